This design comes from an exercise in tuning for small area, a short achievable clock period and few clock cycles on the open sky130 flow, not from production work. Where RTL was checked, it was by simulation tests only, not by an equivalence proof against the original. The runs stand in the order in which they began. Some may have run side by side, so a run need not build on the results above it, and the first need not be the original design. The series may have gaps, and a smaller design here may also do less where the tests do not look. For runs 7, 8, 12 and 16, only the layout was checked, not whether the RTL still works. Power is estimated from default activity; no workload was simulated.

**flow/config.mk**
```make
export PLATFORM = sky130hd
export DESIGN_NAME = matmul_top
export DESIGN_NICKNAME = matmul_top
export VERILOG_FILES = /design/flow/design.v
export SDC_FILE = /design/flow/constraint.sdc
export NUM_CORES = 4
export LEC_CHECK = 0
export CAP_MARGIN = 20
export CORE_MARGIN = 2
export CORE_UTILIZATION = 40
export SLEW_MARGIN = 20
```
**flow/constraint.sdc**
```tcl
create_clock -name core_clock -period 11.0 [get_ports {clk}]
set_input_delay 2.2000 -clock core_clock [delete_from_list [all_inputs] [get_ports {clk}]]
set_output_delay 2.2000 -clock core_clock [all_outputs]
set_load 0.01 [all_outputs]
```
**flow/design.v**
```verilog
package matmul_pkg;
  localparam int DATA_W = 32;
  localparam int DIM_W = 16;
  typedef struct packed {
    logic [DIM_W-1:0] rows;
    logic [DIM_W-1:0] cols;
  } dims_t;
  typedef union packed {
    dims_t             dims;
    logic [DATA_W-1:0] data;
  } sram_word_u;
  typedef struct packed {
    logic valid;
    logic first;
    logic last;
    logic is_final;
  } op_tag_t;
  typedef struct packed {
    logic              valid;
    logic              is_final;
    logic [DATA_W-1:0] data;
  } result_t;
endpackage
`timescale 1ns/1ns
module matmul_ctrl (
  input  logic                   clk,
  input  logic                   reset_n,
  input  logic                   dut_valid,
  input  matmul_pkg::sram_word_u input_header,
  input  matmul_pkg::sram_word_u weight_header,
  input  logic                   job_done,
  output logic                   dut_ready,
  output logic                   header_select,
  output logic                   start_stream,
  output matmul_pkg::dims_t      dims_a,
  output matmul_pkg::dims_t      dims_b
);
  typedef enum logic [2:0] {
    IDLE     = 3'd0,
    HDR_ADDR = 3'd1,
    HDR_CAP  = 3'd2,
    STREAM   = 3'd3,
    DONE     = 3'd4
  } state_t;
  state_t state;
  state_t state_next;
  always_comb begin
    state_next = state;
    case (state)
      IDLE, DONE: begin
        if (dut_valid) begin
          state_next = HDR_ADDR;
        end else begin
          state_next = IDLE;
        end
      end
      HDR_ADDR: begin
        state_next = HDR_CAP;
      end
      HDR_CAP: begin
        state_next = STREAM;
      end
      STREAM: begin
        if (job_done) begin
          state_next = DONE;
        end
      end
      default: begin
        state_next = IDLE;
      end
    endcase
  end
  always_ff @(posedge clk) begin
    if (!reset_n) begin
      state        <= IDLE;
      start_stream <= 1'b0;
    end else begin
      state        <= state_next;
      start_stream <= (state == HDR_CAP);
    end
  end
  always_ff @(posedge clk) begin
    if (state == HDR_CAP) begin
      dims_a <= input_header.dims;
      dims_b <= weight_header.dims;
    end
  end
  assign dut_ready     = (state == IDLE) || (state == DONE);
  assign header_select = (state == HDR_ADDR);
endmodule
`timescale 1ns/1ns
module operand_addr_gen #(
  parameter int ADDR_W = 16
) (
  input  logic                    clk,
  input  logic                    reset_n,
  input  logic                    start_stream,
  input  logic                    header_select,
  input  matmul_pkg::dims_t       dims_a,
  input  matmul_pkg::dims_t       dims_b,
  output logic [ADDR_W-1:0]       input_read_address,
  output logic [ADDR_W-1:0]       weight_read_address,
  output matmul_pkg::op_tag_t     tag
);
  logic [matmul_pkg::DIM_W-1:0] i_cnt, j_cnt, k_cnt;
  logic [matmul_pkg::DIM_W-1:0] i_next, j_next, k_next;
  logic [matmul_pkg::DIM_W-1:0] i_max, j_max, k_max;
  logic [ADDR_W-1:0]            a_row_base, b_col_base;
  logic [ADDR_W-1:0]            a_base_next, b_base_next;
  logic [ADDR_W-1:0]            a_addr, b_addr;
  logic [ADDR_W-1:0]            a_addr_next, b_addr_next;
  logic [ADDR_W-1:0]            k_step;
  logic                         advance;
  assign i_max  = dims_a.rows - 1'b1;
  assign j_max  = dims_b.cols - 1'b1;
  assign k_max  = dims_a.cols - 1'b1;
  assign k_step = ADDR_W'(dims_a.cols);
  assign advance = start_stream || (tag.valid && !tag.is_final);
  always_comb begin
    i_next      = i_cnt;
    j_next      = j_cnt;
    k_next      = k_cnt + 1'b1;
    a_base_next = a_row_base;
    b_base_next = b_col_base;
    a_addr_next = a_addr + 1'b1;
    b_addr_next = b_addr + 1'b1;
    if (start_stream) begin
      i_next      = '0;
      j_next      = '0;
      k_next      = '0;
      a_base_next = ADDR_W'(1);
      b_base_next = ADDR_W'(1);
      a_addr_next = ADDR_W'(1);
      b_addr_next = ADDR_W'(1);
    end else if (k_cnt == k_max) begin
      k_next = '0;
      if (j_cnt == j_max) begin
        j_next      = '0;
        i_next      = i_cnt + 1'b1;
        a_base_next = a_row_base + k_step;
        b_base_next = ADDR_W'(1);
      end else begin
        j_next      = j_cnt + 1'b1;
        b_base_next = b_col_base + k_step;
      end
      a_addr_next = a_base_next;
      b_addr_next = b_base_next;
    end
  end
  always_ff @(posedge clk) begin
    if (!reset_n) begin
      i_cnt      <= '0;
      j_cnt      <= '0;
      k_cnt      <= '0;
      a_row_base <= '0;
      b_col_base <= '0;
      a_addr     <= '0;
      b_addr     <= '0;
      tag        <= '0;
    end else if (advance) begin
      i_cnt          <= i_next;
      j_cnt          <= j_next;
      k_cnt          <= k_next;
      a_row_base     <= a_base_next;
      b_col_base     <= b_base_next;
      a_addr         <= a_addr_next;
      b_addr         <= b_addr_next;
      tag.valid      <= 1'b1;
      tag.first      <= (k_next == '0);
      tag.last       <= (k_next == k_max);
      tag.is_final   <= (k_next == k_max) && (j_next == j_max) && (i_next == i_max);
    end else begin
      tag <= '0;
    end
  end
  assign input_read_address  = header_select ? '0 : a_addr;
  assign weight_read_address = header_select ? '0 : b_addr;
endmodule
`timescale 1ns/1ns
module mac_unit (
  input  logic                   clk,
  input  logic                   reset_n,
  input  matmul_pkg::op_tag_t    tag,
  input  matmul_pkg::sram_word_u a_word,
  input  matmul_pkg::sram_word_u b_word,
  output matmul_pkg::result_t    result
);
  matmul_pkg::op_tag_t          tag_d;
  logic [matmul_pkg::DATA_W-1:0] product;
  logic [matmul_pkg::DATA_W-1:0] sum;
  logic [matmul_pkg::DATA_W-1:0] acc;
  always_ff @(posedge clk) begin
    if (!reset_n) begin
      tag_d <= '0;
    end else begin
      tag_d <= tag;
    end
  end
  assign product = a_word.data * b_word.data;
  assign sum     = tag_d.first ? product : acc + product;
  always_ff @(posedge clk) begin
    if (tag_d.valid) begin
      acc <= sum;
    end
  end
  always_ff @(posedge clk) begin
    if (!reset_n) begin
      result <= '0;
    end else begin
      result.valid    <= tag_d.valid && tag_d.last;
      result.is_final <= tag_d.valid && tag_d.last && tag_d.is_final;
      result.data     <= sum;
    end
  end
endmodule
`timescale 1ns/1ns
module result_writer #(
  parameter int ADDR_W = 16
) (
  input  logic                          clk,
  input  logic                          reset_n,
  input  matmul_pkg::result_t           result,
  output logic                          result_write_enable,
  output logic [ADDR_W-1:0]             result_write_address,
  output logic [matmul_pkg::DATA_W-1:0] result_write_data,
  output logic                          job_done
);
  logic [ADDR_W-1:0] wr_cnt;
  always_ff @(posedge clk) begin
    if (!reset_n) begin
      result_write_enable <= 1'b0;
      job_done            <= 1'b0;
      wr_cnt              <= '0;
    end else begin
      result_write_enable <= result.valid;
      job_done            <= result.valid && result.is_final;
      if (result.valid) begin
        if (result.is_final) begin
          wr_cnt <= '0;
        end else begin
          wr_cnt <= wr_cnt + 1'b1;
        end
      end
    end
  end
  always_ff @(posedge clk) begin
    if (result.valid) begin
      result_write_address <= wr_cnt;
      result_write_data    <= result.data;
    end
  end
endmodule
`timescale 1ns/1ns
module matmul_top #(
  parameter int ADDR_W = 16
) (
  input  logic                          clk,
  input  logic                          reset_n,
  input  logic                          dut_valid,
  output logic                          dut_ready,
  output logic [ADDR_W-1:0]             input_read_address,
  input  matmul_pkg::sram_word_u        input_read_data,
  output logic [ADDR_W-1:0]             weight_read_address,
  input  matmul_pkg::sram_word_u        weight_read_data,
  output logic                          result_write_enable,
  output logic [ADDR_W-1:0]             result_write_address,
  output logic [matmul_pkg::DATA_W-1:0] result_write_data
);
  matmul_pkg::dims_t   dims_a;
  matmul_pkg::dims_t   dims_b;
  matmul_pkg::op_tag_t tag;
  matmul_pkg::result_t result;
  logic                header_select;
  logic                start_stream;
  logic                job_done;
  matmul_ctrl u_ctrl (
    .clk           (clk),
    .reset_n       (reset_n),
    .dut_valid     (dut_valid),
    .input_header  (input_read_data),
    .weight_header (weight_read_data),
    .job_done      (job_done),
    .dut_ready     (dut_ready),
    .header_select (header_select),
    .start_stream  (start_stream),
    .dims_a        (dims_a),
    .dims_b        (dims_b)
  );
  operand_addr_gen #(
    .ADDR_W (ADDR_W)
  ) u_addr_gen (
    .clk                 (clk),
    .reset_n             (reset_n),
    .start_stream        (start_stream),
    .header_select       (header_select),
    .dims_a              (dims_a),
    .dims_b              (dims_b),
    .input_read_address  (input_read_address),
    .weight_read_address (weight_read_address),
    .tag                 (tag)
  );
  mac_unit u_mac (
    .clk     (clk),
    .reset_n (reset_n),
    .tag     (tag),
    .a_word  (input_read_data),
    .b_word  (weight_read_data),
    .result  (result)
  );
  result_writer #(
    .ADDR_W (ADDR_W)
  ) u_writer (
    .clk                  (clk),
    .reset_n              (reset_n),
    .result               (result),
    .result_write_enable  (result_write_enable),
    .result_write_address (result_write_address),
    .result_write_data    (result_write_data),
    .job_done             (job_done)
  );
endmodule
```
**flow/run.sh**
```bash
#!/bin/bash
# synth_recipe.tcl (not shown) runs the flow's synth.tcl, then flattens the netlist and writes it again
# the make line also repeats each setting of config.mk as NAME=value (left out here)
make -C /OpenROAD-flow-scripts/flow DESIGN_CONFIG=/design/flow/config.mk WORK_HOME=/design/flow/orfs CLKGATE_MAP_FILE= SYNTH_SCRIPT=/design/flow/synth_recipe.tcl finish
```
==> impl_metrics.py, run 1 <==
metrics = {
    "critical_path": {
        "slowest_stage": "fa_1",
        "ff2ff_path_depth": 14,
        "cp-end-kind": "register",
        "cpMostUsedCell": "fa_1",
        "critical_path_required_ps": 11450,
        "arrival_ps": 11010,
        "crit_fanout": 11,
        "path_class": "primary input to register",
        "startpoint_type": "primary input",
        "critPathMaxStageDelay_ps": 560,
    },
    "global_route": {
        "grt_overflow": 0,
        "grt_pass1_wl_mm": 154,
        "grt_pass1_vias": 27100,
        "grt_max_degree": 58,
        "antenna_found_initial": 4,
        "grtUsageTotal_pct": 22.6,
    },
    "clocking": {
        "cts_buffer_depth": 3,
        "cts_buffers": 37,
        "postCtsHoldBufs": 0,
        "clk_latency_ps": 570,
        "htree_levels": 2,
        "cts.clk_slew.worst_paths_ps": 60,
        "cts.sinks": 304,
        "cts_tree": "done",
        "cts_root_buf": "clkbuf_16",
    },
    "placement": {
        "port_buffers": 148,
        "gp_congestion": 0.926,
        "dpl.hpwl_mm": 76.1,
        "place_ws_ps": -413,
    },
    "die": {
        "die_area_um2": 86800,
        "boundaryPins": 149,
        "num_rows": 106,
        "die-height_um": 295,
        "initial_utilization_pct": 40.4,
        "die_w_um": 295,
        "core_area_um2": 83700,
    },
    "timing": {
        "finalCritPeriodShare_pct": 96.0,
        "hold_viol_final": 0,
        "skew_ps": 25.3,
        "hold_ws_ps": 399,
        "fin_crit_ps": 10570,
        "timing.setup.tns_ps": 0,
        "slew-limit-headroom_pct": 34.2,
        "rsz0062_at_grt": "no",
        "max_freq_mhz": 94.6,
        "finalSetupViolCount": 0,
        "maxSlewViolCount": 0,
        "tightest_slew_ps": 985,
        "fin_ws_ps": 435,
    },
    "synth": {
        "syn_inst": 3776,
        "synth_top_cell_by_area": "fa_1",
        "synthDistinctLibCells": 91,
        "synth_area_leaders": "fa_1 24%, edfxtp_1 11%, dfxtp_1 10%, ha_1 7.2%, and2_1 6.0%",
        "ys_ff_latch": 304,
        "syn_nets": 4449,
        "ys_warn_count": 4,
        "synth_ff_type": "dfxtp_1",
        "synth.avg_cell_area_um2": 8.95,
        "synth-edff-count": 128,
        "synth_area_um2": 33800,
        "synth_top_area_share_pct": 24.3,
        "async_flop_share_pct": 0,
        "seq_area_frac_synth_pct": 21.8,
    },
    "worst_hold_path": {
        "whs_path_depth": 0,
        "worstHoldPathType": "register to register",
    },
    "layout": {
        "area_delta_synth_final_pct": 14.7,
        "final_nets": 4636,
        "mostFrequentLayoutCell": "inv_1",
        "drive_above_1_share_pct": 7.74,
        "final_cell_mix": "454 x inv_1, 429 x nand2_1, 411 x fa_1",
    },
    "route": {
        "drc": 0,
        "drt_iter0_drc": 1612,
        "via_per_inst": 5.26,
        "drtPass1Iterations": 5,
        "ant_nets": 0,
        "vias": 27000,
        "routedWlPerCell_um": 18.9,
        "routed_wl_mm": 96.9,
    },
    "outcome": {
        "status": "finished clean",
    },
    "run": {
        "cap_viol_max_count": 0,
    },
}
## what timing repair did
| item | CTS | global route |
|---|---|---|
| gates resized for setup | 0 | 8 |
| setup buffers | 0 | 0 |
| hold endpoints to repair | 0 | 0 |
| setup endpoints to repair | 0 | 6 |
## per-layer routing
metal | vias to the layer above | track usage [%] | wire length, µm
met5 | - | 0 | 0
met4 | 0 | 8.74 | 3900
met3 | 171 | 2.41 | 5060
met2 | 774 | 38.4 | 46600
met1 | 13300 | 29.7 | 41300
li1 | 12700 | - | -
## kinds of logic after synthesis
kind of cell,share of synthesized area [%]
multiplexers,1.09
AO/OA/AOI/OAI,9.41
adder cells (fa/ha/maj),31.6
flip-flops,21.8
buffers and inverters,7.23
AND/OR/NAND/NOR,21.1
XOR/XNOR,7.78
## state kept, by name (all words and copies together) (netlist names)
name / count
u_addr_gen.a_addr: 16
u_addr_gen.a_row_base: 16
u_addr_gen.b_addr: 16
u_addr_gen.b_col_base: 16
u_addr_gen.i_cnt: 16
u_addr_gen.j_cnt: 16
u_addr_gen.k_cnt: 16
u_addr_gen.tag: 4
u_ctrl.dims_a: 32
u_ctrl.dims_b: 16
u_ctrl.start_stream: 1
u_ctrl.state: 3
u_mac.acc: 32
u_mac.result: 34
u_mac.tag_d: 4
u_writer.job_done: 1
u_writer.result_write_address: 16
u_writer.result_write_data: 32
u_writer.result_write_enable: 1
u_writer.wr_cnt: 16
## path summary, 6_finish.rpt
path | startpoint | slack [ps] | end
max reg2reg | u_ctrl.dims_a[0] | 4790 | u_addr_gen.tag[0]
min | u_mac.result[26] | 400 | u_writer.result_write_data[26]
min reg2reg | u_mac.result[26] | 400 | u_writer.result_write_data[26]
max | weight_read_data[2] | 430 | u_mac.result[31]
## layout make-up
| class | instances | area [µm²] |
|---|---|---|
| clock buffers | 46 | 1010 |
| well taps | 1134 | 1420 |
| diodes | 3 | 7.51 |
| fillers | 8100 | 44900 |
| flip-flops and latches | 304 | 7370 |
| clock inverters | 21 | 223 |
| multi-input cells | 2829 | 24000 |
| inverters | 457 | 1720 |
| repair buffers | 334 | 2990 |
## cell usage after synthesis, drive strengths merged (17+ instances only)
| library cell | number |
|---|---|
| a21oi | 186 |
| nor2 | 215 |
| nand4 | 35 |
| mux2i | 21 |
| xor2 | 78 |
| nand3 | 66 |
| a21o | 32 |
| or3 | 29 |
| nor4 | 37 |
| and3 | 39 |
| o21a | 24 |
| inv | 456 |
| edfxtp | 128 |
| clkbuf | 167 |
| nor2b | 52 |
| nand2b | 17 |
| nor3 | 65 |
| buf | 19 |
| o211ai | 17 |
| and2 | 324 |
| ha | 195 |
| o21ai | 123 |
| dfxtp | 176 |
| xnor2 | 196 |
| fa | 411 |
| a31oi | 22 |
| nand2 | 430 |
## stage by stage
stage          instances  cell area (µm²)  util [%]
2_1_floorplan       3776            33800         -
3_3_place_gp        5058            37500      44.8
3_5_place_dp        5058            37500      44.8
4_1_cts             5125            38700      46.3
5_1_grt             5126            38800      46.3
6_report            5128            38800      46.3
## worst max-delay path, delay by kind of cell
family          cells  cell delay (ps)
compound gates      8             1840
buf+inv             8             1190
simple gates        8             1480
mux                 1              250
fa+ha+maj          10             3970
xor+xnor            1              100
Testbench counts, summed over its fixed seeds: cycles 33,844.
Power of run 1 is left out: the tool's default activity adds up to more than one toggle a clock period on the data nets, which glitch-free logic cannot reach.
--- run 2: outline of the changes from run 1 ---
flow/design.v: 321 -> 2020 lines; modules unchanged: 0
  matmul_ctrl: edited, 66 -> 43 lines
  operand_addr_gen: edited, 87 -> 117 lines
  mac_unit: edited, 36 -> 1730 lines, shown in part
  result_writer: edited, 36 -> 29 lines
  matmul_top: edited, 68 -> 79 lines
  code outside the modules changed too, not shown
==> module matmul_ctrl as of run 2 <==
module matmul_ctrl (
  input  logic                   clk,
  input  logic                   reset_n,
  input  logic                   dut_valid,
  input  matmul_pkg::sram_word_u input_header,
  input  matmul_pkg::sram_word_u weight_header,
  input  logic                   issue_final,
  input  logic                   write_final,
  output logic                   dut_ready,
  output logic                   st_hdr,
  output logic                   st_spec,
  output logic                   st_run,
  output matmul_pkg::dims_t      dims_a,
  output logic [15:0]            n_cols,
  output logic                   k_one,
  output logic                   mn_one
);
  logic st_idle, st_drain;
  always_ff @(posedge clk) begin
    if (!reset_n) begin
      st_idle  <= 1'b1;
      st_hdr   <= 1'b0;
      st_spec  <= 1'b0;
      st_run   <= 1'b0;
      st_drain <= 1'b0;
    end else begin
      st_idle  <= (st_idle && !dut_valid) || (st_drain && write_final);
      st_hdr   <= st_idle && dut_valid;
      st_spec  <= st_hdr;
      st_run   <= (st_spec || st_run) && !issue_final;
      st_drain <= ((st_spec || st_run) && issue_final) || (st_drain && !write_final);
    end
  end
  always_ff @(posedge clk) begin
    if (st_hdr) begin
      dims_a <= input_header.dims;
      n_cols <= weight_header.dims.cols;
      k_one  <= (input_header.dims.cols == 16'd1);
      mn_one <= (input_header.dims.rows == 16'd1) && (weight_header.dims.cols == 16'd1);
    end
  end
  assign dut_ready = st_idle;
endmodule
==> module operand_addr_gen as of run 2 <==
module operand_addr_gen #(
  parameter int ADDR_W = 16
) (
  input  logic                    clk,
  input  logic                    reset_n,
  input  logic                    dut_valid,
  input  logic                    st_idle,
  input  logic                    st_hdr,
  input  logic                    st_spec,
  input  logic                    st_run,
  input  matmul_pkg::dims_t       dims_a,
  input  logic [15:0]             n_cols,
  input  logic                    k_one,
  input  logic                    mn_one,
  output logic [ADDR_W-1:0]       input_read_address,
  output logic [ADDR_W-1:0]       weight_read_address,
  output logic                    issue_final,
  output logic                    first_m2,
  output logic                    last_wr,
  output logic                    final_wr
);
  logic [15:0]       k1, j1, i1;
  logic [ADDR_W-1:0] a_addr, b_addr, a_row;
  logic              k_first;
  logic              spec_void;
  logic [15:0]       k1_e;
  logic [ADDR_W-1:0] a_e, b_e;
  logic              k_last, j_last, i_last;
  logic              issuing;
  assign spec_void = st_spec && k_one;
  assign k1_e      = spec_void ? 16'd1 : k1;
  assign a_e       = spec_void ? ADDR_W'(1) : a_addr;
  assign b_e       = spec_void ? ADDR_W'(1) : b_addr;
  assign k_last      = (k1_e == dims_a.cols);
  assign j_last      = (j1 == n_cols);
  assign i_last      = (i1 == dims_a.rows);
  assign issue_final = k_last && j_last && i_last;
  assign issuing     = st_spec || st_run;
  always_ff @(posedge clk) begin
    if (!reset_n) begin
      a_addr <= '0;
      b_addr <= '0;
    end else if (st_idle) begin
      a_addr <= ADDR_W'(dut_valid);
      b_addr <= ADDR_W'(dut_valid);
    end else if (st_hdr) begin
      a_addr <= ADDR_W'(2);
      b_addr <= ADDR_W'(2);
    end else if (issuing) begin
      if (issue_final) begin
        a_addr <= '0;
        b_addr <= '0;
      end else if (!k_last) begin
        a_addr <= a_e + 1'b1;
        b_addr <= b_e + 1'b1;
      end else if (!j_last) begin
        a_addr <= a_row;
        b_addr <= b_e + 1'b1;
      end else begin
        a_addr <= a_e + 1'b1;
        b_addr <= ADDR_W'(1);
      end
    end
  end
  always_ff @(posedge clk) begin
    if (st_hdr) begin
      k1      <= 16'd2;
      j1      <= 16'd1;
      i1      <= 16'd1;
      a_row   <= ADDR_W'(1);
      k_first <= 1'b0;
    end else if (issuing) begin
      k_first <= k_last;
      if (!k_last) begin
        k1 <= k1_e + 1'b1;
      end else begin
        k1 <= 16'd1;
        if (!j_last) begin
          j1 <= j1 + 1'b1;
        end else begin
          j1    <= 16'd1;
          i1    <= i1 + 1'b1;
          a_row <= a_e + 1'b1;
        end
      end
    end
  end
  matmul_pkg::op_tag_t tg1, tg2, tg3, tg4;
  always_ff @(posedge clk) begin
    if (!reset_n) begin
      tg1.last     <= 1'b0;
      tg2.last     <= 1'b0;
      tg3.last     <= 1'b0;
      tg4.last     <= 1'b0;
    end else begin
      tg1.last     <= issuing && !spec_void && k_last;
      tg2.last     <= st_spec ? k_one : tg1.last;
      tg3.last     <= tg2.last;
      tg4.last     <= tg3.last;
    end
  end
  always_ff @(posedge clk) begin
    tg1.first    <= k_first;
    tg1.is_final <= issue_final;
    tg2.first    <= st_spec ? 1'b1 : tg1.first;
    tg2.is_final <= st_spec ? mn_one : tg1.is_final;
    tg3.first    <= tg2.first;
    tg3.is_final <= tg2.is_final;
    tg4.first    <= tg3.first;
    tg4.is_final <= tg3.is_final;
  end
  assign input_read_address  = a_addr;
  assign weight_read_address = b_addr;
  assign first_m2            = tg3.first;
  assign last_wr             = tg4.last;
  assign final_wr            = tg4.is_final;
endmodule
==> module mac_unit, changes in run 2, first 51 of 1758 lines <==
@@ -1,36 +1,1730 @@
 module mac_unit (
-  input  logic                   clk,
-  input  logic                   reset_n,
-  input  matmul_pkg::op_tag_t    tag,
-  input  matmul_pkg::sram_word_u a_word,
-  input  matmul_pkg::sram_word_u b_word,
-  output matmul_pkg::result_t    result
+  input  logic        clk,
+  input  logic [31:0] a_in,       
+  input  logic [31:0] b_in,       
+  input  logic        first_m2,   
+  output logic [31:0] sum_out     
 );
-  matmul_pkg::op_tag_t          tag_d;
-  logic [matmul_pkg::DATA_W-1:0] product;
-  logic [matmul_pkg::DATA_W-1:0] sum;
-  logic [matmul_pkg::DATA_W-1:0] acc;
+  logic [31:0] a_q;
+  logic [15:0] bq_neg, bq_one, bq_two;
+  logic [15:0] be_neg, be_one, be_two;
+  logic [31:0] pp0;
+  logic [29:0] pp1;
+  logic [27:0] pp2;
+  logic [25:0] pp3;
+  logic [23:0] pp4;
+  logic [21:0] pp5;
+  logic [19:0] pp6;
+  logic [17:0] pp7;
+  logic [15:0] pp8;
+  logic [13:0] pp9;
+  logic [11:0] pp10;
+  logic [9:0] pp11;
+  logic [7:0] pp12;
+  logic [5:0] pp13;
+  logic [3:0] pp14;
+  logic [1:0] pp15;
+  logic [118:0] m1_d, m1;
+  logic [31:0] acc_s, acc_c, accm_s, accm_c, nxt_s, nxt_c;
+  assign be_neg[0] = b_in[1];
+  assign be_one[0] = b_in[0] ^ 1'b0;
+  assign be_two[0] = (b_in[1] & ~b_in[0] & ~1'b0) | (~b_in[1] & b_in[0] & 1'b0);
+  assign be_neg[1] = b_in[3];
+  assign be_one[1] = b_in[2] ^ b_in[1];
+  assign be_two[1] = (b_in[3] & ~b_in[2] & ~b_in[1]) | (~b_in[3] & b_in[2] & b_in[1]);
+  assign be_neg[2] = b_in[5];
+  assign be_one[2] = b_in[4] ^ b_in[3];
+  assign be_two[2] = (b_in[5] & ~b_in[4] & ~b_in[3]) | (~b_in[5] & b_in[4] & b_in[3]);
+  assign be_neg[3] = b_in[7];
+  assign be_one[3] = b_in[6] ^ b_in[5];
+  assign be_two[3] = (b_in[7] & ~b_in[6] & ~b_in[5]) | (~b_in[7] & b_in[6] & b_in[5]);
==> module result_writer as of run 2 <==
module result_writer #(
  parameter int ADDR_W = 16
) (
  input  logic              clk,
  input  logic              reset_n,
  input  logic              st_hdr,
  input  logic              last_wr,
  input  logic              final_wr,
  output logic              result_write_enable,
  output logic [ADDR_W-1:0] result_write_address,
  output logic              write_final
);
  always_ff @(posedge clk) begin
    if (!reset_n) begin
      result_write_enable <= 1'b0;
      write_final         <= 1'b0;
    end else begin
      result_write_enable <= last_wr;
      write_final         <= last_wr && final_wr;
    end
  end
  always_ff @(posedge clk) begin
    if (st_hdr) begin
      result_write_address <= '0;
    end else if (result_write_enable) begin
      result_write_address <= result_write_address + 1'b1;
    end
  end
endmodule
==> module matmul_top as of run 2 <==
module matmul_top #(
  parameter int ADDR_W = 16
) (
  input  logic                          clk,
  input  logic                          reset_n,
  input  logic                          dut_valid,
  output logic                          dut_ready,
  output logic [ADDR_W-1:0]             input_read_address,
  input  matmul_pkg::sram_word_u        input_read_data,
  output logic [ADDR_W-1:0]             weight_read_address,
  input  matmul_pkg::sram_word_u        weight_read_data,
  output logic                          result_write_enable,
  output logic [ADDR_W-1:0]             result_write_address,
  output logic [matmul_pkg::DATA_W-1:0] result_write_data
);
  matmul_pkg::dims_t dims_a;
  logic [15:0]       n_cols;
  logic              k_one, mn_one;
  logic              st_hdr, st_spec, st_run;
  logic              issue_final, write_final;
  logic              first_m2, last_wr, final_wr;
  matmul_ctrl u_ctrl (
    .clk           (clk),
    .reset_n       (reset_n),
    .dut_valid     (dut_valid),
    .input_header  (input_read_data),
    .weight_header (weight_read_data),
    .issue_final   (issue_final),
    .write_final   (write_final),
    .dut_ready     (dut_ready),
    .st_hdr        (st_hdr),
    .st_spec       (st_spec),
    .st_run        (st_run),
    .dims_a        (dims_a),
    .n_cols        (n_cols),
    .k_one         (k_one),
    .mn_one        (mn_one)
  );
  operand_addr_gen #(
    .ADDR_W (ADDR_W)
  ) u_addr_gen (
    .clk                 (clk),
    .reset_n             (reset_n),
    .dut_valid           (dut_valid),
    .st_idle             (dut_ready),
    .st_hdr              (st_hdr),
    .st_spec             (st_spec),
    .st_run              (st_run),
    .dims_a              (dims_a),
    .n_cols              (n_cols),
    .k_one               (k_one),
    .mn_one              (mn_one),
    .input_read_address  (input_read_address),
    .weight_read_address (weight_read_address),
    .issue_final         (issue_final),
    .first_m2            (first_m2),
    .last_wr             (last_wr),
    .final_wr            (final_wr)
  );
  mac_unit u_mac (
    .clk      (clk),
    .a_in     (input_read_data.data),
    .b_in     (weight_read_data.data),
    .first_m2 (first_m2),
    .sum_out  (result_write_data)
  );
  result_writer #(
    .ADDR_W (ADDR_W)
  ) u_writer (
    .clk                  (clk),
    .reset_n              (reset_n),
    .st_hdr               (st_hdr),
    .last_wr              (last_wr),
    .final_wr             (final_wr),
    .result_write_enable  (result_write_enable),
    .result_write_address (result_write_address),
    .write_final          (write_final)
  );
endmodule
==> run 2 against run 1 <==
Cell count shrank 27%. Synthesized cell count shrank 27%. Count of clock-buffer cells in the layout grew 21. Core utilization is essentially flat. Area after synthesis shrank 17%. Highest routed layer is now met5. Still clean. Non-clock buffer count shrank 164. Setup slack gained 6700 ps. Wire length shrank 28%. Sequential cell count grew 171.
==> impl_metrics.py, run 2 <==
metrics = {
    "critical_path": {
        "critPathMaxStageDelay_ps": 720,
        "crit_chain": "clkdlybuf4s50_1, nand2b_1, or2_2, nor2_1, nand2_1, o21ai_0",
        "arrival_ps": 4420,
        "slowest_stage": "nor2_1",
        "path_class": "primary input to register",
        "cp-end-kind": "register",
        "critical_path_required_ps": 11530,
        "startpoint_type": "primary input",
        "crit_fanout": 17,
    },
    "clocking": {
        "cts_root_buf": "clkbuf_16",
        "cts.sinks": 475,
        "cts_buffer_depth": 3,
        "postCtsHoldBufs": 0,
        "cts_setup_buffers": 0,
        "cts_buffers": 53,
        "cts.clk_slew.worst_paths_ps": 60,
        "clk_latency_ps": 620,
        "postCtsResizedCells": 0,
        "htree_levels": 2,
        "cts_tree": "done",
    },
    "synth": {
        "synth_area_um2": 27900,
        "synth_commonest_cells": "425 x dfxtp_1, 269 x inv_1, 258 x a22oi_1",
        "synthDistinctLibCells": 70,
        "ys_ff_latch": 475,
        "ys_warn_count": 4,
        "synth.avg_cell_area_um2": 10.2,
        "synth_top_cell_by_area": "dfxtp_1",
        "seq_area_frac_synth_pct": 35.9,
        "synth_ff_type": "dfxtp_1",
        "syn_nets": 3123,
        "synth-edff-count": 50,
        "yosysMostFrequentCell": "dfxtp_1",
        "async_flop_share_pct": 0,
        "synth_area_leaders": "dfxtp_1 30%, fa_1 18%, xnor2_1 7.7%, a22oi_1 6.9%, xor2_1 6.2%",
        "syn_inst": 2738,
        "synth_top_area_share_pct": 30.5,
    },
    "outcome": {
        "status": "finished clean",
    },
    "layout": {
        "largest_reg_flops": 119,
        "final_nets": 3165,
        "postLayoutCoreUtil_pct": 46.4,
        "area_delta_synth_final_pct": 14.3,
        "mostFrequentLayoutCell": "dfxtp_1",
        "final_cell_mix": "418 x dfxtp_1, 269 x inv_1, 258 x a22oi_1",
        "top_register": "u_mac.m1",
        "layoutNonFillerInstCount": 3756,
        "fin_area_um2": 31900,
        "drive_above_1_share_pct": 5.49,
    },
    "placement": {
        "dpl.hpwl_mm": 49.9,
        "post_dp_cell_area_um2": 30000,
        "gp_congestion": 0.848,
        "dp_cells": 3656,
        "port_buffers": 148,
    },
    "power": {
        "pwr-share-clk_pct": 22.9,
        "total_power_mw": 8.28,
        "comb_power_share_pct": 46.8,
        "internal_power_mw": 5.15,
        "p_sw_mw": 3.13,
        "cellLeakagePower_nw": 12.7,
        "powerDensity_nw_per_um2": 260,
        "switching_share_pct": 37.8,
        "ir_drop_mv": 0.114,
        "power.share.sequential_pct": 30.3,
    },
    "timing": {
        "timing.setup.tns_ps": 0,
        "fin_crit_ps": 3890,
        "max_freq_mhz": 257,
        "tightest_slew_ps": 1200,
        "finalCritPeriodShare_pct": 35.3,
        "slew-limit-headroom_pct": 19.9,
        "maxSlewViolCount": 0,
        "rsz0062_at_grt": "no",
        "hold_viol_final": 0,
        "skew_ps": 35.6,
        "finalSetupViolCount": 0,
    },
    "die": {
        "initial_utilization_pct": 40.5,
        "die_w_um": 268,
        "die-height_um": 268,
        "boundaryPins": 149,
        "die_area_um2": 71900,
        "num_rows": 96,
        "core_area_um2": 68800,
    },
    "route": {
        "vias": 19800,
        "drt_iter0_drc": 1512,
        "drtPass1Iterations": 6,
        "drc": 0,
        "ant_nets": 0,
        "via_per_inst": 5.27,
        "routed_wl_mm": 70.0,
        "routedWlPerCell_um": 18.6,
    },
    "run": {
        "cap_viol_max_count": 0,
    },
    "worst_hold_path": {
        "worstHoldPathType": "register to register",
    },
    "global_route": {
        "grt_max_degree": 75,
        "grtUsageTotal_pct": 19.8,
        "grt_overflow": 0,
        "grt_pass1_vias": 20700,
        "antenna_found_initial": 3,
        "grt_pass1_wl_mm": 113,
    },
}
-- run 2: changes by cell type in the layout (fill, tap and decap cells not counted), sizes merged, moves of 78 or more --
cell / change
a21oi: -133
a22oi: +247
and2: -311
buf: -165
dfxtp: +249
edfxtp: -78
fa: -161
ha: -127
inv: -185
nand2: -304
nor2: -87
xor2: +118
-- run 2: power groups by stage --
stage	registers, mW	clock network [mW]	logic, mW
after floorplan	2.45	0	2.83
after global placement	2.54	0	3.78
after detailed placement	2.55	0	3.94
after CTS	2.51	1.95	3.97
after global routing	2.55	2.01	4.55
final	2.51	1.90	3.87
-- run 2: worst max-delay path: cells and delay by family --
kind,cells,cell delay [ps]
compound gates,1,100
buf+inv,1,650
simple gates,4,1450
-- run 2: area by class of cell --
cell class                      instances  area, µm²
Multi-Input combinational cell       1811      16200
Clock inverter                         32        379
Timing Repair Buffer                  170       1650
Antenna cell                            1       2.50
Tap cell                              931       1160
Inverter                              269       1010
Sequential cell                       475      10000
Clock buffer                           67       1520
Fill cell                            6352      36900
-- run 2: path summary, 6_finish.rpt --
| path | slack [ps] | startpoint | end | cells past startpoint |
|---|---|---|---|---|
| worst min-delay path | 330 | u_addr_gen.tg2[0] | u_addr_gen.tg3[0] | 0 |
| worst min register to register | 330 | u_addr_gen.tg2[0] | u_addr_gen.tg3[0] | 0 |
| worst max-delay path | 7110 | reset_n | u_addr_gen.a_addr[13] | 6 |
| worst max register to register | 7220 | u_ctrl.st_spec | u_addr_gen.i1[14] | 9 |
-- run 2: cell families after synthesis --
group	synth area share (%)
mux	1.22
compound gates	11.5
simple gates	10.3
buf+inv	6.26
fa+ha+maj	21.0
xor+xnor	13.9
flops	35.9
-- run 2: stage by stage --
step	hold WS, ps	worst slack, ps
3_3_place_gp	317	6540
6_report	327	7110
5_1_grt	339	6870
3_5_place_dp	316	6470
2_1_floorplan	310	7330
4_1_cts	331	7100
-- run 2: metal layers --
layer  GRT usage (%)  vias to the layer above  part of all wire (%)
met1            24.4                     9823                    41
met4            7.04                        6                   3.0
met5               0                        -                 0.044
met3            3.58                      158                   5.5
met2            34.6                      638                    50
li1                -                     9157                     -
Testbench counts for the RTL of run 2, summed over its fixed seeds: cycles 33,512.
--- run 3: outline of the changes from run 2 ---
flow/design.v: 2020 -> 2268 lines; modules unchanged: 1
  matmul_ctrl: edited, 43 -> 56 lines
  operand_addr_gen: edited, 117 -> 111 lines
  mac_unit: edited, 1730 -> 1960 lines, shown in part
  matmul_top: edited, 79 -> 90 lines
==> module matmul_ctrl as of run 3 <==
module matmul_ctrl (
  input  logic                   clk,
  input  logic                   reset_n,
  input  logic                   dut_valid,
  input  matmul_pkg::sram_word_u input_header,
  input  matmul_pkg::sram_word_u weight_header,
  input  logic                   issue_final,
  input  logic                   write_final,
  output logic                   dut_ready,
  output logic                   st_hdr,
  output logic                   st_spec,
  output logic                   st_run,
  output matmul_pkg::dims_t      dims_a,
  output logic [15:0]            n_cols,
  output logic                   k_one,
  output logic                   k_le2,
  output logic                   n_one,
  output logic                   m_one,
  output logic                   hdr_k_le2,
  output logic                   hdr_n_one,
  output logic                   hdr_m_one
);
  logic st_rst, st_idle, st_drain;
  always_ff @(posedge clk) begin
    if (!reset_n) begin
      st_rst   <= 1'b1;
      st_idle  <= 1'b0;
      st_hdr   <= 1'b0;
      st_spec  <= 1'b0;
      st_run   <= 1'b0;
      st_drain <= 1'b0;
    end else begin
      st_rst   <= 1'b0;
      st_idle  <= st_rst || (st_idle && !dut_valid) || (st_drain && write_final);
      st_hdr   <= st_idle && dut_valid;
      st_spec  <= st_hdr;
      st_run   <= (st_spec || st_run) && !issue_final;
      st_drain <= ((st_spec || st_run) && issue_final) || (st_drain && !write_final);
    end
  end
  always_ff @(posedge clk) begin
    if (st_hdr) begin
      dims_a <= input_header.dims;
      n_cols <= weight_header.dims.cols;
      k_one  <= (input_header.dims.cols == 16'd1);
      k_le2  <= hdr_k_le2;
      n_one  <= hdr_n_one;
      m_one  <= hdr_m_one;
    end
  end
  assign hdr_k_le2 = (input_header.dims.cols[15:2] == 14'd0) &&
                     (input_header.dims.cols[1] ^ input_header.dims.cols[0]);
  assign hdr_n_one = (weight_header.dims.cols == 16'd1);
  assign hdr_m_one = (input_header.dims.rows == 16'd1);
  assign dut_ready = st_idle;
endmodule
==> module operand_addr_gen as of run 3 <==
module operand_addr_gen #(
  parameter int ADDR_W = 16
) (
  input  logic                    clk,
  input  logic                    reset_n,
  input  logic                    dut_valid,
  input  logic                    st_idle,
  input  logic                    st_hdr,
  input  logic                    st_spec,
  input  logic                    st_run,
  input  matmul_pkg::dims_t       dims_a,
  input  logic [15:0]             n_cols,
  input  logic                    k_one,
  input  logic                    k_le2,
  input  logic                    n_one,
  input  logic                    m_one,
  input  logic                    hdr_k_le2,
  input  logic                    hdr_n_one,
  input  logic                    hdr_m_one,
  output logic [ADDR_W-1:0]       input_read_address,
  output logic [ADDR_W-1:0]       weight_read_address,
  output logic                    issue_final,
  output logic                    first_m2,
  output logic                    last_wr,
  output logic                    final_wr
);
  logic [15:0]       k1, j1, i1;
  logic [ADDR_W-1:0] a_addr, b_addr, a_row;
  logic              k_first, k_last, j_last, i_last;
  logic              spec_void;
  logic [15:0]       k1_e;
  logic [ADDR_W-1:0] a_e, b_e;
  logic              issuing;
  assign spec_void   = st_spec && k_one;
  assign k1_e        = spec_void ? 16'd1 : k1;
  assign a_e         = spec_void ? ADDR_W'(1) : a_addr;
  assign b_e         = spec_void ? ADDR_W'(1) : b_addr;
  assign issue_final = k_last && j_last && i_last;
  assign issuing     = st_spec || st_run;
  always_ff @(posedge clk) begin
    if (st_idle) begin
      a_addr <= ADDR_W'(dut_valid);
      b_addr <= ADDR_W'(dut_valid);
    end else if (st_hdr) begin
      a_addr <= ADDR_W'(2);
      b_addr <= ADDR_W'(2);
    end else if (issuing && !issue_final) begin
      a_addr <= (k_last && !j_last) ? a_row : a_e + 1'b1;
      b_addr <= (k_last && j_last) ? ADDR_W'(1) : b_e + 1'b1;
    end else begin
      a_addr <= '0;
      b_addr <= '0;
    end
  end
  always_ff @(posedge clk) begin
    if (st_hdr) begin
      k1      <= 16'd2;
      j1      <= 16'd1;
      i1      <= 16'd1;
      a_row   <= ADDR_W'(1);
      k_first <= 1'b0;
      k_last  <= hdr_k_le2;
      j_last  <= hdr_n_one;
      i_last  <= hdr_m_one;
    end else if (issuing) begin
      k_first <= k_last;
      if (!k_last) begin
        k1     <= k1_e + 1'b1;
        k_last <= (k1_e + 1'b1 == dims_a.cols);
      end else begin
        k1     <= 16'd1;
        k_last <= k_one;
        if (!j_last) begin
          j1     <= j1 + 1'b1;
          j_last <= (j1 + 1'b1 == n_cols);
        end else begin
          j1     <= 16'd1;
          j_last <= n_one;
          i1     <= i1 + 1'b1;
          i_last <= (i1 + 1'b1 == dims_a.rows);
          a_row  <= a_e + 1'b1;
        end
      end
    end
  end
  matmul_pkg::op_tag_t tg1, tg2, tg3;
  always_ff @(posedge clk) begin
    if (!reset_n) begin
      tg1.last <= 1'b0;
      tg2.last <= 1'b0;
      tg3.last <= 1'b0;
    end else begin
      tg1.last <= issuing && !spec_void && k_last;
      tg2.last <= st_spec ? k_one : tg1.last;
      tg3.last <= tg2.last;
    end
  end
  always_ff @(posedge clk) begin
    tg1.first    <= k_first;
    tg1.is_final <= j_last && i_last;
    tg2.first    <= st_spec ? 1'b1 : tg1.first;
    tg2.is_final <= st_spec ? (n_one && m_one) : tg1.is_final;
    tg3.first    <= tg2.first;
    tg3.is_final <= tg2.is_final;
  end
  assign input_read_address  = a_addr;
  assign weight_read_address = b_addr;
  assign first_m2            = tg3.first;
  assign last_wr             = tg3.last;
  assign final_wr            = tg3.is_final;
endmodule
==> module mac_unit, changes in run 3, first 85 of 1243 lines <==
@@ -4,5 +4,5 @@
   input  logic [31:0] b_in,       
   input  logic        first_m2,   
-  output logic [31:0] sum_out     
+  output logic [31:0] acc         
 );
   logic [31:0] a_q;
@@ -26,5 +26,5 @@
   logic [1:0] pp15;
   logic [118:0] m1_d, m1;
-  logic [31:0] acc_s, acc_c, accm_s, accm_c, nxt_s, nxt_c;
+  logic [31:0] accm, nxt_s, nxt_c, g0, p0, sum;
   assign be_neg[0] = b_in[1];
   assign be_one[0] = b_in[0] ^ 1'b0;
@@ -1177,6 +1177,5 @@
     m1 <= m1_d;
   end
-  assign accm_s = first_m2 ? 32'd0 : acc_s;
-  assign accm_c = first_m2 ? 32'd0 : acc_c;
+  assign accm = first_m2 ? 32'd0 : acc;
   logic y0_s352;
   logic y0_c353;
@@ -1234,497 +1233,728 @@
   logic y0_c405;
   logic y0_s406;
-  logic y0_c407;
-  logic y0_s408;
-  logic y0_c409;
-  logic y0_s410;
-  logic y0_c411;
-  logic y0_s412;
-  logic y0_c413;
-  logic y0_s414;
-  logic y0_c415;
-  logic y0_s416;
-  logic y0_c417;
-  logic y0_s418;
-  logic y0_c419;
-  logic y0_s420;
-  logic y0_c421;
-  logic y0_s422;
-  logic y0_c423;
-  logic y0_s424;
-  logic y0_c425;
-  logic y0_s426;
-  logic y0_c427;
-  logic y0_s428;
-  logic y0_c429;
-  logic y0_s430;
-  logic y0_c431;
-  logic y0_s432;
-  logic y0_c433;
-  logic y0_s434;
-  logic y0_c435;
-  logic y0_s436;
-  logic y0_c437;
-  logic y0_s438;
-  logic y0_c439;
-  logic y0_s440;
-  logic y0_c441;
-  logic y0_s442;
-  logic y0_c443;
-  logic y0_s444;
-  logic y0_c445;
-  logic y0_s446;
-  logic y0_c447;
-  logic y0_s448;
-  logic y0_c449;
-  logic y0_s450;
-  logic y0_c451;
-  logic y0_s452;
-  logic y0_c453;
-  logic y0_s454;
-  logic y0_c455;
-  logic y0_s456;
-  logic y0_c457;
-  logic y0_s458;
-  logic y0_c459;
-  logic y0_s460;
-  logic y0_c461;
-  logic y0_s462;
-  logic y0_c463;
-  logic y0_s464;
-  logic y0_s465;
-  logic y1_s466;
==> module matmul_top, changes in run 3 <==
@@ -16,5 +16,6 @@
   matmul_pkg::dims_t dims_a;
   logic [15:0]       n_cols;
-  logic              k_one, mn_one;
+  logic              k_one, k_le2, n_one, m_one;
+  logic              hdr_k_le2, hdr_n_one, hdr_m_one;
   logic              st_hdr, st_spec, st_run;
   logic              issue_final, write_final;
@@ -35,5 +36,10 @@
     .n_cols        (n_cols),
     .k_one         (k_one),
-    .mn_one        (mn_one)
+    .k_le2         (k_le2),
+    .n_one         (n_one),
+    .m_one         (m_one),
+    .hdr_k_le2     (hdr_k_le2),
+    .hdr_n_one     (hdr_n_one),
+    .hdr_m_one     (hdr_m_one)
   );
   operand_addr_gen #(
@@ -50,5 +56,10 @@
     .n_cols              (n_cols),
     .k_one               (k_one),
-    .mn_one              (mn_one),
+    .k_le2               (k_le2),
+    .n_one               (n_one),
+    .m_one               (m_one),
+    .hdr_k_le2           (hdr_k_le2),
+    .hdr_n_one           (hdr_n_one),
+    .hdr_m_one           (hdr_m_one),
     .input_read_address  (input_read_address),
     .weight_read_address (weight_read_address),
@@ -63,5 +74,5 @@
     .b_in     (weight_read_data.data),
     .first_m2 (first_m2),
-    .sum_out  (result_write_data)
+    .acc      (result_write_data)
   );
   result_writer #(
==> run 3 against run 2 <==
First-iteration DRC count shrank 12%. Wire length decreased by 4.2%. Critical path depth up 10. Non-clock buffer count rose by 5. Via count fell by 2.3%. Clock skew up 15 ps. Worst hold slack lost 12 ps. Critical path type is now register to register. Critical endpoint is now u_mac.acc[19].
==> impl_metrics.py, run 3 <==
metrics = {
    "timing": {
        "max_freq_mhz": 230,
        "fin_crit_ps": 4360,
        "rsz0062_at_grt": "no",
        "slew-limit-headroom_pct": 20.8,
        "timing.setup.tns_ps": 0,
        "maxSlewViolCount": 0,
        "hold_viol_final": 0,
        "fin_ws_ps": 6640,
        "skew_ps": 50.9,
        "tightest_slew_ps": 1190,
        "finalSetupViolCount": 0,
        "finalCritPeriodShare_pct": 39.6,
    },
    "die": {
        "die_area_um2": 68400,
        "boundaryPins": 149,
        "die-height_um": 262,
        "core_area_um2": 65700,
        "num_rows": 94,
        "initial_utilization_pct": 40.4,
        "die_w_um": 262,
    },
    "route": {
        "drc": 0,
        "drt_iter0_drc": 1325,
        "ant_nets": 0,
        "routed_wl_mm": 67.1,
        "drtPass1Iterations": 6,
        "vias": 19300,
        "routedWlPerCell_um": 18.1,
        "via_per_inst": 5.23,
    },
    "critical_path": {
        "cp_num_cells": 16,
        "r2r_start": "u_mac.m1[23]",
        "critical_path_required_ps": 11500,
        "path_class": "register to register",
        "startpoint_type": "register",
        "path_delay_family": "adder cells",
        "path_buf_inv": 4,
        "critPathMaxStageDelay_ps": 540,
        "crit_chain": "inv_1, fa_1, inv_1, fa_1, inv_1, fa_1, inv_1, ha_1, a21oi_1, a21oi_1, a211oi_1, a21oi_1, o41a_1, a21o_1, a21oi_1, xnor2_1",
        "ff2ff_path_depth": 16,
        "crit_fanout": 6,
        "arrival_ps": 4860,
        "cp-startpoint": "u_mac.m1[23]",
        "slowest_stage": "fa_1",
        "cp-end-kind": "register",
    },
    "synth": {
        "ys_ff_latch": 415,
        "ys_warn_count": 4,
        "seq_area_frac_synth_pct": 33.3,
        "yosysMostFrequentCell": "dfxtp_1",
        "synth_area_leaders": "dfxtp_1 27%, fa_1 17%, xnor2_1 8.1%, a22oi_1 7.3%, xor2_1 7.0%",
        "synth_ff_type": "dfxtp_1",
        "syn_inst": 2748,
        "synth_commonest_cells": "361 x dfxtp_1, 341 x inv_1, 257 x a22oi_1",
        "async_flop_share_pct": 0,
        "synth_area_um2": 26500,
        "syn_nets": 3104,
        "synth.avg_cell_area_um2": 9.66,
        "synth_top_cell_by_area": "dfxtp_1",
        "synth-edff-count": 54,
        "synth_top_area_share_pct": 27.2,
        "synthDistinctLibCells": 74,
    },
    "outcome": {
        "status": "finished clean",
    },
    "global_route": {
        "grt_max_degree": 78,
        "grt_pass1_wl_mm": 108,
        "globalRouteMet1Util_pct": 25.7,
        "met3_usage_pct": 2.56,
        "grt_pass1_vias": 19600,
        "antenna_found_initial": 1,
        "use_met2_pct": 33.2,
        "grtUsageTotal_pct": 19.7,
        "grt_overflow": 0,
        "grt.busiest_layer": "met2",
    },
    "worst_hold_path": {
        "holdCritStartpoint": "u_addr_gen.tg2[2]",
        "whs_path_depth": 0,
        "worstHoldPathType": "register to register",
    },
    "placement": {
        "gp_congestion": 0.841,
        "dp_cells": 3612,
        "place_ws_ps": 6680,
        "port_buffers": 148,
        "dpl.hpwl_mm": 49.5,
    },
    "layout": {
        "largest_reg_flops": 119,
        "top_register": "u_mac.m1",
        "drive_above_1_share_pct": 5.05,
        "mostFrequentLayoutCell": "dfxtp_1",
        "final_cell_mix": "350 x dfxtp_1, 341 x inv_1, 257 x a22oi_1",
        "layoutNonFillerInstCount": 3695,
        "final_nets": 3152,
        "area_delta_synth_final_pct": 14.1,
    },
    "clocking": {
        "clk_latency_ps": 620,
        "postCtsHoldBufs": 0,
        "cts_tree": "done",
        "cts.clk_slew.worst_paths_ps": 60,
        "cts_buffer_depth": 3,
        "postCtsResizedCells": 0,
        "cts.sinks": 415,
        "cts_buffers": 46,
        "htree_levels": 2,
        "cts_setup_buffers": 0,
        "cts_root_buf": "clkbuf_16",
    },
    "run": {
        "cap_viol_max_count": 0,
    },
}
-- run 3: routing by layer --
metal | vias up | routed length, µm
li1 | 9143 | -
met1 | 9455 | 28900
met2 | 594 | 32500
met3 | 139 | 3160
met4 | 0 | 2480
met5 | - | 0
-- run 3: logic make-up after synthesis --
group,share of synthesized area (%)
xor+xnor,15.1
simple gates,10.3
mux,0.684
flops,33.3
buf+inv,7.38
fa+ha+maj,19.8
compound gates,13.3
-- run 3: worst paths after layout --
| kind | end | slack (ps) |
|---|---|---|
| worst min register to register | u_addr_gen.tg3[2] | 320 |
| worst min-delay path | u_addr_gen.tg3[2] | 320 |
| worst max-delay path | u_mac.acc[19] | 6640 |
| worst max register to register | u_mac.acc[19] | 6640 |
-- run 3: area by class of cell --
class | instances | area (µm²)
Clock buffer | 55 | 1240
Multi-Input combinational cell | 1817 | 15700
Timing Repair Buffer | 175 | 1680
Inverter | 341 | 1280
Fill cell | 6077 | 35500
Tap cell | 864 | 1080
Clock inverter | 27 | 389
Sequential cell | 415 | 8860
Antenna cell | 1 | 2.50
-- run 3: through the flow --
| step | hold slack, ps | instance area [µm²] | utilization (%) |
|---|---|---|---|
| after floorplan | 310 | 26500 | - |
| after global placement | 314 | 28600 | 43.5 |
| after detailed placement | 312 | 28600 | 43.6 |
| after CTS | 312 | 30300 | 46.0 |
| after global routing | 328 | 30300 | 46.0 |
| final | 315 | 30300 | 46.0 |
Testbench counts for the RTL of run 3, summed over its fixed seeds: cycles 33,128.
Power of run 3 is not shown: the default activity estimate is doubtful for this run.
==> run 4, diff against run 3 <==
==> flow/flow/run.sh (new file) <==
#!/bin/bash
# Standard ORFS layout at the design's clock and constraints, with faster
# port buffers and timing repair aimed below the clock period.
set -euo pipefail
bash standard.sh \
  "BUFFER_PORTS_ARGS=-buffer_cell sky130_fd_sc_hd__buf_4" \
  SETUP_SLACK_MARGIN=7.6 \
  TNS_END_PERCENT=0 \
  finish > standard_flow.log 2>&1
==> flow/standard.sh (new file) <==
#!/bin/bash
# synth_recipe.tcl (not shown) runs the flow's synth.tcl, then flattens the netlist and writes it again
# the make line also repeats each setting of config.mk as NAME=value (left out here)
make -C /OpenROAD-flow-scripts/flow DESIGN_CONFIG=/design/flow/config.mk WORK_HOME=/design/flow/orfs CLKGATE_MAP_FILE= SYNTH_SCRIPT=/design/flow/synth_recipe.tcl "${@:-finish}"
removed: flow/run.sh
==> run 4 against run 3 <==
Critical path depth stayed put. Clock skew is 7.3 ps lower. Count of clock-buffer cells in the layout grew 5. Sequential cell count did not move. Sequential share of layout area is essentially flat. Core utilization barely moved. First-iteration DRC count decreased by 1.6%. Design area barely moved. Maximum frequency grew 12%.
==> impl_metrics.py, run 4 <==
metrics = {
    "critical_path": {
        "r2r_start": "u_mac.m1[23]",
        "path_class": "register to register",
        "rrSetupSlack_ps": 7120,
        "r2r_end": "u_mac.acc[19]",
        "startpoint_type": "register",
        "cp-startpoint": "u_mac.m1[23]",
        "crit_fanout": 6,
        "ff2ff_path_depth": 16,
        "critical_path_required_ps": 11520,
        "setup.worst_path.end": "u_mac.acc[19]",
        "arrival_ps": 4400,
        "cp-end-kind": "register",
    },
    "synth": {
        "ys_ff_latch": 415,
        "synth_area_um2": 26500,
        "synth-edff-count": 54,
        "ys_warn_count": 4,
        "syn_nets": 3104,
        "syn_inst": 2748,
        "synth_top_cell_by_area": "dfxtp_1",
        "synth_area_leaders": "dfxtp_1 27%, fa_1 17%, xnor2_1 8.1%, a22oi_1 7.3%, xor2_1 7.0%",
        "synth_top_area_share_pct": 27.2,
        "synthDistinctLibCells": 74,
        "synth_commonest_cells": "361 x dfxtp_1, 341 x inv_1, 257 x a22oi_1",
        "async_flop_share_pct": 0,
        "synth_ff_type": "dfxtp_1",
        "seq_area_frac_synth_pct": 33.3,
        "yosysMostFrequentCell": "dfxtp_1",
        "synth.avg_cell_area_um2": 9.66,
    },
    "layout": {
        "largest_reg_flops": 119,
        "drive_above_1_share_pct": 12.2,
        "area_delta_synth_final_pct": 14.1,
        "final_cell_mix": "350 x dfxtp_1, 337 x inv_1, 257 x a22oi_1",
        "mostFrequentLayoutCell": "dfxtp_1",
        "top_register": "u_mac.m1",
        "final_nets": 3160,
    },
    "route": {
        "via_per_inst": 5.28,
        "drt_iter0_drc": 1304,
        "drtPass1Iterations": 6,
        "drc": 0,
        "routed_wl_mm": 68.5,
        "vias": 19600,
        "routedWlPerCell_um": 18.5,
        "ant_nets": 0,
    },
    "clocking": {
        "cts_tree": "done",
        "clk_latency_ps": 620,
        "cts.sinks": 415,
        "postCtsHoldBufs": 0,
        "htree_levels": 2,
        "cts_buffers": 47,
        "cts_buffer_depth": 3,
        "cts.clk_slew.worst_paths_ps": 60,
        "cts_root_buf": "clkbuf_16",
    },
    "timing": {
        "fin_crit_ps": 3880,
        "finalSetupViolCount": 0,
        "rsz0062_at_grt": "yes",
        "maxSlewViolCount": 0,
        "max_freq_mhz": 258,
        "slew-limit-headroom_pct": 20.5,
        "tightest_slew_ps": 1190,
        "finalCritPeriodShare_pct": 35.3,
        "timing.setup.tns_ps": 0,
        "hold_viol_final": 0,
        "skew_ps": 43.6,
        "hold_ws_ps": 327,
        "fin_ws_ps": 7120,
    },
    "run": {
        "cap_viol_max_count": 0,
    },
    "placement": {
        "port_buffers": 148,
        "dpl.hpwl_mm": 49.6,
        "gp_congestion": 0.850,
        "place_ws_ps": 6730,
    },
    "die": {
        "num_rows": 94,
        "die-height_um": 262,
        "die_area_um2": 68400,
        "boundaryPins": 149,
        "initial_utilization_pct": 40.4,
        "die_w_um": 262,
        "core_area_um2": 65700,
    },
    "worst_hold_path": {
        "worstHoldPathType": "register to register",
    },
    "global_route": {
        "grt_max_degree": 82,
        "antenna_found_initial": 1,
        "grt_pass1_wl_mm": 111,
        "grtUsageTotal_pct": 20.2,
        "grt_pass1_vias": 20200,
        "grt_overflow": 0,
    },
    "outcome": {
        "status": "finished clean",
    },
}
## run 4: changes by cell type in the layout (fill, tap and decap cells not counted), moves of 4 or more
cell             before  now
a21oi_1              78   72
a21oi_2               0    6
buf_4                27  181
clkbuf_8              3    8
clkdlybuf4s50_1     148    0
ha_1                 69   55
ha_4                  0   13
inv_1               341  337
inv_2                 0    4
inv_6                 0    4
## run 4: worst min-delay path by stage
stage,startpoint,end,cells after the start
after floorplan,u_addr_gen.tg2[0],u_addr_gen.tg3[0],0
after global placement,u_addr_gen.tg2[0],u_addr_gen.tg3[0],0
after detailed placement,u_addr_gen.tg2[2],u_addr_gen.tg3[2],0
after CTS,u_addr_gen.tg2[2],u_addr_gen.tg3[2],0
after global routing,u_addr_gen.tg2[2],u_addr_gen.tg3[2],0
final,u_addr_gen.tg2[2],u_addr_gen.tg3[2],0
## run 4: cell type report
cell class / instances / area, µm²
fill: 6118 / 35500
multi-input combinational: 1817 / 16100
sequential: 415 / 8860
timing repair buffer: 182 / 1380
clock buffer: 60 / 1310
inverter: 341 / 1280
tap: 864 / 1080
clock inverter: 27 / 325
antenna: 1 / 2.50
## run 4: cells by family (layout without fill, tap and decap cells)
| logic type | count (synthesis) | in the layout | synth area share, % |
|---|---|---|---|
| other | 0 | 1 | 0 |
| flip-flops | 415 | 415 | 33.3 |
| AND/OR/NAND/NOR | 538 | 538 | 10.3 |
| buffers and inverters | 516 | 610 | 7.38 |
| multiplexers | 17 | 17 | 0.684 |
| adder cells (fa/ha/maj) | 289 | 289 | 19.8 |
| AO/OA/AOI/OAI | 514 | 514 | 13.3 |
| XOR/XNOR | 459 | 459 | 15.1 |
## run 4: metal layers
metal | routed length [µm] | global-route usage (%) | vias to the layer above
li1 | - | - | 9149
met1 | 29300 | 26.2 | 9655
met2 | 33400 | 34.5 | 609
met3 | 3350 | 2.59 | 146
met4 | 2440 | 7.72 | 0
met5 | 0 | 0 | -
## run 4: stage by stage
stage          std cells  cell area, µm²  utilization, %
6_report            3707           30300            46.1
5_1_grt             3707           30300            46.1
4_1_cts             3706           30300            46.1
3_5_place_dp        3612           28400            43.2
3_3_place_gp        3612           28400            43.2
2_1_floorplan       2748           26700               -
## run 4: repair_timing
action	in CTS	in global routing
cloned	0	0
setup endpoints to repair	77	77
pin swaps	30	0
setup buffers	7	0
gates resized for setup	39	3
## run 4: critical path: stages (launching register included)
cell and delay (ps):
dfxtp_1 300, inv_1 50, fa_1 520, inv_1 50, fa_1 470, inv_1 50
fa_1 480, inv_2 50, ha_4 260, a21oi_2 160, a21oi_2 70, a211oi_2 260
a21oi_2 120, o41a_1 460, a21o_1 210, a21oi_2 160, xnor2_1 130
Power of run 4 is not shown: the default activity estimate is doubtful for this run.
==> run 5: too many edits to list; what changed since run 4 <==
flow/design.v: 2268 -> 2405 lines; modules unchanged: 2
  operand_addr_gen: edited, 111 -> 114 lines
  mac_unit: edited, 1960 -> 2094 lines, shown in part
  matmul_top: edited, 90 -> 90 lines
==> module operand_addr_gen, changes in run 5 <==
@@ -84,5 +84,5 @@
     end
   end
-  matmul_pkg::op_tag_t tg1, tg2, tg3;
+  matmul_pkg::op_tag_t tg1, tg2, tg3, tg4;
   always_ff @(posedge clk) begin
     if (!reset_n) begin
@@ -90,8 +90,10 @@
       tg2.last <= 1'b0;
       tg3.last <= 1'b0;
+      tg4.last <= 1'b0;
     end else begin
       tg1.last <= issuing && !spec_void && k_last;
       tg2.last <= st_spec ? k_one : tg1.last;
       tg3.last <= tg2.last;
+      tg4.last <= tg3.last;
     end
   end
@@ -103,9 +105,10 @@
     tg3.first    <= tg2.first;
     tg3.is_final <= tg2.is_final;
+    tg4.is_final <= tg3.is_final;
   end
   assign input_read_address  = a_addr;
   assign weight_read_address = b_addr;
   assign first_m2            = tg3.first;
-  assign last_wr             = tg3.last;
-  assign final_wr            = tg3.is_final;
+  assign last_wr             = tg4.last;
+  assign final_wr            = tg4.is_final;
 endmodule
==> module mac_unit as of run 5, first 50 of 2094 lines <==
module mac_unit (
  input  logic        clk,
  input  logic [31:0] a_in,       
  input  logic [31:0] b_in,       
  input  logic        first_m2,   
  output logic [31:0] sum_out     
);
  logic [31:0] a_q;
  logic [15:0] bq_neg, bq_one, bq_two;
  logic [15:0] be_neg, be_one, be_two;
  logic [31:0] pp0;
  logic [29:0] pp1;
  logic [27:0] pp2;
  logic [25:0] pp3;
  logic [23:0] pp4;
  logic [21:0] pp5;
  logic [19:0] pp6;
  logic [17:0] pp7;
  logic [15:0] pp8;
  logic [13:0] pp9;
  logic [11:0] pp10;
  logic [9:0] pp11;
  logic [7:0] pp12;
  logic [5:0] pp13;
  logic [3:0] pp14;
  logic [1:0] pp15;
  logic [118:0] m1_d, m1;
  logic [31:0] nxt_s, nxt_c;
  assign be_neg[0] = b_in[1];
  assign be_one[0] = b_in[0] ^ 1'b0;
  assign be_two[0] = (b_in[1] & ~b_in[0] & ~1'b0) | (~b_in[1] & b_in[0] & 1'b0);
  assign be_neg[1] = b_in[3];
  assign be_one[1] = b_in[2] ^ b_in[1];
  assign be_two[1] = (b_in[3] & ~b_in[2] & ~b_in[1]) | (~b_in[3] & b_in[2] & b_in[1]);
  assign be_neg[2] = b_in[5];
  assign be_one[2] = b_in[4] ^ b_in[3];
  assign be_two[2] = (b_in[5] & ~b_in[4] & ~b_in[3]) | (~b_in[5] & b_in[4] & b_in[3]);
  assign be_neg[3] = b_in[7];
  assign be_one[3] = b_in[6] ^ b_in[5];
  assign be_two[3] = (b_in[7] & ~b_in[6] & ~b_in[5]) | (~b_in[7] & b_in[6] & b_in[5]);
  assign be_neg[4] = b_in[9];
  assign be_one[4] = b_in[8] ^ b_in[7];
  assign be_two[4] = (b_in[9] & ~b_in[8] & ~b_in[7]) | (~b_in[9] & b_in[8] & b_in[7]);
  assign be_neg[5] = b_in[11];
  assign be_one[5] = b_in[10] ^ b_in[9];
  assign be_two[5] = (b_in[11] & ~b_in[10] & ~b_in[9]) | (~b_in[11] & b_in[10] & b_in[9]);
  assign be_neg[6] = b_in[13];
  assign be_one[6] = b_in[12] ^ b_in[11];
  assign be_two[6] = (b_in[13] & ~b_in[12] & ~b_in[11]) | (~b_in[13] & b_in[12] & b_in[11]);
  assign be_neg[7] = b_in[15];
==> module matmul_top, changes in run 5 <==
@@ -74,5 +74,5 @@
     .b_in     (weight_read_data.data),
     .first_m2 (first_m2),
-    .acc      (result_write_data)
+    .sum_out  (result_write_data)
   );
   result_writer #(
removed: flow/flow/run.sh
removed: flow/standard.sh
==> flow/run.sh (new file) <==
#!/bin/bash
# synth_recipe.tcl (not shown) runs the flow's synth.tcl, then flattens the netlist and writes it again
# the make line also repeats each setting of config.mk as NAME=value (left out here)
make -C /OpenROAD-flow-scripts/flow DESIGN_CONFIG=/design/flow/config.mk WORK_HOME=/design/flow/orfs CLKGATE_MAP_FILE= SYNTH_SCRIPT=/design/flow/synth_recipe.tcl finish
==> run 5 against run 4 <==
Die area grew 6.1%. Maximum frequency decreased by 7.0%. Count of clock-buffer cells in the layout up 16. Sequential cell count rose by 66. Design area rose by 6.5%. Via count is 1.7% higher. Critical path depth down 4. Setup slack got worse by 290 ps. Register-to-register slack worse by 290 ps.
==> impl_metrics.py, run 5 <==
metrics = {
    "synth": {
        "async_flop_share_pct": 0,
        "syn_inst": 2803,
        "ys_warn_count": 4,
        "syn_nets": 3188,
        "synth_ff_type": "dfxtp_1",
        "synthDistinctLibCells": 64,
        "synth_top_area_share_pct": 30.3,
        "synth-edff-count": 54,
        "yosysMostFrequentCell": "dfxtp_1",
        "synth_area_um2": 28200,
        "synth.avg_cell_area_um2": 10.1,
        "synth_commonest_cells": "427 x dfxtp_1, 285 x inv_1, 268 x xnor2_1",
        "synth_area_leaders": "dfxtp_1 30%, fa_1 18%, xnor2_1 8.3%, a22oi_1 6.8%, xor2_1 6.3%",
        "seq_area_frac_synth_pct": 36.1,
        "ys_ff_latch": 481,
        "synth_top_cell_by_area": "dfxtp_1",
    },
    "timing": {
        "tightest_slew_ps": 1120,
        "rsz0062_at_grt": "no",
        "slew-limit-headroom_pct": 24.9,
        "skew_ps": 28.8,
        "finalSetupViolCount": 0,
        "hold_ws_ps": 325,
        "maxSlewViolCount": 0,
        "hold_viol_final": 0,
        "finalCritPeriodShare_pct": 37.9,
        "timing.setup.tns_ps": 0,
        "fin_crit_ps": 4170,
        "max_freq_mhz": 240,
    },
    "outcome": {
        "status": "finished clean",
    },
    "critical_path": {
        "path_class": "register to register",
        "startpoint_type": "register",
        "arrival_ps": 4560,
        "cp-startpoint": "u_ctrl.st_spec",
        "crit_chain": "and2_1, nor2_1, inv_1, ha_1, nand3_1, nor4b_1, nand3_1, xor2_1, xor2_1, a31oi_1, o21ai_0, a21bo_2",
        "critPathMaxStageDelay_ps": 870,
        "critical_path_required_ps": 11390,
        "crit_fanout": 25,
        "cp-end-kind": "register",
        "r2r_start": "u_ctrl.st_spec",
        "slowest_stage": "nor4b_1",
    },
    "die": {
        "die_area_um2": 72600,
        "num_rows": 97,
        "core_area_um2": 69900,
        "die_w_um": 269,
        "boundaryPins": 149,
        "die-height_um": 269,
        "initial_utilization_pct": 40.3,
    },
    "worst_hold_path": {
        "worstHoldPathType": "register to register",
        "holdCritStartpoint": "u_addr_gen.tg2[2]",
    },
    "clocking": {
        "postCtsHoldBufs": 0,
        "cts_buffers": 53,
        "cts_tree": "done",
        "cts_buffer_depth": 3,
        "cts_setup_buffers": 0,
        "clk_latency_ps": 630,
        "cts_root_buf": "clkbuf_16",
        "cts.clk_slew.worst_paths_ps": 60,
        "htree_levels": 2,
        "postCtsResizedCells": 0,
        "cts.sinks": 481,
    },
    "route": {
        "ant_nets": 0,
        "routedWlPerCell_um": 18.3,
        "routed_wl_mm": 70.2,
        "drc": 0,
        "drt_iter0_drc": 1435,
        "vias": 19900,
        "via_per_inst": 5.18,
        "drtPass1Iterations": 6,
    },
    "layout": {
        "mostFrequentLayoutCell": "dfxtp_1",
        "final_cell_mix": "421 x dfxtp_1, 285 x inv_1, 268 x xnor2_1",
        "fin_area_um2": 32300,
        "drive_above_1_share_pct": 4.76,
        "top_register": "u_mac.m1",
        "n_antenna_cell": 0,
        "regArea_um2": 10200,
        "multi_input_area_um2": 16300,
        "area_delta_synth_final_pct": 14.4,
        "final_nets": 3243,
        "fillers": 6529,
        "largest_reg_flops": 119,
    },
    "placement": {
        "gp_congestion": 0.823,
        "port_buffers": 148,
        "post_dp_cell_area_um2": 30400,
        "dpl.hpwl_mm": 51.8,
    },
    "global_route": {
        "grt_pass1_wl_mm": 114,
        "grt_pass1_vias": 20900,
        "grt_max_degree": 72,
        "antenna_found_initial": 0,
        "grtUsageTotal_pct": 19.4,
        "grt_overflow": 0,
    },
    "power": {
        "p_sw_mw": 3.08,
        "power.share.sequential_pct": 31.5,
        "pwr-share-clk_pct": 22.8,
        "total_power_mw": 8.15,
        "cellLeakagePower_nw": 13.0,
        "switching_share_pct": 37.8,
        "comb_power_share_pct": 45.8,
        "ir_drop_mv": 0.112,
        "powerDensity_nw_per_um2": 253,
        "internal_power_mw": 5.07,
    },
    "run": {
        "cap_viol_max_count": 0,
    },
}
run 5: cell count changes after synthesis, sizes merged, moves of 7 or more:
cell,change
clkbuf,+19
xor2,-9
inv,-56
dfxtp,+66
nand3,+7
buf,-17
a21oi,-7
fa,+28
nand2b,+27
xnor2,+22
run 5: stage by stage:
step	util [%]	worst slack (ps)	std cells
floorplan	-	7340	2803
global placement	43.5	6830	3743
detailed placement	43.5	6860	3743
CTS	46.1	6870	3840
global route	46.1	6500	3840
finish	46.1	6830	3840
run 5: power by group through the flow:
stage / combinational (mW) / sequential [mW] / clock [mW]
6_report: 3.73 / 2.56 / 1.85
5_1_grt: 4.43 / 2.61 / 1.99
4_1_cts: 3.85 / 2.57 / 1.91
3_5_place_dp: 3.81 / 2.60 / 0
3_3_place_gp: 3.65 / 2.60 / 0
2_1_floorplan: 2.75 / 2.51 / 0
run 5: logic make-up (layout without fill, tap and decap cells):
family	count (synthesis)	count (layout)	synth area share [%]
flip-flops	481	481	36.1
AO/OA/AOI/OAI	490	490	11.8
XOR/XNOR	472	472	14.7
multiplexers	9	9	0.342
adder cells (fa/ha/maj)	318	318	20.7
AND/OR/NAND/NOR	570	570	10.2
buffers and inverters	463	560	6.18
run 5: layout make-up:
type                    instances  area share, %
well taps                     940           3.65
clock buffers                  76           4.72
flip-flops and latches        481           31.6
clock inverters                21           1.02
multi-input cells            1859           50.5
repair buffers                177           5.27
inverters                     286           3.33
run 5: metal layers:
layer | track usage (%) | part of all wire [%] | vias up | wire length (µm)
li1 | - | - | 9336 | -
met5 | 0 | 0 | - | 0
met4 | 7.59 | 3.7 | 0 | 2580
met2 | 33.2 | 48 | 590 | 34000
met1 | 24.7 | 43 | 9835 | 29900
met3 | 2.97 | 5.2 | 125 | 3660
run 5: final timing paths:
kind	endpoint	slack, ps	depth (start not counted)
hold reg to reg	u_addr_gen.tg3[2]	320	0
setup / recovery	u_addr_gen.k_last	6830	12
setup reg to reg	u_addr_gen.k_last	6830	12
hold / removal	u_addr_gen.tg3[2]	320	0
run 5: worst max-delay path, delay by kind of cell, from the launching register on:
family	cells	cell delay [ps]
xor+xnor	2	440
simple gates	5	2210
compound gates	3	520
fa+ha+maj	1	230
buf+inv	1	110
flops	1	430
Testbench counts for the RTL of run 5, summed over its fixed seeds: cycles 33,512.
==> run 6, diff against run 5 <==
==> flow/flow/run.sh (new file) <==
#!/bin/bash
# Standard ORFS layout at the design's clock and constraints, with faster
# port buffers and timing repair aimed below the clock period.
set -euo pipefail
bash standard.sh \
  "BUFFER_PORTS_ARGS=-buffer_cell sky130_fd_sc_hd__buf_4" \
  SETUP_SLACK_MARGIN=7.7 \
  TNS_END_PERCENT=100 \
  finish > standard_flow.log 2>&1
==> flow/standard.sh (new file) <==
#!/bin/bash
# synth_recipe.tcl (not shown) runs the flow's synth.tcl, then flattens the netlist and writes it again
# the make line also repeats each setting of config.mk as NAME=value (left out here)
make -C /OpenROAD-flow-scripts/flow DESIGN_CONFIG=/design/flow/config.mk WORK_HOME=/design/flow/orfs CLKGATE_MAP_FILE= SYNTH_SCRIPT=/design/flow/synth_recipe.tcl "${@:-finish}"
removed: flow/run.sh
==> run 6 against run 5 <==
Via count grew 0.82%. Clock skew grew 1.5 ps. Wire length shrank 0.25%. Sequential power is essentially flat. Critical endpoint is now input_read_address[5].
==> impl_metrics.py, run 6 <==
metrics = {
    "timing": {
        "max_freq_mhz": 302,
        "maxSlewViolCount": 0,
        "timing.setup.tns_ps": 0,
        "hold_viol_final": 0,
        "skew_ps": 30.3,
        "tightest_slew_ps": 1000,
        "finalCritPeriodShare_pct": 30.1,
        "finalSetupViolCount": 0,
        "slew-limit-headroom_pct": 33.3,
        "rsz0062_at_grt": "yes",
        "fin_crit_ps": 3310,
    },
    "synth": {
        "synth_area_um2": 28200,
        "synth_ff_type": "dfxtp_1",
        "ys_ff_latch": 481,
        "syn_nets": 3188,
        "seq_area_frac_synth_pct": 36.1,
        "async_flop_share_pct": 0,
        "synth-edff-count": 54,
        "synth_top_area_share_pct": 30.3,
        "yosysMostFrequentCell": "dfxtp_1",
        "synth.avg_cell_area_um2": 10.1,
        "synthDistinctLibCells": 64,
        "synth_top_cell_by_area": "dfxtp_1",
        "syn_inst": 2803,
        "synth_area_leaders": "dfxtp_1 30%, fa_1 18%, xnor2_1 8.3%, a22oi_1 6.8%, xor2_1 6.3%",
        "synth_commonest_cells": "427 x dfxtp_1, 285 x inv_1, 268 x xnor2_1",
        "ys_warn_count": 4,
    },
    "global_route": {
        "grt_max_degree": 64,
        "grt_pass1_wl_mm": 113,
        "antenna_found_initial": 4,
        "grt_pass1_vias": 20900,
        "grt_overflow": 0,
        "grtUsageTotal_pct": 19.3,
    },
    "critical_path": {
        "ff2ff_path_depth": 7,
        "arrival_ps": 1110,
        "r2r_end": "u_mac.m1[114]",
        "path_class": "register to primary output",
        "r2r_start": "u_mac.bq_two[8]",
        "rrSetupSlack_ps": 7770,
        "slowest_stage": "dfxtp_4",
        "critical_path_required_ps": 8800,
        "path_buf_inv": 1,
        "critPathMaxStageDelay_ps": 360,
        "cp-startpoint": "u_addr_gen.a_addr[5]",
        "cp-end-kind": "primary output",
        "startpoint_type": "register",
        "crit_fanout": 4,
        "path_delay_family": "flip-flops",
        "crit_chain": "buf_6",
    },
    "placement": {
        "post_dp_cell_area_um2": 30100,
        "dpl.hpwl_mm": 51.4,
        "port_buffers": 148,
        "gp_congestion": 0.856,
        "dp_cells": 3746,
    },
    "die": {
        "num_rows": 97,
        "die-height_um": 269,
        "core_area_um2": 69900,
        "die_w_um": 269,
        "initial_utilization_pct": 40.3,
        "die_area_um2": 72600,
        "boundaryPins": 149,
    },
    "layout": {
        "largest_reg_flops": 119,
        "final_cell_mix": "351 x dfxtp_1, 285 x inv_1, 268 x xnor2_1",
        "layoutNonFillerInstCount": 3902,
        "fin_area_um2": 32700,
        "drive_above_1_share_pct": 14.2,
        "final_nets": 3301,
        "top_register": "u_mac.m1",
        "area_delta_synth_final_pct": 16.0,
        "mostFrequentLayoutCell": "dfxtp_1",
    },
    "worst_hold_path": {
        "hold_end": "u_addr_gen.tg3[2]",
        "holdCritStartpoint": "u_addr_gen.tg2[2]",
        "whs_path_depth": 0,
        "worstHoldPathType": "register to register",
    },
    "route": {
        "routed_wl_mm": 70.0,
        "drtPass1Iterations": 6,
        "vias": 20000,
        "drc": 0,
        "via_per_inst": 5.14,
        "drt_iter0_drc": 1532,
        "ant_nets": 0,
        "routedWlPerCell_um": 17.9,
    },
    "clocking": {
        "clk_latency_ps": 630,
        "cts.clk_slew.worst_paths_ps": 60,
        "cts.sinks": 481,
        "cts_root_buf": "clkbuf_16",
        "postCtsHoldBufs": 0,
        "htree_levels": 2,
        "cts_buffer_depth": 3,
        "cts_buffers": 53,
        "cts_tree": "done",
    },
    "power": {
        "switching_share_pct": 38.2,
        "power.share.sequential_pct": 31.6,
        "ir_drop_mv": 0.137,
        "p_sw_mw": 3.10,
        "pwr-share-clk_pct": 22.3,
        "powerDensity_nw_per_um2": 248,
        "cellLeakagePower_nw": 13.5,
        "comb_power_share_pct": 46.1,
        "internal_power_mw": 5.01,
    },
    "outcome": {
        "status": "finished clean",
    },
    "run": {
        "cap_viol_max_count": 0,
    },
}
[run 6: cell counts after synthesis]
No cell type changed its count.
[run 6: metal layers]
| layer | vias up | wire [µm] | track usage [%] | part of all wire (%) |
|---|---|---|---|---|
| met5 | - | 0 | 0 | 0 |
| met4 | 0 | 2150 | 6.93 | 3.1 |
| met3 | 101 | 3720 | 2.48 | 5.3 |
| met2 | 581 | 34400 | 33.2 | 49 |
| met1 | 9917 | 29700 | 24.8 | 42 |
| li1 | 9450 | - | - | - |
[run 6: final cells by class]
class	count	area, µm²
fillers	6534	37200
multi-input cells	1859	16300
flip-flops and latches	481	10300
repair buffers	235	1980
clock buffers	77	1520
well taps	940	1180
inverters	286	1080
clock inverters	20	285
diodes	4	10.0
[run 6: cell families after synthesis]
logic type      count (synthesis)  share of synthesized area (%)
flops                         481                           36.1
mux                             9                          0.342
buf+inv                       463                           6.18
fa+ha+maj                     318                           20.7
xor+xnor                      472                           14.7
compound gates                490                           11.8
simple gates                  570                           10.2
[run 6: metrics by stage]
stage | utilization, % | setup slack, ps | hold WS [ps] | power [mW]
after floorplan | - | 7630 | 310 | 5.27
after global placement | 43.0 | 7320 | 314 | 6.23
after detailed placement | 43.0 | 7260 | 315 | 6.40
after CTS | 46.5 | 7660 | 330 | 8.25
after global routing | 46.8 | 7580 | 332 | 8.99
final | 46.8 | 7690 | 330 | 8.12
[run 6: timing repair]
action                                  CTS  global route
pin swaps                                 1             1
setup buffers                            41            14
endpoints found under the setup margin   87            65
gates resized for setup                 145            19
[run 6: power groups by stage]
stage	Sequential, mW	Combinational [mW]	Clock (mW)
global route	2.61	4.46	1.92
floorplan	2.51	2.76	0
CTS	2.57	3.83	1.86
finish	2.56	3.74	1.81
detailed placement	2.60	3.80	0
global placement	2.59	3.64	0
[run 6: worst max-delay path by stage]
| stage | to | slack [ps] | cells after the start |
|---|---|---|---|
| final | input_read_address[5] | 7690 | 1 |
| after global routing | u_mac.sum_out[30] | 7580 | 10 |
| after CTS | result_write_address[8] | 7660 | 1 |
| after detailed placement | u_mac.sum_out[29] | 7260 | 10 |
| after global placement | u_mac.sum_out[29] | 7320 | 10 |
| after floorplan | u_addr_gen.k_last | 7630 | 14 |
==> run 7, diff against run 6 <==
--- a/flow/design.v
+++ b/flow/design.v
@@ -29,8 +29,7 @@
   output logic                   st_spec,
   output logic                   st_run,
-  output matmul_pkg::dims_t      dims_a,
-  output logic [15:0]            n_cols,
+  output logic [15:0]            k_dim,
+  output logic [15:0]            n_dim,
   output logic                   k_one,
-  output logic                   k_le2,
   output logic                   n_one,
   output logic                   m_one,
@@ -59,8 +58,7 @@
   always_ff @(posedge clk) begin
     if (st_hdr) begin
-      dims_a <= input_header.dims;
-      n_cols <= weight_header.dims.cols;
+      k_dim  <= input_header.dims.cols;
+      n_dim  <= weight_header.dims.cols;
       k_one  <= (input_header.dims.cols == 16'd1);
-      k_le2  <= hdr_k_le2;
       n_one  <= hdr_n_one;
       m_one  <= hdr_m_one;
@@ -84,8 +82,9 @@
   input  logic                    st_spec,
   input  logic                    st_run,
-  input  matmul_pkg::dims_t       dims_a,
-  input  logic [15:0]             n_cols,
+  input  matmul_pkg::sram_word_u  input_header,
+  input  matmul_pkg::sram_word_u  weight_header,
+  input  logic [15:0]             k_dim,
+  input  logic [15:0]             n_dim,
   input  logic                    k_one,
-  input  logic                    k_le2,
   input  logic                    n_one,
   input  logic                    m_one,
@@ -100,13 +99,13 @@
   output logic                    final_wr
 );
-  logic [15:0]       k1, j1, i1;
+  logic [15:0]       k_rem, j_rem, i_rem;
   logic [ADDR_W-1:0] a_addr, b_addr, a_row;
   logic              k_first, k_last, j_last, i_last;
   logic              spec_void;
-  logic [15:0]       k1_e;
+  logic [15:0]       k_rem_e;
   logic [ADDR_W-1:0] a_e, b_e;
   logic              issuing;
   assign spec_void   = st_spec && k_one;
-  assign k1_e        = spec_void ? 16'd1 : k1;
+  assign k_rem_e     = spec_void ? 16'd1 : k_rem;
   assign a_e         = spec_void ? ADDR_W'(1) : a_addr;
   assign b_e         = spec_void ? ADDR_W'(1) : b_addr;
@@ -130,7 +129,7 @@
   always_ff @(posedge clk) begin
     if (st_hdr) begin
-      k1      <= 16'd2;
-      j1      <= 16'd1;
-      i1      <= 16'd1;
+      k_rem   <= input_header.dims.cols - 1'b1;
+      j_rem   <= weight_header.dims.cols;
+      i_rem   <= input_header.dims.rows;
       a_row   <= ADDR_W'(1);
       k_first <= 1'b0;
@@ -141,17 +140,17 @@
       k_first <= k_last;
       if (!k_last) begin
-        k1     <= k1_e + 1'b1;
-        k_last <= (k1_e + 1'b1 == dims_a.cols);
+        k_rem  <= k_rem_e - 1'b1;
+        k_last <= (k_rem_e == 16'd2);
       end else begin
-        k1     <= 16'd1;
+        k_rem  <= k_dim;
         k_last <= k_one;
         if (!j_last) begin
-          j1     <= j1 + 1'b1;
-          j_last <= (j1 + 1'b1 == n_cols);
+          j_rem  <= j_rem - 1'b1;
+          j_last <= (j_rem == 16'd2);
         end else begin
-          j1     <= 16'd1;
+          j_rem  <= n_dim;
           j_last <= n_one;
-          i1     <= i1 + 1'b1;
-          i_last <= (i1 + 1'b1 == dims_a.rows);
+          i_rem  <= i_rem - 1'b1;
+          i_last <= (i_rem == 16'd2);
           a_row  <= a_e + 1'b1;
         end
@@ -2329,7 +2328,6 @@
   output logic [matmul_pkg::DATA_W-1:0] result_write_data
 );
-  matmul_pkg::dims_t dims_a;
-  logic [15:0]       n_cols;
-  logic              k_one, k_le2, n_one, m_one;
+  logic [15:0]       k_dim, n_dim;
+  logic              k_one, n_one, m_one;
   logic              hdr_k_le2, hdr_n_one, hdr_m_one;
   logic              st_hdr, st_spec, st_run;
@@ -2348,8 +2346,7 @@
     .st_spec       (st_spec),
     .st_run        (st_run),
-    .dims_a        (dims_a),
-    .n_cols        (n_cols),
+    .k_dim         (k_dim),
+    .n_dim         (n_dim),
     .k_one         (k_one),
-    .k_le2         (k_le2),
     .n_one         (n_one),
     .m_one         (m_one),
@@ -2368,8 +2365,9 @@
     .st_spec             (st_spec),
     .st_run              (st_run),
-    .dims_a              (dims_a),
-    .n_cols              (n_cols),
+    .input_header        (input_read_data),
+    .weight_header       (weight_read_data),
+    .k_dim               (k_dim),
+    .n_dim               (n_dim),
     .k_one               (k_one),
-    .k_le2               (k_le2),
     .n_one               (n_one),
     .m_one               (m_one),
==> run 7 against run 6 <==
Worst hold slack lost 1.4 ps. Wire length increased by 0.35%. Area after synthesis is 0.12% lower. Sequential share of layout area down 0.11 points. Setup slack barely moved. Register-to-register slack about the same. Die area decreased by 0.12%. Largest cell class unchanged. Highest routed layer unchanged.
==> impl_metrics.py, run 7 <==
metrics = {
    "global_route": {
        "grt_pass1_wl_mm": 113,
        "grt_max_degree": 97,
        "grtUsageTotal_pct": 19.3,
        "grt_overflow": 0,
        "grt_pass1_vias": 20700,
        "antenna_found_initial": 0,
    },
    "outcome": {
        "status": "finished clean",
    },
    "placement": {
        "gp_congestion": 0.859,
        "port_buffers": 148,
        "dpl.hpwl_mm": 50.4,
    },
    "layout": {
        "final_cell_mix": "298 x inv_1, 298 x dfxtp_1, 262 x xnor2_1",
        "final_nets": 3295,
        "fillers": 6519,
        "area_delta_synth_final_pct": 16.1,
        "drive_above_1_share_pct": 15.4,
        "multi_input_area_um2": 16200,
        "largest_reg_flops": 119,
        "regArea_um2": 10300,
        "top_register": "u_mac.m1",
        "n_antenna_cell": 0,
        "postLayoutCoreUtil_pct": 46.8,
    },
    "die": {
        "initial_utilization_pct": 40.3,
        "core_area_um2": 69900,
        "boundaryPins": 149,
        "die_w_um": 269,
        "die-height_um": 269,
        "die_area_um2": 72500,
        "num_rows": 97,
    },
    "synth": {
        "seq_area_frac_synth_pct": 36.1,
        "synth_area_um2": 28100,
        "synth_ff_type": "dfxtp_1",
        "synth_commonest_cells": "379 x dfxtp_1, 298 x inv_1, 262 x xnor2_1",
        "synth_area_leaders": "dfxtp_1 27%, fa_1 18%, edfxtp_1 9.2%, xnor2_1 8.2%, a22oi_1 6.8%",
        "yosysMostFrequentCell": "dfxtp_1",
        "async_flop_share_pct": 0,
        "synth.avg_cell_area_um2": 10.1,
        "synth_top_area_share_pct": 27.0,
        "syn_inst": 2796,
        "ys_ff_latch": 465,
        "ys_warn_count": 4,
        "synthDistinctLibCells": 64,
        "syn_nets": 3185,
        "synth-edff-count": 86,
        "synth_top_cell_by_area": "dfxtp_1",
    },
    "critical_path": {
        "arrival_ps": 1110,
        "crit_fanout": 5,
        "critical_path_required_ps": 8800,
        "path_delay_family": "flip-flops",
        "startpoint_type": "register",
        "slowest_stage": "dfxtp_4",
        "critPathMaxStageDelay_ps": 360,
        "crit_chain": "buf_6",
        "cp-end-kind": "primary output",
        "path_class": "register to primary output",
        "path_buf_inv": 1,
    },
    "route": {
        "vias": 20000,
        "ant_nets": 0,
        "drc": 0,
        "routedWlPerCell_um": 18.0,
        "routed_wl_mm": 70.2,
        "drt_iter0_drc": 1391,
        "via_per_inst": 5.13,
        "drtPass1Iterations": 6,
    },
    "clocking": {
        "cts.clk_slew.worst_paths_ps": 60,
        "htree_levels": 2,
        "cts_tree": "done",
        "cts.sinks": 465,
        "cts_buffers": 53,
        "clk_latency_ps": 630,
        "cts_buffer_depth": 3,
        "cts_root_buf": "clkbuf_16",
    },
    "timing": {
        "maxSlewViolCount": 0,
        "max_freq_mhz": 302,
        "skew_ps": 45.3,
        "fin_crit_ps": 3310,
        "rsz0062_at_grt": "yes",
        "slew-limit-headroom_pct": 34.1,
        "finalCritPeriodShare_pct": 30.1,
        "finalSetupViolCount": 0,
        "tightest_slew_ps": 987,
        "hold_viol_final": 0,
        "timing.setup.tns_ps": 0,
    },
    "worst_hold_path": {
        "worstHoldPathType": "register to register",
    },
    "run": {
        "cap_viol_max_count": 0,
    },
    "power": {
        "cellLeakagePower_nw": 13.4,
        "ir_drop_mv": 0.132,
        "powerDensity_nw_per_um2": 257,
    },
}
==> run 7: cell types whose count changed after synthesis, sizes merged, moves of 15 or more <==
cell / change
edfxtp: +32
and3: -18
nand4: -15
xor2: -30
nand2: +20
nor2: +19
a21oi: +22
dfxtp: -48
buf: +19
==> run 7: logic make-up (layout without fill, tap and decap cells) <==
group                    after synthesis  count (layout)  share of synthesized area [%]
AND/OR/NAND/NOR                      572             572                           10.0
AO/OA/AOI/OAI                        506             506                           12.3
buffers and inverters                482             637                           6.52
flip-flops                           465             465                           36.1
XOR/XNOR                             436             436                           13.6
adder cells (fa/ha/maj)              322             322                           20.9
multiplexers                          13              13                          0.489
==> run 7: path summary, 6_finish.rpt <==
path | startpoint | endpoint | slack, ps | cells after the start
worst min register to register | u_addr_gen.tg2[0] | u_addr_gen.tg3[0] | 330 | 0
worst max-delay path | u_addr_gen.b_addr[5] | weight_read_address[5] | 7690 | 1
worst min-delay path | u_addr_gen.tg2[0] | u_addr_gen.tg3[0] | 330 | 0
worst max register to register | u_mac.a_q[23] | u_mac.m1[98] | 7780 | 8
==> run 7: repair_timing <==
item                                    4_1_cts  5_1_grt
endpoints found under the setup margin       67       68
setup buffers                                45       12
resized for setup                           128       34
hold buffers                                  0        0
pin swaps                                     0        2
==> run 7: where the power goes <==
part	switching, mW	total, mW	internal, mW
clock network	0.754	1.84	1.09
registers	0.265	2.53	2.27
logic	2.28	4.01	1.74
==> run 7: stage by stage <==
step	cell area, µm²	cells	hold slack, ps	power [mW]	setup WS, ps
final	32700	3891	329	8.39	7690
after CTS	32500	3879	335	8.53	7640
after floorplan	28200	2796	310	5.44	7390
after global routing	32700	3891	342	9.26	7650
after detailed placement	30000	3734	317	6.64	7050
after global placement	30000	3734	315	6.47	7030
==> run 7: metal layers <==
layer	track usage [%]	vias to the layer above	routed length, µm	share of wire [%]
met2	33.6	557	34800	50
met3	2.85	143	3400	4.8
met1	24.4	9848	29500	42
met5	0	-	0	0
li1	-	9419	-	-
met4	7.16	0	2490	3.5
==> run 7: area by class of cell <==
class / instances / area share, %
Clock inverter: 26 / 0.957
Multi-Input combinational cell: 1849 / 49.5
Tap cell: 940 / 3.60
Timing Repair Buffer: 238 / 6.28
Inverter: 299 / 3.43
Sequential cell: 465 / 31.5
Clock buffer: 74 / 4.73
## Run 8: large edit since run 7, in outline
flow/design.v: 2403 -> 2026 lines; modules unchanged: 3
  operand_addr_gen: edited, 115 -> 112 lines
  mac_unit: edited, 2094 -> 1706 lines, shown in part
  mac_fa: new, 7 lines
  mac_ha: new, 7 lines
==> module operand_addr_gen, changes in run 8 <==
@@ -85,5 +85,5 @@
     end
   end
-  matmul_pkg::op_tag_t tg1, tg2, tg3, tg4;
+  matmul_pkg::op_tag_t tg1, tg2, tg3;
   always_ff @(posedge clk) begin
     if (!reset_n) begin
@@ -91,10 +91,8 @@
       tg2.last <= 1'b0;
       tg3.last <= 1'b0;
-      tg4.last <= 1'b0;
     end else begin
       tg1.last <= issuing && !spec_void && k_last;
       tg2.last <= st_spec ? k_one : tg1.last;
       tg3.last <= tg2.last;
-      tg4.last <= tg3.last;
     end
   end
@@ -106,10 +104,9 @@
     tg3.first    <= tg2.first;
     tg3.is_final <= tg2.is_final;
-    tg4.is_final <= tg3.is_final;
   end
   assign input_read_address  = a_addr;
   assign weight_read_address = b_addr;
   assign first_m2            = tg3.first;
-  assign last_wr             = tg4.last;
-  assign final_wr            = tg4.is_final;
+  assign last_wr             = tg3.last;
+  assign final_wr            = tg3.is_final;
 endmodule
==> module mac_unit as of run 8, first 50 of 1706 lines <==
module mac_unit (
  input  logic        clk,
  input  logic [31:0] a_in,       
  input  logic [31:0] b_in,       
  input  logic        first_m2,   
  output logic [31:0] sum_out     
);
  logic [31:0] a_q;
  logic [15:0] bq_neg, bq_one, bq_two;
  logic [15:0] be_neg, be_one, be_two;
  logic [31:0] pp0;
  logic [29:0] pp1;
  logic [27:0] pp2;
  logic [25:0] pp3;
  logic [23:0] pp4;
  logic [21:0] pp5;
  logic [19:0] pp6;
  logic [17:0] pp7;
  logic [15:0] pp8;
  logic [13:0] pp9;
  logic [11:0] pp10;
  logic [9:0] pp11;
  logic [7:0] pp12;
  logic [5:0] pp13;
  logic [3:0] pp14;
  logic [1:0] pp15;
  logic [118:0] m1_d, m1;
  logic [31:0] nxt_s, nxt_c;
  assign be_neg[0] = b_in[1];
  assign be_one[0] = b_in[0] ^ 1'b0;
  assign be_two[0] = (b_in[1] & ~b_in[0] & ~1'b0) | (~b_in[1] & b_in[0] & 1'b0);
  assign be_neg[1] = b_in[3];
  assign be_one[1] = b_in[2] ^ b_in[1];
  assign be_two[1] = (b_in[3] & ~b_in[2] & ~b_in[1]) | (~b_in[3] & b_in[2] & b_in[1]);
  assign be_neg[2] = b_in[5];
  assign be_one[2] = b_in[4] ^ b_in[3];
  assign be_two[2] = (b_in[5] & ~b_in[4] & ~b_in[3]) | (~b_in[5] & b_in[4] & b_in[3]);
  assign be_neg[3] = b_in[7];
  assign be_one[3] = b_in[6] ^ b_in[5];
  assign be_two[3] = (b_in[7] & ~b_in[6] & ~b_in[5]) | (~b_in[7] & b_in[6] & b_in[5]);
  assign be_neg[4] = b_in[9];
  assign be_one[4] = b_in[8] ^ b_in[7];
  assign be_two[4] = (b_in[9] & ~b_in[8] & ~b_in[7]) | (~b_in[9] & b_in[8] & b_in[7]);
  assign be_neg[5] = b_in[11];
  assign be_one[5] = b_in[10] ^ b_in[9];
  assign be_two[5] = (b_in[11] & ~b_in[10] & ~b_in[9]) | (~b_in[11] & b_in[10] & b_in[9]);
  assign be_neg[6] = b_in[13];
  assign be_one[6] = b_in[12] ^ b_in[11];
  assign be_two[6] = (b_in[13] & ~b_in[12] & ~b_in[11]) | (~b_in[13] & b_in[12] & b_in[11]);
  assign be_neg[7] = b_in[15];
==> module mac_fa as of run 8 <==
module mac_fa (
  input  logic a, b, c,
  output logic s, co
);
  assign s  = a ^ b ^ c;
  assign co = (a & b) | (a & c) | (b & c);
endmodule
==> module mac_ha as of run 8 <==
module mac_ha (
  input  logic a, b,
  output logic s, co
);
  assign s  = a ^ b;
  assign co = a & b;
endmodule
--- a/flow/config.mk
+++ b/flow/config.mk
@@ -10,2 +10,3 @@
 export CORE_UTILIZATION = 40
 export SLEW_MARGIN = 20
+export SYNTH_HIERARCHICAL = 1
==> run 8 against run 7 <==
Sequential share of layout area decreased by 1.1 points. First-iteration DRC count decreased by 1.0%. Core utilization increased by 1.6 points. Register-to-register slack got worse by 530 ps. Maximum frequency decreased by 12%. Sequential cell count decreased by 66. Clock skew decreased by 12 ps. Critical path type is now register to register. Critical endpoint is now u_mac.sum_out[30].
==> impl_metrics.py, run 8 <==
metrics = {
    "synth": {
        "synth_area_um2": 24800,
        "synth_commonest_cells": "359 x xnor2_1, 313 x dfxtp_1, 262 x a22oi_1",
        "yosysMostFrequentCell": "xnor2_1",
        "synth_area_leaders": "dfxtp_1 25%, fa_1 18%, xnor2_1 13%, edfxtp_1 10%, a22oi_1 7.9%",
        "seq_area_frac_synth_pct": 35.6,
        "synth_ff_type": "dfxtp_1",
        "synth.avg_cell_area_um2": 10.9,
        "ys_warn_count": 10,
        "synthDistinctLibCells": 82,
        "synth_top_area_share_pct": 25.2,
        "synth_top_cell_by_area": "dfxtp_1",
        "syn_inst": 2285,
        "syn_nets": 2650,
        "ys_ff_latch": 399,
        "synth-edff-count": 86,
        "async_flop_share_pct": 0,
    },
    "route": {
        "ant_nets": 0,
        "via_per_inst": 5.60,
        "drtPass1Iterations": 6,
        "met2_length_mm": 33.7,
        "routedWlPerCell_um": 21.4,
        "dr_wl_met3_mm": 4.46,
        "top_layer": "met5",
        "drc": 0,
        "drt_iter0_drc": 1377,
        "vias": 18400,
        "wl_met1_mm": 29.4,
        "routed_wl_mm": 70.3,
    },
    "critical_path": {
        "rrSetupSlack_ps": 7250,
        "ff2ff_path_depth": 12,
        "crit_fanout": 3,
        "cp-end-kind": "register",
        "r2r_end": "u_mac.sum_out[30]",
        "critical_path_required_ps": 11500,
        "r2r_start": "u_mac.m1[27]",
        "path_class": "register to register",
        "arrival_ps": 4240,
        "startpoint_type": "register",
    },
    "layout": {
        "fillers": 5549,
        "final_cell_mix": "358 x xnor2_1, 262 x a22oi_1, 215 x dfxtp_1",
        "top_register": "u_mac.m1",
        "fin_area_um2": 29800,
        "top_regs": "u_mac.m1 (119), u_mac.a_q (32), u_mac.sum_out (32)",
        "mostFrequentLayoutCell": "xnor2_1",
        "final_nets": 2779,
        "largest_reg_flops": 119,
        "area_delta_synth_final_pct": 20.0,
        "drive_above_1_share_pct": 22.6,
        "n_antenna_cell": 0,
    },
    "timing": {
        "rsz0062_at_grt": "yes",
        "finalSetupViolCount": 0,
        "timing.setup.tns_ps": 0,
        "slew-limit-headroom_pct": 29.9,
        "fin_ws_ps": 7250,
        "max_freq_mhz": 267,
        "hold_viol_final": 0,
        "tightest_slew_ps": 1050,
        "maxSlewViolCount": 0,
        "fin_crit_ps": 3750,
        "finalCritPeriodShare_pct": 34.1,
        "skew_ps": 33.4,
    },
    "die": {
        "die_area_um2": 64100,
        "die_w_um": 253,
        "die-height_um": 253,
        "core_area_um2": 61600,
        "initial_utilization_pct": 40.3,
        "num_rows": 91,
        "boundaryPins": 149,
    },
    "placement": {
        "post_dp_cell_area_um2": 26700,
        "gp_congestion": 0.865,
        "place_ws_ps": 6860,
        "dpl.hpwl_mm": 48.0,
        "port_buffers": 148,
    },
    "clocking": {
        "clk_latency_ps": 590,
        "postCtsHoldBufs": 0,
        "cts.clk_slew.worst_paths_ps": 60,
        "cts_buffer_depth": 3,
        "cts_buffers": 44,
        "cts.sinks": 399,
        "htree_levels": 2,
        "cts_tree": "done",
        "cts_root_buf": "clkbuf_16",
    },
    "outcome": {
        "status": "finished clean",
    },
    "worst_hold_path": {
        "hold_end": "u_addr_gen.tg3[0]",
        "holdCritStartpoint": "u_addr_gen.tg2[0]",
        "whs_path_depth": 0,
        "worstHoldPathType": "register to register",
    },
    "global_route": {
        "grtUsageTotal_pct": 21.9,
        "grt_pass1_vias": 19300,
        "antenna_found_initial": 2,
        "grt_max_degree": 92,
        "grt_overflow": 0,
        "grt_pass1_wl_mm": 111,
    },
    "run": {
        "cap_viol_max_count": 0,
    },
}
-- run 8: cell families (layout without fill, tap and decap cells) --
kind of cell	count (synthesis)	after routing	synth area share, %
buffers and inverters	198	362	3.06
flip-flops	399	399	35.6
multiplexers	15	15	0.655
AO/OA/AOI/OAI	513	513	14.4
adder cells (fa/ha/maj)	298	298	21.8
XOR/XNOR	418	418	14.7
AND/OR/NAND/NOR	444	444	9.68
-- run 8: final cells by class --
class                      count  area (µm²)  area share, %
clock buffer                  54        1210           4.07
clock inverter                27         317           1.06
inverter                      27         101          0.340
multi-input combinational   1688       15900           53.3
sequential                   399        9050           30.4
tap                          837        1050           3.51
timing repair buffer         254        2200           7.37
-- run 8: worst max-delay path by stage --
stage                      endpoint  depth (start not counted)               start  slack (ps)
5_1_grt           u_mac.sum_out[30]                         12        u_mac.m1[39]        7160
2_1_floorplan  u_addr_gen.k_rem[15]                          5  input_read_data[9]        7120
6_report          u_mac.sum_out[30]                         12        u_mac.m1[27]        7250
4_1_cts           u_mac.sum_out[30]                         12        u_mac.m1[55]        7180
3_5_place_dp   u_addr_gen.k_rem[15]                          6  input_read_data[9]        6860
3_3_place_gp   u_addr_gen.k_rem[15]                          6  input_read_data[9]        6850
-- run 8: worst max-delay path, stage by stage, from the launching register on --
cell and delay (ps):
dfxtp_2 320, fa_2 390, fa_1 500, fa_1 450, ha_4 310, inv_1 70, o32ai_2 310, a31oi_2 170
a21boi_4 260, a311oi_4 160, or3_4 430, o21ai_2 130, xor2_1 140
-- run 8: modules after synthesis (local to each module, per instance), a selection --
module	times used	flip-flops and latches	area [µm²]
mac_fa	225	0	20.0
mac_ha	31	0	12.5
mac_unit	1	231	12000
matmul_ctrl	1	41	1380
-- run 8: repair_timing --
item,CTS,global route
resized for setup,207,89
setup endpoints to repair,103,54
setup buffers,45,25
pin swaps,33,32
cloned,1,1
-- run 8: routing by layer --
layer	vias to the layer above	GRT usage, %
met5	-	0
met4	4	8.40
met3	168	3.97
met2	676	36.7
met1	9233	28.1
li1	8325	-
-- run 8: per-stage QoR --
stage                     hold slack, ps  instances  util, %
after global routing                 335       3286     48.4
after CTS                            332       3260     47.5
after floorplan                      310       2285        -
after global placement               328       3133     43.4
after detailed placement             317       3133     43.4
final                                328       3286     48.4
Power of run 8 is not shown: the default activity estimate is doubtful for this run.
==> run 9, diff against run 8 <==
--- a/flow/design.v
+++ b/flow/design.v
@@ -158,5 +158,5 @@
     end
   end
-  matmul_pkg::op_tag_t tg1, tg2, tg3;
+  matmul_pkg::op_tag_t tg1, tg2, tg3, tg4;
   always_ff @(posedge clk) begin
     if (!reset_n) begin
@@ -164,8 +164,10 @@
       tg2.last <= 1'b0;
       tg3.last <= 1'b0;
+      tg4.last <= 1'b0;
     end else begin
       tg1.last <= issuing && !spec_void && k_last;
       tg2.last <= st_spec ? k_one : tg1.last;
       tg3.last <= tg2.last;
+      tg4.last <= tg3.last;
     end
   end
@@ -177,10 +179,11 @@
     tg3.first    <= tg2.first;
     tg3.is_final <= tg2.is_final;
+    tg4.is_final <= tg3.is_final;
   end
   assign input_read_address  = a_addr;
   assign weight_read_address = b_addr;
   assign first_m2            = tg3.first;
-  assign last_wr             = tg3.last;
-  assign final_wr            = tg3.is_final;
+  assign last_wr             = tg4.last;
+  assign final_wr            = tg4.is_final;
 endmodule
 `timescale 1ns/1ns
@@ -1194,6 +1197,7 @@
     m1 <= m1_d;
   end
-  logic [31:0] accm, sum;
-  assign accm = first_m2 ? 32'd0 : sum_out;
+  logic [31:0] acc_s, acc_c, accm_s, accm_c;
+  assign accm_s = first_m2 ? 32'd0 : acc_s;
+  assign accm_c = first_m2 ? 32'd0 : acc_c;
   logic y0_s352;
   logic y0_c353;
@@ -1251,283 +1255,383 @@
   logic y0_c405;
   logic y0_s406;
-  logic y1_s407;
-  logic y1_c408;
-  logic y1_s409;
-  logic y1_c410;
-  logic y1_s411;
-  logic y1_c412;
-  logic y1_s413;
-  logic y1_c414;
-  logic y1_s415;
-  logic y1_c416;
-  logic y1_s417;
-  logic y1_c418;
-  logic y1_s419;
-  logic y1_c420;
-  logic y1_s421;
-  logic y1_c422;
-  logic y1_s423;
-  logic y1_c424;
-  logic y1_s425;
-  logic y1_c426;
-  logic y1_s427;
-  logic y1_c428;
-  logic y1_s429;
-  logic y1_c430;
-  logic y1_s431;
-  logic y1_c432;
-  logic y1_s433;
-  logic y1_c434;
-  logic y1_s435;
-  logic y1_c436;
-  logic y1_s437;
-  logic y1_c438;
-  logic y1_s439;
-  logic y1_c440;
-  logic y1_s441;
-  logic y1_c442;
-  logic y1_s443;
-  logic y1_c444;
-  logic y1_s445;
-  logic y1_c446;
-  logic y1_s447;
-  logic y1_c448;
-  logic y1_s449;
-  logic y1_c450;
-  logic y1_s451;
-  logic y1_c452;
-  logic y1_s453;
-  logic y1_c454;
-  logic y1_s455;
-  logic y1_c456;
-  logic y1_s457;
-  logic y1_c458;
-  logic y1_s459;
-  logic y1_c460;
-  logic y1_s461;
-  logic y1_c462;
-  logic y1_s463;
-  logic y1_c464;
-  logic y1_s465;
-  logic y2_s466;
-  logic y2_c467;
-  logic y2_s468;
-  logic y2_c469;
-  logic y2_s470;
-  logic y2_c471;
-  logic y2_s472;
-  logic y2_c473;
-  logic y2_s474;
-  logic y2_c475;
-  logic y2_s476;
-  logic y2_c477;
-  logic y2_s478;
-  logic y2_c479;
-  logic y2_s480;
-  logic y2_c481;
-  logic y2_s482;
-  logic y2_c483;
-  logic y2_s484;
-  logic y2_c485;
-  logic y2_s486;
-  logic y2_c487;
-  logic y2_s488;
-  logic y2_c489;
-  logic y2_s490;
-  logic y2_c491;
-  logic y2_s492;
-  logic y2_c493;
-  logic y2_s494;
-  logic y2_c495;
-  logic y2_s496;
-  logic y2_c497;
-  logic y2_s498;
-  logic y2_c499;
-  logic y2_s500;
-  logic y2_c501;
-  logic y2_s502;
-  logic y2_c503;
-  logic y2_s504;
-  logic y2_c505;
-  logic y2_s506;
-  logic y2_c507;
-  logic y2_s508;
-  logic y2_c509;
-  logic y2_s510;
-  logic y2_c511;
-  logic y2_s512;
-  logic y2_c513;
-  logic y2_s514;
-  logic y2_c515;
-  logic y2_s516;
-  logic y2_c517;
-  logic y2_s518;
-  logic y2_c519;
-  logic y2_s520;
-  logic y2_c521;
-  logic y2_s522;
-  logic y2_c523;
-  logic y2_s524;
-  logic y2_c525;
-  logic y2_s526;
-  logic y2_c527;
-  logic y2_s528;
-  mac_ha u_y0_s352 (.a(m1[8]), .b(m1[9]), .s(y0_s352), .co(y0_c353));
-  mac_ha u_y0_s354 (.a(m1[12]), .b(m1[13]), .s(y0_s354), .co(y0_c355));
-  mac_fa u_y0_s356 (.a(m1[15]), .b(m1[16]), .c(m1[17]), .s(y0_s356), .co(y0_c357));
-  mac_fa u_y0_s358 (.a(m1[19]), .b(m1[20]), .c(m1[21]), .s(y0_s358), .co(y0_c359));
-  mac_fa u_y0_s360 (.a(m1[23]), .b(m1[24]), .c(m1[25]), .s(y0_s360), .co(y0_c361));
-  mac_fa u_y0_s362 (.a(m1[27]), .b(m1[28]), .c(m1[29]), .s(y0_s362), .co(y0_c363));
-  mac_fa u_y0_s364 (.a(m1[31]), .b(m1[32]), .c(m1[33]), .s(y0_s364), .co(y0_c365));
-  mac_fa u_y0_s366 (.a(m1[35]), .b(m1[36]), .c(m1[37]), .s(y0_s366), .co(y0_c367));
-  mac_fa u_y0_s368 (.a(m1[39]), .b(m1[40]), .c(m1[41]), .s(y0_s368), .co(y0_c369));
-  mac_fa u_y0_s370 (.a(m1[43]), .b(m1[44]), .c(m1[45]), .s(y0_s370), .co(y0_c371));
-  mac_fa u_y0_s372 (.a(m1[47]), .b(m1[48]), .c(m1[49]), .s(y0_s372), .co(y0_c373));
-  mac_fa u_y0_s374 (.a(m1[51]), .b(m1[52]), .c(m1[53]), .s(y0_s374), .co(y0_c375));
-  mac_fa u_y0_s376 (.a(m1[55]), .b(m1[56]), .c(m1[57]), .s(y0_s376), .co(y0_c377));
-  mac_fa u_y0_s378 (.a(m1[59]), .b(m1[60]), .c(m1[61]), .s(y0_s378), .co(y0_c379));
-  mac_fa u_y0_s380 (.a(m1[63]), .b(m1[64]), .c(m1[65]), .s(y0_s380), .co(y0_c381));
-  mac_fa u_y0_s382 (.a(m1[67]), .b(m1[68]), .c(m1[69]), .s(y0_s382), .co(y0_c383));
-  mac_fa u_y0_s384 (.a(m1[71]), .b(m1[72]), .c(m1[73]), .s(y0_s384), .co(y0_c385));
-  mac_fa u_y0_s386 (.a(m1[75]), .b(m1[76]), .c(m1[77]), .s(y0_s386), .co(y0_c387));
-  mac_fa u_y0_s388 (.a(m1[79]), .b(m1[80]), .c(m1[81]), .s(y0_s388), .co(y0_c389));
-  mac_fa u_y0_s390 (.a(m1[83]), .b(m1[84]), .c(m1[85]), .s(y0_s390), .co(y0_c391));
-  mac_fa u_y0_s392 (.a(m1[87]), .b(m1[88]), .c(m1[89]), .s(y0_s392), .co(y0_c393));
-  mac_fa u_y0_s394 (.a(m1[91]), .b(m1[92]), .c(m1[93]), .s(y0_s394), .co(y0_c395));
-  mac_fa u_y0_s396 (.a(m1[95]), .b(m1[96]), .c(m1[97]), .s(y0_s396), .co(y0_c397));
-  mac_fa u_y0_s398 (.a(m1[99]), .b(m1[100]), .c(m1[101]), .s(y0_s398), .co(y0_c399));
-  mac_fa u_y0_s400 (.a(m1[103]), .b(m1[104]), .c(m1[105]), .s(y0_s400), .co(y0_c401));
-  mac_fa u_y0_s402 (.a(m1[107]), .b(m1[108]), .c(m1[109]), .s(y0_s402), .co(y0_c403));
-  mac_fa u_y0_s404 (.a(m1[111]), .b(m1[112]), .c(m1[113]), .s(y0_s404), .co(y0_c405));
-  assign y0_s406 = m1[115] ^ m1[116] ^ m1[117];
-  mac_ha u_y1_s407 (.a(m1[3]), .b(m1[4]), .s(y1_s407), .co(y1_c408));
-  mac_ha u_y1_s409 (.a(m1[6]), .b(m1[7]), .s(y1_s409), .co(y1_c410));
-  mac_fa u_y1_s411 (.a(m1[10]), .b(m1[11]), .c(accm[4]), .s(y1_s411), .co(y1_c412));
-  mac_fa u_y1_s413 (.a(m1[14]), .b(accm[5]), .c(y0_c353), .s(y1_s413), .co(y1_c414));
-  mac_fa u_y1_s415 (.a(m1[18]), .b(accm[6]), .c(y0_c355), .s(y1_s415), .co(y1_c416));
-  mac_fa u_y1_s417 (.a(m1[22]), .b(accm[7]), .c(y0_c357), .s(y1_s417), .co(y1_c418));
-  mac_fa u_y1_s419 (.a(m1[26]), .b(accm[8]), .c(y0_c359), .s(y1_s419), .co(y1_c420));
-  mac_fa u_y1_s421 (.a(m1[30]), .b(accm[9]), .c(y0_c361), .s(y1_s421), .co(y1_c422));
-  mac_fa u_y1_s423 (.a(m1[34]), .b(accm[10]), .c(y0_c363), .s(y1_s423), .co(y1_c424));
-  mac_fa u_y1_s425 (.a(m1[38]), .b(accm[11]), .c(y0_c365), .s(y1_s425), .co(y1_c426));
-  mac_fa u_y1_s427 (.a(m1[42]), .b(accm[12]), .c(y0_c367), .s(y1_s427), .co(y1_c428));
-  mac_fa u_y1_s429 (.a(m1[46]), .b(accm[13]), .c(y0_c369), .s(y1_s429), .co(y1_c430));
-  mac_fa u_y1_s431 (.a(m1[50]), .b(accm[14]), .c(y0_c371), .s(y1_s431), .co(y1_c432));
-  mac_fa u_y1_s433 (.a(m1[54]), .b(accm[15]), .c(y0_c373), .s(y1_s433), .co(y1_c434));
-  mac_fa u_y1_s435 (.a(m1[58]), .b(accm[16]), .c(y0_c375), .s(y1_s435), .co(y1_c436));
-  mac_fa u_y1_s437 (.a(m1[62]), .b(accm[17]), .c(y0_c377), .s(y1_s437), .co(y1_c438));
-  mac_fa u_y1_s439 (.a(m1[66]), .b(accm[18]), .c(y0_c379), .s(y1_s439), .co(y1_c440));
-  mac_fa u_y1_s441 (.a(m1[70]), .b(accm[19]), .c(y0_c381), .s(y1_s441), .co(y1_c442));
-  mac_fa u_y1_s443 (.a(m1[74]), .b(accm[20]), .c(y0_c383), .s(y1_s443), .co(y1_c444));
-  mac_fa u_y1_s445 (.a(m1[78]), .b(accm[21]), .c(y0_c385), .s(y1_s445), .co(y1_c446));
-  mac_fa u_y1_s447 (.a(m1[82]), .b(accm[22]), .c(y0_c387), .s(y1_s447), .co(y1_c448));
-  mac_fa u_y1_s449 (.a(m1[86]), .b(accm[23]), .c(y0_c389), .s(y1_s449), .co(y1_c450));
-  mac_fa u_y1_s451 (.a(m1[90]), .b(accm[24]), .c(y0_c391), .s(y1_s451), .co(y1_c452));
-  mac_fa u_y1_s453 (.a(m1[94]), .b(accm[25]), .c(y0_c393), .s(y1_s453), .co(y1_c454));
-  mac_fa u_y1_s455 (.a(m1[98]), .b(accm[26]), .c(y0_c395), .s(y1_s455), .co(y1_c456));
-  mac_fa u_y1_s457 (.a(m1[102]), .b(accm[27]), .c(y0_c397), .s(y1_s457), .co(y1_c458));
-  mac_fa u_y1_s459 (.a(m1[106]), .b(accm[28]), .c(y0_c399), .s(y1_s459), .co(y1_c460));
-  mac_fa u_y1_s461 (.a(m1[110]), .b(accm[29]), .c(y0_c401), .s(y1_s461), .co(y1_c462));
-  mac_fa u_y1_s463 (.a(m1[114]), .b(accm[30]), .c(y0_c403), .s(y1_s463), .co(y1_c464));
-  assign y1_s465 = m1[118] ^ accm[31] ^ y0_c405;
-  mac_ha u_y2_s466 (.a(m1[0]), .b(m1[1]), .s(y2_s466), .co(y2_c467));
-  mac_ha u_y2_s468 (.a(m1[2]), .b(accm[1]), .s(y2_s468), .co(y2_c469));
-  mac_fa u_y2_s470 (.a(m1[5]), .b(accm[2]), .c(y1_s407), .s(y2_s470), .co(y2_c471));
-  mac_fa u_y2_s472 (.a(accm[3]), .b(y1_c408), .c(y1_s409), .s(y2_s472), .co(y2_c473));
-  mac_fa u_y2_s474 (.a(y0_s352), .b(y1_c410), .c(y1_s411), .s(y2_s474), .co(y2_c475));
-  mac_fa u_y2_s476 (.a(y0_s354), .b(y1_c412), .c(y1_s413), .s(y2_s476), .co(y2_c477));
-  mac_fa u_y2_s478 (.a(y0_s356), .b(y1_c414), .c(y1_s415), .s(y2_s478), .co(y2_c479));
-  mac_fa u_y2_s480 (.a(y0_s358), .b(y1_c416), .c(y1_s417), .s(y2_s480), .co(y2_c481));
-  mac_fa u_y2_s482 (.a(y0_s360), .b(y1_c418), .c(y1_s419), .s(y2_s482), .co(y2_c483));
-  mac_fa u_y2_s484 (.a(y0_s362), .b(y1_c420), .c(y1_s421), .s(y2_s484), .co(y2_c485));
-  mac_fa u_y2_s486 (.a(y0_s364), .b(y1_c422), .c(y1_s423), .s(y2_s486), .co(y2_c487));
-  mac_fa u_y2_s488 (.a(y0_s366), .b(y1_c424), .c(y1_s425), .s(y2_s488), .co(y2_c489));
-  mac_fa u_y2_s490 (.a(y0_s368), .b(y1_c426), .c(y1_s427), .s(y2_s490), .co(y2_c491));
-  mac_fa u_y2_s492 (.a(y0_s370), .b(y1_c428), .c(y1_s429), .s(y2_s492), .co(y2_c493));
-  mac_fa u_y2_s494 (.a(y0_s372), .b(y1_c430), .c(y1_s431), .s(y2_s494), .co(y2_c495));
-  mac_fa u_y2_s496 (.a(y0_s374), .b(y1_c432), .c(y1_s433), .s(y2_s496), .co(y2_c497));
-  mac_fa u_y2_s498 (.a(y0_s376), .b(y1_c434), .c(y1_s435), .s(y2_s498), .co(y2_c499));
-  mac_fa u_y2_s500 (.a(y0_s378), .b(y1_c436), .c(y1_s437), .s(y2_s500), .co(y2_c501));
-  mac_fa u_y2_s502 (.a(y0_s380), .b(y1_c438), .c(y1_s439), .s(y2_s502), .co(y2_c503));
-  mac_fa u_y2_s504 (.a(y0_s382), .b(y1_c440), .c(y1_s441), .s(y2_s504), .co(y2_c505));
-  mac_fa u_y2_s506 (.a(y0_s384), .b(y1_c442), .c(y1_s443), .s(y2_s506), .co(y2_c507));
-  mac_fa u_y2_s508 (.a(y0_s386), .b(y1_c444), .c(y1_s445), .s(y2_s508), .co(y2_c509));
-  mac_fa u_y2_s510 (.a(y0_s388), .b(y1_c446), .c(y1_s447), .s(y2_s510), .co(y2_c511));
-  mac_fa u_y2_s512 (.a(y0_s390), .b(y1_c448), .c(y1_s449), .s(y2_s512), .co(y2_c513));
-  mac_fa u_y2_s514 (.a(y0_s392), .b(y1_c450), .c(y1_s451), .s(y2_s514), .co(y2_c515));
-  mac_fa u_y2_s516 (.a(y0_s394), .b(y1_c452), .c(y1_s453), .s(y2_s516), .co(y2_c517));
-  mac_fa u_y2_s518 (.a(y0_s396), .b(y1_c454), .c(y1_s455), .s(y2_s518), .co(y2_c519));
-  mac_fa u_y2_s520 (.a(y0_s398), .b(y1_c456), .c(y1_s457), .s(y2_s520), .co(y2_c521));
-  mac_fa u_y2_s522 (.a(y0_s400), .b(y1_c458), .c(y1_s459), .s(y2_s522), .co(y2_c523));
-  mac_fa u_y2_s524 (.a(y0_s402), .b(y1_c460), .c(y1_s461), .s(y2_s524), .co(y2_c525));
-  mac_fa u_y2_s526 (.a(y0_s404), .b(y1_c462), .c(y1_s463), .s(y2_s526), .co(y2_c527));
-  assign y2_s528 = y0_s406 ^ y1_c464 ^ y1_s465;
-  assign nxt_s[0] = accm[0];
-  assign nxt_c[0] = y2_s466;
-  assign nxt_s[1] = y2_c467;
-  assign nxt_c[1] = y2_s468;
-  assign nxt_s[2] = y2_c469;
-  assign nxt_c[2] = y2_s470;
-  assign nxt_s[3] = y2_c471;
-  assign nxt_c[3] = y2_s472;
-  assign nxt_s[4] = y2_c473;
-  assign nxt_c[4] = y2_s474;
-  assign nxt_s[5] = y2_c475;
-  assign nxt_c[5] = y2_s476;
-  assign nxt_s[6] = y2_c477;
-  assign nxt_c[6] = y2_s478;
-  assign nxt_s[7] = y2_c479;
-  assign nxt_c[7] = y2_s480;
-  assign nxt_s[8] = y2_c481;
-  assign nxt_c[8] = y2_s482;
-  assign nxt_s[9] = y2_c483;
-  assign nxt_c[9] = y2_s484;
-  assign nxt_s[10] = y2_c485;
-  assign nxt_c[10] = y2_s486;
-  assign nxt_s[11] = y2_c487;
-  assign nxt_c[11] = y2_s488;
-  assign nxt_s[12] = y2_c489;
-  assign nxt_c[12] = y2_s490;
-  assign nxt_s[13] = y2_c491;
-  assign nxt_c[13] = y2_s492;
-  assign nxt_s[14] = y2_c493;
-  assign nxt_c[14] = y2_s494;
-  assign nxt_s[15] = y2_c495;
-  assign nxt_c[15] = y2_s496;
-  assign nxt_s[16] = y2_c497;
-  assign nxt_c[16] = y2_s498;
-  assign nxt_s[17] = y2_c499;
-  assign nxt_c[17] = y2_s500;
-  assign nxt_s[18] = y2_c501;
-  assign nxt_c[18] = y2_s502;
-  assign nxt_s[19] = y2_c503;
-  assign nxt_c[19] = y2_s504;
-  assign nxt_s[20] = y2_c505;
-  assign nxt_c[20] = y2_s506;
-  assign nxt_s[21] = y2_c507;
-  assign nxt_c[21] = y2_s508;
-  assign nxt_s[22] = y2_c509;
-  assign nxt_c[22] = y2_s510;
-  assign nxt_s[23] = y2_c511;
-  assign nxt_c[23] = y2_s512;
-  assign nxt_s[24] = y2_c513;
-  assign nxt_c[24] = y2_s514;
-  assign nxt_s[25] = y2_c515;
-  assign nxt_c[25] = y2_s516;
-  assign nxt_s[26] = y2_c517;
-  assign nxt_c[26] = y2_s518;
-  assign nxt_s[27] = y2_c519;
-  assign nxt_c[27] = y2_s520;
-  assign nxt_s[28] = y2_c521;
-  assign nxt_c[28] = y2_s522;
-  assign nxt_s[29] = y2_c523;
-  assign nxt_c[29] = y2_s524;
-  assign nxt_s[30] = y2_c525;
-  assign nxt_c[30] = y2_s526;
-  assign nxt_s[31] = y2_c527;
-  assign nxt_c[31] = y2_s528;
+  logic y0_c407;
+  logic y0_s408;
+  logic y0_c409;
+  logic y0_s410;
+  logic y0_c411;
+  logic y0_s412;
+  logic y0_c413;
+  logic y0_s414;
+  logic y0_c415;
+  logic y0_s416;
+  logic y0_c417;
+  logic y0_s418;
+  logic y0_c419;
+  logic y0_s420;
+  logic y0_c421;
+  logic y0_s422;
+  logic y0_c423;
+  logic y0_s424;
+  logic y0_c425;
+  logic y0_s426;
+  logic y0_c427;
+  logic y0_s428;
+  logic y0_c429;
+  logic y0_s430;
+  logic y0_c431;
+  logic y0_s432;
+  logic y0_c433;
+  logic y0_s434;
+  logic y0_c435;
+  logic y0_s436;
+  logic y0_c437;
+  logic y0_s438;
+  logic y0_c439;
+  logic y0_s440;
+  logic y0_c441;
+  logic y0_s442;
+  logic y0_c443;
+  logic y0_s444;
+  logic y0_c445;
+  logic y0_s446;
+  logic y0_c447;
+  logic y0_s448;
+  logic y0_c449;
+  logic y0_s450;
+  logic y0_c451;
+  logic y0_s452;
+  logic y0_c453;
+  logic y0_s454;
+  logic y0_c455;
+  logic y0_s456;
+  logic y0_c457;
+  logic y0_s458;
+  logic y0_c459;
+  logic y0_s460;
+  logic y0_c461;
+  logic y0_s462;
+  logic y0_c463;
+  logic y0_s464;
+  logic y0_s465;
+  logic y1_s466;
+  logic y1_c467;
+  logic y1_s468;
+  logic y1_c469;
+  logic y1_s470;
+  logic y1_c471;
+  logic y1_s472;
+  logic y1_c473;
+  logic y1_s474;
+  logic y1_c475;
+  logic y1_s476;
+  logic y1_c477;
+  logic y1_s478;
+  logic y1_c479;
+  logic y1_s480;
+  logic y1_c481;
+  logic y1_s482;
+  logic y1_c483;
+  logic y1_s484;
+  logic y1_c485;
+  logic y1_s486;
+  logic y1_c487;
+  logic y1_s488;
+  logic y1_c489;
+  logic y1_s490;
+  logic y1_c491;
+  logic y1_s492;
+  logic y1_c493;
+  logic y1_s494;
+  logic y1_c495;
+  logic y1_s496;
+  logic y1_c497;
+  logic y1_s498;
+  logic y1_c499;
+  logic y1_s500;
+  logic y1_c501;
+  logic y1_s502;
+  logic y1_c503;
+  logic y1_s504;
+  logic y1_c505;
+  logic y1_s506;
+  logic y1_c507;
+  logic y1_s508;
+  logic y1_c509;
+  logic y1_s510;
+  logic y1_c511;
+  logic y1_s512;
+  logic y1_c513;
+  logic y1_s514;
+  logic y1_c515;
+  logic y1_s516;
+  logic y1_c517;
+  logic y1_s518;
+  logic y1_c519;
+  logic y1_s520;
+  logic y1_c521;
+  logic y1_s522;
+  logic y1_c523;
+  logic y1_s524;
+  logic y1_c525;
+  logic y1_s526;
+  logic y1_c527;
+  logic y1_s528;
+  logic y2_s529;
+  logic y2_c530;
+  logic y2_s531;
+  logic y2_c532;
+  logic y2_s533;
+  logic y2_c534;
+  logic y2_s535;
+  logic y2_c536;
+  logic y2_s537;
+  logic y2_c538;
+  logic y2_s539;
+  logic y2_c540;
+  logic y2_s541;
+  logic y2_c542;
+  logic y2_s543;
+  logic y2_c544;
+  logic y2_s545;
+  logic y2_c546;
+  logic y2_s547;
+  logic y2_c548;
+  logic y2_s549;
+  logic y2_c550;
+  logic y2_s551;
+  logic y2_c552;
+  logic y2_s553;
+  logic y2_c554;
+  logic y2_s555;
+  logic y2_c556;
+  logic y2_s557;
+  logic y2_c558;
+  logic y2_s559;
+  logic y2_c560;
+  logic y2_s561;
+  logic y2_c562;
+  logic y2_s563;
+  logic y2_c564;
+  logic y2_s565;
+  logic y2_c566;
+  logic y2_s567;
+  logic y2_c568;
+  logic y2_s569;
+  logic y2_c570;
+  logic y2_s571;
+  logic y2_c572;
+  logic y2_s573;
+  logic y2_c574;
+  logic y2_s575;
+  logic y2_c576;
+  logic y2_s577;
+  logic y2_c578;
+  logic y2_s579;
+  logic y2_c580;
+  logic y2_s581;
+  logic y2_c582;
+  logic y2_s583;
+  logic y2_c584;
+  logic y2_s585;
+  logic y2_c586;
+  logic y2_s587;
+  logic y2_c588;
+  logic y2_s589;
+  logic y2_c590;
+  logic y2_s591;
+  mac_ha u_y0_s352 (.a(m1[3]), .b(m1[4]), .s(y0_s352), .co(y0_c353));
+  mac_ha u_y0_s354 (.a(m1[6]), .b(m1[7]), .s(y0_s354), .co(y0_c355));
+  mac_fa u_y0_s356 (.a(m1[8]), .b(m1[9]), .c(m1[10]), .s(y0_s356), .co(y0_c357));
+  mac_ha u_y0_s358 (.a(m1[11]), .b(accm_s[4]), .s(y0_s358), .co(y0_c359));
+  mac_fa u_y0_s360 (.a(m1[12]), .b(m1[13]), .c(m1[14]), .s(y0_s360), .co(y0_c361));
+  mac_ha u_y0_s362 (.a(accm_s[5]), .b(accm_c[5]), .s(y0_s362), .co(y0_c363));
+  mac_fa u_y0_s364 (.a(m1[15]), .b(m1[16]), .c(m1[17]), .s(y0_s364), .co(y0_c365));
+  mac_fa u_y0_s366 (.a(m1[18]), .b(accm_s[6]), .c(accm_c[6]), .s(y0_s366), .co(y0_c367));
+  mac_fa u_y0_s368 (.a(m1[19]), .b(m1[20]), .c(m1[21]), .s(y0_s368), .co(y0_c369));
+  mac_fa u_y0_s370 (.a(m1[22]), .b(accm_s[7]), .c(accm_c[7]), .s(y0_s370), .co(y0_c371));
+  mac_fa u_y0_s372 (.a(m1[23]), .b(m1[24]), .c(m1[25]), .s(y0_s372), .co(y0_c373));
+  mac_fa u_y0_s374 (.a(m1[26]), .b(accm_s[8]), .c(accm_c[8]), .s(y0_s374), .co(y0_c375));
+  mac_fa u_y0_s376 (.a(m1[27]), .b(m1[28]), .c(m1[29]), .s(y0_s376), .co(y0_c377));
+  mac_fa u_y0_s378 (.a(m1[30]), .b(accm_s[9]), .c(accm_c[9]), .s(y0_s378), .co(y0_c379));
+  mac_fa u_y0_s380 (.a(m1[31]), .b(m1[32]), .c(m1[33]), .s(y0_s380), .co(y0_c381));
+  mac_fa u_y0_s382 (.a(m1[34]), .b(accm_s[10]), .c(accm_c[10]), .s(y0_s382), .co(y0_c383));
+  mac_fa u_y0_s384 (.a(m1[35]), .b(m1[36]), .c(m1[37]), .s(y0_s384), .co(y0_c385));
+  mac_fa u_y0_s386 (.a(m1[38]), .b(accm_s[11]), .c(accm_c[11]), .s(y0_s386), .co(y0_c387));
+  mac_fa u_y0_s388 (.a(m1[39]), .b(m1[40]), .c(m1[41]), .s(y0_s388), .co(y0_c389));
+  mac_fa u_y0_s390 (.a(m1[42]), .b(accm_s[12]), .c(accm_c[12]), .s(y0_s390), .co(y0_c391));
+  mac_fa u_y0_s392 (.a(m1[43]), .b(m1[44]), .c(m1[45]), .s(y0_s392), .co(y0_c393));
+  mac_fa u_y0_s394 (.a(m1[46]), .b(accm_s[13]), .c(accm_c[13]), .s(y0_s394), .co(y0_c395));
+  mac_fa u_y0_s396 (.a(m1[47]), .b(m1[48]), .c(m1[49]), .s(y0_s396), .co(y0_c397));
+  mac_fa u_y0_s398 (.a(m1[50]), .b(accm_s[14]), .c(accm_c[14]), .s(y0_s398), .co(y0_c399));
+  mac_fa u_y0_s400 (.a(m1[51]), .b(m1[52]), .c(m1[53]), .s(y0_s400), .co(y0_c401));
+  mac_fa u_y0_s402 (.a(m1[54]), .b(accm_s[15]), .c(accm_c[15]), .s(y0_s402), .co(y0_c403));
+  mac_fa u_y0_s404 (.a(m1[55]), .b(m1[56]), .c(m1[57]), .s(y0_s404), .co(y0_c405));
+  mac_fa u_y0_s406 (.a(m1[58]), .b(accm_s[16]), .c(accm_c[16]), .s(y0_s406), .co(y0_c407));
+  mac_fa u_y0_s408 (.a(m1[59]), .b(m1[60]), .c(m1[61]), .s(y0_s408), .co(y0_c409));
+  mac_fa u_y0_s410 (.a(m1[62]), .b(accm_s[17]), .c(accm_c[17]), .s(y0_s410), .co(y0_c411));
+  mac_fa u_y0_s412 (.a(m1[63]), .b(m1[64]), .c(m1[65]), .s(y0_s412), .co(y0_c413));
+  mac_fa u_y0_s414 (.a(m1[66]), .b(accm_s[18]), .c(accm_c[18]), .s(y0_s414), .co(y0_c415));
+  mac_fa u_y0_s416 (.a(m1[67]), .b(m1[68]), .c(m1[69]), .s(y0_s416), .co(y0_c417));
+  mac_fa u_y0_s418 (.a(m1[70]), .b(accm_s[19]), .c(accm_c[19]), .s(y0_s418), .co(y0_c419));
+  mac_fa u_y0_s420 (.a(m1[71]), .b(m1[72]), .c(m1[73]), .s(y0_s420), .co(y0_c421));
+  mac_fa u_y0_s422 (.a(m1[74]), .b(accm_s[20]), .c(accm_c[20]), .s(y0_s422), .co(y0_c423));
+  mac_fa u_y0_s424 (.a(m1[75]), .b(m1[76]), .c(m1[77]), .s(y0_s424), .co(y0_c425));
+  mac_fa u_y0_s426 (.a(m1[78]), .b(accm_s[21]), .c(accm_c[21]), .s(y0_s426), .co(y0_c427));
+  mac_fa u_y0_s428 (.a(m1[79]), .b(m1[80]), .c(m1[81]), .s(y0_s428), .co(y0_c429));
+  mac_fa u_y0_s430 (.a(m1[82]), .b(accm_s[22]), .c(accm_c[22]), .s(y0_s430), .co(y0_c431));
+  mac_fa u_y0_s432 (.a(m1[83]), .b(m1[84]), .c(m1[85]), .s(y0_s432), .co(y0_c433));
+  mac_fa u_y0_s434 (.a(m1[86]), .b(accm_s[23]), .c(accm_c[23]), .s(y0_s434), .co(y0_c435));
+  mac_fa u_y0_s436 (.a(m1[87]), .b(m1[88]), .c(m1[89]), .s(y0_s436), .co(y0_c437));
+  mac_fa u_y0_s438 (.a(m1[90]), .b(accm_s[24]), .c(accm_c[24]), .s(y0_s438), .co(y0_c439));
+  mac_fa u_y0_s440 (.a(m1[91]), .b(m1[92]), .c(m1[93]), .s(y0_s440), .co(y0_c441));
+  mac_fa u_y0_s442 (.a(m1[94]), .b(accm_s[25]), .c(accm_c[25]), .s(y0_s442), .co(y0_c443));
+  mac_fa u_y0_s444 (.a(m1[95]), .b(m1[96]), .c(m1[97]), .s(y0_s444), .co(y0_c445));
+  mac_fa u_y0_s446 (.a(m1[98]), .b(accm_s[26]), .c(accm_c[26]), .s(y0_s446), .co(y0_c447));
+  mac_fa u_y0_s448 (.a(m1[99]), .b(m1[100]), .c(m1[101]), .s(y0_s448), .co(y0_c449));
+  mac_fa u_y0_s450 (.a(m1[102]), .b(accm_s[27]), .c(accm_c[27]), .s(y0_s450), .co(y0_c451));
+  mac_fa u_y0_s452 (.a(m1[103]), .b(m1[104]), .c(m1[105]), .s(y0_s452), .co(y0_c453));
+  mac_fa u_y0_s454 (.a(m1[106]), .b(accm_s[28]), .c(accm_c[28]), .s(y0_s454), .co(y0_c455));
+  mac_fa u_y0_s456 (.a(m1[107]), .b(m1[108]), .c(m1[109]), .s(y0_s456), .co(y0_c457));
+  mac_fa u_y0_s458 (.a(m1[110]), .b(accm_s[29]), .c(accm_c[29]), .s(y0_s458), .co(y0_c459));
+  mac_fa u_y0_s460 (.a(m1[111]), .b(m1[112]), .c(m1[113]), .s(y0_s460), .co(y0_c461));
+  mac_fa u_y0_s462 (.a(m1[114]), .b(accm_s[30]), .c(accm_c[30]), .s(y0_s462), .co(y0_c463));
+  assign y0_s464 = m1[115] ^ m1[116] ^ m1[117];
+  assign y0_s465 = m1[118] ^ accm_s[31] ^ accm_c[31];
+  mac_ha u_y1_s466 (.a(m1[0]), .b(m1[1]), .s(y1_s466), .co(y1_c467));
+  mac_ha u_y1_s468 (.a(m1[2]), .b(accm_s[1]), .s(y1_s468), .co(y1_c469));
+  mac_fa u_y1_s470 (.a(m1[5]), .b(accm_s[2]), .c(accm_c[2]), .s(y1_s470), .co(y1_c471));
+  mac_fa u_y1_s472 (.a(accm_s[3]), .b(accm_c[3]), .c(y0_c353), .s(y1_s472), .co(y1_c473));
+  mac_fa u_y1_s474 (.a(accm_c[4]), .b(y0_c355), .c(y0_s356), .s(y1_s474), .co(y1_c475));
+  mac_fa u_y1_s476 (.a(y0_c357), .b(y0_c359), .c(y0_s360), .s(y1_s476), .co(y1_c477));
+  mac_fa u_y1_s478 (.a(y0_c361), .b(y0_c363), .c(y0_s364), .s(y1_s478), .co(y1_c479));
+  mac_fa u_y1_s480 (.a(y0_c365), .b(y0_c367), .c(y0_s368), .s(y1_s480), .co(y1_c481));
+  mac_fa u_y1_s482 (.a(y0_c369), .b(y0_c371), .c(y0_s372), .s(y1_s482), .co(y1_c483));
+  mac_fa u_y1_s484 (.a(y0_c373), .b(y0_c375), .c(y0_s376), .s(y1_s484), .co(y1_c485));
+  mac_fa u_y1_s486 (.a(y0_c377), .b(y0_c379), .c(y0_s380), .s(y1_s486), .co(y1_c487));
+  mac_fa u_y1_s488 (.a(y0_c381), .b(y0_c383), .c(y0_s384), .s(y1_s488), .co(y1_c489));
+  mac_fa u_y1_s490 (.a(y0_c385), .b(y0_c387), .c(y0_s388), .s(y1_s490), .co(y1_c491));
+  mac_fa u_y1_s492 (.a(y0_c389), .b(y0_c391), .c(y0_s392), .s(y1_s492), .co(y1_c493));
+  mac_fa u_y1_s494 (.a(y0_c393), .b(y0_c395), .c(y0_s396), .s(y1_s494), .co(y1_c495));
+  mac_fa u_y1_s496 (.a(y0_c397), .b(y0_c399), .c(y0_s400), .s(y1_s496), .co(y1_c497));
+  mac_fa u_y1_s498 (.a(y0_c401), .b(y0_c403), .c(y0_s404), .s(y1_s498), .co(y1_c499));
+  mac_fa u_y1_s500 (.a(y0_c405), .b(y0_c407), .c(y0_s408), .s(y1_s500), .co(y1_c501));
+  mac_fa u_y1_s502 (.a(y0_c409), .b(y0_c411), .c(y0_s412), .s(y1_s502), .co(y1_c503));
+  mac_fa u_y1_s504 (.a(y0_c413), .b(y0_c415), .c(y0_s416), .s(y1_s504), .co(y1_c505));
+  mac_fa u_y1_s506 (.a(y0_c417), .b(y0_c419), .c(y0_s420), .s(y1_s506), .co(y1_c507));
+  mac_fa u_y1_s508 (.a(y0_c421), .b(y0_c423), .c(y0_s424), .s(y1_s508), .co(y1_c509));
+  mac_fa u_y1_s510 (.a(y0_c425), .b(y0_c427), .c(y0_s428), .s(y1_s510), .co(y1_c511));
+  mac_fa u_y1_s512 (.a(y0_c429), .b(y0_c431), .c(y0_s432), .s(y1_s512), .co(y1_c513));
+  mac_fa u_y1_s514 (.a(y0_c433), .b(y0_c435), .c(y0_s436), .s(y1_s514), .co(y1_c515));
+  mac_fa u_y1_s516 (.a(y0_c437), .b(y0_c439), .c(y0_s440), .s(y1_s516), .co(y1_c517));
+  mac_fa u_y1_s518 (.a(y0_c441), .b(y0_c443), .c(y0_s444), .s(y1_s518), .co(y1_c519));
+  mac_fa u_y1_s520 (.a(y0_c445), .b(y0_c447), .c(y0_s448), .s(y1_s520), .co(y1_c521));
+  mac_fa u_y1_s522 (.a(y0_c449), .b(y0_c451), .c(y0_s452), .s(y1_s522), .co(y1_c523));
+  mac_fa u_y1_s524 (.a(y0_c453), .b(y0_c455), .c(y0_s456), .s(y1_s524), .co(y1_c525));
+  mac_fa u_y1_s526 (.a(y0_c457), .b(y0_c459), .c(y0_s460), .s(y1_s526), .co(y1_c527));
+  assign y1_s528 = y0_c461 ^ y0_c463 ^ y0_s464;
+  mac_ha u_y2_s529 (.a(accm_s[0]), .b(accm_c[0]), .s(y2_s529), .co(y2_c530));
+  mac_fa u_y2_s531 (.a(accm_c[1]), .b(y1_c467), .c(y1_s468), .s(y2_s531), .co(y2_c532));
+  mac_fa u_y2_s533 (.a(y0_s352), .b(y1_c469), .c(y1_s470), .s(y2_s533), .co(y2_c534));
+  mac_fa u_y2_s535 (.a(y0_s354), .b(y1_c471), .c(y1_s472), .s(y2_s535), .co(y2_c536));
+  mac_fa u_y2_s537 (.a(y0_s358), .b(y1_c473), .c(y1_s474), .s(y2_s537), .co(y2_c538));
+  mac_fa u_y2_s539 (.a(y0_s362), .b(y1_c475), .c(y1_s476), .s(y2_s539), .co(y2_c540));
+  mac_fa u_y2_s541 (.a(y0_s366), .b(y1_c477), .c(y1_s478), .s(y2_s541), .co(y2_c542));
+  mac_fa u_y2_s543 (.a(y0_s370), .b(y1_c479), .c(y1_s480), .s(y2_s543), .co(y2_c544));
+  mac_fa u_y2_s545 (.a(y0_s374), .b(y1_c481), .c(y1_s482), .s(y2_s545), .co(y2_c546));
+  mac_fa u_y2_s547 (.a(y0_s378), .b(y1_c483), .c(y1_s484), .s(y2_s547), .co(y2_c548));
+  mac_fa u_y2_s549 (.a(y0_s382), .b(y1_c485), .c(y1_s486), .s(y2_s549), .co(y2_c550));
+  mac_fa u_y2_s551 (.a(y0_s386), .b(y1_c487), .c(y1_s488), .s(y2_s551), .co(y2_c552));
+  mac_fa u_y2_s553 (.a(y0_s390), .b(y1_c489), .c(y1_s490), .s(y2_s553), .co(y2_c554));
+  mac_fa u_y2_s555 (.a(y0_s394), .b(y1_c491), .c(y1_s492), .s(y2_s555), .co(y2_c556));
+  mac_fa u_y2_s557 (.a(y0_s398), .b(y1_c493), .c(y1_s494), .s(y2_s557), .co(y2_c558));
+  mac_fa u_y2_s559 (.a(y0_s402), .b(y1_c495), .c(y1_s496), .s(y2_s559), .co(y2_c560));
+  mac_fa u_y2_s561 (.a(y0_s406), .b(y1_c497), .c(y1_s498), .s(y2_s561), .co(y2_c562));
+  mac_fa u_y2_s563 (.a(y0_s410), .b(y1_c499), .c(y1_s500), .s(y2_s563), .co(y2_c564));
+  mac_fa u_y2_s565 (.a(y0_s414), .b(y1_c501), .c(y1_s502), .s(y2_s565), .co(y2_c566));
+  mac_fa u_y2_s567 (.a(y0_s418), .b(y1_c503), .c(y1_s504), .s(y2_s567), .co(y2_c568));
+  mac_fa u_y2_s569 (.a(y0_s422), .b(y1_c505), .c(y1_s506), .s(y2_s569), .co(y2_c570));
+  mac_fa u_y2_s571 (.a(y0_s426), .b(y1_c507), .c(y1_s508), .s(y2_s571), .co(y2_c572));
+  mac_fa u_y2_s573 (.a(y0_s430), .b(y1_c509), .c(y1_s510), .s(y2_s573), .co(y2_c574));
+  mac_fa u_y2_s575 (.a(y0_s434), .b(y1_c511), .c(y1_s512), .s(y2_s575), .co(y2_c576));
+  mac_fa u_y2_s577 (.a(y0_s438), .b(y1_c513), .c(y1_s514), .s(y2_s577), .co(y2_c578));
+  mac_fa u_y2_s579 (.a(y0_s442), .b(y1_c515), .c(y1_s516), .s(y2_s579), .co(y2_c580));
+  mac_fa u_y2_s581 (.a(y0_s446), .b(y1_c517), .c(y1_s518), .s(y2_s581), .co(y2_c582));
+  mac_fa u_y2_s583 (.a(y0_s450), .b(y1_c519), .c(y1_s520), .s(y2_s583), .co(y2_c584));
+  mac_fa u_y2_s585 (.a(y0_s454), .b(y1_c521), .c(y1_s522), .s(y2_s585), .co(y2_c586));
+  mac_fa u_y2_s587 (.a(y0_s458), .b(y1_c523), .c(y1_s524), .s(y2_s587), .co(y2_c588));
+  mac_fa u_y2_s589 (.a(y0_s462), .b(y1_c525), .c(y1_s526), .s(y2_s589), .co(y2_c590));
+  assign y2_s591 = y0_s465 ^ y1_c527 ^ y1_s528;
+  assign nxt_s[0] = y1_s466;
+  assign nxt_c[0] = y2_s529;
+  assign nxt_s[1] = y2_c530;
+  assign nxt_c[1] = y2_s531;
+  assign nxt_s[2] = y2_c532;
+  assign nxt_c[2] = y2_s533;
+  assign nxt_s[3] = y2_c534;
+  assign nxt_c[3] = y2_s535;
+  assign nxt_s[4] = y2_c536;
+  assign nxt_c[4] = y2_s537;
+  assign nxt_s[5] = y2_c538;
+  assign nxt_c[5] = y2_s539;
+  assign nxt_s[6] = y2_c540;
+  assign nxt_c[6] = y2_s541;
+  assign nxt_s[7] = y2_c542;
+  assign nxt_c[7] = y2_s543;
+  assign nxt_s[8] = y2_c544;
+  assign nxt_c[8] = y2_s545;
+  assign nxt_s[9] = y2_c546;
+  assign nxt_c[9] = y2_s547;
+  assign nxt_s[10] = y2_c548;
+  assign nxt_c[10] = y2_s549;
+  assign nxt_s[11] = y2_c550;
+  assign nxt_c[11] = y2_s551;
+  assign nxt_s[12] = y2_c552;
+  assign nxt_c[12] = y2_s553;
+  assign nxt_s[13] = y2_c554;
+  assign nxt_c[13] = y2_s555;
+  assign nxt_s[14] = y2_c556;
+  assign nxt_c[14] = y2_s557;
+  assign nxt_s[15] = y2_c558;
+  assign nxt_c[15] = y2_s559;
+  assign nxt_s[16] = y2_c560;
+  assign nxt_c[16] = y2_s561;
+  assign nxt_s[17] = y2_c562;
+  assign nxt_c[17] = y2_s563;
+  assign nxt_s[18] = y2_c564;
+  assign nxt_c[18] = y2_s565;
+  assign nxt_s[19] = y2_c566;
+  assign nxt_c[19] = y2_s567;
+  assign nxt_s[20] = y2_c568;
+  assign nxt_c[20] = y2_s569;
+  assign nxt_s[21] = y2_c570;
+  assign nxt_c[21] = y2_s571;
+  assign nxt_s[22] = y2_c572;
+  assign nxt_c[22] = y2_s573;
+  assign nxt_s[23] = y2_c574;
+  assign nxt_c[23] = y2_s575;
+  assign nxt_s[24] = y2_c576;
+  assign nxt_c[24] = y2_s577;
+  assign nxt_s[25] = y2_c578;
+  assign nxt_c[25] = y2_s579;
+  assign nxt_s[26] = y2_c580;
+  assign nxt_c[26] = y2_s581;
+  assign nxt_s[27] = y2_c582;
+  assign nxt_c[27] = y2_s583;
+  assign nxt_s[28] = y2_c584;
+  assign nxt_c[28] = y2_s585;
+  assign nxt_s[29] = y2_c586;
+  assign nxt_c[29] = y2_s587;
+  assign nxt_s[30] = y2_c588;
+  assign nxt_c[30] = y2_s589;
+  assign nxt_s[31] = y2_c590;
+  assign nxt_c[31] = y2_s591;
+  always_ff @(posedge clk) begin
+    acc_s <= nxt_s;
+    acc_c <= nxt_c;
+  end
+  logic [31:0] sum;
   logic [31:0] kg0, kp0;
-  assign kg0 = nxt_s & nxt_c;
-  assign kp0 = nxt_s ^ nxt_c;
+  assign kg0 = acc_s & acc_c;
+  assign kp0 = acc_s ^ acc_c;
   logic [31:0] kg1, kp1;
   assign kg1[0] = kg0[0];
--- a/flow/flow/run.sh
+++ b/flow/flow/run.sh
@@ -5,5 +5,5 @@
 bash standard.sh \
   "BUFFER_PORTS_ARGS=-buffer_cell sky130_fd_sc_hd__buf_4" \
-  SETUP_SLACK_MARGIN=7.7 \
+  SETUP_SLACK_MARGIN=8.0 \
   TNS_END_PERCENT=100 \
   finish > standard_flow.log 2>&1
--- a/flow/config.mk
+++ b/flow/config.mk
@@ -8,5 +8,6 @@
 export CAP_MARGIN = 20
 export CORE_MARGIN = 2
-export CORE_UTILIZATION = 40
+export CORE_UTILIZATION = 55
+export PLACE_DENSITY = 0.7
 export SLEW_MARGIN = 20
 export SYNTH_HIERARCHICAL = 1
==> run 9 against run 8 <==
Largest cell class unchanged. Synthesized cell count up 8.1%. First-iteration DRC count up 13%. Cell count about the same. Area after synthesis up 9.2%. Global-route usage up 5.1 points. Clock skew up 1.4 ps. Worst hold slack worse by 2.0 ps. Sequential share of layout area up 2.3 points. Critical path depth down 11. Core utilization up 17 points.
==> impl_metrics.py, run 9 <==
metrics = {
    "die": {
        "num_rows": 81,
        "initial_utilization_pct": 55.6,
        "die_area_um2": 51100,
        "die-height_um": 226,
        "boundaryPins": 149,
        "core_area_um2": 48800,
        "die_w_um": 226,
    },
    "synth": {
        "ys_warn_count": 10,
        "synth_top_cell_by_area": "dfxtp_1",
        "synth_commonest_cells": "379 x dfxtp_1, 358 x xnor2_1, 259 x a22oi_1",
        "synth_xor_area_share_pct": 13.7,
        "synthDistinctLibCells": 75,
        "yosys.area_share.adder_pct": 22.3,
        "yosysMostFrequentCell": "dfxtp_1",
        "synthSimpleGateAreaFrac_pct": 9.89,
        "synth-compound-area-share_pct": 13.0,
        "synth_area_um2": 27100,
        "synth_mux_area_share_pct": 0.590,
        "synth.avg_cell_area_um2": 11.0,
        "async_flop_share_pct": 0,
        "ys_ff_latch": 465,
        "synth-edff-count": 86,
        "syn_inst": 2469,
        "synth_comb_area_leader": "adder cells",
        "seq_area_frac_synth_pct": 37.5,
        "syn_nets": 2865,
        "synth_top_area_share_pct": 28.0,
        "synth_area_leaders": "dfxtp_1 28%, fa_1 19%, xnor2_1 12%, edfxtp_1 9.5%, a22oi_1 7.2%",
        "synth_ff_type": "dfxtp_1",
    },
    "route": {
        "drc": 0,
        "drt_iter0_drc": 1555,
        "vias": 19400,
        "routed_wl_mm": 68.2,
        "ant_nets": 0,
        "drtPass1Iterations": 7,
        "via_per_inst": 5.89,
        "routedWlPerCell_um": 20.8,
    },
    "layout": {
        "final_nets": 2978,
        "final_cell_mix": "351 x xnor2_1, 253 x fa_1, 252 x dfxtp_1",
        "fin_area_um2": 32000,
        "fillers": 3721,
        "drive_above_1_share_pct": 19.9,
        "layoutNonFillerInstCount": 3287,
        "top_register": "u_mac.m1",
        "mostFrequentLayoutCell": "xnor2_1",
        "largest_reg_flops": 119,
        "area_delta_synth_final_pct": 17.7,
    },
    "timing": {
        "rsz0062_at_grt": "yes",
        "tightest_slew_ps": 1030,
        "skew_ps": 34.7,
        "fin_crit_ps": 3300,
        "timing.setup.tns_ps": 0,
        "max_freq_mhz": 303,
        "hold_ws_ps": 326,
        "slew-limit-headroom_pct": 31.3,
        "hold_viol_final": 0,
        "finalCritPeriodShare_pct": 30.0,
        "finalSetupViolCount": 0,
        "maxSlewViolCount": 0,
    },
    "critical_path": {
        "arrival_ps": 1100,
        "slowest_stage": "dfxtp_4",
        "path_delay_family": "flip-flops",
        "critPathMaxStageDelay_ps": 360,
        "crit_chain": "buf_6",
        "cp-end-kind": "primary output",
        "crit_fanout": 3,
        "path_class": "register to primary output",
        "startpoint_type": "register",
        "critical_path_required_ps": 8800,
        "path_buf_inv": 1,
    },
    "power": {
        "powerDensity_nw_per_um2": 255,
        "cellLeakagePower_nw": 11.9,
        "ir_drop_mv": 0.147,
        "total_power_mw": 8.16,
    },
    "placement": {
        "gp_congestion": 0.902,
        "dp_cells": 3123,
        "port_buffers": 148,
        "dpl.hpwl_mm": 46.5,
        "post_dp_cell_area_um2": 28700,
    },
    "global_route": {
        "grt_pass1_wl_mm": 109,
        "grt_overflow": 0,
        "antenna_found_initial": 1,
        "grt_max_degree": 90,
        "grt_pass1_vias": 19900,
        "grtUsageTotal_pct": 27.0,
    },
    "run": {
        "cap_viol_max_count": 0,
    },
    "clocking": {
        "cts.clk_slew.worst_paths_ps": 60,
        "cts.sinks": 465,
        "htree_levels": 2,
        "cts_tree": "done",
        "cts_buffers": 49,
        "postCtsHoldBufs": 0,
        "cts_buffer_depth": 3,
        "cts_root_buf": "clkbuf_16",
        "clk_latency_ps": 620,
    },
    "worst_hold_path": {
        "worstHoldPathType": "register to register",
    },
    "outcome": {
        "status": "finished clean",
    },
}
run 9: cell types whose count changed after synthesis, moves of 8 or more:
| cell | before | now |
|---|---|---|
| a211oi_1 | 16 | 6 |
| inv_1 | 26 | 34 |
| nor2b_1 | 42 | 72 |
| fa_1 | 226 | 256 |
| o21ai_0 | 67 | 82 |
| dfxtp_1 | 313 | 379 |
| nand2_1 | 99 | 128 |
run 9: cells by family (layout without fill, tap and decap cells):
family,Yosys count,count (layout)
AO/OA/AOI/OAI,513,513
AND/OR/NAND/NOR,506,506
flip-flops,465,465
XOR/XNOR,424,424
adder cells (fa/ha/maj),329,329
buffers and inverters,217,370
multiplexers,15,15
other,0,1
run 9: path summary, 6_finish.rpt:
| path | startpoint | to | slack [ps] | cells past startpoint |
|---|---|---|---|---|
| setup reg to reg | u_mac.bq_one[1] | u_mac.m1[102] | 7960 | 7 |
| hold reg to reg | u_addr_gen.tg2[2] | u_addr_gen.tg3[2] | 330 | 0 |
| hold / removal | u_addr_gen.tg2[2] | u_addr_gen.tg3[2] | 330 | 0 |
| setup / recovery | u_addr_gen.a_addr[3] | input_read_address[3] | 7700 | 1 |
run 9: what timing repair did:
| action | in CTS | in global routing |
|---|---|---|
| setup buffers | 46 | 21 |
| cloned | 3 | 2 |
| pin swaps | 4 | 31 |
| gates resized for setup | 239 | 76 |
| endpoints found under the setup margin | 123 | 131 |
run 9: per-stage QoR:
stage / util (%) / setup slack (ps)
6_report: 65.4 / 7700
2_1_floorplan: - / 7690
3_5_place_dp: 58.7 / 7360
5_1_grt: 65.4 / 7680
4_1_cts: 64.4 / 7670
3_3_place_gp: 58.7 / 7380
run 9: routing by layer:
| layer | wire length, µm | GRT usage [%] | share of wire [%] |
|---|---|---|---|
| met5 | 0 | 0 | 0 |
| met4 | 2310 | 10.0 | 3.4 |
| met3 | 4690 | 4.66 | 6.9 |
| met2 | 33700 | 45.9 | 49 |
| met1 | 27500 | 34.7 | 40 |
run 9: cell type report:
class,instances,area (µm²),area share [%]
flip-flops and latches,465,10400,32.7
well taps,664,831,2.60
inverters,35,151,0.474
clock inverters,28,318,0.995
clock buffers,63,1360,4.26
repair buffers,244,2450,7.67
diodes,1,2.50,0.00783
multi-input cells,1787,16400,51.3
run 9: per-module statistics from Yosys, one instance, submodules excluded, a selection:
module	times used	flip-flops and latches	cells inside
mac_unit	1	295	1372
mac_fa	255	0	1
matmul_ctrl	1	41	72
mac_ha	32	0	1
run 9: report_power, final:
part	internal, mW	total [mW]	switching, mW
logic	1.86	3.90	2.03
clock network	0.982	1.70	0.722
registers	2.27	2.56	0.288
Testbench counts for the RTL of run 9, summed over its fixed seeds: cycles 33,512.
==> run 10, diff against run 9 <==
--- a/flow/flow/run.sh
+++ b/flow/flow/run.sh
@@ -5,5 +5,5 @@
 bash standard.sh \
   "BUFFER_PORTS_ARGS=-buffer_cell sky130_fd_sc_hd__buf_4" \
-  SETUP_SLACK_MARGIN=8.0 \
+  SETUP_SLACK_MARGIN=7.7 \
   TNS_END_PERCENT=100 \
   finish > standard_flow.log 2>&1
--- a/flow/config.mk
+++ b/flow/config.mk
@@ -8,6 +8,5 @@
 export CAP_MARGIN = 20
 export CORE_MARGIN = 2
-export CORE_UTILIZATION = 55
-export PLACE_DENSITY = 0.7
+export CORE_UTILIZATION = 40
 export SLEW_MARGIN = 20
 export SYNTH_HIERARCHICAL = 1
==> run 10 against run 9 <==
Sequential share of layout area increased by 0.13 points. First-iteration DRC count decreased by 7.7%. Non-clock buffer count decreased by 18. Power increased by 0.32%. Global-route usage decreased by 6.7 points. Synthesized cell count unchanged. Clock power increased by 7%. Design area decreased by 1.2%. Via count decreased by 0.69%. Sequential cell count unchanged. Critical path type unchanged. Critical endpoint is now result_write_enable.
==> impl_metrics.py, run 10 <==
metrics = {
    "outcome": {
        "status": "finished clean",
    },
    "layout": {
        "largest_reg_flops": 119,
        "regArea_um2": 10400,
        "final_nets": 2963,
        "area_delta_synth_final_pct": 16.3,
        "fillers": 6054,
        "final_cell_mix": "354 x xnor2_1, 292 x dfxtp_1, 259 x a22oi_1",
        "drive_above_1_share_pct": 16.7,
        "multi_input_area_um2": 16200,
        "mostFrequentLayoutCell": "xnor2_1",
        "n_antenna_cell": 0,
        "top_register": "u_mac.m1",
        "fin_area_um2": 31600,
    },
    "synth": {
        "synth_area_um2": 27100,
        "ys_warn_count": 10,
        "synthSimpleGateAreaFrac_pct": 9.89,
        "yosysMostFrequentCell": "dfxtp_1",
        "synth_area_leaders": "dfxtp_1 28%, fa_1 19%, xnor2_1 12%, edfxtp_1 9.5%, a22oi_1 7.2%",
        "synth-compound-area-share_pct": 13.0,
        "yosys.area_share.adder_pct": 22.3,
        "synth.avg_cell_area_um2": 11.0,
        "synth_top_cell_by_area": "dfxtp_1",
        "synth_commonest_cells": "379 x dfxtp_1, 358 x xnor2_1, 259 x a22oi_1",
        "async_flop_share_pct": 0,
        "synthDistinctLibCells": 75,
        "synth_ff_type": "dfxtp_1",
        "synth_top_area_share_pct": 28.0,
        "synth_mux_area_share_pct": 0.590,
        "ys_ff_latch": 465,
        "synth_xor_area_share_pct": 13.7,
        "synth-edff-count": 86,
        "syn_nets": 2865,
        "synth_comb_area_leader": "adder cells",
        "seq_area_frac_synth_pct": 37.5,
        "syn_inst": 2469,
    },
    "placement": {
        "dpl.hpwl_mm": 51.1,
        "port_buffers": 148,
        "post_dp_cell_area_um2": 28900,
        "gp_congestion": 0.866,
    },
    "power": {
        "powerDensity_nw_per_um2": 259,
        "ir_drop_mv": 0.133,
        "cellLeakagePower_nw": 11.7,
    },
    "global_route": {
        "grt_overflow": 0,
        "grtUsageTotal_pct": 20.4,
        "grt_pass1_vias": 20000,
        "antenna_found_initial": 4,
        "grt_max_degree": 90,
        "grt_pass1_wl_mm": 113,
    },
    "clocking": {
        "cts_tree": "done",
        "cts_buffer_depth": 3,
        "htree_levels": 2,
        "cts_root_buf": "clkbuf_16",
        "cts.sinks": 465,
        "clk_latency_ps": 630,
        "cts_buffers": 52,
        "postCtsHoldBufs": 0,
        "cts.clk_slew.worst_paths_ps": 60,
    },
    "timing": {
        "hold_viol_final": 0,
        "finalCritPeriodShare_pct": 30.4,
        "timing.setup.tns_ps": 0,
        "rsz0062_at_grt": "yes",
        "max_freq_mhz": 299,
        "tightest_slew_ps": 1110,
        "maxSlewViolCount": 0,
        "finalSetupViolCount": 0,
        "fin_crit_ps": 3340,
        "skew_ps": 45.0,
        "slew-limit-headroom_pct": 25.6,
    },
    "worst_hold_path": {
        "worstHoldPathType": "register to register",
        "hold_end": "u_addr_gen.tg4[0]",
        "holdCritStartpoint": "u_addr_gen.tg3[0]",
        "whs_path_depth": 0,
    },
    "route": {
        "drt_iter0_drc": 1436,
        "drtPass1Iterations": 6,
        "ant_nets": 0,
        "via_per_inst": 5.53,
        "routed_wl_mm": 71.6,
        "drc": 0,
        "vias": 19200,
        "routedWlPerCell_um": 20.6,
    },
    "critical_path": {
        "r2r_start": "u_mac.a_q[18]",
        "path_buf_inv": 1,
        "critical_path_required_ps": 8800,
        "ff2ff_path_depth": 6,
        "r2r_end": "u_mac.m1[114]",
        "path_delay_family": "flip-flops",
        "path_class": "register to primary output",
        "slowest_stage": "dfxtp_4",
        "startpoint_type": "register",
        "critPathMaxStageDelay_ps": 390,
        "crit_chain": "buf_6",
        "cp-end-kind": "primary output",
        "rrSetupSlack_ps": 7730,
        "arrival_ps": 1140,
        "crit_fanout": 6,
    },
    "die": {
        "die-height_um": 264,
        "die_w_um": 264,
        "die_area_um2": 69900,
        "initial_utilization_pct": 40.4,
        "num_rows": 95,
        "boundaryPins": 149,
        "core_area_um2": 67200,
    },
    "run": {
        "cap_viol_max_count": 0,
    },
}
-- run 10: cell counts after synthesis --
Identical to the previous run, type by type.
-- run 10: cells by family (layout without fill, tap and decap cells) --
group,count (synthesis),after routing
AO/OA/AOI/OAI,513,513
buffers and inverters,217,357
adder cells (fa/ha/maj),329,329
AND/OR/NAND/NOR,506,506
flip-flops,465,465
multiplexers,15,15
XOR/XNOR,424,424
-- run 10: area by class of cell --
class,instances,share of cell area [%]
flip-flops and latches,465,32.8
clock inverters,19,0.931
clock buffers,77,4.86
well taps,873,3.46
repair buffers,226,6.05
inverters,35,0.424
multi-input cells,1787,51.5
-- run 10: routing by layer --
metal	track usage (%)	up-vias	part of all wire, %
met5	0	-	0.075
met4	8.81	8	3.9
met3	3.95	168	6.6
li1	-	8788	-
met2	34.3	653	48
met1	25.5	9625	41
-- run 10: stage by stage --
stage / worst slack (ps) / total power, mW / instances / util (%) / hold WS [ps]
global placement: 7380 / 6.27 / 3332 / 43.0 / 317
floorplan: 7700 / 5.28 / 2469 / - / 310
finish: 7660 / 8.19 / 3482 / 47.0 / 338
CTS: 7490 / 8.31 / 3467 / 46.7 / 342
global route: 7610 / 8.95 / 3482 / 47.0 / 352
detailed placement: 7370 / 6.44 / 3332 / 43.0 / 318
-- run 10: where the power goes --
group | leakage, nW | internal [mW] | switching [mW]
Combinational | 6.80 | 1.80 | 2.02
Clock | 0.893 | 1.09 | 0.726
Sequential | 4.00 | 2.26 | 0.291
Total | 11.7 | 5.15 | 3.04
-- run 10: worst max-delay path by stage --
stage	from	end	cells past startpoint
after floorplan	input_read_data[0]	u_addr_gen.k_rem[10]	7
after global placement	input_read_data[0]	u_addr_gen.k_rem[10]	8
after detailed placement	input_read_data[0]	u_addr_gen.k_rem[12]	8
after CTS	u_writer.result_write_enable	result_write_enable	1
after global routing	u_writer.result_write_enable	result_write_enable	1
final	u_writer.result_write_enable	result_write_enable	1
-- run 10: per-module statistics from Yosys, one instance, submodules excluded, excerpt --
module / times used / flip-flops and latches
mac_fa: 255 / 0
mac_ha: 32 / 0
mac_unit: 1 / 295
matmul_ctrl: 1 / 41
-- run 10: repair_timing --
action,CTS,global route
endpoints found under the setup margin,78,57
gates cloned,0,0
setup buffers,39,15
resized for setup,148,23
==> run 11, diff against run 10 <==
--- a/flow/flow/run.sh
+++ b/flow/flow/run.sh
@@ -5,5 +5,5 @@
 bash standard.sh \
   "BUFFER_PORTS_ARGS=-buffer_cell sky130_fd_sc_hd__buf_4" \
-  SETUP_SLACK_MARGIN=7.7 \
+  SETUP_SLACK_MARGIN=7.8 \
   TNS_END_PERCENT=100 \
   finish > standard_flow.log 2>&1
--- a/flow/config.mk
+++ b/flow/config.mk
@@ -9,4 +9,6 @@
 export CORE_MARGIN = 2
 export CORE_UTILIZATION = 40
+export CTS_CLUSTER_DIAMETER = 120
+export CTS_CLUSTER_SIZE = 22
 export SLEW_MARGIN = 20
 export SYNTH_HIERARCHICAL = 1
==> run 11 against run 10 <==
Sequential power is essentially flat. Cell count shrank 1.8%. Power shrank 9.3%. Die area is the same. Clock power shrank 43%. Combinational power is essentially flat. Clock skew shrank 20 ps. Count of clock-buffer cells in the layout shrank 41. Area after synthesis is the same. Highest routed layer unchanged.
==> impl_metrics.py, run 11 <==
metrics = {
    "timing": {
        "finalSetupViolCount": 0,
        "fin_ws_ps": 7700,
        "hold_ws_ps": 339,
        "hold_viol_final": 0,
        "maxSlewViolCount": 0,
        "tightest_slew_ps": 1010,
        "timing.setup.tns_ps": 0,
        "slew-limit-headroom_pct": 32.3,
        "rsz0062_at_grt": "yes",
        "fin_crit_ps": 3300,
        "max_freq_mhz": 303,
        "finalCritPeriodShare_pct": 30.0,
        "skew_ps": 25.0,
    },
    "clocking": {
        "cts_root_buf": "clkbuf_16",
        "cts_buffers": 25,
        "clk_latency_ps": 610,
        "cts_buffer_depth": 3,
        "htree_levels": 1,
        "cts.clk_slew.worst_paths_ps": 90,
        "cts.sinks": 465,
        "cts_tree": "done",
    },
    "global_route": {
        "grt_max_degree": 90,
        "grtUsageTotal_pct": 19.8,
        "antenna_found_initial": 4,
        "grt_pass1_vias": 19700,
        "grt_pass1_wl_mm": 111,
        "grt_overflow": 0,
    },
    "synth": {
        "async_flop_share_pct": 0,
        "synthDistinctLibCells": 75,
        "synth_area_leaders": "dfxtp_1 28%, fa_1 19%, xnor2_1 12%, edfxtp_1 9.5%, a22oi_1 7.2%",
        "ys_warn_count": 10,
        "synth_commonest_cells": "379 x dfxtp_1, 358 x xnor2_1, 259 x a22oi_1",
        "seq_area_frac_synth_pct": 37.5,
        "syn_nets": 2865,
        "synth_comb_area_leader": "adder cells",
        "yosysMostFrequentCell": "dfxtp_1",
        "synth-compound-area-share_pct": 13.0,
        "synth_ff_type": "dfxtp_1",
        "synth_top_area_share_pct": 28.0,
        "synth_xor_area_share_pct": 13.7,
        "synth_top_cell_by_area": "dfxtp_1",
        "yosys.area_share.adder_pct": 22.3,
        "synthSimpleGateAreaFrac_pct": 9.89,
        "ys_ff_latch": 465,
        "syn_inst": 2469,
        "synth_mux_area_share_pct": 0.590,
        "synth-edff-count": 86,
        "synth.avg_cell_area_um2": 11.0,
        "synth_area_um2": 27100,
    },
    "critical_path": {
        "path_buf_inv": 1,
        "cp-end-kind": "primary output",
        "critPathMaxStageDelay_ps": 390,
        "path_delay_family": "flip-flops",
        "crit_fanout": 4,
        "path_class": "register to primary output",
        "critical_path_required_ps": 8800,
        "arrival_ps": 1100,
        "startpoint_type": "register",
        "crit_chain": "buf_6",
        "slowest_stage": "dfxtp_4",
    },
    "layout": {
        "final_cell_mix": "357 x xnor2_1, 265 x dfxtp_1, 259 x a22oi_1",
        "top_register": "u_mac.m1",
        "drive_above_1_share_pct": 15.8,
        "layoutNonFillerInstCount": 3418,
        "largest_reg_flops": 119,
        "final_nets": 2929,
        "postLayoutCoreUtil_pct": 45.6,
        "mostFrequentLayoutCell": "xnor2_1",
        "fin_area_um2": 30600,
        "area_delta_synth_final_pct": 12.8,
        "n_antenna_cell": 0,
    },
    "die": {
        "die_w_um": 264,
        "num_rows": 95,
        "initial_utilization_pct": 40.4,
        "die-height_um": 264,
        "die_area_um2": 69900,
        "boundaryPins": 149,
        "core_area_um2": 67200,
    },
    "placement": {
        "post_dp_cell_area_um2": 29000,
        "dpl.hpwl_mm": 50.6,
        "dp_cells": 3333,
        "gp_congestion": 0.865,
        "place_ws_ps": 7340,
        "port_buffers": 148,
    },
    "power": {
        "total_power_mw": 7.42,
        "ir_drop_mv": 0.122,
        "powerDensity_nw_per_um2": 243,
        "cellLeakagePower_nw": 11.1,
    },
    "route": {
        "vias": 18800,
        "routedWlPerCell_um": 20.3,
        "drc": 0,
        "ant_nets": 0,
        "drt_iter0_drc": 1554,
        "drtPass1Iterations": 6,
        "via_per_inst": 5.50,
        "routed_wl_mm": 69.3,
    },
    "outcome": {
        "status": "finished clean",
    },
    "worst_hold_path": {
        "worstHoldPathType": "register to register",
    },
    "run": {
        "cap_viol_max_count": 0,
    },
}
run 11: cell count changes in the layout (fill, tap and decap cells not counted), moves of 4 or more:
cell,delta
dfxtp_1,-27
clkbuf_8,-14
clkbuf_16,-27
bufinv_16,-4
dfxtp_2,+22
buf_4,-36
buf_6,+27
clkinv_2,-8
dfxtp_4,+5
run 11: logic make-up after synthesis:
family,count (synthesis)
compound gates,513
xor+xnor,424
fa+ha+maj,329
buf+inv,217
flops,465
mux,15
simple gates,506
run 11: final timing paths:
check             cells past startpoint                    end            startpoint  slack, ps
setup / recovery                      1  input_read_address[3]  u_addr_gen.a_addr[3]       7700
hold reg to reg                       0      u_addr_gen.tg3[2]     u_addr_gen.tg2[2]        340
setup reg to reg                      7           u_mac.m1[98]       u_mac.bq_one[0]       7850
hold / removal                        0      u_addr_gen.tg3[2]     u_addr_gen.tg2[2]        340
run 11: area by class of cell:
class | instances | area, µm²
Fill cell | 6207 | 36600
Multi-Input combinational cell | 1787 | 16300
Sequential cell | 465 | 10400
Timing Repair Buffer | 219 | 1970
Tap cell | 873 | 1090
Clock buffer | 36 | 667
Inverter | 35 | 151
Clock inverter | 3 | 66.3
run 11: per-layer routing:
layer  GRT usage [%]  routed length (µm)
met3            3.42                3980
met5               0                  46
met4            6.42                2210
met1            25.3               29000
met2            34.2               34000
run 11: Yosys stat by module, one instance, submodules excluded, a selection:
module	cells	flip-flops and latches	times used	cell area [µm²]
mac_fa	1	0	255	20.0
mac_ha	1	0	32	12.5
matmul_ctrl	72	41	1	1380
mac_unit	1372	295	1	13600
run 11: repair_timing:
action,CTS,global route
hold buffers,0,0
setup buffers,43,3
resized for setup,211,23
pin swaps,0,1
endpoints found under the setup margin,103,97
run 11: power by group:
group | internal [mW] | switching, mW
clock | 0.453 | 0.580
sequential | 2.26 | 0.301
combinational | 1.82 | 2.01
total | 4.54 | 2.89
==> run 12, diff against run 11 <==
--- a/flow/design.v
+++ b/flow/design.v
@@ -1197,7 +1197,8 @@
     m1 <= m1_d;
   end
-  logic [31:0] acc_s, acc_c, accm_s, accm_c;
+  logic [31:0] acc_s, accm_s, blk_s;
+  logic [2:0] acc_c, accm_c, blk_c;   
   assign accm_s = first_m2 ? 32'd0 : acc_s;
-  assign accm_c = first_m2 ? 32'd0 : acc_c;
+  assign accm_c = first_m2 ? 3'd0 : acc_c;
   logic y0_s352;
   logic y0_c353;
@@ -1301,17 +1302,17 @@
   logic y0_c451;
   logic y0_s452;
-  logic y0_c453;
-  logic y0_s454;
-  logic y0_c455;
-  logic y0_s456;
-  logic y0_c457;
-  logic y0_s458;
-  logic y0_c459;
-  logic y0_s460;
-  logic y0_c461;
-  logic y0_s462;
-  logic y0_c463;
-  logic y0_s464;
-  logic y0_s465;
+  logic y0_s453;
+  logic y1_s454;
+  logic y1_c455;
+  logic y1_s456;
+  logic y1_c457;
+  logic y1_s458;
+  logic y1_c459;
+  logic y1_s460;
+  logic y1_c461;
+  logic y1_s462;
+  logic y1_c463;
+  logic y1_s464;
+  logic y1_c465;
   logic y1_s466;
   logic y1_c467;
@@ -1361,20 +1362,20 @@
   logic y1_c511;
   logic y1_s512;
-  logic y1_c513;
-  logic y1_s514;
-  logic y1_c515;
-  logic y1_s516;
-  logic y1_c517;
-  logic y1_s518;
-  logic y1_c519;
-  logic y1_s520;
-  logic y1_c521;
-  logic y1_s522;
-  logic y1_c523;
-  logic y1_s524;
-  logic y1_c525;
-  logic y1_s526;
-  logic y1_c527;
-  logic y1_s528;
+  logic y2_s513;
+  logic y2_c514;
+  logic y2_s515;
+  logic y2_c516;
+  logic y2_s517;
+  logic y2_c518;
+  logic y2_s519;
+  logic y2_c520;
+  logic y2_s521;
+  logic y2_c522;
+  logic y2_s523;
+  logic y2_c524;
+  logic y2_s525;
+  logic y2_c526;
+  logic y2_s527;
+  logic y2_c528;
   logic y2_s529;
   logic y2_c530;
@@ -1424,214 +1425,481 @@
   logic y2_c574;
   logic y2_s575;
-  logic y2_c576;
-  logic y2_s577;
-  logic y2_c578;
-  logic y2_s579;
-  logic y2_c580;
-  logic y2_s581;
-  logic y2_c582;
-  logic y2_s583;
-  logic y2_c584;
-  logic y2_s585;
-  logic y2_c586;
-  logic y2_s587;
-  logic y2_c588;
-  logic y2_s589;
-  logic y2_c590;
-  logic y2_s591;
-  mac_ha u_y0_s352 (.a(m1[3]), .b(m1[4]), .s(y0_s352), .co(y0_c353));
-  mac_ha u_y0_s354 (.a(m1[6]), .b(m1[7]), .s(y0_s354), .co(y0_c355));
-  mac_fa u_y0_s356 (.a(m1[8]), .b(m1[9]), .c(m1[10]), .s(y0_s356), .co(y0_c357));
-  mac_ha u_y0_s358 (.a(m1[11]), .b(accm_s[4]), .s(y0_s358), .co(y0_c359));
-  mac_fa u_y0_s360 (.a(m1[12]), .b(m1[13]), .c(m1[14]), .s(y0_s360), .co(y0_c361));
-  mac_ha u_y0_s362 (.a(accm_s[5]), .b(accm_c[5]), .s(y0_s362), .co(y0_c363));
-  mac_fa u_y0_s364 (.a(m1[15]), .b(m1[16]), .c(m1[17]), .s(y0_s364), .co(y0_c365));
-  mac_fa u_y0_s366 (.a(m1[18]), .b(accm_s[6]), .c(accm_c[6]), .s(y0_s366), .co(y0_c367));
-  mac_fa u_y0_s368 (.a(m1[19]), .b(m1[20]), .c(m1[21]), .s(y0_s368), .co(y0_c369));
-  mac_fa u_y0_s370 (.a(m1[22]), .b(accm_s[7]), .c(accm_c[7]), .s(y0_s370), .co(y0_c371));
-  mac_fa u_y0_s372 (.a(m1[23]), .b(m1[24]), .c(m1[25]), .s(y0_s372), .co(y0_c373));
-  mac_fa u_y0_s374 (.a(m1[26]), .b(accm_s[8]), .c(accm_c[8]), .s(y0_s374), .co(y0_c375));
-  mac_fa u_y0_s376 (.a(m1[27]), .b(m1[28]), .c(m1[29]), .s(y0_s376), .co(y0_c377));
-  mac_fa u_y0_s378 (.a(m1[30]), .b(accm_s[9]), .c(accm_c[9]), .s(y0_s378), .co(y0_c379));
-  mac_fa u_y0_s380 (.a(m1[31]), .b(m1[32]), .c(m1[33]), .s(y0_s380), .co(y0_c381));
-  mac_fa u_y0_s382 (.a(m1[34]), .b(accm_s[10]), .c(accm_c[10]), .s(y0_s382), .co(y0_c383));
-  mac_fa u_y0_s384 (.a(m1[35]), .b(m1[36]), .c(m1[37]), .s(y0_s384), .co(y0_c385));
-  mac_fa u_y0_s386 (.a(m1[38]), .b(accm_s[11]), .c(accm_c[11]), .s(y0_s386), .co(y0_c387));
-  mac_fa u_y0_s388 (.a(m1[39]), .b(m1[40]), .c(m1[41]), .s(y0_s388), .co(y0_c389));
-  mac_fa u_y0_s390 (.a(m1[42]), .b(accm_s[12]), .c(accm_c[12]), .s(y0_s390), .co(y0_c391));
-  mac_fa u_y0_s392 (.a(m1[43]), .b(m1[44]), .c(m1[45]), .s(y0_s392), .co(y0_c393));
-  mac_fa u_y0_s394 (.a(m1[46]), .b(accm_s[13]), .c(accm_c[13]), .s(y0_s394), .co(y0_c395));
-  mac_fa u_y0_s396 (.a(m1[47]), .b(m1[48]), .c(m1[49]), .s(y0_s396), .co(y0_c397));
-  mac_fa u_y0_s398 (.a(m1[50]), .b(accm_s[14]), .c(accm_c[14]), .s(y0_s398), .co(y0_c399));
-  mac_fa u_y0_s400 (.a(m1[51]), .b(m1[52]), .c(m1[53]), .s(y0_s400), .co(y0_c401));
-  mac_fa u_y0_s402 (.a(m1[54]), .b(accm_s[15]), .c(accm_c[15]), .s(y0_s402), .co(y0_c403));
-  mac_fa u_y0_s404 (.a(m1[55]), .b(m1[56]), .c(m1[57]), .s(y0_s404), .co(y0_c405));
-  mac_fa u_y0_s406 (.a(m1[58]), .b(accm_s[16]), .c(accm_c[16]), .s(y0_s406), .co(y0_c407));
-  mac_fa u_y0_s408 (.a(m1[59]), .b(m1[60]), .c(m1[61]), .s(y0_s408), .co(y0_c409));
-  mac_fa u_y0_s410 (.a(m1[62]), .b(accm_s[17]), .c(accm_c[17]), .s(y0_s410), .co(y0_c411));
-  mac_fa u_y0_s412 (.a(m1[63]), .b(m1[64]), .c(m1[65]), .s(y0_s412), .co(y0_c413));
-  mac_fa u_y0_s414 (.a(m1[66]), .b(accm_s[18]), .c(accm_c[18]), .s(y0_s414), .co(y0_c415));
-  mac_fa u_y0_s416 (.a(m1[67]), .b(m1[68]), .c(m1[69]), .s(y0_s416), .co(y0_c417));
-  mac_fa u_y0_s418 (.a(m1[70]), .b(accm_s[19]), .c(accm_c[19]), .s(y0_s418), .co(y0_c419));
-  mac_fa u_y0_s420 (.a(m1[71]), .b(m1[72]), .c(m1[73]), .s(y0_s420), .co(y0_c421));
-  mac_fa u_y0_s422 (.a(m1[74]), .b(accm_s[20]), .c(accm_c[20]), .s(y0_s422), .co(y0_c423));
-  mac_fa u_y0_s424 (.a(m1[75]), .b(m1[76]), .c(m1[77]), .s(y0_s424), .co(y0_c425));
-  mac_fa u_y0_s426 (.a(m1[78]), .b(accm_s[21]), .c(accm_c[21]), .s(y0_s426), .co(y0_c427));
-  mac_fa u_y0_s428 (.a(m1[79]), .b(m1[80]), .c(m1[81]), .s(y0_s428), .co(y0_c429));
-  mac_fa u_y0_s430 (.a(m1[82]), .b(accm_s[22]), .c(accm_c[22]), .s(y0_s430), .co(y0_c431));
-  mac_fa u_y0_s432 (.a(m1[83]), .b(m1[84]), .c(m1[85]), .s(y0_s432), .co(y0_c433));
-  mac_fa u_y0_s434 (.a(m1[86]), .b(accm_s[23]), .c(accm_c[23]), .s(y0_s434), .co(y0_c435));
-  mac_fa u_y0_s436 (.a(m1[87]), .b(m1[88]), .c(m1[89]), .s(y0_s436), .co(y0_c437));
-  mac_fa u_y0_s438 (.a(m1[90]), .b(accm_s[24]), .c(accm_c[24]), .s(y0_s438), .co(y0_c439));
-  mac_fa u_y0_s440 (.a(m1[91]), .b(m1[92]), .c(m1[93]), .s(y0_s440), .co(y0_c441));
-  mac_fa u_y0_s442 (.a(m1[94]), .b(accm_s[25]), .c(accm_c[25]), .s(y0_s442), .co(y0_c443));
-  mac_fa u_y0_s444 (.a(m1[95]), .b(m1[96]), .c(m1[97]), .s(y0_s444), .co(y0_c445));
-  mac_fa u_y0_s446 (.a(m1[98]), .b(accm_s[26]), .c(accm_c[26]), .s(y0_s446), .co(y0_c447));
-  mac_fa u_y0_s448 (.a(m1[99]), .b(m1[100]), .c(m1[101]), .s(y0_s448), .co(y0_c449));
-  mac_fa u_y0_s450 (.a(m1[102]), .b(accm_s[27]), .c(accm_c[27]), .s(y0_s450), .co(y0_c451));
-  mac_fa u_y0_s452 (.a(m1[103]), .b(m1[104]), .c(m1[105]), .s(y0_s452), .co(y0_c453));
-  mac_fa u_y0_s454 (.a(m1[106]), .b(accm_s[28]), .c(accm_c[28]), .s(y0_s454), .co(y0_c455));
-  mac_fa u_y0_s456 (.a(m1[107]), .b(m1[108]), .c(m1[109]), .s(y0_s456), .co(y0_c457));
-  mac_fa u_y0_s458 (.a(m1[110]), .b(accm_s[29]), .c(accm_c[29]), .s(y0_s458), .co(y0_c459));
-  mac_fa u_y0_s460 (.a(m1[111]), .b(m1[112]), .c(m1[113]), .s(y0_s460), .co(y0_c461));
-  mac_fa u_y0_s462 (.a(m1[114]), .b(accm_s[30]), .c(accm_c[30]), .s(y0_s462), .co(y0_c463));
-  assign y0_s464 = m1[115] ^ m1[116] ^ m1[117];
-  assign y0_s465 = m1[118] ^ accm_s[31] ^ accm_c[31];
-  mac_ha u_y1_s466 (.a(m1[0]), .b(m1[1]), .s(y1_s466), .co(y1_c467));
-  mac_ha u_y1_s468 (.a(m1[2]), .b(accm_s[1]), .s(y1_s468), .co(y1_c469));
-  mac_fa u_y1_s470 (.a(m1[5]), .b(accm_s[2]), .c(accm_c[2]), .s(y1_s470), .co(y1_c471));
-  mac_fa u_y1_s472 (.a(accm_s[3]), .b(accm_c[3]), .c(y0_c353), .s(y1_s472), .co(y1_c473));
-  mac_fa u_y1_s474 (.a(accm_c[4]), .b(y0_c355), .c(y0_s356), .s(y1_s474), .co(y1_c475));
-  mac_fa u_y1_s476 (.a(y0_c357), .b(y0_c359), .c(y0_s360), .s(y1_s476), .co(y1_c477));
-  mac_fa u_y1_s478 (.a(y0_c361), .b(y0_c363), .c(y0_s364), .s(y1_s478), .co(y1_c479));
-  mac_fa u_y1_s480 (.a(y0_c365), .b(y0_c367), .c(y0_s368), .s(y1_s480), .co(y1_c481));
-  mac_fa u_y1_s482 (.a(y0_c369), .b(y0_c371), .c(y0_s372), .s(y1_s482), .co(y1_c483));
-  mac_fa u_y1_s484 (.a(y0_c373), .b(y0_c375), .c(y0_s376), .s(y1_s484), .co(y1_c485));
-  mac_fa u_y1_s486 (.a(y0_c377), .b(y0_c379), .c(y0_s380), .s(y1_s486), .co(y1_c487));
-  mac_fa u_y1_s488 (.a(y0_c381), .b(y0_c383), .c(y0_s384), .s(y1_s488), .co(y1_c489));
-  mac_fa u_y1_s490 (.a(y0_c385), .b(y0_c387), .c(y0_s388), .s(y1_s490), .co(y1_c491));
-  mac_fa u_y1_s492 (.a(y0_c389), .b(y0_c391), .c(y0_s392), .s(y1_s492), .co(y1_c493));
-  mac_fa u_y1_s494 (.a(y0_c393), .b(y0_c395), .c(y0_s396), .s(y1_s494), .co(y1_c495));
-  mac_fa u_y1_s496 (.a(y0_c397), .b(y0_c399), .c(y0_s400), .s(y1_s496), .co(y1_c497));
-  mac_fa u_y1_s498 (.a(y0_c401), .b(y0_c403), .c(y0_s404), .s(y1_s498), .co(y1_c499));
-  mac_fa u_y1_s500 (.a(y0_c405), .b(y0_c407), .c(y0_s408), .s(y1_s500), .co(y1_c501));
-  mac_fa u_y1_s502 (.a(y0_c409), .b(y0_c411), .c(y0_s412), .s(y1_s502), .co(y1_c503));
-  mac_fa u_y1_s504 (.a(y0_c413), .b(y0_c415), .c(y0_s416), .s(y1_s504), .co(y1_c505));
-  mac_fa u_y1_s506 (.a(y0_c417), .b(y0_c419), .c(y0_s420), .s(y1_s506), .co(y1_c507));
-  mac_fa u_y1_s508 (.a(y0_c421), .b(y0_c423), .c(y0_s424), .s(y1_s508), .co(y1_c509));
-  mac_fa u_y1_s510 (.a(y0_c425), .b(y0_c427), .c(y0_s428), .s(y1_s510), .co(y1_c511));
-  mac_fa u_y1_s512 (.a(y0_c429), .b(y0_c431), .c(y0_s432), .s(y1_s512), .co(y1_c513));
-  mac_fa u_y1_s514 (.a(y0_c433), .b(y0_c435), .c(y0_s436), .s(y1_s514), .co(y1_c515));
-  mac_fa u_y1_s516 (.a(y0_c437), .b(y0_c439), .c(y0_s440), .s(y1_s516), .co(y1_c517));
-  mac_fa u_y1_s518 (.a(y0_c441), .b(y0_c443), .c(y0_s444), .s(y1_s518), .co(y1_c519));
-  mac_fa u_y1_s520 (.a(y0_c445), .b(y0_c447), .c(y0_s448), .s(y1_s520), .co(y1_c521));
-  mac_fa u_y1_s522 (.a(y0_c449), .b(y0_c451), .c(y0_s452), .s(y1_s522), .co(y1_c523));
-  mac_fa u_y1_s524 (.a(y0_c453), .b(y0_c455), .c(y0_s456), .s(y1_s524), .co(y1_c525));
-  mac_fa u_y1_s526 (.a(y0_c457), .b(y0_c459), .c(y0_s460), .s(y1_s526), .co(y1_c527));
-  assign y1_s528 = y0_c461 ^ y0_c463 ^ y0_s464;
-  mac_ha u_y2_s529 (.a(accm_s[0]), .b(accm_c[0]), .s(y2_s529), .co(y2_c530));
-  mac_fa u_y2_s531 (.a(accm_c[1]), .b(y1_c467), .c(y1_s468), .s(y2_s531), .co(y2_c532));
-  mac_fa u_y2_s533 (.a(y0_s352), .b(y1_c469), .c(y1_s470), .s(y2_s533), .co(y2_c534));
-  mac_fa u_y2_s535 (.a(y0_s354), .b(y1_c471), .c(y1_s472), .s(y2_s535), .co(y2_c536));
-  mac_fa u_y2_s537 (.a(y0_s358), .b(y1_c473), .c(y1_s474), .s(y2_s537), .co(y2_c538));
-  mac_fa u_y2_s539 (.a(y0_s362), .b(y1_c475), .c(y1_s476), .s(y2_s539), .co(y2_c540));
-  mac_fa u_y2_s541 (.a(y0_s366), .b(y1_c477), .c(y1_s478), .s(y2_s541), .co(y2_c542));
-  mac_fa u_y2_s543 (.a(y0_s370), .b(y1_c479), .c(y1_s480), .s(y2_s543), .co(y2_c544));
-  mac_fa u_y2_s545 (.a(y0_s374), .b(y1_c481), .c(y1_s482), .s(y2_s545), .co(y2_c546));
-  mac_fa u_y2_s547 (.a(y0_s378), .b(y1_c483), .c(y1_s484), .s(y2_s547), .co(y2_c548));
-  mac_fa u_y2_s549 (.a(y0_s382), .b(y1_c485), .c(y1_s486), .s(y2_s549), .co(y2_c550));
-  mac_fa u_y2_s551 (.a(y0_s386), .b(y1_c487), .c(y1_s488), .s(y2_s551), .co(y2_c552));
-  mac_fa u_y2_s553 (.a(y0_s390), .b(y1_c489), .c(y1_s490), .s(y2_s553), .co(y2_c554));
-  mac_fa u_y2_s555 (.a(y0_s394), .b(y1_c491), .c(y1_s492), .s(y2_s555), .co(y2_c556));
-  mac_fa u_y2_s557 (.a(y0_s398), .b(y1_c493), .c(y1_s494), .s(y2_s557), .co(y2_c558));
-  mac_fa u_y2_s559 (.a(y0_s402), .b(y1_c495), .c(y1_s496), .s(y2_s559), .co(y2_c560));
-  mac_fa u_y2_s561 (.a(y0_s406), .b(y1_c497), .c(y1_s498), .s(y2_s561), .co(y2_c562));
-  mac_fa u_y2_s563 (.a(y0_s410), .b(y1_c499), .c(y1_s500), .s(y2_s563), .co(y2_c564));
-  mac_fa u_y2_s565 (.a(y0_s414), .b(y1_c501), .c(y1_s502), .s(y2_s565), .co(y2_c566));
-  mac_fa u_y2_s567 (.a(y0_s418), .b(y1_c503), .c(y1_s504), .s(y2_s567), .co(y2_c568));
-  mac_fa u_y2_s569 (.a(y0_s422), .b(y1_c505), .c(y1_s506), .s(y2_s569), .co(y2_c570));
-  mac_fa u_y2_s571 (.a(y0_s426), .b(y1_c507), .c(y1_s508), .s(y2_s571), .co(y2_c572));
-  mac_fa u_y2_s573 (.a(y0_s430), .b(y1_c509), .c(y1_s510), .s(y2_s573), .co(y2_c574));
-  mac_fa u_y2_s575 (.a(y0_s434), .b(y1_c511), .c(y1_s512), .s(y2_s575), .co(y2_c576));
-  mac_fa u_y2_s577 (.a(y0_s438), .b(y1_c513), .c(y1_s514), .s(y2_s577), .co(y2_c578));
-  mac_fa u_y2_s579 (.a(y0_s442), .b(y1_c515), .c(y1_s516), .s(y2_s579), .co(y2_c580));
-  mac_fa u_y2_s581 (.a(y0_s446), .b(y1_c517), .c(y1_s518), .s(y2_s581), .co(y2_c582));
-  mac_fa u_y2_s583 (.a(y0_s450), .b(y1_c519), .c(y1_s520), .s(y2_s583), .co(y2_c584));
-  mac_fa u_y2_s585 (.a(y0_s454), .b(y1_c521), .c(y1_s522), .s(y2_s585), .co(y2_c586));
-  mac_fa u_y2_s587 (.a(y0_s458), .b(y1_c523), .c(y1_s524), .s(y2_s587), .co(y2_c588));
-  mac_fa u_y2_s589 (.a(y0_s462), .b(y1_c525), .c(y1_s526), .s(y2_s589), .co(y2_c590));
-  assign y2_s591 = y0_s465 ^ y1_c527 ^ y1_s528;
-  assign nxt_s[0] = y1_s466;
-  assign nxt_c[0] = y2_s529;
-  assign nxt_s[1] = y2_c530;
-  assign nxt_c[1] = y2_s531;
-  assign nxt_s[2] = y2_c532;
-  assign nxt_c[2] = y2_s533;
-  assign nxt_s[3] = y2_c534;
-  assign nxt_c[3] = y2_s535;
-  assign nxt_s[4] = y2_c536;
-  assign nxt_c[4] = y2_s537;
-  assign nxt_s[5] = y2_c538;
-  assign nxt_c[5] = y2_s539;
-  assign nxt_s[6] = y2_c540;
-  assign nxt_c[6] = y2_s541;
-  assign nxt_s[7] = y2_c542;
-  assign nxt_c[7] = y2_s543;
-  assign nxt_s[8] = y2_c544;
-  assign nxt_c[8] = y2_s545;
-  assign nxt_s[9] = y2_c546;
-  assign nxt_c[9] = y2_s547;
-  assign nxt_s[10] = y2_c548;
-  assign nxt_c[10] = y2_s549;
-  assign nxt_s[11] = y2_c550;
-  assign nxt_c[11] = y2_s551;
-  assign nxt_s[12] = y2_c552;
-  assign nxt_c[12] = y2_s553;
-  assign nxt_s[13] = y2_c554;
-  assign nxt_c[13] = y2_s555;
-  assign nxt_s[14] = y2_c556;
-  assign nxt_c[14] = y2_s557;
-  assign nxt_s[15] = y2_c558;
-  assign nxt_c[15] = y2_s559;
-  assign nxt_s[16] = y2_c560;
-  assign nxt_c[16] = y2_s561;
-  assign nxt_s[17] = y2_c562;
-  assign nxt_c[17] = y2_s563;
-  assign nxt_s[18] = y2_c564;
-  assign nxt_c[18] = y2_s565;
-  assign nxt_s[19] = y2_c566;
-  assign nxt_c[19] = y2_s567;
-  assign nxt_s[20] = y2_c568;
-  assign nxt_c[20] = y2_s569;
-  assign nxt_s[21] = y2_c570;
-  assign nxt_c[21] = y2_s571;
-  assign nxt_s[22] = y2_c572;
-  assign nxt_c[22] = y2_s573;
-  assign nxt_s[23] = y2_c574;
-  assign nxt_c[23] = y2_s575;
-  assign nxt_s[24] = y2_c576;
-  assign nxt_c[24] = y2_s577;
-  assign nxt_s[25] = y2_c578;
-  assign nxt_c[25] = y2_s579;
-  assign nxt_s[26] = y2_c580;
-  assign nxt_c[26] = y2_s581;
-  assign nxt_s[27] = y2_c582;
-  assign nxt_c[27] = y2_s583;
-  assign nxt_s[28] = y2_c584;
-  assign nxt_c[28] = y2_s585;
-  assign nxt_s[29] = y2_c586;
-  assign nxt_c[29] = y2_s587;
-  assign nxt_s[30] = y2_c588;
-  assign nxt_c[30] = y2_s589;
-  assign nxt_s[31] = y2_c590;
-  assign nxt_c[31] = y2_s591;
+  mac_ha u_y0_s352 (.a(m1[8]), .b(m1[9]), .s(y0_s352), .co(y0_c353));
+  mac_ha u_y0_s354 (.a(m1[12]), .b(m1[13]), .s(y0_s354), .co(y0_c355));
+  mac_fa u_y0_s356 (.a(m1[15]), .b(m1[16]), .c(m1[17]), .s(y0_s356), .co(y0_c357));
+  mac_fa u_y0_s358 (.a(m1[19]), .b(m1[20]), .c(m1[21]), .s(y0_s358), .co(y0_c359));
+  mac_fa u_y0_s360 (.a(m1[23]), .b(m1[24]), .c(m1[25]), .s(y0_s360), .co(y0_c361));
+  mac_ha u_y0_s362 (.a(m1[26]), .b(accm_s[8]), .s(y0_s362), .co(y0_c363));
+  mac_fa u_y0_s364 (.a(m1[27]), .b(m1[28]), .c(m1[29]), .s(y0_s364), .co(y0_c365));
+  mac_ha u_y0_s366 (.a(m1[30]), .b(accm_s[9]), .s(y0_s366), .co(y0_c367));
+  mac_fa u_y0_s368 (.a(m1[31]), .b(m1[32]), .c(m1[33]), .s(y0_s368), .co(y0_c369));
+  mac_ha u_y0_s370 (.a(m1[34]), .b(accm_s[10]), .s(y0_s370), .co(y0_c371));
+  mac_fa u_y0_s372 (.a(m1[35]), .b(m1[36]), .c(m1[37]), .s(y0_s372), .co(y0_c373));
+  mac_ha u_y0_s374 (.a(m1[38]), .b(accm_s[11]), .s(y0_s374), .co(y0_c375));
+  mac_fa u_y0_s376 (.a(m1[39]), .b(m1[40]), .c(m1[41]), .s(y0_s376), .co(y0_c377));
+  mac_ha u_y0_s378 (.a(m1[42]), .b(accm_s[12]), .s(y0_s378), .co(y0_c379));
+  mac_fa u_y0_s380 (.a(m1[43]), .b(m1[44]), .c(m1[45]), .s(y0_s380), .co(y0_c381));
+  mac_ha u_y0_s382 (.a(m1[46]), .b(accm_s[13]), .s(y0_s382), .co(y0_c383));
+  mac_fa u_y0_s384 (.a(m1[47]), .b(m1[48]), .c(m1[49]), .s(y0_s384), .co(y0_c385));
+  mac_ha u_y0_s386 (.a(m1[50]), .b(accm_s[14]), .s(y0_s386), .co(y0_c387));
+  mac_fa u_y0_s388 (.a(m1[51]), .b(m1[52]), .c(m1[53]), .s(y0_s388), .co(y0_c389));
+  mac_ha u_y0_s390 (.a(m1[54]), .b(accm_s[15]), .s(y0_s390), .co(y0_c391));
+  mac_fa u_y0_s392 (.a(m1[55]), .b(m1[56]), .c(m1[57]), .s(y0_s392), .co(y0_c393));
+  mac_fa u_y0_s394 (.a(m1[58]), .b(accm_s[16]), .c(accm_c[1]), .s(y0_s394), .co(y0_c395));
+  mac_fa u_y0_s396 (.a(m1[59]), .b(m1[60]), .c(m1[61]), .s(y0_s396), .co(y0_c397));
+  mac_ha u_y0_s398 (.a(m1[62]), .b(accm_s[17]), .s(y0_s398), .co(y0_c399));
+  mac_fa u_y0_s400 (.a(m1[63]), .b(m1[64]), .c(m1[65]), .s(y0_s400), .co(y0_c401));
+  mac_ha u_y0_s402 (.a(m1[66]), .b(accm_s[18]), .s(y0_s402), .co(y0_c403));
+  mac_fa u_y0_s404 (.a(m1[67]), .b(m1[68]), .c(m1[69]), .s(y0_s404), .co(y0_c405));
+  mac_ha u_y0_s406 (.a(m1[70]), .b(accm_s[19]), .s(y0_s406), .co(y0_c407));
+  mac_fa u_y0_s408 (.a(m1[71]), .b(m1[72]), .c(m1[73]), .s(y0_s408), .co(y0_c409));
+  mac_ha u_y0_s410 (.a(m1[74]), .b(accm_s[20]), .s(y0_s410), .co(y0_c411));
+  mac_fa u_y0_s412 (.a(m1[75]), .b(m1[76]), .c(m1[77]), .s(y0_s412), .co(y0_c413));
+  mac_ha u_y0_s414 (.a(m1[78]), .b(accm_s[21]), .s(y0_s414), .co(y0_c415));
+  mac_fa u_y0_s416 (.a(m1[79]), .b(m1[80]), .c(m1[81]), .s(y0_s416), .co(y0_c417));
+  mac_ha u_y0_s418 (.a(m1[82]), .b(accm_s[22]), .s(y0_s418), .co(y0_c419));
+  mac_fa u_y0_s420 (.a(m1[83]), .b(m1[84]), .c(m1[85]), .s(y0_s420), .co(y0_c421));
+  mac_ha u_y0_s422 (.a(m1[86]), .b(accm_s[23]), .s(y0_s422), .co(y0_c423));
+  mac_fa u_y0_s424 (.a(m1[87]), .b(m1[88]), .c(m1[89]), .s(y0_s424), .co(y0_c425));
+  mac_fa u_y0_s426 (.a(m1[90]), .b(accm_s[24]), .c(accm_c[2]), .s(y0_s426), .co(y0_c427));
+  mac_fa u_y0_s428 (.a(m1[91]), .b(m1[92]), .c(m1[93]), .s(y0_s428), .co(y0_c429));
+  mac_ha u_y0_s430 (.a(m1[94]), .b(accm_s[25]), .s(y0_s430), .co(y0_c431));
+  mac_fa u_y0_s432 (.a(m1[95]), .b(m1[96]), .c(m1[97]), .s(y0_s432), .co(y0_c433));
+  mac_ha u_y0_s434 (.a(m1[98]), .b(accm_s[26]), .s(y0_s434), .co(y0_c435));
+  mac_fa u_y0_s436 (.a(m1[99]), .b(m1[100]), .c(m1[101]), .s(y0_s436), .co(y0_c437));
+  mac_ha u_y0_s438 (.a(m1[102]), .b(accm_s[27]), .s(y0_s438), .co(y0_c439));
+  mac_fa u_y0_s440 (.a(m1[103]), .b(m1[104]), .c(m1[105]), .s(y0_s440), .co(y0_c441));
+  mac_ha u_y0_s442 (.a(m1[106]), .b(accm_s[28]), .s(y0_s442), .co(y0_c443));
+  mac_fa u_y0_s444 (.a(m1[107]), .b(m1[108]), .c(m1[109]), .s(y0_s444), .co(y0_c445));
+  mac_ha u_y0_s446 (.a(m1[110]), .b(accm_s[29]), .s(y0_s446), .co(y0_c447));
+  mac_fa u_y0_s448 (.a(m1[111]), .b(m1[112]), .c(m1[113]), .s(y0_s448), .co(y0_c449));
+  mac_ha u_y0_s450 (.a(m1[114]), .b(accm_s[30]), .s(y0_s450), .co(y0_c451));
+  assign y0_s452 = m1[115] ^ m1[116] ^ m1[117];
+  assign y0_s453 = m1[118] ^ accm_s[31];
+  mac_ha u_y1_s454 (.a(m1[3]), .b(m1[4]), .s(y1_s454), .co(y1_c455));
+  mac_ha u_y1_s456 (.a(m1[6]), .b(m1[7]), .s(y1_s456), .co(y1_c457));
+  mac_fa u_y1_s458 (.a(m1[10]), .b(m1[11]), .c(accm_s[4]), .s(y1_s458), .co(y1_c459));
+  mac_fa u_y1_s460 (.a(m1[14]), .b(accm_s[5]), .c(y0_c353), .s(y1_s460), .co(y1_c461));
+  mac_fa u_y1_s462 (.a(m1[18]), .b(accm_s[6]), .c(y0_c355), .s(y1_s462), .co(y1_c463));
+  mac_fa u_y1_s464 (.a(m1[22]), .b(accm_s[7]), .c(y0_c357), .s(y1_s464), .co(y1_c465));
+  mac_fa u_y1_s466 (.a(accm_c[0]), .b(y0_c359), .c(y0_s360), .s(y1_s466), .co(y1_c467));
+  mac_fa u_y1_s468 (.a(y0_c361), .b(y0_c363), .c(y0_s364), .s(y1_s468), .co(y1_c469));
+  mac_fa u_y1_s470 (.a(y0_c365), .b(y0_c367), .c(y0_s368), .s(y1_s470), .co(y1_c471));
+  mac_fa u_y1_s472 (.a(y0_c369), .b(y0_c371), .c(y0_s372), .s(y1_s472), .co(y1_c473));
+  mac_fa u_y1_s474 (.a(y0_c373), .b(y0_c375), .c(y0_s376), .s(y1_s474), .co(y1_c475));
+  mac_fa u_y1_s476 (.a(y0_c377), .b(y0_c379), .c(y0_s380), .s(y1_s476), .co(y1_c477));
+  mac_fa u_y1_s478 (.a(y0_c381), .b(y0_c383), .c(y0_s384), .s(y1_s478), .co(y1_c479));
+  mac_fa u_y1_s480 (.a(y0_c385), .b(y0_c387), .c(y0_s388), .s(y1_s480), .co(y1_c481));
+  mac_fa u_y1_s482 (.a(y0_c389), .b(y0_c391), .c(y0_s392), .s(y1_s482), .co(y1_c483));
+  mac_fa u_y1_s484 (.a(y0_c393), .b(y0_c395), .c(y0_s396), .s(y1_s484), .co(y1_c485));
+  mac_fa u_y1_s486 (.a(y0_c397), .b(y0_c399), .c(y0_s400), .s(y1_s486), .co(y1_c487));
+  mac_fa u_y1_s488 (.a(y0_c401), .b(y0_c403), .c(y0_s404), .s(y1_s488), .co(y1_c489));
+  mac_fa u_y1_s490 (.a(y0_c405), .b(y0_c407), .c(y0_s408), .s(y1_s490), .co(y1_c491));
+  mac_fa u_y1_s492 (.a(y0_c409), .b(y0_c411), .c(y0_s412), .s(y1_s492), .co(y1_c493));
+  mac_fa u_y1_s494 (.a(y0_c413), .b(y0_c415), .c(y0_s416), .s(y1_s494), .co(y1_c495));
+  mac_fa u_y1_s496 (.a(y0_c417), .b(y0_c419), .c(y0_s420), .s(y1_s496), .co(y1_c497));
+  mac_fa u_y1_s498 (.a(y0_c421), .b(y0_c423), .c(y0_s424), .s(y1_s498), .co(y1_c499));
+  mac_fa u_y1_s500 (.a(y0_c425), .b(y0_c427), .c(y0_s428), .s(y1_s500), .co(y1_c501));
+  mac_fa u_y1_s502 (.a(y0_c429), .b(y0_c431), .c(y0_s432), .s(y1_s502), .co(y1_c503));
+  mac_fa u_y1_s504 (.a(y0_c433), .b(y0_c435), .c(y0_s436), .s(y1_s504), .co(y1_c505));
+  mac_fa u_y1_s506 (.a(y0_c437), .b(y0_c439), .c(y0_s440), .s(y1_s506), .co(y1_c507));
+  mac_fa u_y1_s508 (.a(y0_c441), .b(y0_c443), .c(y0_s444), .s(y1_s508), .co(y1_c509));
+  mac_fa u_y1_s510 (.a(y0_c445), .b(y0_c447), .c(y0_s448), .s(y1_s510), .co(y1_c511));
+  assign y1_s512 = y0_c449 ^ y0_c451 ^ y0_s452;
+  mac_ha u_y2_s513 (.a(m1[0]), .b(m1[1]), .s(y2_s513), .co(y2_c514));
+  mac_ha u_y2_s515 (.a(m1[2]), .b(accm_s[1]), .s(y2_s515), .co(y2_c516));
+  mac_fa u_y2_s517 (.a(m1[5]), .b(accm_s[2]), .c(y1_s454), .s(y2_s517), .co(y2_c518));
+  mac_fa u_y2_s519 (.a(accm_s[3]), .b(y1_c455), .c(y1_s456), .s(y2_s519), .co(y2_c520));
+  mac_fa u_y2_s521 (.a(y0_s352), .b(y1_c457), .c(y1_s458), .s(y2_s521), .co(y2_c522));
+  mac_fa u_y2_s523 (.a(y0_s354), .b(y1_c459), .c(y1_s460), .s(y2_s523), .co(y2_c524));
+  mac_fa u_y2_s525 (.a(y0_s356), .b(y1_c461), .c(y1_s462), .s(y2_s525), .co(y2_c526));
+  mac_fa u_y2_s527 (.a(y0_s358), .b(y1_c463), .c(y1_s464), .s(y2_s527), .co(y2_c528));
+  mac_fa u_y2_s529 (.a(y0_s362), .b(y1_c465), .c(y1_s466), .s(y2_s529), .co(y2_c530));
+  mac_fa u_y2_s531 (.a(y0_s366), .b(y1_c467), .c(y1_s468), .s(y2_s531), .co(y2_c532));
+  mac_fa u_y2_s533 (.a(y0_s370), .b(y1_c469), .c(y1_s470), .s(y2_s533), .co(y2_c534));
+  mac_fa u_y2_s535 (.a(y0_s374), .b(y1_c471), .c(y1_s472), .s(y2_s535), .co(y2_c536));
+  mac_fa u_y2_s537 (.a(y0_s378), .b(y1_c473), .c(y1_s474), .s(y2_s537), .co(y2_c538));
+  mac_fa u_y2_s539 (.a(y0_s382), .b(y1_c475), .c(y1_s476), .s(y2_s539), .co(y2_c540));
+  mac_fa u_y2_s541 (.a(y0_s386), .b(y1_c477), .c(y1_s478), .s(y2_s541), .co(y2_c542));
+  mac_fa u_y2_s543 (.a(y0_s390), .b(y1_c479), .c(y1_s480), .s(y2_s543), .co(y2_c544));
+  mac_fa u_y2_s545 (.a(y0_s394), .b(y1_c481), .c(y1_s482), .s(y2_s545), .co(y2_c546));
+  mac_fa u_y2_s547 (.a(y0_s398), .b(y1_c483), .c(y1_s484), .s(y2_s547), .co(y2_c548));
+  mac_fa u_y2_s549 (.a(y0_s402), .b(y1_c485), .c(y1_s486), .s(y2_s549), .co(y2_c550));
+  mac_fa u_y2_s551 (.a(y0_s406), .b(y1_c487), .c(y1_s488), .s(y2_s551), .co(y2_c552));
+  mac_fa u_y2_s553 (.a(y0_s410), .b(y1_c489), .c(y1_s490), .s(y2_s553), .co(y2_c554));
+  mac_fa u_y2_s555 (.a(y0_s414), .b(y1_c491), .c(y1_s492), .s(y2_s555), .co(y2_c556));
+  mac_fa u_y2_s557 (.a(y0_s418), .b(y1_c493), .c(y1_s494), .s(y2_s557), .co(y2_c558));
+  mac_fa u_y2_s559 (.a(y0_s422), .b(y1_c495), .c(y1_s496), .s(y2_s559), .co(y2_c560));
+  mac_fa u_y2_s561 (.a(y0_s426), .b(y1_c497), .c(y1_s498), .s(y2_s561), .co(y2_c562));
+  mac_fa u_y2_s563 (.a(y0_s430), .b(y1_c499), .c(y1_s500), .s(y2_s563), .co(y2_c564));
+  mac_fa u_y2_s565 (.a(y0_s434), .b(y1_c501), .c(y1_s502), .s(y2_s565), .co(y2_c566));
+  mac_fa u_y2_s567 (.a(y0_s438), .b(y1_c503), .c(y1_s504), .s(y2_s567), .co(y2_c568));
+  mac_fa u_y2_s569 (.a(y0_s442), .b(y1_c505), .c(y1_s506), .s(y2_s569), .co(y2_c570));
+  mac_fa u_y2_s571 (.a(y0_s446), .b(y1_c507), .c(y1_s508), .s(y2_s571), .co(y2_c572));
+  mac_fa u_y2_s573 (.a(y0_s450), .b(y1_c509), .c(y1_s510), .s(y2_s573), .co(y2_c574));
+  assign y2_s575 = y0_s453 ^ y1_c511 ^ y1_s512;
+  assign nxt_s[0] = accm_s[0];
+  assign nxt_c[0] = y2_s513;
+  assign nxt_s[1] = y2_c514;
+  assign nxt_c[1] = y2_s515;
+  assign nxt_s[2] = y2_c516;
+  assign nxt_c[2] = y2_s517;
+  assign nxt_s[3] = y2_c518;
+  assign nxt_c[3] = y2_s519;
+  assign nxt_s[4] = y2_c520;
+  assign nxt_c[4] = y2_s521;
+  assign nxt_s[5] = y2_c522;
+  assign nxt_c[5] = y2_s523;
+  assign nxt_s[6] = y2_c524;
+  assign nxt_c[6] = y2_s525;
+  assign nxt_s[7] = y2_c526;
+  assign nxt_c[7] = y2_s527;
+  assign nxt_s[8] = y2_c528;
+  assign nxt_c[8] = y2_s529;
+  assign nxt_s[9] = y2_c530;
+  assign nxt_c[9] = y2_s531;
+  assign nxt_s[10] = y2_c532;
+  assign nxt_c[10] = y2_s533;
+  assign nxt_s[11] = y2_c534;
+  assign nxt_c[11] = y2_s535;
+  assign nxt_s[12] = y2_c536;
+  assign nxt_c[12] = y2_s537;
+  assign nxt_s[13] = y2_c538;
+  assign nxt_c[13] = y2_s539;
+  assign nxt_s[14] = y2_c540;
+  assign nxt_c[14] = y2_s541;
+  assign nxt_s[15] = y2_c542;
+  assign nxt_c[15] = y2_s543;
+  assign nxt_s[16] = y2_c544;
+  assign nxt_c[16] = y2_s545;
+  assign nxt_s[17] = y2_c546;
+  assign nxt_c[17] = y2_s547;
+  assign nxt_s[18] = y2_c548;
+  assign nxt_c[18] = y2_s549;
+  assign nxt_s[19] = y2_c550;
+  assign nxt_c[19] = y2_s551;
+  assign nxt_s[20] = y2_c552;
+  assign nxt_c[20] = y2_s553;
+  assign nxt_s[21] = y2_c554;
+  assign nxt_c[21] = y2_s555;
+  assign nxt_s[22] = y2_c556;
+  assign nxt_c[22] = y2_s557;
+  assign nxt_s[23] = y2_c558;
+  assign nxt_c[23] = y2_s559;
+  assign nxt_s[24] = y2_c560;
+  assign nxt_c[24] = y2_s561;
+  assign nxt_s[25] = y2_c562;
+  assign nxt_c[25] = y2_s563;
+  assign nxt_s[26] = y2_c564;
+  assign nxt_c[26] = y2_s565;
+  assign nxt_s[27] = y2_c566;
+  assign nxt_c[27] = y2_s567;
+  assign nxt_s[28] = y2_c568;
+  assign nxt_c[28] = y2_s569;
+  assign nxt_s[29] = y2_c570;
+  assign nxt_c[29] = y2_s571;
+  assign nxt_s[30] = y2_c572;
+  assign nxt_c[30] = y2_s573;
+  assign nxt_s[31] = y2_c574;
+  assign nxt_c[31] = y2_s575;
+  logic [7:0] b0_sum;
+  logic [7:0] b0_g0, b0_p0;
+  assign b0_g0 = nxt_s[7:0] & nxt_c[7:0];
+  assign b0_p0 = nxt_s[7:0] ^ nxt_c[7:0];
+  logic [7:0] b0_g1, b0_p1;
+  assign b0_g1[0] = b0_g0[0];
+  assign b0_p1[0] = b0_p0[0];
+  assign b0_g1[1] = b0_g0[1] | (b0_p0[1] & b0_g0[0]);
+  assign b0_p1[1] = b0_p0[1] & b0_p0[0];
+  assign b0_g1[2] = b0_g0[2] | (b0_p0[2] & b0_g0[1]);
+  assign b0_p1[2] = b0_p0[2] & b0_p0[1];
+  assign b0_g1[3] = b0_g0[3] | (b0_p0[3] & b0_g0[2]);
+  assign b0_p1[3] = b0_p0[3] & b0_p0[2];
+  assign b0_g1[4] = b0_g0[4] | (b0_p0[4] & b0_g0[3]);
+  assign b0_p1[4] = b0_p0[4] & b0_p0[3];
+  assign b0_g1[5] = b0_g0[5] | (b0_p0[5] & b0_g0[4]);
+  assign b0_p1[5] = b0_p0[5] & b0_p0[4];
+  assign b0_g1[6] = b0_g0[6] | (b0_p0[6] & b0_g0[5]);
+  assign b0_p1[6] = b0_p0[6] & b0_p0[5];
+  assign b0_g1[7] = b0_g0[7] | (b0_p0[7] & b0_g0[6]);
+  assign b0_p1[7] = b0_p0[7] & b0_p0[6];
+  logic [7:0] b0_g2, b0_p2;
+  assign b0_g2[0] = b0_g1[0];
+  assign b0_p2[0] = b0_p1[0];
+  assign b0_g2[1] = b0_g1[1];
+  assign b0_p2[1] = b0_p1[1];
+  assign b0_g2[2] = b0_g1[2] | (b0_p1[2] & b0_g1[0]);
+  assign b0_p2[2] = b0_p1[2] & b0_p1[0];
+  assign b0_g2[3] = b0_g1[3] | (b0_p1[3] & b0_g1[1]);
+  assign b0_p2[3] = b0_p1[3] & b0_p1[1];
+  assign b0_g2[4] = b0_g1[4] | (b0_p1[4] & b0_g1[2]);
+  assign b0_p2[4] = b0_p1[4] & b0_p1[2];
+  assign b0_g2[5] = b0_g1[5] | (b0_p1[5] & b0_g1[3]);
+  assign b0_p2[5] = b0_p1[5] & b0_p1[3];
+  assign b0_g2[6] = b0_g1[6] | (b0_p1[6] & b0_g1[4]);
+  assign b0_p2[6] = b0_p1[6] & b0_p1[4];
+  assign b0_g2[7] = b0_g1[7] | (b0_p1[7] & b0_g1[5]);
+  assign b0_p2[7] = b0_p1[7] & b0_p1[5];
+  logic [7:0] b0_g3, b0_p3;
+  assign b0_g3[0] = b0_g2[0];
+  assign b0_p3[0] = b0_p2[0];
+  assign b0_g3[1] = b0_g2[1];
+  assign b0_p3[1] = b0_p2[1];
+  assign b0_g3[2] = b0_g2[2];
+  assign b0_p3[2] = b0_p2[2];
+  assign b0_g3[3] = b0_g2[3];
+  assign b0_p3[3] = b0_p2[3];
+  assign b0_g3[4] = b0_g2[4] | (b0_p2[4] & b0_g2[0]);
+  assign b0_p3[4] = b0_p2[4] & b0_p2[0];
+  assign b0_g3[5] = b0_g2[5] | (b0_p2[5] & b0_g2[1]);
+  assign b0_p3[5] = b0_p2[5] & b0_p2[1];
+  assign b0_g3[6] = b0_g2[6] | (b0_p2[6] & b0_g2[2]);
+  assign b0_p3[6] = b0_p2[6] & b0_p2[2];
+  assign b0_g3[7] = b0_g2[7] | (b0_p2[7] & b0_g2[3]);
+  assign b0_p3[7] = b0_p2[7] & b0_p2[3];
+  assign b0_sum[0] = b0_p0[0];
+  assign b0_sum[1] = b0_p0[1] ^ b0_g3[0];
+  assign b0_sum[2] = b0_p0[2] ^ b0_g3[1];
+  assign b0_sum[3] = b0_p0[3] ^ b0_g3[2];
+  assign b0_sum[4] = b0_p0[4] ^ b0_g3[3];
+  assign b0_sum[5] = b0_p0[5] ^ b0_g3[4];
+  assign b0_sum[6] = b0_p0[6] ^ b0_g3[5];
+  assign b0_sum[7] = b0_p0[7] ^ b0_g3[6];
+  assign blk_c[0] = b0_g3[7];
+  assign blk_s[7:0] = b0_sum;
+  logic [7:0] b1_sum;
+  logic [7:0] b1_g0, b1_p0;
+  assign b1_g0 = nxt_s[15:8] & nxt_c[15:8];
+  assign b1_p0 = nxt_s[15:8] ^ nxt_c[15:8];
+  logic [7:0] b1_g1, b1_p1;
+  assign b1_g1[0] = b1_g0[0];
+  assign b1_p1[0] = b1_p0[0];
+  assign b1_g1[1] = b1_g0[1] | (b1_p0[1] & b1_g0[0]);
+  assign b1_p1[1] = b1_p0[1] & b1_p0[0];
+  assign b1_g1[2] = b1_g0[2] | (b1_p0[2] & b1_g0[1]);
+  assign b1_p1[2] = b1_p0[2] & b1_p0[1];
+  assign b1_g1[3] = b1_g0[3] | (b1_p0[3] & b1_g0[2]);
+  assign b1_p1[3] = b1_p0[3] & b1_p0[2];
+  assign b1_g1[4] = b1_g0[4] | (b1_p0[4] & b1_g0[3]);
+  assign b1_p1[4] = b1_p0[4] & b1_p0[3];
+  assign b1_g1[5] = b1_g0[5] | (b1_p0[5] & b1_g0[4]);
+  assign b1_p1[5] = b1_p0[5] & b1_p0[4];
+  assign b1_g1[6] = b1_g0[6] | (b1_p0[6] & b1_g0[5]);
+  assign b1_p1[6] = b1_p0[6] & b1_p0[5];
+  assign b1_g1[7] = b1_g0[7] | (b1_p0[7] & b1_g0[6]);
+  assign b1_p1[7] = b1_p0[7] & b1_p0[6];
+  logic [7:0] b1_g2, b1_p2;
+  assign b1_g2[0] = b1_g1[0];
+  assign b1_p2[0] = b1_p1[0];
+  assign b1_g2[1] = b1_g1[1];
+  assign b1_p2[1] = b1_p1[1];
+  assign b1_g2[2] = b1_g1[2] | (b1_p1[2] & b1_g1[0]);
+  assign b1_p2[2] = b1_p1[2] & b1_p1[0];
+  assign b1_g2[3] = b1_g1[3] | (b1_p1[3] & b1_g1[1]);
+  assign b1_p2[3] = b1_p1[3] & b1_p1[1];
+  assign b1_g2[4] = b1_g1[4] | (b1_p1[4] & b1_g1[2]);
+  assign b1_p2[4] = b1_p1[4] & b1_p1[2];
+  assign b1_g2[5] = b1_g1[5] | (b1_p1[5] & b1_g1[3]);
+  assign b1_p2[5] = b1_p1[5] & b1_p1[3];
+  assign b1_g2[6] = b1_g1[6] | (b1_p1[6] & b1_g1[4]);
+  assign b1_p2[6] = b1_p1[6] & b1_p1[4];
+  assign b1_g2[7] = b1_g1[7] | (b1_p1[7] & b1_g1[5]);
+  assign b1_p2[7] = b1_p1[7] & b1_p1[5];
+  logic [7:0] b1_g3, b1_p3;
+  assign b1_g3[0] = b1_g2[0];
+  assign b1_p3[0] = b1_p2[0];
+  assign b1_g3[1] = b1_g2[1];
+  assign b1_p3[1] = b1_p2[1];
+  assign b1_g3[2] = b1_g2[2];
+  assign b1_p3[2] = b1_p2[2];
+  assign b1_g3[3] = b1_g2[3];
+  assign b1_p3[3] = b1_p2[3];
+  assign b1_g3[4] = b1_g2[4] | (b1_p2[4] & b1_g2[0]);
+  assign b1_p3[4] = b1_p2[4] & b1_p2[0];
+  assign b1_g3[5] = b1_g2[5] | (b1_p2[5] & b1_g2[1]);
+  assign b1_p3[5] = b1_p2[5] & b1_p2[1];
+  assign b1_g3[6] = b1_g2[6] | (b1_p2[6] & b1_g2[2]);
+  assign b1_p3[6] = b1_p2[6] & b1_p2[2];
+  assign b1_g3[7] = b1_g2[7] | (b1_p2[7] & b1_g2[3]);
+  assign b1_p3[7] = b1_p2[7] & b1_p2[3];
+  assign b1_sum[0] = b1_p0[0];
+  assign b1_sum[1] = b1_p0[1] ^ b1_g3[0];
+  assign b1_sum[2] = b1_p0[2] ^ b1_g3[1];
+  assign b1_sum[3] = b1_p0[3] ^ b1_g3[2];
+  assign b1_sum[4] = b1_p0[4] ^ b1_g3[3];
+  assign b1_sum[5] = b1_p0[5] ^ b1_g3[4];
+  assign b1_sum[6] = b1_p0[6] ^ b1_g3[5];
+  assign b1_sum[7] = b1_p0[7] ^ b1_g3[6];
+  assign blk_c[1] = b1_g3[7];
+  assign blk_s[15:8] = b1_sum;
+  logic [7:0] b2_sum;
+  logic [7:0] b2_g0, b2_p0;
+  assign b2_g0 = nxt_s[23:16] & nxt_c[23:16];
+  assign b2_p0 = nxt_s[23:16] ^ nxt_c[23:16];
+  logic [7:0] b2_g1, b2_p1;
+  assign b2_g1[0] = b2_g0[0];
+  assign b2_p1[0] = b2_p0[0];
+  assign b2_g1[1] = b2_g0[1] | (b2_p0[1] & b2_g0[0]);
+  assign b2_p1[1] = b2_p0[1] & b2_p0[0];
+  assign b2_g1[2] = b2_g0[2] | (b2_p0[2] & b2_g0[1]);
+  assign b2_p1[2] = b2_p0[2] & b2_p0[1];
+  assign b2_g1[3] = b2_g0[3] | (b2_p0[3] & b2_g0[2]);
+  assign b2_p1[3] = b2_p0[3] & b2_p0[2];
+  assign b2_g1[4] = b2_g0[4] | (b2_p0[4] & b2_g0[3]);
+  assign b2_p1[4] = b2_p0[4] & b2_p0[3];
+  assign b2_g1[5] = b2_g0[5] | (b2_p0[5] & b2_g0[4]);
+  assign b2_p1[5] = b2_p0[5] & b2_p0[4];
+  assign b2_g1[6] = b2_g0[6] | (b2_p0[6] & b2_g0[5]);
+  assign b2_p1[6] = b2_p0[6] & b2_p0[5];
+  assign b2_g1[7] = b2_g0[7] | (b2_p0[7] & b2_g0[6]);
+  assign b2_p1[7] = b2_p0[7] & b2_p0[6];
+  logic [7:0] b2_g2, b2_p2;
+  assign b2_g2[0] = b2_g1[0];
+  assign b2_p2[0] = b2_p1[0];
+  assign b2_g2[1] = b2_g1[1];
+  assign b2_p2[1] = b2_p1[1];
+  assign b2_g2[2] = b2_g1[2] | (b2_p1[2] & b2_g1[0]);
+  assign b2_p2[2] = b2_p1[2] & b2_p1[0];
+  assign b2_g2[3] = b2_g1[3] | (b2_p1[3] & b2_g1[1]);
+  assign b2_p2[3] = b2_p1[3] & b2_p1[1];
+  assign b2_g2[4] = b2_g1[4] | (b2_p1[4] & b2_g1[2]);
+  assign b2_p2[4] = b2_p1[4] & b2_p1[2];
+  assign b2_g2[5] = b2_g1[5] | (b2_p1[5] & b2_g1[3]);
+  assign b2_p2[5] = b2_p1[5] & b2_p1[3];
+  assign b2_g2[6] = b2_g1[6] | (b2_p1[6] & b2_g1[4]);
+  assign b2_p2[6] = b2_p1[6] & b2_p1[4];
+  assign b2_g2[7] = b2_g1[7] | (b2_p1[7] & b2_g1[5]);
+  assign b2_p2[7] = b2_p1[7] & b2_p1[5];
+  logic [7:0] b2_g3, b2_p3;
+  assign b2_g3[0] = b2_g2[0];
+  assign b2_p3[0] = b2_p2[0];
+  assign b2_g3[1] = b2_g2[1];
+  assign b2_p3[1] = b2_p2[1];
+  assign b2_g3[2] = b2_g2[2];
+  assign b2_p3[2] = b2_p2[2];
+  assign b2_g3[3] = b2_g2[3];
+  assign b2_p3[3] = b2_p2[3];
+  assign b2_g3[4] = b2_g2[4] | (b2_p2[4] & b2_g2[0]);
+  assign b2_p3[4] = b2_p2[4] & b2_p2[0];
+  assign b2_g3[5] = b2_g2[5] | (b2_p2[5] & b2_g2[1]);
+  assign b2_p3[5] = b2_p2[5] & b2_p2[1];
+  assign b2_g3[6] = b2_g2[6] | (b2_p2[6] & b2_g2[2]);
+  assign b2_p3[6] = b2_p2[6] & b2_p2[2];
+  assign b2_g3[7] = b2_g2[7] | (b2_p2[7] & b2_g2[3]);
+  assign b2_p3[7] = b2_p2[7] & b2_p2[3];
+  assign b2_sum[0] = b2_p0[0];
+  assign b2_sum[1] = b2_p0[1] ^ b2_g3[0];
+  assign b2_sum[2] = b2_p0[2] ^ b2_g3[1];
+  assign b2_sum[3] = b2_p0[3] ^ b2_g3[2];
+  assign b2_sum[4] = b2_p0[4] ^ b2_g3[3];
+  assign b2_sum[5] = b2_p0[5] ^ b2_g3[4];
+  assign b2_sum[6] = b2_p0[6] ^ b2_g3[5];
+  assign b2_sum[7] = b2_p0[7] ^ b2_g3[6];
+  assign blk_c[2] = b2_g3[7];
+  assign blk_s[23:16] = b2_sum;
+  logic [7:0] b3_sum;
+  logic [7:0] b3_g0, b3_p0;
+  assign b3_g0 = nxt_s[31:24] & nxt_c[31:24];
+  assign b3_p0 = nxt_s[31:24] ^ nxt_c[31:24];
+  logic [7:0] b3_g1, b3_p1;
+  assign b3_g1[0] = b3_g0[0];
+  assign b3_p1[0] = b3_p0[0];
+  assign b3_g1[1] = b3_g0[1] | (b3_p0[1] & b3_g0[0]);
+  assign b3_p1[1] = b3_p0[1] & b3_p0[0];
+  assign b3_g1[2] = b3_g0[2] | (b3_p0[2] & b3_g0[1]);
+  assign b3_p1[2] = b3_p0[2] & b3_p0[1];
+  assign b3_g1[3] = b3_g0[3] | (b3_p0[3] & b3_g0[2]);
+  assign b3_p1[3] = b3_p0[3] & b3_p0[2];
+  assign b3_g1[4] = b3_g0[4] | (b3_p0[4] & b3_g0[3]);
+  assign b3_p1[4] = b3_p0[4] & b3_p0[3];
+  assign b3_g1[5] = b3_g0[5] | (b3_p0[5] & b3_g0[4]);
+  assign b3_p1[5] = b3_p0[5] & b3_p0[4];
+  assign b3_g1[6] = b3_g0[6] | (b3_p0[6] & b3_g0[5]);
+  assign b3_p1[6] = b3_p0[6] & b3_p0[5];
+  assign b3_g1[7] = b3_g0[7] | (b3_p0[7] & b3_g0[6]);
+  assign b3_p1[7] = b3_p0[7] & b3_p0[6];
+  logic [7:0] b3_g2, b3_p2;
+  assign b3_g2[0] = b3_g1[0];
+  assign b3_p2[0] = b3_p1[0];
+  assign b3_g2[1] = b3_g1[1];
+  assign b3_p2[1] = b3_p1[1];
+  assign b3_g2[2] = b3_g1[2] | (b3_p1[2] & b3_g1[0]);
+  assign b3_p2[2] = b3_p1[2] & b3_p1[0];
+  assign b3_g2[3] = b3_g1[3] | (b3_p1[3] & b3_g1[1]);
+  assign b3_p2[3] = b3_p1[3] & b3_p1[1];
+  assign b3_g2[4] = b3_g1[4] | (b3_p1[4] & b3_g1[2]);
+  assign b3_p2[4] = b3_p1[4] & b3_p1[2];
+  assign b3_g2[5] = b3_g1[5] | (b3_p1[5] & b3_g1[3]);
+  assign b3_p2[5] = b3_p1[5] & b3_p1[3];
+  assign b3_g2[6] = b3_g1[6] | (b3_p1[6] & b3_g1[4]);
+  assign b3_p2[6] = b3_p1[6] & b3_p1[4];
+  assign b3_g2[7] = b3_g1[7] | (b3_p1[7] & b3_g1[5]);
+  assign b3_p2[7] = b3_p1[7] & b3_p1[5];
+  logic [7:0] b3_g3, b3_p3;
+  assign b3_g3[0] = b3_g2[0];
+  assign b3_p3[0] = b3_p2[0];
+  assign b3_g3[1] = b3_g2[1];
+  assign b3_p3[1] = b3_p2[1];
+  assign b3_g3[2] = b3_g2[2];
+  assign b3_p3[2] = b3_p2[2];
+  assign b3_g3[3] = b3_g2[3];
+  assign b3_p3[3] = b3_p2[3];
+  assign b3_g3[4] = b3_g2[4] | (b3_p2[4] & b3_g2[0]);
+  assign b3_p3[4] = b3_p2[4] & b3_p2[0];
+  assign b3_g3[5] = b3_g2[5] | (b3_p2[5] & b3_g2[1]);
+  assign b3_p3[5] = b3_p2[5] & b3_p2[1];
+  assign b3_g3[6] = b3_g2[6] | (b3_p2[6] & b3_g2[2]);
+  assign b3_p3[6] = b3_p2[6] & b3_p2[2];
+  assign b3_g3[7] = b3_g2[7] | (b3_p2[7] & b3_g2[3]);
+  assign b3_p3[7] = b3_p2[7] & b3_p2[3];
+  assign b3_sum[0] = b3_p0[0];
+  assign b3_sum[1] = b3_p0[1] ^ b3_g3[0];
+  assign b3_sum[2] = b3_p0[2] ^ b3_g3[1];
+  assign b3_sum[3] = b3_p0[3] ^ b3_g3[2];
+  assign b3_sum[4] = b3_p0[4] ^ b3_g3[3];
+  assign b3_sum[5] = b3_p0[5] ^ b3_g3[4];
+  assign b3_sum[6] = b3_p0[6] ^ b3_g3[5];
+  assign b3_sum[7] = b3_p0[7] ^ b3_g3[6];
+  assign blk_s[31:24] = b3_sum;
   always_ff @(posedge clk) begin
-    acc_s <= nxt_s;
-    acc_c <= nxt_c;
+    acc_s <= blk_s;
+    acc_c <= blk_c;
   end
-  logic [31:0] sum;
+  logic [31:0] sum, acc_cw;
+  assign acc_cw[0] = 1'b0;
+  assign acc_cw[1] = 1'b0;
+  assign acc_cw[2] = 1'b0;
+  assign acc_cw[3] = 1'b0;
+  assign acc_cw[4] = 1'b0;
+  assign acc_cw[5] = 1'b0;
+  assign acc_cw[6] = 1'b0;
+  assign acc_cw[7] = 1'b0;
+  assign acc_cw[8] = acc_c[0];
+  assign acc_cw[9] = 1'b0;
+  assign acc_cw[10] = 1'b0;
+  assign acc_cw[11] = 1'b0;
+  assign acc_cw[12] = 1'b0;
+  assign acc_cw[13] = 1'b0;
+  assign acc_cw[14] = 1'b0;
+  assign acc_cw[15] = 1'b0;
+  assign acc_cw[16] = acc_c[1];
+  assign acc_cw[17] = 1'b0;
+  assign acc_cw[18] = 1'b0;
+  assign acc_cw[19] = 1'b0;
+  assign acc_cw[20] = 1'b0;
+  assign acc_cw[21] = 1'b0;
+  assign acc_cw[22] = 1'b0;
+  assign acc_cw[23] = 1'b0;
+  assign acc_cw[24] = acc_c[2];
+  assign acc_cw[25] = 1'b0;
+  assign acc_cw[26] = 1'b0;
+  assign acc_cw[27] = 1'b0;
+  assign acc_cw[28] = 1'b0;
+  assign acc_cw[29] = 1'b0;
+  assign acc_cw[30] = 1'b0;
+  assign acc_cw[31] = 1'b0;
   logic [31:0] kg0, kp0;
-  assign kg0 = acc_s & acc_c;
-  assign kp0 = acc_s ^ acc_c;
+  assign kg0 = acc_s & acc_cw;
+  assign kp0 = acc_s ^ acc_cw;
   logic [31:0] kg1, kp1;
   assign kg1[0] = kg0[0];
==> run 12 against run 11 <==
Sequential power fell by 6%. Still clean on timing, DRC and antenna. Via count fell by 1.6%. Largest power group unchanged. Largest cell class unchanged. Die area fell by 4.2%.
==> impl_metrics.py, run 12 <==
metrics = {
    "synth": {
        "synth_xor_area_share_pct": 14.8,
        "ys_ff_latch": 436,
        "seq_area_frac_synth_pct": 36.9,
        "synth-edff-count": 86,
        "synth.avg_cell_area_um2": 11.0,
        "ys_warn_count": 10,
        "synthDistinctLibCells": 65,
        "synth-compound-area-share_pct": 12.7,
        "synth_area_um2": 26000,
        "synth_top_cell_by_area": "dfxtp_1",
        "synth_ff_type": "dfxtp_1",
        "synth_commonest_cells": "372 x xnor2_1, 350 x dfxtp_1, 256 x a22oi_1",
        "syn_inst": 2361,
        "async_flop_share_pct": 0,
        "synthSimpleGateAreaFrac_pct": 9.34,
        "synth_comb_area_leader": "adder cells",
        "synth_mux_area_share_pct": 0.540,
        "syn_nets": 2756,
        "synth_area_leaders": "dfxtp_1 27%, fa_1 18%, xnor2_1 13%, edfxtp_1 9.9%, a22oi_1 7.4%",
        "synth_top_area_share_pct": 27.0,
        "yosys.area_share.adder_pct": 22.5,
        "yosysMostFrequentCell": "xnor2_1",
    },
    "global_route": {
        "antenna_found_initial": 3,
        "grt_pass1_vias": 19500,
        "globalRouteMet1Util_pct": 26.9,
        "grt_pass1_wl_mm": 111,
        "grtUsageTotal_pct": 20.9,
        "grt_max_degree": 106,
        "use_met2_pct": 35.6,
        "grt.busiest_layer": "met2",
        "met3_usage_pct": 3.28,
        "grt_overflow": 0,
    },
    "timing": {
        "hold_viol_final": 0,
        "fin_ws_ps": 7710,
        "rsz0062_at_grt": "yes",
        "tightest_slew_ps": 1140,
        "max_freq_mhz": 304,
        "finalSetupViolCount": 0,
        "finalCritPeriodShare_pct": 29.9,
        "timing.setup.tns_ps": 0,
        "fin_crit_ps": 3290,
        "hold_ws_ps": 331,
        "skew_ps": 14.7,
        "maxSlewViolCount": 0,
        "slew-limit-headroom_pct": 23.2,
    },
    "layout": {
        "drive_above_1_share_pct": 19.0,
        "multi_input_area_um2": 15800,
        "final_cell_mix": "368 x xnor2_1, 256 x a22oi_1, 241 x dfxtp_1",
        "final_nets": 2865,
        "fillers": 5934,
        "top_register": "u_mac.m1",
        "fin_area_um2": 29800,
        "postLayoutCoreUtil_pct": 46.3,
        "layoutNonFillerInstCount": 3338,
        "area_delta_synth_final_pct": 14.8,
        "regArea_um2": 9790,
        "mostFrequentLayoutCell": "xnor2_1",
        "largest_reg_flops": 119,
    },
    "route": {
        "drt_iter0_drc": 1356,
        "routedWlPerCell_um": 21.1,
        "via_per_inst": 5.54,
        "vias": 18500,
        "routed_wl_mm": 70.4,
        "ant_nets": 0,
        "drtPass1Iterations": 5,
        "drc": 0,
    },
    "clocking": {
        "cts_buffers": 23,
        "cts_root_buf": "clkbuf_16",
        "cts_buffer_depth": 3,
        "clk_latency_ps": 580,
        "cts.clk_slew.worst_paths_ps": 100,
        "cts.sinks": 436,
        "cts_tree": "done",
        "htree_levels": 1,
    },
    "power": {
        "cellLeakagePower_nw": 11.0,
        "powerDensity_nw_per_um2": 337,
        "total_power_mw": 10.0,
        "ir_drop_mv": 0.344,
    },
    "critical_path": {
        "ff2ff_path_depth": 11,
        "cp-startpoint": "u_mac.m1[23]",
        "cp-end-kind": "register",
        "slowest_stage": "fa_1",
        "crit_chain": "fa_1, fa_1, fa_1, ha_2, fa_2, a21o_1, a21oi_2, o21bai_1, a21oi_2, o21bai_1, a21o_1",
        "cpMostUsedCell": "fa_1",
        "r2r_start": "u_mac.m1[23]",
        "startpoint_type": "register",
        "arrival_ps": 3770,
        "critPathMaxStageDelay_ps": 560,
        "path_class": "register to register",
        "critical_path_required_ps": 11480,
        "crit_fanout": 2,
    },
    "placement": {
        "port_buffers": 148,
        "gp_congestion": 0.890,
        "place_ws_ps": 7200,
        "dp_cells": 3226,
        "post_dp_cell_area_um2": 27800,
        "dpl.hpwl_mm": 48.4,
    },
    "die": {
        "die_area_um2": 67000,
        "die_w_um": 259,
        "core_area_um2": 64300,
        "initial_utilization_pct": 40.4,
        "boundaryPins": 149,
        "die-height_um": 259,
        "num_rows": 93,
    },
    "worst_hold_path": {
        "whs_path_depth": 0,
        "holdCritStartpoint": "u_addr_gen.tg2[2]",
        "worstHoldPathType": "register to register",
    },
    "outcome": {
        "status": "finished clean",
    },
    "run": {
        "cap_viol_max_count": 0,
    },
}
-- run 12: path summary, 6_finish.rpt --
| path | end | slack (ps) |
|---|---|---|
| setup / recovery | u_mac.acc_c[1] | 7710 |
| hold / removal | u_addr_gen.tg3[2] | 330 |
| setup reg to reg | u_mac.acc_c[1] | 7710 |
| hold reg to reg | u_addr_gen.tg3[2] | 330 |
-- run 12: modules after synthesis (local to each module, per instance), a selection --
module,cell area (µm²),copies in the design
mac_ha,12.5,52
mac_fa,20.0,227
matmul_ctrl,1380,1
mac_unit,12700,1
-- run 12: kinds of logic after synthesis --
family / count (synthesis)
compound gates: 480
simple gates: 458
xor+xnor: 438
mux: 13
fa+ha+maj: 328
flops: 436
buf+inv: 208
-- run 12: layer usage --
metal	share of wire [%]	vias up
met2	48	680
met1	42	9238
met4	3.5	2
li1	-	8407
met5	0.016	-
met3	6.2	157
-- run 12: worst max-delay path: cells and delay by family (launching register included) --
family,cells,cell delay (ps)
AOI/OAI and AO/OA,6,870
DFF,1,340
adders and majority gates,5,1990
-- run 12: cell type report --
type                       count  area share [%]
clock inverter                 1          0.0294
sequential                   436            32.9
timing repair buffer         255            7.91
multi-input combinational   1717            53.0
tap                          855            3.59
antenna                        2          0.0168
inverter                      37           0.474
clock buffer                  35            2.15
-- run 12: repair_timing --
action / in CTS / in global routing
setup buffers: 58 / 16
pin swaps: 23 / 30
resized for setup: 223 / 47
hold buffers: 0 / 0
setup endpoints to repair: 103 / 110
-- run 12: where the power goes --
group / switching, mW / internal (mW) / total (mW) / leakage, nW
Combinational: 3.23 / 3.47 / 6.70 / 6.90
Sequential: 0.266 / 2.14 / 2.41 / 3.75
Clock: 0.539 / 0.406 / 0.945 / 0.313
--- run 13: outline of the changes from run 12 ---
flow/design.v: 2398 -> 2286 lines; modules unchanged: 6
  mac_unit: edited, 2075 -> 1963 lines, shown in part
==> module mac_unit as of run 13, first 50 of 1963 lines <==
module mac_unit (
  input  logic        clk,
  input  logic [31:0] a_in,       
  input  logic [31:0] b_in,       
  input  logic        first_m2,   
  output logic [31:0] sum_out     
);
  logic [31:0] a_q;
  logic [15:0] bq_neg, bq_one, bq_two;
  logic [15:0] be_neg, be_one, be_two;
  logic [31:0] pp0;
  logic [29:0] pp1;
  logic [27:0] pp2;
  logic [25:0] pp3;
  logic [23:0] pp4;
  logic [21:0] pp5;
  logic [19:0] pp6;
  logic [17:0] pp7;
  logic [15:0] pp8;
  logic [13:0] pp9;
  logic [11:0] pp10;
  logic [9:0] pp11;
  logic [7:0] pp12;
  logic [5:0] pp13;
  logic [3:0] pp14;
  logic [1:0] pp15;
  logic [77:0] m1_d, m1;
  logic [31:0] nxt_s, nxt_c;
  assign be_neg[0] = b_in[1];
  assign be_one[0] = b_in[0] ^ 1'b0;
  assign be_two[0] = (b_in[1] & ~b_in[0] & ~1'b0) | (~b_in[1] & b_in[0] & 1'b0);
  assign be_neg[1] = b_in[3];
  assign be_one[1] = b_in[2] ^ b_in[1];
  assign be_two[1] = (b_in[3] & ~b_in[2] & ~b_in[1]) | (~b_in[3] & b_in[2] & b_in[1]);
  assign be_neg[2] = b_in[5];
  assign be_one[2] = b_in[4] ^ b_in[3];
  assign be_two[2] = (b_in[5] & ~b_in[4] & ~b_in[3]) | (~b_in[5] & b_in[4] & b_in[3]);
  assign be_neg[3] = b_in[7];
  assign be_one[3] = b_in[6] ^ b_in[5];
  assign be_two[3] = (b_in[7] & ~b_in[6] & ~b_in[5]) | (~b_in[7] & b_in[6] & b_in[5]);
  assign be_neg[4] = b_in[9];
  assign be_one[4] = b_in[8] ^ b_in[7];
  assign be_two[4] = (b_in[9] & ~b_in[8] & ~b_in[7]) | (~b_in[9] & b_in[8] & b_in[7]);
  assign be_neg[5] = b_in[11];
  assign be_one[5] = b_in[10] ^ b_in[9];
  assign be_two[5] = (b_in[11] & ~b_in[10] & ~b_in[9]) | (~b_in[11] & b_in[10] & b_in[9]);
  assign be_neg[6] = b_in[13];
  assign be_one[6] = b_in[12] ^ b_in[11];
  assign be_two[6] = (b_in[13] & ~b_in[12] & ~b_in[11]) | (~b_in[13] & b_in[12] & b_in[11]);
  assign be_neg[7] = b_in[15];
==> run 13 against run 12 <==
Maximum frequency increased by 1.2%. Synthesized cell count decreased by 3.0%. Area after synthesis decreased by 4.1%. Setup slack improved by 39 ps. Die area decreased by 4.1%. Sequential cell count decreased by 41. Design area decreased by 3.4%. Via count decreased by 2.2%. Register-to-register slack improved by 70 ps. Sequential power decreased by 11%.
==> impl_metrics.py, run 13 <==
metrics = {
    "layout": {
        "largest_reg_flops": 78,
        "mostFrequentLayoutCell": "xnor2_1",
        "area_delta_synth_final_pct": 15.6,
        "postLayoutCoreUtil_pct": 46.7,
        "final_nets": 2761,
        "n_antenna_cell": 0,
        "final_cell_mix": "375 x xnor2_1, 254 x a22oi_1, 226 x fa_1",
        "top_register": "u_mac.m1",
        "drive_above_1_share_pct": 18.8,
    },
    "route": {
        "ant_nets": 0,
        "via_per_inst": 5.59,
        "vias": 18100,
        "routed_wl_mm": 69.0,
        "drt_iter0_drc": 1529,
        "routedWlPerCell_um": 21.3,
        "drtPass1Iterations": 7,
        "drc": 0,
    },
    "timing": {
        "tightest_slew_ps": 1070,
        "skew_ps": 26.0,
        "slew-limit-headroom_pct": 29.0,
        "finalCritPeriodShare_pct": 29.6,
        "finalSetupViolCount": 0,
        "maxSlewViolCount": 0,
        "max_freq_mhz": 308,
        "fin_crit_ps": 3250,
        "rsz0062_at_grt": "yes",
        "timing.setup.tns_ps": 0,
        "hold_viol_final": 0,
    },
    "clocking": {
        "htree_levels": 1,
        "cts_buffer_depth": 3,
        "cts_tree": "done",
        "cts.clk_slew.worst_paths_ps": 100,
        "cts_root_buf": "clkbuf_16",
        "clk_latency_ps": 570,
        "postCtsHoldBufs": 0,
        "cts_buffers": 21,
        "cts.sinks": 395,
    },
    "synth": {
        "synth_top_area_share_pct": 24.8,
        "synth_area_leaders": "dfxtp_1 25%, fa_1 19%, xnor2_1 13%, edfxtp_1 10%, a22oi_1 7.7%",
        "yosysMostFrequentCell": "xnor2_1",
        "synth_top_cell_by_area": "dfxtp_1",
        "seq_area_frac_synth_pct": 35.2,
        "synth-edff-count": 86,
        "synth_ff_type": "dfxtp_1",
        "async_flop_share_pct": 0,
        "synth_area_um2": 24900,
        "ys_ff_latch": 395,
        "syn_inst": 2291,
        "ys_warn_count": 10,
        "synth.avg_cell_area_um2": 10.9,
        "synthDistinctLibCells": 66,
        "syn_nets": 2663,
        "synth_commonest_cells": "375 x xnor2_1, 309 x dfxtp_1, 256 x a22oi_1",
    },
    "power": {
        "switching_share_pct": 39.4,
        "cellLeakagePower_nw": 10.4,
        "internal_power_mw": 4.48,
        "comb_power_share_pct": 59.6,
        "powerDensity_nw_per_um2": 257,
        "power.share.sequential_pct": 28.9,
        "pwr-share-clk_pct": 11.5,
        "ir_drop_mv": 0.205,
        "p_sw_mw": 2.91,
    },
    "die": {
        "initial_utilization_pct": 40.4,
        "die_w_um": 253,
        "die-height_um": 253,
        "num_rows": 91,
        "boundaryPins": 149,
        "die_area_um2": 64300,
        "core_area_um2": 61600,
    },
    "global_route": {
        "grt_max_degree": 57,
        "antenna_found_initial": 4,
        "grt_overflow": 0,
        "grt_pass1_vias": 18600,
        "grtUsageTotal_pct": 20.9,
        "grt_pass1_wl_mm": 106,
    },
    "critical_path": {
        "crit_chain": "buf_6",
        "critical_path_required_ps": 8800,
        "path_buf_inv": 1,
        "startpoint_type": "register",
        "path_delay_family": "flip-flops",
        "crit_fanout": 4,
        "critPathMaxStageDelay_ps": 370,
        "path_class": "register to primary output",
        "cp-end-kind": "primary output",
        "arrival_ps": 1050,
        "slowest_stage": "dfxtp_4",
    },
    "placement": {
        "port_buffers": 148,
        "gp_congestion": 0.861,
        "dpl.hpwl_mm": 46.6,
    },
    "worst_hold_path": {
        "worstHoldPathType": "register to register",
    },
    "run": {
        "cap_viol_max_count": 0,
    },
    "outcome": {
        "status": "finished clean",
    },
}
run 13: logic make-up after synthesis:
logic type	count (synthesis)	share of synthesized area, %
adders and majority gates	305	22.3
muxes	13	0.563
and+or+nand+nor	457	9.81
buffers and inverters	204	3.46
AOI/OAI and AO/OA	480	13.3
DFF	395	35.2
xor gates and xnor gates	437	15.4
run 13: layout make-up:
class | count | area [µm²]
Clock buffer | 29 | 556
Clock inverter | 1 | 17.5
Fill cell | 5583 | 32800
Inverter | 34 | 130
Multi-Input combinational cell | 1692 | 15400
Sequential cell | 395 | 9020
Tap cell | 837 | 1050
Timing Repair Buffer | 245 | 2590
run 13: repair_timing:
action,in CTS,in global routing
setup buffers,43,6
resized for setup,239,98
endpoints found under the setup margin,130,94
pin swaps,1,17
cloned,1,7
hold endpoints to repair,0,0
run 13: metrics by stage:
step | power [mW] | hold WS (ps) | area [µm²] | instances | setup slack (ps)
finish | 7.39 | 327 | 28800 | 3233 | 7750
global route | 8.12 | 350 | 28800 | 3233 | 7690
CTS | 7.37 | 332 | 28300 | 3220 | 7720
detailed placement | 6.37 | 312 | 26700 | 3146 | 7280
global placement | 6.25 | 314 | 26700 | 3146 | 7300
floorplan | 5.31 | 310 | 25000 | 2291 | 7530
run 13: power by group through the flow:
stage | sequential, mW | clock (mW) | combinational [mW]
6_report | 2.14 | 0.853 | 4.40
5_1_grt | 2.18 | 0.939 | 5.00
4_1_cts | 2.13 | 0.888 | 4.34
3_5_place_dp | 2.15 | 0 | 4.22
3_3_place_gp | 2.14 | 0 | 4.11
2_1_floorplan | 2.10 | 0 | 3.20
run 13: layer usage:
layer | part of all wire [%] | wire, µm | global-route usage, % | vias up
met2 | 46 | 32100 | 34.7 | 797
met1 | 42 | 28700 | 27.3 | 8966
met5 | 0.049 | 34 | 0 | -
li1 | - | - | - | 8151
met3 | 8.6 | 5900 | 4.38 | 155
met4 | 3.4 | 2340 | 6.66 | 6
run 13: Yosys stat by module, one instance, submodules excluded, a selection:
module / cells inside / flops+latches
mac_fa: 1 / 0
mac_ha: 1 / 0
mac_unit: 1213 / 225
matmul_ctrl: 72 / 41
run 13: path summary, 6_finish.rpt:
kind                         from                      to  slack (ps)  cells past startpoint
max reg2reg          u_mac.a_q[0]            u_mac.m1[76]        7780                     11
max          u_addr_gen.b_addr[8]  weight_read_address[8]        7750                      1
min             u_addr_gen.tg3[0]       u_addr_gen.tg4[0]         330                      0
min reg2reg     u_addr_gen.tg3[0]       u_addr_gen.tg4[0]         330                      0
Testbench counts for the RTL of run 13, summed over its fixed seeds: cycles 33,512.
==> run 14, diff against run 13 <==
--- a/flow/flow/run.sh
+++ b/flow/flow/run.sh
@@ -4,5 +4,5 @@
 set -euo pipefail
 bash standard.sh \
-  "BUFFER_PORTS_ARGS=-buffer_cell sky130_fd_sc_hd__buf_4" \
+  "BUFFER_PORTS_ARGS=-buffer_cell sky130_fd_sc_hd__buf_2" \
   SETUP_SLACK_MARGIN=7.8 \
   TNS_END_PERCENT=100 \
==> run 14 against run 13 <==
Still clean. Setup slack worse by 16 ps. Count of clock-buffer cells in the layout up 2. Non-clock buffer count up 8. Critical path depth unchanged. Synthesized cell count unchanged. Clock power about the same. Critical path type unchanged.
==> impl_metrics.py, run 14 <==
metrics = {
    "synth": {
        "synth_area_leaders": "dfxtp_1 25%, fa_1 19%, xnor2_1 13%, edfxtp_1 10%, a22oi_1 7.7%",
        "synth_area_um2": 24900,
        "synth.avg_cell_area_um2": 10.9,
        "synth_top_cell_by_area": "dfxtp_1",
        "async_flop_share_pct": 0,
        "synth_top_area_share_pct": 24.8,
        "ys_warn_count": 10,
        "syn_nets": 2663,
        "synth_commonest_cells": "375 x xnor2_1, 309 x dfxtp_1, 256 x a22oi_1",
        "syn_inst": 2291,
        "ys_ff_latch": 395,
        "synth-edff-count": 86,
        "synthDistinctLibCells": 66,
        "seq_area_frac_synth_pct": 35.2,
        "synth_ff_type": "dfxtp_1",
        "yosysMostFrequentCell": "xnor2_1",
    },
    "clocking": {
        "htree_levels": 1,
        "postCtsHoldBufs": 0,
        "cts.clk_slew.worst_paths_ps": 100,
        "cts.sinks": 395,
        "cts_tree": "done",
        "cts_root_buf": "clkbuf_16",
        "cts_buffers": 21,
        "cts_buffer_depth": 3,
        "clk_latency_ps": 570,
    },
    "layout": {
        "mostFrequentLayoutCell": "xnor2_1",
        "area_delta_synth_final_pct": 15.2,
        "top_register": "u_mac.m1",
        "final_cell_mix": "375 x xnor2_1, 249 x a22oi_1, 225 x fa_1",
        "drive_above_1_share_pct": 18.7,
        "final_nets": 2769,
        "largest_reg_flops": 78,
    },
    "placement": {
        "port_buffers": 148,
        "dpl.hpwl_mm": 46.3,
        "gp_congestion": 0.875,
    },
    "route": {
        "vias": 18200,
        "drt_iter0_drc": 1998,
        "ant_nets": 0,
        "routed_wl_mm": 70.2,
        "drc": 0,
        "via_per_inst": 5.60,
        "routedWlPerCell_um": 21.6,
        "drtPass1Iterations": 6,
    },
    "timing": {
        "max_freq_mhz": 306,
        "hold_viol_final": 0,
        "finalCritPeriodShare_pct": 29.7,
        "maxSlewViolCount": 0,
        "fin_crit_ps": 3270,
        "rsz0062_at_grt": "yes",
        "tightest_slew_ps": 933,
        "finalSetupViolCount": 0,
        "skew_ps": 31.7,
        "timing.setup.tns_ps": 0,
        "slew-limit-headroom_pct": 37.2,
    },
    "critical_path": {
        "slowest_stage": "dfxtp_4",
        "critPathMaxStageDelay_ps": 370,
        "cp-end-kind": "primary output",
        "critical_path_required_ps": 8800,
        "rrSetupSlack_ps": 7810,
        "r2r_start": "u_mac.bq_two[4]",
        "cp-startpoint": "u_addr_gen.b_addr[10]",
        "path_class": "register to primary output",
        "startpoint_type": "register",
        "r2r_end": "u_mac.m1[76]",
        "arrival_ps": 1070,
        "path_buf_inv": 1,
        "ff2ff_path_depth": 11,
        "crit_fanout": 4,
        "crit_chain": "buf_6",
        "path_delay_family": "flip-flops",
    },
    "global_route": {
        "antenna_found_initial": 11,
        "grtUsageTotal_pct": 20.9,
        "grt_pass1_wl_mm": 106,
        "grt_pass1_vias": 18500,
        "grt_overflow": 0,
        "grt_max_degree": 65,
    },
    "die": {
        "num_rows": 91,
        "die-height_um": 253,
        "die_w_um": 253,
        "core_area_um2": 61600,
        "initial_utilization_pct": 40.4,
        "boundaryPins": 149,
        "die_area_um2": 64300,
    },
    "worst_hold_path": {
        "whs_path_depth": 0,
        "holdCritStartpoint": "u_addr_gen.tg3[0]",
        "worstHoldPathType": "register to register",
        "hold_end": "u_addr_gen.tg4[0]",
    },
    "power": {
        "total_power_mw": 7.36,
        "powerDensity_nw_per_um2": 257,
        "ir_drop_mv": 0.263,
        "cellLeakagePower_nw": 10.4,
    },
    "outcome": {
        "status": "finished clean",
    },
    "run": {
        "cap_viol_max_count": 0,
    },
}
## run 14: layout make-up
class                      instances  area (µm²)
antenna                            3        7.51
clock buffer                      31         563
sequential                       395        9010
tap                              837        1050
multi-input combinational       1692       15400
timing repair buffer             253        2460
fill                            5669       32900
inverter                          34         130
clock inverter                     2        26.3
## run 14: metrics by stage
step	setup slack (ps)	std cells	area, µm²	hold WS, ps	utilization (%)
floorplan	7530	2291	25000	310	-
global placement	7290	3146	26400	315	42.8
detailed placement	7270	3146	26400	312	42.8
CTS	7700	3223	27900	331	45.3
global route	7670	3246	28700	337	46.6
finish	7730	3247	28700	325	46.6
## run 14: how the worst max path moves through the flow
stage	cells after the start	slack, ps	to
global route	11	7670	u_mac.m1[76]
detailed placement	6	7270	u_addr_gen.k_rem[14]
CTS	1	7700	dut_ready
global placement	6	7290	u_addr_gen.k_rem[14]
finish	1	7730	weight_read_address[10]
floorplan	5	7530	u_addr_gen.k_rem[14]
## run 14: power by group
group	switching, mW	internal, mW
Combinational	2.22	2.17
Clock	0.484	0.370
Sequential	0.212	1.91
Total	2.91	4.45
## run 14: timing repair
action / in CTS / in global routing
setup buffers: 43 / 9
endpoints found under the setup margin: 127 / 92
gates resized for setup: 187 / 128
gates cloned: 1 / 11
pin swaps: 0 / 11
## run 14: Yosys stat by module (local to each module, per instance), a selection
module       cells  area, µm²  flip-flops and latches
matmul_ctrl     72       1380                      41
mac_fa           1       20.0                       0
mac_unit      1213      11900                     225
mac_ha           1       12.5                       0
## run 14: cells by family (layout without fill, tap and decap cells)
family,count (synthesis),after routing,share of synthesized area [%]
compound gates,480,480,13.3
mux,13,13,0.563
buf+inv,204,320,3.46
fa+ha+maj,305,305,22.3
simple gates,457,457,9.81
xor+xnor,437,437,15.4
flops,395,395,35.2
other cells,0,3,0
## run 14: layer usage
layer | track usage [%] | vias to the layer above | routed length, µm
met5 | 0 | - | 78
met4 | 6.42 | 14 | 2160
met3 | 4.04 | 157 | 5950
met2 | 35.2 | 818 | 33500
met1 | 27.0 | 9008 | 28500
li1 | - | 8190 | -
==> run 15, diff against run 14 <==
==> flow/flow/run.sh (replaced) <==
#!/bin/bash
# Standard ORFS layout at the design's clock and constraints, with faster
# port buffers, a clock tree with fewer branch buffers, and timing repair
# aimed below the clock period.
set -euo pipefail
bash standard.sh \
  "BUFFER_PORTS_ARGS=-buffer_cell sky130_fd_sc_hd__buf_2" \
  "CTS_ARGS=-sink_clustering_enable -repair_clock_nets -sink_clustering_size 22 -sink_clustering_max_diameter 120 -branching_point_buffers_distance 2000 -distance_between_buffers 2000" \
  SETUP_SLACK_MARGIN=7.8 \
  TNS_END_PERCENT=100 \
  finish > standard_flow.log 2>&1
==> run 15 against run 14 <==
Still clean on timing, DRC and antenna. Via count unchanged. Wire length unchanged. Area after synthesis unchanged. Critical endpoint unchanged. Highest routed layer unchanged.
==> impl_metrics.py, run 15 <==
metrics = {
    "die": {
        "core_area_um2": 61600,
        "num_rows": 91,
        "initial_utilization_pct": 40.4,
        "boundaryPins": 149,
        "die_w_um": 253,
        "die-height_um": 253,
        "die_area_um2": 64300,
    },
    "critical_path": {
        "cp-end-kind": "primary output",
        "critical_path_required_ps": 8800,
        "r2r_start": "u_mac.bq_two[4]",
        "path_delay_family": "flip-flops",
        "cp-startpoint": "u_addr_gen.b_addr[10]",
        "crit_fanout": 4,
        "critPathMaxStageDelay_ps": 370,
        "ff2ff_path_depth": 11,
        "path_class": "register to primary output",
        "path_buf_inv": 1,
        "startpoint_type": "register",
        "slowest_stage": "dfxtp_4",
        "arrival_ps": 1070,
        "crit_chain": "buf_6",
        "cp_num_cells": 1,
    },
    "layout": {
        "postLayoutCoreUtil_pct": 46.6,
        "top_register": "u_mac.m1",
        "final_cell_mix": "375 x xnor2_1, 249 x a22oi_1, 225 x fa_1",
        "area_delta_synth_final_pct": 15.2,
        "layoutNonFillerInstCount": 3247,
        "mostFrequentLayoutCell": "xnor2_1",
        "largest_reg_flops": 78,
        "drive_above_1_share_pct": 18.7,
        "final_nets": 2769,
    },
    "timing": {
        "tightest_slew_ps": 933,
        "skew_ps": 31.7,
        "rsz0062_at_grt": "yes",
        "fin_crit_ps": 3270,
        "max_freq_mhz": 306,
        "maxSlewViolCount": 0,
        "hold_viol_final": 0,
        "finalCritPeriodShare_pct": 29.7,
        "slew-limit-headroom_pct": 37.2,
        "timing.setup.tns_ps": 0,
        "finalSetupViolCount": 0,
    },
    "outcome": {
        "status": "finished clean",
    },
    "route": {
        "drt_iter0_drc": 1998,
        "drtPass1Iterations": 6,
        "ant_nets": 0,
        "routed_wl_mm": 70.2,
        "vias": 18200,
        "drc": 0,
        "via_per_inst": 5.60,
        "routedWlPerCell_um": 21.6,
    },
    "clocking": {
        "cts.clk_slew.worst_paths_ps": 100,
        "cts_buffer_depth": 3,
        "htree_levels": 1,
        "cts_tree": "done",
        "cts.sinks": 395,
        "cts_root_buf": "clkbuf_16",
        "postCtsHoldBufs": 0,
        "clk_latency_ps": 570,
        "cts_buffers": 21,
    },
    "global_route": {
        "antenna_found_initial": 11,
        "grt_max_degree": 65,
        "grt_pass1_wl_mm": 106,
        "grt_overflow": 0,
        "grt_pass1_vias": 18500,
        "grtUsageTotal_pct": 20.9,
    },
    "synth": {
        "seq_area_frac_synth_pct": 35.2,
        "synth_area_leaders": "dfxtp_1 25%, fa_1 19%, xnor2_1 13%, edfxtp_1 10%, a22oi_1 7.7%",
        "synth_top_cell_by_area": "dfxtp_1",
        "syn_nets": 2663,
        "synth_commonest_cells": "375 x xnor2_1, 309 x dfxtp_1, 256 x a22oi_1",
        "synth.avg_cell_area_um2": 10.9,
        "synth-edff-count": 86,
        "synth_area_um2": 24900,
        "yosysMostFrequentCell": "xnor2_1",
        "ys_warn_count": 10,
        "async_flop_share_pct": 0,
        "synth_ff_type": "dfxtp_1",
        "syn_inst": 2291,
        "ys_ff_latch": 395,
        "synth_top_area_share_pct": 24.8,
        "synthDistinctLibCells": 66,
    },
    "power": {
        "internal_power_mw": 4.45,
        "powerDensity_nw_per_um2": 257,
        "power.share.sequential_pct": 28.9,
        "comb_power_share_pct": 59.5,
        "total_power_mw": 7.36,
        "switching_share_pct": 39.5,
        "cellLeakagePower_nw": 10.4,
        "ir_drop_mv": 0.263,
        "p_sw_mw": 2.91,
        "pwr-share-clk_pct": 11.6,
    },
    "worst_hold_path": {
        "whs_path_depth": 0,
        "holdCritStartpoint": "u_addr_gen.tg3[0]",
        "worstHoldPathType": "register to register",
    },
    "placement": {
        "gp_congestion": 0.875,
        "dpl.hpwl_mm": 46.3,
        "dp_cells": 3146,
        "port_buffers": 148,
    },
    "run": {
        "cap_viol_max_count": 0,
    },
}
## run 15: area by class of cell
class                   instances  area, µm²
fillers                      5669      32900
multi-input cells            1692      15400
diodes                          3       7.51
clock inverters                 2       26.3
flip-flops and latches        395       9010
inverters                      34        130
clock buffers                  31        563
repair buffers                253       2460
well taps                     837       1050
## run 15: what timing repair did
| item | CTS | global route |
|---|---|---|
| gates cloned | 1 | 11 |
| setup endpoints to repair | 127 | 92 |
| pin swaps | 0 | 11 |
| gates resized for setup | 187 | 128 |
| setup buffers | 43 | 9 |
## run 15: kinds of logic (layout without fill, tap and decap cells)
| group | after synthesis | after routing | synth area share (%) |
|---|---|---|---|
| AO/OA/AOI/OAI | 480 | 480 | 13.3 |
| other | 0 | 3 | 0 |
| AND/OR/NAND/NOR | 457 | 457 | 9.81 |
| buffers and inverters | 204 | 320 | 3.46 |
| adder cells (fa/ha/maj) | 305 | 305 | 22.3 |
| flip-flops | 395 | 395 | 35.2 |
| multiplexers | 13 | 13 | 0.563 |
| XOR/XNOR | 437 | 437 | 15.4 |
## run 15: power groups by stage
stage | combinational, mW | clock (mW) | sequential (mW)
final | 4.38 | 0.853 | 2.13
after global routing | 5.01 | 0.939 | 2.17
after CTS | 4.29 | 0.893 | 2.12
after detailed placement | 4.19 | 0 | 2.15
after global placement | 4.07 | 0 | 2.14
after floorplan | 3.20 | 0 | 2.10
## run 15: per-module statistics from Yosys (local to each module, per instance), excerpt
module       cells  times used
mac_fa           1         228
mac_ha           1          28
mac_unit      1213           1
matmul_ctrl     72           1
## run 15: layer usage
metal  global-route usage, %  share of wire [%]
met5                       0               0.11
met4                    6.42                3.1
met3                    4.04                8.5
met2                    35.2                 48
met1                    27.0                 41
## run 15: final timing paths
kind	endpoint	slack (ps)
max	weight_read_address[10]	7730
min	u_addr_gen.tg4[0]	330
max reg2reg	u_mac.m1[76]	7810
min reg2reg	u_addr_gen.tg4[0]	330
## run 15: stage by stage
stage | area (µm²) | hold WS (ps) | worst slack [ps]
4_1_cts | 27900 | 331 | 7700
3_3_place_gp | 26400 | 315 | 7290
2_1_floorplan | 25000 | 310 | 7530
5_1_grt | 28700 | 337 | 7670
6_report | 28700 | 325 | 7730
3_5_place_dp | 26400 | 312 | 7270
==> run 16, diff against run 15 <==
--- a/flow/design.v
+++ b/flow/design.v
@@ -158,5 +158,5 @@
     end
   end
-  matmul_pkg::op_tag_t tg1, tg2, tg3, tg4;
+  matmul_pkg::op_tag_t tg1, tg2, tg3;
   always_ff @(posedge clk) begin
     if (!reset_n) begin
@@ -164,10 +164,8 @@
       tg2.last <= 1'b0;
       tg3.last <= 1'b0;
-      tg4.last <= 1'b0;
     end else begin
       tg1.last <= issuing && !spec_void && k_last;
       tg2.last <= st_spec ? k_one : tg1.last;
       tg3.last <= tg2.last;
-      tg4.last <= tg3.last;
     end
   end
@@ -179,11 +177,10 @@
     tg3.first    <= tg2.first;
     tg3.is_final <= tg2.is_final;
-    tg4.is_final <= tg3.is_final;
   end
   assign input_read_address  = a_addr;
   assign weight_read_address = b_addr;
   assign first_m2            = tg3.first;
-  assign last_wr             = tg4.last;
-  assign final_wr            = tg4.is_final;
+  assign last_wr             = tg3.last;
+  assign final_wr            = tg3.is_final;
 endmodule
 `timescale 1ns/1ns
@@ -1213,8 +1210,6 @@
     m1 <= m1_d;
   end
-  logic [31:0] acc_s, accm_s, blk_s;
-  logic [2:0] acc_c, accm_c, blk_c;   
-  assign accm_s = first_m2 ? 32'd0 : acc_s;
-  assign accm_c = first_m2 ? 3'd0 : acc_c;
+  logic [31:0] accm, sum;
+  assign accm = first_m2 ? 32'd0 : sum_out;
   logic y0_s390;
   logic y0_c391;
@@ -1361,5 +1356,5 @@
   mac_ha u_y0_s396 (.a(m1[44]), .b(m1[45]), .s(y0_s396), .co(y0_c397));
   mac_ha u_y0_s398 (.a(m1[47]), .b(m1[48]), .s(y0_s398), .co(y0_c399));
-  mac_fa u_y0_s400 (.a(m1[50]), .b(m1[51]), .c(m1[52]), .s(y0_s400), .co(y0_c401));
+  mac_ha u_y0_s400 (.a(m1[50]), .b(m1[51]), .s(y0_s400), .co(y0_c401));
   mac_ha u_y0_s402 (.a(m1[53]), .b(m1[54]), .s(y0_s402), .co(y0_c403));
   mac_ha u_y0_s404 (.a(m1[56]), .b(m1[57]), .s(y0_s404), .co(y0_c405));
@@ -1371,5 +1366,5 @@
   mac_ha u_y1_s415 (.a(m1[7]), .b(m1[8]), .s(y1_s415), .co(y1_c416));
   mac_ha u_y1_s417 (.a(m1[10]), .b(m1[11]), .s(y1_s417), .co(y1_c418));
-  mac_fa u_y1_s419 (.a(m1[12]), .b(m1[13]), .c(accm_s[8]), .s(y1_s419), .co(y1_c420));
+  mac_ha u_y1_s419 (.a(m1[12]), .b(m1[13]), .s(y1_s419), .co(y1_c420));
   mac_ha u_y1_s421 (.a(m1[14]), .b(m1[15]), .s(y1_s421), .co(y1_c422));
   mac_ha u_y1_s423 (.a(m1[16]), .b(m1[17]), .s(y1_s423), .co(y1_c424));
@@ -1379,39 +1374,39 @@
   mac_ha u_y1_s431 (.a(m1[24]), .b(m1[25]), .s(y1_s431), .co(y1_c432));
   mac_ha u_y1_s433 (.a(m1[26]), .b(m1[27]), .s(y1_s433), .co(y1_c434));
-  mac_fa u_y1_s435 (.a(m1[28]), .b(m1[29]), .c(accm_s[16]), .s(y1_s435), .co(y1_c436));
+  mac_ha u_y1_s435 (.a(m1[28]), .b(m1[29]), .s(y1_s435), .co(y1_c436));
   mac_ha u_y1_s437 (.a(m1[30]), .b(m1[31]), .s(y1_s437), .co(y1_c438));
   mac_ha u_y1_s439 (.a(m1[32]), .b(m1[33]), .s(y1_s439), .co(y1_c440));
-  mac_fa u_y1_s441 (.a(m1[36]), .b(m1[37]), .c(accm_s[19]), .s(y1_s441), .co(y1_c442));
-  mac_fa u_y1_s443 (.a(m1[40]), .b(accm_s[20]), .c(y0_c391), .s(y1_s443), .co(y1_c444));
-  mac_fa u_y1_s445 (.a(m1[43]), .b(accm_s[21]), .c(y0_c393), .s(y1_s445), .co(y1_c446));
-  mac_fa u_y1_s447 (.a(m1[46]), .b(accm_s[22]), .c(y0_c395), .s(y1_s447), .co(y1_c448));
-  mac_fa u_y1_s449 (.a(m1[49]), .b(accm_s[23]), .c(y0_c397), .s(y1_s449), .co(y1_c450));
-  mac_fa u_y1_s451 (.a(accm_s[24]), .b(accm_c[2]), .c(y0_c399), .s(y1_s451), .co(y1_c452));
-  mac_fa u_y1_s453 (.a(m1[55]), .b(accm_s[25]), .c(y0_c401), .s(y1_s453), .co(y1_c454));
-  mac_fa u_y1_s455 (.a(m1[58]), .b(accm_s[26]), .c(y0_c403), .s(y1_s455), .co(y1_c456));
-  mac_fa u_y1_s457 (.a(m1[61]), .b(accm_s[27]), .c(y0_c405), .s(y1_s457), .co(y1_c458));
-  mac_fa u_y1_s459 (.a(m1[65]), .b(accm_s[28]), .c(y0_c407), .s(y1_s459), .co(y1_c460));
-  mac_fa u_y1_s461 (.a(m1[69]), .b(accm_s[29]), .c(y0_c409), .s(y1_s461), .co(y1_c462));
-  mac_fa u_y1_s463 (.a(m1[73]), .b(accm_s[30]), .c(y0_c411), .s(y1_s463), .co(y1_c464));
-  assign y1_s465 = m1[77] ^ accm_s[31] ^ y0_c413;
+  mac_fa u_y1_s441 (.a(m1[36]), .b(m1[37]), .c(accm[19]), .s(y1_s441), .co(y1_c442));
+  mac_fa u_y1_s443 (.a(m1[40]), .b(accm[20]), .c(y0_c391), .s(y1_s443), .co(y1_c444));
+  mac_fa u_y1_s445 (.a(m1[43]), .b(accm[21]), .c(y0_c393), .s(y1_s445), .co(y1_c446));
+  mac_fa u_y1_s447 (.a(m1[46]), .b(accm[22]), .c(y0_c395), .s(y1_s447), .co(y1_c448));
+  mac_fa u_y1_s449 (.a(m1[49]), .b(accm[23]), .c(y0_c397), .s(y1_s449), .co(y1_c450));
+  mac_fa u_y1_s451 (.a(m1[52]), .b(accm[24]), .c(y0_c399), .s(y1_s451), .co(y1_c452));
+  mac_fa u_y1_s453 (.a(m1[55]), .b(accm[25]), .c(y0_c401), .s(y1_s453), .co(y1_c454));
+  mac_fa u_y1_s455 (.a(m1[58]), .b(accm[26]), .c(y0_c403), .s(y1_s455), .co(y1_c456));
+  mac_fa u_y1_s457 (.a(m1[61]), .b(accm[27]), .c(y0_c405), .s(y1_s457), .co(y1_c458));
+  mac_fa u_y1_s459 (.a(m1[65]), .b(accm[28]), .c(y0_c407), .s(y1_s459), .co(y1_c460));
+  mac_fa u_y1_s461 (.a(m1[69]), .b(accm[29]), .c(y0_c409), .s(y1_s461), .co(y1_c462));
+  mac_fa u_y1_s463 (.a(m1[73]), .b(accm[30]), .c(y0_c411), .s(y1_s463), .co(y1_c464));
+  assign y1_s465 = m1[77] ^ accm[31] ^ y0_c413;
   mac_ha u_y2_s466 (.a(m1[0]), .b(m1[1]), .s(y2_s466), .co(y2_c467));
-  mac_ha u_y2_s468 (.a(m1[2]), .b(accm_s[1]), .s(y2_s468), .co(y2_c469));
-  mac_ha u_y2_s470 (.a(m1[3]), .b(accm_s[2]), .s(y2_s470), .co(y2_c471));
-  mac_ha u_y2_s472 (.a(m1[4]), .b(accm_s[3]), .s(y2_s472), .co(y2_c473));
-  mac_ha u_y2_s474 (.a(m1[5]), .b(accm_s[4]), .s(y2_s474), .co(y2_c475));
-  mac_ha u_y2_s476 (.a(m1[6]), .b(accm_s[5]), .s(y2_s476), .co(y2_c477));
-  mac_fa u_y2_s478 (.a(m1[9]), .b(accm_s[6]), .c(y1_s415), .s(y2_s478), .co(y2_c479));
-  mac_fa u_y2_s480 (.a(accm_s[7]), .b(y1_c416), .c(y1_s417), .s(y2_s480), .co(y2_c481));
-  mac_fa u_y2_s482 (.a(accm_c[0]), .b(y1_c418), .c(y1_s419), .s(y2_s482), .co(y2_c483));
-  mac_fa u_y2_s484 (.a(accm_s[9]), .b(y1_c420), .c(y1_s421), .s(y2_s484), .co(y2_c485));
-  mac_fa u_y2_s486 (.a(accm_s[10]), .b(y1_c422), .c(y1_s423), .s(y2_s486), .co(y2_c487));
-  mac_fa u_y2_s488 (.a(accm_s[11]), .b(y1_c424), .c(y1_s425), .s(y2_s488), .co(y2_c489));
-  mac_fa u_y2_s490 (.a(accm_s[12]), .b(y1_c426), .c(y1_s427), .s(y2_s490), .co(y2_c491));
-  mac_fa u_y2_s492 (.a(accm_s[13]), .b(y1_c428), .c(y1_s429), .s(y2_s492), .co(y2_c493));
-  mac_fa u_y2_s494 (.a(accm_s[14]), .b(y1_c430), .c(y1_s431), .s(y2_s494), .co(y2_c495));
-  mac_fa u_y2_s496 (.a(accm_s[15]), .b(y1_c432), .c(y1_s433), .s(y2_s496), .co(y2_c497));
-  mac_fa u_y2_s498 (.a(accm_c[1]), .b(y1_c434), .c(y1_s435), .s(y2_s498), .co(y2_c499));
-  mac_fa u_y2_s500 (.a(accm_s[17]), .b(y1_c436), .c(y1_s437), .s(y2_s500), .co(y2_c501));
-  mac_fa u_y2_s502 (.a(accm_s[18]), .b(y1_c438), .c(y1_s439), .s(y2_s502), .co(y2_c503));
+  mac_ha u_y2_s468 (.a(m1[2]), .b(accm[1]), .s(y2_s468), .co(y2_c469));
+  mac_ha u_y2_s470 (.a(m1[3]), .b(accm[2]), .s(y2_s470), .co(y2_c471));
+  mac_ha u_y2_s472 (.a(m1[4]), .b(accm[3]), .s(y2_s472), .co(y2_c473));
+  mac_ha u_y2_s474 (.a(m1[5]), .b(accm[4]), .s(y2_s474), .co(y2_c475));
+  mac_ha u_y2_s476 (.a(m1[6]), .b(accm[5]), .s(y2_s476), .co(y2_c477));
+  mac_fa u_y2_s478 (.a(m1[9]), .b(accm[6]), .c(y1_s415), .s(y2_s478), .co(y2_c479));
+  mac_fa u_y2_s480 (.a(accm[7]), .b(y1_c416), .c(y1_s417), .s(y2_s480), .co(y2_c481));
+  mac_fa u_y2_s482 (.a(accm[8]), .b(y1_c418), .c(y1_s419), .s(y2_s482), .co(y2_c483));
+  mac_fa u_y2_s484 (.a(accm[9]), .b(y1_c420), .c(y1_s421), .s(y2_s484), .co(y2_c485));
+  mac_fa u_y2_s486 (.a(accm[10]), .b(y1_c422), .c(y1_s423), .s(y2_s486), .co(y2_c487));
+  mac_fa u_y2_s488 (.a(accm[11]), .b(y1_c424), .c(y1_s425), .s(y2_s488), .co(y2_c489));
+  mac_fa u_y2_s490 (.a(accm[12]), .b(y1_c426), .c(y1_s427), .s(y2_s490), .co(y2_c491));
+  mac_fa u_y2_s492 (.a(accm[13]), .b(y1_c428), .c(y1_s429), .s(y2_s492), .co(y2_c493));
+  mac_fa u_y2_s494 (.a(accm[14]), .b(y1_c430), .c(y1_s431), .s(y2_s494), .co(y2_c495));
+  mac_fa u_y2_s496 (.a(accm[15]), .b(y1_c432), .c(y1_s433), .s(y2_s496), .co(y2_c497));
+  mac_fa u_y2_s498 (.a(accm[16]), .b(y1_c434), .c(y1_s435), .s(y2_s498), .co(y2_c499));
+  mac_fa u_y2_s500 (.a(accm[17]), .b(y1_c436), .c(y1_s437), .s(y2_s500), .co(y2_c501));
+  mac_fa u_y2_s502 (.a(accm[18]), .b(y1_c438), .c(y1_s439), .s(y2_s502), .co(y2_c503));
   mac_fa u_y2_s504 (.a(y0_s390), .b(y1_c440), .c(y1_s441), .s(y2_s504), .co(y2_c505));
   mac_fa u_y2_s506 (.a(y0_s392), .b(y1_c442), .c(y1_s443), .s(y2_s506), .co(y2_c507));
@@ -1427,5 +1422,5 @@
   mac_fa u_y2_s526 (.a(y0_s412), .b(y1_c462), .c(y1_s463), .s(y2_s526), .co(y2_c527));
   assign y2_s528 = y0_s414 ^ y1_c464 ^ y1_s465;
-  assign nxt_s[0] = accm_s[0];
+  assign nxt_s[0] = accm[0];
   assign nxt_c[0] = y2_s466;
   assign nxt_s[1] = y2_c467;
@@ -1491,303 +1486,7 @@
   assign nxt_s[31] = y2_c527;
   assign nxt_c[31] = y2_s528;
-  logic [7:0] b0_sum;
-  logic [7:0] b0_g0, b0_p0;
-  assign b0_g0 = nxt_s[7:0] & nxt_c[7:0];
-  assign b0_p0 = nxt_s[7:0] ^ nxt_c[7:0];
-  logic [7:0] b0_g1, b0_p1;
-  assign b0_g1[0] = b0_g0[0];
-  assign b0_p1[0] = b0_p0[0];
-  assign b0_g1[1] = b0_g0[1] | (b0_p0[1] & b0_g0[0]);
-  assign b0_p1[1] = b0_p0[1] & b0_p0[0];
-  assign b0_g1[2] = b0_g0[2] | (b0_p0[2] & b0_g0[1]);
-  assign b0_p1[2] = b0_p0[2] & b0_p0[1];
-  assign b0_g1[3] = b0_g0[3] | (b0_p0[3] & b0_g0[2]);
-  assign b0_p1[3] = b0_p0[3] & b0_p0[2];
-  assign b0_g1[4] = b0_g0[4] | (b0_p0[4] & b0_g0[3]);
-  assign b0_p1[4] = b0_p0[4] & b0_p0[3];
-  assign b0_g1[5] = b0_g0[5] | (b0_p0[5] & b0_g0[4]);
-  assign b0_p1[5] = b0_p0[5] & b0_p0[4];
-  assign b0_g1[6] = b0_g0[6] | (b0_p0[6] & b0_g0[5]);
-  assign b0_p1[6] = b0_p0[6] & b0_p0[5];
-  assign b0_g1[7] = b0_g0[7] | (b0_p0[7] & b0_g0[6]);
-  assign b0_p1[7] = b0_p0[7] & b0_p0[6];
-  logic [7:0] b0_g2, b0_p2;
-  assign b0_g2[0] = b0_g1[0];
-  assign b0_p2[0] = b0_p1[0];
-  assign b0_g2[1] = b0_g1[1];
-  assign b0_p2[1] = b0_p1[1];
-  assign b0_g2[2] = b0_g1[2] | (b0_p1[2] & b0_g1[0]);
-  assign b0_p2[2] = b0_p1[2] & b0_p1[0];
-  assign b0_g2[3] = b0_g1[3] | (b0_p1[3] & b0_g1[1]);
-  assign b0_p2[3] = b0_p1[3] & b0_p1[1];
-  assign b0_g2[4] = b0_g1[4] | (b0_p1[4] & b0_g1[2]);
-  assign b0_p2[4] = b0_p1[4] & b0_p1[2];
-  assign b0_g2[5] = b0_g1[5] | (b0_p1[5] & b0_g1[3]);
-  assign b0_p2[5] = b0_p1[5] & b0_p1[3];
-  assign b0_g2[6] = b0_g1[6] | (b0_p1[6] & b0_g1[4]);
-  assign b0_p2[6] = b0_p1[6] & b0_p1[4];
-  assign b0_g2[7] = b0_g1[7] | (b0_p1[7] & b0_g1[5]);
-  assign b0_p2[7] = b0_p1[7] & b0_p1[5];
-  logic [7:0] b0_g3, b0_p3;
-  assign b0_g3[0] = b0_g2[0];
-  assign b0_p3[0] = b0_p2[0];
-  assign b0_g3[1] = b0_g2[1];
-  assign b0_p3[1] = b0_p2[1];
-  assign b0_g3[2] = b0_g2[2];
-  assign b0_p3[2] = b0_p2[2];
-  assign b0_g3[3] = b0_g2[3];
-  assign b0_p3[3] = b0_p2[3];
-  assign b0_g3[4] = b0_g2[4] | (b0_p2[4] & b0_g2[0]);
-  assign b0_p3[4] = b0_p2[4] & b0_p2[0];
-  assign b0_g3[5] = b0_g2[5] | (b0_p2[5] & b0_g2[1]);
-  assign b0_p3[5] = b0_p2[5] & b0_p2[1];
-  assign b0_g3[6] = b0_g2[6] | (b0_p2[6] & b0_g2[2]);
-  assign b0_p3[6] = b0_p2[6] & b0_p2[2];
-  assign b0_g3[7] = b0_g2[7] | (b0_p2[7] & b0_g2[3]);
-  assign b0_p3[7] = b0_p2[7] & b0_p2[3];
-  assign b0_sum[0] = b0_p0[0];
-  assign b0_sum[1] = b0_p0[1] ^ b0_g3[0];
-  assign b0_sum[2] = b0_p0[2] ^ b0_g3[1];
-  assign b0_sum[3] = b0_p0[3] ^ b0_g3[2];
-  assign b0_sum[4] = b0_p0[4] ^ b0_g3[3];
-  assign b0_sum[5] = b0_p0[5] ^ b0_g3[4];
-  assign b0_sum[6] = b0_p0[6] ^ b0_g3[5];
-  assign b0_sum[7] = b0_p0[7] ^ b0_g3[6];
-  assign blk_c[0] = b0_g3[7];
-  assign blk_s[7:0] = b0_sum;
-  logic [7:0] b1_sum;
-  logic [7:0] b1_g0, b1_p0;
-  assign b1_g0 = nxt_s[15:8] & nxt_c[15:8];
-  assign b1_p0 = nxt_s[15:8] ^ nxt_c[15:8];
-  logic [7:0] b1_g1, b1_p1;
-  assign b1_g1[0] = b1_g0[0];
-  assign b1_p1[0] = b1_p0[0];
-  assign b1_g1[1] = b1_g0[1] | (b1_p0[1] & b1_g0[0]);
-  assign b1_p1[1] = b1_p0[1] & b1_p0[0];
-  assign b1_g1[2] = b1_g0[2] | (b1_p0[2] & b1_g0[1]);
-  assign b1_p1[2] = b1_p0[2] & b1_p0[1];
-  assign b1_g1[3] = b1_g0[3] | (b1_p0[3] & b1_g0[2]);
-  assign b1_p1[3] = b1_p0[3] & b1_p0[2];
-  assign b1_g1[4] = b1_g0[4] | (b1_p0[4] & b1_g0[3]);
-  assign b1_p1[4] = b1_p0[4] & b1_p0[3];
-  assign b1_g1[5] = b1_g0[5] | (b1_p0[5] & b1_g0[4]);
-  assign b1_p1[5] = b1_p0[5] & b1_p0[4];
-  assign b1_g1[6] = b1_g0[6] | (b1_p0[6] & b1_g0[5]);
-  assign b1_p1[6] = b1_p0[6] & b1_p0[5];
-  assign b1_g1[7] = b1_g0[7] | (b1_p0[7] & b1_g0[6]);
-  assign b1_p1[7] = b1_p0[7] & b1_p0[6];
-  logic [7:0] b1_g2, b1_p2;
-  assign b1_g2[0] = b1_g1[0];
-  assign b1_p2[0] = b1_p1[0];
-  assign b1_g2[1] = b1_g1[1];
-  assign b1_p2[1] = b1_p1[1];
-  assign b1_g2[2] = b1_g1[2] | (b1_p1[2] & b1_g1[0]);
-  assign b1_p2[2] = b1_p1[2] & b1_p1[0];
-  assign b1_g2[3] = b1_g1[3] | (b1_p1[3] & b1_g1[1]);
-  assign b1_p2[3] = b1_p1[3] & b1_p1[1];
-  assign b1_g2[4] = b1_g1[4] | (b1_p1[4] & b1_g1[2]);
-  assign b1_p2[4] = b1_p1[4] & b1_p1[2];
-  assign b1_g2[5] = b1_g1[5] | (b1_p1[5] & b1_g1[3]);
-  assign b1_p2[5] = b1_p1[5] & b1_p1[3];
-  assign b1_g2[6] = b1_g1[6] | (b1_p1[6] & b1_g1[4]);
-  assign b1_p2[6] = b1_p1[6] & b1_p1[4];
-  assign b1_g2[7] = b1_g1[7] | (b1_p1[7] & b1_g1[5]);
-  assign b1_p2[7] = b1_p1[7] & b1_p1[5];
-  logic [7:0] b1_g3, b1_p3;
-  assign b1_g3[0] = b1_g2[0];
-  assign b1_p3[0] = b1_p2[0];
-  assign b1_g3[1] = b1_g2[1];
-  assign b1_p3[1] = b1_p2[1];
-  assign b1_g3[2] = b1_g2[2];
-  assign b1_p3[2] = b1_p2[2];
-  assign b1_g3[3] = b1_g2[3];
-  assign b1_p3[3] = b1_p2[3];
-  assign b1_g3[4] = b1_g2[4] | (b1_p2[4] & b1_g2[0]);
-  assign b1_p3[4] = b1_p2[4] & b1_p2[0];
-  assign b1_g3[5] = b1_g2[5] | (b1_p2[5] & b1_g2[1]);
-  assign b1_p3[5] = b1_p2[5] & b1_p2[1];
-  assign b1_g3[6] = b1_g2[6] | (b1_p2[6] & b1_g2[2]);
-  assign b1_p3[6] = b1_p2[6] & b1_p2[2];
-  assign b1_g3[7] = b1_g2[7] | (b1_p2[7] & b1_g2[3]);
-  assign b1_p3[7] = b1_p2[7] & b1_p2[3];
-  assign b1_sum[0] = b1_p0[0];
-  assign b1_sum[1] = b1_p0[1] ^ b1_g3[0];
-  assign b1_sum[2] = b1_p0[2] ^ b1_g3[1];
-  assign b1_sum[3] = b1_p0[3] ^ b1_g3[2];
-  assign b1_sum[4] = b1_p0[4] ^ b1_g3[3];
-  assign b1_sum[5] = b1_p0[5] ^ b1_g3[4];
-  assign b1_sum[6] = b1_p0[6] ^ b1_g3[5];
-  assign b1_sum[7] = b1_p0[7] ^ b1_g3[6];
-  assign blk_c[1] = b1_g3[7];
-  assign blk_s[15:8] = b1_sum;
-  logic [7:0] b2_sum;
-  logic [7:0] b2_g0, b2_p0;
-  assign b2_g0 = nxt_s[23:16] & nxt_c[23:16];
-  assign b2_p0 = nxt_s[23:16] ^ nxt_c[23:16];
-  logic [7:0] b2_g1, b2_p1;
-  assign b2_g1[0] = b2_g0[0];
-  assign b2_p1[0] = b2_p0[0];
-  assign b2_g1[1] = b2_g0[1] | (b2_p0[1] & b2_g0[0]);
-  assign b2_p1[1] = b2_p0[1] & b2_p0[0];
-  assign b2_g1[2] = b2_g0[2] | (b2_p0[2] & b2_g0[1]);
-  assign b2_p1[2] = b2_p0[2] & b2_p0[1];
-  assign b2_g1[3] = b2_g0[3] | (b2_p0[3] & b2_g0[2]);
-  assign b2_p1[3] = b2_p0[3] & b2_p0[2];
-  assign b2_g1[4] = b2_g0[4] | (b2_p0[4] & b2_g0[3]);
-  assign b2_p1[4] = b2_p0[4] & b2_p0[3];
-  assign b2_g1[5] = b2_g0[5] | (b2_p0[5] & b2_g0[4]);
-  assign b2_p1[5] = b2_p0[5] & b2_p0[4];
-  assign b2_g1[6] = b2_g0[6] | (b2_p0[6] & b2_g0[5]);
-  assign b2_p1[6] = b2_p0[6] & b2_p0[5];
-  assign b2_g1[7] = b2_g0[7] | (b2_p0[7] & b2_g0[6]);
-  assign b2_p1[7] = b2_p0[7] & b2_p0[6];
-  logic [7:0] b2_g2, b2_p2;
-  assign b2_g2[0] = b2_g1[0];
-  assign b2_p2[0] = b2_p1[0];
-  assign b2_g2[1] = b2_g1[1];
-  assign b2_p2[1] = b2_p1[1];
-  assign b2_g2[2] = b2_g1[2] | (b2_p1[2] & b2_g1[0]);
-  assign b2_p2[2] = b2_p1[2] & b2_p1[0];
-  assign b2_g2[3] = b2_g1[3] | (b2_p1[3] & b2_g1[1]);
-  assign b2_p2[3] = b2_p1[3] & b2_p1[1];
-  assign b2_g2[4] = b2_g1[4] | (b2_p1[4] & b2_g1[2]);
-  assign b2_p2[4] = b2_p1[4] & b2_p1[2];
-  assign b2_g2[5] = b2_g1[5] | (b2_p1[5] & b2_g1[3]);
-  assign b2_p2[5] = b2_p1[5] & b2_p1[3];
-  assign b2_g2[6] = b2_g1[6] | (b2_p1[6] & b2_g1[4]);
-  assign b2_p2[6] = b2_p1[6] & b2_p1[4];
-  assign b2_g2[7] = b2_g1[7] | (b2_p1[7] & b2_g1[5]);
-  assign b2_p2[7] = b2_p1[7] & b2_p1[5];
-  logic [7:0] b2_g3, b2_p3;
-  assign b2_g3[0] = b2_g2[0];
-  assign b2_p3[0] = b2_p2[0];
-  assign b2_g3[1] = b2_g2[1];
-  assign b2_p3[1] = b2_p2[1];
-  assign b2_g3[2] = b2_g2[2];
-  assign b2_p3[2] = b2_p2[2];
-  assign b2_g3[3] = b2_g2[3];
-  assign b2_p3[3] = b2_p2[3];
-  assign b2_g3[4] = b2_g2[4] | (b2_p2[4] & b2_g2[0]);
-  assign b2_p3[4] = b2_p2[4] & b2_p2[0];
-  assign b2_g3[5] = b2_g2[5] | (b2_p2[5] & b2_g2[1]);
-  assign b2_p3[5] = b2_p2[5] & b2_p2[1];
-  assign b2_g3[6] = b2_g2[6] | (b2_p2[6] & b2_g2[2]);
-  assign b2_p3[6] = b2_p2[6] & b2_p2[2];
-  assign b2_g3[7] = b2_g2[7] | (b2_p2[7] & b2_g2[3]);
-  assign b2_p3[7] = b2_p2[7] & b2_p2[3];
-  assign b2_sum[0] = b2_p0[0];
-  assign b2_sum[1] = b2_p0[1] ^ b2_g3[0];
-  assign b2_sum[2] = b2_p0[2] ^ b2_g3[1];
-  assign b2_sum[3] = b2_p0[3] ^ b2_g3[2];
-  assign b2_sum[4] = b2_p0[4] ^ b2_g3[3];
-  assign b2_sum[5] = b2_p0[5] ^ b2_g3[4];
-  assign b2_sum[6] = b2_p0[6] ^ b2_g3[5];
-  assign b2_sum[7] = b2_p0[7] ^ b2_g3[6];
-  assign blk_c[2] = b2_g3[7];
-  assign blk_s[23:16] = b2_sum;
-  logic [7:0] b3_sum;
-  logic [7:0] b3_g0, b3_p0;
-  assign b3_g0 = nxt_s[31:24] & nxt_c[31:24];
-  assign b3_p0 = nxt_s[31:24] ^ nxt_c[31:24];
-  logic [7:0] b3_g1, b3_p1;
-  assign b3_g1[0] = b3_g0[0];
-  assign b3_p1[0] = b3_p0[0];
-  assign b3_g1[1] = b3_g0[1] | (b3_p0[1] & b3_g0[0]);
-  assign b3_p1[1] = b3_p0[1] & b3_p0[0];
-  assign b3_g1[2] = b3_g0[2] | (b3_p0[2] & b3_g0[1]);
-  assign b3_p1[2] = b3_p0[2] & b3_p0[1];
-  assign b3_g1[3] = b3_g0[3] | (b3_p0[3] & b3_g0[2]);
-  assign b3_p1[3] = b3_p0[3] & b3_p0[2];
-  assign b3_g1[4] = b3_g0[4] | (b3_p0[4] & b3_g0[3]);
-  assign b3_p1[4] = b3_p0[4] & b3_p0[3];
-  assign b3_g1[5] = b3_g0[5] | (b3_p0[5] & b3_g0[4]);
-  assign b3_p1[5] = b3_p0[5] & b3_p0[4];
-  assign b3_g1[6] = b3_g0[6] | (b3_p0[6] & b3_g0[5]);
-  assign b3_p1[6] = b3_p0[6] & b3_p0[5];
-  assign b3_g1[7] = b3_g0[7] | (b3_p0[7] & b3_g0[6]);
-  assign b3_p1[7] = b3_p0[7] & b3_p0[6];
-  logic [7:0] b3_g2, b3_p2;
-  assign b3_g2[0] = b3_g1[0];
-  assign b3_p2[0] = b3_p1[0];
-  assign b3_g2[1] = b3_g1[1];
-  assign b3_p2[1] = b3_p1[1];
-  assign b3_g2[2] = b3_g1[2] | (b3_p1[2] & b3_g1[0]);
-  assign b3_p2[2] = b3_p1[2] & b3_p1[0];
-  assign b3_g2[3] = b3_g1[3] | (b3_p1[3] & b3_g1[1]);
-  assign b3_p2[3] = b3_p1[3] & b3_p1[1];
-  assign b3_g2[4] = b3_g1[4] | (b3_p1[4] & b3_g1[2]);
-  assign b3_p2[4] = b3_p1[4] & b3_p1[2];
-  assign b3_g2[5] = b3_g1[5] | (b3_p1[5] & b3_g1[3]);
-  assign b3_p2[5] = b3_p1[5] & b3_p1[3];
-  assign b3_g2[6] = b3_g1[6] | (b3_p1[6] & b3_g1[4]);
-  assign b3_p2[6] = b3_p1[6] & b3_p1[4];
-  assign b3_g2[7] = b3_g1[7] | (b3_p1[7] & b3_g1[5]);
-  assign b3_p2[7] = b3_p1[7] & b3_p1[5];
-  logic [7:0] b3_g3, b3_p3;
-  assign b3_g3[0] = b3_g2[0];
-  assign b3_p3[0] = b3_p2[0];
-  assign b3_g3[1] = b3_g2[1];
-  assign b3_p3[1] = b3_p2[1];
-  assign b3_g3[2] = b3_g2[2];
-  assign b3_p3[2] = b3_p2[2];
-  assign b3_g3[3] = b3_g2[3];
-  assign b3_p3[3] = b3_p2[3];
-  assign b3_g3[4] = b3_g2[4] | (b3_p2[4] & b3_g2[0]);
-  assign b3_p3[4] = b3_p2[4] & b3_p2[0];
-  assign b3_g3[5] = b3_g2[5] | (b3_p2[5] & b3_g2[1]);
-  assign b3_p3[5] = b3_p2[5] & b3_p2[1];
-  assign b3_g3[6] = b3_g2[6] | (b3_p2[6] & b3_g2[2]);
-  assign b3_p3[6] = b3_p2[6] & b3_p2[2];
-  assign b3_g3[7] = b3_g2[7] | (b3_p2[7] & b3_g2[3]);
-  assign b3_p3[7] = b3_p2[7] & b3_p2[3];
-  assign b3_sum[0] = b3_p0[0];
-  assign b3_sum[1] = b3_p0[1] ^ b3_g3[0];
-  assign b3_sum[2] = b3_p0[2] ^ b3_g3[1];
-  assign b3_sum[3] = b3_p0[3] ^ b3_g3[2];
-  assign b3_sum[4] = b3_p0[4] ^ b3_g3[3];
-  assign b3_sum[5] = b3_p0[5] ^ b3_g3[4];
-  assign b3_sum[6] = b3_p0[6] ^ b3_g3[5];
-  assign b3_sum[7] = b3_p0[7] ^ b3_g3[6];
-  assign blk_s[31:24] = b3_sum;
-  always_ff @(posedge clk) begin
-    acc_s <= blk_s;
-    acc_c <= blk_c;
-  end
-  logic [31:0] sum, acc_cw;
-  assign acc_cw[0] = 1'b0;
-  assign acc_cw[1] = 1'b0;
-  assign acc_cw[2] = 1'b0;
-  assign acc_cw[3] = 1'b0;
-  assign acc_cw[4] = 1'b0;
-  assign acc_cw[5] = 1'b0;
-  assign acc_cw[6] = 1'b0;
-  assign acc_cw[7] = 1'b0;
-  assign acc_cw[8] = acc_c[0];
-  assign acc_cw[9] = 1'b0;
-  assign acc_cw[10] = 1'b0;
-  assign acc_cw[11] = 1'b0;
-  assign acc_cw[12] = 1'b0;
-  assign acc_cw[13] = 1'b0;
-  assign acc_cw[14] = 1'b0;
-  assign acc_cw[15] = 1'b0;
-  assign acc_cw[16] = acc_c[1];
-  assign acc_cw[17] = 1'b0;
-  assign acc_cw[18] = 1'b0;
-  assign acc_cw[19] = 1'b0;
-  assign acc_cw[20] = 1'b0;
-  assign acc_cw[21] = 1'b0;
-  assign acc_cw[22] = 1'b0;
-  assign acc_cw[23] = 1'b0;
-  assign acc_cw[24] = acc_c[2];
-  assign acc_cw[25] = 1'b0;
-  assign acc_cw[26] = 1'b0;
-  assign acc_cw[27] = 1'b0;
-  assign acc_cw[28] = 1'b0;
-  assign acc_cw[29] = 1'b0;
-  assign acc_cw[30] = 1'b0;
-  assign acc_cw[31] = 1'b0;
   logic [31:0] kg0, kp0;
-  assign kg0 = acc_s & acc_cw;
-  assign kp0 = acc_s ^ acc_cw;
+  assign kg0 = nxt_s & nxt_c;
+  assign kp0 = nxt_s ^ nxt_c;
   logic [31:0] kg1, kp1;
   assign kg1[0] = kg0[0];
==> flow/flow/run.sh (replaced) <==
#!/bin/bash
# Standard ORFS layout at the design's clock and constraints, with faster
# port buffers and timing repair aimed below the clock period.
set -euo pipefail
bash standard.sh \
  "BUFFER_PORTS_ARGS=-buffer_cell sky130_fd_sc_hd__buf_2" \
  SETUP_SLACK_MARGIN=7.8 \
  TNS_END_PERCENT=100 \
  finish > standard_flow.log 2>&1
==> run 16 against run 15 <==
Clock skew fell by 13 ps. Wire length decreased by 0.21%. Design area increased by 0.70%. Power grew 32%. Maximum frequency shrank 5.5%. Synthesized cell count fell by 2.1%. Global-route usage increased by 0.62 points. Count of clock-buffer cells in the layout unchanged. Sequential cell count fell by 37. Critical endpoint is now u_mac.sum_out[31]. Die area fell by 3.5%. Largest power group unchanged. Still clean. Area after synthesis fell by 3.5%.
==> impl_metrics.py, run 16 <==
metrics = {
    "critical_path": {
        "r2r_start": "u_addr_gen.tg3[2]",
        "path_class": "register to register",
        "startpoint_type": "register",
        "cpMostUsedCell": "fa_1",
        "arrival_ps": 3890,
        "slowest_stage": "fa_1",
        "crit_fanout": 6,
        "rrSetupSlack_ps": 7540,
        "critPathMaxStageDelay_ps": 600,
        "critical_path_required_ps": 11430,
        "ff2ff_path_depth": 13,
        "crit_chain": "buf_8, nor2b_4, fa_1, fa_1, ha_4, a21o_1, nor2_1, o21ai_1, o22ai_2, o2111a_2, o31ai_4, nor4_2, a311oi_1",
        "cp-end-kind": "register",
        "r2r_end": "u_mac.sum_out[31]",
    },
    "route": {
        "drc": 0,
        "via_per_inst": 5.74,
        "vias": 18400,
        "ant_nets": 0,
        "routed_wl_mm": 70.1,
        "drt_iter0_drc": 1610,
        "routedWlPerCell_um": 21.9,
        "drtPass1Iterations": 6,
    },
    "timing": {
        "hold_viol_final": 0,
        "rsz0062_at_grt": "yes",
        "maxSlewViolCount": 0,
        "hold_ws_ps": 351,
        "finalCritPeriodShare_pct": 31.4,
        "tightest_slew_ps": 906,
        "slew-limit-headroom_pct": 39.5,
        "max_freq_mhz": 289,
        "skew_ps": 18.8,
        "fin_ws_ps": 7540,
        "fin_crit_ps": 3460,
        "finalSetupViolCount": 0,
        "timing.setup.tns_ps": 0,
    },
    "placement": {
        "dp_cells": 3021,
        "place_ws_ps": 6850,
        "gp_congestion": 0.846,
        "port_buffers": 148,
        "dpl.hpwl_mm": 45.9,
    },
    "global_route": {
        "grt_max_degree": 87,
        "antenna_found_initial": 12,
        "use_met2_pct": 36.8,
        "met3_usage_pct": 3.29,
        "grt_overflow": 0,
        "grtUsageTotal_pct": 21.5,
        "globalRouteMet1Util_pct": 27.4,
        "grt.busiest_layer": "met2",
        "grt_pass1_wl_mm": 107,
        "grt_pass1_vias": 18600,
    },
    "clocking": {
        "htree_levels": 1,
        "cts_tree": "done",
        "cts_root_buf": "clkbuf_16",
        "postCtsHoldBufs": 0,
        "cts_buffer_depth": 3,
        "cts_buffers": 20,
        "cts.sinks": 358,
        "clk_latency_ps": 560,
        "cts.clk_slew.worst_paths_ps": 90,
    },
    "synth": {
        "syn_inst": 2243,
        "synth.avg_cell_area_um2": 10.7,
        "ys_warn_count": 10,
        "synth_top_cell_by_area": "dfxtp_1",
        "yosysMostFrequentCell": "xnor2_1",
        "ys_ff_latch": 358,
        "synth_area_leaders": "dfxtp_1 23%, fa_1 19%, xnor2_1 13%, edfxtp_1 11%, a22oi_1 8.2%",
        "synth_ff_type": "dfxtp_1",
        "synth_commonest_cells": "361 x xnor2_1, 272 x dfxtp_1, 262 x a22oi_1",
        "synth_area_um2": 24000,
        "synthDistinctLibCells": 82,
        "async_flop_share_pct": 0,
        "syn_nets": 2608,
        "synth-edff-count": 86,
        "synth_top_area_share_pct": 22.7,
        "seq_area_frac_synth_pct": 33.4,
    },
    "worst_hold_path": {
        "worstHoldPathType": "register to register",
        "holdCritStartpoint": "u_addr_gen.tg2[0]",
        "hold_end": "u_addr_gen.tg3[0]",
        "whs_path_depth": 0,
    },
    "outcome": {
        "status": "finished clean",
    },
    "layout": {
        "final_nets": 2771,
        "drive_above_1_share_pct": 24.9,
        "final_cell_mix": "358 x xnor2_1, 255 x a22oi_1, 215 x fa_1",
        "layoutNonFillerInstCount": 3198,
        "top_regs": "u_mac.m1 (78), u_mac.a_q (32), u_mac.sum_out (32)",
        "mostFrequentLayoutCell": "xnor2_1",
        "largest_reg_flops": 78,
        "top_register": "u_mac.m1",
        "area_delta_synth_final_pct": 20.2,
    },
    "die": {
        "initial_utilization_pct": 40.5,
        "core_area_um2": 59200,
        "die-height_um": 249,
        "die_area_um2": 62000,
        "die_w_um": 249,
        "num_rows": 89,
        "boundaryPins": 149,
    },
    "power": {
        "cellLeakagePower_nw": 10.5,
        "ir_drop_mv": 0.270,
        "powerDensity_nw_per_um2": 337,
        "total_power_mw": 9.73,
    },
    "run": {
        "cap_viol_max_count": 0,
    },
}
run 16: cell types whose count changed after synthesis, moves of 14 or more:
cell,previous run,this run
nor2_1,70,87
xnor2_1,375,361
clkbuf_1,94,124
dfxtp_1,309,272
buf_2,34,3
nand2_1,124,99
run 16: power breakdown:
part / internal, mW / total, mW / switching [mW]
clock: 0.350 / 0.804 / 0.455
combinational: 3.41 / 7.02 / 3.60
sequential: 1.72 / 1.91 / 0.193
total: 5.48 / 9.73 / 4.25
run 16: routing by layer:
layer	vias to the layer above	wire length, µm
li1	8251	-
met1	9204	28300
met2	738	34100
met3	152	4770
met4	10	2770
met5	-	69
run 16: what timing repair did:
item / CTS / global route
pin swaps: 34 / 65
setup buffers: 75 / 55
cloned: 2 / 4
endpoints found under the setup margin: 151 / 107
endpoints found under the hold margin: 0 / 0
resized for setup: 347 / 109
run 16: cells by family (layout without fill, tap and decap cells):
group	Yosys count	after routing	share of synthesized area, %
and+or+nand+nor	444	444	10.0
buffers and inverters	197	372	3.15
xor gates and xnor gates	418	418	15.2
AOI/OAI and AO/OA	513	513	14.9
DFF	358	358	33.4
adders and majority gates	298	298	22.6
muxes	15	15	0.677
other	0	7	0
run 16: Yosys stat by module, one instance, submodules excluded, a selection:
module,times used,cells inside
mac_fa,225,1
mac_unit,1,1201
mac_ha,31,1
matmul_ctrl,1,72
run 16: final cells by class:
class | instances | area (µm²)
fill | 5321 | 30400
multi-input combinational | 1688 | 15900
sequential | 358 | 8340
timing repair buffer | 311 | 2920
tap | 773 | 967
clock buffer | 31 | 542
inverter | 27 | 121
clock inverter | 3 | 51.3
antenna | 7 | 17.5
run 16: how the worst max path moves through the flow:
stage	startpoint	end	slack, ps
3_5_place_dp	input_read_data[9]	u_addr_gen.k_rem[15]	6850
3_3_place_gp	input_read_data[9]	u_addr_gen.k_rem[15]	6840
4_1_cts	input_read_data[8]	u_addr_gen.k_rem[15]	7480
6_report	u_addr_gen.tg3[2]	u_mac.sum_out[31]	7540
5_1_grt	u_addr_gen.tg3[2]	u_mac.sum_out[31]	7410
2_1_floorplan	input_read_data[9]	u_addr_gen.k_rem[15]	7120
run 16: critical path: cells and delay by family (launching register included):
family                     cells  cell delay (ps)
AOI/OAI and AO/OA              6             1000
adders and majority gates      3             1300
buffers and inverters          1              160
DFF                            1              450
and+or+nand+nor                3              400
run 16: through the flow:
stage | util [%] | cell area (µm²)
after detailed placement | 42.9 | 25400
final | 48.8 | 28900
after floorplan | - | 24200
after global placement | 42.9 | 25400
after CTS | 47.1 | 27900
after global routing | 48.7 | 28900
==> run 17, diff against run 16 <==
==> flow/design.v: back to that of run 13 <==
--- a/flow/flow/run.sh
+++ b/flow/flow/run.sh
@@ -5,5 +5,5 @@
 bash standard.sh \
   "BUFFER_PORTS_ARGS=-buffer_cell sky130_fd_sc_hd__buf_2" \
-  SETUP_SLACK_MARGIN=7.8 \
+  SETUP_SLACK_MARGIN=7.7 \
   TNS_END_PERCENT=100 \
   finish > standard_flow.log 2>&1
==> run 17 against run 16 <==
Largest cell class unchanged. Sequential cell count rose by 37. Design area shrank 3.8%. Count of clock-buffer cells in the layout grew 1. Global-route usage decreased by 0.79 points. Clock power increased by 5.5%. Sequential power grew 11%. Register-to-register slack improved by 210 ps.
==> impl_metrics.py, run 17 <==
metrics = {
    "outcome": {
        "status": "finished clean",
    },
    "synth": {
        "seq_area_frac_synth_pct": 35.2,
        "synth_top_area_share_pct": 24.8,
        "synth_area_um2": 24900,
        "ys_ff_latch": 395,
        "syn_inst": 2291,
        "synth.avg_cell_area_um2": 10.9,
        "async_flop_share_pct": 0,
        "synth_top_cell_by_area": "dfxtp_1",
        "synth-edff-count": 86,
        "synth_ff_type": "dfxtp_1",
        "synth_commonest_cells": "375 x xnor2_1, 309 x dfxtp_1, 256 x a22oi_1",
        "yosysMostFrequentCell": "xnor2_1",
        "synth_area_leaders": "dfxtp_1 25%, fa_1 19%, xnor2_1 13%, edfxtp_1 10%, a22oi_1 7.7%",
        "syn_nets": 2663,
        "ys_warn_count": 10,
        "synthDistinctLibCells": 66,
    },
    "layout": {
        "top_register": "u_mac.m1",
        "area_delta_synth_final_pct": 11.6,
        "drive_above_1_share_pct": 16.0,
        "mostFrequentLayoutCell": "xnor2_1",
        "fillers": 5716,
        "layoutNonFillerInstCount": 3214,
        "final_nets": 2739,
        "largest_reg_flops": 78,
        "final_cell_mix": "375 x xnor2_1, 255 x a22oi_1, 229 x fa_1",
    },
    "timing": {
        "skew_ps": 30.8,
        "timing.setup.tns_ps": 0,
        "tightest_slew_ps": 1050,
        "rsz0062_at_grt": "yes",
        "hold_viol_final": 0,
        "finalSetupViolCount": 0,
        "max_freq_mhz": 306,
        "slew-limit-headroom_pct": 29.0,
        "finalCritPeriodShare_pct": 29.7,
        "maxSlewViolCount": 0,
        "fin_crit_ps": 3270,
    },
    "global_route": {
        "grt_overflow": 0,
        "antenna_found_initial": 6,
        "grt_pass1_vias": 18400,
        "grtUsageTotal_pct": 20.7,
        "grt_pass1_wl_mm": 106,
        "grt_max_degree": 105,
    },
    "clocking": {
        "cts_buffer_depth": 3,
        "cts_buffers": 21,
        "clk_latency_ps": 580,
        "postCtsHoldBufs": 0,
        "cts.clk_slew.worst_paths_ps": 100,
        "cts.sinks": 395,
        "htree_levels": 1,
        "cts_tree": "done",
        "cts_root_buf": "clkbuf_16",
    },
    "critical_path": {
        "startpoint_type": "register",
        "path_buf_inv": 1,
        "critPathMaxStageDelay_ps": 380,
        "crit_chain": "buf_6",
        "path_class": "register to primary output",
        "path_delay_family": "flip-flops",
        "arrival_ps": 1070,
        "cp-end-kind": "primary output",
        "critical_path_required_ps": 8800,
        "crit_fanout": 4,
        "slowest_stage": "dfxtp_4",
    },
    "placement": {
        "port_buffers": 148,
        "gp_congestion": 0.899,
        "dpl.hpwl_mm": 47.3,
        "dp_cells": 3142,
    },
    "die": {
        "initial_utilization_pct": 40.4,
        "die_area_um2": 64300,
        "die-height_um": 253,
        "num_rows": 91,
        "core_area_um2": 61600,
        "die_w_um": 253,
        "boundaryPins": 149,
    },
    "route": {
        "drtPass1Iterations": 7,
        "ant_nets": 0,
        "via_per_inst": 5.58,
        "drt_iter0_drc": 1771,
        "vias": 17900,
        "routedWlPerCell_um": 21.2,
        "routed_wl_mm": 68.1,
        "drc": 0,
    },
    "power": {
        "powerDensity_nw_per_um2": 262,
        "ir_drop_mv": 0.188,
        "cellLeakagePower_nw": 10.1,
    },
    "worst_hold_path": {
        "worstHoldPathType": "register to register",
    },
    "run": {
        "cap_viol_max_count": 0,
    },
}
-- run 17: final timing paths --
check	slack, ps	to	start	depth (start not counted)
worst min-delay path	340	u_addr_gen.tg3[2]	u_addr_gen.tg2[2]	0
worst min register to register	340	u_addr_gen.tg3[2]	u_addr_gen.tg2[2]	0
worst max register to register	7750	u_mac.m1[76]	u_mac.a_q[19]	10
worst max-delay path	7730	input_read_address[0]	u_addr_gen.a_addr[0]	1
-- run 17: per-module statistics from Yosys (local to each module, per instance), excerpt --
module,times used,area (µm²),flip-flops and latches
matmul_ctrl,1,1380,41
mac_fa,228,20.0,0
mac_unit,1,11900,225
mac_ha,28,12.5,0
-- run 17: power by group --
group          internal (mW)  total, mW  switching, mW
clock network          0.360      0.848          0.488
registers               1.91       2.12          0.215
logic                   2.10       4.31           2.21
-- run 17: metrics by stage --
stage	hold slack [ps]	total power, mW	worst slack (ps)	instance area, µm²	utilization, %
after detailed placement	319	6.38	7220	26300	42.6
final	338	7.28	7730	27800	45.1
after global placement	320	6.22	7260	26300	42.6
after floorplan	310	5.30	7530	24900	-
after CTS	338	7.28	7660	27300	44.4
after global routing	349	7.99	7620	27800	45.1
-- run 17: cells by family (layout without fill, tap and decap cells) --
kind of cell / Yosys count / after routing / share of synthesized area (%)
buffers and inverters: 204 / 289 / 3.46
and+or+nand+nor: 457 / 457 / 9.81
other: 0 / 1 / 0
muxes: 13 / 13 / 0.563
AOI/OAI and AO/OA: 480 / 480 / 13.3
DFF: 395 / 395 / 35.2
adders and majority gates: 305 / 305 / 22.3
xor gates and xnor gates: 437 / 437 / 15.4
-- run 17: what timing repair did --
action                     CTS  global route
hold endpoints to repair     0             0
pin swaps                    0             8
setup buffers               27             6
setup endpoints to repair   88            17
gates resized for setup    128            92
gates cloned                 0             6
-- run 17: final cells by class --
type | count | area [µm²] | area share [%]
tap | 837 | 1050 | 3.77
multi-input combinational | 1692 | 15300 | 55.2
sequential | 395 | 9000 | 32.4
inverter | 34 | 128 | 0.459
timing repair buffer | 223 | 1700 | 6.13
clock buffer | 32 | 571 | 2.05
antenna | 1 | 2.50 | 0.00900
-- run 17: per-layer routing --
| metal | share of wire, % | vias to the layer above | global-route usage [%] |
|---|---|---|---|
| li1 | - | 8107 | - |
| met1 | 42 | 8976 | 27.5 |
| met2 | 48 | 685 | 34.5 |
| met3 | 6.9 | 146 | 2.92 |
| met4 | 3.2 | 10 | 7.24 |
| met5 | 0.10 | - | 0 |
Testbench counts for the RTL of run 17, summed over its fixed seeds: cycles 33,512.
==> run 18, diff against run 17 <==
--- a/flow/flow/run.sh
+++ b/flow/flow/run.sh
@@ -5,5 +5,5 @@
 bash standard.sh \
   "BUFFER_PORTS_ARGS=-buffer_cell sky130_fd_sc_hd__buf_2" \
-  SETUP_SLACK_MARGIN=7.7 \
+  SETUP_SLACK_MARGIN=7.6 \
   TNS_END_PERCENT=100 \
   finish > standard_flow.log 2>&1
==> run 18 against run 17 <==
Wire length fell by 4.8%. Sequential cell count did not move. Power fell by 1.2%. Register-to-register slack got worse by 90 ps. First-iteration DRC count fell by 18%. Global-route usage fell by 0.52 points. Critical path type unchanged. Critical endpoint is now input_read_address[13].
==> impl_metrics.py, run 18 <==
metrics = {
    "outcome": {
        "status": "finished clean",
    },
    "synth": {
        "synth_commonest_cells": "375 x xnor2_1, 309 x dfxtp_1, 256 x a22oi_1",
        "ys_ff_latch": 395,
        "synth.avg_cell_area_um2": 10.9,
        "yosysMostFrequentCell": "xnor2_1",
        "synth_area_um2": 24900,
        "synth_top_cell_by_area": "dfxtp_1",
        "ys_warn_count": 10,
        "seq_area_frac_synth_pct": 35.2,
        "synth_ff_type": "dfxtp_1",
        "synthDistinctLibCells": 66,
        "synth_area_leaders": "dfxtp_1 25%, fa_1 19%, xnor2_1 13%, edfxtp_1 10%, a22oi_1 7.7%",
        "syn_nets": 2663,
        "syn_inst": 2291,
        "synth-edff-count": 86,
        "async_flop_share_pct": 0,
        "synth_top_area_share_pct": 24.8,
    },
    "timing": {
        "slew-limit-headroom_pct": 31.6,
        "finalSetupViolCount": 0,
        "timing.setup.tns_ps": 0,
        "tightest_slew_ps": 1020,
        "rsz0062_at_grt": "yes",
        "maxSlewViolCount": 0,
        "max_freq_mhz": 298,
        "hold_viol_final": 0,
        "skew_ps": 39.9,
        "fin_crit_ps": 3360,
        "finalCritPeriodShare_pct": 30.5,
    },
    "global_route": {
        "grt_max_degree": 105,
        "grt_pass1_vias": 18100,
        "antenna_found_initial": 5,
        "grtUsageTotal_pct": 20.2,
        "grt_pass1_wl_mm": 103,
        "grt_overflow": 0,
    },
    "critical_path": {
        "arrival_ps": 1160,
        "cp-end-kind": "primary output",
        "critPathMaxStageDelay_ps": 440,
        "path_buf_inv": 1,
        "crit_chain": "buf_2",
        "startpoint_type": "register",
        "slowest_stage": "dfxtp_1",
        "crit_fanout": 5,
        "critical_path_required_ps": 8800,
        "path_delay_family": "flip-flops",
        "path_class": "register to primary output",
    },
    "layout": {
        "postLayoutCoreUtil_pct": 43.9,
        "final_nets": 2700,
        "mostFrequentLayoutCell": "xnor2_1",
        "top_register": "u_mac.m1",
        "area_delta_synth_final_pct": 8.53,
        "largest_reg_flops": 78,
        "drive_above_1_share_pct": 12.5,
        "final_cell_mix": "375 x xnor2_1, 256 x a22oi_1, 255 x dfxtp_1",
    },
    "die": {
        "boundaryPins": 149,
        "core_area_um2": 61600,
        "die_area_um2": 64300,
        "die_w_um": 253,
        "die-height_um": 253,
        "initial_utilization_pct": 40.4,
        "num_rows": 91,
    },
    "route": {
        "via_per_inst": 5.57,
        "ant_nets": 0,
        "drtPass1Iterations": 6,
        "drc": 0,
        "routedWlPerCell_um": 20.4,
        "vias": 17700,
        "drt_iter0_drc": 1446,
        "routed_wl_mm": 64.9,
    },
    "power": {
        "powerDensity_nw_per_um2": 266,
        "total_power_mw": 7.20,
        "cellLeakagePower_nw": 9.80,
        "ir_drop_mv": 0.225,
    },
    "run": {
        "cap_viol_max_count": 0,
    },
    "placement": {
        "port_buffers": 148,
        "dpl.hpwl_mm": 46.7,
        "gp_congestion": 0.895,
    },
    "clocking": {
        "postCtsHoldBufs": 0,
        "htree_levels": 1,
        "clk_latency_ps": 580,
        "cts_buffer_depth": 3,
        "cts.clk_slew.worst_paths_ps": 90,
        "cts_tree": "done",
        "cts.sinks": 395,
        "cts_buffers": 21,
        "cts_root_buf": "clkbuf_16",
    },
    "worst_hold_path": {
        "worstHoldPathType": "register to register",
    },
}
-- run 18: cell types whose count changed in the layout (fill, tap and decap cells not counted), moves of 2 or more --
cell	previous run	this run
buf_12	14	2
buf_2	138	148
dfxtp_1	215	255
clkbuf_8	2	0
fa_2	3	1
dfxtp_4	47	8
buf_8	5	2
buf_4	46	20
fa_1	229	231
clkbuf_16	27	21
-- run 18: final timing paths --
path,cells past startpoint,end,start,slack (ps)
min,0,u_addr_gen.tg3[2],u_addr_gen.tg2[2],330
min reg2reg,0,u_addr_gen.tg3[2],u_addr_gen.tg2[2],330
max reg2reg,10,u_mac.m1[76],u_mac.bq_neg[2],7660
max,1,input_read_address[13],u_addr_gen.a_addr[13],7640
-- run 18: cells by family after synthesis --
logic type                 count (synthesis)  synth area share (%)
muxes                                     13                 0.563
xor gates and xnor gates                 437                  15.4
AOI/OAI and AO/OA                        480                  13.3
and+or+nand+nor                          457                  9.81
adders and majority gates                305                  22.3
buffers and inverters                    204                  3.46
DFF                                      395                  35.2
-- run 18: what timing repair did --
| item | 4_1_cts | 5_1_grt |
|---|---|---|
| resized for setup | 29 | 56 |
| setup endpoints to repair | 26 | 22 |
| setup buffers | 0 | 1 |
-- run 18: layout make-up --
type	instances	area [µm²]
Clock buffer	31	563
Fill cell	5819	34600
Antenna cell	2	5.00
Tap cell	837	1050
Timing Repair Buffer	184	1100
Clock inverter	1	17.5
Inverter	34	128
Multi-Input combinational cell	1692	15300
Sequential cell	395	8860
-- run 18: routing by layer --
| layer | up-vias | share of wire (%) | global-route usage (%) |
|---|---|---|---|
| met1 | 8851 | 43 | 27.0 |
| met4 | 6 | 2.9 | 6.71 |
| li1 | 8028 | - | - |
| met3 | 125 | 6.7 | 3.24 |
| met5 | - | 0.054 | 0 |
| met2 | 678 | 47 | 33.2 |
-- run 18: metrics by stage --
stage                     setup slack, ps  instance area [µm²]  hold slack (ps)  std cells
after floorplan                      7530                24900              310       2291
after global placement               7230                26200              318       3141
after detailed placement             7230                26200              314       3141
after CTS                            7510                26900              338       3173
after global routing                 7500                27000              344       3175
final                                7640                27000              334       3176
-- run 18: Yosys stat by module (local to each module, per instance), excerpt --
module | times used | cells inside | flops+latches
matmul_ctrl | 1 | 72 | 41
mac_fa | 228 | 1 | 0
mac_unit | 1 | 1213 | 225
mac_ha | 28 | 1 | 0
-- run 18: power by group --
group	leakage (nW)	total (mW)	switching (mW)	internal [mW]
sequential	3.38	2.12	0.209	1.91
combinational	6.13	4.23	2.17	2.06
clock	0.283	0.850	0.482	0.368
total	9.80	7.20	2.86	4.34
==> run 19, diff against run 18 <==
--- a/flow/flow/run.sh
+++ b/flow/flow/run.sh
@@ -5,5 +5,5 @@
 bash standard.sh \
   "BUFFER_PORTS_ARGS=-buffer_cell sky130_fd_sc_hd__buf_2" \
-  SETUP_SLACK_MARGIN=7.6 \
+  SETUP_SLACK_MARGIN=7.4 \
   TNS_END_PERCENT=100 \
   finish > standard_flow.log 2>&1
==> run 19 against run 18 <==
Clock skew shrank 25 ps. Setup slack lost 170 ps. Count of clock-buffer cells in the layout grew 2. Critical path depth grew 9. Combinational power is essentially flat. Critical endpoint is now u_mac.m1[76]. Largest cell class unchanged. Highest routed layer unchanged.
==> impl_metrics.py, run 19 <==
metrics = {
    "placement": {
        "port_buffers": 148,
        "place_ws_ps": 7090,
        "dpl.hpwl_mm": 46.7,
        "gp_congestion": 0.883,
    },
    "timing": {
        "finalCritPeriodShare_pct": 32.1,
        "hold_viol_final": 0,
        "fin_ws_ps": 7470,
        "tightest_slew_ps": 1020,
        "fin_crit_ps": 3530,
        "max_freq_mhz": 284,
        "timing.setup.tns_ps": 0,
        "skew_ps": 14.4,
        "maxSlewViolCount": 0,
        "finalSetupViolCount": 0,
        "slew-limit-headroom_pct": 31.8,
        "rsz0062_at_grt": "yes",
    },
    "critical_path": {
        "path_class": "register to register",
        "r2r_start": "u_mac.bq_two[6]",
        "rrSetupSlack_ps": 7470,
        "cpMostUsedCell": "xnor2_1",
        "path_delay_family": "adder cells",
        "crit_fanout": 19,
        "cp-end-kind": "register",
        "slowest_stage": "dfxtp_1",
        "crit_chain": "a22oi_1, xnor2_1, fa_1, fa_1, fa_1, xor2_1, xnor2_1, xnor2_1, xnor2_1, xnor2_1",
        "path_buf_inv": 0,
        "arrival_ps": 3990,
        "critical_path_required_ps": 11460,
        "critPathMaxStageDelay_ps": 840,
        "r2r_end": "u_mac.m1[76]",
        "ff2ff_path_depth": 10,
        "startpoint_type": "register",
    },
    "die": {
        "num_rows": 91,
        "die_w_um": 253,
        "initial_utilization_pct": 40.4,
        "boundaryPins": 149,
        "die_area_um2": 64300,
        "core_area_um2": 61600,
        "die-height_um": 253,
    },
    "clocking": {
        "cts_buffers": 21,
        "cts.sinks": 395,
        "clk_latency_ps": 570,
        "htree_levels": 1,
        "cts.clk_slew.worst_paths_ps": 100,
        "cts_tree": "done",
        "postCtsHoldBufs": 0,
        "cts_buffer_depth": 3,
        "cts_root_buf": "clkbuf_16",
        "cts_setup_buffers": 0,
    },
    "route": {
        "drt_iter0_drc": 1404,
        "via_per_inst": 5.56,
        "drc": 0,
        "routed_wl_mm": 65.5,
        "vias": 17700,
        "routedWlPerCell_um": 20.6,
        "drtPass1Iterations": 7,
        "ant_nets": 0,
    },
    "synth": {
        "synth_area_leaders": "dfxtp_1 25%, fa_1 19%, xnor2_1 13%, edfxtp_1 10%, a22oi_1 7.7%",
        "yosysMostFrequentCell": "xnor2_1",
        "seq_area_frac_synth_pct": 35.2,
        "synth_top_area_share_pct": 24.8,
        "synth.avg_cell_area_um2": 10.9,
        "synth_top_cell_by_area": "dfxtp_1",
        "syn_inst": 2291,
        "synth_ff_type": "dfxtp_1",
        "async_flop_share_pct": 0,
        "synth_area_um2": 24900,
        "ys_warn_count": 10,
        "synthDistinctLibCells": 66,
        "synth-edff-count": 86,
        "syn_nets": 2663,
        "synth_commonest_cells": "375 x xnor2_1, 309 x dfxtp_1, 256 x a22oi_1",
        "ys_ff_latch": 395,
    },
    "power": {
        "switching_share_pct": 39.9,
        "cellLeakagePower_nw": 9.75,
        "comb_power_share_pct": 58.8,
        "powerDensity_nw_per_um2": 268,
        "ir_drop_mv": 0.161,
        "internal_power_mw": 4.32,
        "pwr-share-clk_pct": 11.7,
        "power.share.sequential_pct": 29.5,
        "p_sw_mw": 2.87,
    },
    "outcome": {
        "status": "finished clean",
    },
    "layout": {
        "top_register": "u_mac.m1",
        "area_delta_synth_final_pct": 7.79,
        "drive_above_1_share_pct": 10.4,
        "largest_reg_flops": 78,
        "final_nets": 2701,
        "mostFrequentLayoutCell": "xnor2_1",
        "final_cell_mix": "375 x xnor2_1, 298 x dfxtp_1, 256 x a22oi_1",
    },
    "global_route": {
        "antenna_found_initial": 4,
        "grt_max_degree": 105,
        "grt_overflow": 0,
        "grt_pass1_vias": 17900,
        "grt_pass1_wl_mm": 103,
        "grtUsageTotal_pct": 20.2,
    },
    "worst_hold_path": {
        "worstHoldPathType": "register to register",
        "whs_path_depth": 0,
        "hold_end": "u_addr_gen.tg3[0]",
        "holdCritStartpoint": "u_addr_gen.tg2[0]",
    },
    "run": {
        "cap_viol_max_count": 0,
    },
}
[run 19: changes by cell type in the layout (fill, tap and decap cells not counted), sizes merged]
cell	delta
inv	+1
clkbuf	+3
bufinv	-1
[run 19: final cells by class]
| cell class | instances | area [µm²] |
|---|---|---|
| tap | 837 | 1050 |
| antenna | 2 | 5.00 |
| inverter | 34 | 128 |
| clock inverter | 1 | 8.76 |
| timing repair buffer | 185 | 1020 |
| multi-input combinational | 1692 | 15300 |
| sequential | 395 | 8780 |
| fill | 5814 | 34800 |
| clock buffer | 33 | 571 |
[run 19: per-layer routing]
metal / GRT usage (%) / wire length, µm
met1: 26.7 / 27600
met2: 34.1 / 31400
met3: 3.26 / 4920
met4: 5.73 / 1570
met5: 0 / 30
[run 19: timing repair]
| action | in CTS | in global routing |
|---|---|---|
| endpoints found under the setup margin | 2 | 6 |
| hold endpoints to repair | 0 | 0 |
| gates resized for setup | 2 | 7 |
[run 19: power groups by stage]
stage                     Sequential, mW  Clock (mW)  Combinational [mW]
after global placement              2.15           0                4.10
final                               2.12       0.844                4.23
after global routing                2.16       0.921                4.81
after CTS                           2.13       0.877                4.28
after detailed placement            2.16           0                4.24
after floorplan                     2.10           0                3.20
[run 19: stage by stage]
stage	cells	instance area, µm²	utilization [%]	power, mW	hold slack (ps)
floorplan	2291	24900	-	5.30	310
global placement	3142	26200	42.6	6.25	316
detailed placement	3142	26200	42.6	6.39	312
CTS	3176	26800	43.5	7.28	334
global route	3178	26800	43.6	7.89	342
finish	3179	26800	43.6	7.19	333
[run 19: per-module statistics from Yosys, one instance, submodules excluded, excerpt]
| module | flops+latches | cells inside | area (µm²) | copies in the design |
|---|---|---|---|---|
| mac_ha | 0 | 1 | 12.5 | 28 |
| mac_fa | 0 | 1 | 20.0 | 228 |
| matmul_ctrl | 41 | 72 | 1380 | 1 |
| mac_unit | 225 | 1213 | 11900 | 1 |
[run 19: logic make-up after synthesis]
logic type | count (synthesis) | share of synthesized area [%]
xor+xnor | 437 | 15.4
fa+ha+maj | 305 | 22.3
compound gates | 480 | 13.3
mux | 13 | 0.563
buf+inv | 204 | 3.46
flops | 395 | 35.2
simple gates | 457 | 9.81
[run 19: worst max-delay path by stage]
stage                        from              endpoint  slack [ps]  cells after the start
2_1_floorplan  input_read_data[9]  u_addr_gen.k_rem[14]        7440                      5
3_3_place_gp   input_read_data[9]  u_addr_gen.k_rem[14]        7130                      6
3_5_place_dp   input_read_data[9]  u_addr_gen.k_rem[14]        7090                      6
4_1_cts             u_mac.a_q[10]          u_mac.m1[76]        7370                     10
5_1_grt           u_mac.bq_two[6]          u_mac.m1[76]        7320                     10
6_report          u_mac.bq_two[6]          u_mac.m1[76]        7470                     10
==> run 20, diff against run 19 <==
--- a/flow/flow/run.sh
+++ b/flow/flow/run.sh
@@ -5,5 +5,5 @@
 bash standard.sh \
   "BUFFER_PORTS_ARGS=-buffer_cell sky130_fd_sc_hd__buf_2" \
-  SETUP_SLACK_MARGIN=7.4 \
+  SETUP_SLACK_MARGIN=7.0 \
   TNS_END_PERCENT=100 \
   finish > standard_flow.log 2>&1
==> run 20 against run 19 <==
First-iteration DRC count rose by 0.36%. Critical endpoint unchanged. Critical path depth is the same. Largest cell class unchanged. Non-clock buffer count down 3.
==> impl_metrics.py, run 20 <==
metrics = {
    "layout": {
        "area_delta_synth_final_pct": 7.63,
        "fin_area_um2": 26800,
        "postLayoutCoreUtil_pct": 43.5,
        "final_cell_mix": "375 x xnor2_1, 305 x dfxtp_1, 256 x a22oi_1",
        "fillers": 5814,
        "n_antenna_cell": 0,
        "top_register": "u_mac.m1",
        "mostFrequentLayoutCell": "xnor2_1",
        "drive_above_1_share_pct": 10.0,
        "largest_reg_flops": 78,
        "final_nets": 2698,
    },
    "timing": {
        "finalSetupViolCount": 0,
        "slew-limit-headroom_pct": 27.2,
        "timing.setup.tns_ps": 0,
        "tightest_slew_ps": 1090,
        "hold_viol_final": 0,
        "finalCritPeriodShare_pct": 34.0,
        "max_freq_mhz": 268,
        "rsz0062_at_grt": "no",
        "skew_ps": 21.9,
        "maxSlewViolCount": 0,
        "fin_crit_ps": 3740,
    },
    "synth": {
        "synth_top_area_share_pct": 24.8,
        "synth_top_cell_by_area": "dfxtp_1",
        "syn_nets": 2663,
        "synth.avg_cell_area_um2": 10.9,
        "synth_area_um2": 24900,
        "seq_area_frac_synth_pct": 35.2,
        "async_flop_share_pct": 0,
        "ys_warn_count": 10,
        "synth-edff-count": 86,
        "synth_commonest_cells": "375 x xnor2_1, 309 x dfxtp_1, 256 x a22oi_1",
        "syn_inst": 2291,
        "ys_ff_latch": 395,
        "yosysMostFrequentCell": "xnor2_1",
        "synth_ff_type": "dfxtp_1",
        "synth_area_leaders": "dfxtp_1 25%, fa_1 19%, xnor2_1 13%, edfxtp_1 10%, a22oi_1 7.7%",
        "synthDistinctLibCells": 66,
    },
    "clocking": {
        "cts_setup_buffers": 0,
        "clk_latency_ps": 570,
        "cts.clk_slew.worst_paths_ps": 110,
        "htree_levels": 1,
        "postCtsHoldBufs": 0,
        "cts_tree": "done",
        "postCtsResizedCells": 0,
        "cts.sinks": 395,
        "cts_buffer_depth": 3,
        "cts_buffers": 21,
        "cts_root_buf": "clkbuf_16",
    },
    "route": {
        "ant_nets": 0,
        "drtPass1Iterations": 6,
        "drc": 0,
        "routed_wl_mm": 64.4,
        "vias": 17700,
        "routedWlPerCell_um": 20.3,
        "via_per_inst": 5.56,
        "drt_iter0_drc": 1409,
    },
    "critical_path": {
        "r2r_end": "u_mac.m1[76]",
        "r2r_start": "u_mac.a_q[10]",
        "path_buf_inv": 0,
        "critPathMaxStageDelay_ps": 1050,
        "ff2ff_path_depth": 10,
        "cpMostUsedCell": "xnor2_1",
        "cp-end-kind": "register",
        "path_delay_family": "adder cells",
        "slowest_stage": "dfxtp_1",
        "crit_chain": "a22oi_1, xnor2_1, fa_1, fa_1, fa_1, xnor2_1, xnor2_1, xnor2_1, xnor2_1, xnor2_1",
        "path_class": "register to register",
        "arrival_ps": 4200,
        "critical_path_required_ps": 11470,
        "startpoint_type": "register",
        "rrSetupSlack_ps": 7260,
        "crit_fanout": 22,
    },
    "power": {
        "cellLeakagePower_nw": 9.73,
        "ir_drop_mv": 0.177,
        "internal_power_mw": 4.30,
        "powerDensity_nw_per_um2": 266,
        "pwr-share-clk_pct": 11.8,
        "p_sw_mw": 2.82,
        "power.share.sequential_pct": 29.7,
        "switching_share_pct": 39.6,
        "comb_power_share_pct": 58.4,
    },
    "die": {
        "die-height_um": 253,
        "initial_utilization_pct": 40.4,
        "die_w_um": 253,
        "num_rows": 91,
        "die_area_um2": 64300,
        "core_area_um2": 61600,
        "boundaryPins": 149,
    },
    "global_route": {
        "grt_pass1_wl_mm": 103,
        "grt_pass1_vias": 18000,
        "grtUsageTotal_pct": 20.0,
        "antenna_found_initial": 3,
        "grt_max_degree": 105,
        "grt_overflow": 0,
    },
    "worst_hold_path": {
        "whs_path_depth": 0,
        "worstHoldPathType": "register to register",
        "hold_end": "u_addr_gen.tg4[0]",
        "holdCritStartpoint": "u_addr_gen.tg3[0]",
    },
    "placement": {
        "dpl.hpwl_mm": 45.9,
        "gp_congestion": 0.848,
        "post_dp_cell_area_um2": 26200,
        "port_buffers": 148,
    },
    "run": {
        "cap_viol_max_count": 0,
    },
    "outcome": {
        "status": "finished clean",
    },
}
## run 20: changes by cell type in the layout (fill, tap and decap cells not counted)
cell | before | now
buf_4 | 35 | 34
buf_6 | 1 | 0
clkbuf_2 | 1 | 0
dfxtp_2 | 10 | 3
clkbuf_1 | 12 | 11
diode_2 | 2 | 0
dfxtp_1 | 298 | 305
## run 20: worst max-delay path by stage
stage | startpoint | end | slack, ps | cells after the start
after global routing | u_mac.a_q[10] | u_mac.m1[76] | 7090 | 10
after detailed placement | input_read_data[9] | u_addr_gen.k_rem[14] | 6820 | 6
final | u_mac.a_q[10] | u_mac.m1[76] | 7260 | 10
after floorplan | input_read_data[9] | u_addr_gen.k_rem[14] | 7270 | 5
after CTS | u_writer.result_write_enable | result_write_enable | 7320 | 1
after global placement | input_read_data[9] | u_addr_gen.k_rem[14] | 6780 | 6
## run 20: area by class of cell
type                       count  area (µm²)  area share, %
sequential                   395        8780           32.7
clock buffer                  32         567           2.12
multi-input combinational   1692       15300           57.0
inverter                      34         128          0.476
clock inverter                 1        8.76         0.0327
timing repair buffer         182         996           3.72
tap                          837        1050           3.91
## run 20: cell families after synthesis
family          after synthesis  synth area share [%]
compound gates              480                  13.3
simple gates                457                  9.81
flops                       395                  35.2
xor+xnor                    437                  15.4
fa+ha+maj                   305                  22.3
mux                          13                 0.563
buf+inv                     204                  3.46
## run 20: metrics by stage
step	hold WS [ps]	power [mW]	instances	worst slack, ps
after floorplan	310	5.30	2291	7270
after global placement	319	6.21	3140	6780
after detailed placement	319	6.34	3140	6820
after CTS	344	7.20	3173	7320
after global routing	360	7.87	3173	7090
final	345	7.12	3173	7260
## run 20: Yosys stat by module (local to each module, per instance), excerpt
module	times used	area, µm²	flip-flops and latches	cells inside
mac_fa	228	20.0	0	1
mac_unit	1	11900	225	1213
matmul_ctrl	1	1380	41	72
mac_ha	28	12.5	0	1
## run 20: metal layers
metal  up-vias  wire (µm)  GRT usage (%)
met1      8821      27400           26.6
met3       101       4590           3.53
li1       8024          -              -
met4         6       1230           4.75
met2       701      31200           33.8
met5         -         42              0
## run 20: power by group through the flow
stage               clock [mW]  combinational, mW  sequential [mW]
floorplan                    0               3.20             2.10
global placement             0               4.06             2.15
detailed placement           0               4.18             2.16
CTS                      0.874               4.20             2.12
global route             0.927               4.79             2.16
finish                   0.842               4.16             2.12
==> run 21, diff against run 20 <==
--- a/flow/design.v
+++ b/flow/design.v
@@ -702,195 +702,195 @@
   logic x0_s159;
   logic x0_c160;
-  logic x0_s161;
-  logic x0_s162;
-  logic x0_s163;
-  logic x0_s164;
-  logic x0_s165;
-  logic x1_s166;
-  logic x1_c167;
-  logic x1_s168;
-  logic x1_c169;
-  logic x1_s170;
-  logic x1_c171;
-  logic x1_s172;
-  logic x1_c173;
-  logic x1_s174;
-  logic x1_c175;
-  logic x1_s176;
-  logic x1_c177;
-  logic x1_s178;
-  logic x1_c179;
-  logic x1_s180;
-  logic x1_c181;
-  logic x1_s182;
-  logic x1_c183;
-  logic x1_s184;
-  logic x1_c185;
-  logic x1_s186;
-  logic x1_c187;
-  logic x1_s188;
-  logic x1_c189;
-  logic x1_s190;
-  logic x1_c191;
-  logic x1_s192;
-  logic x1_c193;
-  logic x1_s194;
-  logic x1_c195;
-  logic x1_s196;
-  logic x1_c197;
-  logic x1_s198;
-  logic x1_c199;
-  logic x1_s200;
-  logic x1_c201;
-  logic x1_s202;
-  logic x1_c203;
-  logic x1_s204;
-  logic x1_c205;
-  logic x1_s206;
-  logic x1_c207;
-  logic x1_s208;
-  logic x1_c209;
-  logic x1_s210;
-  logic x1_c211;
-  logic x1_s212;
-  logic x1_c213;
-  logic x1_s214;
-  logic x1_c215;
-  logic x1_s216;
-  logic x1_c217;
-  logic x1_s218;
-  logic x1_c219;
-  logic x1_s220;
-  logic x1_c221;
-  logic x1_s222;
-  logic x1_c223;
-  logic x1_s224;
-  logic x1_c225;
-  logic x1_s226;
-  logic x1_c227;
-  logic x1_s228;
-  logic x1_c229;
-  logic x1_s230;
-  logic x1_c231;
-  logic x1_s232;
-  logic x1_c233;
-  logic x1_s234;
-  logic x1_c235;
-  logic x1_s236;
-  logic x1_c237;
-  logic x1_s238;
-  logic x1_c239;
-  logic x1_s240;
-  logic x1_c241;
-  logic x1_s242;
-  logic x1_c243;
-  logic x1_s244;
-  logic x1_c245;
-  logic x1_s246;
-  logic x1_c247;
-  logic x1_s248;
-  logic x1_c249;
-  logic x1_s250;
-  logic x1_c251;
-  logic x1_s252;
-  logic x1_c253;
-  logic x1_s254;
-  logic x1_c255;
-  logic x1_s256;
-  logic x1_c257;
-  logic x1_s258;
-  logic x1_c259;
-  logic x1_s260;
-  logic x1_c261;
-  logic x1_s262;
-  logic x1_c263;
-  logic x1_s264;
-  logic x1_c265;
-  logic x1_s266;
-  logic x1_c267;
-  logic x1_s268;
-  logic x1_c269;
-  logic x1_s270;
+  logic x0_t161;
+  logic x0_t162;
+  logic x0_t163;
+  logic x0_t164;
+  logic x0_t165;
+  logic x0_t166;
+  logic x0_t167;
+  logic x0_t168;
+  logic x1_s169;
+  logic x1_c170;
+  logic x1_s171;
+  logic x1_c172;
+  logic x1_s173;
+  logic x1_c174;
+  logic x1_s175;
+  logic x1_c176;
+  logic x1_s177;
+  logic x1_c178;
+  logic x1_s179;
+  logic x1_c180;
+  logic x1_s181;
+  logic x1_c182;
+  logic x1_s183;
+  logic x1_c184;
+  logic x1_s185;
+  logic x1_c186;
+  logic x1_s187;
+  logic x1_c188;
+  logic x1_s189;
+  logic x1_c190;
+  logic x1_s191;
+  logic x1_c192;
+  logic x1_s193;
+  logic x1_c194;
+  logic x1_s195;
+  logic x1_c196;
+  logic x1_s197;
+  logic x1_c198;
+  logic x1_s199;
+  logic x1_c200;
+  logic x1_s201;
+  logic x1_c202;
+  logic x1_s203;
+  logic x1_c204;
+  logic x1_s205;
+  logic x1_c206;
+  logic x1_s207;
+  logic x1_c208;
+  logic x1_s209;
+  logic x1_c210;
+  logic x1_s211;
+  logic x1_c212;
+  logic x1_s213;
+  logic x1_c214;
+  logic x1_s215;
+  logic x1_c216;
+  logic x1_s217;
+  logic x1_c218;
+  logic x1_s219;
+  logic x1_c220;
+  logic x1_s221;
+  logic x1_c222;
+  logic x1_s223;
+  logic x1_c224;
+  logic x1_s225;
+  logic x1_c226;
+  logic x1_s227;
+  logic x1_c228;
+  logic x1_s229;
+  logic x1_c230;
+  logic x1_s231;
+  logic x1_c232;
+  logic x1_s233;
+  logic x1_c234;
+  logic x1_s235;
+  logic x1_c236;
+  logic x1_s237;
+  logic x1_c238;
+  logic x1_s239;
+  logic x1_c240;
+  logic x1_s241;
+  logic x1_c242;
+  logic x1_s243;
+  logic x1_c244;
+  logic x1_s245;
+  logic x1_c246;
+  logic x1_s247;
+  logic x1_c248;
+  logic x1_s249;
+  logic x1_c250;
+  logic x1_s251;
+  logic x1_c252;
+  logic x1_s253;
+  logic x1_c254;
+  logic x1_s255;
+  logic x1_c256;
+  logic x1_s257;
+  logic x1_c258;
+  logic x1_s259;
+  logic x1_c260;
+  logic x1_s261;
+  logic x1_c262;
+  logic x1_s263;
+  logic x1_c264;
+  logic x1_s265;
+  logic x1_c266;
+  logic x1_s267;
+  logic x1_c268;
+  logic x1_s269;
+  logic x1_c270;
   logic x1_s271;
-  logic x1_s272;
-  logic x2_s273;
-  logic x2_c274;
-  logic x2_s275;
-  logic x2_c276;
-  logic x2_s277;
-  logic x2_c278;
-  logic x2_s279;
-  logic x2_c280;
-  logic x2_s281;
-  logic x2_c282;
-  logic x2_s283;
-  logic x2_c284;
-  logic x2_s285;
-  logic x2_c286;
-  logic x2_s287;
-  logic x2_c288;
-  logic x2_s289;
-  logic x2_c290;
-  logic x2_s291;
-  logic x2_c292;
-  logic x2_s293;
-  logic x2_c294;
-  logic x2_s295;
-  logic x2_c296;
-  logic x2_s297;
-  logic x2_c298;
-  logic x2_s299;
-  logic x2_c300;
-  logic x2_s301;
-  logic x2_c302;
-  logic x2_s303;
-  logic x2_c304;
-  logic x2_s305;
-  logic x2_c306;
-  logic x2_s307;
-  logic x2_c308;
-  logic x2_s309;
-  logic x2_c310;
-  logic x2_s311;
-  logic x2_c312;
-  logic x2_s313;
-  logic x2_c314;
-  logic x2_s315;
-  logic x2_c316;
-  logic x2_s317;
-  logic x2_c318;
-  logic x2_s319;
-  logic x2_c320;
-  logic x2_s321;
-  logic x2_c322;
-  logic x2_s323;
-  logic x2_c324;
-  logic x2_s325;
-  logic x2_c326;
-  logic x2_s327;
-  logic x2_c328;
-  logic x2_s329;
-  logic x2_c330;
-  logic x2_s331;
-  logic x2_c332;
-  logic x2_s333;
-  logic x2_c334;
-  logic x2_s335;
-  logic x2_c336;
-  logic x2_s337;
-  logic x2_c338;
-  logic x2_s339;
+  logic x1_c272;
+  logic x1_t273;
+  logic x1_t274;
+  logic x1_t275;
+  logic x1_t276;
+  logic x1_t277;
+  logic x1_t278;
+  logic x1_t279;
+  logic x1_t280;
+  logic x1_t281;
+  logic x2_s282;
+  logic x2_c283;
+  logic x2_s284;
+  logic x2_c285;
+  logic x2_s286;
+  logic x2_c287;
+  logic x2_s288;
+  logic x2_c289;
+  logic x2_s290;
+  logic x2_c291;
+  logic x2_s292;
+  logic x2_c293;
+  logic x2_s294;
+  logic x2_c295;
+  logic x2_s296;
+  logic x2_c297;
+  logic x2_s298;
+  logic x2_c299;
+  logic x2_s300;
+  logic x2_c301;
+  logic x2_s302;
+  logic x2_c303;
+  logic x2_s304;
+  logic x2_c305;
+  logic x2_s306;
+  logic x2_c307;
+  logic x2_s308;
+  logic x2_c309;
+  logic x2_s310;
+  logic x2_c311;
+  logic x2_s312;
+  logic x2_c313;
+  logic x2_s314;
+  logic x2_c315;
+  logic x2_s316;
+  logic x2_c317;
+  logic x2_s318;
+  logic x2_c319;
+  logic x2_s320;
+  logic x2_c321;
+  logic x2_s322;
+  logic x2_c323;
+  logic x2_s324;
+  logic x2_c325;
+  logic x2_s326;
+  logic x2_c327;
+  logic x2_s328;
+  logic x2_c329;
+  logic x2_s330;
+  logic x2_c331;
+  logic x2_s332;
+  logic x2_c333;
+  logic x2_s334;
+  logic x2_c335;
+  logic x2_s336;
+  logic x2_c337;
+  logic x2_s338;
+  logic x2_c339;
   logic x2_s340;
-  logic x2_s341;
-  logic x3_s342;
-  logic x3_c343;
-  logic x3_s344;
-  logic x3_c345;
-  logic x3_s346;
-  logic x3_c347;
-  logic x3_s348;
-  logic x3_c349;
-  logic x3_s350;
-  logic x3_c351;
+  logic x2_c341;
+  logic x2_s342;
+  logic x2_c343;
+  logic x2_s344;
+  logic x2_c345;
+  logic x2_s346;
+  logic x2_c347;
+  logic x2_t348;
+  logic x2_t349;
+  logic x2_t350;
+  logic x2_t351;
   logic x3_s352;
   logic x3_c353;
@@ -930,5 +930,17 @@
   logic x3_c387;
   logic x3_s388;
-  logic x3_s389;
+  logic x3_c389;
+  logic x3_s390;
+  logic x3_c391;
+  logic x3_s392;
+  logic x3_c393;
+  logic x3_s394;
+  logic x3_c395;
+  logic x3_s396;
+  logic x3_c397;
+  logic x3_t398;
+  logic x3_t399;
+  logic x3_t400;
+  logic x3_t401;
   mac_fa u_x0_s1 (.a(pp0[2]), .b(pp1[0]), .c(bq_neg[1]), .s(x0_s1), .co(x0_c2));
   mac_fa u_x0_s3 (.a(pp0[4]), .b(pp1[2]), .c(pp2[0]), .s(x0_s3), .co(x0_c4));
@@ -1011,203 +1023,215 @@
   mac_fa u_x0_s157 (.a(pp9[12]), .b(pp10[10]), .c(pp11[8]), .s(x0_s157), .co(x0_c158));
   mac_fa u_x0_s159 (.a(pp12[6]), .b(pp13[4]), .c(pp14[2]), .s(x0_s159), .co(x0_c160));
-  assign x0_s161 = pp0[31] ^ pp1[29] ^ pp2[27];
-  assign x0_s162 = pp3[25] ^ pp4[23] ^ pp5[21];
-  assign x0_s163 = pp6[19] ^ pp7[17] ^ pp8[15];
-  assign x0_s164 = pp9[13] ^ pp10[11] ^ pp11[9];
-  assign x0_s165 = pp12[7] ^ pp13[5] ^ pp14[3];
-  mac_fa u_x1_s166 (.a(pp0[3]), .b(pp1[1]), .c(x0_c2), .s(x1_s166), .co(x1_c167));
-  mac_fa u_x1_s168 (.a(pp3[0]), .b(bq_neg[3]), .c(x0_c6), .s(x1_s168), .co(x1_c169));
-  mac_fa u_x1_s170 (.a(pp3[1]), .b(x0_c8), .c(x0_s9), .s(x1_s170), .co(x1_c171));
-  mac_fa u_x1_s172 (.a(x0_c10), .b(x0_s11), .c(x0_s13), .s(x1_s172), .co(x1_c173));
-  mac_fa u_x1_s174 (.a(pp3[3]), .b(pp4[1]), .c(x0_c12), .s(x1_s174), .co(x1_c175));
-  mac_fa u_x1_s176 (.a(bq_neg[5]), .b(x0_c16), .c(x0_s17), .s(x1_s176), .co(x1_c177));
-  mac_fa u_x1_s178 (.a(x0_c18), .b(x0_c20), .c(x0_s21), .s(x1_s178), .co(x1_c179));
-  mac_fa u_x1_s180 (.a(pp6[0]), .b(bq_neg[6]), .c(x0_c22), .s(x1_s180), .co(x1_c181));
-  mac_fa u_x1_s182 (.a(x0_c24), .b(x0_s25), .c(x0_s27), .s(x1_s182), .co(x1_c183));
-  mac_fa u_x1_s184 (.a(pp6[1]), .b(x0_c26), .c(x0_c28), .s(x1_s184), .co(x1_c185));
-  mac_fa u_x1_s186 (.a(x0_c30), .b(x0_c32), .c(x0_s33), .s(x1_s186), .co(x1_c187));
-  mac_fa u_x1_s188 (.a(pp6[3]), .b(pp7[1]), .c(x0_c34), .s(x1_s188), .co(x1_c189));
-  mac_fa u_x1_s190 (.a(x0_c36), .b(x0_c38), .c(x0_s39), .s(x1_s190), .co(x1_c191));
-  mac_fa u_x1_s192 (.a(bq_neg[8]), .b(x0_c40), .c(x0_c42), .s(x1_s192), .co(x1_c193));
-  mac_fa u_x1_s194 (.a(x0_s43), .b(x0_s45), .c(x0_s47), .s(x1_s194), .co(x1_c195));
-  mac_fa u_x1_s196 (.a(x0_c44), .b(x0_c46), .c(x0_c48), .s(x1_s196), .co(x1_c197));
-  mac_fa u_x1_s198 (.a(x0_s49), .b(x0_s51), .c(x0_s53), .s(x1_s198), .co(x1_c199));
-  mac_fa u_x1_s200 (.a(pp9[0]), .b(bq_neg[9]), .c(x0_c50), .s(x1_s200), .co(x1_c201));
-  mac_fa u_x1_s202 (.a(x0_c52), .b(x0_c54), .c(x0_s55), .s(x1_s202), .co(x1_c203));
-  mac_fa u_x1_s204 (.a(pp9[1]), .b(x0_c56), .c(x0_c58), .s(x1_s204), .co(x1_c205));
-  mac_fa u_x1_s206 (.a(x0_c60), .b(x0_s61), .c(x0_s63), .s(x1_s206), .co(x1_c207));
-  mac_fa u_x1_s208 (.a(x0_c62), .b(x0_c64), .c(x0_c66), .s(x1_s208), .co(x1_c209));
-  mac_fa u_x1_s210 (.a(x0_s67), .b(x0_s69), .c(x0_s71), .s(x1_s210), .co(x1_c211));
-  mac_fa u_x1_s212 (.a(pp9[3]), .b(pp10[1]), .c(x0_c68), .s(x1_s212), .co(x1_c213));
-  mac_fa u_x1_s214 (.a(x0_c70), .b(x0_c72), .c(x0_c74), .s(x1_s214), .co(x1_c215));
-  mac_fa u_x1_s216 (.a(x0_s75), .b(x0_s77), .c(x0_s79), .s(x1_s216), .co(x1_c217));
-  mac_fa u_x1_s218 (.a(bq_neg[11]), .b(x0_c76), .c(x0_c78), .s(x1_s218), .co(x1_c219));
-  mac_fa u_x1_s220 (.a(x0_c80), .b(x0_s81), .c(x0_s83), .s(x1_s220), .co(x1_c221));
-  mac_fa u_x1_s222 (.a(x0_c82), .b(x0_c84), .c(x0_c86), .s(x1_s222), .co(x1_c223));
-  mac_fa u_x1_s224 (.a(x0_c88), .b(x0_s89), .c(x0_s91), .s(x1_s224), .co(x1_c225));
-  mac_fa u_x1_s226 (.a(pp12[0]), .b(bq_neg[12]), .c(x0_c90), .s(x1_s226), .co(x1_c227));
-  mac_fa u_x1_s228 (.a(x0_c92), .b(x0_c94), .c(x0_c96), .s(x1_s228), .co(x1_c229));
-  mac_fa u_x1_s230 (.a(x0_s97), .b(x0_s99), .c(x0_s101), .s(x1_s230), .co(x1_c231));
-  mac_fa u_x1_s232 (.a(pp12[1]), .b(x0_c98), .c(x0_c100), .s(x1_s232), .co(x1_c233));
-  mac_fa u_x1_s234 (.a(x0_c102), .b(x0_c104), .c(x0_s105), .s(x1_s234), .co(x1_c235));
-  mac_fa u_x1_s236 (.a(x0_s107), .b(x0_s109), .c(x0_s111), .s(x1_s236), .co(x1_c237));
-  mac_fa u_x1_s238 (.a(x0_c106), .b(x0_c108), .c(x0_c110), .s(x1_s238), .co(x1_c239));
-  mac_fa u_x1_s240 (.a(x0_c112), .b(x0_s113), .c(x0_s115), .s(x1_s240), .co(x1_c241));
-  mac_fa u_x1_s242 (.a(x0_s117), .b(x0_s119), .c(x0_s121), .s(x1_s242), .co(x1_c243));
-  mac_fa u_x1_s244 (.a(pp12[3]), .b(pp13[1]), .c(x0_c114), .s(x1_s244), .co(x1_c245));
-  mac_fa u_x1_s246 (.a(x0_c116), .b(x0_c118), .c(x0_c120), .s(x1_s246), .co(x1_c247));
-  mac_fa u_x1_s248 (.a(x0_c122), .b(x0_s123), .c(x0_s125), .s(x1_s248), .co(x1_c249));
-  mac_fa u_x1_s250 (.a(bq_neg[14]), .b(x0_c124), .c(x0_c126), .s(x1_s250), .co(x1_c251));
-  mac_fa u_x1_s252 (.a(x0_c128), .b(x0_c130), .c(x0_s131), .s(x1_s252), .co(x1_c253));
-  mac_fa u_x1_s254 (.a(x0_s133), .b(x0_s135), .c(x0_s137), .s(x1_s254), .co(x1_c255));
-  mac_fa u_x1_s256 (.a(x0_c132), .b(x0_c134), .c(x0_c136), .s(x1_s256), .co(x1_c257));
-  mac_fa u_x1_s258 (.a(x0_c138), .b(x0_c140), .c(x0_s141), .s(x1_s258), .co(x1_c259));
-  mac_fa u_x1_s260 (.a(x0_s143), .b(x0_s145), .c(x0_s147), .s(x1_s260), .co(x1_c261));
-  mac_fa u_x1_s262 (.a(pp15[0]), .b(bq_neg[15]), .c(x0_c142), .s(x1_s262), .co(x1_c263));
-  mac_fa u_x1_s264 (.a(x0_c144), .b(x0_c146), .c(x0_c148), .s(x1_s264), .co(x1_c265));
-  mac_fa u_x1_s266 (.a(x0_c150), .b(x0_s151), .c(x0_s153), .s(x1_s266), .co(x1_c267));
-  mac_fa u_x1_s268 (.a(x0_s155), .b(x0_s157), .c(x0_s159), .s(x1_s268), .co(x1_c269));
-  assign x1_s270 = pp15[1] ^ x0_c152 ^ x0_c154;
-  assign x1_s271 = x0_c156 ^ x0_c158 ^ x0_c160;
-  assign x1_s272 = x0_s161 ^ x0_s162 ^ x0_s163;
-  mac_fa u_x2_s273 (.a(bq_neg[2]), .b(x0_s3), .c(x1_c167), .s(x2_s273), .co(x2_c274));
-  mac_fa u_x2_s275 (.a(x0_c14), .b(x0_s15), .c(x1_c173), .s(x2_s275), .co(x2_c276));
-  mac_fa u_x2_s277 (.a(x0_s19), .b(x1_c175), .c(x1_s176), .s(x2_s277), .co(x2_c278));
-  mac_fa u_x2_s279 (.a(x0_s23), .b(x1_c177), .c(x1_s178), .s(x2_s279), .co(x2_c280));
-  mac_fa u_x2_s281 (.a(x1_c179), .b(x1_s180), .c(x1_s182), .s(x2_s281), .co(x2_c282));
-  mac_fa u_x2_s283 (.a(x0_s29), .b(x0_s31), .c(x1_c181), .s(x2_s283), .co(x2_c284));
-  mac_fa u_x2_s285 (.a(x0_s35), .b(x0_s37), .c(x1_c185), .s(x2_s285), .co(x2_c286));
-  mac_fa u_x2_s287 (.a(x0_s41), .b(x1_c187), .c(x1_s188), .s(x2_s287), .co(x2_c288));
-  mac_fa u_x2_s289 (.a(x1_c189), .b(x1_c191), .c(x1_s192), .s(x2_s289), .co(x2_c290));
-  mac_fa u_x2_s291 (.a(x1_c193), .b(x1_c195), .c(x1_s196), .s(x2_s291), .co(x2_c292));
-  mac_fa u_x2_s293 (.a(x0_s57), .b(x0_s59), .c(x1_c197), .s(x2_s293), .co(x2_c294));
-  mac_fa u_x2_s295 (.a(x1_c199), .b(x1_s200), .c(x1_s202), .s(x2_s295), .co(x2_c296));
-  mac_fa u_x2_s297 (.a(x0_s65), .b(x1_c201), .c(x1_c203), .s(x2_s297), .co(x2_c298));
-  mac_fa u_x2_s299 (.a(x0_s73), .b(x1_c205), .c(x1_c207), .s(x2_s299), .co(x2_c300));
-  mac_fa u_x2_s301 (.a(x1_c209), .b(x1_c211), .c(x1_s212), .s(x2_s301), .co(x2_c302));
-  mac_fa u_x2_s303 (.a(x0_s85), .b(x0_s87), .c(x1_c213), .s(x2_s303), .co(x2_c304));
-  mac_fa u_x2_s305 (.a(x1_c215), .b(x1_c217), .c(x1_s218), .s(x2_s305), .co(x2_c306));
-  mac_fa u_x2_s307 (.a(x0_s93), .b(x0_s95), .c(x1_c219), .s(x2_s307), .co(x2_c308));
-  mac_fa u_x2_s309 (.a(x1_c221), .b(x1_s222), .c(x1_s224), .s(x2_s309), .co(x2_c310));
-  mac_fa u_x2_s311 (.a(x0_s103), .b(x1_c223), .c(x1_c225), .s(x2_s311), .co(x2_c312));
-  mac_fa u_x2_s313 (.a(x1_s226), .b(x1_s228), .c(x1_s230), .s(x2_s313), .co(x2_c314));
-  mac_fa u_x2_s315 (.a(x1_c227), .b(x1_c229), .c(x1_c231), .s(x2_s315), .co(x2_c316));
-  mac_fa u_x2_s317 (.a(x1_s232), .b(x1_s234), .c(x1_s236), .s(x2_s317), .co(x2_c318));
-  mac_fa u_x2_s319 (.a(x1_c233), .b(x1_c235), .c(x1_c237), .s(x2_s319), .co(x2_c320));
-  mac_fa u_x2_s321 (.a(x1_s238), .b(x1_s240), .c(x1_s242), .s(x2_s321), .co(x2_c322));
-  mac_fa u_x2_s323 (.a(x0_s127), .b(x0_s129), .c(x1_c239), .s(x2_s323), .co(x2_c324));
-  mac_fa u_x2_s325 (.a(x1_c241), .b(x1_c243), .c(x1_s244), .s(x2_s325), .co(x2_c326));
-  mac_fa u_x2_s327 (.a(x0_s139), .b(x1_c245), .c(x1_c247), .s(x2_s327), .co(x2_c328));
-  mac_fa u_x2_s329 (.a(x1_c249), .b(x1_s250), .c(x1_s252), .s(x2_s329), .co(x2_c330));
-  mac_fa u_x2_s331 (.a(x0_s149), .b(x1_c251), .c(x1_c253), .s(x2_s331), .co(x2_c332));
-  mac_fa u_x2_s333 (.a(x1_c255), .b(x1_s256), .c(x1_s258), .s(x2_s333), .co(x2_c334));
-  mac_fa u_x2_s335 (.a(x1_c257), .b(x1_c259), .c(x1_c261), .s(x2_s335), .co(x2_c336));
-  mac_fa u_x2_s337 (.a(x1_s262), .b(x1_s264), .c(x1_s266), .s(x2_s337), .co(x2_c338));
-  assign x2_s339 = x0_s164 ^ x0_s165 ^ x1_c263;
-  assign x2_s340 = x1_c265 ^ x1_c267 ^ x1_c269;
-  assign x2_s341 = x1_s270 ^ x1_s271 ^ x1_s272;
-  mac_fa u_x3_s342 (.a(x0_c4), .b(x0_s5), .c(x2_c274), .s(x3_s342), .co(x3_c343));
-  mac_fa u_x3_s344 (.a(x1_c183), .b(x1_s184), .c(x2_c282), .s(x3_s344), .co(x3_c345));
-  mac_fa u_x3_s346 (.a(x1_s186), .b(x2_c284), .c(x2_s285), .s(x3_s346), .co(x3_c347));
-  mac_fa u_x3_s348 (.a(x1_s190), .b(x2_c286), .c(x2_s287), .s(x3_s348), .co(x3_c349));
-  mac_fa u_x3_s350 (.a(x1_s194), .b(x2_c288), .c(x2_s289), .s(x3_s350), .co(x3_c351));
-  mac_fa u_x3_s352 (.a(x1_s198), .b(x2_c290), .c(x2_s291), .s(x3_s352), .co(x3_c353));
-  mac_fa u_x3_s354 (.a(x2_c292), .b(x2_s293), .c(x2_s295), .s(x3_s354), .co(x3_c355));
-  mac_fa u_x3_s356 (.a(x1_s204), .b(x1_s206), .c(x2_c294), .s(x3_s356), .co(x3_c357));
-  mac_fa u_x3_s358 (.a(x1_s208), .b(x1_s210), .c(x2_c298), .s(x3_s358), .co(x3_c359));
-  mac_fa u_x3_s360 (.a(x1_s214), .b(x1_s216), .c(x2_c300), .s(x3_s360), .co(x3_c361));
-  mac_fa u_x3_s362 (.a(x1_s220), .b(x2_c302), .c(x2_s303), .s(x3_s362), .co(x3_c363));
-  mac_fa u_x3_s364 (.a(x2_c304), .b(x2_c306), .c(x2_s307), .s(x3_s364), .co(x3_c365));
-  mac_fa u_x3_s366 (.a(x2_c308), .b(x2_c310), .c(x2_s311), .s(x3_s366), .co(x3_c367));
-  mac_fa u_x3_s368 (.a(x2_c312), .b(x2_c314), .c(x2_s315), .s(x3_s368), .co(x3_c369));
-  mac_fa u_x3_s370 (.a(x2_c316), .b(x2_c318), .c(x2_s319), .s(x3_s370), .co(x3_c371));
-  mac_fa u_x3_s372 (.a(x1_s246), .b(x1_s248), .c(x2_c320), .s(x3_s372), .co(x3_c373));
-  mac_fa u_x3_s374 (.a(x2_c322), .b(x2_s323), .c(x2_s325), .s(x3_s374), .co(x3_c375));
-  mac_fa u_x3_s376 (.a(x1_s254), .b(x2_c324), .c(x2_c326), .s(x3_s376), .co(x3_c377));
-  mac_ha u_x3_s378 (.a(x2_s327), .b(x2_s329), .s(x3_s378), .co(x3_c379));
-  mac_fa u_x3_s380 (.a(x1_s260), .b(x2_c328), .c(x2_c330), .s(x3_s380), .co(x3_c381));
-  mac_ha u_x3_s382 (.a(x2_s331), .b(x2_s333), .s(x3_s382), .co(x3_c383));
-  mac_fa u_x3_s384 (.a(x1_s268), .b(x2_c332), .c(x2_c334), .s(x3_s384), .co(x3_c385));
-  mac_ha u_x3_s386 (.a(x2_s335), .b(x2_s337), .s(x3_s386), .co(x3_c387));
-  assign x3_s388 = x2_c336 ^ x2_c338 ^ x2_s339;
-  assign x3_s389 = x2_s340 ^ x2_s341;
+  assign x0_t161 = pp0[31] ^ pp1[29];
+  assign x0_t162 = pp2[27] ^ pp3[25];
+  assign x0_t163 = pp4[23] ^ pp5[21];
+  assign x0_t164 = pp6[19] ^ pp7[17];
+  assign x0_t165 = pp8[15] ^ pp9[13];
+  assign x0_t166 = pp10[11] ^ pp11[9];
+  assign x0_t167 = pp12[7] ^ pp13[5];
+  assign x0_t168 = pp14[3] ^ pp15[1];
+  mac_fa u_x1_s169 (.a(pp0[3]), .b(pp1[1]), .c(x0_c2), .s(x1_s169), .co(x1_c170));
+  mac_fa u_x1_s171 (.a(pp3[0]), .b(bq_neg[3]), .c(x0_c6), .s(x1_s171), .co(x1_c172));
+  mac_fa u_x1_s173 (.a(pp3[1]), .b(x0_c8), .c(x0_s9), .s(x1_s173), .co(x1_c174));
+  mac_fa u_x1_s175 (.a(x0_c10), .b(x0_s11), .c(x0_s13), .s(x1_s175), .co(x1_c176));
+  mac_fa u_x1_s177 (.a(pp3[3]), .b(pp4[1]), .c(x0_c12), .s(x1_s177), .co(x1_c178));
+  mac_fa u_x1_s179 (.a(bq_neg[5]), .b(x0_c16), .c(x0_s17), .s(x1_s179), .co(x1_c180));
+  mac_fa u_x1_s181 (.a(x0_c18), .b(x0_c20), .c(x0_s21), .s(x1_s181), .co(x1_c182));
+  mac_fa u_x1_s183 (.a(pp6[0]), .b(bq_neg[6]), .c(x0_c22), .s(x1_s183), .co(x1_c184));
+  mac_fa u_x1_s185 (.a(x0_c24), .b(x0_s25), .c(x0_s27), .s(x1_s185), .co(x1_c186));
+  mac_fa u_x1_s187 (.a(pp6[1]), .b(x0_c26), .c(x0_c28), .s(x1_s187), .co(x1_c188));
+  mac_fa u_x1_s189 (.a(x0_c30), .b(x0_c32), .c(x0_s33), .s(x1_s189), .co(x1_c190));
+  mac_fa u_x1_s191 (.a(pp6[3]), .b(pp7[1]), .c(x0_c34), .s(x1_s191), .co(x1_c192));
+  mac_fa u_x1_s193 (.a(x0_c36), .b(x0_c38), .c(x0_s39), .s(x1_s193), .co(x1_c194));
+  mac_fa u_x1_s195 (.a(bq_neg[8]), .b(x0_c40), .c(x0_c42), .s(x1_s195), .co(x1_c196));
+  mac_fa u_x1_s197 (.a(x0_s43), .b(x0_s45), .c(x0_s47), .s(x1_s197), .co(x1_c198));
+  mac_fa u_x1_s199 (.a(x0_c44), .b(x0_c46), .c(x0_c48), .s(x1_s199), .co(x1_c200));
+  mac_fa u_x1_s201 (.a(x0_s49), .b(x0_s51), .c(x0_s53), .s(x1_s201), .co(x1_c202));
+  mac_fa u_x1_s203 (.a(pp9[0]), .b(bq_neg[9]), .c(x0_c50), .s(x1_s203), .co(x1_c204));
+  mac_fa u_x1_s205 (.a(x0_c52), .b(x0_c54), .c(x0_s55), .s(x1_s205), .co(x1_c206));
+  mac_fa u_x1_s207 (.a(pp9[1]), .b(x0_c56), .c(x0_c58), .s(x1_s207), .co(x1_c208));
+  mac_fa u_x1_s209 (.a(x0_c60), .b(x0_s61), .c(x0_s63), .s(x1_s209), .co(x1_c210));
+  mac_fa u_x1_s211 (.a(x0_c62), .b(x0_c64), .c(x0_c66), .s(x1_s211), .co(x1_c212));
+  mac_fa u_x1_s213 (.a(x0_s67), .b(x0_s69), .c(x0_s71), .s(x1_s213), .co(x1_c214));
+  mac_fa u_x1_s215 (.a(pp9[3]), .b(pp10[1]), .c(x0_c68), .s(x1_s215), .co(x1_c216));
+  mac_fa u_x1_s217 (.a(x0_c70), .b(x0_c72), .c(x0_c74), .s(x1_s217), .co(x1_c218));
+  mac_fa u_x1_s219 (.a(x0_s75), .b(x0_s77), .c(x0_s79), .s(x1_s219), .co(x1_c220));
+  mac_fa u_x1_s221 (.a(bq_neg[11]), .b(x0_c76), .c(x0_c78), .s(x1_s221), .co(x1_c222));
+  mac_fa u_x1_s223 (.a(x0_c80), .b(x0_s81), .c(x0_s83), .s(x1_s223), .co(x1_c224));
+  mac_fa u_x1_s225 (.a(x0_c82), .b(x0_c84), .c(x0_c86), .s(x1_s225), .co(x1_c226));
+  mac_fa u_x1_s227 (.a(x0_c88), .b(x0_s89), .c(x0_s91), .s(x1_s227), .co(x1_c228));
+  mac_fa u_x1_s229 (.a(pp12[0]), .b(bq_neg[12]), .c(x0_c90), .s(x1_s229), .co(x1_c230));
+  mac_fa u_x1_s231 (.a(x0_c92), .b(x0_c94), .c(x0_c96), .s(x1_s231), .co(x1_c232));
+  mac_fa u_x1_s233 (.a(x0_s97), .b(x0_s99), .c(x0_s101), .s(x1_s233), .co(x1_c234));
+  mac_fa u_x1_s235 (.a(pp12[1]), .b(x0_c98), .c(x0_c100), .s(x1_s235), .co(x1_c236));
+  mac_fa u_x1_s237 (.a(x0_c102), .b(x0_c104), .c(x0_s105), .s(x1_s237), .co(x1_c238));
+  mac_fa u_x1_s239 (.a(x0_s107), .b(x0_s109), .c(x0_s111), .s(x1_s239), .co(x1_c240));
+  mac_fa u_x1_s241 (.a(x0_c106), .b(x0_c108), .c(x0_c110), .s(x1_s241), .co(x1_c242));
+  mac_fa u_x1_s243 (.a(x0_c112), .b(x0_s113), .c(x0_s115), .s(x1_s243), .co(x1_c244));
+  mac_fa u_x1_s245 (.a(x0_s117), .b(x0_s119), .c(x0_s121), .s(x1_s245), .co(x1_c246));
+  mac_fa u_x1_s247 (.a(pp12[3]), .b(pp13[1]), .c(x0_c114), .s(x1_s247), .co(x1_c248));
+  mac_fa u_x1_s249 (.a(x0_c116), .b(x0_c118), .c(x0_c120), .s(x1_s249), .co(x1_c250));
+  mac_fa u_x1_s251 (.a(x0_c122), .b(x0_s123), .c(x0_s125), .s(x1_s251), .co(x1_c252));
+  mac_fa u_x1_s253 (.a(bq_neg[14]), .b(x0_c124), .c(x0_c126), .s(x1_s253), .co(x1_c254));
+  mac_fa u_x1_s255 (.a(x0_c128), .b(x0_c130), .c(x0_s131), .s(x1_s255), .co(x1_c256));
+  mac_fa u_x1_s257 (.a(x0_s133), .b(x0_s135), .c(x0_s137), .s(x1_s257), .co(x1_c258));
+  mac_fa u_x1_s259 (.a(x0_c132), .b(x0_c134), .c(x0_c136), .s(x1_s259), .co(x1_c260));
+  mac_fa u_x1_s261 (.a(x0_c138), .b(x0_c140), .c(x0_s141), .s(x1_s261), .co(x1_c262));
+  mac_fa u_x1_s263 (.a(x0_s143), .b(x0_s145), .c(x0_s147), .s(x1_s263), .co(x1_c264));
+  mac_fa u_x1_s265 (.a(pp15[0]), .b(bq_neg[15]), .c(x0_c142), .s(x1_s265), .co(x1_c266));
+  mac_fa u_x1_s267 (.a(x0_c144), .b(x0_c146), .c(x0_c148), .s(x1_s267), .co(x1_c268));
+  mac_fa u_x1_s269 (.a(x0_c150), .b(x0_s151), .c(x0_s153), .s(x1_s269), .co(x1_c270));
+  mac_fa u_x1_s271 (.a(x0_s155), .b(x0_s157), .c(x0_s159), .s(x1_s271), .co(x1_c272));
+  assign x1_t273 = x0_t161 ^ x0_t162;
+  assign x1_t274 = x0_t163 ^ x0_t164;
+  assign x1_t275 = x0_t165 ^ x0_t166;
+  assign x1_t276 = x0_t167 ^ x0_t168;
+  assign x1_t277 = x0_c152 ^ x0_c154;
+  assign x1_t278 = x0_c156 ^ x0_c158;
+  assign x1_t279 = x0_c160 ^ x1_t273;
+  assign x1_t280 = x1_t274 ^ x1_t275;
+  assign x1_t281 = x1_t276 ^ x1_t277;
+  mac_fa u_x2_s282 (.a(bq_neg[2]), .b(x0_s3), .c(x1_c170), .s(x2_s282), .co(x2_c283));
+  mac_fa u_x2_s284 (.a(x0_c14), .b(x0_s15), .c(x1_c176), .s(x2_s284), .co(x2_c285));
+  mac_fa u_x2_s286 (.a(x0_s19), .b(x1_c178), .c(x1_s179), .s(x2_s286), .co(x2_c287));
+  mac_fa u_x2_s288 (.a(x0_s23), .b(x1_c180), .c(x1_s181), .s(x2_s288), .co(x2_c289));
+  mac_fa u_x2_s290 (.a(x1_c182), .b(x1_s183), .c(x1_s185), .s(x2_s290), .co(x2_c291));
+  mac_fa u_x2_s292 (.a(x0_s29), .b(x0_s31), .c(x1_c184), .s(x2_s292), .co(x2_c293));
+  mac_fa u_x2_s294 (.a(x0_s35), .b(x0_s37), .c(x1_c188), .s(x2_s294), .co(x2_c295));
+  mac_fa u_x2_s296 (.a(x0_s41), .b(x1_c190), .c(x1_s191), .s(x2_s296), .co(x2_c297));
+  mac_fa u_x2_s298 (.a(x1_c192), .b(x1_c194), .c(x1_s195), .s(x2_s298), .co(x2_c299));
+  mac_fa u_x2_s300 (.a(x1_c196), .b(x1_c198), .c(x1_s199), .s(x2_s300), .co(x2_c301));
+  mac_fa u_x2_s302 (.a(x0_s57), .b(x0_s59), .c(x1_c200), .s(x2_s302), .co(x2_c303));
+  mac_fa u_x2_s304 (.a(x1_c202), .b(x1_s203), .c(x1_s205), .s(x2_s304), .co(x2_c305));
+  mac_fa u_x2_s306 (.a(x0_s65), .b(x1_c204), .c(x1_c206), .s(x2_s306), .co(x2_c307));
+  mac_fa u_x2_s308 (.a(x0_s73), .b(x1_c208), .c(x1_c210), .s(x2_s308), .co(x2_c309));
+  mac_fa u_x2_s310 (.a(x1_c212), .b(x1_c214), .c(x1_s215), .s(x2_s310), .co(x2_c311));
+  mac_fa u_x2_s312 (.a(x0_s85), .b(x0_s87), .c(x1_c216), .s(x2_s312), .co(x2_c313));
+  mac_fa u_x2_s314 (.a(x1_c218), .b(x1_c220), .c(x1_s221), .s(x2_s314), .co(x2_c315));
+  mac_fa u_x2_s316 (.a(x0_s93), .b(x0_s95), .c(x1_c222), .s(x2_s316), .co(x2_c317));
+  mac_fa u_x2_s318 (.a(x1_c224), .b(x1_s225), .c(x1_s227), .s(x2_s318), .co(x2_c319));
+  mac_fa u_x2_s320 (.a(x0_s103), .b(x1_c226), .c(x1_c228), .s(x2_s320), .co(x2_c321));
+  mac_fa u_x2_s322 (.a(x1_s229), .b(x1_s231), .c(x1_s233), .s(x2_s322), .co(x2_c323));
+  mac_fa u_x2_s324 (.a(x1_c230), .b(x1_c232), .c(x1_c234), .s(x2_s324), .co(x2_c325));
+  mac_fa u_x2_s326 (.a(x1_s235), .b(x1_s237), .c(x1_s239), .s(x2_s326), .co(x2_c327));
+  mac_fa u_x2_s328 (.a(x1_c236), .b(x1_c238), .c(x1_c240), .s(x2_s328), .co(x2_c329));
+  mac_fa u_x2_s330 (.a(x1_s241), .b(x1_s243), .c(x1_s245), .s(x2_s330), .co(x2_c331));
+  mac_fa u_x2_s332 (.a(x0_s127), .b(x0_s129), .c(x1_c242), .s(x2_s332), .co(x2_c333));
+  mac_fa u_x2_s334 (.a(x1_c244), .b(x1_c246), .c(x1_s247), .s(x2_s334), .co(x2_c335));
+  mac_fa u_x2_s336 (.a(x0_s139), .b(x1_c248), .c(x1_c250), .s(x2_s336), .co(x2_c337));
+  mac_fa u_x2_s338 (.a(x1_c252), .b(x1_s253), .c(x1_s255), .s(x2_s338), .co(x2_c339));
+  mac_fa u_x2_s340 (.a(x0_s149), .b(x1_c254), .c(x1_c256), .s(x2_s340), .co(x2_c341));
+  mac_fa u_x2_s342 (.a(x1_c258), .b(x1_s259), .c(x1_s261), .s(x2_s342), .co(x2_c343));
+  mac_fa u_x2_s344 (.a(x1_c260), .b(x1_c262), .c(x1_c264), .s(x2_s344), .co(x2_c345));
+  mac_fa u_x2_s346 (.a(x1_s265), .b(x1_s267), .c(x1_s269), .s(x2_s346), .co(x2_c347));
+  assign x2_t348 = x1_t278 ^ x1_t279;
+  assign x2_t349 = x1_t280 ^ x1_t281;
+  assign x2_t350 = x1_c266 ^ x1_c268;
+  assign x2_t351 = x1_c270 ^ x1_c272;
+  mac_fa u_x3_s352 (.a(x0_c4), .b(x0_s5), .c(x2_c283), .s(x3_s352), .co(x3_c353));
+  mac_fa u_x3_s354 (.a(x1_c186), .b(x1_s187), .c(x2_c291), .s(x3_s354), .co(x3_c355));
+  mac_fa u_x3_s356 (.a(x1_s189), .b(x2_c293), .c(x2_s294), .s(x3_s356), .co(x3_c357));
+  mac_fa u_x3_s358 (.a(x1_s193), .b(x2_c295), .c(x2_s296), .s(x3_s358), .co(x3_c359));
+  mac_fa u_x3_s360 (.a(x1_s197), .b(x2_c297), .c(x2_s298), .s(x3_s360), .co(x3_c361));
+  mac_fa u_x3_s362 (.a(x1_s201), .b(x2_c299), .c(x2_s300), .s(x3_s362), .co(x3_c363));
+  mac_fa u_x3_s364 (.a(x2_c301), .b(x2_s302), .c(x2_s304), .s(x3_s364), .co(x3_c365));
+  mac_fa u_x3_s366 (.a(x1_s207), .b(x1_s209), .c(x2_c303), .s(x3_s366), .co(x3_c367));
+  mac_fa u_x3_s368 (.a(x1_s211), .b(x1_s213), .c(x2_c307), .s(x3_s368), .co(x3_c369));
+  mac_fa u_x3_s370 (.a(x1_s217), .b(x1_s219), .c(x2_c309), .s(x3_s370), .co(x3_c371));
+  mac_fa u_x3_s372 (.a(x1_s223), .b(x2_c311), .c(x2_s312), .s(x3_s372), .co(x3_c373));
+  mac_fa u_x3_s374 (.a(x2_c313), .b(x2_c315), .c(x2_s316), .s(x3_s374), .co(x3_c375));
+  mac_fa u_x3_s376 (.a(x2_c317), .b(x2_c319), .c(x2_s320), .s(x3_s376), .co(x3_c377));
+  mac_fa u_x3_s378 (.a(x2_c321), .b(x2_c323), .c(x2_s324), .s(x3_s378), .co(x3_c379));
+  mac_fa u_x3_s380 (.a(x2_c325), .b(x2_c327), .c(x2_s328), .s(x3_s380), .co(x3_c381));
+  mac_fa u_x3_s382 (.a(x1_s249), .b(x1_s251), .c(x2_c329), .s(x3_s382), .co(x3_c383));
+  mac_fa u_x3_s384 (.a(x2_c331), .b(x2_s332), .c(x2_s334), .s(x3_s384), .co(x3_c385));
+  mac_fa u_x3_s386 (.a(x1_s257), .b(x2_c333), .c(x2_c335), .s(x3_s386), .co(x3_c387));
+  mac_ha u_x3_s388 (.a(x2_s336), .b(x2_s338), .s(x3_s388), .co(x3_c389));
+  mac_fa u_x3_s390 (.a(x1_s263), .b(x2_c337), .c(x2_c339), .s(x3_s390), .co(x3_c391));
+  mac_ha u_x3_s392 (.a(x2_s340), .b(x2_s342), .s(x3_s392), .co(x3_c393));
+  mac_fa u_x3_s394 (.a(x1_s271), .b(x2_c341), .c(x2_c343), .s(x3_s394), .co(x3_c395));
+  mac_ha u_x3_s396 (.a(x2_s344), .b(x2_s346), .s(x3_s396), .co(x3_c397));
+  assign x3_t398 = x2_t348 ^ x2_t349;
+  assign x3_t399 = x2_t350 ^ x2_t351;
+  assign x3_t400 = x2_c345 ^ x2_c347;
+  assign x3_t401 = x3_t398 ^ x3_t399;
   assign m1_d[0] = pp0[0];   
   assign m1_d[1] = bq_neg[0];   
   assign m1_d[2] = pp0[1];   
   assign m1_d[3] = x0_s1;   
-  assign m1_d[4] = x1_s166;   
-  assign m1_d[5] = x2_s273;   
-  assign m1_d[6] = x3_s342;   
+  assign m1_d[4] = x1_s169;   
+  assign m1_d[5] = x2_s282;   
+  assign m1_d[6] = x3_s352;   
   assign m1_d[7] = x0_s7;   
-  assign m1_d[8] = x1_s168;   
-  assign m1_d[9] = x3_c343;   
-  assign m1_d[10] = x1_c169;   
-  assign m1_d[11] = x1_s170;   
-  assign m1_d[12] = x1_c171;   
-  assign m1_d[13] = x1_s172;   
-  assign m1_d[14] = x1_s174;   
-  assign m1_d[15] = x2_s275;   
-  assign m1_d[16] = x2_c276;   
-  assign m1_d[17] = x2_s277;   
-  assign m1_d[18] = x2_c278;   
-  assign m1_d[19] = x2_s279;   
-  assign m1_d[20] = x2_c280;   
-  assign m1_d[21] = x2_s281;   
-  assign m1_d[22] = x2_s283;   
-  assign m1_d[23] = x3_s344;   
-  assign m1_d[24] = x3_c345;   
-  assign m1_d[25] = x3_s346;   
-  assign m1_d[26] = x3_c347;   
-  assign m1_d[27] = x3_s348;   
-  assign m1_d[28] = x3_c349;   
-  assign m1_d[29] = x3_s350;   
-  assign m1_d[30] = x3_c351;   
-  assign m1_d[31] = x3_s352;   
-  assign m1_d[32] = x3_c353;   
-  assign m1_d[33] = x3_s354;   
-  assign m1_d[34] = x2_c296;   
-  assign m1_d[35] = x2_s297;   
-  assign m1_d[36] = x3_c355;   
-  assign m1_d[37] = x3_s356;   
-  assign m1_d[38] = x2_s299;   
-  assign m1_d[39] = x3_c357;   
-  assign m1_d[40] = x3_s358;   
-  assign m1_d[41] = x2_s301;   
-  assign m1_d[42] = x3_c359;   
-  assign m1_d[43] = x3_s360;   
-  assign m1_d[44] = x2_s305;   
-  assign m1_d[45] = x3_c361;   
-  assign m1_d[46] = x3_s362;   
-  assign m1_d[47] = x2_s309;   
-  assign m1_d[48] = x3_c363;   
-  assign m1_d[49] = x3_s364;   
-  assign m1_d[50] = x2_s313;   
-  assign m1_d[51] = x3_c365;   
-  assign m1_d[52] = x3_s366;   
-  assign m1_d[53] = x2_s317;   
-  assign m1_d[54] = x3_c367;   
-  assign m1_d[55] = x3_s368;   
-  assign m1_d[56] = x2_s321;   
-  assign m1_d[57] = x3_c369;   
-  assign m1_d[58] = x3_s370;   
-  assign m1_d[59] = x3_c371;   
-  assign m1_d[60] = x3_s372;   
-  assign m1_d[61] = x3_s374;   
-  assign m1_d[62] = x3_c373;   
-  assign m1_d[63] = x3_c375;   
-  assign m1_d[64] = x3_s376;   
-  assign m1_d[65] = x3_s378;   
-  assign m1_d[66] = x3_c377;   
-  assign m1_d[67] = x3_c379;   
-  assign m1_d[68] = x3_s380;   
-  assign m1_d[69] = x3_s382;   
-  assign m1_d[70] = x3_c381;   
-  assign m1_d[71] = x3_c383;   
-  assign m1_d[72] = x3_s384;   
-  assign m1_d[73] = x3_s386;   
-  assign m1_d[74] = x3_c385;   
-  assign m1_d[75] = x3_c387;   
-  assign m1_d[76] = x3_s388;   
-  assign m1_d[77] = x3_s389;   
+  assign m1_d[8] = x1_s171;   
+  assign m1_d[9] = x3_c353;   
+  assign m1_d[10] = x1_c172;   
+  assign m1_d[11] = x1_s173;   
+  assign m1_d[12] = x1_c174;   
+  assign m1_d[13] = x1_s175;   
+  assign m1_d[14] = x1_s177;   
+  assign m1_d[15] = x2_s284;   
+  assign m1_d[16] = x2_c285;   
+  assign m1_d[17] = x2_s286;   
+  assign m1_d[18] = x2_c287;   
+  assign m1_d[19] = x2_s288;   
+  assign m1_d[20] = x2_c289;   
+  assign m1_d[21] = x2_s290;   
+  assign m1_d[22] = x2_s292;   
+  assign m1_d[23] = x3_s354;   
+  assign m1_d[24] = x3_c355;   
+  assign m1_d[25] = x3_s356;   
+  assign m1_d[26] = x3_c357;   
+  assign m1_d[27] = x3_s358;   
+  assign m1_d[28] = x3_c359;   
+  assign m1_d[29] = x3_s360;   
+  assign m1_d[30] = x3_c361;   
+  assign m1_d[31] = x3_s362;   
+  assign m1_d[32] = x3_c363;   
+  assign m1_d[33] = x3_s364;   
+  assign m1_d[34] = x2_c305;   
+  assign m1_d[35] = x2_s306;   
+  assign m1_d[36] = x3_c365;   
+  assign m1_d[37] = x3_s366;   
+  assign m1_d[38] = x2_s308;   
+  assign m1_d[39] = x3_c367;   
+  assign m1_d[40] = x3_s368;   
+  assign m1_d[41] = x2_s310;   
+  assign m1_d[42] = x3_c369;   
+  assign m1_d[43] = x3_s370;   
+  assign m1_d[44] = x2_s314;   
+  assign m1_d[45] = x3_c371;   
+  assign m1_d[46] = x3_s372;   
+  assign m1_d[47] = x2_s318;   
+  assign m1_d[48] = x3_c373;   
+  assign m1_d[49] = x3_s374;   
+  assign m1_d[50] = x2_s322;   
+  assign m1_d[51] = x3_c375;   
+  assign m1_d[52] = x3_s376;   
+  assign m1_d[53] = x2_s326;   
+  assign m1_d[54] = x3_c377;   
+  assign m1_d[55] = x3_s378;   
+  assign m1_d[56] = x2_s330;   
+  assign m1_d[57] = x3_c379;   
+  assign m1_d[58] = x3_s380;   
+  assign m1_d[59] = x3_c381;   
+  assign m1_d[60] = x3_s382;   
+  assign m1_d[61] = x3_s384;   
+  assign m1_d[62] = x3_c383;   
+  assign m1_d[63] = x3_c385;   
+  assign m1_d[64] = x3_s386;   
+  assign m1_d[65] = x3_s388;   
+  assign m1_d[66] = x3_c387;   
+  assign m1_d[67] = x3_c389;   
+  assign m1_d[68] = x3_s390;   
+  assign m1_d[69] = x3_s392;   
+  assign m1_d[70] = x3_c391;   
+  assign m1_d[71] = x3_c393;   
+  assign m1_d[72] = x3_s394;   
+  assign m1_d[73] = x3_s396;   
+  assign m1_d[74] = x3_t400;   
+  assign m1_d[75] = x3_t401;   
+  assign m1_d[76] = x3_c395;   
+  assign m1_d[77] = x3_c397;   
   always_ff @(posedge clk) begin
     m1 <= m1_d;
@@ -1217,16 +1241,4 @@
   assign accm_s = first_m2 ? 32'd0 : acc_s;
   assign accm_c = first_m2 ? 3'd0 : acc_c;
-  logic y0_s390;
-  logic y0_c391;
-  logic y0_s392;
-  logic y0_c393;
-  logic y0_s394;
-  logic y0_c395;
-  logic y0_s396;
-  logic y0_c397;
-  logic y0_s398;
-  logic y0_c399;
-  logic y0_s400;
-  logic y0_c401;
   logic y0_s402;
   logic y0_c403;
@@ -1242,69 +1254,69 @@
   logic y0_c413;
   logic y0_s414;
-  logic y1_s415;
-  logic y1_c416;
-  logic y1_s417;
-  logic y1_c418;
-  logic y1_s419;
-  logic y1_c420;
-  logic y1_s421;
-  logic y1_c422;
-  logic y1_s423;
-  logic y1_c424;
-  logic y1_s425;
-  logic y1_c426;
-  logic y1_s427;
-  logic y1_c428;
-  logic y1_s429;
-  logic y1_c430;
-  logic y1_s431;
-  logic y1_c432;
-  logic y1_s433;
-  logic y1_c434;
-  logic y1_s435;
-  logic y1_c436;
-  logic y1_s437;
-  logic y1_c438;
-  logic y1_s439;
-  logic y1_c440;
-  logic y1_s441;
-  logic y1_c442;
-  logic y1_s443;
-  logic y1_c444;
-  logic y1_s445;
-  logic y1_c446;
-  logic y1_s447;
-  logic y1_c448;
-  logic y1_s449;
-  logic y1_c450;
-  logic y1_s451;
-  logic y1_c452;
-  logic y1_s453;
-  logic y1_c454;
-  logic y1_s455;
-  logic y1_c456;
-  logic y1_s457;
-  logic y1_c458;
-  logic y1_s459;
-  logic y1_c460;
-  logic y1_s461;
-  logic y1_c462;
-  logic y1_s463;
-  logic y1_c464;
-  logic y1_s465;
-  logic y2_s466;
-  logic y2_c467;
-  logic y2_s468;
-  logic y2_c469;
-  logic y2_s470;
-  logic y2_c471;
-  logic y2_s472;
-  logic y2_c473;
-  logic y2_s474;
-  logic y2_c475;
-  logic y2_s476;
-  logic y2_c477;
-  logic y2_s478;
-  logic y2_c479;
+  logic y0_c415;
+  logic y0_s416;
+  logic y0_c417;
+  logic y0_s418;
+  logic y0_c419;
+  logic y0_s420;
+  logic y0_c421;
+  logic y0_s422;
+  logic y0_c423;
+  logic y0_s424;
+  logic y0_c425;
+  logic y0_t426;
+  logic y0_t427;
+  logic y1_s428;
+  logic y1_c429;
+  logic y1_s430;
+  logic y1_c431;
+  logic y1_s432;
+  logic y1_c433;
+  logic y1_s434;
+  logic y1_c435;
+  logic y1_s436;
+  logic y1_c437;
+  logic y1_s438;
+  logic y1_c439;
+  logic y1_s440;
+  logic y1_c441;
+  logic y1_s442;
+  logic y1_c443;
+  logic y1_s444;
+  logic y1_c445;
+  logic y1_s446;
+  logic y1_c447;
+  logic y1_s448;
+  logic y1_c449;
+  logic y1_s450;
+  logic y1_c451;
+  logic y1_s452;
+  logic y1_c453;
+  logic y1_s454;
+  logic y1_c455;
+  logic y1_s456;
+  logic y1_c457;
+  logic y1_s458;
+  logic y1_c459;
+  logic y1_s460;
+  logic y1_c461;
+  logic y1_s462;
+  logic y1_c463;
+  logic y1_s464;
+  logic y1_c465;
+  logic y1_s466;
+  logic y1_c467;
+  logic y1_s468;
+  logic y1_c469;
+  logic y1_s470;
+  logic y1_c471;
+  logic y1_s472;
+  logic y1_c473;
+  logic y1_s474;
+  logic y1_c475;
+  logic y1_s476;
+  logic y1_c477;
+  logic y1_t478;
+  logic y1_t479;
   logic y2_s480;
   logic y2_c481;
@@ -1356,139 +1368,157 @@
   logic y2_c527;
   logic y2_s528;
-  mac_ha u_y0_s390 (.a(m1[34]), .b(m1[35]), .s(y0_s390), .co(y0_c391));
-  mac_ha u_y0_s392 (.a(m1[38]), .b(m1[39]), .s(y0_s392), .co(y0_c393));
-  mac_ha u_y0_s394 (.a(m1[41]), .b(m1[42]), .s(y0_s394), .co(y0_c395));
-  mac_ha u_y0_s396 (.a(m1[44]), .b(m1[45]), .s(y0_s396), .co(y0_c397));
-  mac_ha u_y0_s398 (.a(m1[47]), .b(m1[48]), .s(y0_s398), .co(y0_c399));
-  mac_fa u_y0_s400 (.a(m1[50]), .b(m1[51]), .c(m1[52]), .s(y0_s400), .co(y0_c401));
-  mac_ha u_y0_s402 (.a(m1[53]), .b(m1[54]), .s(y0_s402), .co(y0_c403));
-  mac_ha u_y0_s404 (.a(m1[56]), .b(m1[57]), .s(y0_s404), .co(y0_c405));
-  mac_ha u_y0_s406 (.a(m1[59]), .b(m1[60]), .s(y0_s406), .co(y0_c407));
-  mac_fa u_y0_s408 (.a(m1[62]), .b(m1[63]), .c(m1[64]), .s(y0_s408), .co(y0_c409));
-  mac_fa u_y0_s410 (.a(m1[66]), .b(m1[67]), .c(m1[68]), .s(y0_s410), .co(y0_c411));
-  mac_fa u_y0_s412 (.a(m1[70]), .b(m1[71]), .c(m1[72]), .s(y0_s412), .co(y0_c413));
-  assign y0_s414 = m1[74] ^ m1[75] ^ m1[76];
-  mac_ha u_y1_s415 (.a(m1[7]), .b(m1[8]), .s(y1_s415), .co(y1_c416));
-  mac_ha u_y1_s417 (.a(m1[10]), .b(m1[11]), .s(y1_s417), .co(y1_c418));
-  mac_fa u_y1_s419 (.a(m1[12]), .b(m1[13]), .c(accm_s[8]), .s(y1_s419), .co(y1_c420));
-  mac_ha u_y1_s421 (.a(m1[14]), .b(m1[15]), .s(y1_s421), .co(y1_c422));
-  mac_ha u_y1_s423 (.a(m1[16]), .b(m1[17]), .s(y1_s423), .co(y1_c424));
-  mac_ha u_y1_s425 (.a(m1[18]), .b(m1[19]), .s(y1_s425), .co(y1_c426));
-  mac_ha u_y1_s427 (.a(m1[20]), .b(m1[21]), .s(y1_s427), .co(y1_c428));
-  mac_ha u_y1_s429 (.a(m1[22]), .b(m1[23]), .s(y1_s429), .co(y1_c430));
-  mac_ha u_y1_s431 (.a(m1[24]), .b(m1[25]), .s(y1_s431), .co(y1_c432));
-  mac_ha u_y1_s433 (.a(m1[26]), .b(m1[27]), .s(y1_s433), .co(y1_c434));
-  mac_fa u_y1_s435 (.a(m1[28]), .b(m1[29]), .c(accm_s[16]), .s(y1_s435), .co(y1_c436));
-  mac_ha u_y1_s437 (.a(m1[30]), .b(m1[31]), .s(y1_s437), .co(y1_c438));
-  mac_ha u_y1_s439 (.a(m1[32]), .b(m1[33]), .s(y1_s439), .co(y1_c440));
-  mac_fa u_y1_s441 (.a(m1[36]), .b(m1[37]), .c(accm_s[19]), .s(y1_s441), .co(y1_c442));
-  mac_fa u_y1_s443 (.a(m1[40]), .b(accm_s[20]), .c(y0_c391), .s(y1_s443), .co(y1_c444));
-  mac_fa u_y1_s445 (.a(m1[43]), .b(accm_s[21]), .c(y0_c393), .s(y1_s445), .co(y1_c446));
-  mac_fa u_y1_s447 (.a(m1[46]), .b(accm_s[22]), .c(y0_c395), .s(y1_s447), .co(y1_c448));
-  mac_fa u_y1_s449 (.a(m1[49]), .b(accm_s[23]), .c(y0_c397), .s(y1_s449), .co(y1_c450));
-  mac_fa u_y1_s451 (.a(accm_s[24]), .b(accm_c[2]), .c(y0_c399), .s(y1_s451), .co(y1_c452));
-  mac_fa u_y1_s453 (.a(m1[55]), .b(accm_s[25]), .c(y0_c401), .s(y1_s453), .co(y1_c454));
-  mac_fa u_y1_s455 (.a(m1[58]), .b(accm_s[26]), .c(y0_c403), .s(y1_s455), .co(y1_c456));
-  mac_fa u_y1_s457 (.a(m1[61]), .b(accm_s[27]), .c(y0_c405), .s(y1_s457), .co(y1_c458));
-  mac_fa u_y1_s459 (.a(m1[65]), .b(accm_s[28]), .c(y0_c407), .s(y1_s459), .co(y1_c460));
-  mac_fa u_y1_s461 (.a(m1[69]), .b(accm_s[29]), .c(y0_c409), .s(y1_s461), .co(y1_c462));
-  mac_fa u_y1_s463 (.a(m1[73]), .b(accm_s[30]), .c(y0_c411), .s(y1_s463), .co(y1_c464));
-  assign y1_s465 = m1[77] ^ accm_s[31] ^ y0_c413;
-  mac_ha u_y2_s466 (.a(m1[0]), .b(m1[1]), .s(y2_s466), .co(y2_c467));
-  mac_ha u_y2_s468 (.a(m1[2]), .b(accm_s[1]), .s(y2_s468), .co(y2_c469));
-  mac_ha u_y2_s470 (.a(m1[3]), .b(accm_s[2]), .s(y2_s470), .co(y2_c471));
-  mac_ha u_y2_s472 (.a(m1[4]), .b(accm_s[3]), .s(y2_s472), .co(y2_c473));
-  mac_ha u_y2_s474 (.a(m1[5]), .b(accm_s[4]), .s(y2_s474), .co(y2_c475));
-  mac_ha u_y2_s476 (.a(m1[6]), .b(accm_s[5]), .s(y2_s476), .co(y2_c477));
-  mac_fa u_y2_s478 (.a(m1[9]), .b(accm_s[6]), .c(y1_s415), .s(y2_s478), .co(y2_c479));
-  mac_fa u_y2_s480 (.a(accm_s[7]), .b(y1_c416), .c(y1_s417), .s(y2_s480), .co(y2_c481));
-  mac_fa u_y2_s482 (.a(accm_c[0]), .b(y1_c418), .c(y1_s419), .s(y2_s482), .co(y2_c483));
-  mac_fa u_y2_s484 (.a(accm_s[9]), .b(y1_c420), .c(y1_s421), .s(y2_s484), .co(y2_c485));
-  mac_fa u_y2_s486 (.a(accm_s[10]), .b(y1_c422), .c(y1_s423), .s(y2_s486), .co(y2_c487));
-  mac_fa u_y2_s488 (.a(accm_s[11]), .b(y1_c424), .c(y1_s425), .s(y2_s488), .co(y2_c489));
-  mac_fa u_y2_s490 (.a(accm_s[12]), .b(y1_c426), .c(y1_s427), .s(y2_s490), .co(y2_c491));
-  mac_fa u_y2_s492 (.a(accm_s[13]), .b(y1_c428), .c(y1_s429), .s(y2_s492), .co(y2_c493));
-  mac_fa u_y2_s494 (.a(accm_s[14]), .b(y1_c430), .c(y1_s431), .s(y2_s494), .co(y2_c495));
-  mac_fa u_y2_s496 (.a(accm_s[15]), .b(y1_c432), .c(y1_s433), .s(y2_s496), .co(y2_c497));
-  mac_fa u_y2_s498 (.a(accm_c[1]), .b(y1_c434), .c(y1_s435), .s(y2_s498), .co(y2_c499));
-  mac_fa u_y2_s500 (.a(accm_s[17]), .b(y1_c436), .c(y1_s437), .s(y2_s500), .co(y2_c501));
-  mac_fa u_y2_s502 (.a(accm_s[18]), .b(y1_c438), .c(y1_s439), .s(y2_s502), .co(y2_c503));
-  mac_fa u_y2_s504 (.a(y0_s390), .b(y1_c440), .c(y1_s441), .s(y2_s504), .co(y2_c505));
-  mac_fa u_y2_s506 (.a(y0_s392), .b(y1_c442), .c(y1_s443), .s(y2_s506), .co(y2_c507));
-  mac_fa u_y2_s508 (.a(y0_s394), .b(y1_c444), .c(y1_s445), .s(y2_s508), .co(y2_c509));
-  mac_fa u_y2_s510 (.a(y0_s396), .b(y1_c446), .c(y1_s447), .s(y2_s510), .co(y2_c511));
-  mac_fa u_y2_s512 (.a(y0_s398), .b(y1_c448), .c(y1_s449), .s(y2_s512), .co(y2_c513));
-  mac_fa u_y2_s514 (.a(y0_s400), .b(y1_c450), .c(y1_s451), .s(y2_s514), .co(y2_c515));
-  mac_fa u_y2_s516 (.a(y0_s402), .b(y1_c452), .c(y1_s453), .s(y2_s516), .co(y2_c517));
-  mac_fa u_y2_s518 (.a(y0_s404), .b(y1_c454), .c(y1_s455), .s(y2_s518), .co(y2_c519));
-  mac_fa u_y2_s520 (.a(y0_s406), .b(y1_c456), .c(y1_s457), .s(y2_s520), .co(y2_c521));
-  mac_fa u_y2_s522 (.a(y0_s408), .b(y1_c458), .c(y1_s459), .s(y2_s522), .co(y2_c523));
-  mac_fa u_y2_s524 (.a(y0_s410), .b(y1_c460), .c(y1_s461), .s(y2_s524), .co(y2_c525));
-  mac_fa u_y2_s526 (.a(y0_s412), .b(y1_c462), .c(y1_s463), .s(y2_s526), .co(y2_c527));
-  assign y2_s528 = y0_s414 ^ y1_c464 ^ y1_s465;
+  logic y2_c529;
+  logic y2_s530;
+  logic y2_c531;
+  logic y2_s532;
+  logic y2_c533;
+  logic y2_s534;
+  logic y2_c535;
+  logic y2_s536;
+  logic y2_c537;
+  logic y2_s538;
+  logic y2_c539;
+  logic y2_s540;
+  logic y2_c541;
+  logic y2_t542;
+  logic y2_t543;
+  mac_ha u_y0_s402 (.a(m1[34]), .b(m1[35]), .s(y0_s402), .co(y0_c403));
+  mac_ha u_y0_s404 (.a(m1[38]), .b(m1[39]), .s(y0_s404), .co(y0_c405));
+  mac_ha u_y0_s406 (.a(m1[41]), .b(m1[42]), .s(y0_s406), .co(y0_c407));
+  mac_ha u_y0_s408 (.a(m1[44]), .b(m1[45]), .s(y0_s408), .co(y0_c409));
+  mac_ha u_y0_s410 (.a(m1[47]), .b(m1[48]), .s(y0_s410), .co(y0_c411));
+  mac_fa u_y0_s412 (.a(m1[50]), .b(m1[51]), .c(m1[52]), .s(y0_s412), .co(y0_c413));
+  mac_ha u_y0_s414 (.a(m1[53]), .b(m1[54]), .s(y0_s414), .co(y0_c415));
+  mac_ha u_y0_s416 (.a(m1[56]), .b(m1[57]), .s(y0_s416), .co(y0_c417));
+  mac_ha u_y0_s418 (.a(m1[59]), .b(m1[60]), .s(y0_s418), .co(y0_c419));
+  mac_fa u_y0_s420 (.a(m1[62]), .b(m1[63]), .c(m1[64]), .s(y0_s420), .co(y0_c421));
+  mac_fa u_y0_s422 (.a(m1[66]), .b(m1[67]), .c(m1[68]), .s(y0_s422), .co(y0_c423));
+  mac_fa u_y0_s424 (.a(m1[70]), .b(m1[71]), .c(m1[72]), .s(y0_s424), .co(y0_c425));
+  assign y0_t426 = m1[74] ^ m1[75];
+  assign y0_t427 = m1[76] ^ m1[77];
+  mac_ha u_y1_s428 (.a(m1[7]), .b(m1[8]), .s(y1_s428), .co(y1_c429));
+  mac_ha u_y1_s430 (.a(m1[10]), .b(m1[11]), .s(y1_s430), .co(y1_c431));
+  mac_fa u_y1_s432 (.a(m1[12]), .b(m1[13]), .c(accm_s[8]), .s(y1_s432), .co(y1_c433));
+  mac_ha u_y1_s434 (.a(m1[14]), .b(m1[15]), .s(y1_s434), .co(y1_c435));
+  mac_ha u_y1_s436 (.a(m1[16]), .b(m1[17]), .s(y1_s436), .co(y1_c437));
+  mac_ha u_y1_s438 (.a(m1[18]), .b(m1[19]), .s(y1_s438), .co(y1_c439));
+  mac_ha u_y1_s440 (.a(m1[20]), .b(m1[21]), .s(y1_s440), .co(y1_c441));
+  mac_ha u_y1_s442 (.a(m1[22]), .b(m1[23]), .s(y1_s442), .co(y1_c443));
+  mac_ha u_y1_s444 (.a(m1[24]), .b(m1[25]), .s(y1_s444), .co(y1_c445));
+  mac_ha u_y1_s446 (.a(m1[26]), .b(m1[27]), .s(y1_s446), .co(y1_c447));
+  mac_fa u_y1_s448 (.a(m1[28]), .b(m1[29]), .c(accm_s[16]), .s(y1_s448), .co(y1_c449));
+  mac_ha u_y1_s450 (.a(m1[30]), .b(m1[31]), .s(y1_s450), .co(y1_c451));
+  mac_ha u_y1_s452 (.a(m1[32]), .b(m1[33]), .s(y1_s452), .co(y1_c453));
+  mac_fa u_y1_s454 (.a(m1[36]), .b(m1[37]), .c(accm_s[19]), .s(y1_s454), .co(y1_c455));
+  mac_fa u_y1_s456 (.a(m1[40]), .b(accm_s[20]), .c(y0_c403), .s(y1_s456), .co(y1_c457));
+  mac_fa u_y1_s458 (.a(m1[43]), .b(accm_s[21]), .c(y0_c405), .s(y1_s458), .co(y1_c459));
+  mac_fa u_y1_s460 (.a(m1[46]), .b(accm_s[22]), .c(y0_c407), .s(y1_s460), .co(y1_c461));
+  mac_fa u_y1_s462 (.a(m1[49]), .b(accm_s[23]), .c(y0_c409), .s(y1_s462), .co(y1_c463));
+  mac_fa u_y1_s464 (.a(accm_s[24]), .b(accm_c[2]), .c(y0_c411), .s(y1_s464), .co(y1_c465));
+  mac_fa u_y1_s466 (.a(m1[55]), .b(accm_s[25]), .c(y0_c413), .s(y1_s466), .co(y1_c467));
+  mac_fa u_y1_s468 (.a(m1[58]), .b(accm_s[26]), .c(y0_c415), .s(y1_s468), .co(y1_c469));
+  mac_fa u_y1_s470 (.a(m1[61]), .b(accm_s[27]), .c(y0_c417), .s(y1_s470), .co(y1_c471));
+  mac_fa u_y1_s472 (.a(m1[65]), .b(accm_s[28]), .c(y0_c419), .s(y1_s472), .co(y1_c473));
+  mac_fa u_y1_s474 (.a(m1[69]), .b(accm_s[29]), .c(y0_c421), .s(y1_s474), .co(y1_c475));
+  mac_fa u_y1_s476 (.a(m1[73]), .b(accm_s[30]), .c(y0_c423), .s(y1_s476), .co(y1_c477));
+  assign y1_t478 = accm_s[31] ^ y0_t426;
+  assign y1_t479 = y0_t427 ^ y0_c425;
+  mac_ha u_y2_s480 (.a(m1[0]), .b(m1[1]), .s(y2_s480), .co(y2_c481));
+  mac_ha u_y2_s482 (.a(m1[2]), .b(accm_s[1]), .s(y2_s482), .co(y2_c483));
+  mac_ha u_y2_s484 (.a(m1[3]), .b(accm_s[2]), .s(y2_s484), .co(y2_c485));
+  mac_ha u_y2_s486 (.a(m1[4]), .b(accm_s[3]), .s(y2_s486), .co(y2_c487));
+  mac_ha u_y2_s488 (.a(m1[5]), .b(accm_s[4]), .s(y2_s488), .co(y2_c489));
+  mac_ha u_y2_s490 (.a(m1[6]), .b(accm_s[5]), .s(y2_s490), .co(y2_c491));
+  mac_fa u_y2_s492 (.a(m1[9]), .b(accm_s[6]), .c(y1_s428), .s(y2_s492), .co(y2_c493));
+  mac_fa u_y2_s494 (.a(accm_s[7]), .b(y1_c429), .c(y1_s430), .s(y2_s494), .co(y2_c495));
+  mac_fa u_y2_s496 (.a(accm_c[0]), .b(y1_c431), .c(y1_s432), .s(y2_s496), .co(y2_c497));
+  mac_fa u_y2_s498 (.a(accm_s[9]), .b(y1_c433), .c(y1_s434), .s(y2_s498), .co(y2_c499));
+  mac_fa u_y2_s500 (.a(accm_s[10]), .b(y1_c435), .c(y1_s436), .s(y2_s500), .co(y2_c501));
+  mac_fa u_y2_s502 (.a(accm_s[11]), .b(y1_c437), .c(y1_s438), .s(y2_s502), .co(y2_c503));
+  mac_fa u_y2_s504 (.a(accm_s[12]), .b(y1_c439), .c(y1_s440), .s(y2_s504), .co(y2_c505));
+  mac_fa u_y2_s506 (.a(accm_s[13]), .b(y1_c441), .c(y1_s442), .s(y2_s506), .co(y2_c507));
+  mac_fa u_y2_s508 (.a(accm_s[14]), .b(y1_c443), .c(y1_s444), .s(y2_s508), .co(y2_c509));
+  mac_fa u_y2_s510 (.a(accm_s[15]), .b(y1_c445), .c(y1_s446), .s(y2_s510), .co(y2_c511));
+  mac_fa u_y2_s512 (.a(accm_c[1]), .b(y1_c447), .c(y1_s448), .s(y2_s512), .co(y2_c513));
+  mac_fa u_y2_s514 (.a(accm_s[17]), .b(y1_c449), .c(y1_s450), .s(y2_s514), .co(y2_c515));
+  mac_fa u_y2_s516 (.a(accm_s[18]), .b(y1_c451), .c(y1_s452), .s(y2_s516), .co(y2_c517));
+  mac_fa u_y2_s518 (.a(y0_s402), .b(y1_c453), .c(y1_s454), .s(y2_s518), .co(y2_c519));
+  mac_fa u_y2_s520 (.a(y0_s404), .b(y1_c455), .c(y1_s456), .s(y2_s520), .co(y2_c521));
+  mac_fa u_y2_s522 (.a(y0_s406), .b(y1_c457), .c(y1_s458), .s(y2_s522), .co(y2_c523));
+  mac_fa u_y2_s524 (.a(y0_s408), .b(y1_c459), .c(y1_s460), .s(y2_s524), .co(y2_c525));
+  mac_fa u_y2_s526 (.a(y0_s410), .b(y1_c461), .c(y1_s462), .s(y2_s526), .co(y2_c527));
+  mac_fa u_y2_s528 (.a(y0_s412), .b(y1_c463), .c(y1_s464), .s(y2_s528), .co(y2_c529));
+  mac_fa u_y2_s530 (.a(y0_s414), .b(y1_c465), .c(y1_s466), .s(y2_s530), .co(y2_c531));
+  mac_fa u_y2_s532 (.a(y0_s416), .b(y1_c467), .c(y1_s468), .s(y2_s532), .co(y2_c533));
+  mac_fa u_y2_s534 (.a(y0_s418), .b(y1_c469), .c(y1_s470), .s(y2_s534), .co(y2_c535));
+  mac_fa u_y2_s536 (.a(y0_s420), .b(y1_c471), .c(y1_s472), .s(y2_s536), .co(y2_c537));
+  mac_fa u_y2_s538 (.a(y0_s422), .b(y1_c473), .c(y1_s474), .s(y2_s538), .co(y2_c539));
+  mac_fa u_y2_s540 (.a(y0_s424), .b(y1_c475), .c(y1_s476), .s(y2_s540), .co(y2_c541));
+  assign y2_t542 = y1_t478 ^ y1_t479;
+  assign y2_t543 = y1_c477 ^ y2_t542;
   assign nxt_s[0] = accm_s[0];
-  assign nxt_c[0] = y2_s466;
-  assign nxt_s[1] = y2_c467;
-  assign nxt_c[1] = y2_s468;
-  assign nxt_s[2] = y2_c469;
-  assign nxt_c[2] = y2_s470;
-  assign nxt_s[3] = y2_c471;
-  assign nxt_c[3] = y2_s472;
-  assign nxt_s[4] = y2_c473;
-  assign nxt_c[4] = y2_s474;
-  assign nxt_s[5] = y2_c475;
-  assign nxt_c[5] = y2_s476;
-  assign nxt_s[6] = y2_c477;
-  assign nxt_c[6] = y2_s478;
-  assign nxt_s[7] = y2_c479;
-  assign nxt_c[7] = y2_s480;
-  assign nxt_s[8] = y2_c481;
-  assign nxt_c[8] = y2_s482;
-  assign nxt_s[9] = y2_c483;
-  assign nxt_c[9] = y2_s484;
-  assign nxt_s[10] = y2_c485;
-  assign nxt_c[10] = y2_s486;
-  assign nxt_s[11] = y2_c487;
-  assign nxt_c[11] = y2_s488;
-  assign nxt_s[12] = y2_c489;
-  assign nxt_c[12] = y2_s490;
-  assign nxt_s[13] = y2_c491;
-  assign nxt_c[13] = y2_s492;
-  assign nxt_s[14] = y2_c493;
-  assign nxt_c[14] = y2_s494;
-  assign nxt_s[15] = y2_c495;
-  assign nxt_c[15] = y2_s496;
-  assign nxt_s[16] = y2_c497;
-  assign nxt_c[16] = y2_s498;
-  assign nxt_s[17] = y2_c499;
-  assign nxt_c[17] = y2_s500;
-  assign nxt_s[18] = y2_c501;
-  assign nxt_c[18] = y2_s502;
-  assign nxt_s[19] = y2_c503;
-  assign nxt_c[19] = y2_s504;
-  assign nxt_s[20] = y2_c505;
-  assign nxt_c[20] = y2_s506;
-  assign nxt_s[21] = y2_c507;
-  assign nxt_c[21] = y2_s508;
-  assign nxt_s[22] = y2_c509;
-  assign nxt_c[22] = y2_s510;
-  assign nxt_s[23] = y2_c511;
-  assign nxt_c[23] = y2_s512;
-  assign nxt_s[24] = y2_c513;
-  assign nxt_c[24] = y2_s514;
-  assign nxt_s[25] = y2_c515;
-  assign nxt_c[25] = y2_s516;
-  assign nxt_s[26] = y2_c517;
-  assign nxt_c[26] = y2_s518;
-  assign nxt_s[27] = y2_c519;
-  assign nxt_c[27] = y2_s520;
-  assign nxt_s[28] = y2_c521;
-  assign nxt_c[28] = y2_s522;
-  assign nxt_s[29] = y2_c523;
-  assign nxt_c[29] = y2_s524;
-  assign nxt_s[30] = y2_c525;
-  assign nxt_c[30] = y2_s526;
-  assign nxt_s[31] = y2_c527;
-  assign nxt_c[31] = y2_s528;
+  assign nxt_c[0] = y2_s480;
+  assign nxt_s[1] = y2_c481;
+  assign nxt_c[1] = y2_s482;
+  assign nxt_s[2] = y2_c483;
+  assign nxt_c[2] = y2_s484;
+  assign nxt_s[3] = y2_c485;
+  assign nxt_c[3] = y2_s486;
+  assign nxt_s[4] = y2_c487;
+  assign nxt_c[4] = y2_s488;
+  assign nxt_s[5] = y2_c489;
+  assign nxt_c[5] = y2_s490;
+  assign nxt_s[6] = y2_c491;
+  assign nxt_c[6] = y2_s492;
+  assign nxt_s[7] = y2_c493;
+  assign nxt_c[7] = y2_s494;
+  assign nxt_s[8] = y2_c495;
+  assign nxt_c[8] = y2_s496;
+  assign nxt_s[9] = y2_c497;
+  assign nxt_c[9] = y2_s498;
+  assign nxt_s[10] = y2_c499;
+  assign nxt_c[10] = y2_s500;
+  assign nxt_s[11] = y2_c501;
+  assign nxt_c[11] = y2_s502;
+  assign nxt_s[12] = y2_c503;
+  assign nxt_c[12] = y2_s504;
+  assign nxt_s[13] = y2_c505;
+  assign nxt_c[13] = y2_s506;
+  assign nxt_s[14] = y2_c507;
+  assign nxt_c[14] = y2_s508;
+  assign nxt_s[15] = y2_c509;
+  assign nxt_c[15] = y2_s510;
+  assign nxt_s[16] = y2_c511;
+  assign nxt_c[16] = y2_s512;
+  assign nxt_s[17] = y2_c513;
+  assign nxt_c[17] = y2_s514;
+  assign nxt_s[18] = y2_c515;
+  assign nxt_c[18] = y2_s516;
+  assign nxt_s[19] = y2_c517;
+  assign nxt_c[19] = y2_s518;
+  assign nxt_s[20] = y2_c519;
+  assign nxt_c[20] = y2_s520;
+  assign nxt_s[21] = y2_c521;
+  assign nxt_c[21] = y2_s522;
+  assign nxt_s[22] = y2_c523;
+  assign nxt_c[22] = y2_s524;
+  assign nxt_s[23] = y2_c525;
+  assign nxt_c[23] = y2_s526;
+  assign nxt_s[24] = y2_c527;
+  assign nxt_c[24] = y2_s528;
+  assign nxt_s[25] = y2_c529;
+  assign nxt_c[25] = y2_s530;
+  assign nxt_s[26] = y2_c531;
+  assign nxt_c[26] = y2_s532;
+  assign nxt_s[27] = y2_c533;
+  assign nxt_c[27] = y2_s534;
+  assign nxt_s[28] = y2_c535;
+  assign nxt_c[28] = y2_s536;
+  assign nxt_s[29] = y2_c537;
+  assign nxt_c[29] = y2_s538;
+  assign nxt_s[30] = y2_c539;
+  assign nxt_c[30] = y2_s540;
+  assign nxt_s[31] = y2_t543;
+  assign nxt_c[31] = y2_c541;
   logic [7:0] b0_sum;
   logic [7:0] b0_g0, b0_p0;
--- a/flow/flow/run.sh
+++ b/flow/flow/run.sh
@@ -5,5 +5,5 @@
 bash standard.sh \
   "BUFFER_PORTS_ARGS=-buffer_cell sky130_fd_sc_hd__buf_2" \
-  SETUP_SLACK_MARGIN=7.0 \
+  SETUP_SLACK_MARGIN=7.6 \
   TNS_END_PERCENT=100 \
   finish > standard_flow.log 2>&1
==> run 21 against run 20 <==
Still clean on timing, DRC and antenna. Design area up 1.1%. Worst hold slack worse by 6.6 ps. Area after synthesis up 0.39%. Register-to-register slack better by 420 ps. Sequential power about the same. Cell count up 0.16%. Sequential cell count unchanged. Global-route usage up 0.99 points. Core utilization up 0.38 points. Maximum frequency up 11%. Count of clock-buffer cells in the layout unchanged. Sequential share of layout area down 0.11 points. Largest power group unchanged.
==> impl_metrics.py, run 21 <==
metrics = {
    "critical_path": {
        "path_class": "register to primary output",
        "crit_fanout": 5,
        "critPathMaxStageDelay_ps": 430,
        "critical_path_required_ps": 8800,
        "startpoint_type": "register",
        "cp-end-kind": "primary output",
        "slowest_stage": "dfxtp_1",
        "arrival_ps": 1150,
        "crit_chain": "buf_2",
        "path_buf_inv": 1,
        "path_delay_family": "flip-flops",
    },
    "clocking": {
        "cts_buffer_depth": 3,
        "cts_tree": "done",
        "cts_root_buf": "clkbuf_16",
        "postCtsHoldBufs": 0,
        "cts_buffers": 22,
        "htree_levels": 1,
        "cts.clk_slew.worst_paths_ps": 90,
        "clk_latency_ps": 570,
        "cts_setup_buffers": 0,
        "cts.sinks": 395,
    },
    "placement": {
        "dpl.hpwl_mm": 46.7,
        "dp_cells": 3138,
        "gp_congestion": 0.882,
        "port_buffers": 148,
    },
    "die": {
        "core_area_um2": 61700,
        "boundaryPins": 149,
        "num_rows": 91,
        "die_area_um2": 64500,
        "die_w_um": 254,
        "initial_utilization_pct": 40.5,
        "die-height_um": 254,
    },
    "timing": {
        "hold_ws_ps": 338,
        "tightest_slew_ps": 1080,
        "maxSlewViolCount": 0,
        "finalCritPeriodShare_pct": 30.5,
        "finalSetupViolCount": 0,
        "rsz0062_at_grt": "yes",
        "skew_ps": 23.8,
        "hold_viol_final": 0,
        "timing.setup.tns_ps": 0,
        "slew-limit-headroom_pct": 28.1,
        "max_freq_mhz": 298,
        "fin_crit_ps": 3350,
    },
    "layout": {
        "area_delta_synth_final_pct": 8.36,
        "postLayoutCoreUtil_pct": 43.9,
        "mostFrequentLayoutCell": "xnor2_1",
        "drive_above_1_share_pct": 12.8,
        "fillers": 5878,
        "largest_reg_flops": 78,
        "final_nets": 2698,
        "top_register": "u_mac.m1",
        "final_cell_mix": "366 x xnor2_1, 263 x dfxtp_1, 250 x a22oi_1",
        "layoutNonFillerInstCount": 3178,
    },
    "global_route": {
        "grt_overflow": 0,
        "antenna_found_initial": 10,
        "grt_max_degree": 96,
        "grt_pass1_vias": 18600,
        "grtUsageTotal_pct": 21.0,
        "grt_pass1_wl_mm": 106,
    },
    "synth": {
        "synth_area_um2": 25000,
        "yosysMostFrequentCell": "xnor2_1",
        "synth_top_area_share_pct": 24.7,
        "synthDistinctLibCells": 66,
        "ys_ff_latch": 395,
        "ys_warn_count": 10,
        "synth_area_leaders": "dfxtp_1 25%, fa_1 19%, xnor2_1 13%, edfxtp_1 10%, a22oi_1 7.5%",
        "synth_ff_type": "dfxtp_1",
        "seq_area_frac_synth_pct": 35.1,
        "syn_nets": 2664,
        "synth.avg_cell_area_um2": 10.9,
        "syn_inst": 2292,
        "synth_top_cell_by_area": "dfxtp_1",
        "synth_commonest_cells": "366 x xnor2_1, 309 x dfxtp_1, 250 x a22oi_1",
        "synth-edff-count": 86,
        "async_flop_share_pct": 0,
    },
    "outcome": {
        "status": "finished clean",
    },
    "power": {
        "ir_drop_mv": 0.212,
        "cellLeakagePower_nw": 9.81,
        "powerDensity_nw_per_um2": 269,
    },
    "worst_hold_path": {
        "worstHoldPathType": "register to register",
    },
    "route": {
        "drt_iter0_drc": 1602,
        "drc": 0,
        "via_per_inst": 5.61,
        "routedWlPerCell_um": 21.5,
        "routed_wl_mm": 68.2,
        "vias": 17800,
        "drtPass1Iterations": 6,
        "ant_nets": 0,
    },
    "run": {
        "cap_viol_max_count": 0,
    },
}
[run 21: changes by cell type after synthesis, sizes merged]
cell    before  now
xor2        62   66
clkbuf      94  104
buf         76   67
xnor2      375  371
[run 21: stage by stage]
stage,area [µm²],power [mW],setup WS [ps]
after detailed placement,26300,6.36,7170
after global routing,27100,8.05,7530
after floorplan,25000,5.31,7530
after global placement,26300,6.20,7170
final,27100,7.28,7650
after CTS,27000,7.28,7610
[run 21: area by class of cell]
cell class | count | area (µm²) | share of cell area [%]
clock buffers | 32 | 609 | 2.25
inverters | 34 | 128 | 0.471
multi-input cells | 1692 | 15400 | 56.9
clock inverters | 4 | 35.0 | 0.129
well taps | 837 | 1050 | 3.87
repair buffers | 181 | 1020 | 3.76
diodes | 3 | 7.51 | 0.0277
flip-flops and latches | 395 | 8840 | 32.6
[run 21: Yosys stat by module (local to each module, per instance), a selection]
module | flip-flops and latches | cells inside | times used
matmul_ctrl | 41 | 72 | 1
mac_unit | 225 | 1214 | 1
mac_ha | 0 | 1 | 28
mac_fa | 0 | 1 | 228
[run 21: logic make-up (layout without fill, tap and decap cells)]
family,after synthesis,count (layout),synth area share (%)
simple gates,457,457,9.77
buf+inv,205,251,3.51
mux,13,13,0.561
flops,395,395,35.1
other cells,0,3,0
compound gates,480,480,13.3
fa+ha+maj,305,305,22.2
xor+xnor,437,437,15.6
[run 21: final timing paths]
kind         slack, ps                    end  depth (start not counted)                  from
max               7650  input_read_address[3]                          1  u_addr_gen.a_addr[3]
min                340      u_addr_gen.tg4[0]                          0     u_addr_gen.tg3[0]
max reg2reg       7680           u_mac.m1[31]                          6       u_mac.bq_one[4]
min reg2reg        340      u_addr_gen.tg4[0]                          0     u_addr_gen.tg3[0]
[run 21: report_power, final]
part	leakage (nW)	switching [mW]	internal, mW	total [mW]
registers	3.38	0.232	1.91	2.15
clock network	0.313	0.495	0.391	0.887
logic	6.11	2.18	2.06	4.25
[run 21: routing by layer]
layer,vias to the layer above,global-route usage [%],wire [µm]
li1,8027,-,-
met1,8879,27.4,28500
met2,773,34.3,32200
met3,133,4.90,5550
met4,14,6.82,1850
met5,-,0,98
[run 21: timing repair]
action | 4_1_cts | 5_1_grt
gates cloned | 0 | 1
hold endpoints to repair | 0 | 0
gates resized for setup | 33 | 24
setup endpoints to repair | 59 | 32
Testbench counts for the RTL of run 21, summed over its fixed seeds: cycles 33,512.
==> run 22, diff against run 21 <==
--- a/flow/flow/run.sh
+++ b/flow/flow/run.sh
@@ -5,5 +5,5 @@
 bash standard.sh \
   "BUFFER_PORTS_ARGS=-buffer_cell sky130_fd_sc_hd__buf_2" \
-  SETUP_SLACK_MARGIN=7.6 \
+  SETUP_SLACK_MARGIN=7.65 \
   TNS_END_PERCENT=100 \
   finish > standard_flow.log 2>&1
==> run 22 against run 21 <==
Still clean. Clock power fell by 4.3%. Sequential cell count did not move. Maximum frequency rose by 1.3%. Non-clock buffer count rose by 8. Largest power group unchanged.
==> impl_metrics.py, run 22 <==
metrics = {
    "outcome": {
        "status": "finished clean",
    },
    "global_route": {
        "antenna_found_initial": 11,
        "grtUsageTotal_pct": 21.1,
        "grt.busiest_layer": "met2",
        "met3_usage_pct": 4.44,
        "globalRouteMet1Util_pct": 27.7,
        "use_met2_pct": 34.1,
        "grt_pass1_vias": 18400,
        "grt_max_degree": 78,
        "grt_overflow": 0,
        "grt_pass1_wl_mm": 107,
    },
    "synth": {
        "synth.avg_cell_area_um2": 10.9,
        "synth-edff-count": 86,
        "synth_comb_area_leader": "adder cells",
        "ys_ff_latch": 395,
        "synth_top_cell_by_area": "dfxtp_1",
        "synth_ff_type": "dfxtp_1",
        "seq_area_frac_synth_pct": 35.1,
        "syn_nets": 2664,
        "synthDistinctLibCells": 66,
        "synth_commonest_cells": "366 x xnor2_1, 309 x dfxtp_1, 250 x a22oi_1",
        "yosys.area_share.adder_pct": 22.2,
        "async_flop_share_pct": 0,
        "synth_area_um2": 25000,
        "synth_mux_area_share_pct": 0.561,
        "synth_top_area_share_pct": 24.7,
        "ys_warn_count": 10,
        "synth_area_leaders": "dfxtp_1 25%, fa_1 19%, xnor2_1 13%, edfxtp_1 10%, a22oi_1 7.5%",
        "synth_xor_area_share_pct": 15.6,
        "synthSimpleGateAreaFrac_pct": 9.77,
        "syn_inst": 2292,
        "yosysMostFrequentCell": "xnor2_1",
        "synth-compound-area-share_pct": 13.3,
    },
    "clocking": {
        "htree_levels": 1,
        "cts_tree": "done",
        "cts_buffer_depth": 3,
        "cts_root_buf": "clkbuf_16",
        "cts_buffers": 21,
        "cts.sinks": 395,
        "clk_latency_ps": 570,
        "cts.clk_slew.worst_paths_ps": 90,
    },
    "critical_path": {
        "crit_fanout": 4,
        "path_class": "register to primary output",
        "arrival_ps": 1110,
        "cp-startpoint": "u_addr_gen.b_addr[8]",
        "cp-end-kind": "primary output",
        "critPathMaxStageDelay_ps": 400,
        "rrSetupSlack_ps": 7720,
        "startpoint_type": "register",
        "path_delay_family": "flip-flops",
        "cp_num_cells": 1,
        "slowest_stage": "dfxtp_1",
        "path_buf_inv": 1,
        "critical_path_required_ps": 8800,
        "ff2ff_path_depth": 11,
        "crit_chain": "buf_2",
        "r2r_start": "u_mac.a_q[1]",
    },
    "layout": {
        "drive_above_1_share_pct": 13.5,
        "largest_reg_flops": 78,
        "fin_area_um2": 27200,
        "mostFrequentLayoutCell": "xnor2_1",
        "layoutNonFillerInstCount": 3185,
        "final_cell_mix": "366 x xnor2_1, 250 x a22oi_1, 250 x dfxtp_1",
        "postLayoutCoreUtil_pct": 44.0,
        "area_delta_synth_final_pct": 8.69,
        "top_register": "u_mac.m1",
        "fillers": 5782,
        "final_nets": 2705,
    },
    "timing": {
        "timing.setup.tns_ps": 0,
        "hold_ws_ps": 335,
        "fin_crit_ps": 3310,
        "finalSetupViolCount": 0,
        "fin_ws_ps": 7690,
        "hold_viol_final": 0,
        "tightest_slew_ps": 1020,
        "max_freq_mhz": 302,
        "rsz0062_at_grt": "yes",
        "skew_ps": 29.1,
        "finalCritPeriodShare_pct": 30.1,
        "slew-limit-headroom_pct": 31.4,
        "maxSlewViolCount": 0,
    },
    "die": {
        "core_area_um2": 61700,
        "die-height_um": 254,
        "die_area_um2": 64500,
        "num_rows": 91,
        "die_w_um": 254,
        "initial_utilization_pct": 40.5,
        "boundaryPins": 149,
    },
    "power": {
        "ir_drop_mv": 0.202,
        "powerDensity_nw_per_um2": 266,
        "cellLeakagePower_nw": 9.85,
        "total_power_mw": 7.22,
    },
    "placement": {
        "dpl.hpwl_mm": 47.0,
        "post_dp_cell_area_um2": 26300,
        "dp_cells": 3141,
        "gp_congestion": 0.869,
        "place_ws_ps": 7250,
        "port_buffers": 148,
    },
    "worst_hold_path": {
        "whs_path_depth": 0,
        "holdCritStartpoint": "u_addr_gen.tg2[0]",
        "worstHoldPathType": "register to register",
    },
    "route": {
        "routed_wl_mm": 68.3,
        "via_per_inst": 5.56,
        "drc": 0,
        "ant_nets": 0,
        "routedWlPerCell_um": 21.4,
        "drtPass1Iterations": 7,
        "drt_iter0_drc": 1531,
        "vias": 17700,
    },
    "run": {
        "cap_viol_max_count": 0,
    },
}
-- run 22: path summary, 6_finish.rpt --
kind,endpoint
hold reg to reg,u_addr_gen.tg3[0]
hold / removal,u_addr_gen.tg3[0]
setup reg to reg,u_mac.m1[75]
setup / recovery,weight_read_address[8]
-- run 22: metal layers --
metal  routed length, µm  share of wire [%]
met1               28500                 42
met2               31400                 46
met3                5590                8.2
met4                2610                3.8
met5                 132               0.19
-- run 22: timing repair --
action                     CTS  global route
pin swaps                    0             1
setup endpoints to repair   75            36
gates resized for setup     53            29
gates cloned                 1             1
hold buffers                 0             0
setup buffers                1             3
-- run 22: modules after synthesis, one instance, submodules excluded, excerpt --
module / cells / flip-flops and latches / cell area [µm²]
matmul_ctrl: 72 / 41 / 1380
mac_ha: 1 / 0 / 12.5
mac_unit: 1214 / 225 / 12000
mac_fa: 1 / 0 / 20.0
-- run 22: final cells by class --
cell class	count	area, µm²	share of cell area (%)
multi-input combinational	1692	15400	56.7
sequential	395	8870	32.7
timing repair buffer	189	1120	4.13
tap	837	1050	3.86
clock buffer	31	563	2.07
inverter	34	128	0.470
clock inverter	1	17.5	0.0645
antenna	6	15.0	0.0553
-- run 22: report_power, final --
group | leakage [nW] | switching, mW | internal (mW) | total [mW]
logic | 6.18 | 2.17 | 2.06 | 4.23
clock network | 0.283 | 0.481 | 0.368 | 0.849
registers | 3.39 | 0.228 | 1.91 | 2.14
total | 9.85 | 2.88 | 4.34 | 7.22
-- run 22: logic make-up (layout without fill, tap and decap cells) --
logic type                 count (synthesis)  count (layout)
buffers and inverters                    205             255
AOI/OAI and AO/OA                        480             480
and+or+nand+nor                          457             457
DFF                                      395             395
muxes                                     13              13
xor gates and xnor gates                 437             437
other                                      0               6
adders and majority gates                305             305
==> run 23, diff against run 22 <==
--- a/flow/flow/run.sh
+++ b/flow/flow/run.sh
@@ -5,5 +5,5 @@
 bash standard.sh \
   "BUFFER_PORTS_ARGS=-buffer_cell sky130_fd_sc_hd__buf_2" \
-  SETUP_SLACK_MARGIN=7.65 \
+  SETUP_SLACK_MARGIN=7.72 \
   TNS_END_PERCENT=100 \
   finish > standard_flow.log 2>&1
==> run 23 against run 22 <==
Sequential share of layout area decreased by 0.56 points. Critical path type unchanged. Register-to-register slack improved by 50 ps. Still clean on timing, DRC and antenna. Clock power increased by 2%.
==> impl_metrics.py, run 23 <==
metrics = {
    "layout": {
        "top_register": "u_mac.m1",
        "drive_above_1_share_pct": 16.2,
        "final_nets": 2746,
        "fin_area_um2": 27900,
        "fillers": 5864,
        "largest_reg_flops": 78,
        "mostFrequentLayoutCell": "xnor2_1",
        "final_cell_mix": "366 x xnor2_1, 250 x a22oi_1, 231 x fa_1",
        "area_delta_synth_final_pct": 11.4,
    },
    "die": {
        "core_area_um2": 61700,
        "initial_utilization_pct": 40.5,
        "boundaryPins": 149,
        "die_w_um": 254,
        "die_area_um2": 64500,
        "num_rows": 91,
        "die-height_um": 254,
    },
    "clocking": {
        "cts_buffers": 21,
        "cts_tree": "done",
        "htree_levels": 1,
        "clk_latency_ps": 580,
        "cts_buffer_depth": 3,
        "postCtsHoldBufs": 0,
        "cts.clk_slew.worst_paths_ps": 90,
        "cts_root_buf": "clkbuf_16",
        "cts.sinks": 395,
    },
    "critical_path": {
        "startpoint_type": "register",
        "path_delay_family": "flip-flops",
        "path_buf_inv": 1,
        "crit_chain": "buf_6",
        "critical_path_required_ps": 8800,
        "path_class": "register to primary output",
        "cp-end-kind": "primary output",
        "slowest_stage": "dfxtp_4",
        "critPathMaxStageDelay_ps": 370,
        "arrival_ps": 1060,
        "crit_fanout": 4,
    },
    "run": {
        "cap_viol_max_count": 0,
    },
    "timing": {
        "fin_crit_ps": 3260,
        "finalCritPeriodShare_pct": 29.7,
        "slew-limit-headroom_pct": 35.0,
        "max_freq_mhz": 306,
        "hold_viol_final": 0,
        "finalSetupViolCount": 0,
        "maxSlewViolCount": 0,
        "rsz0062_at_grt": "yes",
        "skew_ps": 36.4,
        "tightest_slew_ps": 966,
        "timing.setup.tns_ps": 0,
    },
    "global_route": {
        "grt_max_degree": 84,
        "grt_pass1_wl_mm": 108,
        "antenna_found_initial": 10,
        "grt_pass1_vias": 18800,
        "grt_overflow": 0,
        "grtUsageTotal_pct": 21.3,
    },
    "route": {
        "drtPass1Iterations": 6,
        "wl_met1_mm": 28.7,
        "top_layer": "met5",
        "dr_wl_met3_mm": 5.84,
        "vias": 18200,
        "routedWlPerCell_um": 21.5,
        "drt_iter0_drc": 1536,
        "via_per_inst": 5.64,
        "met2_length_mm": 32.5,
        "routed_wl_mm": 69.5,
        "ant_nets": 0,
        "drc": 0,
    },
    "synth": {
        "async_flop_share_pct": 0,
        "synth_area_um2": 25000,
        "ys_warn_count": 10,
        "synth_area_leaders": "dfxtp_1 25%, fa_1 19%, xnor2_1 13%, edfxtp_1 10%, a22oi_1 7.5%",
        "synthDistinctLibCells": 66,
        "syn_nets": 2664,
        "synth_top_cell_by_area": "dfxtp_1",
        "synth_commonest_cells": "366 x xnor2_1, 309 x dfxtp_1, 250 x a22oi_1",
        "synth_top_area_share_pct": 24.7,
        "synth.avg_cell_area_um2": 10.9,
        "ys_ff_latch": 395,
        "seq_area_frac_synth_pct": 35.1,
        "yosysMostFrequentCell": "xnor2_1",
        "synth-edff-count": 86,
        "syn_inst": 2292,
        "synth_ff_type": "dfxtp_1",
    },
    "power": {
        "power.share.sequential_pct": 29.6,
        "comb_power_share_pct": 58.4,
        "powerDensity_nw_per_um2": 259,
        "switching_share_pct": 39.9,
        "p_sw_mw": 2.88,
        "cellLeakagePower_nw": 10.1,
        "internal_power_mw": 4.34,
        "ir_drop_mv": 0.215,
        "pwr-share-clk_pct": 12.0,
    },
    "placement": {
        "dpl.hpwl_mm": 46.5,
        "port_buffers": 148,
        "gp_congestion": 0.864,
        "post_dp_cell_area_um2": 26300,
    },
    "worst_hold_path": {
        "worstHoldPathType": "register to register",
    },
    "outcome": {
        "status": "finished clean",
    },
}
-- run 23: cell counts after synthesis --
Identical to the previous run, type by type.
-- run 23: cells by family (layout without fill, tap and decap cells) --
| logic type | Yosys count | after routing | share of synthesized area (%) |
|---|---|---|---|
| buffers and inverters | 205 | 297 | 3.51 |
| multiplexers | 13 | 13 | 0.561 |
| AND/OR/NAND/NOR | 457 | 457 | 9.77 |
| other | 0 | 6 | 0 |
| AO/OA/AOI/OAI | 480 | 480 | 13.3 |
| flip-flops | 395 | 395 | 35.1 |
| XOR/XNOR | 437 | 437 | 15.6 |
| adder cells (fa/ha/maj) | 305 | 305 | 22.2 |
-- run 23: worst paths after layout --
kind / start / slack, ps / cells after the start / end
worst max-delay path: u_addr_gen.a_addr[0] / 7740 / 1 / input_read_address[0]
worst min-delay path: u_addr_gen.tg2[2] / 330 / 0 / u_addr_gen.tg3[2]
worst max register to register: u_mac.a_q[13] / 7770 / 6 / u_mac.m1[33]
worst min register to register: u_addr_gen.tg2[2] / 330 / 0 / u_addr_gen.tg3[2]
-- run 23: per-module statistics from Yosys, one instance, submodules excluded, excerpt --
module	cells inside	copies in the design	cell area [µm²]
mac_fa	1	228	20.0
mac_unit	1214	1	12000
matmul_ctrl	72	1	1380
mac_ha	1	28	12.5
-- run 23: stage by stage --
stage          setup slack [ps]  hold WS, ps  total power [mW]  utilization [%]  instances
2_1_floorplan              7530          310              5.31                -       2292
6_report                   7740          330              7.22             45.1       3227
3_5_place_dp               7260          315              6.33             42.7       3138
3_3_place_gp               7250          315              6.18             42.7       3138
5_1_grt                    7690          337              7.90             45.1       3223
4_1_cts                    7690          331              7.25             44.8       3213
-- run 23: layout make-up --
type | instances | area [µm²] | share of cell area [%]
Sequential cell | 395 | 8940 | 32.1
Multi-Input combinational cell | 1692 | 15400 | 55.4
Inverter | 34 | 128 | 0.458
Tap cell | 837 | 1050 | 3.76
Clock inverter | 2 | 26.3 | 0.0943
Antenna cell | 6 | 15.0 | 0.0539
Timing Repair Buffer | 230 | 1700 | 6.11
Clock buffer | 31 | 563 | 2.02
-- run 23: routing by layer --
layer / GRT usage [%] / vias to the layer above
li1: - / 8138
met1: 27.7 / 9021
met2: 34.9 / 850
met3: 4.61 / 183
met4: 7.71 / 14
met5: 0 / -
-- run 23: power by group through the flow --
stage          sequential, mW  combinational, mW  clock [mW]
6_report                 2.14               4.22       0.864
5_1_grt                  2.18               4.78       0.940
4_1_cts                  2.14               4.22       0.893
3_5_place_dp             2.17               4.16           0
3_3_place_gp             2.17               4.01           0
2_1_floorplan            2.10               3.20           0
-- run 23: timing repair --
action                     CTS  global route
pin swaps                    1             0
cloned                       1             1
resized for setup          134            32
setup buffers               41             7
setup endpoints to repair  100            69
==> run 24, diff against run 23 <==
--- a/flow/flow/run.sh
+++ b/flow/flow/run.sh
@@ -5,5 +5,5 @@
 bash standard.sh \
   "BUFFER_PORTS_ARGS=-buffer_cell sky130_fd_sc_hd__buf_2" \
-  SETUP_SLACK_MARGIN=7.72 \
+  SETUP_SLACK_MARGIN=7.65 \
   TNS_END_PERCENT=100 \
   finish > standard_flow.log 2>&1
--- a/flow/config.mk
+++ b/flow/config.mk
@@ -10,5 +10,5 @@
 export CORE_UTILIZATION = 40
 export CTS_CLUSTER_DIAMETER = 120
-export CTS_CLUSTER_SIZE = 22
+export CTS_CLUSTER_SIZE = 26
 export SLEW_MARGIN = 20
 export SYNTH_HIERARCHICAL = 1
==> run 24 against run 23 <==
Sequential power hardly changed. Core utilization is 1.2 points lower. Via count is 2.5% lower. Critical path type unchanged. Largest power group unchanged.
==> impl_metrics.py, run 24 <==
metrics = {
    "global_route": {
        "grt_max_degree": 78,
        "grt_overflow": 0,
        "antenna_found_initial": 11,
        "grtUsageTotal_pct": 21.0,
        "grt_pass1_wl_mm": 106,
        "grt_pass1_vias": 18400,
    },
    "synth": {
        "synth_area_um2": 25000,
        "synth_top_area_share_pct": 24.7,
        "async_flop_share_pct": 0,
        "ys_warn_count": 10,
        "synth_top_cell_by_area": "dfxtp_1",
        "syn_inst": 2292,
        "ys_ff_latch": 395,
        "synth-edff-count": 86,
        "syn_nets": 2664,
        "seq_area_frac_synth_pct": 35.1,
        "synth_area_leaders": "dfxtp_1 25%, fa_1 19%, xnor2_1 13%, edfxtp_1 10%, a22oi_1 7.5%",
        "yosysMostFrequentCell": "xnor2_1",
        "synth.avg_cell_area_um2": 10.9,
        "synthDistinctLibCells": 66,
        "synth_commonest_cells": "366 x xnor2_1, 309 x dfxtp_1, 250 x a22oi_1",
        "synth_ff_type": "dfxtp_1",
    },
    "layout": {
        "area_delta_synth_final_pct": 8.47,
        "final_cell_mix": "364 x xnor2_1, 250 x a22oi_1, 250 x dfxtp_1",
        "fin_area_um2": 27100,
        "drive_above_1_share_pct": 13.5,
        "layoutNonFillerInstCount": 3179,
        "postLayoutCoreUtil_pct": 43.9,
        "largest_reg_flops": 78,
        "mostFrequentLayoutCell": "xnor2_1",
        "final_nets": 2699,
        "top_register": "u_mac.m1",
    },
    "power": {
        "ir_drop_mv": 0.205,
        "powerDensity_nw_per_um2": 265,
        "total_power_mw": 7.18,
        "cellLeakagePower_nw": 9.82,
    },
    "die": {
        "boundaryPins": 149,
        "die-height_um": 254,
        "die_area_um2": 64500,
        "initial_utilization_pct": 40.5,
        "die_w_um": 254,
        "core_area_um2": 61700,
        "num_rows": 91,
    },
    "timing": {
        "skew_ps": 19.1,
        "finalSetupViolCount": 0,
        "fin_ws_ps": 7680,
        "hold_viol_final": 0,
        "fin_crit_ps": 3320,
        "timing.setup.tns_ps": 0,
        "rsz0062_at_grt": "yes",
        "maxSlewViolCount": 0,
        "slew-limit-headroom_pct": 30.3,
        "max_freq_mhz": 301,
        "hold_ws_ps": 335,
        "finalCritPeriodShare_pct": 30.2,
        "tightest_slew_ps": 1040,
    },
    "route": {
        "routedWlPerCell_um": 21.4,
        "vias": 17800,
        "ant_nets": 0,
        "routed_wl_mm": 67.9,
        "via_per_inst": 5.59,
        "drtPass1Iterations": 6,
        "drc": 0,
        "drt_iter0_drc": 1510,
    },
    "clocking": {
        "htree_levels": 1,
        "cts_buffer_depth": 3,
        "clk_latency_ps": 560,
        "cts_tree": "done",
        "cts_buffers": 19,
        "cts_root_buf": "clkbuf_16",
        "postCtsHoldBufs": 0,
        "cts.sinks": 395,
        "cts.clk_slew.worst_paths_ps": 100,
    },
    "critical_path": {
        "path_delay_family": "flip-flops",
        "startpoint_type": "register",
        "crit_fanout": 4,
        "slowest_stage": "dfxtp_1",
        "critPathMaxStageDelay_ps": 400,
        "cp-end-kind": "primary output",
        "path_class": "register to primary output",
        "rrSetupSlack_ps": 7750,
        "critical_path_required_ps": 8800,
        "arrival_ps": 1120,
        "crit_chain": "buf_2",
        "path_buf_inv": 1,
    },
    "placement": {
        "post_dp_cell_area_um2": 26300,
        "place_ws_ps": 7250,
        "gp_congestion": 0.869,
        "dpl.hpwl_mm": 47.0,
        "dp_cells": 3141,
        "port_buffers": 148,
    },
    "worst_hold_path": {
        "worstHoldPathType": "register to register",
    },
    "outcome": {
        "status": "finished clean",
    },
    "run": {
        "cap_viol_max_count": 0,
    },
}
## run 24: cell counts after synthesis
No cell type changed its count.
## run 24: modules after synthesis, one instance, submodules excluded, a selection
module / flip-flops and latches / times used / cells / cell area [µm²]
mac_unit: 225 / 1 / 1214 / 12000
matmul_ctrl: 41 / 1 / 72 / 1380
mac_fa: 0 / 228 / 1 / 20.0
mac_ha: 0 / 28 / 1 / 12.5
## run 24: final timing paths
path / cells after the start / to / startpoint
max reg2reg: 12 / u_mac.acc_c[2] / u_addr_gen.tg3[2]
min: 0 / u_addr_gen.tg3[2] / u_addr_gen.tg2[2]
min reg2reg: 0 / u_addr_gen.tg3[2] / u_addr_gen.tg2[2]
max: 1 / weight_read_address[8] / u_addr_gen.b_addr[8]
## run 24: cell type report
class                   count  area [µm²]
inverters                  34         128
repair buffers            185        1080
clock buffers              29         523
fillers                  5785       34600
flip-flops and latches    395        8880
multi-input cells        1692       15400
clock inverters             3        22.5
well taps                 837        1050
diodes                      4        10.0
## run 24: kinds of logic (layout without fill, tap and decap cells)
logic type / after synthesis / after routing / share of synthesized area (%)
AOI/OAI and AO/OA: 480 / 480 / 13.3
and+or+nand+nor: 457 / 457 / 9.77
xor gates and xnor gates: 437 / 437 / 15.6
DFF: 395 / 395 / 35.1
adders and majority gates: 305 / 305 / 22.2
buffers and inverters: 205 / 251 / 3.51
muxes: 13 / 13 / 0.561
other: 0 / 4 / 0
## run 24: routing by layer
| layer | vias up | track usage, % | share of wire [%] |
|---|---|---|---|
| met3 | 172 | 4.38 | 8.0 |
| met4 | 16 | 7.66 | 3.7 |
| met2 | 748 | 33.9 | 46 |
| met5 | - | 0 | 0.15 |
| li1 | 8043 | - | - |
| met1 | 8778 | 27.9 | 42 |
## run 24: what timing repair did
action | in CTS | in global routing
pin swaps | 0 | 1
gates cloned | 1 | 0
resized for setup | 49 | 43
endpoints found under the setup margin | 73 | 40
hold endpoints to repair | 0 | 0
setup buffers | 1 | 0
## run 24: report_power, final
part / internal (mW) / leakage, nW / switching, mW
registers: 1.91 / 3.39 / 0.229
logic: 2.05 / 6.16 / 2.17
clock network: 0.336 / 0.265 / 0.481
total: 4.30 / 9.82 / 2.88
==> run 25, diff against run 24 <==
--- a/flow/flow/run.sh
+++ b/flow/flow/run.sh
@@ -6,4 +6,4 @@
   "BUFFER_PORTS_ARGS=-buffer_cell sky130_fd_sc_hd__buf_2" \
   SETUP_SLACK_MARGIN=7.65 \
-  TNS_END_PERCENT=100 \
+  TNS_END_PERCENT=30 \
   finish > standard_flow.log 2>&1
--- a/flow/config.mk
+++ b/flow/config.mk
@@ -10,5 +10,5 @@
 export CORE_UTILIZATION = 40
 export CTS_CLUSTER_DIAMETER = 120
-export CTS_CLUSTER_SIZE = 26
+export CTS_CLUSTER_SIZE = 22
 export SLEW_MARGIN = 20
 export SYNTH_HIERARCHICAL = 1
==> run 25 against run 24 <==
Combinational power barely moved. Area after synthesis is the same. Clock skew increased by 6.5 ps. Largest power group unchanged. Setup slack worse by 62 ps. Cell count is 0.22% lower. Count of clock-buffer cells in the layout stayed put. First-iteration DRC count is 16% higher.
==> impl_metrics.py, run 25 <==
metrics = {
    "outcome": {
        "status": "finished clean",
    },
    "critical_path": {
        "path_class": "register to primary output",
        "crit_chain": "buf_2",
        "slowest_stage": "dfxtp_1",
        "critPathMaxStageDelay_ps": 440,
        "cp-end-kind": "primary output",
        "startpoint_type": "register",
        "path_buf_inv": 1,
        "arrival_ps": 1180,
        "critical_path_required_ps": 8800,
        "crit_fanout": 5,
        "path_delay_family": "flip-flops",
    },
    "clocking": {
        "postCtsHoldBufs": 0,
        "clk_latency_ps": 570,
        "cts_buffer_depth": 3,
        "htree_levels": 1,
        "cts_tree": "done",
        "cts.sinks": 395,
        "cts_buffers": 21,
        "cts.clk_slew.worst_paths_ps": 90,
        "cts_root_buf": "clkbuf_16",
    },
    "die": {
        "boundaryPins": 149,
        "die_w_um": 254,
        "die_area_um2": 64500,
        "die-height_um": 254,
        "num_rows": 91,
        "core_area_um2": 61700,
        "initial_utilization_pct": 40.5,
    },
    "synth": {
        "ys_warn_count": 10,
        "synth_area_leaders": "dfxtp_1 25%, fa_1 19%, xnor2_1 13%, edfxtp_1 10%, a22oi_1 7.5%",
        "synth_top_area_share_pct": 24.7,
        "synth_ff_type": "dfxtp_1",
        "yosysMostFrequentCell": "xnor2_1",
        "seq_area_frac_synth_pct": 35.1,
        "synth_area_um2": 25000,
        "synth_commonest_cells": "366 x xnor2_1, 309 x dfxtp_1, 250 x a22oi_1",
        "ys_ff_latch": 395,
        "syn_inst": 2292,
        "synth_top_cell_by_area": "dfxtp_1",
        "syn_nets": 2664,
        "async_flop_share_pct": 0,
        "synthDistinctLibCells": 66,
        "synth.avg_cell_area_um2": 10.9,
        "synth-edff-count": 86,
    },
    "placement": {
        "port_buffers": 148,
        "dpl.hpwl_mm": 46.4,
        "post_dp_cell_area_um2": 26300,
        "dp_cells": 3136,
        "gp_congestion": 0.870,
    },
    "layout": {
        "top_register": "u_mac.m1",
        "fin_area_um2": 27000,
        "mostFrequentLayoutCell": "xnor2_1",
        "final_nets": 2697,
        "layoutNonFillerInstCount": 3172,
        "area_delta_synth_final_pct": 8.19,
        "largest_reg_flops": 78,
        "drive_above_1_share_pct": 12.5,
        "final_cell_mix": "366 x xnor2_1, 263 x dfxtp_1, 250 x a22oi_1",
    },
    "global_route": {
        "grtUsageTotal_pct": 20.9,
        "antenna_found_initial": 11,
        "grt_pass1_wl_mm": 106,
        "grt_max_degree": 80,
        "grt_pass1_vias": 18300,
        "grt_overflow": 0,
    },
    "route": {
        "drtPass1Iterations": 7,
        "routedWlPerCell_um": 21.4,
        "via_per_inst": 5.63,
        "vias": 17900,
        "drt_iter0_drc": 1752,
        "routed_wl_mm": 68.0,
        "ant_nets": 0,
        "drc": 0,
    },
    "timing": {
        "hold_viol_final": 0,
        "fin_crit_ps": 3380,
        "tightest_slew_ps": 944,
        "finalCritPeriodShare_pct": 30.7,
        "slew-limit-headroom_pct": 36.5,
        "timing.setup.tns_ps": 0,
        "max_freq_mhz": 296,
        "maxSlewViolCount": 0,
        "rsz0062_at_grt": "yes",
        "skew_ps": 25.6,
        "finalSetupViolCount": 0,
    },
    "power": {
        "ir_drop_mv": 0.185,
        "cellLeakagePower_nw": 9.79,
        "powerDensity_nw_per_um2": 266,
        "total_power_mw": 7.19,
    },
    "worst_hold_path": {
        "worstHoldPathType": "register to register",
    },
    "run": {
        "cap_viol_max_count": 0,
    },
}
==> run 25: cell counts after synthesis <==
No cell type changed its count.
==> run 25: area by class of cell <==
class | count | area (µm²)
Clock inverter | 1 | 17.5
Clock buffer | 29 | 556
Timing Repair Buffer | 181 | 1040
Multi-Input combinational cell | 1692 | 15400
Antenna cell | 3 | 7.51
Inverter | 34 | 128
Tap cell | 837 | 1050
Fill cell | 5894 | 34700
Sequential cell | 395 | 8870
==> run 25: path summary, 6_finish.rpt <==
kind | slack, ps | endpoint | cells past startpoint | start
worst max-delay path | 7620 | input_read_address[3] | 1 | u_addr_gen.a_addr[3]
worst min-delay path | 330 | u_addr_gen.tg3[0] | 0 | u_addr_gen.tg2[0]
worst max register to register | 7720 | u_mac.m1[33] | 6 | u_mac.bq_one[4]
worst min register to register | 330 | u_addr_gen.tg3[0] | 0 | u_addr_gen.tg2[0]
==> run 25: modules after synthesis, one instance, submodules excluded, a selection <==
module / cell area [µm²] / flip-flops and latches / cells / copies in the design
mac_unit: 12000 / 225 / 1214 / 1
matmul_ctrl: 1380 / 41 / 72 / 1
mac_fa: 20.0 / 0 / 1 / 228
mac_ha: 12.5 / 0 / 1 / 28
==> run 25: what timing repair did <==
action                     4_1_cts  5_1_grt
cloned                           1        0
setup endpoints to repair       74       70
pin swaps                        1        1
setup buffers                    0        2
resized for setup               27       39
==> run 25: through the flow <==
stage	utilization, %	setup slack [ps]	hold slack [ps]
after CTS	43.7	7580	335
after global placement	42.6	7190	314
final	43.8	7620	334
after global routing	43.8	7560	347
after floorplan	-	7530	310
after detailed placement	42.6	7180	313
==> run 25: worst reg2reg max path: stages (launching register included) <==
cell and delay [ps]:
dfxtp_2 810, a22oi_1 240, xnor2_1 250, fa_1 470, fa_1 440, fa_1 580, fa_1 410
==> run 25: cell families (layout without fill, tap and decap cells) <==
family | after synthesis | in the layout | synth area share, %
multiplexers | 13 | 13 | 0.561
AND/OR/NAND/NOR | 457 | 457 | 9.77
XOR/XNOR | 437 | 437 | 15.6
adder cells (fa/ha/maj) | 305 | 305 | 22.2
AO/OA/AOI/OAI | 480 | 480 | 13.3
buffers and inverters | 205 | 245 | 3.51
other | 0 | 3 | 0
flip-flops | 395 | 395 | 35.1
==> run 25: power by group <==
group	switching [mW]	total (mW)	internal, mW
clock	0.481	0.847	0.365
combinational	2.14	4.19	2.05
sequential	0.242	2.15	1.91
total	2.87	7.19	4.32
==> run 25: per-layer routing <==
metal  share of wire [%]  global-route usage, %  vias up
met5                0.16                      0        -
met4                 2.8                   6.34       16
met3                 8.8                   4.15      137
met2                  46                   34.0      832
met1                  42                   28.1     8855
li1                    -                      -     8014
==> run 26, diff against run 25 <==
--- a/flow/flow/run.sh
+++ b/flow/flow/run.sh
@@ -6,4 +6,4 @@
   "BUFFER_PORTS_ARGS=-buffer_cell sky130_fd_sc_hd__buf_2" \
   SETUP_SLACK_MARGIN=7.65 \
-  TNS_END_PERCENT=30 \
+  TNS_END_PERCENT=60 \
   finish > standard_flow.log 2>&1
==> run 26 against run 25 <==
Still clean. Maximum frequency rose by 1.3%. Clock skew barely moved. Sequential power barely moved. Largest cell class unchanged.
==> impl_metrics.py, run 26 <==
metrics = {
    "route": {
        "drc": 0,
        "top_layer": "met5",
        "routed_wl_mm": 67.9,
        "dr_wl_met3_mm": 5.95,
        "wl_met1_mm": 28.5,
        "vias": 17800,
        "via_per_inst": 5.63,
        "met2_length_mm": 31.3,
        "drt_iter0_drc": 1665,
        "drtPass1Iterations": 7,
        "routedWlPerCell_um": 21.4,
        "ant_nets": 0,
    },
    "synth": {
        "ys_ff_latch": 395,
        "seq_area_frac_synth_pct": 35.1,
        "syn_nets": 2664,
        "syn_inst": 2292,
        "synthDistinctLibCells": 66,
        "synth_top_cell_by_area": "dfxtp_1",
        "synth.avg_cell_area_um2": 10.9,
        "synth_commonest_cells": "366 x xnor2_1, 309 x dfxtp_1, 250 x a22oi_1",
        "ys_warn_count": 10,
        "yosysMostFrequentCell": "xnor2_1",
        "synth_ff_type": "dfxtp_1",
        "synth_top_area_share_pct": 24.7,
        "async_flop_share_pct": 0,
        "synth_area_um2": 25000,
        "synth-edff-count": 86,
        "synth_area_leaders": "dfxtp_1 25%, fa_1 19%, xnor2_1 13%, edfxtp_1 10%, a22oi_1 7.5%",
    },
    "run": {
        "cap_viol_max_count": 0,
    },
    "clocking": {
        "cts_buffer_depth": 3,
        "htree_levels": 1,
        "cts_root_buf": "clkbuf_16",
        "clk_latency_ps": 570,
        "cts.clk_slew.worst_paths_ps": 90,
        "cts_buffers": 21,
        "cts_tree": "done",
        "cts.sinks": 395,
    },
    "die": {
        "initial_utilization_pct": 40.5,
        "num_rows": 91,
        "boundaryPins": 149,
        "die_area_um2": 64500,
        "die-height_um": 254,
        "die_w_um": 254,
        "core_area_um2": 61700,
    },
    "timing": {
        "hold_viol_final": 0,
        "maxSlewViolCount": 0,
        "slew-limit-headroom_pct": 36.2,
        "timing.setup.tns_ps": 0,
        "hold_ws_ps": 334,
        "rsz0062_at_grt": "yes",
        "finalCritPeriodShare_pct": 30.3,
        "finalSetupViolCount": 0,
        "skew_ps": 25.7,
        "max_freq_mhz": 300,
        "fin_crit_ps": 3340,
        "tightest_slew_ps": 949,
    },
    "placement": {
        "gp_congestion": 0.870,
        "port_buffers": 148,
        "dpl.hpwl_mm": 46.4,
    },
    "global_route": {
        "grt_pass1_wl_mm": 106,
        "grt_max_degree": 80,
        "grt_pass1_vias": 18300,
        "grt_overflow": 0,
        "grtUsageTotal_pct": 20.9,
        "antenna_found_initial": 11,
    },
    "critical_path": {
        "cp-end-kind": "primary output",
        "path_delay_family": "flip-flops",
        "critical_path_required_ps": 8800,
        "slowest_stage": "dfxtp_1",
        "startpoint_type": "register",
        "arrival_ps": 1140,
        "critPathMaxStageDelay_ps": 420,
        "path_buf_inv": 1,
        "crit_fanout": 5,
        "path_class": "register to primary output",
        "crit_chain": "buf_2",
    },
    "layout": {
        "fillers": 5895,
        "top_register": "u_mac.m1",
        "area_delta_synth_final_pct": 8.27,
        "regArea_um2": 8880,
        "drive_above_1_share_pct": 13.0,
        "largest_reg_flops": 78,
        "multi_input_area_um2": 15400,
        "mostFrequentLayoutCell": "xnor2_1",
        "final_nets": 2696,
        "final_cell_mix": "366 x xnor2_1, 254 x dfxtp_1, 250 x a22oi_1",
    },
    "power": {
        "ir_drop_mv": 0.185,
        "internal_power_mw": 4.33,
        "powerDensity_nw_per_um2": 266,
        "cellLeakagePower_nw": 9.79,
        "p_sw_mw": 2.88,
        "switching_share_pct": 39.9,
        "pwr-share-clk_pct": 11.7,
        "power.share.sequential_pct": 29.9,
        "comb_power_share_pct": 58.4,
    },
    "worst_hold_path": {
        "worstHoldPathType": "register to register",
    },
    "outcome": {
        "status": "finished clean",
    },
}
==> run 26: power by group through the flow <==
stage	registers [mW]	clock network [mW]	logic, mW
finish	2.15	0.846	4.21
global route	2.19	0.919	4.80
CTS	2.15	0.877	4.20
detailed placement	2.18	0	4.16
global placement	2.18	0	4.01
floorplan	2.10	0	3.20
==> run 26: final cells by class <==
class / count / share of cell area [%]
Sequential cell: 395 / 32.8
Tap cell: 837 / 3.87
Timing Repair Buffer: 180 / 3.79
Clock buffer: 29 / 2.05
Inverter: 34 / 0.472
Antenna cell: 3 / 0.0277
Clock inverter: 1 / 0.0647
Multi-Input combinational cell: 1692 / 56.9
==> run 26: logic make-up after synthesis <==
group	share of synthesized area, %
compound gates	13.3
fa+ha+maj	22.2
simple gates	9.77
mux	0.561
flops	35.1
xor+xnor	15.6
buf+inv	3.51
==> run 26: worst paths after layout <==
| path | startpoint | end | slack [ps] | cells after the start |
|---|---|---|---|---|
| worst min-delay path | u_addr_gen.tg2[0] | u_addr_gen.tg3[0] | 330 | 0 |
| worst min register to register | u_addr_gen.tg2[0] | u_addr_gen.tg3[0] | 330 | 0 |
| worst max-delay path | u_addr_gen.b_addr[2] | weight_read_address[2] | 7660 | 1 |
| worst max register to register | u_addr_gen.tg3[2] | u_mac.acc_c[1] | 7720 | 12 |
==> run 26: modules after synthesis (local to each module, per instance), a selection <==
module	flip-flops and latches	copies in the design	area [µm²]
mac_unit	225	1	12000
matmul_ctrl	41	1	1380
mac_fa	0	228	20.0
mac_ha	0	28	12.5
==> run 26: what timing repair did <==
action,CTS,global route
gates cloned,1,0
hold buffers,0,0
hold endpoints to repair,0,0
endpoints found under the setup margin,74,68
resized for setup,29,50
setup buffers,1,0
pin swaps,1,1
==> run 26: layer usage <==
| metal | vias up | track usage, % |
|---|---|---|
| li1 | 8012 | - |
| met3 | 158 | 4.14 |
| met2 | 819 | 34.1 |
| met5 | - | 0 |
| met1 | 8832 | 28.1 |
| met4 | 16 | 6.29 |
==> run 26: stage by stage <==
stage / worst slack [ps] / power [mW] / utilization, % / std cells / area [µm²]
after floorplan: 7530 / 5.31 / - / 2292 / 25000
after global placement: 7190 / 6.19 / 42.6 / 3136 / 26300
after detailed placement: 7180 / 6.34 / 42.6 / 3136 / 26300
after CTS: 7580 / 7.23 / 43.7 / 3168 / 27000
after global routing: 7560 / 7.91 / 43.8 / 3170 / 27100
final: 7660 / 7.21 / 43.9 / 3171 / 27100

[port drivers added, routing unchanged]
Ports are ideal in the flow. The routed layouts listed here were re-timed in OpenROAD. Step 1, drivers: a clkbuf_16 drives clk and a buf_2 each remaining input, both assumed. Step 2 also shifts input and output timing later by t, the mid clock arrival at the registers, as if the neighbouring blocks saw the same clock. Slacks: no drivers / after step 1 / after step 2; pairs: no drivers / after step 1.
| run | t (ns) | setup slack, ns | hold WS [ns] | clock arrival spread, ns | worst data-port slew with drivers (ns) |
|---|---|---|---|---|---|
| run 1 | 0.619 | 0.435 / 0.479 / -0.140 | 0.399 / 0.399 / 0.399 | 0.026 / 0.026 | 0.15 |
| run 2 | 0.665 | 7.112 / 7.088 / 6.464 | 0.327 / 0.327 / 0.327 | 0.036 / 0.036 | 0.09 |
| run 3 | 0.655 | 6.645 / 6.645 / 6.645 | 0.315 / 0.315 / 0.315 | 0.054 / 0.053 | 0.09 |
| run 4 | 0.659 | 7.119 / 7.119 / 7.119 | 0.327 / 0.327 / 0.327 | 0.048 / 0.048 | 0.10 |
| run 5 | 0.677 | 6.828 / 6.828 / 6.828 | 0.325 / 0.325 / 0.325 | 0.031 / 0.031 | 0.07 |
| run 6 | 0.672 | 7.693 / 7.633 / 7.506 | 0.330 / 0.330 / 0.330 | 0.031 / 0.031 | 0.09 |
| run 7 | 0.664 | 7.693 / 7.633 / 7.087 | 0.329 / 0.329 / 0.329 | 0.046 / 0.046 | 0.08 |
| run 8 | 0.633 | 7.251 / 7.251 / 6.869 | 0.328 / 0.328 / 0.328 | 0.036 / 0.035 | 0.07 |
| run 9 | 0.663 | 7.698 / 7.640 / 7.321 | 0.326 / 0.326 / 0.326 | 0.040 / 0.040 | 0.08 |
| run 10 | 0.672 | 7.659 / 7.599 / 7.347 | 0.338 / 0.338 / 0.338 | 0.045 / 0.045 | 0.10 |
| run 11 | 0.659 | 7.697 / 7.636 / 7.336 | 0.339 / 0.339 / 0.339 | 0.030 / 0.029 | 0.09 |
| run 12 | 0.635 | 7.710 / 7.673 / 7.279 | 0.331 / 0.331 / 0.331 | 0.015 / 0.016 | 0.09 |
| run 13 | 0.621 | 7.748 / 7.687 / 7.284 | 0.327 / 0.327 / 0.327 | 0.027 / 0.026 | 0.09 |
| run 14 | 0.621 | 7.733 / 7.669 / 7.268 | 0.325 / 0.325 / 0.325 | 0.032 / 0.032 | 0.11 |
| run 15 | 0.621 | 7.733 / 7.669 / 7.268 | 0.325 / 0.325 / 0.325 | 0.032 / 0.032 | 0.11 |
| run 16 | 0.615 | 7.544 / 7.544 / 6.945 | 0.351 / 0.351 / 0.351 | 0.027 / 0.027 | 0.09 |
| run 17 | 0.621 | 7.728 / 7.671 / 7.226 | 0.338 / 0.338 / 0.338 | 0.031 / 0.031 | 0.09 |
| run 18 | 0.615 | 7.644 / 7.585 / 7.197 | 0.334 / 0.334 / 0.334 | 0.040 / 0.041 | 0.09 |
| run 19 | 0.619 | 7.474 / 7.418 / 7.100 | 0.333 / 0.333 / 0.333 | 0.017 / 0.018 | 0.08 |
| run 20 | 0.621 | 7.264 / 7.264 / 6.791 | 0.345 / 0.345 / 0.345 | 0.023 / 0.023 | 0.08 |
| run 21 | 0.624 | 7.646 / 7.583 / 7.268 | 0.338 / 0.338 / 0.338 | 0.026 / 0.026 | 0.09 |
| run 22 | 0.617 | 7.687 / 7.629 / 7.243 | 0.335 / 0.335 / 0.335 | 0.029 / 0.029 | 0.08 |
| run 23 | 0.623 | 7.737 / 7.676 / 7.270 | 0.330 / 0.330 / 0.330 | 0.037 / 0.037 | 0.09 |
| run 24 | 0.609 | 7.682 / 7.623 / 7.241 | 0.335 / 0.335 / 0.335 | 0.022 / 0.022 | 0.08 |
| run 25 | 0.613 | 7.619 / 7.560 / 7.145 | 0.334 / 0.334 / 0.334 | 0.027 / 0.027 | 0.08 |
| run 26 | 0.614 | 7.662 / 7.603 / 7.231 | 0.334 / 0.334 / 0.334 | 0.026 / 0.026 | 0.09 |
Met with ideal ports but missed after step 2: setup timing in run 1. The setup slack of run 2, which loses most, moves by -0.024 ns with the drivers and by -0.648 ns with both steps.
